Source: an optimization exercise on an open RTL-to-GDS flow (aim: small area and a short achievable clock period). Production flows keep margins and buffers that such runs may drop.
RTL that was checked went through simulation tests only; none was proved equivalent to the original.
Runs are listed by start time; runs that overlapped did not see each other's results, and the first one shown may already differ from the original design.
The series may have gaps, and a smaller design here may also do less where the tests do not look.
Function not checked in runs 1 to 7: the RTL went through the layout flow alone.
No activity file was given, so power comes from the tool's default toggle rates.

[flow/run.sh]
#!/bin/bash
# synth_recipe.tcl (not shown) runs the flow's synth.tcl, then flattens the netlist and writes it again
# the make line also repeats each setting of config.mk as NAME=value (left out here)
make -C /OpenROAD-flow-scripts/flow DESIGN_CONFIG=/design/flow/config.mk WORK_HOME=/design/flow/orfs CLKGATE_MAP_FILE= SYNTH_SCRIPT=/design/flow/synth_recipe.tcl finish
[flow/config.mk]
export PLATFORM = sky130hd
export DESIGN_NAME = conv3x3_mac_stage
export DESIGN_NICKNAME = conv3x3_mac_stage
export VERILOG_FILES = /design/flow/design.v
export SDC_FILE = /design/flow/constraint.sdc
export NUM_CORES = 4
export LEC_CHECK = 0
export CAP_MARGIN = 20
export CORE_MARGIN = 2
export CORE_UTILIZATION = 40
export SLEW_MARGIN = 20
[flow/constraint.sdc]
create_clock -name core_clock -period 6.0 [get_ports {clk}]
set_input_delay 1.2000 -clock core_clock [delete_from_list [all_inputs] [get_ports {clk}]]
set_output_delay 1.2000 -clock core_clock [all_outputs]
set_load 0.01 [all_outputs]
[flow/design.v]
package conv_pkg;
    localparam int KSIZE  = 9;
    localparam int PROD_W = 17;
    localparam int ACC_W  = 21;
    typedef logic signed [7:0]        coef_t;
    typedef logic signed [PROD_W-1:0] prod_t;
    typedef logic signed [ACC_W-1:0]  acc_t;
    typedef logic        [7:0]        pix_t;
    function automatic pix_t clamp_u8(input acc_t v);
        clamp_u8 = v[ACC_W-1] ? 8'h00 : (v > acc_t'(255)) ? 8'hFF : v[7:0];
    endfunction
endpackage
module conv_kernel_regs
#(
    parameter int SHIFT = 4
) (
    input  logic       clk,
    input  logic       rst,
    input  logic       we,
    input  logic [3:0] addr,
    input  logic signed [7:0] data,
    output logic [8*conv_pkg::KSIZE-1:0] coef
);
    localparam conv_pkg::coef_t ID = (SHIFT >= 7) ? conv_pkg::coef_t'(127) : conv_pkg::coef_t'(1 << SHIFT);
    always_ff @(posedge clk) begin
        if (!rst) begin
            for (int k = 0; k < conv_pkg::KSIZE; k++) coef[8*k +: 8] <= (k == 4) ? ID : '0;
        end else if (we && addr < 4'(conv_pkg::KSIZE)) begin
            coef[8*addr +: 8] <= data;
        end
    end
endmodule
module conv3x3_mac_stage
#(
    parameter int N     = 32,
    parameter int SHIFT = 4
) (
    input  logic        clk,
    input  logic        rst,
    input  logic        data_load,
    input  logic [71:0] window,
    input  logic        frame_start,
    input  logic        coef_we,
    input  logic [3:0]  coef_addr,
    input  logic [7:0]  coef_data,
    output logic [7:0]  pix_o,
    output logic        valid_o,
    output logic        frame_done_o
);
    localparam int   CW   = $clog2(N);
    localparam conv_pkg::acc_t BIAS = conv_pkg::acc_t'((1 << SHIFT) >> 1);
    logic [CW-1:0] col, row;
    logic          ld_d, in_frame_d, s1_v, s1_in, s2_v, s2_in, last;
    logic [8*conv_pkg::KSIZE-1:0] coef;
    conv_pkg::prod_t         p    [conv_pkg::KSIZE];
    conv_pkg::acc_t          sum, sum_c, r, mag;
    conv_kernel_regs #(.SHIFT(SHIFT)) u_coef (
        .clk  (clk),
        .rst  (rst),
        .we   (coef_we),
        .addr (coef_addr),
        .data (conv_pkg::coef_t'(coef_data)),
        .coef (coef)
    );
    assign last = (col == CW'(N-1)) && (row == CW'(N-1));
    always_comb begin
        sum_c = '0;
        for (int k = 0; k < conv_pkg::KSIZE; k++) sum_c = sum_c + conv_pkg::acc_t'(p[k]);
        r = (sum + BIAS) >>> SHIFT;
        mag = r;
    end
    always_ff @(posedge clk) begin
        if (!rst) begin
            col          <= '0;
            row          <= '0;
            ld_d         <= 1'b0;
            in_frame_d   <= 1'b0;
            s1_v         <= 1'b0;
            s1_in        <= 1'b0;
            s2_v         <= 1'b0;
            s2_in        <= 1'b0;
            for (int k = 0; k < conv_pkg::KSIZE; k++) p[k] <= '0;
            sum          <= '0;
            pix_o        <= '0;
            valid_o      <= 1'b0;
            frame_done_o <= 1'b0;
        end else begin
            if (frame_start) begin
                col <= '0;
                row <= '0;
            end else if (data_load) begin
                col <= (col == CW'(N-1)) ? '0 : col + 1'b1;
                if (col == CW'(N-1)) row <= last ? '0 : row + 1'b1;
            end
            frame_done_o <= data_load && !frame_start && last;
            ld_d       <= data_load && !frame_start;
            in_frame_d <= (row >= CW'(2)) && (col >= CW'(2));
            s1_v       <= ld_d;
            if (ld_d) begin
                s1_in <= in_frame_d;
                for (int k = 0; k < conv_pkg::KSIZE; k++)
                    p[k] <= conv_pkg::prod_t'($signed({1'b0, window[8*k +: 8]})) * conv_pkg::prod_t'($signed(coef[8*k +: 8]));
            end
            s2_v    <= s1_v;
            s2_in   <= s1_in;
            sum     <= sum_c;
            valid_o <= s2_v && s2_in;
            if (s2_v && s2_in) pix_o <= conv_pkg::clamp_u8(mag);
        end
    end
endmodule
==> results.yml, run 1 <==
placed_design:
  dp.cells: 5084
  portBuffers: 98
  gp_congestion: 0.842
  dp_worst_setup_slack_ps: -44.6
  dpl.hpwl_mm: 69.2
detailed_routing:
  wire_per_inst_um: 16.7
  wl_mm: 86.1
  drtAntennaViolNets: 0
  vias: 25835
  vias_per_cell: 5.02
  detail_route.iter0.violations: 1321
  dr.pass1.iters: 5
  remaining_drc_errors: 0
cells_and_area:
  nNetsFinal: 4945
  drive_above_1_share: 0.0553
  seqCellArea_um2: 5390
  stdcell_count: 5147
  syn2layout_area_growth_pct: 12.3
  final_cell_mix: "inv_1, fa_1, ha_1, nand2_1, and2_1"
  n_fill_cell: 8241
  multi_input_area_um2: 25200
  layout_commonest_cell: "inv_1"
setup_path:
  max_stage_delay_ps: 540
  crit_arrival_ps: 5920
  crit_path_max_fanout: 5
  cp_cell_sequence: "clkdlybuf4s50_1, and2_1, fa_1, inv_1, fa_1, inv_1, fa_1, inv_1, fa_1, inv_1, ha_1, and4_1, a211oi_1, o21ai_0, a221oi_1, nor4b_1, a211o_1"
  critical_path_depth: 17
  required_ps: 6430
  end_kind: "flop"
  reg2regPathDepth: 13
  crit_family: "adder cells"
  start_kind: "input port"
  r2r_slack_ps: 1000
  critical-path-slowest-cell: "fa_1"
  crit-reg2reg-launch: "p[6][2]"
  worstReg2RegEnd: "sum[14]"
  path_class: "input port to flop"
  path_buf_inv: 5
global_routing:
  grt_max_degree: 165
  track_usage: 0.204
  overflow: 0
  grt_pass1_wl_mm: 140
  antenna_found_initial: 1
  grt_pass1_vias: 26002
floorplan:
  die_y_um: 295
  die_w_um: 295
  num_rows: 106
  ioPinCount: 99
  core_area_um2: 83700
  initial_core_util: 0.404
  dieArea_um2: 86800
synthesis:
  synthCells: 3835
  yosys_warnings: 3
  yosysTopAreaCellShare: 0.270
  synthArstFlopShare: 0
  ys_seq_area_frac: 0.159
  synth-main-ff-cell: "dfxtp_1"
  synthDistinctLibCells: 71
  syn_area_per_cell_um2: 8.81
  synth_area_leaders: "fa_1, dfxtp_1, ha_1"
  synth_top_area_cell: "fa_1"
  ys_ff_latch: 269
  syn-cell-area_um2: 33800
  synth_edf_count: 0
timing:
  finalCritPeriodShare: 0.916
  fmaxAchievable_mhz: 182
  finalCriticalPeriod_ps: 5500
  finalMaxSlewViolations: 0
  finClkSkew_ps: 20.1
  setup_viol: 0
  setup_ws_ps: 504
  rsz0062_at_grt: "false"
  hold_slack_ps: 438
  tightest_slew_ps: 1110
  relSlewSlack: 0.260
  hold_violations: 0
cts:
  cts.sink_count: 269
  cts_setup_buffers: 0
  clkTransAtPathRegs_ps: 50
  worstSkewPairLatency_ps: 560
  cts_buffers: 35
  htree_levels: 2
  cts_tree: "done"
  hold_buffers: 0
  cts_root_buf: "clkbuf_16"
  ctsResizeCount: 0
  cts_max_path_buffers: 3
worst_hold_path:
  whs_path_depth: 1
  hp-class: "flop to flop"
  worst_hold_path.endpoint: "s2_v"
  holdCritStartpoint: "s1_v"
flow_run:
  cap_violations: 0
power:
  p_int_w: 0.00343
  netSwitchingPower_w: 0.00132
  comb_power_share: 0.147
  vdd_drop_max_mv: 0.147
  switching_share: 0.278
  p_leak_nw: 18.7
  seqPwrFrac: 0.392
  power_density_nw_per_um2: 125
  clockPowerShare: 0.461
outcome:
  status: "timing/DRC/antenna clean"
[sequential cells by signal, summed over array words and instances (netlist names)]
name	flops
col	5
frame_done_o	1
in_frame_d	1
ld_d	1
p	153
pix_o	8
row	5
s1_in	1
s1_v	1
s2_in	1
s2_v	1
sum	18
u_coef.coef	72
valid_o	1
[cell usage after synthesis (all sizes together), types with 4 or more instances]
cell type / instances
o2111ai: 10
dfxtp: 269
and4: 14
or3: 23
a22oi: 24
a21o: 33
and3: 4
mux2: 4
a2bb2oi: 4
nor3: 31
o31a: 9
nand2b: 77
a31oi: 13
nand3b: 42
buf: 12
o211ai: 11
ha: 414
nand4b: 6
o311ai: 4
nor2: 241
inv: 740
a211oi: 31
o21bai: 10
nor2b: 26
o21a: 30
o31ai: 4
xnor2: 57
nand2: 300
clkbuf: 104
a21oi: 148
xor2: 31
o21ai: 115
nand4: 38
fa: 455
a221oi: 9
nor4: 12
and2: 291
o21ba: 8
nand3: 49
mux2i: 101
a211o: 7
[logic make-up after synthesis]
group	count (synthesis)	synth area share
flip-flops	269	0.159
XOR/XNOR	88	0.0228
buffers and inverters	857	0.0959
multiplexers	105	0.0313
AO/OA/AOI/OAI	481	0.0904
AND/OR/NAND/NOR	1166	0.177
adder cells (fa/ha/maj)	869	0.423
[worst reg2reg max path: stages (launching register included)]
cell,delay [ps]
dfxtp_1,340
fa_1,680
fa_1,480
fa_1,550
inv_1,50
fa_1,460
and4bb_2,250
fa_1,480
a211oi_1,320
o21ai_0,270
a41o_1,330
nor4_1,280
o311ai_0,180
o41ai_1,160
[per-layer routing]
layer / wire length (um) / up-vias / global-route usage / part of all wire
met1: 39500 / 12836 / 0.274 / 0.46
met5: 0 / - / 0 / 0
met2: 42400 / 367 / 0.359 / 0.49
li1: - / 12551 / - / -
met4: 1560 / 0 / 0.0432 / 0.018
met3: 2630 / 81 / 0.0148 / 0.031
[power by group through the flow]
stage	logic, W	clock network [W]	registers (W)
finish	0.000699	0.00219	0.00186
detailed placement	0.000696	0	0.00190
global route	0.000782	0.00230	0.00187
floorplan	0.000414	0	0.00188
global placement	0.000693	0	0.00190
CTS	0.000703	0.00223	0.00186
[layout make-up]
type / count / share of cell area
Sequential cell: 269 / 0.142
Inverter: 741 / 0.0735
Timing Repair Buffer: 231 / 0.0525
Tap cell: 1134 / 0.0374
Clock buffer: 48 / 0.0265
Antenna cell: 1 / 0.0000660
Clock inverter: 14 / 0.00459
Multi-Input combinational cell: 2709 / 0.663
[worst max-delay path by stage]
stage	slack, ps	end	startpoint
global placement	40	p[0][15]	window[2]
CTS	530	p[6][15]	window[51]
floorplan	660	p[1][15]	window[11]
global route	230	p[6][15]	window[51]
finish	500	p[6][15]	window[51]
detailed placement	-40	p[0][15]	window[3]
[stage by stage]
stage / setup TNS (ps) / total power (W) / cell area [um2] / utilization
CTS: 0 / 0.00480 / 37900 / 0.453
floorplan: 0 / 0.00230 / 33800 / -
global placement: 0 / 0.00259 / 36800 / 0.439
global route: 0 / 0.00495 / 37900 / 0.453
finish: 0 / 0.00475 / 37900 / 0.453
detailed placement: -44.6 / 0.00260 / 36700 / 0.439
==> run 2, diff against run 1 <==
==> flow/design.v (replaced) <==
package conv_pkg;
    localparam int KSIZE = 9;
    localparam int SUM_W = 20;
    typedef logic [7:0] pix_t;
    function automatic pix_t clamp_u8(input logic [SUM_W-1:0] v);
        clamp_u8 = v[SUM_W-1] ? 8'h00 : (|v[SUM_W-2:12]) ? 8'hFF : v[11:4];
    endfunction
endpackage
module conv_kernel_regs
#(
    parameter int SHIFT = 4
) (
    input  logic        clk,
    input  logic        rst,
    input  logic        we,
    input  logic [3:0]  addr,
    input  logic [7:0]  data,
    output logic [71:0] coef,
    output logic [35:0] psum
);
    localparam logic [7:0] ID = (SHIFT >= 7) ? 8'd127 : 8'(1 << SHIFT);
    logic       pend_v;
    logic [3:0] pend_a;
    logic [7:0] pend_d;
    logic [71:0] coef_n;
    always_comb begin
        for (int k = 0; k < 9; k++) begin
            if (!rst) coef_n[8*k +: 8] = (k == 4) ? ID : 8'd0;
            else if (pend_v && pend_a == 4'(k)) coef_n[8*k +: 8] = pend_d;
            else coef_n[8*k +: 8] = coef[8*k +: 8];
        end
    end
    always_ff @(posedge clk) begin
        pend_v <= rst && we && (addr < 4'd9);
        pend_a <= addr;
        pend_d <= data;
        coef   <= coef_n;
        for (int g = 0; g < 4; g++)
            psum[9*g +: 9] <= {coef_n[16*g+7], coef_n[16*g +: 8]} + {coef_n[16*g+15], coef_n[16*g+8 +: 8]};
    end
endmodule
module conv3x3_mac_stage
#(
    parameter int N     = 32,
    parameter int SHIFT = 4
) (
    input  logic        clk,
    input  logic        rst,
    input  logic        data_load,
    input  logic [71:0] window,
    input  logic        frame_start,
    input  logic        coef_we,
    input  logic [3:0]  coef_addr,
    input  logic [7:0]  coef_data,
    output logic [7:0]  pix_o,
    output logic        valid_o,
    output logic        frame_done_o
);
    localparam int CW = $clog2(N);
    logic [CW-1:0] col, row;
    logic          last;
    logic [2:0] vpipe;
    logic [71:0]   win_q;
    logic [71:0]   coef_q;
    logic [35:0]   psum_q;
    logic [8:0] c1x_0, c2x_0, psum_0;
    logic [8:0] c1x_1, c2x_1, psum_1;
    logic [8:0] c1x_2, c2x_2, psum_2;
    logic [8:0] c1x_3, c2x_3, psum_3;
    logic sa_0_0;
    logic sb_0_0;
    logic sc_0_0;
    logic [8:0] u_0_0;
    logic sa_0_1;
    logic sb_0_1;
    logic sc_0_1;
    logic [8:0] u_0_1;
    logic sa_0_2;
    logic sb_0_2;
    logic sc_0_2;
    logic [8:0] u_0_2;
    logic sa_0_3;
    logic sb_0_3;
    logic sc_0_3;
    logic [8:0] u_0_3;
    logic sa_1_0;
    logic sb_1_0;
    logic sc_1_0;
    logic [8:0] u_1_0;
    logic sa_1_1;
    logic sb_1_1;
    logic sc_1_1;
    logic [8:0] u_1_1;
    logic sa_1_2;
    logic sb_1_2;
    logic sc_1_2;
    logic [8:0] u_1_2;
    logic sa_1_3;
    logic sb_1_3;
    logic sc_1_3;
    logic [8:0] u_1_3;
    logic sa_2_0;
    logic sb_2_0;
    logic sc_2_0;
    logic [8:0] u_2_0;
    logic sa_2_1;
    logic sb_2_1;
    logic sc_2_1;
    logic [8:0] u_2_1;
    logic sa_2_2;
    logic sb_2_2;
    logic sc_2_2;
    logic [8:0] u_2_2;
    logic sa_2_3;
    logic sb_2_3;
    logic sc_2_3;
    logic [8:0] u_2_3;
    logic sa_3_0;
    logic sb_3_0;
    logic sc_3_0;
    logic [8:0] u_3_0;
    logic sa_3_1;
    logic sb_3_1;
    logic sc_3_1;
    logic [8:0] u_3_1;
    logic sa_3_2;
    logic sb_3_2;
    logic sc_3_2;
    logic [8:0] u_3_2;
    logic sa_3_3;
    logic sb_3_3;
    logic sc_3_3;
    logic [8:0] u_3_3;
    logic sa_4_0;
    logic sb_4_0;
    logic sc_4_0;
    logic [8:0] u_4_0;
    logic sa_4_1;
    logic sb_4_1;
    logic sc_4_1;
    logic [8:0] u_4_1;
    logic sa_4_2;
    logic sb_4_2;
    logic sc_4_2;
    logic [8:0] u_4_2;
    logic sa_4_3;
    logic sb_4_3;
    logic sc_4_3;
    logic [8:0] u_4_3;
    logic sa_5_0;
    logic sb_5_0;
    logic sc_5_0;
    logic [8:0] u_5_0;
    logic sa_5_1;
    logic sb_5_1;
    logic sc_5_1;
    logic [8:0] u_5_1;
    logic sa_5_2;
    logic sb_5_2;
    logic sc_5_2;
    logic [8:0] u_5_2;
    logic sa_5_3;
    logic sb_5_3;
    logic sc_5_3;
    logic [8:0] u_5_3;
    logic sa_6_0;
    logic sb_6_0;
    logic sc_6_0;
    logic [8:0] u_6_0;
    logic sa_6_1;
    logic sb_6_1;
    logic sc_6_1;
    logic [8:0] u_6_1;
    logic sa_6_2;
    logic sb_6_2;
    logic sc_6_2;
    logic [8:0] u_6_2;
    logic sa_6_3;
    logic sb_6_3;
    logic sc_6_3;
    logic [8:0] u_6_3;
    logic sa_7_0;
    logic sb_7_0;
    logic sc_7_0;
    logic [8:0] u_7_0;
    logic sa_7_1;
    logic sb_7_1;
    logic sc_7_1;
    logic [8:0] u_7_1;
    logic sa_7_2;
    logic sb_7_2;
    logic sc_7_2;
    logic [8:0] u_7_2;
    logic sa_7_3;
    logic sb_7_3;
    logic sc_7_3;
    logic [8:0] u_7_3;
    logic fs1;
    logic fc2;
    logic fs3;
    logic fc4;
    logic fs5;
    logic fc6;
    logic fs7;
    logic fc8;
    logic fs9;
    logic fc10;
    logic fs11;
    logic fc12;
    logic fs13;
    logic fc14;
    logic fs15;
    logic fc16;
    logic fs17;
    logic fc18;
    logic fs19;
    logic fc20;
    logic fs21;
    logic fc22;
    logic fs23;
    logic fc24;
    logic fs25;
    logic fc26;
    logic fs27;
    logic fc28;
    logic fs29;
    logic fc30;
    logic fs31;
    logic fc32;
    logic fs33;
    logic fc34;
    logic fs35;
    logic fc36;
    logic fs37;
    logic fc38;
    logic fs39;
    logic fc40;
    logic fs41;
    logic fc42;
    logic fs43;
    logic fc44;
    logic fs45;
    logic fc46;
    logic fs47;
    logic fc48;
    logic fs49;
    logic fc50;
    logic fs51;
    logic fc52;
    logic fs53;
    logic fc54;
    logic fs55;
    logic fc56;
    logic fs57;
    logic fc58;
    logic fs59;
    logic fc60;
    logic fs61;
    logic fc62;
    logic fs63;
    logic fc64;
    logic fs65;
    logic fc66;
    logic fs67;
    logic fc68;
    logic fs69;
    logic fc70;
    logic fs71;
    logic fc72;
    logic fs73;
    logic fc74;
    logic fs75;
    logic fc76;
    logic fs77;
    logic fc78;
    logic fs79;
    logic fc80;
    logic fs81;
    logic fc82;
    logic fs83;
    logic fc84;
    logic fs85;
    logic fc86;
    logic fs87;
    logic fc88;
    logic fs89;
    logic fc90;
    logic fs91;
    logic fc92;
    logic fs93;
    logic fc94;
    logic fs95;
    logic fc96;
    logic fs97;
    logic fc98;
    logic fs99;
    logic fc100;
    logic fs101;
    logic fc102;
    logic fs103;
    logic fc104;
    logic fs105;
    logic fc106;
    logic fs107;
    logic fc108;
    logic fs109;
    logic fc110;
    logic fs111;
    logic fc112;
    logic fs113;
    logic fc114;
    logic fs115;
    logic fc116;
    logic fs117;
    logic fc118;
    logic fs119;
    logic fc120;
    logic fs121;
    logic fc122;
    logic fs123;
    logic fc124;
    logic fs125;
    logic fc126;
    logic fs127;
    logic fc128;
    logic fs129;
    logic fc130;
    logic fs131;
    logic fc132;
    logic fs133;
    logic fc134;
    logic fs135;
    logic fc136;
    logic fs137;
    logic fc138;
    logic fs139;
    logic fc140;
    logic fs141;
    logic fc142;
    logic fs143;
    logic fc144;
    logic fs145;
    logic fc146;
    logic fs147;
    logic fc148;
    logic fs149;
    logic fc150;
    logic fs151;
    logic fc152;
    logic fs153;
    logic fc154;
    logic fs155;
    logic fc156;
    logic fs157;
    logic fc158;
    logic fs159;
    logic fc160;
    logic fs161;
    logic fc162;
    logic fs163;
    logic fc164;
    logic fs165;
    logic fc166;
    logic fs167;
    logic fc168;
    logic fs169;
    logic fc170;
    logic fs171;
    logic fc172;
    logic fs173;
    logic fc174;
    logic fs175;
    logic fc176;
    logic fs177;
    logic fc178;
    logic fs179;
    logic fc180;
    logic fs181;
    logic fc182;
    logic fs183;
    logic fc184;
    logic fs185;
    logic fc186;
    logic fs187;
    logic fc188;
    logic fs189;
    logic fc190;
    logic fs191;
    logic fc192;
    logic fs193;
    logic fc194;
    logic fs195;
    logic fc196;
    logic fs197;
    logic fc198;
    logic fs199;
    logic fc200;
    logic fs201;
    logic fc202;
    logic fs203;
    logic fc204;
    logic fs205;
    logic fc206;
    logic fs207;
    logic fc208;
    logic fs209;
    logic fc210;
    logic fs211;
    logic fc212;
    logic fs213;
    logic fc214;
    logic fs215;
    logic fc216;
    logic fs217;
    logic fc218;
    logic fs219;
    logic fc220;
    logic fs221;
    logic fc222;
    logic fs223;
    logic fc224;
    logic fs225;
    logic fc226;
    logic fs227;
    logic fc228;
    logic fs229;
    logic fc230;
    logic fs231;
    logic fc232;
    logic fs233;
    logic fc234;
    logic fs235;
    logic fc236;
    logic fs237;
    logic fc238;
    logic fs239;
    logic fc240;
    logic fs241;
    logic fc242;
    logic fs243;
    logic fc244;
    logic fs245;
    logic fc246;
    logic fs247;
    logic fc248;
    logic fs249;
    logic fc250;
    logic fs251;
    logic fc252;
    logic fs253;
    logic fc254;
    logic fs255;
    logic fc256;
    logic fs257;
    logic fc258;
    logic fs259;
    logic fc260;
    logic fs261;
    logic fc262;
    logic fs263;
    logic fc264;
    logic fs265;
    logic fc266;
    logic fs267;
    logic fc268;
    logic fs269;
    logic fc270;
    logic fs271;
    logic fc272;
    logic fs273;
    logic fc274;
    logic fs275;
    logic fc276;
    logic fs277;
    logic fc278;
    logic fs279;
    logic fc280;
    logic fs281;
    logic fc282;
    logic fs283;
    logic fc284;
    logic fs285;
    logic fc286;
    logic fs287;
    logic fc288;
    logic fs289;
    logic fc290;
    logic fs291;
    logic fc292;
    logic fs293;
    logic fc294;
    logic fs295;
    logic fc296;
    logic fs297;
    logic fc298;
    logic fs299;
    logic fc300;
    logic fs301;
    logic fc302;
    logic fs303;
    logic fc304;
    logic fs305;
    logic fc306;
    logic fs307;
    logic fc308;
    logic fs309;
    logic fc310;
    logic fs311;
    logic fc312;
    logic fs313;
    logic fc314;
    logic fs315;
    logic fc316;
    logic fs317;
    logic fc318;
    logic fs319;
    logic fc320;
    logic fs321;
    logic fc322;
    logic fs323;
    logic fc324;
    logic fs325;
    logic fc326;
    logic fs327;
    logic fc328;
    logic fs329;
    logic fc330;
    logic fs331;
    logic fc332;
    logic fs333;
    logic fc334;
    logic fs335;
    logic fc336;
    logic fs337;
    logic fc338;
    logic fs339;
    logic fc340;
    logic fs341;
    logic fc342;
    logic fs343;
    logic fc344;
    logic fs345;
    logic fc346;
    logic fs347;
    logic fc348;
    logic fs349;
    logic fc350;
    logic fs351;
    logic fc352;
    logic fs353;
    logic fc354;
    logic fs355;
    logic fc356;
    logic fs357;
    logic fc358;
    logic fs359;
    logic fc360;
    logic fs361;
    logic fc362;
    logic fs363;
    logic fc364;
    logic fs365;
    logic fc366;
    logic fs367;
    logic fc368;
    logic fs369;
    logic fc370;
    logic fs371;
    logic fc372;
    logic fs373;
    logic fc374;
    logic fs375;
    logic fc376;
    logic fs377;
    logic fc378;
    logic fs379;
    logic fc380;
    logic fs381;
    logic fc382;
    logic fs383;
    logic fc384;
    logic fs385;
    logic fc386;
    logic fs387;
    logic fc388;
    logic fs389;
    logic fc390;
    logic fs391;
    logic fc392;
    logic fs393;
    logic fc394;
    logic [161:0] pr0;
    logic fs395;
    logic fc396;
    logic fs397;
    logic fc398;
    logic fs399;
    logic fc400;
    logic fs401;
    logic fc402;
    logic fs403;
    logic fc404;
    logic fs405;
    logic fc406;
    logic fs407;
    logic fc408;
    logic fs409;
    logic fc410;
    logic fs411;
    logic fc412;
    logic fs413;
    logic fc414;
    logic fs415;
    logic fc416;
    logic fs417;
    logic fc418;
    logic fs419;
    logic fc420;
    logic fs421;
    logic fc422;
    logic fs423;
    logic fc424;
    logic fs425;
    logic fc426;
    logic fs427;
    logic fc428;
    logic fs429;
    logic fc430;
    logic fs431;
    logic fc432;
    logic fs433;
    logic fc434;
    logic fs435;
    logic fc436;
    logic fs437;
    logic fc438;
    logic fs439;
    logic fc440;
    logic fs441;
    logic fc442;
    logic fs443;
    logic fc444;
    logic fs445;
    logic fc446;
    logic fs447;
    logic fc448;
    logic fs449;
    logic fc450;
    logic fs451;
    logic fc452;
    logic fs453;
    logic fc454;
    logic fs455;
    logic fc456;
    logic fs457;
    logic fc458;
    logic fs459;
    logic fc460;
    logic fs461;
    logic fc462;
    logic fs463;
    logic fc464;
    logic fs465;
    logic fc466;
    logic fs467;
    logic fc468;
    logic fs469;
    logic fc470;
    logic fs471;
    logic fc472;
    logic fs473;
    logic fc474;
    logic fs475;
    logic fc476;
    logic fs477;
    logic fc478;
    logic fs479;
    logic fc480;
    logic fs481;
    logic fc482;
    logic fs483;
    logic fc484;
    logic fs485;
    logic fc486;
    logic fs487;
    logic fc488;
    logic fs489;
    logic fc490;
    logic fs491;
    logic fc492;
    logic fs493;
    logic fc494;
    logic fs495;
    logic fc496;
    logic fs497;
    logic fc498;
    logic fs499;
    logic fc500;
    logic fs501;
    logic fc502;
    logic fs503;
    logic fc504;
    logic fs505;
    logic fc506;
    logic fs507;
    logic fc508;
    logic fs509;
    logic fc510;
    logic fs511;
    logic fc512;
    logic fs513;
    logic fc514;
    logic fs515;
    logic fc516;
    logic fs517;
    logic fc518;
    logic fs519;
    logic fc520;
    logic fs521;
    logic fc522;
    logic fs523;
    logic fc524;
    logic fs525;
    logic fc526;
    logic fs527;
    logic fc528;
    logic fs529;
    logic fc530;
    logic fs531;
    logic fc532;
    logic fs533;
    logic fc534;
    logic fs535;
    logic fc536;
    logic fs537;
    logic fc538;
    logic fs539;
    logic fc540;
    logic fs541;
    logic fc542;
    logic fs543;
    logic fc544;
    logic fs545;
    logic fc546;
    logic fs547;
    logic fc548;
    logic fs549;
    logic fc550;
    logic fs551;
    logic fc552;
    logic fs553;
    logic fc554;
    logic fs555;
    logic fc556;
    logic fs557;
    logic fc558;
    logic fs559;
    logic fc560;
    logic fs561;
    logic fc562;
    logic fs563;
    logic fc564;
    logic fs565;
    logic fc566;
    logic fs567;
    logic fc568;
    logic fs569;
    logic fc570;
    logic fs571;
    logic fc572;
    logic fs573;
    logic fc574;
    logic fs575;
    logic fc576;
    logic fs577;
    logic fc578;
    logic fs579;
    logic fc580;
    logic fs581;
    logic fc582;
    logic fs583;
    logic fc584;
    logic fs585;
    logic fc586;
    logic fs587;
    logic fc588;
    logic fs589;
    logic fc590;
    logic fs591;
    logic fc592;
    logic fs593;
    logic fc594;
    logic fs595;
    logic fc596;
    logic fs597;
    logic fc598;
    logic fs599;
    logic fc600;
    logic fs601;
    logic fc602;
    logic fs603;
    logic fc604;
    logic fs605;
    logic fc606;
    logic fs607;
    logic fc608;
    logic fs609;
    logic fc610;
    logic fs611;
    logic fc612;
    logic fs613;
    logic fc614;
    logic fs615;
    logic fc616;
    logic fs617;
    logic fc618;
    logic fs619;
    logic fc620;
    logic fs621;
    logic fc622;
    logic fs623;
    logic fc624;
    logic fs625;
    logic fc626;
    logic fs627;
    logic fc628;
    logic fs629;
    logic fc630;
    logic fs631;
    logic fc632;
    logic fs633;
    logic fc634;
    logic fs635;
    logic fc636;
    logic fs637;
    logic fc638;
    logic fs639;
    logic fc640;
    logic fs641;
    logic fc642;
    logic fs643;
    logic fc644;
    logic fs645;
    logic fc646;
    logic fs647;
    logic fc648;
    logic fs649;
    logic fc650;
    logic fs651;
    logic fc652;
    logic fs653;
    logic fc654;
    logic fs655;
    logic fc656;
    logic fs657;
    logic fc658;
    logic [19:0] sx;
    logic [19:0] sy;
    logic [19:0] fsum;
    conv_kernel_regs #(.SHIFT(SHIFT)) u_coef (
        .clk  (clk),
        .rst  (rst),
        .we   (coef_we),
        .addr (coef_addr),
        .data (coef_data),
        .coef (coef_q),
        .psum (psum_q)
    );
    assign c1x_0 = {coef_q[7], coef_q[7:0]};
    assign c2x_0 = {coef_q[15], coef_q[15:8]};
    assign psum_0 = psum_q[8:0];
    assign c1x_1 = {coef_q[23], coef_q[23:16]};
    assign c2x_1 = {coef_q[31], coef_q[31:24]};
    assign psum_1 = psum_q[17:9];
    assign c1x_2 = {coef_q[39], coef_q[39:32]};
    assign c2x_2 = {coef_q[47], coef_q[47:40]};
    assign psum_2 = psum_q[26:18];
    assign c1x_3 = {coef_q[55], coef_q[55:48]};
    assign c2x_3 = {coef_q[63], coef_q[63:56]};
    assign psum_3 = psum_q[35:27];
    assign sa_0_0 = win_q[0] & ~win_q[8];
    assign sb_0_0 = ~win_q[0] & win_q[8];
    assign sc_0_0 = win_q[0] & win_q[8];
    assign u_0_0 = ~(({9{sa_0_0}} & c1x_0) | ({9{sb_0_0}} & c2x_0) | ({9{sc_0_0}} & psum_0));
    assign sa_0_1 = win_q[16] & ~win_q[24];
    assign sb_0_1 = ~win_q[16] & win_q[24];
    assign sc_0_1 = win_q[16] & win_q[24];
    assign u_0_1 = ~(({9{sa_0_1}} & c1x_1) | ({9{sb_0_1}} & c2x_1) | ({9{sc_0_1}} & psum_1));
    assign sa_0_2 = win_q[32] & ~win_q[40];
    assign sb_0_2 = ~win_q[32] & win_q[40];
    assign sc_0_2 = win_q[32] & win_q[40];
    assign u_0_2 = ~(({9{sa_0_2}} & c1x_2) | ({9{sb_0_2}} & c2x_2) | ({9{sc_0_2}} & psum_2));
    assign sa_0_3 = win_q[48] & ~win_q[56];
    assign sb_0_3 = ~win_q[48] & win_q[56];
    assign sc_0_3 = win_q[48] & win_q[56];
    assign u_0_3 = ~(({9{sa_0_3}} & c1x_3) | ({9{sb_0_3}} & c2x_3) | ({9{sc_0_3}} & psum_3));
    assign sa_1_0 = win_q[1] & ~win_q[9];
    assign sb_1_0 = ~win_q[1] & win_q[9];
    assign sc_1_0 = win_q[1] & win_q[9];
    assign u_1_0 = ~(({9{sa_1_0}} & c1x_0) | ({9{sb_1_0}} & c2x_0) | ({9{sc_1_0}} & psum_0));
    assign sa_1_1 = win_q[17] & ~win_q[25];
    assign sb_1_1 = ~win_q[17] & win_q[25];
    assign sc_1_1 = win_q[17] & win_q[25];
    assign u_1_1 = ~(({9{sa_1_1}} & c1x_1) | ({9{sb_1_1}} & c2x_1) | ({9{sc_1_1}} & psum_1));
    assign sa_1_2 = win_q[33] & ~win_q[41];
    assign sb_1_2 = ~win_q[33] & win_q[41];
    assign sc_1_2 = win_q[33] & win_q[41];
    assign u_1_2 = ~(({9{sa_1_2}} & c1x_2) | ({9{sb_1_2}} & c2x_2) | ({9{sc_1_2}} & psum_2));
    assign sa_1_3 = win_q[49] & ~win_q[57];
    assign sb_1_3 = ~win_q[49] & win_q[57];
    assign sc_1_3 = win_q[49] & win_q[57];
    assign u_1_3 = ~(({9{sa_1_3}} & c1x_3) | ({9{sb_1_3}} & c2x_3) | ({9{sc_1_3}} & psum_3));
    assign sa_2_0 = win_q[2] & ~win_q[10];
    assign sb_2_0 = ~win_q[2] & win_q[10];
    assign sc_2_0 = win_q[2] & win_q[10];
    assign u_2_0 = ~(({9{sa_2_0}} & c1x_0) | ({9{sb_2_0}} & c2x_0) | ({9{sc_2_0}} & psum_0));
    assign sa_2_1 = win_q[18] & ~win_q[26];
    assign sb_2_1 = ~win_q[18] & win_q[26];
    assign sc_2_1 = win_q[18] & win_q[26];
    assign u_2_1 = ~(({9{sa_2_1}} & c1x_1) | ({9{sb_2_1}} & c2x_1) | ({9{sc_2_1}} & psum_1));
    assign sa_2_2 = win_q[34] & ~win_q[42];
    assign sb_2_2 = ~win_q[34] & win_q[42];
    assign sc_2_2 = win_q[34] & win_q[42];
    assign u_2_2 = ~(({9{sa_2_2}} & c1x_2) | ({9{sb_2_2}} & c2x_2) | ({9{sc_2_2}} & psum_2));
    assign sa_2_3 = win_q[50] & ~win_q[58];
    assign sb_2_3 = ~win_q[50] & win_q[58];
    assign sc_2_3 = win_q[50] & win_q[58];
    assign u_2_3 = ~(({9{sa_2_3}} & c1x_3) | ({9{sb_2_3}} & c2x_3) | ({9{sc_2_3}} & psum_3));
    assign sa_3_0 = win_q[3] & ~win_q[11];
    assign sb_3_0 = ~win_q[3] & win_q[11];
    assign sc_3_0 = win_q[3] & win_q[11];
    assign u_3_0 = ~(({9{sa_3_0}} & c1x_0) | ({9{sb_3_0}} & c2x_0) | ({9{sc_3_0}} & psum_0));
    assign sa_3_1 = win_q[19] & ~win_q[27];
    assign sb_3_1 = ~win_q[19] & win_q[27];
    assign sc_3_1 = win_q[19] & win_q[27];
    assign u_3_1 = ~(({9{sa_3_1}} & c1x_1) | ({9{sb_3_1}} & c2x_1) | ({9{sc_3_1}} & psum_1));
    assign sa_3_2 = win_q[35] & ~win_q[43];
    assign sb_3_2 = ~win_q[35] & win_q[43];
    assign sc_3_2 = win_q[35] & win_q[43];
    assign u_3_2 = ~(({9{sa_3_2}} & c1x_2) | ({9{sb_3_2}} & c2x_2) | ({9{sc_3_2}} & psum_2));
    assign sa_3_3 = win_q[51] & ~win_q[59];
    assign sb_3_3 = ~win_q[51] & win_q[59];
    assign sc_3_3 = win_q[51] & win_q[59];
    assign u_3_3 = ~(({9{sa_3_3}} & c1x_3) | ({9{sb_3_3}} & c2x_3) | ({9{sc_3_3}} & psum_3));
    assign sa_4_0 = win_q[4] & ~win_q[12];
    assign sb_4_0 = ~win_q[4] & win_q[12];
    assign sc_4_0 = win_q[4] & win_q[12];
    assign u_4_0 = ~(({9{sa_4_0}} & c1x_0) | ({9{sb_4_0}} & c2x_0) | ({9{sc_4_0}} & psum_0));
    assign sa_4_1 = win_q[20] & ~win_q[28];
    assign sb_4_1 = ~win_q[20] & win_q[28];
    assign sc_4_1 = win_q[20] & win_q[28];
    assign u_4_1 = ~(({9{sa_4_1}} & c1x_1) | ({9{sb_4_1}} & c2x_1) | ({9{sc_4_1}} & psum_1));
    assign sa_4_2 = win_q[36] & ~win_q[44];
    assign sb_4_2 = ~win_q[36] & win_q[44];
    assign sc_4_2 = win_q[36] & win_q[44];
    assign u_4_2 = ~(({9{sa_4_2}} & c1x_2) | ({9{sb_4_2}} & c2x_2) | ({9{sc_4_2}} & psum_2));
    assign sa_4_3 = win_q[52] & ~win_q[60];
    assign sb_4_3 = ~win_q[52] & win_q[60];
    assign sc_4_3 = win_q[52] & win_q[60];
    assign u_4_3 = ~(({9{sa_4_3}} & c1x_3) | ({9{sb_4_3}} & c2x_3) | ({9{sc_4_3}} & psum_3));
    assign sa_5_0 = win_q[5] & ~win_q[13];
    assign sb_5_0 = ~win_q[5] & win_q[13];
    assign sc_5_0 = win_q[5] & win_q[13];
    assign u_5_0 = ~(({9{sa_5_0}} & c1x_0) | ({9{sb_5_0}} & c2x_0) | ({9{sc_5_0}} & psum_0));
    assign sa_5_1 = win_q[21] & ~win_q[29];
    assign sb_5_1 = ~win_q[21] & win_q[29];
    assign sc_5_1 = win_q[21] & win_q[29];
    assign u_5_1 = ~(({9{sa_5_1}} & c1x_1) | ({9{sb_5_1}} & c2x_1) | ({9{sc_5_1}} & psum_1));
    assign sa_5_2 = win_q[37] & ~win_q[45];
    assign sb_5_2 = ~win_q[37] & win_q[45];
    assign sc_5_2 = win_q[37] & win_q[45];
    assign u_5_2 = ~(({9{sa_5_2}} & c1x_2) | ({9{sb_5_2}} & c2x_2) | ({9{sc_5_2}} & psum_2));
    assign sa_5_3 = win_q[53] & ~win_q[61];
    assign sb_5_3 = ~win_q[53] & win_q[61];
    assign sc_5_3 = win_q[53] & win_q[61];
    assign u_5_3 = ~(({9{sa_5_3}} & c1x_3) | ({9{sb_5_3}} & c2x_3) | ({9{sc_5_3}} & psum_3));
    assign sa_6_0 = win_q[6] & ~win_q[14];
    assign sb_6_0 = ~win_q[6] & win_q[14];
    assign sc_6_0 = win_q[6] & win_q[14];
    assign u_6_0 = ~(({9{sa_6_0}} & c1x_0) | ({9{sb_6_0}} & c2x_0) | ({9{sc_6_0}} & psum_0));
    assign sa_6_1 = win_q[22] & ~win_q[30];
    assign sb_6_1 = ~win_q[22] & win_q[30];
    assign sc_6_1 = win_q[22] & win_q[30];
    assign u_6_1 = ~(({9{sa_6_1}} & c1x_1) | ({9{sb_6_1}} & c2x_1) | ({9{sc_6_1}} & psum_1));
    assign sa_6_2 = win_q[38] & ~win_q[46];
    assign sb_6_2 = ~win_q[38] & win_q[46];
    assign sc_6_2 = win_q[38] & win_q[46];
    assign u_6_2 = ~(({9{sa_6_2}} & c1x_2) | ({9{sb_6_2}} & c2x_2) | ({9{sc_6_2}} & psum_2));
    assign sa_6_3 = win_q[54] & ~win_q[62];
    assign sb_6_3 = ~win_q[54] & win_q[62];
    assign sc_6_3 = win_q[54] & win_q[62];
    assign u_6_3 = ~(({9{sa_6_3}} & c1x_3) | ({9{sb_6_3}} & c2x_3) | ({9{sc_6_3}} & psum_3));
    assign sa_7_0 = win_q[7] & ~win_q[15];
    assign sb_7_0 = ~win_q[7] & win_q[15];
    assign sc_7_0 = win_q[7] & win_q[15];
    assign u_7_0 = ~(({9{sa_7_0}} & c1x_0) | ({9{sb_7_0}} & c2x_0) | ({9{sc_7_0}} & psum_0));
    assign sa_7_1 = win_q[23] & ~win_q[31];
    assign sb_7_1 = ~win_q[23] & win_q[31];
    assign sc_7_1 = win_q[23] & win_q[31];
    assign u_7_1 = ~(({9{sa_7_1}} & c1x_1) | ({9{sb_7_1}} & c2x_1) | ({9{sc_7_1}} & psum_1));
    assign sa_7_2 = win_q[39] & ~win_q[47];
    assign sb_7_2 = ~win_q[39] & win_q[47];
    assign sc_7_2 = win_q[39] & win_q[47];
    assign u_7_2 = ~(({9{sa_7_2}} & c1x_2) | ({9{sb_7_2}} & c2x_2) | ({9{sc_7_2}} & psum_2));
    assign sa_7_3 = win_q[55] & ~win_q[63];
    assign sb_7_3 = ~win_q[55] & win_q[63];
    assign sc_7_3 = win_q[55] & win_q[63];
    assign u_7_3 = ~(({9{sa_7_3}} & c1x_3) | ({9{sb_7_3}} & c2x_3) | ({9{sc_7_3}} & psum_3));
    assign fs1 = 1'b1 ^ ~(win_q[64] & coef_q[64]) ^ u_0_0[0];
    assign fc2 = (1'b1 & ~(win_q[64] & coef_q[64])) | (1'b1 & u_0_0[0]) | (~(win_q[64] & coef_q[64]) & u_0_0[0]);
    assign fs3 = u_0_1[0] ^ u_0_2[0] ^ u_0_3[0];
    assign fc4 = (u_0_1[0] & u_0_2[0]) | (u_0_1[0] & u_0_3[0]) | (u_0_2[0] & u_0_3[0]);
    assign fs5 = ~(win_q[64] & coef_q[65]) ^ ~(win_q[65] & coef_q[64]) ^ u_0_0[1];
    assign fc6 = (~(win_q[64] & coef_q[65]) & ~(win_q[65] & coef_q[64])) | (~(win_q[64] & coef_q[65]) & u_0_0[1]) | (~(win_q[65] & coef_q[64]) & u_0_0[1]);
    assign fs7 = u_0_1[1] ^ u_0_2[1] ^ u_0_3[1];
    assign fc8 = (u_0_1[1] & u_0_2[1]) | (u_0_1[1] & u_0_3[1]) | (u_0_2[1] & u_0_3[1]);
    assign fs9 = u_1_0[0] ^ u_1_1[0] ^ u_1_2[0];
    assign fc10 = (u_1_0[0] & u_1_1[0]) | (u_1_0[0] & u_1_2[0]) | (u_1_1[0] & u_1_2[0]);
    assign fs11 = u_1_3[0] ^ fc2 ^ fc4;
    assign fc12 = (u_1_3[0] & fc2) | (u_1_3[0] & fc4) | (fc2 & fc4);
    assign fs13 = fs5 ^ fs7 ^ fs9;
    assign fc14 = (fs5 & fs7) | (fs5 & fs9) | (fs7 & fs9);
    assign fs15 = ~(win_q[64] & coef_q[66]) ^ ~(win_q[65] & coef_q[65]) ^ ~(win_q[66] & coef_q[64]);
    assign fc16 = (~(win_q[64] & coef_q[66]) & ~(win_q[65] & coef_q[65])) | (~(win_q[64] & coef_q[66]) & ~(win_q[66] & coef_q[64])) | (~(win_q[65] & coef_q[65]) & ~(win_q[66] & coef_q[64]));
    assign fs17 = u_0_0[2] ^ u_0_1[2] ^ u_0_2[2];
    assign fc18 = (u_0_0[2] & u_0_1[2]) | (u_0_0[2] & u_0_2[2]) | (u_0_1[2] & u_0_2[2]);
    assign fs19 = u_0_3[2] ^ u_1_0[1] ^ u_1_1[1];
    assign fc20 = (u_0_3[2] & u_1_0[1]) | (u_0_3[2] & u_1_1[1]) | (u_1_0[1] & u_1_1[1]);
    assign fs21 = u_1_2[1] ^ u_1_3[1] ^ u_2_0[0];
    assign fc22 = (u_1_2[1] & u_1_3[1]) | (u_1_2[1] & u_2_0[0]) | (u_1_3[1] & u_2_0[0]);
    assign fs23 = u_2_1[0] ^ u_2_2[0] ^ u_2_3[0];
    assign fc24 = (u_2_1[0] & u_2_2[0]) | (u_2_1[0] & u_2_3[0]) | (u_2_2[0] & u_2_3[0]);
    assign fs25 = fs15 ^ fc6 ^ fc8;
    assign fc26 = (fs15 & fc6) | (fs15 & fc8) | (fc6 & fc8);
    assign fs27 = fc10 ^ fs17 ^ fs19;
    assign fc28 = (fc10 & fs17) | (fc10 & fs19) | (fs17 & fs19);
    assign fs29 = ~(win_q[64] & coef_q[67]) ^ ~(win_q[65] & coef_q[66]) ^ ~(win_q[66] & coef_q[65]);
    assign fc30 = (~(win_q[64] & coef_q[67]) & ~(win_q[65] & coef_q[66])) | (~(win_q[64] & coef_q[67]) & ~(win_q[66] & coef_q[65])) | (~(win_q[65] & coef_q[66]) & ~(win_q[66] & coef_q[65]));
    assign fs31 = ~(win_q[67] & coef_q[64]) ^ u_0_0[3] ^ u_0_1[3];
    assign fc32 = (~(win_q[67] & coef_q[64]) & u_0_0[3]) | (~(win_q[67] & coef_q[64]) & u_0_1[3]) | (u_0_0[3] & u_0_1[3]);
    assign fs33 = u_0_2[3] ^ u_0_3[3] ^ u_1_0[2];
    assign fc34 = (u_0_2[3] & u_0_3[3]) | (u_0_2[3] & u_1_0[2]) | (u_0_3[3] & u_1_0[2]);
    assign fs35 = u_1_1[2] ^ u_1_2[2] ^ u_1_3[2];
    assign fc36 = (u_1_1[2] & u_1_2[2]) | (u_1_1[2] & u_1_3[2]) | (u_1_2[2] & u_1_3[2]);
    assign fs37 = u_2_0[1] ^ u_2_1[1] ^ u_2_2[1];
    assign fc38 = (u_2_0[1] & u_2_1[1]) | (u_2_0[1] & u_2_2[1]) | (u_2_1[1] & u_2_2[1]);
    assign fs39 = u_2_3[1] ^ u_3_0[0] ^ u_3_1[0];
    assign fc40 = (u_2_3[1] & u_3_0[0]) | (u_2_3[1] & u_3_1[0]) | (u_3_0[0] & u_3_1[0]);
    assign fs41 = u_3_2[0] ^ u_3_3[0] ^ fc16;
    assign fc42 = (u_3_2[0] & u_3_3[0]) | (u_3_2[0] & fc16) | (u_3_3[0] & fc16);
    assign fs43 = fs29 ^ fc18 ^ fc20;
    assign fc44 = (fs29 & fc18) | (fs29 & fc20) | (fc18 & fc20);
    assign fs45 = fc22 ^ fc24 ^ fs31;
    assign fc46 = (fc22 & fc24) | (fc22 & fs31) | (fc24 & fs31);
    assign fs47 = fs33 ^ fs35 ^ fs37;
    assign fc48 = (fs33 & fs35) | (fs33 & fs37) | (fs35 & fs37);
    assign fs49 = 1'b1 ^ ~(win_q[64] & coef_q[68]) ^ ~(win_q[65] & coef_q[67]);
    assign fc50 = (1'b1 & ~(win_q[64] & coef_q[68])) | (1'b1 & ~(win_q[65] & coef_q[67])) | (~(win_q[64] & coef_q[68]) & ~(win_q[65] & coef_q[67]));
    assign fs51 = ~(win_q[66] & coef_q[66]) ^ ~(win_q[67] & coef_q[65]) ^ ~(win_q[68] & coef_q[64]);
    assign fc52 = (~(win_q[66] & coef_q[66]) & ~(win_q[67] & coef_q[65])) | (~(win_q[66] & coef_q[66]) & ~(win_q[68] & coef_q[64])) | (~(win_q[67] & coef_q[65]) & ~(win_q[68] & coef_q[64]));
    assign fs53 = u_0_0[4] ^ u_0_1[4] ^ u_0_2[4];
    assign fc54 = (u_0_0[4] & u_0_1[4]) | (u_0_0[4] & u_0_2[4]) | (u_0_1[4] & u_0_2[4]);
    assign fs55 = u_0_3[4] ^ u_1_0[3] ^ u_1_1[3];
    assign fc56 = (u_0_3[4] & u_1_0[3]) | (u_0_3[4] & u_1_1[3]) | (u_1_0[3] & u_1_1[3]);
    assign fs57 = u_1_2[3] ^ u_1_3[3] ^ u_2_0[2];
    assign fc58 = (u_1_2[3] & u_1_3[3]) | (u_1_2[3] & u_2_0[2]) | (u_1_3[3] & u_2_0[2]);
    assign fs59 = u_2_1[2] ^ u_2_2[2] ^ u_2_3[2];
    assign fc60 = (u_2_1[2] & u_2_2[2]) | (u_2_1[2] & u_2_3[2]) | (u_2_2[2] & u_2_3[2]);
    assign fs61 = u_3_0[1] ^ u_3_1[1] ^ u_3_2[1];
    assign fc62 = (u_3_0[1] & u_3_1[1]) | (u_3_0[1] & u_3_2[1]) | (u_3_1[1] & u_3_2[1]);
    assign fs63 = u_3_3[1] ^ u_4_0[0] ^ u_4_1[0];
    assign fc64 = (u_3_3[1] & u_4_0[0]) | (u_3_3[1] & u_4_1[0]) | (u_4_0[0] & u_4_1[0]);
    assign fs65 = u_4_2[0] ^ u_4_3[0] ^ fc30;
    assign fc66 = (u_4_2[0] & u_4_3[0]) | (u_4_2[0] & fc30) | (u_4_3[0] & fc30);
    assign fs67 = fs49 ^ fs51 ^ fc32;
    assign fc68 = (fs49 & fs51) | (fs49 & fc32) | (fs51 & fc32);
    assign fs69 = fc34 ^ fc36 ^ fc38;
    assign fc70 = (fc34 & fc36) | (fc34 & fc38) | (fc36 & fc38);
    assign fs71 = fc40 ^ fs53 ^ fs55;
    assign fc72 = (fc40 & fs53) | (fc40 & fs55) | (fs53 & fs55);
    assign fs73 = fs57 ^ fs59 ^ fs61;
    assign fc74 = (fs57 & fs59) | (fs57 & fs61) | (fs59 & fs61);
    assign fs75 = fs63 ^ fc42 ^ fs65;
    assign fc76 = (fs63 & fc42) | (fs63 & fs65) | (fc42 & fs65);
    assign fs77 = 1'b1 ^ ~(win_q[64] & coef_q[69]) ^ ~(win_q[65] & coef_q[68]);
    assign fc78 = (1'b1 & ~(win_q[64] & coef_q[69])) | (1'b1 & ~(win_q[65] & coef_q[68])) | (~(win_q[64] & coef_q[69]) & ~(win_q[65] & coef_q[68]));
    assign fs79 = ~(win_q[66] & coef_q[67]) ^ ~(win_q[67] & coef_q[66]) ^ ~(win_q[68] & coef_q[65]);
    assign fc80 = (~(win_q[66] & coef_q[67]) & ~(win_q[67] & coef_q[66])) | (~(win_q[66] & coef_q[67]) & ~(win_q[68] & coef_q[65])) | (~(win_q[67] & coef_q[66]) & ~(win_q[68] & coef_q[65]));
    assign fs81 = ~(win_q[69] & coef_q[64]) ^ u_0_0[5] ^ u_0_1[5];
    assign fc82 = (~(win_q[69] & coef_q[64]) & u_0_0[5]) | (~(win_q[69] & coef_q[64]) & u_0_1[5]) | (u_0_0[5] & u_0_1[5]);
    assign fs83 = u_0_2[5] ^ u_0_3[5] ^ u_1_0[4];
    assign fc84 = (u_0_2[5] & u_0_3[5]) | (u_0_2[5] & u_1_0[4]) | (u_0_3[5] & u_1_0[4]);
    assign fs85 = u_1_1[4] ^ u_1_2[4] ^ u_1_3[4];
    assign fc86 = (u_1_1[4] & u_1_2[4]) | (u_1_1[4] & u_1_3[4]) | (u_1_2[4] & u_1_3[4]);
    assign fs87 = u_2_0[3] ^ u_2_1[3] ^ u_2_2[3];
    assign fc88 = (u_2_0[3] & u_2_1[3]) | (u_2_0[3] & u_2_2[3]) | (u_2_1[3] & u_2_2[3]);
    assign fs89 = u_2_3[3] ^ u_3_0[2] ^ u_3_1[2];
    assign fc90 = (u_2_3[3] & u_3_0[2]) | (u_2_3[3] & u_3_1[2]) | (u_3_0[2] & u_3_1[2]);
    assign fs91 = u_3_2[2] ^ u_3_3[2] ^ u_4_0[1];
    assign fc92 = (u_3_2[2] & u_3_3[2]) | (u_3_2[2] & u_4_0[1]) | (u_3_3[2] & u_4_0[1]);
    assign fs93 = u_4_1[1] ^ u_4_2[1] ^ u_4_3[1];
    assign fc94 = (u_4_1[1] & u_4_2[1]) | (u_4_1[1] & u_4_3[1]) | (u_4_2[1] & u_4_3[1]);
    assign fs95 = u_5_0[0] ^ u_5_1[0] ^ u_5_2[0];
    assign fc96 = (u_5_0[0] & u_5_1[0]) | (u_5_0[0] & u_5_2[0]) | (u_5_1[0] & u_5_2[0]);
    assign fs97 = u_5_3[0] ^ fc50 ^ fc52;
    assign fc98 = (u_5_3[0] & fc50) | (u_5_3[0] & fc52) | (fc50 & fc52);
    assign fs99 = fs77 ^ fs79 ^ fc54;
    assign fc100 = (fs77 & fs79) | (fs77 & fc54) | (fs79 & fc54);
    assign fs101 = fc56 ^ fc58 ^ fc60;
    assign fc102 = (fc56 & fc58) | (fc56 & fc60) | (fc58 & fc60);
    assign fs103 = fc62 ^ fc64 ^ fs81;
    assign fc104 = (fc62 & fc64) | (fc62 & fs81) | (fc64 & fs81);
    assign fs105 = fs83 ^ fs85 ^ fs87;
    assign fc106 = (fs83 & fs85) | (fs83 & fs87) | (fs85 & fs87);
    assign fs107 = fs89 ^ fs91 ^ fs93;
    assign fc108 = (fs89 & fs91) | (fs89 & fs93) | (fs91 & fs93);
    assign fs109 = fs95 ^ fc66 ^ fs97;
    assign fc110 = (fs95 & fc66) | (fs95 & fs97) | (fc66 & fs97);
    assign fs111 = 1'b1 ^ ~(win_q[64] & coef_q[70]) ^ ~(win_q[65] & coef_q[69]);
    assign fc112 = (1'b1 & ~(win_q[64] & coef_q[70])) | (1'b1 & ~(win_q[65] & coef_q[69])) | (~(win_q[64] & coef_q[70]) & ~(win_q[65] & coef_q[69]));
    assign fs113 = ~(win_q[66] & coef_q[68]) ^ ~(win_q[67] & coef_q[67]) ^ ~(win_q[68] & coef_q[66]);
    assign fc114 = (~(win_q[66] & coef_q[68]) & ~(win_q[67] & coef_q[67])) | (~(win_q[66] & coef_q[68]) & ~(win_q[68] & coef_q[66])) | (~(win_q[67] & coef_q[67]) & ~(win_q[68] & coef_q[66]));
    assign fs115 = ~(win_q[69] & coef_q[65]) ^ ~(win_q[70] & coef_q[64]) ^ u_0_0[6];
    assign fc116 = (~(win_q[69] & coef_q[65]) & ~(win_q[70] & coef_q[64])) | (~(win_q[69] & coef_q[65]) & u_0_0[6]) | (~(win_q[70] & coef_q[64]) & u_0_0[6]);
    assign fs117 = u_0_1[6] ^ u_0_2[6] ^ u_0_3[6];
    assign fc118 = (u_0_1[6] & u_0_2[6]) | (u_0_1[6] & u_0_3[6]) | (u_0_2[6] & u_0_3[6]);
    assign fs119 = u_1_0[5] ^ u_1_1[5] ^ u_1_2[5];
    assign fc120 = (u_1_0[5] & u_1_1[5]) | (u_1_0[5] & u_1_2[5]) | (u_1_1[5] & u_1_2[5]);
    assign fs121 = u_1_3[5] ^ u_2_0[4] ^ u_2_1[4];
    assign fc122 = (u_1_3[5] & u_2_0[4]) | (u_1_3[5] & u_2_1[4]) | (u_2_0[4] & u_2_1[4]);
    assign fs123 = u_2_2[4] ^ u_2_3[4] ^ u_3_0[3];
    assign fc124 = (u_2_2[4] & u_2_3[4]) | (u_2_2[4] & u_3_0[3]) | (u_2_3[4] & u_3_0[3]);
    assign fs125 = u_3_1[3] ^ u_3_2[3] ^ u_3_3[3];
    assign fc126 = (u_3_1[3] & u_3_2[3]) | (u_3_1[3] & u_3_3[3]) | (u_3_2[3] & u_3_3[3]);
    assign fs127 = u_4_0[2] ^ u_4_1[2] ^ u_4_2[2];
    assign fc128 = (u_4_0[2] & u_4_1[2]) | (u_4_0[2] & u_4_2[2]) | (u_4_1[2] & u_4_2[2]);
    assign fs129 = u_4_3[2] ^ u_5_0[1] ^ u_5_1[1];
    assign fc130 = (u_4_3[2] & u_5_0[1]) | (u_4_3[2] & u_5_1[1]) | (u_5_0[1] & u_5_1[1]);
    assign fs131 = u_5_2[1] ^ u_5_3[1] ^ u_6_0[0];
    assign fc132 = (u_5_2[1] & u_5_3[1]) | (u_5_2[1] & u_6_0[0]) | (u_5_3[1] & u_6_0[0]);
    assign fs133 = u_6_1[0] ^ u_6_2[0] ^ u_6_3[0];
    assign fc134 = (u_6_1[0] & u_6_2[0]) | (u_6_1[0] & u_6_3[0]) | (u_6_2[0] & u_6_3[0]);
    assign fs135 = fc78 ^ fc80 ^ fs111;
    assign fc136 = (fc78 & fc80) | (fc78 & fs111) | (fc80 & fs111);
    assign fs137 = fs113 ^ fc82 ^ fc84;
    assign fc138 = (fs113 & fc82) | (fs113 & fc84) | (fc82 & fc84);
    assign fs139 = fc86 ^ fc88 ^ fc90;
    assign fc140 = (fc86 & fc88) | (fc86 & fc90) | (fc88 & fc90);
    assign fs141 = fc92 ^ fc94 ^ fc96;
    assign fc142 = (fc92 & fc94) | (fc92 & fc96) | (fc94 & fc96);
    assign fs143 = fs115 ^ fs117 ^ fs119;
    assign fc144 = (fs115 & fs117) | (fs115 & fs119) | (fs117 & fs119);
    assign fs145 = fs121 ^ fs123 ^ fs125;
    assign fc146 = (fs121 & fs123) | (fs121 & fs125) | (fs123 & fs125);
    assign fs147 = fs127 ^ fs129 ^ fs131;
    assign fc148 = (fs127 & fs129) | (fs127 & fs131) | (fs129 & fs131);
    assign fs149 = fs133 ^ fc98 ^ fs135;
    assign fc150 = (fs133 & fc98) | (fs133 & fs135) | (fc98 & fs135);
    assign fs151 = (win_q[64] & coef_q[71]) ^ ~(win_q[65] & coef_q[70]) ^ ~(win_q[66] & coef_q[69]);
    assign fc152 = ((win_q[64] & coef_q[71]) & ~(win_q[65] & coef_q[70])) | ((win_q[64] & coef_q[71]) & ~(win_q[66] & coef_q[69])) | (~(win_q[65] & coef_q[70]) & ~(win_q[66] & coef_q[69]));
    assign fs153 = ~(win_q[67] & coef_q[68]) ^ ~(win_q[68] & coef_q[67]) ^ ~(win_q[69] & coef_q[66]);
    assign fc154 = (~(win_q[67] & coef_q[68]) & ~(win_q[68] & coef_q[67])) | (~(win_q[67] & coef_q[68]) & ~(win_q[69] & coef_q[66])) | (~(win_q[68] & coef_q[67]) & ~(win_q[69] & coef_q[66]));
    assign fs155 = ~(win_q[70] & coef_q[65]) ^ ~(win_q[71] & coef_q[64]) ^ u_0_0[7];
    assign fc156 = (~(win_q[70] & coef_q[65]) & ~(win_q[71] & coef_q[64])) | (~(win_q[70] & coef_q[65]) & u_0_0[7]) | (~(win_q[71] & coef_q[64]) & u_0_0[7]);
    assign fs157 = u_0_1[7] ^ u_0_2[7] ^ u_0_3[7];
    assign fc158 = (u_0_1[7] & u_0_2[7]) | (u_0_1[7] & u_0_3[7]) | (u_0_2[7] & u_0_3[7]);
    assign fs159 = u_1_0[6] ^ u_1_1[6] ^ u_1_2[6];
    assign fc160 = (u_1_0[6] & u_1_1[6]) | (u_1_0[6] & u_1_2[6]) | (u_1_1[6] & u_1_2[6]);
    assign fs161 = u_1_3[6] ^ u_2_0[5] ^ u_2_1[5];
    assign fc162 = (u_1_3[6] & u_2_0[5]) | (u_1_3[6] & u_2_1[5]) | (u_2_0[5] & u_2_1[5]);
    assign fs163 = u_2_2[5] ^ u_2_3[5] ^ u_3_0[4];
    assign fc164 = (u_2_2[5] & u_2_3[5]) | (u_2_2[5] & u_3_0[4]) | (u_2_3[5] & u_3_0[4]);
    assign fs165 = u_3_1[4] ^ u_3_2[4] ^ u_3_3[4];
    assign fc166 = (u_3_1[4] & u_3_2[4]) | (u_3_1[4] & u_3_3[4]) | (u_3_2[4] & u_3_3[4]);
    assign fs167 = u_4_0[3] ^ u_4_1[3] ^ u_4_2[3];
    assign fc168 = (u_4_0[3] & u_4_1[3]) | (u_4_0[3] & u_4_2[3]) | (u_4_1[3] & u_4_2[3]);
    assign fs169 = u_4_3[3] ^ u_5_0[2] ^ u_5_1[2];
    assign fc170 = (u_4_3[3] & u_5_0[2]) | (u_4_3[3] & u_5_1[2]) | (u_5_0[2] & u_5_1[2]);
    assign fs171 = u_5_2[2] ^ u_5_3[2] ^ u_6_0[1];
    assign fc172 = (u_5_2[2] & u_5_3[2]) | (u_5_2[2] & u_6_0[1]) | (u_5_3[2] & u_6_0[1]);
    assign fs173 = u_6_1[1] ^ u_6_2[1] ^ u_6_3[1];
    assign fc174 = (u_6_1[1] & u_6_2[1]) | (u_6_1[1] & u_6_3[1]) | (u_6_2[1] & u_6_3[1]);
    assign fs175 = u_7_0[0] ^ u_7_1[0] ^ u_7_2[0];
    assign fc176 = (u_7_0[0] & u_7_1[0]) | (u_7_0[0] & u_7_2[0]) | (u_7_1[0] & u_7_2[0]);
    assign fs177 = u_7_3[0] ^ fc112 ^ fc114;
    assign fc178 = (u_7_3[0] & fc112) | (u_7_3[0] & fc114) | (fc112 & fc114);
    assign fs179 = fs151 ^ fs153 ^ fc116;
    assign fc180 = (fs151 & fs153) | (fs151 & fc116) | (fs153 & fc116);
    assign fs181 = fc118 ^ fc120 ^ fc122;
    assign fc182 = (fc118 & fc120) | (fc118 & fc122) | (fc120 & fc122);
    assign fs183 = fc124 ^ fc126 ^ fc128;
    assign fc184 = (fc124 & fc126) | (fc124 & fc128) | (fc126 & fc128);
    assign fs185 = fc130 ^ fc132 ^ fc134;
    assign fc186 = (fc130 & fc132) | (fc130 & fc134) | (fc132 & fc134);
    assign fs187 = fs155 ^ fs157 ^ fs159;
    assign fc188 = (fs155 & fs157) | (fs155 & fs159) | (fs157 & fs159);
    assign fs189 = fs161 ^ fs163 ^ fs165;
    assign fc190 = (fs161 & fs163) | (fs161 & fs165) | (fs163 & fs165);
    assign fs191 = fs167 ^ fs169 ^ fs171;
    assign fc192 = (fs167 & fs169) | (fs167 & fs171) | (fs169 & fs171);
    assign fs193 = fs173 ^ fs175 ^ fc136;
    assign fc194 = (fs173 & fs175) | (fs173 & fc136) | (fs175 & fc136);
    assign fs195 = 1'b1 ^ (win_q[65] & coef_q[71]) ^ ~(win_q[66] & coef_q[70]);
    assign fc196 = (1'b1 & (win_q[65] & coef_q[71])) | (1'b1 & ~(win_q[66] & coef_q[70])) | ((win_q[65] & coef_q[71]) & ~(win_q[66] & coef_q[70]));
    assign fs197 = ~(win_q[67] & coef_q[69]) ^ ~(win_q[68] & coef_q[68]) ^ ~(win_q[69] & coef_q[67]);
    assign fc198 = (~(win_q[67] & coef_q[69]) & ~(win_q[68] & coef_q[68])) | (~(win_q[67] & coef_q[69]) & ~(win_q[69] & coef_q[67])) | (~(win_q[68] & coef_q[68]) & ~(win_q[69] & coef_q[67]));
    assign fs199 = ~(win_q[70] & coef_q[66]) ^ ~(win_q[71] & coef_q[65]) ^ u_1_0[7];
    assign fc200 = (~(win_q[70] & coef_q[66]) & ~(win_q[71] & coef_q[65])) | (~(win_q[70] & coef_q[66]) & u_1_0[7]) | (~(win_q[71] & coef_q[65]) & u_1_0[7]);
    assign fs201 = u_1_1[7] ^ u_1_2[7] ^ u_1_3[7];
    assign fc202 = (u_1_1[7] & u_1_2[7]) | (u_1_1[7] & u_1_3[7]) | (u_1_2[7] & u_1_3[7]);
    assign fs203 = u_2_0[6] ^ u_2_1[6] ^ u_2_2[6];
    assign fc204 = (u_2_0[6] & u_2_1[6]) | (u_2_0[6] & u_2_2[6]) | (u_2_1[6] & u_2_2[6]);
    assign fs205 = u_2_3[6] ^ u_3_0[5] ^ u_3_1[5];
    assign fc206 = (u_2_3[6] & u_3_0[5]) | (u_2_3[6] & u_3_1[5]) | (u_3_0[5] & u_3_1[5]);
    assign fs207 = u_3_2[5] ^ u_3_3[5] ^ u_4_0[4];
    assign fc208 = (u_3_2[5] & u_3_3[5]) | (u_3_2[5] & u_4_0[4]) | (u_3_3[5] & u_4_0[4]);
    assign fs209 = u_4_1[4] ^ u_4_2[4] ^ u_4_3[4];
    assign fc210 = (u_4_1[4] & u_4_2[4]) | (u_4_1[4] & u_4_3[4]) | (u_4_2[4] & u_4_3[4]);
    assign fs211 = u_5_0[3] ^ u_5_1[3] ^ u_5_2[3];
    assign fc212 = (u_5_0[3] & u_5_1[3]) | (u_5_0[3] & u_5_2[3]) | (u_5_1[3] & u_5_2[3]);
    assign fs213 = u_5_3[3] ^ u_6_0[2] ^ u_6_1[2];
    assign fc214 = (u_5_3[3] & u_6_0[2]) | (u_5_3[3] & u_6_1[2]) | (u_6_0[2] & u_6_1[2]);
    assign fs215 = u_6_2[2] ^ u_6_3[2] ^ u_7_0[1];
    assign fc216 = (u_6_2[2] & u_6_3[2]) | (u_6_2[2] & u_7_0[1]) | (u_6_3[2] & u_7_0[1]);
    assign fs217 = u_7_1[1] ^ u_7_2[1] ^ u_7_3[1];
    assign fc218 = (u_7_1[1] & u_7_2[1]) | (u_7_1[1] & u_7_3[1]) | (u_7_2[1] & u_7_3[1]);
    assign fs219 = ~u_0_0[8] ^ ~u_0_1[8] ^ ~u_0_2[8];
    assign fc220 = (~u_0_0[8] & ~u_0_1[8]) | (~u_0_0[8] & ~u_0_2[8]) | (~u_0_1[8] & ~u_0_2[8]);
    assign fs221 = ~u_0_3[8] ^ fc152 ^ fc154;
    assign fc222 = (~u_0_3[8] & fc152) | (~u_0_3[8] & fc154) | (fc152 & fc154);
    assign fs223 = fs195 ^ fs197 ^ fc156;
    assign fc224 = (fs195 & fs197) | (fs195 & fc156) | (fs197 & fc156);
    assign fs225 = fc158 ^ fc160 ^ fc162;
    assign fc226 = (fc158 & fc160) | (fc158 & fc162) | (fc160 & fc162);
    assign fs227 = fc164 ^ fc166 ^ fc168;
    assign fc228 = (fc164 & fc166) | (fc164 & fc168) | (fc166 & fc168);
    assign fs229 = fc170 ^ fc172 ^ fc174;
    assign fc230 = (fc170 & fc172) | (fc170 & fc174) | (fc172 & fc174);
    assign fs231 = fc176 ^ fs199 ^ fs201;
    assign fc232 = (fc176 & fs199) | (fc176 & fs201) | (fs199 & fs201);
    assign fs233 = fs203 ^ fs205 ^ fs207;
    assign fc234 = (fs203 & fs205) | (fs203 & fs207) | (fs205 & fs207);
    assign fs235 = fs209 ^ fs211 ^ fs213;
    assign fc236 = (fs209 & fs211) | (fs209 & fs213) | (fs211 & fs213);
    assign fs237 = fs215 ^ fs217 ^ fs219;
    assign fc238 = (fs215 & fs217) | (fs215 & fs219) | (fs217 & fs219);
    assign fs239 = (win_q[66] & coef_q[71]) ^ ~(win_q[67] & coef_q[70]) ^ ~(win_q[68] & coef_q[69]);
    assign fc240 = ((win_q[66] & coef_q[71]) & ~(win_q[67] & coef_q[70])) | ((win_q[66] & coef_q[71]) & ~(win_q[68] & coef_q[69])) | (~(win_q[67] & coef_q[70]) & ~(win_q[68] & coef_q[69]));
    assign fs241 = ~(win_q[69] & coef_q[68]) ^ ~(win_q[70] & coef_q[67]) ^ ~(win_q[71] & coef_q[66]);
    assign fc242 = (~(win_q[69] & coef_q[68]) & ~(win_q[70] & coef_q[67])) | (~(win_q[69] & coef_q[68]) & ~(win_q[71] & coef_q[66])) | (~(win_q[70] & coef_q[67]) & ~(win_q[71] & coef_q[66]));
    assign fs243 = u_2_0[7] ^ u_2_1[7] ^ u_2_2[7];
    assign fc244 = (u_2_0[7] & u_2_1[7]) | (u_2_0[7] & u_2_2[7]) | (u_2_1[7] & u_2_2[7]);
    assign fs245 = u_2_3[7] ^ u_3_0[6] ^ u_3_1[6];
    assign fc246 = (u_2_3[7] & u_3_0[6]) | (u_2_3[7] & u_3_1[6]) | (u_3_0[6] & u_3_1[6]);
    assign fs247 = u_3_2[6] ^ u_3_3[6] ^ u_4_0[5];
    assign fc248 = (u_3_2[6] & u_3_3[6]) | (u_3_2[6] & u_4_0[5]) | (u_3_3[6] & u_4_0[5]);
    assign fs249 = u_4_1[5] ^ u_4_2[5] ^ u_4_3[5];
    assign fc250 = (u_4_1[5] & u_4_2[5]) | (u_4_1[5] & u_4_3[5]) | (u_4_2[5] & u_4_3[5]);
    assign fs251 = u_5_0[4] ^ u_5_1[4] ^ u_5_2[4];
    assign fc252 = (u_5_0[4] & u_5_1[4]) | (u_5_0[4] & u_5_2[4]) | (u_5_1[4] & u_5_2[4]);
    assign fs253 = u_5_3[4] ^ u_6_0[3] ^ u_6_1[3];
    assign fc254 = (u_5_3[4] & u_6_0[3]) | (u_5_3[4] & u_6_1[3]) | (u_6_0[3] & u_6_1[3]);
    assign fs255 = u_6_2[3] ^ u_6_3[3] ^ u_7_0[2];
    assign fc256 = (u_6_2[3] & u_6_3[3]) | (u_6_2[3] & u_7_0[2]) | (u_6_3[3] & u_7_0[2]);
    assign fs257 = u_7_1[2] ^ u_7_2[2] ^ u_7_3[2];
    assign fc258 = (u_7_1[2] & u_7_2[2]) | (u_7_1[2] & u_7_3[2]) | (u_7_2[2] & u_7_3[2]);
    assign fs259 = ~u_1_0[8] ^ ~u_1_1[8] ^ ~u_1_2[8];
    assign fc260 = (~u_1_0[8] & ~u_1_1[8]) | (~u_1_0[8] & ~u_1_2[8]) | (~u_1_1[8] & ~u_1_2[8]);
    assign fs261 = ~u_1_3[8] ^ fc196 ^ fc198;
    assign fc262 = (~u_1_3[8] & fc196) | (~u_1_3[8] & fc198) | (fc196 & fc198);
    assign fs263 = fs239 ^ fs241 ^ fc200;
    assign fc264 = (fs239 & fs241) | (fs239 & fc200) | (fs241 & fc200);
    assign fs265 = fc202 ^ fc204 ^ fc206;
    assign fc266 = (fc202 & fc204) | (fc202 & fc206) | (fc204 & fc206);
    assign fs267 = fc208 ^ fc210 ^ fc212;
    assign fc268 = (fc208 & fc210) | (fc208 & fc212) | (fc210 & fc212);
    assign fs269 = fc214 ^ fc216 ^ fc218;
    assign fc270 = (fc214 & fc216) | (fc214 & fc218) | (fc216 & fc218);
    assign fs271 = fs243 ^ fs245 ^ fs247;
    assign fc272 = (fs243 & fs245) | (fs243 & fs247) | (fs245 & fs247);
    assign fs273 = fs249 ^ fs251 ^ fs253;
    assign fc274 = (fs249 & fs251) | (fs249 & fs253) | (fs251 & fs253);
    assign fs275 = fs255 ^ fs257 ^ fc220;
    assign fc276 = (fs255 & fs257) | (fs255 & fc220) | (fs257 & fc220);
    assign fs277 = fs259 ^ fc222 ^ fs261;
    assign fc278 = (fs259 & fc222) | (fs259 & fs261) | (fc222 & fs261);
    assign fs279 = (win_q[67] & coef_q[71]) ^ ~(win_q[68] & coef_q[70]) ^ ~(win_q[69] & coef_q[69]);
    assign fc280 = ((win_q[67] & coef_q[71]) & ~(win_q[68] & coef_q[70])) | ((win_q[67] & coef_q[71]) & ~(win_q[69] & coef_q[69])) | (~(win_q[68] & coef_q[70]) & ~(win_q[69] & coef_q[69]));
    assign fs281 = ~(win_q[70] & coef_q[68]) ^ ~(win_q[71] & coef_q[67]) ^ u_3_0[7];
    assign fc282 = (~(win_q[70] & coef_q[68]) & ~(win_q[71] & coef_q[67])) | (~(win_q[70] & coef_q[68]) & u_3_0[7]) | (~(win_q[71] & coef_q[67]) & u_3_0[7]);
    assign fs283 = u_3_1[7] ^ u_3_2[7] ^ u_3_3[7];
    assign fc284 = (u_3_1[7] & u_3_2[7]) | (u_3_1[7] & u_3_3[7]) | (u_3_2[7] & u_3_3[7]);
    assign fs285 = u_4_0[6] ^ u_4_1[6] ^ u_4_2[6];
    assign fc286 = (u_4_0[6] & u_4_1[6]) | (u_4_0[6] & u_4_2[6]) | (u_4_1[6] & u_4_2[6]);
    assign fs287 = u_4_3[6] ^ u_5_0[5] ^ u_5_1[5];
    assign fc288 = (u_4_3[6] & u_5_0[5]) | (u_4_3[6] & u_5_1[5]) | (u_5_0[5] & u_5_1[5]);
    assign fs289 = u_5_2[5] ^ u_5_3[5] ^ u_6_0[4];
    assign fc290 = (u_5_2[5] & u_5_3[5]) | (u_5_2[5] & u_6_0[4]) | (u_5_3[5] & u_6_0[4]);
    assign fs291 = u_6_1[4] ^ u_6_2[4] ^ u_6_3[4];
    assign fc292 = (u_6_1[4] & u_6_2[4]) | (u_6_1[4] & u_6_3[4]) | (u_6_2[4] & u_6_3[4]);
    assign fs293 = u_7_0[3] ^ u_7_1[3] ^ u_7_2[3];
    assign fc294 = (u_7_0[3] & u_7_1[3]) | (u_7_0[3] & u_7_2[3]) | (u_7_1[3] & u_7_2[3]);
    assign fs295 = u_7_3[3] ^ ~u_2_0[8] ^ ~u_2_1[8];
    assign fc296 = (u_7_3[3] & ~u_2_0[8]) | (u_7_3[3] & ~u_2_1[8]) | (~u_2_0[8] & ~u_2_1[8]);
    assign fs297 = ~u_2_2[8] ^ ~u_2_3[8] ^ fc240;
    assign fc298 = (~u_2_2[8] & ~u_2_3[8]) | (~u_2_2[8] & fc240) | (~u_2_3[8] & fc240);
    assign fs299 = fc242 ^ fs279 ^ fc244;
    assign fc300 = (fc242 & fs279) | (fc242 & fc244) | (fs279 & fc244);
    assign fs301 = fc246 ^ fc248 ^ fc250;
    assign fc302 = (fc246 & fc248) | (fc246 & fc250) | (fc248 & fc250);
    assign fs303 = fc252 ^ fc254 ^ fc256;
    assign fc304 = (fc252 & fc254) | (fc252 & fc256) | (fc254 & fc256);
    assign fs305 = fc258 ^ fs281 ^ fs283;
    assign fc306 = (fc258 & fs281) | (fc258 & fs283) | (fs281 & fs283);
    assign fs307 = fs285 ^ fs287 ^ fs289;
    assign fc308 = (fs285 & fs287) | (fs285 & fs289) | (fs287 & fs289);
    assign fs309 = fs291 ^ fs293 ^ fc260;
    assign fc310 = (fs291 & fs293) | (fs291 & fc260) | (fs293 & fc260);
    assign fs311 = fs295 ^ fc262 ^ fs297;
    assign fc312 = (fs295 & fc262) | (fs295 & fs297) | (fc262 & fs297);
    assign fs313 = 1'b1 ^ (win_q[68] & coef_q[71]) ^ ~(win_q[69] & coef_q[70]);
    assign fc314 = (1'b1 & (win_q[68] & coef_q[71])) | (1'b1 & ~(win_q[69] & coef_q[70])) | ((win_q[68] & coef_q[71]) & ~(win_q[69] & coef_q[70]));
    assign fs315 = ~(win_q[70] & coef_q[69]) ^ ~(win_q[71] & coef_q[68]) ^ u_4_0[7];
    assign fc316 = (~(win_q[70] & coef_q[69]) & ~(win_q[71] & coef_q[68])) | (~(win_q[70] & coef_q[69]) & u_4_0[7]) | (~(win_q[71] & coef_q[68]) & u_4_0[7]);
    assign fs317 = u_4_1[7] ^ u_4_2[7] ^ u_4_3[7];
    assign fc318 = (u_4_1[7] & u_4_2[7]) | (u_4_1[7] & u_4_3[7]) | (u_4_2[7] & u_4_3[7]);
    assign fs319 = u_5_0[6] ^ u_5_1[6] ^ u_5_2[6];
    assign fc320 = (u_5_0[6] & u_5_1[6]) | (u_5_0[6] & u_5_2[6]) | (u_5_1[6] & u_5_2[6]);
    assign fs321 = u_5_3[6] ^ u_6_0[5] ^ u_6_1[5];
    assign fc322 = (u_5_3[6] & u_6_0[5]) | (u_5_3[6] & u_6_1[5]) | (u_6_0[5] & u_6_1[5]);
    assign fs323 = u_6_2[5] ^ u_6_3[5] ^ u_7_0[4];
    assign fc324 = (u_6_2[5] & u_6_3[5]) | (u_6_2[5] & u_7_0[4]) | (u_6_3[5] & u_7_0[4]);
    assign fs325 = u_7_1[4] ^ u_7_2[4] ^ u_7_3[4];
    assign fc326 = (u_7_1[4] & u_7_2[4]) | (u_7_1[4] & u_7_3[4]) | (u_7_2[4] & u_7_3[4]);
    assign fs327 = ~u_3_0[8] ^ ~u_3_1[8] ^ ~u_3_2[8];
    assign fc328 = (~u_3_0[8] & ~u_3_1[8]) | (~u_3_0[8] & ~u_3_2[8]) | (~u_3_1[8] & ~u_3_2[8]);
    assign fs329 = ~u_3_3[8] ^ fc280 ^ fs313;
    assign fc330 = (~u_3_3[8] & fc280) | (~u_3_3[8] & fs313) | (fc280 & fs313);
    assign fs331 = fc282 ^ fc284 ^ fc286;
    assign fc332 = (fc282 & fc284) | (fc282 & fc286) | (fc284 & fc286);
    assign fs333 = fc288 ^ fc290 ^ fc292;
    assign fc334 = (fc288 & fc290) | (fc288 & fc292) | (fc290 & fc292);
    assign fs335 = fc294 ^ fs315 ^ fs317;
    assign fc336 = (fc294 & fs315) | (fc294 & fs317) | (fs315 & fs317);
    assign fs337 = fs319 ^ fs321 ^ fs323;
    assign fc338 = (fs319 & fs321) | (fs319 & fs323) | (fs321 & fs323);
    assign fs339 = fs325 ^ fc296 ^ fs327;
    assign fc340 = (fs325 & fc296) | (fs325 & fs327) | (fc296 & fs327);
    assign fs341 = (win_q[69] & coef_q[71]) ^ ~(win_q[70] & coef_q[70]) ^ ~(win_q[71] & coef_q[69]);
    assign fc342 = ((win_q[69] & coef_q[71]) & ~(win_q[70] & coef_q[70])) | ((win_q[69] & coef_q[71]) & ~(win_q[71] & coef_q[69])) | (~(win_q[70] & coef_q[70]) & ~(win_q[71] & coef_q[69]));
    assign fs343 = u_5_0[7] ^ u_5_1[7] ^ u_5_2[7];
    assign fc344 = (u_5_0[7] & u_5_1[7]) | (u_5_0[7] & u_5_2[7]) | (u_5_1[7] & u_5_2[7]);
    assign fs345 = u_5_3[7] ^ u_6_0[6] ^ u_6_1[6];
    assign fc346 = (u_5_3[7] & u_6_0[6]) | (u_5_3[7] & u_6_1[6]) | (u_6_0[6] & u_6_1[6]);
    assign fs347 = u_6_2[6] ^ u_6_3[6] ^ u_7_0[5];
    assign fc348 = (u_6_2[6] & u_6_3[6]) | (u_6_2[6] & u_7_0[5]) | (u_6_3[6] & u_7_0[5]);
    assign fs349 = u_7_1[5] ^ u_7_2[5] ^ u_7_3[5];
    assign fc350 = (u_7_1[5] & u_7_2[5]) | (u_7_1[5] & u_7_3[5]) | (u_7_2[5] & u_7_3[5]);
    assign fs351 = ~u_4_0[8] ^ ~u_4_1[8] ^ ~u_4_2[8];
    assign fc352 = (~u_4_0[8] & ~u_4_1[8]) | (~u_4_0[8] & ~u_4_2[8]) | (~u_4_1[8] & ~u_4_2[8]);
    assign fs353 = ~u_4_3[8] ^ fc314 ^ fs341;
    assign fc354 = (~u_4_3[8] & fc314) | (~u_4_3[8] & fs341) | (fc314 & fs341);
    assign fs355 = fc316 ^ fc318 ^ fc320;
    assign fc356 = (fc316 & fc318) | (fc316 & fc320) | (fc318 & fc320);
    assign fs357 = fc322 ^ fc324 ^ fc326;
    assign fc358 = (fc322 & fc324) | (fc322 & fc326) | (fc324 & fc326);
    assign fs359 = fs343 ^ fs345 ^ fs347;
    assign fc360 = (fs343 & fs345) | (fs343 & fs347) | (fs345 & fs347);
    assign fs361 = fs349 ^ fc328 ^ fs351;
    assign fc362 = (fs349 & fc328) | (fs349 & fs351) | (fc328 & fs351);
    assign fs363 = (win_q[70] & coef_q[71]) ^ ~(win_q[71] & coef_q[70]) ^ u_6_0[7];
    assign fc364 = ((win_q[70] & coef_q[71]) & ~(win_q[71] & coef_q[70])) | ((win_q[70] & coef_q[71]) & u_6_0[7]) | (~(win_q[71] & coef_q[70]) & u_6_0[7]);
    assign fs365 = u_6_1[7] ^ u_6_2[7] ^ u_6_3[7];
    assign fc366 = (u_6_1[7] & u_6_2[7]) | (u_6_1[7] & u_6_3[7]) | (u_6_2[7] & u_6_3[7]);
    assign fs367 = u_7_0[6] ^ u_7_1[6] ^ u_7_2[6];
    assign fc368 = (u_7_0[6] & u_7_1[6]) | (u_7_0[6] & u_7_2[6]) | (u_7_1[6] & u_7_2[6]);
    assign fs369 = u_7_3[6] ^ ~u_5_0[8] ^ ~u_5_1[8];
    assign fc370 = (u_7_3[6] & ~u_5_0[8]) | (u_7_3[6] & ~u_5_1[8]) | (~u_5_0[8] & ~u_5_1[8]);
    assign fs371 = ~u_5_2[8] ^ ~u_5_3[8] ^ fc342;
    assign fc372 = (~u_5_2[8] & ~u_5_3[8]) | (~u_5_2[8] & fc342) | (~u_5_3[8] & fc342);
    assign fs373 = fc344 ^ fc346 ^ fc348;
    assign fc374 = (fc344 & fc346) | (fc344 & fc348) | (fc346 & fc348);
    assign fs375 = fc350 ^ fs363 ^ fs365;
    assign fc376 = (fc350 & fs363) | (fc350 & fs365) | (fs363 & fs365);
    assign fs377 = fs367 ^ fc352 ^ fs369;
    assign fc378 = (fs367 & fc352) | (fs367 & fs369) | (fc352 & fs369);
    assign fs379 = (win_q[71] & coef_q[71]) ^ u_7_0[7] ^ u_7_1[7];
    assign fc380 = ((win_q[71] & coef_q[71]) & u_7_0[7]) | ((win_q[71] & coef_q[71]) & u_7_1[7]) | (u_7_0[7] & u_7_1[7]);
    assign fs381 = u_7_2[7] ^ u_7_3[7] ^ ~u_6_0[8];
    assign fc382 = (u_7_2[7] & u_7_3[7]) | (u_7_2[7] & ~u_6_0[8]) | (u_7_3[7] & ~u_6_0[8]);
    assign fs383 = ~u_6_1[8] ^ ~u_6_2[8] ^ ~u_6_3[8];
    assign fc384 = (~u_6_1[8] & ~u_6_2[8]) | (~u_6_1[8] & ~u_6_3[8]) | (~u_6_2[8] & ~u_6_3[8]);
    assign fs385 = fc364 ^ fc366 ^ fc368;
    assign fc386 = (fc364 & fc366) | (fc364 & fc368) | (fc366 & fc368);
    assign fs387 = fs379 ^ fc370 ^ fs381;
    assign fc388 = (fs379 & fc370) | (fs379 & fs381) | (fc370 & fs381);
    assign fs389 = 1'b1 ^ ~u_7_0[8] ^ ~u_7_1[8];
    assign fc390 = (1'b1 & ~u_7_0[8]) | (1'b1 & ~u_7_1[8]) | (~u_7_0[8] & ~u_7_1[8]);
    assign fs391 = ~u_7_2[8] ^ ~u_7_3[8] ^ fc380;
    assign fc392 = (~u_7_2[8] & ~u_7_3[8]) | (~u_7_2[8] & fc380) | (~u_7_3[8] & fc380);
    assign fs393 = fc382 ^ fc384 ^ fs389;
    assign fc394 = (fc382 & fc384) | (fc382 & fs389) | (fc384 & fs389);
    assign fs395 = pr0[4] ^ pr0[5] ^ pr0[6];
    assign fc396 = (pr0[4] & pr0[5]) | (pr0[4] & pr0[6]) | (pr0[5] & pr0[6]);
    assign fs397 = pr0[7] ^ pr0[8] ^ pr0[9];
    assign fc398 = (pr0[7] & pr0[8]) | (pr0[7] & pr0[9]) | (pr0[8] & pr0[9]);
    assign fs399 = pr0[10] ^ pr0[11] ^ pr0[12];
    assign fc400 = (pr0[10] & pr0[11]) | (pr0[10] & pr0[12]) | (pr0[11] & pr0[12]);
    assign fs401 = pr0[13] ^ pr0[14] ^ pr0[15];
    assign fc402 = (pr0[13] & pr0[14]) | (pr0[13] & pr0[15]) | (pr0[14] & pr0[15]);
    assign fs403 = pr0[16] ^ fc396 ^ fc398;
    assign fc404 = (pr0[16] & fc396) | (pr0[16] & fc398) | (fc396 & fc398);
    assign fs405 = fs399 ^ fs401 ^ fs403;
    assign fc406 = (fs399 & fs401) | (fs399 & fs403) | (fs401 & fs403);
    assign fs407 = pr0[17] ^ pr0[18] ^ pr0[19];
    assign fc408 = (pr0[17] & pr0[18]) | (pr0[17] & pr0[19]) | (pr0[18] & pr0[19]);
    assign fs409 = pr0[20] ^ pr0[21] ^ pr0[22];
    assign fc410 = (pr0[20] & pr0[21]) | (pr0[20] & pr0[22]) | (pr0[21] & pr0[22]);
    assign fs411 = pr0[23] ^ pr0[24] ^ fc400;
    assign fc412 = (pr0[23] & pr0[24]) | (pr0[23] & fc400) | (pr0[24] & fc400);
    assign fs413 = fc402 ^ fs407 ^ fs409;
    assign fc414 = (fc402 & fs407) | (fc402 & fs409) | (fs407 & fs409);
    assign fs415 = fc404 ^ fs411 ^ fs413;
    assign fc416 = (fc404 & fs411) | (fc404 & fs413) | (fs411 & fs413);
    assign fs417 = pr0[25] ^ pr0[26] ^ pr0[27];
    assign fc418 = (pr0[25] & pr0[26]) | (pr0[25] & pr0[27]) | (pr0[26] & pr0[27]);
    assign fs419 = pr0[28] ^ pr0[29] ^ pr0[30];
    assign fc420 = (pr0[28] & pr0[29]) | (pr0[28] & pr0[30]) | (pr0[29] & pr0[30]);
    assign fs421 = pr0[31] ^ pr0[32] ^ pr0[33];
    assign fc422 = (pr0[31] & pr0[32]) | (pr0[31] & pr0[33]) | (pr0[32] & pr0[33]);
    assign fs423 = pr0[34] ^ pr0[35] ^ fc408;
    assign fc424 = (pr0[34] & pr0[35]) | (pr0[34] & fc408) | (pr0[35] & fc408);
    assign fs425 = fc410 ^ fs417 ^ fs419;
    assign fc426 = (fc410 & fs417) | (fc410 & fs419) | (fs417 & fs419);
    assign fs427 = fs421 ^ fc412 ^ fc414;
    assign fc428 = (fs421 & fc412) | (fs421 & fc414) | (fc412 & fc414);
    assign fs429 = fs423 ^ fs425 ^ fc416;
    assign fc430 = (fs423 & fs425) | (fs423 & fc416) | (fs425 & fc416);
    assign fs431 = pr0[36] ^ pr0[37] ^ pr0[38];
    assign fc432 = (pr0[36] & pr0[37]) | (pr0[36] & pr0[38]) | (pr0[37] & pr0[38]);
    assign fs433 = pr0[39] ^ pr0[40] ^ pr0[41];
    assign fc434 = (pr0[39] & pr0[40]) | (pr0[39] & pr0[41]) | (pr0[40] & pr0[41]);
    assign fs435 = pr0[42] ^ pr0[43] ^ pr0[44];
    assign fc436 = (pr0[42] & pr0[43]) | (pr0[42] & pr0[44]) | (pr0[43] & pr0[44]);
    assign fs437 = pr0[45] ^ pr0[46] ^ pr0[47];
    assign fc438 = (pr0[45] & pr0[46]) | (pr0[45] & pr0[47]) | (pr0[46] & pr0[47]);
    assign fs439 = pr0[48] ^ fc418 ^ fc420;
    assign fc440 = (pr0[48] & fc418) | (pr0[48] & fc420) | (fc418 & fc420);
    assign fs441 = fc422 ^ fs431 ^ fs433;
    assign fc442 = (fc422 & fs431) | (fc422 & fs433) | (fs431 & fs433);
    assign fs443 = fs435 ^ fs437 ^ fc424;
    assign fc444 = (fs435 & fs437) | (fs435 & fc424) | (fs437 & fc424);
    assign fs445 = fc426 ^ fs439 ^ fs441;
    assign fc446 = (fc426 & fs439) | (fc426 & fs441) | (fs439 & fs441);
    assign fs447 = fc428 ^ fs443 ^ fs445;
    assign fc448 = (fc428 & fs443) | (fc428 & fs445) | (fs443 & fs445);
    assign fs449 = pr0[49] ^ pr0[50] ^ pr0[51];
    assign fc450 = (pr0[49] & pr0[50]) | (pr0[49] & pr0[51]) | (pr0[50] & pr0[51]);
    assign fs451 = pr0[52] ^ pr0[53] ^ pr0[54];
    assign fc452 = (pr0[52] & pr0[53]) | (pr0[52] & pr0[54]) | (pr0[53] & pr0[54]);
    assign fs453 = pr0[55] ^ pr0[56] ^ pr0[57];
    assign fc454 = (pr0[55] & pr0[56]) | (pr0[55] & pr0[57]) | (pr0[56] & pr0[57]);
    assign fs455 = pr0[58] ^ pr0[59] ^ pr0[60];
    assign fc456 = (pr0[58] & pr0[59]) | (pr0[58] & pr0[60]) | (pr0[59] & pr0[60]);
    assign fs457 = pr0[61] ^ pr0[62] ^ pr0[63];
    assign fc458 = (pr0[61] & pr0[62]) | (pr0[61] & pr0[63]) | (pr0[62] & pr0[63]);
    assign fs459 = pr0[64] ^ fc432 ^ fc434;
    assign fc460 = (pr0[64] & fc432) | (pr0[64] & fc434) | (fc432 & fc434);
    assign fs461 = fc436 ^ fc438 ^ fs449;
    assign fc462 = (fc436 & fc438) | (fc436 & fs449) | (fc438 & fs449);
    assign fs463 = fs451 ^ fs453 ^ fs455;
    assign fc464 = (fs451 & fs453) | (fs451 & fs455) | (fs453 & fs455);
    assign fs465 = fs457 ^ fc440 ^ fc442;
    assign fc466 = (fs457 & fc440) | (fs457 & fc442) | (fc440 & fc442);
    assign fs467 = fs459 ^ fs461 ^ fs463;
    assign fc468 = (fs459 & fs461) | (fs459 & fs463) | (fs461 & fs463);
    assign fs469 = fc444 ^ fc446 ^ fs465;
    assign fc470 = (fc444 & fc446) | (fc444 & fs465) | (fc446 & fs465);
    assign fs471 = fs467 ^ fc448 ^ fs469;
    assign fc472 = (fs467 & fc448) | (fs467 & fs469) | (fc448 & fs469);
    assign fs473 = pr0[65] ^ pr0[66] ^ pr0[67];
    assign fc474 = (pr0[65] & pr0[66]) | (pr0[65] & pr0[67]) | (pr0[66] & pr0[67]);
    assign fs475 = pr0[68] ^ pr0[69] ^ pr0[70];
    assign fc476 = (pr0[68] & pr0[69]) | (pr0[68] & pr0[70]) | (pr0[69] & pr0[70]);
    assign fs477 = pr0[71] ^ pr0[72] ^ pr0[73];
    assign fc478 = (pr0[71] & pr0[72]) | (pr0[71] & pr0[73]) | (pr0[72] & pr0[73]);
    assign fs479 = pr0[74] ^ pr0[75] ^ pr0[76];
    assign fc480 = (pr0[74] & pr0[75]) | (pr0[74] & pr0[76]) | (pr0[75] & pr0[76]);
    assign fs481 = pr0[77] ^ pr0[78] ^ pr0[79];
    assign fc482 = (pr0[77] & pr0[78]) | (pr0[77] & pr0[79]) | (pr0[78] & pr0[79]);
    assign fs483 = pr0[80] ^ pr0[81] ^ pr0[82];
    assign fc484 = (pr0[80] & pr0[81]) | (pr0[80] & pr0[82]) | (pr0[81] & pr0[82]);
    assign fs485 = fc450 ^ fc452 ^ fc454;
    assign fc486 = (fc450 & fc452) | (fc450 & fc454) | (fc452 & fc454);
    assign fs487 = fc456 ^ fc458 ^ fs473;
    assign fc488 = (fc456 & fc458) | (fc456 & fs473) | (fc458 & fs473);
    assign fs489 = fs475 ^ fs477 ^ fs479;
    assign fc490 = (fs475 & fs477) | (fs475 & fs479) | (fs477 & fs479);
    assign fs491 = fs481 ^ fs483 ^ fc460;
    assign fc492 = (fs481 & fs483) | (fs481 & fc460) | (fs483 & fc460);
    assign fs493 = fc462 ^ fc464 ^ fs485;
    assign fc494 = (fc462 & fc464) | (fc462 & fs485) | (fc464 & fs485);
    assign fs495 = fs487 ^ fs489 ^ fc466;
    assign fc496 = (fs487 & fs489) | (fs487 & fc466) | (fs489 & fc466);
    assign fs497 = fc468 ^ fs491 ^ fs493;
    assign fc498 = (fc468 & fs491) | (fc468 & fs493) | (fs491 & fs493);
    assign fs499 = fc470 ^ fs495 ^ fs497;
    assign fc500 = (fc470 & fs495) | (fc470 & fs497) | (fs495 & fs497);
    assign fs501 = pr0[83] ^ pr0[84] ^ pr0[85];
    assign fc502 = (pr0[83] & pr0[84]) | (pr0[83] & pr0[85]) | (pr0[84] & pr0[85]);
    assign fs503 = pr0[86] ^ pr0[87] ^ pr0[88];
    assign fc504 = (pr0[86] & pr0[87]) | (pr0[86] & pr0[88]) | (pr0[87] & pr0[88]);
    assign fs505 = pr0[89] ^ pr0[90] ^ pr0[91];
    assign fc506 = (pr0[89] & pr0[90]) | (pr0[89] & pr0[91]) | (pr0[90] & pr0[91]);
    assign fs507 = pr0[92] ^ pr0[93] ^ pr0[94];
    assign fc508 = (pr0[92] & pr0[93]) | (pr0[92] & pr0[94]) | (pr0[93] & pr0[94]);
    assign fs509 = pr0[95] ^ pr0[96] ^ pr0[97];
    assign fc510 = (pr0[95] & pr0[96]) | (pr0[95] & pr0[97]) | (pr0[96] & pr0[97]);
    assign fs511 = pr0[98] ^ fc474 ^ fc476;
    assign fc512 = (pr0[98] & fc474) | (pr0[98] & fc476) | (fc474 & fc476);
    assign fs513 = fc478 ^ fc480 ^ fc482;
    assign fc514 = (fc478 & fc480) | (fc478 & fc482) | (fc480 & fc482);
    assign fs515 = fc484 ^ fs501 ^ fs503;
    assign fc516 = (fc484 & fs501) | (fc484 & fs503) | (fs501 & fs503);
    assign fs517 = fs505 ^ fs507 ^ fs509;
    assign fc518 = (fs505 & fs507) | (fs505 & fs509) | (fs507 & fs509);
    assign fs519 = fc486 ^ fc488 ^ fc490;
    assign fc520 = (fc486 & fc488) | (fc486 & fc490) | (fc488 & fc490);
    assign fs521 = fs511 ^ fs513 ^ fs515;
    assign fc522 = (fs511 & fs513) | (fs511 & fs515) | (fs513 & fs515);
    assign fs523 = fs517 ^ fc492 ^ fc494;
    assign fc524 = (fs517 & fc492) | (fs517 & fc494) | (fc492 & fc494);
    assign fs525 = fs519 ^ fs521 ^ fc496;
    assign fc526 = (fs519 & fs521) | (fs519 & fc496) | (fs521 & fc496);
    assign fs527 = fc498 ^ fs523 ^ fc500;
    assign fc528 = (fc498 & fs523) | (fc498 & fc500) | (fs523 & fc500);
    assign fs529 = pr0[99] ^ pr0[100] ^ pr0[101];
    assign fc530 = (pr0[99] & pr0[100]) | (pr0[99] & pr0[101]) | (pr0[100] & pr0[101]);
    assign fs531 = pr0[102] ^ pr0[103] ^ pr0[104];
    assign fc532 = (pr0[102] & pr0[103]) | (pr0[102] & pr0[104]) | (pr0[103] & pr0[104]);
    assign fs533 = pr0[105] ^ pr0[106] ^ pr0[107];
    assign fc534 = (pr0[105] & pr0[106]) | (pr0[105] & pr0[107]) | (pr0[106] & pr0[107]);
    assign fs535 = pr0[108] ^ pr0[109] ^ pr0[110];
    assign fc536 = (pr0[108] & pr0[109]) | (pr0[108] & pr0[110]) | (pr0[109] & pr0[110]);
    assign fs537 = pr0[111] ^ pr0[112] ^ pr0[113];
    assign fc538 = (pr0[111] & pr0[112]) | (pr0[111] & pr0[113]) | (pr0[112] & pr0[113]);
    assign fs539 = fc502 ^ fc504 ^ fc506;
    assign fc540 = (fc502 & fc504) | (fc502 & fc506) | (fc504 & fc506);
    assign fs541 = fc508 ^ fc510 ^ fs529;
    assign fc542 = (fc508 & fc510) | (fc508 & fs529) | (fc510 & fs529);
    assign fs543 = fs531 ^ fs533 ^ fs535;
    assign fc544 = (fs531 & fs533) | (fs531 & fs535) | (fs533 & fs535);
    assign fs545 = fs537 ^ fc512 ^ fc514;
    assign fc546 = (fs537 & fc512) | (fs537 & fc514) | (fc512 & fc514);
    assign fs547 = fc516 ^ fc518 ^ fs539;
    assign fc548 = (fc516 & fc518) | (fc516 & fs539) | (fc518 & fs539);
    assign fs549 = fs541 ^ fs543 ^ fc520;
    assign fc550 = (fs541 & fs543) | (fs541 & fc520) | (fs543 & fc520);
    assign fs551 = fc522 ^ fs545 ^ fs547;
    assign fc552 = (fc522 & fs545) | (fc522 & fs547) | (fs545 & fs547);
    assign fs553 = fc524 ^ fs549 ^ fs551;
    assign fc554 = (fc524 & fs549) | (fc524 & fs551) | (fs549 & fs551);
    assign fs555 = fc526 ^ fs553 ^ fc528;
    assign fc556 = (fc526 & fs553) | (fc526 & fc528) | (fs553 & fc528);
    assign fs557 = pr0[114] ^ pr0[115] ^ pr0[116];
    assign fc558 = (pr0[114] & pr0[115]) | (pr0[114] & pr0[116]) | (pr0[115] & pr0[116]);
    assign fs559 = pr0[117] ^ pr0[118] ^ pr0[119];
    assign fc560 = (pr0[117] & pr0[118]) | (pr0[117] & pr0[119]) | (pr0[118] & pr0[119]);
    assign fs561 = pr0[120] ^ pr0[121] ^ pr0[122];
    assign fc562 = (pr0[120] & pr0[121]) | (pr0[120] & pr0[122]) | (pr0[121] & pr0[122]);
    assign fs563 = pr0[123] ^ pr0[124] ^ pr0[125];
    assign fc564 = (pr0[123] & pr0[124]) | (pr0[123] & pr0[125]) | (pr0[124] & pr0[125]);
    assign fs565 = pr0[126] ^ pr0[127] ^ fc530;
    assign fc566 = (pr0[126] & pr0[127]) | (pr0[126] & fc530) | (pr0[127] & fc530);
    assign fs567 = fc532 ^ fc534 ^ fc536;
    assign fc568 = (fc532 & fc534) | (fc532 & fc536) | (fc534 & fc536);
    assign fs569 = fc538 ^ fs557 ^ fs559;
    assign fc570 = (fc538 & fs557) | (fc538 & fs559) | (fs557 & fs559);
    assign fs571 = fs561 ^ fs563 ^ fc540;
    assign fc572 = (fs561 & fs563) | (fs561 & fc540) | (fs563 & fc540);
    assign fs573 = fc542 ^ fc544 ^ fs565;
    assign fc574 = (fc542 & fc544) | (fc542 & fs565) | (fc544 & fs565);
    assign fs575 = fs567 ^ fs569 ^ fc546;
    assign fc576 = (fs567 & fs569) | (fs567 & fc546) | (fs569 & fc546);
    assign fs577 = fc548 ^ fs571 ^ fs573;
    assign fc578 = (fc548 & fs571) | (fc548 & fs573) | (fs571 & fs573);
    assign fs579 = fc550 ^ fc552 ^ fs575;
    assign fc580 = (fc550 & fc552) | (fc550 & fs575) | (fc552 & fs575);
    assign fs581 = fs577 ^ fc554 ^ fs579;
    assign fc582 = (fs577 & fc554) | (fs577 & fs579) | (fc554 & fs579);
    assign fs583 = pr0[128] ^ pr0[129] ^ pr0[130];
    assign fc584 = (pr0[128] & pr0[129]) | (pr0[128] & pr0[130]) | (pr0[129] & pr0[130]);
    assign fs585 = pr0[131] ^ pr0[132] ^ pr0[133];
    assign fc586 = (pr0[131] & pr0[132]) | (pr0[131] & pr0[133]) | (pr0[132] & pr0[133]);
    assign fs587 = pr0[134] ^ pr0[135] ^ pr0[136];
    assign fc588 = (pr0[134] & pr0[135]) | (pr0[134] & pr0[136]) | (pr0[135] & pr0[136]);
    assign fs589 = pr0[137] ^ pr0[138] ^ fc558;
    assign fc590 = (pr0[137] & pr0[138]) | (pr0[137] & fc558) | (pr0[138] & fc558);
    assign fs591 = fc560 ^ fc562 ^ fc564;
    assign fc592 = (fc560 & fc562) | (fc560 & fc564) | (fc562 & fc564);
    assign fs593 = fs583 ^ fs585 ^ fs587;
    assign fc594 = (fs583 & fs585) | (fs583 & fs587) | (fs585 & fs587);
    assign fs595 = fc566 ^ fc568 ^ fc570;
    assign fc596 = (fc566 & fc568) | (fc566 & fc570) | (fc568 & fc570);
    assign fs597 = fs589 ^ fs591 ^ fs593;
    assign fc598 = (fs589 & fs591) | (fs589 & fs593) | (fs591 & fs593);
    assign fs599 = fc572 ^ fc574 ^ fs595;
    assign fc600 = (fc572 & fc574) | (fc572 & fs595) | (fc574 & fs595);
    assign fs601 = fs597 ^ fc576 ^ fc578;
    assign fc602 = (fs597 & fc576) | (fs597 & fc578) | (fc576 & fc578);
    assign fs603 = fs599 ^ fc580 ^ fs601;
    assign fc604 = (fs599 & fc580) | (fs599 & fs601) | (fc580 & fs601);
    assign fs605 = pr0[139] ^ pr0[140] ^ pr0[141];
    assign fc606 = (pr0[139] & pr0[140]) | (pr0[139] & pr0[141]) | (pr0[140] & pr0[141]);
    assign fs607 = pr0[142] ^ pr0[143] ^ pr0[144];
    assign fc608 = (pr0[142] & pr0[143]) | (pr0[142] & pr0[144]) | (pr0[143] & pr0[144]);
    assign fs609 = pr0[145] ^ pr0[146] ^ pr0[147];
    assign fc610 = (pr0[145] & pr0[146]) | (pr0[145] & pr0[147]) | (pr0[146] & pr0[147]);
    assign fs611 = fc584 ^ fc586 ^ fc588;
    assign fc612 = (fc584 & fc586) | (fc584 & fc588) | (fc586 & fc588);
    assign fs613 = fs605 ^ fs607 ^ fs609;
    assign fc614 = (fs605 & fs607) | (fs605 & fs609) | (fs607 & fs609);
    assign fs615 = fc590 ^ fc592 ^ fc594;
    assign fc616 = (fc590 & fc592) | (fc590 & fc594) | (fc592 & fc594);
    assign fs617 = fs611 ^ fs613 ^ fc596;
    assign fc618 = (fs611 & fs613) | (fs611 & fc596) | (fs613 & fc596);
    assign fs619 = fc598 ^ fs615 ^ fc600;
    assign fc620 = (fc598 & fs615) | (fc598 & fc600) | (fs615 & fc600);
    assign fs621 = fs617 ^ fc602 ^ fs619;
    assign fc622 = (fs617 & fc602) | (fs617 & fs619) | (fc602 & fs619);
    assign fs623 = pr0[148] ^ pr0[149] ^ pr0[150];
    assign fc624 = (pr0[148] & pr0[149]) | (pr0[148] & pr0[150]) | (pr0[149] & pr0[150]);
    assign fs625 = pr0[151] ^ pr0[152] ^ pr0[153];
    assign fc626 = (pr0[151] & pr0[152]) | (pr0[151] & pr0[153]) | (pr0[152] & pr0[153]);
    assign fs627 = pr0[154] ^ fc606 ^ fc608;
    assign fc628 = (pr0[154] & fc606) | (pr0[154] & fc608) | (fc606 & fc608);
    assign fs629 = fc610 ^ fs623 ^ fs625;
    assign fc630 = (fc610 & fs623) | (fc610 & fs625) | (fs623 & fs625);
    assign fs631 = fc612 ^ fc614 ^ fs627;
    assign fc632 = (fc612 & fc614) | (fc612 & fs627) | (fc614 & fs627);
    assign fs633 = fs629 ^ fc616 ^ fs631;
    assign fc634 = (fs629 & fc616) | (fs629 & fs631) | (fc616 & fs631);
    assign fs635 = fc618 ^ fs633 ^ fc620;
    assign fc636 = (fc618 & fs633) | (fc618 & fc620) | (fs633 & fc620);
    assign fs637 = pr0[155] ^ pr0[156] ^ pr0[157];
    assign fc638 = (pr0[155] & pr0[156]) | (pr0[155] & pr0[157]) | (pr0[156] & pr0[157]);
    assign fs639 = pr0[158] ^ fc624 ^ fc626;
    assign fc640 = (pr0[158] & fc624) | (pr0[158] & fc626) | (fc624 & fc626);
    assign fs641 = fs637 ^ fc628 ^ fc630;
    assign fc642 = (fs637 & fc628) | (fs637 & fc630) | (fc628 & fc630);
    assign fs643 = fs639 ^ fc632 ^ fs641;
    assign fc644 = (fs639 & fc632) | (fs639 & fs641) | (fc632 & fs641);
    assign fs645 = fc634 ^ fs643 ^ fc636;
    assign fc646 = (fc634 & fs643) | (fc634 & fc636) | (fs643 & fc636);
    assign fs647 = 1'b1 ^ pr0[159] ^ pr0[160];
    assign fc648 = (1'b1 & pr0[159]) | (1'b1 & pr0[160]) | (pr0[159] & pr0[160]);
    assign fs649 = pr0[161] ^ fc638 ^ fs647;
    assign fc650 = (pr0[161] & fc638) | (pr0[161] & fs647) | (fc638 & fs647);
    assign fs651 = fc640 ^ fs649 ^ fc642;
    assign fc652 = (fc640 & fs649) | (fc640 & fc642) | (fs649 & fc642);
    assign fs653 = fc644 ^ fs651 ^ fc646;
    assign fc654 = (fc644 & fs651) | (fc644 & fc646) | (fs651 & fc646);
    assign fs655 = 1'b1 ^ fc648 ^ fc650;
    assign fc656 = (1'b1 & fc648) | (1'b1 & fc650) | (fc648 & fc650);
    assign fs657 = fs655 ^ fc652 ^ fc654;
    assign fc658 = (fs655 & fc652) | (fs655 & fc654) | (fc652 & fc654);
    assign sx = {1'b1, fc656, fs657, fs653, fs645, fc622, fc604, fc582, fc556, fs555, fs525, fc472, fs471, fc430, fs427, fc406, fs405, fs395, pr0[2], pr0[0]};
    assign sy = {1'b0, fc658, 1'b0, 1'b0, 1'b0, fs635, fs621, fs603, fs581, 1'b0, fs527, fs499, 1'b0, fs447, fs429, fs415, 1'b0, fs397, pr0[3], pr0[1]};
    assign fsum = ~sx + ~sy;
    assign last = (col == CW'(N-1)) && (row == CW'(N-1));
    always_ff @(posedge clk) begin
        if (!rst) begin
            col          <= '0;
            row          <= '0;
            vpipe        <= '0;
            valid_o      <= 1'b0;
            frame_done_o <= 1'b0;
        end else begin
            if (frame_start) begin
                col <= '0;
                row <= '0;
            end else if (data_load) begin
                col <= (col == CW'(N-1)) ? '0 : col + 1'b1;
                if (col == CW'(N-1)) row <= last ? '0 : row + 1'b1;
            end
            frame_done_o <= data_load && !frame_start && last;
            vpipe        <= {vpipe[1:0], data_load && !frame_start && (row >= CW'(2)) && (col >= CW'(2))};
            valid_o      <= vpipe[2];
        end
    end
    always_ff @(posedge clk) begin
        win_q <= window;
        pr0 <= {fc394, fc392, fc390, fs393, fc388, fs391, fc386, fs387, fc378, fs385, fc376, fc374, fc372, fs383, fs377, fc362, fs375, fs373, fc360, fc358, fc356, fs371, fc354, fs361, fc340, fs359, fs357, fs355, fc338, fc336, fc334, fc332, fs353, fc330, fc312, fs339, fc310, fs337, fs335, fs333, fs331, fc308, fc306, fc304, fc302, fc300, fs329, fc298, fs311, fc278, fs309, fc276, fs307, fs305, fs303, fs301, fs299, fc274, fc272, fc270, fc268, fc266, fc264, fs277, fs275, fc238, fs273, fs271, fs269, fs267, fs265, fs263, fc236, fc234, fc232, fc230, fc228, fc226, fc224, fc194, fs237, fs235, fs233, fs231, fs229, fs227, fs225, fs223, fc192, fc190, fc188, fc186, fc184, fc182, fc180, fs221, fc178, fs193, fc150, fs191, fs189, fs187, fs185, fs183, fs181, fs179, fc148, fc146, fc144, fc142, fc140, fc138, fs177, fs149, fc110, fs147, fs145, fs143, fs141, fs139, fs137, fc108, fc106, fc104, fc102, fc100, fs109, fc76, fs107, fs105, fs103, fs101, fs99, fc74, fc72, fc70, fc68, fs75, fs73, fs71, fs69, fs67, fc48, fc46, fc44, fs47, fs45, fs43, fc28, fc26, fs41, fs39, fs27, fs25, fc14, fc12, fs23, fs21, fs13, fs11, fs3, fs1};
        pix_o <= conv_pkg::clamp_u8(fsum);
    end
endmodule
==> results.yml, run 2 <==
global_routing:
  grt_pass1_vias: 18903
  grt_max_degree: 55
  grt_pass1_wl_mm: 134
  antenna_found_initial: 5
  overflow: 0
  track_usage: 0.284
synthesis:
  yosysTopAreaCellShare: 0.296
  synth-main-ff-cell: "dfxtp_1"
  synth_most_common_cell: "dfxtp_1"
  syn_area_per_cell_um2: 10.5
  synth_area_leaders: "dfxtp_1, fa_1, mux2_2"
  ys_ff_latch: 378
  syn-cell-area_um2: 25500
  synth_edf_count: 0
  synthCells: 2439
  yosys_warnings: 2
  synthArstFlopShare: 0
  synthDistinctLibCells: 53
  synth_top_area_cell: "dfxtp_1"
  ys_seq_area_frac: 0.296
  synth_top_cells_by_count: "dfxtp_1, inv_1, fa_1"
timing:
  setup_ws_ps: 237
  finalCriticalPeriod_ps: 5760
  finalMaxSlewViolations: 0
  fmaxAchievable_mhz: 174
  hold_slack_ps: 434
  finClkSkew_ps: 29.2
  finalCritPeriodShare: 0.960
  setup_viol: 0
  relSlewSlack: 0.269
  tightest_slew_ps: 1090
  hold_violations: 0
setup_path:
  critical-path-slowest-cell: "fa_1"
  cp_cell_sequence: "inv_1, fa_1, fa_1, fa_1, inv_1, fa_1, fa_1, fa_1, inv_1, fa_2, nor2_1, o21ai_1, a211o_1, a2111oi_2, o2111ai_2, a211oi_4, buf_4, a31oi_1"
  end_kind: "flop"
  crit-reg2reg-launch: "pr0[55]"
  reg2regPathDepth: 18
  critPathLaunch: "pr0[55]"
  max_stage_delay_ps: 550
  required_ps: 6450
  cp_common_cell: "fa_1"
  crit_arrival_ps: 6220
  r2r_slack_ps: 240
  start_kind: "flop"
  path_class: "flop to flop"
  crit_path_max_fanout: 8
cts:
  cts_max_path_buffers: 3
  cts_root_buf: "clkbuf_16"
  clkTransAtPathRegs_ps: 60
  cts_tree: "done"
  cts_buffers: 44
  worstSkewPairLatency_ps: 610
  htree_levels: 2
  cts.sink_count: 378
floorplan:
  dieArea_um2: 65800
  initial_core_util: 0.405
  core_area_um2: 63100
  die_y_um: 257
  ioPinCount: 99
  num_rows: 92
  die_w_um: 257
power:
  power_density_nw_per_um2: 244
  clockPowerShare: 0.409
  comb_power_share: 0.196
  p_leak_nw: 12.2
  vdd_drop_max_mv: 0.176
  seqPwrFrac: 0.395
  netSwitchingPower_w: 0.00204
  p_int_w: 0.00492
  switching_share: 0.293
detailed_routing:
  vias: 18115
  route.met3.wl_mm: 5.96
  top_layer: "met5"
  vias_per_cell: 5.48
  dr.pass1.iters: 5
  remaining_drc_errors: 0
  wire_per_inst_um: 28.1
  met1Wirelength_mm: 38.0
  wl_met2_mm: 42.7
  detail_route.iter0.violations: 1683
  drtAntennaViolNets: 0
  wl_mm: 92.8
outcome:
  status: "timing/DRC/antenna clean"
placed_design:
  gp_congestion: 0.999
  dpl.hpwl_mm: 75.3
  portBuffers: 98
  dp_worst_setup_slack_ps: 248
flow_run:
  cap_violations: 0
cells_and_area:
  drive_above_1_share: 0.129
  syn2layout_area_growth_pct: 11.8
  reg_top3: "pr0: 162 flops, u_coef.coef: 72 flops, win_q: 72 flops"
  layout_commonest_cell: "dfxtp_1"
  nNetsFinal: 2896
  largest_reg_flops: 162
  diodes: 0
  regMostFlops: "pr0"
  final_cell_mix: "dfxtp_1, inv_1, fa_1, mux2_2, nand2_1"
worst_hold_path:
  whs_path_depth: 1
  hp-class: "flop to flop"
  holdCritStartpoint: "vpipe[0]"
## run 2: changes by cell type in the layout (fill, tap and decap cells not counted), sizes merged, moves of 92 or more
cell,change
a22o,+163
a22oi,+102
mux2,+221
inv,-373
buf,-127
a21oi,-108
o21ai,-92
nand2,-124
dfxtp,+109
ha,-355
fa,-131
nor2,-214
and2,-248
## run 2: through the flow
| step | cells | TNS, ps | instance area (um2) | utilization | power (W) |
|---|---|---|---|---|---|
| floorplan | 2439 | 0 | 25500 | - | 0.00369 |
| global placement | 3223 | 0 | 27000 | 0.428 | 0.00412 |
| detailed placement | 3223 | 0 | 27000 | 0.428 | 0.00414 |
| CTS | 3302 | 0 | 28500 | 0.452 | 0.00699 |
| global route | 3303 | -238 | 28500 | 0.452 | 0.00728 |
| finish | 3303 | 0 | 28500 | 0.452 | 0.00696 |
## run 2: cell type report
type	instances	area (um2)
fillers	5929	34500
multi-input cells	1531	16000
flip-flops and latches	378	7570
inverters	363	1360
clock buffers	60	1230
well taps	846	1060
repair buffers	106	1040
clock inverters	19	303
## run 2: power groups by stage
| stage | Combinational [W] | Clock (W) | Sequential, W |
|---|---|---|---|
| 2_1_floorplan | 0.000987 | 0 | 0.00270 |
| 3_3_place_gp | 0.00132 | 0 | 0.00280 |
| 3_5_place_dp | 0.00133 | 0 | 0.00281 |
| 4_1_cts | 0.00134 | 0.00290 | 0.00275 |
| 5_1_grt | 0.00151 | 0.00301 | 0.00276 |
| 6_report | 0.00137 | 0.00284 | 0.00275 |
## run 2: metal layers
layer | global-route usage | vias to the layer above
met5 | 0 | -
met2 | 0.458 | 788
met3 | 0.0438 | 197
met4 | 0.161 | 4
met1 | 0.365 | 9163
li1 | - | 7963
## run 2: path summary, 6_finish.rpt
| path | end |
|---|---|
| max | pix_o[6] |
| min | vpipe[1] |
| max reg2reg | pix_o[6] |
| min reg2reg | vpipe[1] |
## run 2: worst max-delay path: cells and delay by family (launching register included)
family	cells	cell delay, ps
DFF	1	320
and+or+nand+nor	1	170
AOI/OAI and AO/OA	6	1390
adders and majority gates	7	3370
buffers and inverters	4	390
## run 2: cells by family (layout without fill, tap and decap cells)
kind of cell,after synthesis,in the layout,share of synthesized area
buf+inv,530,548,0.0780
mux,299,299,0.128
compound gates,392,392,0.118
flops,378,378,0.296
fa+ha+maj,383,383,0.283
xor+xnor,33,33,0.0113
simple gates,424,424,0.0845
## run 2: repair_timing
item / CTS / global route
endpoints found under the setup margin: 0 / 8
hold buffers: 0 / 0
setup buffers: 0 / 1
resized for setup: 0 / 3
==> run 3: too many edits to list; what changed since run 2 <==
flow/design.v: 1696 -> 1698 lines; modules unchanged: 1
  conv3x3_mac_stage: edited, 1655 -> 1657 lines, shown in part
==> module conv3x3_mac_stage as of run 3, first 79 of 1657 lines <==
module conv3x3_mac_stage
#(
    parameter int N     = 32,
    parameter int SHIFT = 4
) (
    input  logic        clk,
    input  logic        rst,
    input  logic        data_load,
    input  logic [71:0] window,
    input  logic        frame_start,
    input  logic        coef_we,
    input  logic [3:0]  coef_addr,
    input  logic [7:0]  coef_data,
    output logic [7:0]  pix_o,
    output logic        valid_o,
    output logic        frame_done_o
);
    localparam int CW = $clog2(N);
    logic [CW-1:0] col, row;
    logic          last;
    logic [3:0] vpipe;
    logic [71:0]   win_q;
    logic [71:0]   coef_q;
    logic [35:0]   psum_q;
    logic [8:0] c1x_0, c2x_0, psum_0;
    logic [8:0] c1x_1, c2x_1, psum_1;
    logic [8:0] c1x_2, c2x_2, psum_2;
    logic [8:0] c1x_3, c2x_3, psum_3;
    logic sa_0_0;
    logic sb_0_0;
    logic sc_0_0;
    logic [8:0] u_0_0;
    logic sa_0_1;
    logic sb_0_1;
    logic sc_0_1;
    logic [8:0] u_0_1;
    logic sa_0_2;
    logic sb_0_2;
    logic sc_0_2;
    logic [8:0] u_0_2;
    logic sa_0_3;
    logic sb_0_3;
    logic sc_0_3;
    logic [8:0] u_0_3;
    logic sa_1_0;
    logic sb_1_0;
    logic sc_1_0;
    logic [8:0] u_1_0;
    logic sa_1_1;
    logic sb_1_1;
    logic sc_1_1;
    logic [8:0] u_1_1;
    logic sa_1_2;
    logic sb_1_2;
    logic sc_1_2;
    logic [8:0] u_1_2;
    logic sa_1_3;
    logic sb_1_3;
    logic sc_1_3;
    logic [8:0] u_1_3;
    logic sa_2_0;
    logic sb_2_0;
    logic sc_2_0;
    logic [8:0] u_2_0;
    logic sa_2_1;
    logic sb_2_1;
    logic sc_2_1;
    logic [8:0] u_2_1;
    logic sa_2_2;
    logic sb_2_2;
    logic sc_2_2;
    logic [8:0] u_2_2;
    logic sa_2_3;
    logic sb_2_3;
    logic sc_2_3;
    logic [8:0] u_2_3;
    logic sa_3_0;
    logic sb_3_0;
    logic sc_3_0;
==> results.yml, run 3 <==
cts:
  cts_tree: "done"
  clkTransAtPathRegs_ps: 60
  cts.sink_count: 566
  worstSkewPairLatency_ps: 620
  cts_root_buf: "clkbuf_16"
  cts_buffers: 67
  ctsResizeCount: 0
  htree_levels: 3
  cts_max_path_buffers: 3
  cts_setup_buffers: 0
  hold_buffers: 0
cells_and_area:
  stdcell_count: 3856
  layout_commonest_cell: "dfxtp_1"
  nNetsFinal: 3309
  reg_top3: "pr0: 234 flops, pr1: 115 flops"
  drive_above_1_share: 0.126
  syn2layout_area_growth_pct: 12.7
  final_cell_mix: "dfxtp_1, inv_1, fa_1, a22o_1, mux2_2"
  n_fill_cell: 6876
  regMostFlops: "pr0"
  largest_reg_flops: 234
  fin_area_um2: 34100
placed_design:
  gp_congestion: 0.973
  dp.cells: 3737
  dp_worst_setup_slack_ps: 834
  portBuffers: 98
  dpl.hpwl_mm: 82.6
  placed_area_um2: 31800
global_routing:
  grt_pass1_vias: 20858
  grt_max_degree: 35
  antenna_found_initial: 3
  grt_pass1_wl_mm: 146
  overflow: 0
  track_usage: 0.263
detailed_routing:
  dr.pass1.iters: 5
  drtAntennaViolNets: 0
  detail_route.iter0.violations: 1606
  wl_mm: 101
  vias: 20184
  wire_per_inst_um: 26.3
  remaining_drc_errors: 0
  vias_per_cell: 5.23
synthesis:
  synth_compound_area_frac: 0.108
  synthArstFlopShare: 0
  yosys.area_share.simple: 0.0765
  syn-cell-area_um2: 30200
  muxShareOfSynthArea: 0.103
  ys_seq_area_frac: 0.375
  synth_top_area_cell: "dfxtp_1"
  synth_comb_area_leader: "adder cells"
  synth_area_leaders: "dfxtp_1, fa_1, mux2_2"
  syn_area_per_cell_um2: 10.6
  yosys_warnings: 2
  synth_most_common_cell: "dfxtp_1"
  ys_ff_latch: 566
  synthAdderAreaFrac: 0.239
  synth_xor_area_frac: 0.00724
  synthDistinctLibCells: 63
  synth_top_cells_by_count: "dfxtp_1, inv_1, fa_1"
  synthCells: 2843
  yosysTopAreaCellShare: 0.375
  synth_edf_count: 0
  synth-main-ff-cell: "dfxtp_1"
flow_run:
  cap_violations: 0
power:
  seqPwrFrac: 0.424
  switching_share: 0.261
  p_leak_nw: 15.4
  clockPowerShare: 0.447
  vdd_drop_max_mv: 0.213
  comb_power_share: 0.129
  p_int_w: 0.00706
  power_density_nw_per_um2: 280
  netSwitchingPower_w: 0.00249
floorplan:
  num_rows: 100
  dieArea_um2: 77800
  initial_core_util: 0.405
  core_area_um2: 74700
  die_w_um: 279
  die_y_um: 279
  ioPinCount: 99
timing:
  totalNegativeSetupSlack_ps: 0
  finClkSkew_ps: 20.7
  finalCritPeriodShare: 0.856
  setup_ws_ps: 862
  finalCriticalPeriod_ps: 5140
  hold_violations: 0
  relSlewSlack: 0.351
  rsz0062_at_grt: "false"
  setup_viol: 0
  tightest_slew_ps: 971
  fmaxAchievable_mhz: 195
  finalMaxSlewViolations: 0
setup_path:
  path_class: "flop to flop"
  end_kind: "flop"
  crit_path_max_fanout: 8
  start_kind: "flop"
  crit_arrival_ps: 5600
  required_ps: 6460
outcome:
  status: "timing/DRC/antenna clean"
worst_hold_path:
  hp-class: "flop to flop"
==> run 3: changes by cell type in the layout (fill, tap and decap cells not counted), moves of 21 or more <==
cell / before / now
a22o_1: 163 / 269
a22oi_1: 126 / 19
and2_1: 43 / 22
clkbuf_16: 44 / 69
dfxtp_1: 378 / 566
inv_1: 362 / 550
nand2_1: 176 / 210
==> run 3: cell families after synthesis <==
kind of cell / after synthesis
mux: 284
xor+xnor: 25
compound gates: 396
simple gates: 462
flops: 566
buf+inv: 727
fa+ha+maj: 383
==> run 3: path summary, 6_finish.rpt <==
path	from	end	slack (ps)	cells past startpoint
worst min-delay path	pr0[0]	pr1[0]	340	0
worst max register to register	pr1[75]	pix_o[5]	860	16
worst max-delay path	pr1[75]	pix_o[5]	860	16
worst min register to register	pr0[0]	pr1[0]	340	0
==> run 3: final cells by class <==
class,count,area (um2),area share
multi-input combinational,1550,16200,0.474
sequential,566,11300,0.332
inverter,550,2060,0.0606
clock buffer,84,1840,0.0541
tap,969,1210,0.0356
timing repair buffer,102,1010,0.0295
clock inverter,34,468,0.0137
antenna,1,2.50,0.0000734
==> run 3: metrics by stage <==
stage / power (W) / hold WS [ps] / util
after floorplan: 0.00497 / 310 / -
final: 0.00954 / 343 / 0.456
after global routing: 0.00990 / 367 / 0.456
after detailed placement: 0.00535 / 322 / 0.425
after global placement: 0.00531 / 315 / 0.425
after CTS: 0.00960 / 351 / 0.456
==> run 3: metal layers <==
metal	vias up	GRT usage	part of all wire
met3	167	0.0289	0.045
met5	-	0	0
met2	653	0.435	0.47
met4	0	0.106	0.043
met1	10319	0.353	0.44
li1	9045	-	-
==> run 3: critical path: stages, from the launching register on <==
cell and delay, ps:
dfxtp_1 310, fa_1 530, inv_1 60, fa_1 440, fa_1 450, fa_1 430
inv_1 90, fa_1 170, inv_1 50, fa_1 450, fa_1 430, inv_1 80
fa_1 180, or4b_2 590, o31ai_1 180, nor2b_1 460, a31oi_1 100
==> run 3: power groups by stage <==
| stage | combinational [W] | clock [W] | sequential (W) |
|---|---|---|---|
| 6_report | 0.00123 | 0.00427 | 0.00404 |
| 2_1_floorplan | 0.000964 | 0 | 0.00400 |
| 3_5_place_dp | 0.00123 | 0 | 0.00412 |
| 3_3_place_gp | 0.00119 | 0 | 0.00412 |
| 4_1_cts | 0.00123 | 0.00433 | 0.00404 |
| 5_1_grt | 0.00136 | 0.00449 | 0.00405 |
==> run 4: too many edits to list; what changed since run 3 <==
flow/design.v: 1698 -> 1790 lines; modules unchanged: 1
  conv3x3_mac_stage: edited, 1657 -> 1749 lines, shown in part
==> module conv3x3_mac_stage, changes in run 4, first 98 of 1832 lines <==
@@ -21,3 +21,3 @@
     logic [3:0] vpipe;
-    logic [71:0]   win_q;
+    logic [71:64]   win_q;
     logic [71:0]   coef_q;
@@ -158,4 +158,4 @@
     logic fc2;
-    logic fs3;
-    logic fc4;
+    logic hs3;
+    logic hc4;
     logic fs5;
@@ -186,4 +186,4 @@
     logic fc30;
-    logic fs31;
-    logic fc32;
+    logic hs31;
+    logic hc32;
     logic fs33;
@@ -208,4 +208,4 @@
     logic fc52;
-    logic fs53;
-    logic fc54;
+    logic hs53;
+    logic hc54;
     logic fs55;
@@ -226,4 +226,4 @@
     logic fc70;
-    logic fs71;
-    logic fc72;
+    logic hs71;
+    logic hc72;
     logic fs73;
@@ -240,4 +240,4 @@
     logic fc84;
-    logic fs85;
-    logic fc86;
+    logic hs85;
+    logic hc86;
     logic fs87;
@@ -262,4 +262,4 @@
     logic fc106;
-    logic fs107;
-    logic fc108;
+    logic hs107;
+    logic hc108;
     logic fs109;
@@ -296,4 +296,4 @@
     logic fc140;
-    logic fs141;
-    logic fc142;
+    logic hs141;
+    logic hc142;
     logic fs143;
@@ -388,4 +388,4 @@
     logic fc232;
-    logic fs233;
-    logic fc234;
+    logic hs233;
+    logic hc234;
     logic fs235;
@@ -406,3 +406,2 @@
     logic fc250;
-    logic [233:0] pr0;
     logic fs251;
@@ -411,4 +410,4 @@
     logic fc254;
-    logic fs255;
-    logic fc256;
+    logic hs255;
+    logic hc256;
     logic fs257;
@@ -511,4 +510,4 @@
     logic fc354;
-    logic fs355;
-    logic fc356;
+    logic hs355;
+    logic hc356;
     logic fs357;
@@ -517,4 +516,4 @@
     logic fc360;
-    logic fs361;
-    logic fc362;
+    logic hs361;
+    logic hc362;
     logic fs363;
@@ -525,4 +524,4 @@
     logic fc368;
-    logic fs369;
-    logic fc370;
+    logic hs369;
+    logic hc370;
     logic fs371;
@@ -615,4 +614,4 @@
     logic fc458;
-    logic fs459;
-    logic fc460;
+    logic hs459;
==> results.yml, run 4 <==
timing:
  rsz0062_at_grt: "false"
  finClkSkew_ps: 50.8
  hold_violations: 0
  relSlewSlack: 0.139
  fmaxAchievable_mhz: 269
  finalCriticalPeriod_ps: 3720
  finalMaxSlewViolations: 0
  finalCritPeriodShare: 0.620
  tightest_slew_ps: 1290
  totalNegativeSetupSlack_ps: 0
  setup_viol: 0
  hold_slack_ps: 325
synthesis:
  muxShareOfSynthArea: 0.0309
  synthDistinctLibCells: 53
  yosysTopAreaCellShare: 0.308
  synthCells: 2393
  yosys_warnings: 2
  synth_compound_area_frac: 0.145
  synthAdderAreaFrac: 0.308
  synth_comb_area_leader: "adder cells"
  syn-cell-area_um2: 24400
  synth_edf_count: 0
  synth-main-ff-cell: "dfxtp_1"
  synth_area_leaders: "dfxtp_1, fa_1, a222oi_1"
  synthArstFlopShare: 0
  synth_most_common_cell: "inv_1"
  ys_seq_area_frac: 0.308
  synth_top_cells_by_count: "inv_1, dfxtp_1, fa_1"
  synth_xor_area_frac: 0.0126
  syn_area_per_cell_um2: 10.2
  synth_top_area_cell: "dfxtp_1"
  ys_ff_latch: 376
  yosys.area_share.simple: 0.0780
cells_and_area:
  final_cell_mix: "inv_1, dfxtp_1, fa_1, a222oi_1, nor2b_1"
  drive_above_1_share: 0.0441
  nNetsFinal: 2821
  regMostFlops: "pr0"
  diodes: 0
  reg_top3: "pr0: 90 flops, u_coef.coef: 72 flops, pr1: 37 flops"
  largest_reg_flops: 90
  syn2layout_area_growth_pct: 11.0
  layout_commonest_cell: "inv_1"
setup_path:
  start_kind: "flop"
  required_ps: 6460
  path_class: "flop to flop"
  crit_family: "adder cells"
  end_kind: "flop"
  cp_common_cell: "fa_1"
  crit_arrival_ps: 4180
  max_stage_delay_ps: 830
  crit_path_max_fanout: 9
  path_buf_inv: 2
  cp_cell_sequence: "a222oi_1, fa_1, fa_1, inv_1, fa_1, inv_1, fa_1"
  critical-path-slowest-cell: "a222oi_1"
power:
  p_leak_nw: 12.5
  power_density_nw_per_um2: 255
  vdd_drop_max_mv: 0.192
detailed_routing:
  dr.pass1.iters: 17
  drtAntennaViolNets: 0
  detail_route.iter0.violations: 4347
  wire_per_inst_um: 28.1
  remaining_drc_errors: 0
  vias_per_cell: 5.82
  vias: 18280
  wl_mm: 88.3
placed_design:
  gp_congestion: 1.05
  dpl.hpwl_mm: 71.8
  portBuffers: 98
global_routing:
  antenna_found_initial: 5
  track_usage: 0.280
  grt_pass1_vias: 18690
  overflow: 0
  grt_pass1_wl_mm: 128
  grt_max_degree: 45
cts:
  cts.sink_count: 376
  cts_tree: "done"
  htree_levels: 2
  worstSkewPairLatency_ps: 620
  cts_buffers: 44
  hold_buffers: 0
  cts_setup_buffers: 0
  cts_root_buf: "clkbuf_16"
  cts_max_path_buffers: 3
  ctsResizeCount: 0
  clkTransAtPathRegs_ps: 60
outcome:
  status: "timing/DRC/antenna clean"
floorplan:
  ioPinCount: 99
  die_w_um: 251
  num_rows: 90
  dieArea_um2: 63000
  die_y_um: 251
  initial_core_util: 0.404
  core_area_um2: 60400
flow_run:
  cap_violations: 0
worst_hold_path:
  hp-class: "flop to flop"
==> run 4: cell types whose count changed in the layout (fill, tap and decap cells not counted), sizes merged, moves of 29 or more <==
cell    previous run  this run
a222oi             0       260
and2              22        65
a21oi             22        60
a22o             269        10
nor2b             89       136
mux2             225         2
dfxtp            566       376
nand2b            43         7
nand2            212        67
ha                59        88
clkbuf            84        51
==> run 4: layout make-up <==
| type | count | area, um2 |
|---|---|---|
| Clock buffer | 51 | 1150 |
| Clock inverter | 30 | 372 |
| Fill cell | 5655 | 33200 |
| Inverter | 537 | 2020 |
| Multi-Input combinational cell | 1259 | 14000 |
| Sequential cell | 376 | 7530 |
| Tap cell | 782 | 978 |
| Timing Repair Buffer | 105 | 1030 |
==> run 4: through the flow <==
| step | total power (W) | std cells | setup slack (ps) | instance area, um2 | utilization |
|---|---|---|---|---|---|
| after floorplan | 0.00376 | 2393 | 2810 | 24400 | - |
| after global placement | 0.00415 | 3058 | 2180 | 25600 | 0.424 |
| after detailed placement | 0.00419 | 3058 | 2050 | 25600 | 0.424 |
| after CTS | 0.00698 | 3139 | 2350 | 27100 | 0.449 |
| after global routing | 0.00723 | 3140 | 2190 | 27100 | 0.449 |
| final | 0.00691 | 3140 | 2280 | 27100 | 0.449 |
==> run 4: worst register-to-register path, stage by stage, from the launching register on <==
cell	delay, ps
dfxtp_1	450
a222oi_1	840
fa_1	560
fa_1	560
inv_1	70
fa_1	550
inv_1	60
fa_1	480
==> run 4: path summary, 6_finish.rpt <==
kind                    from       to  slack (ps)  depth (start not counted)
min reg2reg           pr0[0]   pr1[0]         330                          0
max reg2reg  u_coef.coef[19]  pr0[47]        2280                          7
min                   pr0[0]   pr1[0]         330                          0
max          u_coef.coef[19]  pr0[47]        2280                          7
==> run 4: cell families after synthesis <==
family                   after synthesis
AO/OA/AOI/OAI                        405
XOR/XNOR                              35
adder cells (fa/ha/maj)              409
buffers and inverters                758
flip-flops                           376
multiplexers                          75
AND/OR/NAND/NOR                      335
==> run 4: routing by layer <==
metal | global-route usage | vias to the layer above | part of all wire
li1 | - | 7799 | -
met1 | 0.360 | 9024 | 0.40
met2 | 0.451 | 1181 | 0.45
met3 | 0.0769 | 268 | 0.11
met4 | 0.104 | 8 | 0.044
met5 | 0 | - | 0.00057
==> run 4: power breakdown <==
group / leakage (nW) / switching [W] / internal [W]
Clock: 0.723 / 0.00115 / 0.00162
Sequential: 3.08 / 0.000197 / 0.00269
Combinational: 8.65 / 0.000703 / 0.000555
==> run 5, diff against run 4 <==
--- a/flow/design.v
+++ b/flow/design.v
@@ -61,3 +61,3 @@
     logic          last;
-    logic [3:0] vpipe;
+    logic [2:0] vpipe;
     logic [71:64]   win_q;
@@ -902,3 +902,2 @@
     logic fc704;
-    logic [36:0] pr1;
     logic [19:0] sx;
@@ -1663,4 +1662,4 @@
     assign fc704 = (pr0[89] & hs673) | (pr0[89] & fc672) | (hs673 & fc672);
-    assign sx = {1'b1, pr1[35], pr1[33], pr1[31], pr1[29], pr1[27], pr1[25], pr1[23], pr1[21], pr1[19], pr1[17], pr1[15], pr1[13], pr1[11], pr1[9], pr1[7], pr1[5], pr1[3], pr1[2], pr1[0]};
-    assign sy = {1'b0, pr1[36], pr1[34], pr1[32], pr1[30], pr1[28], pr1[26], pr1[24], pr1[22], pr1[20], pr1[18], pr1[16], pr1[14], pr1[12], pr1[10], pr1[8], pr1[6], pr1[4], 1'b0, pr1[1]};
+    assign sx = {1'b1, fc704, fc702, fc700, fc698, fc696, fc694, fc692, fc690, fc688, fc686, fc684, fc682, fc680, fc678, hc676, hs675, pr0[3], pr0[2], pr0[0]};
+    assign sy = {1'b0, hc674, fs703, fs701, fs699, fs697, fs695, fs693, fs691, fs689, fs687, fs685, fs683, fs681, fs679, fs677, pr0[7], pr0[4], 1'b0, pr0[1]};
     assign fsum = ~sx + ~sy;
@@ -1683,4 +1682,4 @@
             frame_done_o <= data_load && !frame_start && last;
-            vpipe        <= {vpipe[2:0], data_load && !frame_start && (row >= CW'(2)) && (col >= CW'(2))};
-            valid_o      <= vpipe[3];
+            vpipe        <= {vpipe[1:0], data_load && !frame_start && (row >= CW'(2)) && (col >= CW'(2))};
+            valid_o      <= vpipe[2];
         end
@@ -1786,3 +1785,2 @@
         pr0 <= {fc566, fc564, fs565, fc562, fs561, fc554, fc552, fs559, fs553, fc548, fc546, fs551, fs549, fc544, fs547, fc542, fs545, fc442, fs449, fs447, fs543, fs541, fc540, fc434, fs441, fc432, fs539, fc538, fs433, fc426, fc424, fs431, fc422, fs429, fs537, fc536, fs425, fs423, fc418, fc416, fs421, fc414, fs535, fc534, fc532, fs417, fs415, fc410, fs413, fc408, fs303, fs533, fs531, fc530, fc528, fc526, fs409, fs407, fc402, fs529, fs527, fs525, fc524, fc522, fc520, fs401, fs523, fs521, fs519, fc516, fc514, fs515, fc508, fs513, fc506, fs511, fs509, fs507, fc498, fs505, fs503, fc496, fs497, fc486, fs495, fs485, fs483, fs473, fs463, fs461};
-        pr1 <= {hc674, fc704, fs703, fc702, fs701, fc700, fs699, fc698, fs697, fc696, fs695, fc694, fs693, fc692, fs691, fc690, fs689, fc688, fs687, fc686, fs685, fc684, fs683, fc682, fs681, fc680, fs679, fc678, fs677, hc676, pr0[7], hs675, pr0[4], pr0[3], pr0[2], pr0[1], pr0[0]};
         pix_o <= conv_pkg::clamp_u8(fsum);
==> results.yml, run 5 <==
timing:
  setup_ws_ps: 1640
  setup_viol: 0
  rsz0062_at_grt: "false"
  finalMaxSlewViolations: 0
  finClkSkew_ps: 23.9
  hold_violations: 0
  relSlewSlack: 0.190
  finalCriticalPeriod_ps: 4360
  finalCritPeriodShare: 0.726
  totalNegativeSetupSlack_ps: 0
  tightest_slew_ps: 1210
  fmaxAchievable_mhz: 230
cts:
  hold_buffers: 0
  cts_tree: "done"
  htree_levels: 2
  ctsResizeCount: 0
  worstSkewPairLatency_ps: 580
  clkTransAtPathRegs_ps: 60
  cts_setup_buffers: 0
  cts.sink_count: 338
  cts_root_buf: "clkbuf_16"
  cts_buffers: 40
  cts_max_path_buffers: 3
synthesis:
  ys_seq_area_frac: 0.287
  synthCells: 2340
  yosys_warnings: 2
  synthDistinctLibCells: 60
  synth_top_area_cell: "dfxtp_1"
  synth_most_common_cell: "inv_1"
  synth_area_leaders: "dfxtp_1, fa_1, a222oi_1"
  synthArstFlopShare: 0
  synth_top_cells_by_count: "inv_1, dfxtp_1, fa_1"
  yosysTopAreaCellShare: 0.287
  syn_area_per_cell_um2: 10.1
  ys_ff_latch: 338
  syn-cell-area_um2: 23600
  synth_edf_count: 0
  synth-main-ff-cell: "dfxtp_1"
detailed_routing:
  met1Wirelength_mm: 35.0
  detail_route.iter0.violations: 3809
  wl_met2_mm: 38.1
  route.met3.wl_mm: 8.41
  wire_per_inst_um: 28.3
  wl_mm: 86.5
  dr.pass1.iters: 15
  drtAntennaViolNets: 0
  vias_per_cell: 5.84
  vias: 17830
  top_layer: "met4"
  remaining_drc_errors: 0
cells_and_area:
  largest_reg_flops: 90
  reg_top3: "pr0: 90 flops, u_coef.coef: 72 flops, u_coef.psum: 36 flops"
  layout_commonest_cell: "inv_1"
  diodes: 0
  drive_above_1_share: 0.0384
  regMostFlops: "pr0"
  nNetsFinal: 2760
  final_cell_mix: "inv_1, dfxtp_1, fa_1, a222oi_1, nor2b_1"
  syn2layout_area_growth_pct: 10.4
  stdcell_count: 3055
setup_path:
  required_ps: 6420
  cp_common_cell: "fa_1"
  critical-path-slowest-cell: "fa_1"
  end_kind: "flop"
  start_kind: "flop"
  path_class: "flop to flop"
  path_buf_inv: 4
  max_stage_delay_ps: 540
  cp_cell_sequence: "inv_1, fa_1, fa_1, inv_1, fa_1, fa_1, inv_1, ha_1, inv_2, o31ai_4, nand2_2, a31o_2, a22oi_2, a32oi_1"
  crit_family: "adder cells"
  crit_path_max_fanout: 8
  crit_arrival_ps: 4770
floorplan:
  core_area_um2: 57900
  initial_core_util: 0.407
  dieArea_um2: 60900
  die_w_um: 247
  num_rows: 88
  ioPinCount: 99
  die_y_um: 247
power:
  power_density_nw_per_um2: 255
  p_leak_nw: 11.6
  vdd_drop_max_mv: 0.245
placed_design:
  dpl.hpwl_mm: 70.6
  gp_congestion: 1.07
  portBuffers: 98
  dp.cells: 2985
  dp_worst_setup_slack_ps: 1680
global_routing:
  grt_max_degree: 51
  track_usage: 0.285
  grt_pass1_vias: 18063
  antenna_found_initial: 1
  overflow: 0
  grt_pass1_wl_mm: 123
outcome:
  status: "timing/DRC/antenna clean"
worst_hold_path:
  hp-class: "flop to flop"
flow_run:
  cap_violations: 0
[run 5: changes by cell type after synthesis, moves of 8 or more]
cell / before / now
inv_1: 537 / 496
dfxtp_1: 376 / 338
nand2_1: 67 / 95
clkbuf_1: 208 / 195
a31oi_1: 13 / 2
a21oi_1: 59 / 49
a21boi_0: 0 / 8
a222oi_1: 260 / 252
a32oi_1: 0 / 8
buf_1: 13 / 21
nor2_1: 28 / 36
[run 5: final timing paths]
kind / start / to / slack [ps] / depth (start not counted)
worst min-delay path: vpipe[0] / vpipe[1] / 430 / 1
worst min register to register: vpipe[0] / vpipe[1] / 430 / 1
worst max register to register: pr0[39] / pix_o[5] / 1640 / 14
worst max-delay path: pr0[39] / pix_o[5] / 1640 / 14
[run 5: stage by stage]
step | hold slack [ps] | cell area, um2 | total power, W | utilization
detailed placement | 423 | 24700 | 0.00419 | 0.426
global route | 456 | 26000 | 0.00695 | 0.449
CTS | 438 | 26000 | 0.00668 | 0.449
floorplan | 412 | 23600 | 0.00365 | -
finish | 433 | 26000 | 0.00662 | 0.449
global placement | 418 | 24700 | 0.00414 | 0.426
[run 5: power breakdown]
| part | leakage (nW) | total [W] | internal [W] | switching (W) |
|---|---|---|---|---|
| sequential | 2.77 | 0.00254 | 0.00236 | 0.000181 |
| clock | 0.660 | 0.00247 | 0.00146 | 0.00101 |
| combinational | 8.16 | 0.00162 | 0.000689 | 0.000927 |
[run 5: cells by family (layout without fill, tap and decap cells)]
group	Yosys count	count (layout)	share of synthesized area
compound gates	392	392	0.148
buf+inv	717	667	0.114
flops	338	338	0.287
mux	74	74	0.0320
xor+xnor	25	25	0.00929
simple gates	385	385	0.0898
fa+ha+maj	409	409	0.320
[run 5: routing by layer]
metal  up-vias  global-route usage
met2      1074               0.452
met3       233              0.0687
li1       7640                   -
met5         -                   0
met1      8883               0.368
met4         0               0.130
[run 5: worst reg2reg max path, delay by kind of cell (launching register included)]
kind            cells  cell delay (ps)
flops               1              310
compound gates      4             1070
fa+ha+maj           5             2430
buf+inv             4              240
simple gates        1              150
[run 5: area by class of cell]
| cell class | count | area (um2) |
|---|---|---|
| sequential | 338 | 6770 |
| fill | 5530 | 31900 |
| clock inverter | 23 | 273 |
| clock buffer | 47 | 1070 |
| timing repair buffer | 100 | 991 |
| inverter | 497 | 1870 |
| tap | 765 | 957 |
| multi-input combinational | 1285 | 14100 |
## Run 6: large edit since run 5, in outline
flow/design.v: 1788 -> 3059 lines; modules unchanged: 0
  conv_kernel_regs: edited, 33 -> 31 lines
  conv3x3_mac_stage: edited, 1747 -> 2956 lines, shown in part
  conv_nand2: new, 7 lines
  conv_nand3: new, 8 lines
  conv_pg: new, 9 lines
  conv_go: new, 8 lines
  conv_and: new, 7 lines
  conv_fa: new, 10 lines
  conv_ha: new, 9 lines
  code outside the modules changed too, not shown
==> module conv_kernel_regs as of run 6 <==
module conv_kernel_regs
#(
    parameter int SHIFT = 4
) (
    input  logic        clk,
    input  logic        rst,
    input  logic        we,
    input  logic [3:0]  addr,
    input  logic [7:0]  data,
    output logic [71:0] coef,
    output logic [35:0] psum
);
    localparam logic [7:0] ID = (SHIFT >= 7) ? 8'd127 : 8'(1 << SHIFT);
    logic [8:0]  pend_hit;
    logic [7:0]  pend_d;
    logic [71:0] coef_w;
    always_comb begin
        for (int k = 0; k < 9; k++)
            coef_w[8*k +: 8] = pend_hit[k] ? pend_d : coef[8*k +: 8];
    end
    always_ff @(posedge clk) begin
        for (int k = 0; k < 9; k++)
            pend_hit[k] <= rst && we && (addr == 4'(k));
        pend_d <= data;
        for (int k = 0; k < 9; k++)
            coef[8*k +: 8] <= !rst ? ((k == 4) ? ID : 8'd0) : coef_w[8*k +: 8];
        for (int g = 0; g < 4; g++)
            psum[9*g +: 9] <= !rst ? ((g == 2) ? {1'b0, ID} : 9'd0)
                                   : {coef_w[16*g+7], coef_w[16*g +: 8]} + {coef_w[16*g+15], coef_w[16*g+8 +: 8]};
    end
endmodule
==> module conv3x3_mac_stage, changes in run 6, first 51 of 3086 lines <==
@@ -20,3 +20,3 @@
     logic          last;
-    logic [2:0] vpipe;
+    logic [3:0] vpipe;
     logic [71:64]   win_q;
@@ -32,2 +32,11 @@
     logic [8:0] u_0_0;
+    logic u_0_0_a0, u_0_0_b0, u_0_0_c0;
+    logic u_0_0_a1, u_0_0_b1, u_0_0_c1;
+    logic u_0_0_a2, u_0_0_b2, u_0_0_c2;
+    logic u_0_0_a3, u_0_0_b3, u_0_0_c3;
+    logic u_0_0_a4, u_0_0_b4, u_0_0_c4;
+    logic u_0_0_a5, u_0_0_b5, u_0_0_c5;
+    logic u_0_0_a6, u_0_0_b6, u_0_0_c6;
+    logic u_0_0_a7, u_0_0_b7, u_0_0_c7;
+    logic u_0_0_a8, u_0_0_b8, u_0_0_c8;
     logic sa_0_1;
@@ -36,2 +45,11 @@
     logic [8:0] u_0_1;
+    logic u_0_1_a0, u_0_1_b0, u_0_1_c0;
+    logic u_0_1_a1, u_0_1_b1, u_0_1_c1;
+    logic u_0_1_a2, u_0_1_b2, u_0_1_c2;
+    logic u_0_1_a3, u_0_1_b3, u_0_1_c3;
+    logic u_0_1_a4, u_0_1_b4, u_0_1_c4;
+    logic u_0_1_a5, u_0_1_b5, u_0_1_c5;
+    logic u_0_1_a6, u_0_1_b6, u_0_1_c6;
+    logic u_0_1_a7, u_0_1_b7, u_0_1_c7;
+    logic u_0_1_a8, u_0_1_b8, u_0_1_c8;
     logic sa_0_2;
@@ -40,2 +58,11 @@
     logic [8:0] u_0_2;
+    logic u_0_2_a0, u_0_2_b0, u_0_2_c0;
+    logic u_0_2_a1, u_0_2_b1, u_0_2_c1;
+    logic u_0_2_a2, u_0_2_b2, u_0_2_c2;
+    logic u_0_2_a3, u_0_2_b3, u_0_2_c3;
+    logic u_0_2_a4, u_0_2_b4, u_0_2_c4;
+    logic u_0_2_a5, u_0_2_b5, u_0_2_c5;
+    logic u_0_2_a6, u_0_2_b6, u_0_2_c6;
+    logic u_0_2_a7, u_0_2_b7, u_0_2_c7;
+    logic u_0_2_a8, u_0_2_b8, u_0_2_c8;
     logic sa_0_3;
@@ -44,2 +71,11 @@
     logic [8:0] u_0_3;
+    logic u_0_3_a0, u_0_3_b0, u_0_3_c0;
+    logic u_0_3_a1, u_0_3_b1, u_0_3_c1;
+    logic u_0_3_a2, u_0_3_b2, u_0_3_c2;
+    logic u_0_3_a3, u_0_3_b3, u_0_3_c3;
+    logic u_0_3_a4, u_0_3_b4, u_0_3_c4;
+    logic u_0_3_a5, u_0_3_b5, u_0_3_c5;
+    logic u_0_3_a6, u_0_3_b6, u_0_3_c6;
+    logic u_0_3_a7, u_0_3_b7, u_0_3_c7;
==> module conv_nand2 as of run 6 <==
module conv_nand2 (
    input  logic a,
    input  logic b,
    output logic y
);
    assign y = ~(a & b);
endmodule
==> module conv_nand3 as of run 6 <==
module conv_nand3 (
    input  logic a,
    input  logic b,
    input  logic c,
    output logic y
);
    assign y = ~(a & b & c);
endmodule
==> module conv_pg as of run 6 <==
module conv_pg (
    input  logic a,
    input  logic b,
    output logic g,
    output logic p
);
    assign g = a & b;
    assign p = a ^ b;
endmodule
==> module conv_go as of run 6 <==
module conv_go (
    input  logic gh,
    input  logic ph,
    input  logic gl,
    output logic g
);
    assign g = gh | (ph & gl);
endmodule
==> module conv_and as of run 6 <==
module conv_and (
    input  logic a,
    input  logic b,
    output logic y
);
    assign y = a & b;
endmodule
==> module conv_fa as of run 6 <==
module conv_fa (
    input  logic a,
    input  logic b,
    input  logic c,
    output logic s,
    output logic co
);
    assign s  = a ^ b ^ c;
    assign co = (a & b) | (a & c) | (b & c);
endmodule
==> module conv_ha as of run 6 <==
module conv_ha (
    input  logic a,
    input  logic b,
    output logic s,
    output logic co
);
    assign s  = a ^ b;
    assign co = a & b;
endmodule
--- a/flow/config.mk
+++ b/flow/config.mk
@@ -11 +11,2 @@
 export SLEW_MARGIN = 20
+export SYNTH_HIERARCHICAL = 1
==> results.yml, run 6 <==
outcome:
  status: "timing/DRC/antenna clean"
floorplan:
  num_rows: 90
  core_area_um2: 60100
  initial_core_util: 0.403
  die_y_um: 250
  dieArea_um2: 62600
  die_w_um: 250
  ioPinCount: 99
cts:
  htree_levels: 2
  cts_buffers: 44
  cts_max_path_buffers: 3
  hold_buffers: 0
  clkTransAtPathRegs_ps: 60
  cts_tree: "done"
  worstSkewPairLatency_ps: 600
  cts.sink_count: 371
  cts_root_buf: "clkbuf_16"
  ctsResizeCount: 0
  cts_setup_buffers: 0
cells_and_area:
  syn2layout_area_growth_pct: 13.9
  utilization: 0.459
  nNetsFinal: 3256
  final_cell_mix: "nand2_1, dfxtp_1, fa_1, nand3_1, and2_1"
  layout_commonest_cell: "nand2_1"
  stdcell_count: 3578
  n_fill_cell: 5699
  reg_top3: "pr0: 87 flops, u_coef.coef: 72 flops, u_coef.psum: 36 flops"
  drive_above_1_share: 0.0544
  regMostFlops: "pr0"
  diodes: 0
  largest_reg_flops: 87
setup_path:
  start_kind: "flop"
  crit_path_max_fanout: 17
  end_kind: "flop"
  required_ps: 6460
  path_class: "flop to flop"
  crit_arrival_ps: 3830
global_routing:
  antenna_found_initial: 3
  track_usage: 0.336
  grt_pass1_vias: 19935
  overflow: 0
  grt_pass1_wl_mm: 148
  grt_max_degree: 57
detailed_routing:
  wl_mm: 105
  vias_per_cell: 5.62
  drtAntennaViolNets: 0
  detail_route.iter0.violations: 2213
  vias: 20110
  remaining_drc_errors: 0
  wire_per_inst_um: 29.2
  dr.pass1.iters: 8
flow_run:
  cap_violations: 0
synthesis:
  syn-cell-area_um2: 24200
  synth_edf_count: 0
  synthArstFlopShare: 0
  synth-main-ff-cell: "dfxtp_1"
  synthDistinctLibCells: 61
  syn_area_per_cell_um2: 9.19
  yosys_warnings: 8
  synth_top_cells_by_count: "nand2_1, dfxtp_1, fa_1"
  ys_seq_area_frac: 0.306
  synth_area_leaders: "dfxtp_1, fa_1, nand2_1"
  synthCells: 2637
  synth_top_area_cell: "dfxtp_1"
  yosysTopAreaCellShare: 0.306
  synth_most_common_cell: "nand2_1"
  ys_ff_latch: 371
timing:
  finalCritPeriodShare: 0.562
  rsz0062_at_grt: "false"
  relSlewSlack: 0.383
  hold_violations: 0
  tightest_slew_ps: 924
  finalMaxSlewViolations: 0
  finalCriticalPeriod_ps: 3370
  finClkSkew_ps: 30.0
  setup_viol: 0
  fmaxAchievable_mhz: 297
  hold_slack_ps: 435
  totalNegativeSetupSlack_ps: 0
power:
  p_leak_nw: 12.5
  power_density_nw_per_um2: 245
  switching_share: 0.288
  comb_power_share: 0.154
  netSwitchingPower_w: 0.00195
  clockPowerShare: 0.412
  p_int_w: 0.00481
  seqPwrFrac: 0.434
  vdd_drop_max_mv: 0.233
placed_design:
  dp.cells: 3496
  dpl.hpwl_mm: 84.7
  portBuffers: 98
  gp_congestion: 0.973
worst_hold_path:
  hp-class: "flop to flop"
-- run 6: area by class of cell --
type	instances	area, um2	share of cell area
multi-input combinational	2198	16500	0.599
sequential	371	7430	0.269
clock buffer	58	1200	0.0436
timing repair buffer	99	983	0.0356
tap	782	978	0.0354
clock inverter	24	303	0.0110
inverter	46	173	0.00625
-- run 6: worst paths after layout --
path              slack, ps        to      startpoint  depth (start not counted)
setup / recovery       2630   pr0[62]  u_coef.coef[7]                          6
hold / removal          430  vpipe[3]        vpipe[2]                          1
setup reg to reg       2630   pr0[62]  u_coef.coef[7]                          6
hold reg to reg         430  vpipe[3]        vpipe[2]                          1
-- run 6: modules after synthesis, one instance, submodules excluded, excerpt --
| module | times used | area [um2] | cells inside |
|---|---|---|---|
| conv_nand3 | 288 | 5.00 | 1 |
| conv_go | 27 | 7.51 | 1 |
| conv_ha | 26 | 12.5 | 1 |
| conv_and | 19 | 6.26 | 1 |
| conv3x3_mac_stage | 1 | 6750 | 553 |
| conv_nand2 | 864 | 3.75 | 1 |
| conv_pg | 16 | 12.5 | 1 |
| conv_fa | 322 | 20.0 | 1 |
-- run 6: cell families after synthesis --
family	synth area share
simple gates	0.290
fa+ha+maj	0.311
flops	0.306
compound gates	0.0408
mux	0.0343
buf+inv	0.0121
xor+xnor	0.00537
other cells	0.000310
-- run 6: critical path, stage by stage, from the launching register on --
cell	delay, ps
dfxtp_1	830
nand2_1	100
nand3_1	270
fa_1	500
fa_1	520
fa_1	570
fa_1	410
-- run 6: per-layer routing --
metal | track usage | share of wire | wire [um] | vias up
met1 | 0.460 | 0.43 | 44800 | 10115
li1 | - | - | - | 8892
met3 | 0.0604 | 0.082 | 8540 | 172
met5 | 0 | 0.00017 | 18 | -
met4 | 0.140 | 0.048 | 5050 | 2
met2 | 0.527 | 0.44 | 46200 | 929
-- run 6: power groups by stage --
stage               clock network, W  logic (W)  registers, W
floorplan                          0   0.000676       0.00287
global placement                   0    0.00101       0.00298
detailed placement                 0    0.00105       0.00298
CTS                          0.00284    0.00105       0.00293
global route                 0.00294    0.00117       0.00295
finish                       0.00278    0.00104       0.00294
-- run 6: through the flow --
step | setup slack, ps | area (um2) | power [W]
after floorplan | 3250 | 24300 | 0.00354
after global placement | 2610 | 26100 | 0.00399
after detailed placement | 2550 | 26100 | 0.00403
after CTS | 2640 | 27600 | 0.00682
after global routing | 2520 | 27600 | 0.00706
final | 2630 | 27600 | 0.00676
==> run 7, diff against run 6 <==
--- a/flow/config.mk
+++ b/flow/config.mk
@@ -10,2 +10,3 @@
 export CORE_UTILIZATION = 40
+export SETUP_SLACK_MARGIN = 3.5
 export SLEW_MARGIN = 20
==> results.yml, run 7 <==
cts:
  cts_tree: "done"
  cts_max_path_buffers: 3
  clkTransAtPathRegs_ps: 70
  htree_levels: 2
  cts_root_buf: "clkbuf_16"
  worstSkewPairLatency_ps: 590
  cts.sink_count: 371
  cts_buffers: 43
timing:
  setup_ws_ps: 3190
  finalMaxSlewViolations: 0
  finClkSkew_ps: 23.8
  setup_viol: 0
  fmaxAchievable_mhz: 356
  totalNegativeSetupSlack_ps: 0
  hold_slack_ps: 429
  finalCritPeriodShare: 0.469
  hold_violations: 0
  relSlewSlack: 0.578
  rsz0062_at_grt: "true"
  finalCriticalPeriod_ps: 2810
  tightest_slew_ps: 631
floorplan:
  core_area_um2: 60100
  ioPinCount: 99
  die_y_um: 250
  die_w_um: 250
  dieArea_um2: 62600
  num_rows: 90
  initial_core_util: 0.403
cells_and_area:
  syn2layout_area_growth_pct: 29.0
  n_fill_cell: 5429
  drive_above_1_share: 0.299
  multi_input_area_um2: 18400
  reg_top3: "pr0: 87 flops, u_coef.coef: 72 flops, u_coef.psum: 36 flops"
  largest_reg_flops: 87
  final_cell_mix: "nand2_1, fa_1, dfxtp_4, and2_1, dfxtp_1"
  layout_commonest_cell: "nand2_1"
  regMostFlops: "pr0"
  nNetsFinal: 3356
  utilization: 0.520
  seqCellArea_um2: 8160
placed_design:
  gp_congestion: 1.01
  portBuffers: 98
  dp_worst_setup_slack_ps: 2850
  dpl.hpwl_mm: 75.1
global_routing:
  antenna_found_initial: 6
  overflow: 0
  track_usage: 0.304
  grt_pass1_wl_mm: 138
  grt_pass1_vias: 20570
  grt_max_degree: 59
worst_hold_path:
  hp-class: "flop to flop"
  holdCritStartpoint: "vpipe[0]"
setup_path:
  critPathLaunch: "u_coef.coef[69]"
  end_kind: "flop"
  crit_arrival_ps: 3280
  crit_path_end: "pr0[67]"
  crit-reg2reg-launch: "u_coef.coef[69]"
  max_stage_delay_ps: 580
  cp_common_cell: "fa_2"
  path_class: "flop to flop"
  critical-path-slowest-cell: "fa_2"
  worstReg2RegEnd: "pr0[67]"
  start_kind: "flop"
  critical_path_depth: 6
  crit_family: "adder cells"
  r2r_slack_ps: 3190
  cp_cell_sequence: "buf_8, and2_4, fa_2, fa_2, fa_2, fa_2"
  crit_path_max_fanout: 7
  path_buf_inv: 1
  reg2regPathDepth: 6
  required_ps: 6470
detailed_routing:
  drtAntennaViolNets: 0
  remaining_drc_errors: 0
  vias_per_cell: 5.71
  wire_per_inst_um: 26.6
  detail_route.iter0.violations: 2216
  vias: 21014
  dr.pass1.iters: 6
  wl_mm: 97.8
power:
  p_int_w: 0.00488
  power_density_nw_per_um2: 218
  seqPwrFrac: 0.419
  p_leak_nw: 14.4
  clockPowerShare: 0.419
  netSwitchingPower_w: 0.00195
  vdd_drop_max_mv: 0.190
  comb_power_share: 0.163
  switching_share: 0.286
synthesis:
  synthCells: 2637
  synth_top_area_cell: "dfxtp_1"
  synthArstFlopShare: 0
  synthDistinctLibCells: 61
  yosysTopAreaCellShare: 0.306
  ys_seq_area_frac: 0.306
  synth_area_leaders: "dfxtp_1, fa_1, nand2_1"
  synth_edf_count: 0
  syn_area_per_cell_um2: 9.19
  synth_most_common_cell: "nand2_1"
  synth-main-ff-cell: "dfxtp_1"
  synth_top_cells_by_count: "nand2_1, dfxtp_1, fa_1"
  yosys_warnings: 8
  syn-cell-area_um2: 24200
  ys_ff_latch: 371
outcome:
  status: "timing/DRC/antenna clean"
flow_run:
  cap_violations: 0
## run 7: cell counts after synthesis
Identical to the previous run, type by type.
## run 7: power by group through the flow
stage / Sequential (W) / Combinational [W] / Clock (W)
after CTS: 0.00287 / 0.00108 / 0.00291
after global placement: 0.00296 / 0.00103 / 0
after detailed placement: 0.00296 / 0.00106 / 0
after global routing: 0.00288 / 0.00125 / 0.00301
final: 0.00286 / 0.00111 / 0.00286
after floorplan: 0.00287 / 0.000677 / 0
## run 7: final cells by class
type,count,area share
multi-input combinational,2198,0.589
sequential,371,0.261
timing repair buffer,200,0.0633
clock buffer,55,0.0368
tap,782,0.0313
clock inverter,25,0.0127
inverter,46,0.00552
antenna,4,0.000320
## run 7: per-module statistics from Yosys (local to each module, per instance), a selection
module / cells inside / copies in the design
conv3x3_mac_stage: 553 / 1
conv_fa: 1 / 322
conv_ha: 1 / 26
conv_pg: 1 / 16
conv_go: 1 / 27
conv_and: 1 / 19
conv_nand3: 1 / 288
conv_nand2: 1 / 864
## run 7: cells by family after synthesis
kind of cell             share of synthesized area
multiplexers                                0.0343
XOR/XNOR                                   0.00537
other                                     0.000310
AO/OA/AOI/OAI                               0.0408
buffers and inverters                       0.0121
AND/OR/NAND/NOR                              0.290
adder cells (fa/ha/maj)                      0.311
flip-flops                                   0.306
## run 7: worst min path at each step
stage                           to  slack, ps  depth (start not counted)
after global placement    vpipe[1]        420                          1
after detailed placement  vpipe[1]        420                          1
after global routing      vpipe[1]        470                          1
final                     vpipe[1]        430                          1
after CTS                 vpipe[1]        430                          1
after floorplan            valid_o        410                          1
## run 7: through the flow
step | instance area [um2] | std cells | power, W
6_report | 31300 | 3681 | 0.00683
5_1_grt | 31300 | 3678 | 0.00714
4_1_cts | 30000 | 3625 | 0.00686
3_5_place_dp | 26400 | 3497 | 0.00403
3_3_place_gp | 26400 | 3497 | 0.00399
2_1_floorplan | 24600 | 2643 | 0.00355
## run 7: timing repair
item,CTS,global route
resized for setup,503,232
endpoints found under the setup margin,104,86
hold buffers,0,0
setup buffers,48,52
pin swaps,67,93
## run 7: metal layers
layer  GRT usage  vias to the layer above  routed length, um
met5           0                        -                 26
met4       0.189                        4               7430
met3      0.0530                      267               8440
met2       0.474                     1130              43300
met1       0.394                    10500              38500
li1            -                     9113                  -
==> run 8, diff against run 7 <==
--- a/flow/design.v
+++ b/flow/design.v
@@ -65,3 +65,3 @@
     logic          last;
-    logic [3:0] vpipe;
+    logic [4:0] vpipe;
     logic [71:64]   win_q;
@@ -835,4 +835,4 @@
     logic fc346;
-    logic hs347;
-    logic hc348;
+    logic fs347;
+    logic fc348;
     logic fs349;
@@ -841,4 +841,4 @@
     logic fc352;
-    logic hs353;
-    logic hc354;
+    logic fs353;
+    logic fc354;
     logic fs355;
@@ -849,4 +849,4 @@
     logic fc360;
-    logic hs361;
-    logic hc362;
+    logic fs361;
+    logic fc362;
     logic fs363;
@@ -939,4 +939,4 @@
     logic fc450;
-    logic hs451;
-    logic hc452;
+    logic fs451;
+    logic fc452;
     logic fs453;
@@ -973,6 +973,7 @@
     logic fc484;
+    logic [121:0] pr0;
     logic fs485;
     logic fc486;
-    logic fs487;
-    logic fc488;
+    logic hs487;
+    logic hc488;
     logic fs489;
@@ -981,4 +982,4 @@
     logic fc492;
-    logic fs493;
-    logic fc494;
+    logic hs493;
+    logic hc494;
     logic fs495;
@@ -987,4 +988,4 @@
     logic fc498;
-    logic fs499;
-    logic fc500;
+    logic hs499;
+    logic hc500;
     logic fs501;
@@ -993,4 +994,4 @@
     logic fc504;
-    logic fs505;
-    logic fc506;
+    logic hs505;
+    logic hc506;
     logic fs507;
@@ -999,16 +1000,16 @@
     logic fc510;
-    logic fs511;
-    logic fc512;
+    logic hs511;
+    logic hc512;
     logic fs513;
     logic fc514;
-    logic fs515;
-    logic fc516;
-    logic fs517;
-    logic fc518;
-    logic fs519;
-    logic fc520;
+    logic hs515;
+    logic hc516;
+    logic hs517;
+    logic hc518;
+    logic hs519;
+    logic hc520;
     logic fs521;
     logic fc522;
-    logic fs523;
-    logic fc524;
+    logic hs523;
+    logic hc524;
     logic fs525;
@@ -1017,4 +1018,4 @@
     logic fc528;
-    logic fs529;
-    logic fc530;
+    logic hs529;
+    logic hc530;
     logic fs531;
@@ -1047,9 +1048,8 @@
     logic fc558;
-    logic [88:0] pr0;
-    logic hs559;
-    logic hc560;
+    logic fs559;
+    logic fc560;
     logic fs561;
     logic fc562;
-    logic hs563;
-    logic hc564;
+    logic fs563;
+    logic fc564;
     logic fs565;
@@ -1058,4 +1058,4 @@
     logic fc568;
-    logic hs569;
-    logic hc570;
+    logic fs569;
+    logic fc570;
     logic fs571;
@@ -1074,20 +1074,20 @@
     logic fc584;
-    logic hs585;
-    logic hc586;
+    logic fs585;
+    logic fc586;
     logic fs587;
     logic fc588;
-    logic hs589;
-    logic hc590;
-    logic hs591;
-    logic hc592;
-    logic hs593;
-    logic hc594;
+    logic fs589;
+    logic fc590;
+    logic fs591;
+    logic fc592;
+    logic fs593;
+    logic fc594;
     logic fs595;
     logic fc596;
-    logic hs597;
-    logic hc598;
+    logic fs597;
+    logic fc598;
     logic fs599;
     logic fc600;
-    logic hs601;
-    logic hc602;
+    logic fs601;
+    logic fc602;
     logic fs603;
@@ -1112,4 +1112,4 @@
     logic fc622;
-    logic fs623;
-    logic fc624;
+    logic hs623;
+    logic hc624;
     logic fs625;
@@ -1120,4 +1120,5 @@
     logic fc630;
-    logic fs631;
-    logic fc632;
+    logic [62:0] pr1;
+    logic hs631;
+    logic hc632;
     logic fs633;
@@ -1126,6 +1127,6 @@
     logic fc636;
-    logic hs637;
-    logic hc638;
-    logic hs639;
-    logic hc640;
+    logic fs637;
+    logic fc638;
+    logic fs639;
+    logic fc640;
     logic fs641;
@@ -1146,4 +1147,4 @@
     logic fc656;
-    logic fs657;
-    logic fc658;
+    logic hs657;
+    logic hc658;
     logic fs659;
@@ -1154,6 +1155,6 @@
     logic fc664;
-    logic hs665;
-    logic hc666;
-    logic hs667;
-    logic hc668;
+    logic fs665;
+    logic fc666;
+    logic fs667;
+    logic fc668;
     logic fs669;
@@ -1176,14 +1177,6 @@
     logic fc686;
-    logic fs687;
-    logic fc688;
-    logic fs689;
-    logic fc690;
-    logic fs691;
-    logic fc692;
-    logic fs693;
-    logic fc694;
-    logic fs695;
-    logic fc696;
+    logic hs687;
+    logic hc688;
     logic [4:0] lowsum;
-    logic [30:0] pr1;
+    logic [30:0] pr2;
     logic [19:0] sx;
@@ -2603,181 +2596,177 @@
     conv_fa u_fs345 (.a(~(win_q[71] & coef_q[71])), .b(u_7_0[7]), .c(u_7_1[7]), .s(fs345), .co(fc346));
-    conv_ha u_hs347 (.a((win_q[64] & coef_q[65])), .b((win_q[65] & coef_q[64])), .s(hs347), .co(hc348));
-    conv_fa u_fs349 (.a(u_0_0[2]), .b(u_0_1[2]), .c(u_0_2[2]), .s(fs349), .co(fc350));
-    conv_fa u_fs351 (.a(u_0_3[2]), .b(u_1_0[1]), .c(u_1_1[1]), .s(fs351), .co(fc352));
-    conv_ha u_hs353 (.a(u_1_2[1]), .b(u_1_3[1]), .s(hs353), .co(hc354));
-    conv_fa u_fs355 (.a(u_2_1[1]), .b(u_2_2[1]), .c(u_2_3[1]), .s(fs355), .co(fc356));
-    conv_fa u_fs357 (.a(u_3_0[0]), .b(u_3_1[0]), .c(u_3_2[0]), .s(fs357), .co(fc358));
-    conv_fa u_fs359 (.a(u_3_3[0]), .b(hs225), .c(fc218), .s(fs359), .co(fc360));
-    conv_ha u_hs361 (.a(fs77), .b(fs219), .s(hs361), .co(hc362));
-    conv_fa u_fs363 (.a(hc226), .b(fc78), .c(fs79), .s(fs363), .co(fc364));
-    conv_fa u_fs365 (.a(fc220), .b(fc222), .c(fc224), .s(fs365), .co(fc366));
-    conv_fa u_fs367 (.a(fs227), .b(fs229), .c(fs231), .s(fs367), .co(fc368));
-    conv_fa u_fs369 (.a(fs233), .b(fs81), .c(fs83), .s(fs369), .co(fc370));
-    conv_fa u_fs371 (.a(fc228), .b(fc230), .c(fc232), .s(fs371), .co(fc372));
-    conv_fa u_fs373 (.a(fc234), .b(fs237), .c(fs239), .s(fs373), .co(fc374));
-    conv_fa u_fs375 (.a(fs95), .b(fs97), .c(fc236), .s(fs375), .co(fc376));
-    conv_fa u_fs377 (.a(fs241), .b(hs247), .c(fs243), .s(fs377), .co(fc378));
-    conv_fa u_fs379 (.a(fc238), .b(fc240), .c(fc242), .s(fs379), .co(fc380));
-    conv_fa u_fs381 (.a(hc248), .b(fc244), .c(fs249), .s(fs381), .co(fc382));
-    conv_fa u_fs383 (.a(fs115), .b(fc246), .c(fs251), .s(fs383), .co(fc384));
-    conv_fa u_fs385 (.a(fs253), .b(fs255), .c(fs257), .s(fs385), .co(fc386));
-    conv_fa u_fs387 (.a(fc250), .b(fc252), .c(fc254), .s(fs387), .co(fc388));
-    conv_fa u_fs389 (.a(fc256), .b(fc258), .c(fc260), .s(fs389), .co(fc390));
-    conv_fa u_fs391 (.a(fs261), .b(fs263), .c(fs265), .s(fs391), .co(fc392));
-    conv_fa u_fs393 (.a(fs267), .b(fs131), .c(fs269), .s(fs393), .co(fc394));
-    conv_fa u_fs395 (.a(fc262), .b(fc264), .c(fc266), .s(fs395), .co(fc396));
-    conv_fa u_fs397 (.a(fc268), .b(fs273), .c(fs275), .s(fs397), .co(fc398));
-    conv_fa u_fs399 (.a(fs151), .b(fs277), .c(fc270), .s(fs399), .co(fc400));
-    conv_fa u_fs401 (.a(fc272), .b(fs279), .c(fs281), .s(fs401), .co(fc402));
-    conv_fa u_fs403 (.a(fc274), .b(fc276), .c(fs285), .s(fs403), .co(fc404));
-    conv_fa u_fs405 (.a(fs169), .b(fc278), .c(fs287), .s(fs405), .co(fc406));
-    conv_fa u_fs407 (.a(fc280), .b(fs289), .c(fc282), .s(fs407), .co(fc408));
-    conv_fa u_fs409 (.a(fc284), .b(fs291), .c(fs293), .s(fs409), .co(fc410));
-    conv_fa u_fs411 (.a(fc286), .b(fs297), .c(fs299), .s(fs411), .co(fc412));
-    conv_fa u_fs413 (.a(fs187), .b(fc288), .c(fs301), .s(fs413), .co(fc414));
-    conv_fa u_fs415 (.a(fc290), .b(fc292), .c(fc294), .s(fs415), .co(fc416));
-    conv_fa u_fs417 (.a(fc296), .b(fs303), .c(fs305), .s(fs417), .co(fc418));
-    conv_fa u_fs419 (.a(fc298), .b(fc300), .c(fs309), .s(fs419), .co(fc420));
-    conv_fa u_fs421 (.a(fs311), .b(fs313), .c(fs205), .s(fs421), .co(fc422));
-    conv_fa u_fs423 (.a(fc302), .b(fs315), .c(fs317), .s(fs423), .co(fc424));
-    conv_fa u_fs425 (.a(fc304), .b(fc306), .c(fc308), .s(fs425), .co(fc426));
-    conv_fa u_fs427 (.a(fs321), .b(fs323), .c(fc310), .s(fs427), .co(fc428));
-    conv_fa u_fs429 (.a(fc312), .b(fc314), .c(fs325), .s(fs429), .co(fc430));
-    conv_fa u_fs431 (.a(fs327), .b(fs329), .c(fc206), .s(fs431), .co(fc432));
-    conv_fa u_fs433 (.a(fc316), .b(fc318), .c(fs331), .s(fs433), .co(fc434));
-    conv_fa u_fs435 (.a(fs333), .b(fs335), .c(fs337), .s(fs435), .co(fc436));
-    conv_fa u_fs437 (.a(fc216), .b(fc322), .c(fs339), .s(fs437), .co(fc438));
-    conv_fa u_fs439 (.a(fc324), .b(fs341), .c(fc326), .s(fs439), .co(fc440));
-    conv_fa u_fs441 (.a(fc328), .b(fc330), .c(fs343), .s(fs441), .co(fc442));
-    conv_fa u_fs443 (.a(u_7_2[7]), .b(u_7_3[7]), .c(~u_6_0[8]), .s(fs443), .co(fc444));
-    conv_fa u_fs445 (.a(~u_6_1[8]), .b(~u_6_2[8]), .c(~u_6_3[8]), .s(fs445), .co(fc446));
-    conv_fa u_fs447 (.a(fc334), .b(fc336), .c(fc338), .s(fs447), .co(fc448));
-    conv_fa u_fs449 (.a(fs345), .b(fc340), .c(fc342), .s(fs449), .co(fc450));
-    conv_ha u_hs451 (.a(1'b1), .b(~u_7_0[8]), .s(hs451), .co(hc452));
-    conv_fa u_fs453 (.a((win_q[64] & coef_q[64])), .b(u_0_0[0]), .c(u_0_1[0]), .s(fs453), .co(fc454));
-    conv_fa u_fs455 (.a(u_0_2[0]), .b(u_0_3[0]), .c(fs453), .s(fs455), .co(fc456));
-    conv_fa u_fs457 (.a(u_0_0[1]), .b(u_0_1[1]), .c(u_0_2[1]), .s(fs457), .co(fc458));
-    conv_fa u_fs459 (.a(u_0_3[1]), .b(u_1_0[0]), .c(u_1_1[0]), .s(fs459), .co(fc460));
-    conv_fa u_fs461 (.a(u_1_2[0]), .b(u_1_3[0]), .c(hs347), .s(fs461), .co(fc462));
-    conv_fa u_fs463 (.a(fc454), .b(fs457), .c(fs459), .s(fs463), .co(fc464));
-    conv_fa u_fs465 (.a(fs461), .b(fc456), .c(fs463), .s(fs465), .co(fc466));
-    conv_fa u_fs467 (.a(u_2_0[0]), .b(u_2_1[0]), .c(u_2_2[0]), .s(fs467), .co(fc468));
-    conv_fa u_fs469 (.a(u_2_3[0]), .b(hc348), .c(hs353), .s(fs469), .co(fc470));
-    conv_fa u_fs471 (.a(fs217), .b(fs349), .c(fs351), .s(fs471), .co(fc472));
-    conv_fa u_fs473 (.a(fc458), .b(fc460), .c(fs467), .s(fs473), .co(fc474));
-    conv_fa u_fs475 (.a(fc462), .b(fs469), .c(fc464), .s(fs475), .co(fc476));
-    conv_fa u_fs477 (.a(fs471), .b(fs473), .c(fc466), .s(fs477), .co(fc478));
-    conv_fa u_fs479 (.a(hc354), .b(fc350), .c(fc352), .s(fs479), .co(fc480));
-    conv_fa u_fs481 (.a(fs355), .b(fs357), .c(fs221), .s(fs481), .co(fc482));
-    conv_fa u_fs483 (.a(fs223), .b(fc468), .c(hs361), .s(fs483), .co(fc484));
-    conv_fa u_fs485 (.a(fc470), .b(fs359), .c(fc472), .s(fs485), .co(fc486));
-    conv_fa u_fs487 (.a(fc474), .b(fs479), .c(fs481), .s(fs487), .co(fc488));
-    conv_fa u_fs489 (.a(fs483), .b(fc476), .c(fs485), .s(fs489), .co(fc490));
-    conv_fa u_fs491 (.a(fc356), .b(fc358), .c(hc362), .s(fs491), .co(fc492));
-    conv_fa u_fs493 (.a(fs235), .b(fc360), .c(fs363), .s(fs493), .co(fc494));
-    conv_fa u_fs495 (.a(fs365), .b(fs367), .c(fs369), .s(fs495), .co(fc496));
-    conv_fa u_fs497 (.a(fc480), .b(fc482), .c(fc484), .s(fs497), .co(fc498));
-    conv_fa u_fs499 (.a(fs491), .b(fs493), .c(fc486), .s(fs499), .co(fc500));
-    conv_fa u_fs501 (.a(fc364), .b(fc366), .c(fc368), .s(fs501), .co(fc502));
-    conv_fa u_fs503 (.a(fc370), .b(fs371), .c(fs373), .s(fs503), .co(fc504));
-    conv_fa u_fs505 (.a(fs245), .b(fs375), .c(fc492), .s(fs505), .co(fc506));
-    conv_fa u_fs507 (.a(fs377), .b(fc494), .c(fc496), .s(fs507), .co(fc508));
-    conv_fa u_fs509 (.a(fc372), .b(fc374), .c(fs259), .s(fs509), .co(fc510));
-    conv_fa u_fs511 (.a(fc376), .b(fs379), .c(fc378), .s(fs511), .co(fc512));
-    conv_fa u_fs513 (.a(fs381), .b(fs383), .c(fs385), .s(fs513), .co(fc514));
-    conv_fa u_fs515 (.a(fc502), .b(fc504), .c(fs509), .s(fs515), .co(fc516));
-    conv_fa u_fs517 (.a(fc380), .b(fc382), .c(fs271), .s(fs517), .co(fc518));
-    conv_fa u_fs519 (.a(fc384), .b(fc386), .c(fs387), .s(fs519), .co(fc520));
-    conv_fa u_fs521 (.a(fs389), .b(fs391), .c(fc510), .s(fs521), .co(fc522));
-    conv_fa u_fs523 (.a(fc388), .b(fc390), .c(fc392), .s(fs523), .co(fc524));
-    conv_fa u_fs525 (.a(fs395), .b(fs397), .c(fs283), .s(fs525), .co(fc526));
-    conv_fa u_fs527 (.a(fc396), .b(fc398), .c(fs403), .s(fs527), .co(fc528));
-    conv_fa u_fs529 (.a(fc404), .b(fs411), .c(fs307), .s(fs529), .co(fc530));
-    conv_fa u_fs531 (.a(fc412), .b(fs419), .c(fs421), .s(fs531), .co(fc532));
-    conv_fa u_fs533 (.a(fc420), .b(fc422), .c(fs427), .s(fs533), .co(fc534));
-    conv_fa u_fs535 (.a(fs429), .b(fs431), .c(fc320), .s(fs535), .co(fc536));
-    conv_fa u_fs537 (.a(fs435), .b(fs437), .c(fc332), .s(fs537), .co(fc538));
-    conv_fa u_fs539 (.a(fc428), .b(fc430), .c(fc432), .s(fs539), .co(fc540));
-    conv_fa u_fs541 (.a(fs443), .b(fs445), .c(fc436), .s(fs541), .co(fc542));
-    conv_fa u_fs543 (.a(fs447), .b(fc344), .c(fc438), .s(fs543), .co(fc544));
-    conv_fa u_fs545 (.a(fs449), .b(fc440), .c(fc442), .s(fs545), .co(fc546));
-    conv_fa u_fs547 (.a(~u_7_1[8]), .b(~u_7_2[8]), .c(~u_7_3[8]), .s(fs547), .co(fc548));
-    conv_fa u_fs549 (.a(hs451), .b(fc346), .c(fc444), .s(fs549), .co(fc550));
-    conv_fa u_fs551 (.a(fc446), .b(fs547), .c(fc448), .s(fs551), .co(fc552));
-    conv_fa u_fs553 (.a(fs549), .b(fc450), .c(fc542), .s(fs553), .co(fc554));
-    conv_fa u_fs555 (.a(1'b1), .b(hc452), .c(fc548), .s(fs555), .co(fc556));
-    conv_fa u_fs557 (.a(fc550), .b(fs555), .c(fc552), .s(fs557), .co(fc558));
-    conv_ha u_hs559 (.a(pr0[23]), .b(pr0[24]), .s(hs559), .co(hc560));
-    conv_fa u_fs561 (.a(pr0[30]), .b(pr0[31]), .c(pr0[32]), .s(fs561), .co(fc562));
-    conv_ha u_hs563 (.a(pr0[33]), .b(pr0[34]), .s(hs563), .co(hc564));
-    conv_fa u_fs565 (.a(pr0[38]), .b(pr0[39]), .c(pr0[40]), .s(fs565), .co(fc566));
-    conv_fa u_fs567 (.a(pr0[41]), .b(pr0[42]), .c(pr0[43]), .s(fs567), .co(fc568));
-    conv_ha u_hs569 (.a(pr0[44]), .b(pr0[45]), .s(hs569), .co(hc570));
-    conv_fa u_fs571 (.a(pr0[47]), .b(pr0[48]), .c(pr0[49]), .s(fs571), .co(fc572));
-    conv_fa u_fs573 (.a(pr0[50]), .b(pr0[51]), .c(pr0[52]), .s(fs573), .co(fc574));
-    conv_ha u_hs575 (.a(pr0[53]), .b(pr0[54]), .s(hs575), .co(hc576));
-    conv_fa u_fs577 (.a(pr0[55]), .b(pr0[56]), .c(pr0[57]), .s(fs577), .co(fc578));
-    conv_fa u_fs579 (.a(pr0[58]), .b(pr0[59]), .c(pr0[60]), .s(fs579), .co(fc580));
-    conv_ha u_hs581 (.a(pr0[61]), .b(pr0[62]), .s(hs581), .co(hc582));
-    conv_fa u_fs583 (.a(pr0[63]), .b(pr0[64]), .c(pr0[65]), .s(fs583), .co(fc584));
-    conv_ha u_hs585 (.a(pr0[66]), .b(pr0[67]), .s(hs585), .co(hc586));
-    conv_fa u_fs587 (.a(pr0[69]), .b(pr0[70]), .c(pr0[71]), .s(fs587), .co(fc588));
-    conv_ha u_hs589 (.a(pr0[72]), .b(pr0[73]), .s(hs589), .co(hc590));
-    conv_ha u_hs591 (.a(pr0[76]), .b(pr0[77]), .s(hs591), .co(hc592));
-    conv_ha u_hs593 (.a(pr0[7]), .b(pr0[8]), .s(hs593), .co(hc594));
-    conv_fa u_fs595 (.a(pr0[12]), .b(pr0[13]), .c(pr0[14]), .s(fs595), .co(fc596));
-    conv_ha u_hs597 (.a(pr0[15]), .b(pr0[16]), .s(hs597), .co(hc598));
-    conv_fa u_fs599 (.a(pr0[18]), .b(pr0[19]), .c(pr0[20]), .s(fs599), .co(fc600));
-    conv_ha u_hs601 (.a(pr0[21]), .b(pr0[22]), .s(hs601), .co(hc602));
-    conv_fa u_fs603 (.a(pr0[25]), .b(pr0[26]), .c(pr0[27]), .s(fs603), .co(fc604));
-    conv_fa u_fs605 (.a(pr0[28]), .b(pr0[29]), .c(hs559), .s(fs605), .co(fc606));
-    conv_fa u_fs607 (.a(pr0[35]), .b(pr0[36]), .c(pr0[37]), .s(fs607), .co(fc608));
-    conv_fa u_fs609 (.a(hc560), .b(hs563), .c(fs561), .s(fs609), .co(fc610));
-    conv_fa u_fs611 (.a(pr0[46]), .b(hc564), .c(hs569), .s(fs611), .co(fc612));
-    conv_fa u_fs613 (.a(fc562), .b(fs565), .c(fs567), .s(fs613), .co(fc614));
-    conv_fa u_fs615 (.a(hc570), .b(hs575), .c(fc566), .s(fs615), .co(fc616));
-    conv_fa u_fs617 (.a(fc568), .b(fs571), .c(fs573), .s(fs617), .co(fc618));
-    conv_fa u_fs619 (.a(hc576), .b(hs581), .c(fc572), .s(fs619), .co(fc620));
-    conv_fa u_fs621 (.a(fc574), .b(fs577), .c(fs579), .s(fs621), .co(fc622));
-    conv_fa u_fs623 (.a(pr0[68]), .b(hc582), .c(hs585), .s(fs623), .co(fc624));
-    conv_fa u_fs625 (.a(fc578), .b(fc580), .c(fs583), .s(fs625), .co(fc626));
-    conv_fa u_fs627 (.a(pr0[74]), .b(pr0[75]), .c(hc586), .s(fs627), .co(fc628));
-    conv_fa u_fs629 (.a(hs589), .b(fc584), .c(fs587), .s(fs629), .co(fc630));
-    conv_fa u_fs631 (.a(pr0[78]), .b(pr0[79]), .c(pr0[80]), .s(fs631), .co(fc632));
-    conv_fa u_fs633 (.a(hc590), .b(hs591), .c(fc588), .s(fs633), .co(fc634));
-    conv_fa u_fs635 (.a(pr0[81]), .b(pr0[82]), .c(pr0[83]), .s(fs635), .co(fc636));
-    conv_ha u_hs637 (.a(pr0[84]), .b(hc592), .s(hs637), .co(hc638));
-    conv_ha u_hs639 (.a(pr0[9]), .b(pr0[10]), .s(hs639), .co(hc640));
-    conv_fa u_fs641 (.a(pr0[17]), .b(hc594), .c(hs597), .s(fs641), .co(fc642));
-    conv_fa u_fs643 (.a(hc598), .b(hs601), .c(fc596), .s(fs643), .co(fc644));
-    conv_fa u_fs645 (.a(hc602), .b(fc600), .c(fs603), .s(fs645), .co(fc646));
-    conv_fa u_fs647 (.a(fc604), .b(fs607), .c(fc606), .s(fs647), .co(fc648));
-    conv_fa u_fs649 (.a(fc608), .b(fs611), .c(fc610), .s(fs649), .co(fc650));
-    conv_fa u_fs651 (.a(fc612), .b(fc614), .c(fs615), .s(fs651), .co(fc652));
-    conv_fa u_fs653 (.a(fc616), .b(fc618), .c(fs619), .s(fs653), .co(fc654));
-    conv_fa u_fs655 (.a(fs623), .b(fc620), .c(fc622), .s(fs655), .co(fc656));
-    conv_fa u_fs657 (.a(fc624), .b(fs627), .c(fc626), .s(fs657), .co(fc658));
-    conv_fa u_fs659 (.a(fs631), .b(fc628), .c(fc630), .s(fs659), .co(fc660));
-    conv_fa u_fs661 (.a(fc632), .b(fs635), .c(hs637), .s(fs661), .co(fc662));
-    conv_fa u_fs663 (.a(pr0[85]), .b(pr0[86]), .c(fc636), .s(fs663), .co(fc664));
-    conv_ha u_hs665 (.a(1'b1), .b(pr0[87]), .s(hs665), .co(hc666));
-    conv_ha u_hs667 (.a(pr0[4]), .b(pr0[5]), .s(hs667), .co(hc668));
-    conv_fa u_fs669 (.a(pr0[11]), .b(hs639), .c(hs593), .s(fs669), .co(fc670));
-    conv_fa u_fs671 (.a(hc640), .b(fs595), .c(fs641), .s(fs671), .co(fc672));
-    conv_fa u_fs673 (.a(fs599), .b(fc642), .c(fs643), .s(fs673), .co(fc674));
-    conv_fa u_fs675 (.a(fs605), .b(fc644), .c(fs645), .s(fs675), .co(fc676));
-    conv_fa u_fs677 (.a(fc646), .b(fs609), .c(fs647), .s(fs677), .co(fc678));
-    conv_fa u_fs679 (.a(fs613), .b(fc648), .c(fs649), .s(fs679), .co(fc680));
-    conv_fa u_fs681 (.a(fs617), .b(fc650), .c(fs651), .s(fs681), .co(fc682));
-    conv_fa u_fs683 (.a(fs621), .b(fc652), .c(fs653), .s(fs683), .co(fc684));
-    conv_fa u_fs685 (.a(fs625), .b(fc654), .c(fs655), .s(fs685), .co(fc686));
-    conv_fa u_fs687 (.a(fs629), .b(fc656), .c(fs657), .s(fs687), .co(fc688));
-    conv_fa u_fs689 (.a(fs633), .b(fc658), .c(fs659), .s(fs689), .co(fc690));
-    conv_fa u_fs691 (.a(fc634), .b(fs661), .c(fc660), .s(fs691), .co(fc692));
-    conv_fa u_fs693 (.a(hc638), .b(fs663), .c(fc662), .s(fs693), .co(fc694));
-    conv_fa u_fs695 (.a(pr0[88]), .b(hs665), .c(fc664), .s(fs695), .co(fc696));
-    assign lowsum = {1'b0, {hs667, pr0[2], pr0[1], pr0[0]}} + {1'b0, {pr0[6], pr0[3], 1'b0, 1'b0}};
-    assign sx = {1'b1, pr1[28], pr1[26], pr1[24], pr1[22], pr1[20], pr1[18], pr1[16], pr1[14], pr1[12], pr1[10], pr1[8], pr1[6], pr1[4], pr1[2], pr1[0], 1'b0, 1'b0, 1'b0, 1'b0};
-    assign sy = {1'b0, pr1[29], pr1[27], pr1[25], pr1[23], pr1[21], pr1[19], pr1[17], pr1[15], pr1[13], pr1[11], pr1[9], pr1[7], pr1[5], pr1[3], pr1[1], 1'b0, 1'b0, 1'b0, 1'b0};
-    assign c4 = pr1[30];
+    conv_fa u_fs347 (.a((win_q[64] & coef_q[64])), .b(u_0_0[0]), .c(u_0_1[0]), .s(fs347), .co(fc348));
+    conv_fa u_fs349 (.a(u_0_2[0]), .b(u_0_3[0]), .c(fs347), .s(fs349), .co(fc350));
+    conv_fa u_fs351 (.a((win_q[64] & coef_q[65])), .b((win_q[65] & coef_q[64])), .c(u_0_0[1]), .s(fs351), .co(fc352));
+    conv_fa u_fs353 (.a(u_0_1[1]), .b(u_0_2[1]), .c(u_0_3[1]), .s(fs353), .co(fc354));
+    conv_fa u_fs355 (.a(u_1_0[0]), .b(u_1_1[0]), .c(u_1_2[0]), .s(fs355), .co(fc356));
+    conv_fa u_fs357 (.a(u_1_3[0]), .b(fc348), .c(fs351), .s(fs357), .co(fc358));
+    conv_fa u_fs359 (.a(fs353), .b(fs355), .c(fc350), .s(fs359), .co(fc360));
+    conv_fa u_fs361 (.a(u_0_0[2]), .b(u_0_1[2]), .c(u_0_2[2]), .s(fs361), .co(fc362));
+    conv_fa u_fs363 (.a(u_0_3[2]), .b(u_1_0[1]), .c(u_1_1[1]), .s(fs363), .co(fc364));
+    conv_fa u_fs365 (.a(u_1_2[1]), .b(u_1_3[1]), .c(u_2_0[0]), .s(fs365), .co(fc366));
+    conv_fa u_fs367 (.a(u_2_1[0]), .b(u_2_2[0]), .c(u_2_3[0]), .s(fs367), .co(fc368));
+    conv_fa u_fs369 (.a(fs217), .b(fc352), .c(fc354), .s(fs369), .co(fc370));
+    conv_fa u_fs371 (.a(fc356), .b(fs361), .c(fs363), .s(fs371), .co(fc372));
+    conv_fa u_fs373 (.a(fs365), .b(fs367), .c(fc358), .s(fs373), .co(fc374));
+    conv_fa u_fs375 (.a(u_2_1[1]), .b(u_2_2[1]), .c(u_2_3[1]), .s(fs375), .co(fc376));
+    conv_fa u_fs377 (.a(u_3_0[0]), .b(u_3_1[0]), .c(u_3_2[0]), .s(fs377), .co(fc378));
+    conv_fa u_fs379 (.a(u_3_3[0]), .b(hs225), .c(fc218), .s(fs379), .co(fc380));
+    conv_fa u_fs381 (.a(fs77), .b(fs219), .c(fs221), .s(fs381), .co(fc382));
+    conv_fa u_fs383 (.a(fs223), .b(fc362), .c(fc364), .s(fs383), .co(fc384));
+    conv_fa u_fs385 (.a(fc366), .b(fc368), .c(fs375), .s(fs385), .co(fc386));
+    conv_fa u_fs387 (.a(fs377), .b(fs379), .c(fc370), .s(fs387), .co(fc388));
+    conv_fa u_fs389 (.a(fc372), .b(fs381), .c(fs383), .s(fs389), .co(fc390));
+    conv_fa u_fs391 (.a(hc226), .b(fc78), .c(fs79), .s(fs391), .co(fc392));
+    conv_fa u_fs393 (.a(fc220), .b(fc222), .c(fc224), .s(fs393), .co(fc394));
+    conv_fa u_fs395 (.a(fs227), .b(fs229), .c(fs231), .s(fs395), .co(fc396));
+    conv_fa u_fs397 (.a(fs233), .b(fs81), .c(fs83), .s(fs397), .co(fc398));
+    conv_fa u_fs399 (.a(fc376), .b(fc378), .c(fs235), .s(fs399), .co(fc400));
+    conv_fa u_fs401 (.a(fc380), .b(fs391), .c(fc382), .s(fs401), .co(fc402));
+    conv_fa u_fs403 (.a(fc384), .b(fc386), .c(fs393), .s(fs403), .co(fc404));
+    conv_fa u_fs405 (.a(fc228), .b(fc230), .c(fc232), .s(fs405), .co(fc406));
+    conv_fa u_fs407 (.a(fc234), .b(fs237), .c(fs239), .s(fs407), .co(fc408));
+    conv_fa u_fs409 (.a(fs95), .b(fs97), .c(fc236), .s(fs409), .co(fc410));
+    conv_fa u_fs411 (.a(fs241), .b(hs247), .c(fs243), .s(fs411), .co(fc412));
+    conv_fa u_fs413 (.a(fc392), .b(fs245), .c(fc394), .s(fs413), .co(fc414));
+    conv_fa u_fs415 (.a(fc396), .b(fc398), .c(fs405), .s(fs415), .co(fc416));
+    conv_fa u_fs417 (.a(fc238), .b(fc240), .c(fc242), .s(fs417), .co(fc418));
+    conv_fa u_fs419 (.a(hc248), .b(fc244), .c(fs249), .s(fs419), .co(fc420));
+    conv_fa u_fs421 (.a(fs115), .b(fc246), .c(fs251), .s(fs421), .co(fc422));
+    conv_fa u_fs423 (.a(fs253), .b(fs255), .c(fs257), .s(fs423), .co(fc424));
+    conv_fa u_fs425 (.a(fs259), .b(fc406), .c(fc408), .s(fs425), .co(fc426));
+    conv_fa u_fs427 (.a(fc250), .b(fc252), .c(fc254), .s(fs427), .co(fc428));
+    conv_fa u_fs429 (.a(fc256), .b(fc258), .c(fc260), .s(fs429), .co(fc430));
+    conv_fa u_fs431 (.a(fs261), .b(fs263), .c(fs265), .s(fs431), .co(fc432));
+    conv_fa u_fs433 (.a(fc262), .b(fc264), .c(fc266), .s(fs433), .co(fc434));
+    conv_fa u_fs435 (.a(fc268), .b(fs273), .c(fs275), .s(fs435), .co(fc436));
+    conv_fa u_fs437 (.a(fc274), .b(fc276), .c(fs285), .s(fs437), .co(fc438));
+    conv_fa u_fs439 (.a(fs169), .b(fc278), .c(fs287), .s(fs439), .co(fc440));
+    conv_fa u_fs441 (.a(fc286), .b(fs297), .c(fs299), .s(fs441), .co(fc442));
+    conv_fa u_fs443 (.a(fs187), .b(fc288), .c(fs301), .s(fs443), .co(fc444));
+    conv_fa u_fs445 (.a(fc298), .b(fc300), .c(fs309), .s(fs445), .co(fc446));
+    conv_fa u_fs447 (.a(fs311), .b(fs313), .c(fs205), .s(fs447), .co(fc448));
+    conv_fa u_fs449 (.a(fs321), .b(fs323), .c(fc310), .s(fs449), .co(fc450));
+    conv_fa u_fs451 (.a(fc312), .b(fc314), .c(fs325), .s(fs451), .co(fc452));
+    conv_fa u_fs453 (.a(fs327), .b(fs329), .c(fc206), .s(fs453), .co(fc454));
+    conv_fa u_fs455 (.a(fs333), .b(fs335), .c(fs337), .s(fs455), .co(fc456));
+    conv_fa u_fs457 (.a(fc216), .b(fc322), .c(fs339), .s(fs457), .co(fc458));
+    conv_fa u_fs459 (.a(fc324), .b(fs341), .c(fc326), .s(fs459), .co(fc460));
+    conv_fa u_fs461 (.a(fc328), .b(fc330), .c(fs343), .s(fs461), .co(fc462));
+    conv_fa u_fs463 (.a(u_7_2[7]), .b(u_7_3[7]), .c(~u_6_0[8]), .s(fs463), .co(fc464));
+    conv_fa u_fs465 (.a(~u_6_1[8]), .b(~u_6_2[8]), .c(~u_6_3[8]), .s(fs465), .co(fc466));
+    conv_fa u_fs467 (.a(fc334), .b(fc336), .c(fc338), .s(fs467), .co(fc468));
+    conv_fa u_fs469 (.a(fs345), .b(fc340), .c(fs463), .s(fs469), .co(fc470));
+    conv_fa u_fs471 (.a(fs465), .b(fc342), .c(fc344), .s(fs471), .co(fc472));
+    conv_fa u_fs473 (.a(fc456), .b(fs467), .c(fc458), .s(fs473), .co(fc474));
+    conv_fa u_fs475 (.a(1'b1), .b(~u_7_0[8]), .c(~u_7_1[8]), .s(fs475), .co(fc476));
+    conv_fa u_fs477 (.a(~u_7_2[8]), .b(~u_7_3[8]), .c(fc346), .s(fs477), .co(fc478));
+    conv_fa u_fs479 (.a(fc464), .b(fc466), .c(fs475), .s(fs479), .co(fc480));
+    conv_fa u_fs481 (.a(fc468), .b(fs477), .c(fc470), .s(fs481), .co(fc482));
+    conv_fa u_fs483 (.a(1'b1), .b(fc476), .c(fc478), .s(fs483), .co(fc484));
+    conv_fa u_fs485 (.a(pr0[35]), .b(pr0[36]), .c(pr0[37]), .s(fs485), .co(fc486));
+    conv_ha u_hs487 (.a(pr0[38]), .b(pr0[39]), .s(hs487), .co(hc488));
+    conv_fa u_fs489 (.a(pr0[47]), .b(pr0[48]), .c(pr0[49]), .s(fs489), .co(fc490));
+    conv_fa u_fs491 (.a(pr0[50]), .b(pr0[51]), .c(pr0[52]), .s(fs491), .co(fc492));
+    conv_ha u_hs493 (.a(pr0[53]), .b(pr0[54]), .s(hs493), .co(hc494));
+    conv_fa u_fs495 (.a(pr0[59]), .b(pr0[60]), .c(pr0[61]), .s(fs495), .co(fc496));
+    conv_fa u_fs497 (.a(pr0[62]), .b(pr0[63]), .c(pr0[64]), .s(fs497), .co(fc498));
+    conv_ha u_hs499 (.a(pr0[65]), .b(pr0[66]), .s(hs499), .co(hc500));
+    conv_fa u_fs501 (.a(pr0[70]), .b(pr0[71]), .c(pr0[72]), .s(fs501), .co(fc502));
+    conv_fa u_fs503 (.a(pr0[73]), .b(pr0[74]), .c(pr0[75]), .s(fs503), .co(fc504));
+    conv_ha u_hs505 (.a(pr0[76]), .b(pr0[77]), .s(hs505), .co(hc506));
+    conv_fa u_fs507 (.a(pr0[81]), .b(pr0[82]), .c(pr0[83]), .s(fs507), .co(fc508));
+    conv_fa u_fs509 (.a(pr0[84]), .b(pr0[85]), .c(pr0[86]), .s(fs509), .co(fc510));
+    conv_ha u_hs511 (.a(pr0[87]), .b(pr0[88]), .s(hs511), .co(hc512));
+    conv_fa u_fs513 (.a(pr0[92]), .b(pr0[93]), .c(pr0[94]), .s(fs513), .co(fc514));
+    conv_ha u_hs515 (.a(pr0[95]), .b(pr0[96]), .s(hs515), .co(hc516));
+    conv_ha u_hs517 (.a(pr0[101]), .b(pr0[102]), .s(hs517), .co(hc518));
+    conv_ha u_hs519 (.a(pr0[11]), .b(pr0[12]), .s(hs519), .co(hc520));
+    conv_fa u_fs521 (.a(pr0[18]), .b(pr0[19]), .c(pr0[20]), .s(fs521), .co(fc522));
+    conv_ha u_hs523 (.a(pr0[21]), .b(pr0[22]), .s(hs523), .co(hc524));
+    conv_fa u_fs525 (.a(pr0[26]), .b(pr0[27]), .c(pr0[28]), .s(fs525), .co(fc526));
+    conv_fa u_fs527 (.a(pr0[29]), .b(pr0[30]), .c(pr0[31]), .s(fs527), .co(fc528));
+    conv_ha u_hs529 (.a(pr0[32]), .b(pr0[33]), .s(hs529), .co(hc530));
+    conv_fa u_fs531 (.a(pr0[40]), .b(pr0[41]), .c(pr0[42]), .s(fs531), .co(fc532));
+    conv_fa u_fs533 (.a(pr0[43]), .b(pr0[44]), .c(pr0[45]), .s(fs533), .co(fc534));
+    conv_fa u_fs535 (.a(pr0[46]), .b(hs487), .c(fs485), .s(fs535), .co(fc536));
+    conv_fa u_fs537 (.a(pr0[55]), .b(pr0[56]), .c(pr0[57]), .s(fs537), .co(fc538));
+    conv_fa u_fs539 (.a(pr0[58]), .b(hc488), .c(hs493), .s(fs539), .co(fc540));
+    conv_fa u_fs541 (.a(fc486), .b(fs489), .c(fs491), .s(fs541), .co(fc542));
+    conv_fa u_fs543 (.a(pr0[67]), .b(pr0[68]), .c(pr0[69]), .s(fs543), .co(fc544));
+    conv_fa u_fs545 (.a(hc494), .b(hs499), .c(fc490), .s(fs545), .co(fc546));
+    conv_fa u_fs547 (.a(fc492), .b(fs495), .c(fs497), .s(fs547), .co(fc548));
+    conv_fa u_fs549 (.a(pr0[78]), .b(pr0[79]), .c(pr0[80]), .s(fs549), .co(fc550));
+    conv_fa u_fs551 (.a(hc500), .b(hs505), .c(fc496), .s(fs551), .co(fc552));
+    conv_fa u_fs553 (.a(fc498), .b(fs501), .c(fs503), .s(fs553), .co(fc554));
+    conv_fa u_fs555 (.a(pr0[89]), .b(pr0[90]), .c(pr0[91]), .s(fs555), .co(fc556));
+    conv_fa u_fs557 (.a(hc506), .b(hs511), .c(fc502), .s(fs557), .co(fc558));
+    conv_fa u_fs559 (.a(fc504), .b(fs507), .c(fs509), .s(fs559), .co(fc560));
+    conv_fa u_fs561 (.a(pr0[97]), .b(pr0[98]), .c(pr0[99]), .s(fs561), .co(fc562));
+    conv_fa u_fs563 (.a(pr0[100]), .b(hc512), .c(hs515), .s(fs563), .co(fc564));
+    conv_fa u_fs565 (.a(fc508), .b(fc510), .c(fs513), .s(fs565), .co(fc566));
+    conv_fa u_fs567 (.a(pr0[103]), .b(pr0[104]), .c(pr0[105]), .s(fs567), .co(fc568));
+    conv_fa u_fs569 (.a(pr0[106]), .b(pr0[107]), .c(pr0[108]), .s(fs569), .co(fc570));
+    conv_fa u_fs571 (.a(hc516), .b(hs517), .c(fc514), .s(fs571), .co(fc572));
+    conv_fa u_fs573 (.a(pr0[109]), .b(pr0[110]), .c(pr0[111]), .s(fs573), .co(fc574));
+    conv_ha u_hs575 (.a(pr0[112]), .b(pr0[113]), .s(hs575), .co(hc576));
+    conv_fa u_fs577 (.a(pr0[13]), .b(pr0[14]), .c(pr0[15]), .s(fs577), .co(fc578));
+    conv_fa u_fs579 (.a(pr0[23]), .b(pr0[24]), .c(pr0[25]), .s(fs579), .co(fc580));
+    conv_ha u_hs581 (.a(hc520), .b(hs523), .s(hs581), .co(hc582));
+    conv_fa u_fs583 (.a(pr0[34]), .b(hc524), .c(hs529), .s(fs583), .co(fc584));
+    conv_fa u_fs585 (.a(fc522), .b(fs525), .c(fs527), .s(fs585), .co(fc586));
+    conv_fa u_fs587 (.a(hc530), .b(fc526), .c(fc528), .s(fs587), .co(fc588));
+    conv_fa u_fs589 (.a(fs531), .b(fs533), .c(fs535), .s(fs589), .co(fc590));
+    conv_fa u_fs591 (.a(fc532), .b(fc534), .c(fs537), .s(fs591), .co(fc592));
+    conv_fa u_fs593 (.a(fs539), .b(fc536), .c(fs541), .s(fs593), .co(fc594));
+    conv_fa u_fs595 (.a(fc538), .b(fs543), .c(fc540), .s(fs595), .co(fc596));
+    conv_fa u_fs597 (.a(fc542), .b(fs545), .c(fs547), .s(fs597), .co(fc598));
+    conv_fa u_fs599 (.a(fc544), .b(fs549), .c(fc546), .s(fs599), .co(fc600));
+    conv_fa u_fs601 (.a(fc548), .b(fs551), .c(fs553), .s(fs601), .co(fc602));
+    conv_fa u_fs603 (.a(fc550), .b(fs555), .c(fc552), .s(fs603), .co(fc604));
+    conv_fa u_fs605 (.a(fc554), .b(fs557), .c(fs559), .s(fs605), .co(fc606));
+    conv_fa u_fs607 (.a(fc556), .b(fs561), .c(fs563), .s(fs607), .co(fc608));
+    conv_fa u_fs609 (.a(fc558), .b(fc560), .c(fs565), .s(fs609), .co(fc610));
+    conv_fa u_fs611 (.a(fc562), .b(fs567), .c(fs569), .s(fs611), .co(fc612));
+    conv_fa u_fs613 (.a(fc564), .b(fc566), .c(fs571), .s(fs613), .co(fc614));
+    conv_fa u_fs615 (.a(hs575), .b(hc518), .c(fc568), .s(fs615), .co(fc616));
+    conv_fa u_fs617 (.a(fc570), .b(fs573), .c(fc572), .s(fs617), .co(fc618));
+    conv_fa u_fs619 (.a(pr0[114]), .b(pr0[115]), .c(pr0[116]), .s(fs619), .co(fc620));
+    conv_fa u_fs621 (.a(pr0[117]), .b(hc576), .c(fc574), .s(fs621), .co(fc622));
+    conv_ha u_hs623 (.a(pr0[118]), .b(pr0[119]), .s(hs623), .co(hc624));
+    conv_fa u_fs625 (.a(fs619), .b(fc616), .c(fs621), .s(fs625), .co(fc626));
+    conv_fa u_fs627 (.a(pr0[120]), .b(hs623), .c(fc620), .s(fs627), .co(fc628));
+    conv_fa u_fs629 (.a(1'b1), .b(pr0[121]), .c(hc624), .s(fs629), .co(fc630));
+    conv_ha u_hs631 (.a(pr1[3]), .b(pr1[4]), .s(hs631), .co(hc632));
+    conv_fa u_fs633 (.a(pr1[7]), .b(pr1[8]), .c(pr1[9]), .s(fs633), .co(fc634));
+    conv_fa u_fs635 (.a(pr1[11]), .b(pr1[12]), .c(pr1[13]), .s(fs635), .co(fc636));
+    conv_fa u_fs637 (.a(pr1[15]), .b(pr1[16]), .c(pr1[17]), .s(fs637), .co(fc638));
+    conv_fa u_fs639 (.a(pr1[19]), .b(pr1[20]), .c(pr1[21]), .s(fs639), .co(fc640));
+    conv_fa u_fs641 (.a(pr1[23]), .b(pr1[24]), .c(pr1[25]), .s(fs641), .co(fc642));
+    conv_fa u_fs643 (.a(pr1[27]), .b(pr1[28]), .c(pr1[29]), .s(fs643), .co(fc644));
+    conv_fa u_fs645 (.a(pr1[31]), .b(pr1[32]), .c(pr1[33]), .s(fs645), .co(fc646));
+    conv_fa u_fs647 (.a(pr1[35]), .b(pr1[36]), .c(pr1[37]), .s(fs647), .co(fc648));
+    conv_fa u_fs649 (.a(pr1[39]), .b(pr1[40]), .c(pr1[41]), .s(fs649), .co(fc650));
+    conv_fa u_fs651 (.a(pr1[43]), .b(pr1[44]), .c(pr1[45]), .s(fs651), .co(fc652));
+    conv_fa u_fs653 (.a(pr1[47]), .b(pr1[48]), .c(pr1[49]), .s(fs653), .co(fc654));
+    conv_fa u_fs655 (.a(pr1[51]), .b(pr1[52]), .c(pr1[53]), .s(fs655), .co(fc656));
+    conv_ha u_hs657 (.a(pr1[5]), .b(pr1[6]), .s(hs657), .co(hc658));
+    conv_fa u_fs659 (.a(pr1[10]), .b(hc632), .c(fs633), .s(fs659), .co(fc660));
+    conv_fa u_fs661 (.a(pr1[14]), .b(fc634), .c(fs635), .s(fs661), .co(fc662));
+    conv_fa u_fs663 (.a(pr1[18]), .b(fc636), .c(fs637), .s(fs663), .co(fc664));
+    conv_fa u_fs665 (.a(pr1[22]), .b(fc638), .c(fs639), .s(fs665), .co(fc666));
+    conv_fa u_fs667 (.a(pr1[26]), .b(fc640), .c(fs641), .s(fs667), .co(fc668));
+    conv_fa u_fs669 (.a(pr1[30]), .b(fc642), .c(fs643), .s(fs669), .co(fc670));
+    conv_fa u_fs671 (.a(pr1[34]), .b(fc644), .c(fs645), .s(fs671), .co(fc672));
+    conv_fa u_fs673 (.a(pr1[38]), .b(fc646), .c(fs647), .s(fs673), .co(fc674));
+    conv_fa u_fs675 (.a(pr1[42]), .b(fc648), .c(fs649), .s(fs675), .co(fc676));
+    conv_fa u_fs677 (.a(pr1[46]), .b(fc650), .c(fs651), .s(fs677), .co(fc678));
+    conv_fa u_fs679 (.a(pr1[50]), .b(fc652), .c(fs653), .s(fs679), .co(fc680));
+    conv_fa u_fs681 (.a(pr1[54]), .b(fc654), .c(fs655), .s(fs681), .co(fc682));
+    conv_fa u_fs683 (.a(pr1[55]), .b(pr1[56]), .c(fc656), .s(fs683), .co(fc684));
+    conv_fa u_fs685 (.a(pr1[57]), .b(pr1[58]), .c(pr1[59]), .s(fs685), .co(fc686));
+    conv_ha u_hs687 (.a(pr1[60]), .b(pr1[61]), .s(hs687), .co(hc688));
+    assign lowsum = {1'b0, {hc658, hs657, pr1[1], pr1[0]}} + {1'b0, {fs659, hs631, pr1[2], 1'b0}};
+    assign sx = {1'b1, pr2[28], pr2[26], pr2[24], pr2[22], pr2[20], pr2[18], pr2[16], pr2[14], pr2[12], pr2[10], pr2[8], pr2[6], pr2[4], pr2[2], pr2[0], 1'b0, 1'b0, 1'b0, 1'b0};
+    assign sy = {1'b0, pr2[29], pr2[27], pr2[25], pr2[23], pr2[21], pr2[19], pr2[17], pr2[15], pr2[13], pr2[11], pr2[9], pr2[7], pr2[5], pr2[3], pr2[1], 1'b0, 1'b0, 1'b0, 1'b0};
+    assign c4 = pr2[30];
     assign fa_ = sx[19:4];
@@ -2894,4 +2883,4 @@
             frame_done_o <= data_load && !frame_start && last;
-            vpipe        <= {vpipe[2:0], data_load && !frame_start && (row >= CW'(2)) && (col >= CW'(2))};
-            valid_o      <= vpipe[3];
+            vpipe        <= {vpipe[3:0], data_load && !frame_start && (row >= CW'(2)) && (col >= CW'(2))};
+            valid_o      <= vpipe[4];
         end
@@ -2996,4 +2985,5 @@
         sc_7_3 <= window[55] & window[63];
-        pr0 <= {fc558, fc556, fs557, fc554, fs553, fc546, fc544, fs551, fs545, fc540, fc538, fs543, fs541, fs539, fc536, fc534, fs537, fc434, fs441, fs439, fs535, fs533, fc532, fc426, fs433, fc424, fs531, fc530, fs425, fc418, fc416, fs423, fc414, fs319, fs529, fc528, fs417, fs415, fc410, fc408, fs413, fc406, fs527, fc526, fc524, fs409, fs407, fc402, fc400, fs405, fs295, fs525, fs523, fc522, fc520, fs401, fc518, fs399, fc394, fs521, fs519, fc516, fc514, fs517, fc512, fs393, fs515, fs513, fc508, fs511, fc506, fs507, fc500, fs505, fc498, fs503, fs501, fs499, fc490, fs497, fs495, fc488, fs489, fc478, fs487, fs477, fs475, fs465, fs455};
-        pr1 <= {lowsum[4], hc666, fc696, fs695, fc694, fs693, fc692, fs691, fc690, fs689, fc688, fs687, fc686, fs685, fc684, fs683, fc682, fs681, fc680, fs679, fc678, fs677, fc676, fs675, fc674, fs673, fc672, fs671, fc670, fs669, hc668};
+        pr0 <= {fc484, fc482, fs483, fc480, fs481, fc474, fc472, fs479, fs473, fs471, fc462, fc460, fs469, fs461, fs459, fc454, fc452, fc450, fc332, fs457, fs455, fs453, fs451, fs449, fc448, fc446, fc320, fs331, fc318, fc316, fc444, fs447, fs445, fc442, fs319, fc308, fc306, fc304, fs317, fs315, fc302, fs443, fc440, fs441, fc438, fs307, fs305, fs303, fc296, fc294, fc292, fc290, fs439, fs437, fc436, fc434, fs295, fs293, fs291, fc284, fc282, fs289, fc280, fs435, fs433, fc432, fc430, fc428, fs283, fs281, fs279, fc272, fc270, fs277, fs151, fs431, fs429, fs427, fc426, fc424, fc422, fc420, fs271, fc418, fs269, fs131, fs267, fs425, fs423, fs421, fc416, fc414, fs419, fc412, fs417, fc410, fs415, fs413, fc404, fc402, fs411, fs409, fc400, fs407, fs403, fs401, fc390, fc388, fs399, fs397, fs395, fs389, fs387, fc374, fs385, fs373, fc360, fs371, fs369, fs359, fs357, fs349};
+        pr1 <= {fc630, fs629, fc628, fc626, fs627, fc622, fs625, fc618, fs617, fc614, fs615, fc612, fs613, fc610, fc608, fs611, fs609, fc606, fc604, fs607, fs605, fs603, fc602, fc600, fs601, fs599, fc598, fc596, fs597, fc594, fs595, fc592, fs593, fc590, fs591, fc588, fs589, fs587, fc586, fc584, fs585, fs583, hc582, fc580, fs521, hs581, fs579, fc578, hs519, pr0[17], pr0[16], fs577, pr0[10], pr0[9], pr0[8], pr0[7], pr0[6], pr0[5], pr0[4], pr0[3], pr0[2], pr0[1], pr0[0]};
+        pr2 <= {lowsum[4], pr1[62], hc688, hs687, fc686, fs685, fc684, fs683, fc682, fs681, fc680, fs679, fc678, fs677, fc676, fs675, fc674, fs673, fc672, fs671, fc670, fs669, fc668, fs667, fc666, fs665, fc664, fs663, fc662, fs661, fc660};
         pix_o <= hneg ? 8'h00 : hzero ? lsum : 8'hFF;
--- a/flow/config.mk
+++ b/flow/config.mk
@@ -10,3 +10,3 @@
 export CORE_UTILIZATION = 40
-export SETUP_SLACK_MARGIN = 3.5
+export SETUP_SLACK_MARGIN = 3.6
 export SLEW_MARGIN = 20
==> results.yml, run 8 <==
synthesis:
  synth_top_area_cell: "dfxtp_1"
  yosys_warnings: 8
  synthAdderAreaFrac: 0.287
  synthDistinctLibCells: 60
  synthCells: 2733
  muxShareOfSynthArea: 0.0318
  synthArstFlopShare: 0
  ys_seq_area_frac: 0.358
  synth_most_common_cell: "nand2_1"
  synth_comb_area_leader: "adder cells"
  ys_ff_latch: 468
  yosys.area_share.simple: 0.269
  syn_area_per_cell_um2: 9.57
  synth_area_leaders: "dfxtp_1, fa_1, nand2_1"
  syn-cell-area_um2: 26200
  synth_compound_area_frac: 0.0382
  synth-main-ff-cell: "dfxtp_1"
  synth_top_cells_by_count: "nand2_1, dfxtp_1, fa_1"
  yosysTopAreaCellShare: 0.358
  synth_edf_count: 0
  synth_xor_area_frac: 0.00498
timing:
  fmaxAchievable_mhz: 398
  finalCriticalPeriod_ps: 2510
  hold_violations: 0
  setup_ws_ps: 3490
  tightest_slew_ps: 686
  relSlewSlack: 0.543
  finClkSkew_ps: 47.8
  finalCritPeriodShare: 0.419
  setup_viol: 0
  finalMaxSlewViolations: 0
  rsz0062_at_grt: "true"
  totalNegativeSetupSlack_ps: 0
cells_and_area:
  n_fill_cell: 5845
  reg_top3: "pr0: 121 flops, u_coef.coef: 72 flops, pr1: 62 flops"
  final_cell_mix: "nand2_1, fa_1, dfxtp_1, nand3_1, and2_1"
  drive_above_1_share: 0.200
  regMostFlops: "pr0"
  seqCellArea_um2: 9940
  multi_input_area_um2: 17400
  syn2layout_area_growth_pct: 21.8
  largest_reg_flops: 121
  layout_commonest_cell: "nand2_1"
  nNetsFinal: 3418
  stdcell_count: 3822
  utilization: 0.493
detailed_routing:
  vias_per_cell: 5.60
  remaining_drc_errors: 0
  wire_per_inst_um: 26.4
  vias: 21405
  detail_route.iter0.violations: 2713
  dr.pass1.iters: 7
  drtAntennaViolNets: 0
  wl_mm: 101
global_routing:
  grt_pass1_vias: 21331
  grt_max_degree: 108
  track_usage: 0.297
  overflow: 0
  grt_pass1_wl_mm: 144
  antenna_found_initial: 4
power:
  power_density_nw_per_um2: 248
  clockPowerShare: 0.400
  seqPwrFrac: 0.462
  vdd_drop_max_mv: 0.215
  p_int_w: 0.00572
  switching_share: 0.277
  p_leak_nw: 14.5
  finalPower_w: 0.00791
  comb_power_share: 0.137
  netSwitchingPower_w: 0.00219
setup_path:
  start_kind: "flop"
  required_ps: 6460
  cp_cell_sequence: "buf_4, nand2_1, nand3_1, fa_1, fa_1, fa_1"
  crit_family: "adder cells"
  cp_common_cell: "fa_1"
  crit_path_max_fanout: 5
  critical-path-slowest-cell: "fa_1"
  max_stage_delay_ps: 560
  path_class: "flop to flop"
  path_buf_inv: 1
  end_kind: "flop"
  crit_arrival_ps: 2980
placed_design:
  gp_congestion: 1.11
  portBuffers: 98
  dp.cells: 3667
  dpl.hpwl_mm: 77.1
  dp_worst_setup_slack_ps: 3080
worst_hold_path:
  hp-class: "flop to flop"
cts:
  clkTransAtPathRegs_ps: 60
  worstSkewPairLatency_ps: 630
  cts_tree: "done"
  cts_max_path_buffers: 3
  cts_buffers: 51
  cts.sink_count: 468
  hold_buffers: 0
  htree_levels: 2
  cts_root_buf: "clkbuf_16"
floorplan:
  dieArea_um2: 67400
  die_w_um: 260
  initial_core_util: 0.405
  core_area_um2: 64600
  die_y_um: 260
  ioPinCount: 99
  num_rows: 93
outcome:
  status: "timing/DRC/antenna clean"
flow_run:
  cap_violations: 0
-- run 8: path summary, 6_finish.rpt --
| check | start | end | slack [ps] | cells after the start |
|---|---|---|---|---|
| setup reg to reg | u_coef.coef[35] | pr0[80] | 3490 | 6 |
| setup / recovery | u_coef.coef[35] | pr0[80] | 3490 | 6 |
| hold / removal | pr0[7] | pr1[7] | 320 | 0 |
| hold reg to reg | pr0[7] | pr1[7] | 320 | 0 |
-- run 8: cell type report --
class                   instances  share of cell area
multi-input cells            2198               0.547
flip-flops and latches        468               0.312
repair buffers                160              0.0482
clock buffers                  64              0.0435
well taps                     855              0.0336
clock inverters                29              0.0100
inverters                      46             0.00542
diodes                          2            0.000157
-- run 8: stage by stage --
| step | area [um2] | hold WS, ps |
|---|---|---|
| detailed placement | 28100 | 312 |
| finish | 31800 | 324 |
| global placement | 28100 | 315 |
| floorplan | 26200 | 310 |
| CTS | 30900 | 322 |
| global route | 31800 | 329 |
-- run 8: timing repair --
action | CTS | global route
pin swaps | 16 | 43
setup buffers | 36 | 24
setup endpoints to repair | 117 | 71
resized for setup | 350 | 189
-- run 8: logic make-up (layout without fill, tap and decap cells) --
kind of cell,after synthesis,in the layout
AOI/OAI and AO/OA,145,145
xor gates and xnor gates,14,14
adders and majority gates,404,404
buffers and inverters,73,299
DFF,468,468
muxes,75,75
other,2,10
and+or+nand+nor,1552,1552
-- run 8: power groups by stage --
stage	clock, W	combinational [W]	sequential (W)
finish	0.00317	0.00108	0.00366
global route	0.00336	0.00123	0.00368
CTS	0.00324	0.00106	0.00367
detailed placement	0	0.00102	0.00374
global placement	0	0.000991	0.00373
floorplan	0	0.000650	0.00363
-- run 8: worst reg2reg max path: cells and delay by family, from the launching register on --
kind	cells	cell delay, ps
adder cells (fa/ha/maj)	3	1520
buffers and inverters	1	190
flip-flops	1	380
AND/OR/NAND/NOR	2	280
-- run 8: modules after synthesis, one instance, submodules excluded, excerpt --
module / flip-flops and latches / times used
conv_ha: 0 / 23
conv_and: 0 / 19
conv_pg: 0 / 16
conv_fa: 0 / 321
conv_go: 0 / 27
conv_nand2: 0 / 864
conv3x3_mac_stage: 343 / 1
conv_nand3: 0 / 288
-- run 8: per-layer routing --
layer  up-vias  part of all wire  global-route usage
met1     10547              0.39               0.377
met4         4             0.076               0.191
li1       9346                 -                   -
met3       272             0.099              0.0664
met2      1236              0.44               0.459
met5         -           0.00028                   0
==> run 9, diff against run 8 <==
--- a/flow/config.mk
+++ b/flow/config.mk
@@ -9,3 +9,5 @@
 export CORE_MARGIN = 2
-export CORE_UTILIZATION = 40
+export CORE_UTILIZATION = 60
+export CTS_CLUSTER_DIAMETER = 100
+export CTS_CLUSTER_SIZE = 30
 export SETUP_SLACK_MARGIN = 3.6
==> results.yml, run 9 <==
floorplan:
  die_y_um: 213
  die_w_um: 213
  core_area_um2: 43100
  ioPinCount: 99
  dieArea_um2: 45300
  num_rows: 76
  initial_core_util: 0.607
setup_path:
  worstReg2RegEnd: "pr0[117]"
  critPathLaunch: "u_coef.coef[7]"
  r2r_slack_ps: 3530
  end_kind: "flop"
  crit_path_end: "pr0[117]"
  start_kind: "flop"
  crit_arrival_ps: 2930
  reg2regPathDepth: 5
  required_ps: 6460
  path_class: "flop to flop"
  crit_path_max_fanout: 17
  crit-reg2reg-launch: "u_coef.coef[7]"
timing:
  finClkSkew_ps: 29.3
  hold_violations: 0
  totalNegativeSetupSlack_ps: 0
  finalMaxSlewViolations: 0
  fmaxAchievable_mhz: 404
  setup_viol: 0
  rsz0062_at_grt: "true"
  finalCritPeriodShare: 0.412
  finalCriticalPeriod_ps: 2470
  relSlewSlack: 0.555
  setup_ws_ps: 3530
  tightest_slew_ps: 667
synthesis:
  ys_ff_latch: 468
  synthArstFlopShare: 0
  synth_top_cells_by_count: "nand2_1, dfxtp_1, fa_1"
  yosysTopAreaCellShare: 0.358
  syn-cell-area_um2: 26200
  synth_top_area_cell: "dfxtp_1"
  yosys_warnings: 8
  synthDistinctLibCells: 60
  synth_area_leaders: "dfxtp_1, fa_1, nand2_1"
  ys_seq_area_frac: 0.358
  synth-main-ff-cell: "dfxtp_1"
  synth_edf_count: 0
  synthCells: 2733
  synth_most_common_cell: "nand2_1"
  syn_area_per_cell_um2: 9.57
power:
  vdd_drop_max_mv: 0.224
  p_leak_nw: 13.4
  power_density_nw_per_um2: 220
cts:
  hold_buffers: 0
  cts_root_buf: "clkbuf_16"
  cts_buffers: 21
  cts_tree: "done"
  htree_levels: 1
  clkTransAtPathRegs_ps: 110
  worstSkewPairLatency_ps: 580
  cts.sink_count: 468
  cts_max_path_buffers: 3
detailed_routing:
  met1Wirelength_mm: 35.8
  route.met3.wl_mm: 12.0
  wl_met2_mm: 41.0
  vias_per_cell: 6.25
  vias: 21564
  wl_mm: 96.4
  top_layer: "met4"
  detail_route.iter0.violations: 3397
  drtAntennaViolNets: 0
  dr.pass1.iters: 6
  wire_per_inst_um: 28.0
  remaining_drc_errors: 0
placed_design:
  gp_congestion: 1.07
  portBuffers: 98
  dp_worst_setup_slack_ps: 2930
  dpl.hpwl_mm: 73.9
global_routing:
  grt_pass1_wl_mm: 137
  grt_pass1_vias: 20467
  grt_max_degree: 59
  overflow: 0
  antenna_found_initial: 4
  track_usage: 0.426
cells_and_area:
  drive_above_1_share: 0.153
  regMostFlops: "pr0"
  largest_reg_flops: 121
  final_cell_mix: "nand2_1, fa_1, dfxtp_1, nand3_1, and2_1"
  reg_top3: "pr0: 121 flops, u_coef.coef: 72 flops, pr1: 62 flops"
  syn2layout_area_growth_pct: 13.6
  nNetsFinal: 3352
  layout_commonest_cell: "nand2_1"
worst_hold_path:
  hp-class: "flop to flop"
  holdCritStartpoint: "pr0[3]"
  whs_path_depth: 0
flow_run:
  cap_violations: 0
outcome:
  status: "timing/DRC/antenna clean"
[run 9: metrics by stage]
| stage | hold slack [ps] | util | cells | power [W] | cell area (um2) |
|---|---|---|---|---|---|
| after global routing | 340 | 0.690 | 3448 | 0.00679 | 29700 |
| after detailed placement | 313 | 0.645 | 3398 | 0.00483 | 27800 |
| after floorplan | 310 | - | 2739 | 0.00428 | 26200 |
| after CTS | 338 | 0.676 | 3435 | 0.00649 | 29100 |
| final | 338 | 0.690 | 3449 | 0.00654 | 29700 |
| after global placement | 313 | 0.645 | 3398 | 0.00476 | 27800 |
[run 9: per-layer routing]
layer  GRT usage  vias to the layer above
li1            -                     9153
met1       0.560                    10452
met2       0.644                     1613
met3       0.110                      346
met4       0.241                        0
met5           0                        -
[run 9: final cells by class]
class	count	area, um2
antenna	2	5.00
clock buffer	22	529
clock inverter	4	98.8
fill	3151	13400
inverter	46	173
multi-input combinational	2198	17000
sequential	468	9930
tap	585	732
timing repair buffer	124	1190
[run 9: critical path, stage by stage, from the launching register on]
cell	delay (ps)
dfxtp_4	430
nand2_1	80
nand3_1	250
fa_1	520
fa_1	620
fa_1	450
[run 9: per-module statistics from Yosys (local to each module, per instance), a selection]
module,flops+latches,times used
conv_nand3,0,288
conv_pg,0,16
conv_nand2,0,864
conv3x3_mac_stage,343,1
conv_and,0,19
conv_ha,0,23
[run 9: worst min-delay path by stage]
stage	end	slack, ps
after floorplan	pr1[10]	310
after global placement	pr1[12]	310
after detailed placement	pr1[10]	310
after CTS	pr1[10]	340
after global routing	pr1[10]	340
final	pr1[3]	340
[run 9: repair_timing]
item                       4_1_cts  5_1_grt
setup buffers                   11       12
gates resized for setup        315      134
cloned                           0        0
pin swaps                        7       14
setup endpoints to repair      115       62
[run 9: logic make-up after synthesis]
group | synth area share
xor+xnor | 0.00498
simple gates | 0.269
fa+ha+maj | 0.287
buf+inv | 0.0110
flops | 0.358
other cells | 0.000287
mux | 0.0318
compound gates | 0.0382
[run 9: where the power goes]
group | leakage [nW] | switching [W] | internal (W)
clock network | 0.299 | 0.00102 | 0.000670
registers | 3.95 | 0.000317 | 0.00335
logic | 9.12 | 0.000617 | 0.000563
==> run 10, diff against run 9 <==
==> flow/design.v (replaced) <==
package conv_pkg;
    localparam int KSIZE = 9;
    localparam int SUM_W = 20;
    typedef logic [7:0] pix_t;
    function automatic pix_t clamp_u8(input logic [SUM_W-1:0] v);
        clamp_u8 = v[SUM_W-1] ? 8'h00 : (|v[SUM_W-2:12]) ? 8'hFF : v[11:4];
    endfunction
    function automatic pix_t clamp_sel(input logic c, input logic [7:0] h0, input logic [7:0] h1, input pix_t m);
        logic neg, zero;
        neg  = c ? h1[7] : h0[7];
        zero = c ? (h1 == 8'd0) : (h0 == 8'd0);
        clamp_sel = neg ? 8'h00 : zero ? m : 8'hFF;
    endfunction
endpackage
module conv_kernel_regs
#(
    parameter int SHIFT = 4
) (
    input  logic        clk,
    input  logic        rst,
    input  logic        we,
    input  logic [3:0]  addr,
    input  logic [7:0]  data,
    output logic [71:0] coef,
    output logic [35:0] psum
);
    localparam logic [7:0] ID = (SHIFT >= 7) ? 8'd127 : 8'(1 << SHIFT);
    logic [8:0]  pend_hit;
    logic [7:0]  pend_d;
    logic [71:0] coef_w;
    always_comb begin
        for (int k = 0; k < 9; k++)
            coef_w[8*k +: 8] = pend_hit[k] ? pend_d : coef[8*k +: 8];
    end
    always_ff @(posedge clk) begin
        for (int k = 0; k < 9; k++)
            pend_hit[k] <= rst && we && (addr == 4'(k));
        pend_d <= data;
        for (int k = 0; k < 9; k++)
            coef[8*k +: 8] <= !rst ? ((k == 4) ? ID : 8'd0) : coef_w[8*k +: 8];
        for (int g = 0; g < 4; g++)
            psum[9*g +: 9] <= !rst ? ((g == 2) ? {1'b0, ID} : 9'd0)
                                   : {coef_w[16*g+7], coef_w[16*g +: 8]} + {coef_w[16*g+15], coef_w[16*g+8 +: 8]};
    end
endmodule
module conv3x3_mac_stage
#(
    parameter int N     = 32,
    parameter int SHIFT = 4
) (
    input  logic        clk,
    input  logic        rst,
    input  logic        data_load,
    input  logic [71:0] window,
    input  logic        frame_start,
    input  logic        coef_we,
    input  logic [3:0]  coef_addr,
    input  logic [7:0]  coef_data,
    output logic [7:0]  pix_o,
    output logic        valid_o,
    output logic        frame_done_o
);
    localparam int CW = $clog2(N);
    logic [CW-1:0] col, row;
    logic          last;
    logic [4:0] vpipe;
    logic [71:64]   win_q;
    logic [71:0]   coef_q;
    logic [35:0]   psum_q;
    logic [8:0] c1x_0, c2x_0, psum_0;
    logic [8:0] c1x_1, c2x_1, psum_1;
    logic [8:0] c1x_2, c2x_2, psum_2;
    logic [8:0] c1x_3, c2x_3, psum_3;
    logic sa_0_0;
    logic sb_0_0;
    logic sc_0_0;
    logic [8:0] u_0_0;
    logic sa_0_1;
    logic sb_0_1;
    logic sc_0_1;
    logic [8:0] u_0_1;
    logic sa_0_2;
    logic sb_0_2;
    logic sc_0_2;
    logic [8:0] u_0_2;
    logic sa_0_3;
    logic sb_0_3;
    logic sc_0_3;
    logic [8:0] u_0_3;
    logic sa_1_0;
    logic sb_1_0;
    logic sc_1_0;
    logic [8:0] u_1_0;
    logic sa_1_1;
    logic sb_1_1;
    logic sc_1_1;
    logic [8:0] u_1_1;
    logic sa_1_2;
    logic sb_1_2;
    logic sc_1_2;
    logic [8:0] u_1_2;
    logic sa_1_3;
    logic sb_1_3;
    logic sc_1_3;
    logic [8:0] u_1_3;
    logic sa_2_0;
    logic sb_2_0;
    logic sc_2_0;
    logic [8:0] u_2_0;
    logic sa_2_1;
    logic sb_2_1;
    logic sc_2_1;
    logic [8:0] u_2_1;
    logic sa_2_2;
    logic sb_2_2;
    logic sc_2_2;
    logic [8:0] u_2_2;
    logic sa_2_3;
    logic sb_2_3;
    logic sc_2_3;
    logic [8:0] u_2_3;
    logic sa_3_0;
    logic sb_3_0;
    logic sc_3_0;
    logic [8:0] u_3_0;
    logic sa_3_1;
    logic sb_3_1;
    logic sc_3_1;
    logic [8:0] u_3_1;
    logic sa_3_2;
    logic sb_3_2;
    logic sc_3_2;
    logic [8:0] u_3_2;
    logic sa_3_3;
    logic sb_3_3;
    logic sc_3_3;
    logic [8:0] u_3_3;
    logic sa_4_0;
    logic sb_4_0;
    logic sc_4_0;
    logic [8:0] u_4_0;
    logic sa_4_1;
    logic sb_4_1;
    logic sc_4_1;
    logic [8:0] u_4_1;
    logic sa_4_2;
    logic sb_4_2;
    logic sc_4_2;
    logic [8:0] u_4_2;
    logic sa_4_3;
    logic sb_4_3;
    logic sc_4_3;
    logic [8:0] u_4_3;
    logic sa_5_0;
    logic sb_5_0;
    logic sc_5_0;
    logic [8:0] u_5_0;
    logic sa_5_1;
    logic sb_5_1;
    logic sc_5_1;
    logic [8:0] u_5_1;
    logic sa_5_2;
    logic sb_5_2;
    logic sc_5_2;
    logic [8:0] u_5_2;
    logic sa_5_3;
    logic sb_5_3;
    logic sc_5_3;
    logic [8:0] u_5_3;
    logic sa_6_0;
    logic sb_6_0;
    logic sc_6_0;
    logic [8:0] u_6_0;
    logic sa_6_1;
    logic sb_6_1;
    logic sc_6_1;
    logic [8:0] u_6_1;
    logic sa_6_2;
    logic sb_6_2;
    logic sc_6_2;
    logic [8:0] u_6_2;
    logic sa_6_3;
    logic sb_6_3;
    logic sc_6_3;
    logic [8:0] u_6_3;
    logic sa_7_0;
    logic sb_7_0;
    logic sc_7_0;
    logic [8:0] u_7_0;
    logic sa_7_1;
    logic sb_7_1;
    logic sc_7_1;
    logic [8:0] u_7_1;
    logic sa_7_2;
    logic sb_7_2;
    logic sc_7_2;
    logic [8:0] u_7_2;
    logic sa_7_3;
    logic sb_7_3;
    logic sc_7_3;
    logic [8:0] u_7_3;
    logic fs1;
    logic fc2;
    logic hs3;
    logic hc4;
    logic fs5;
    logic fc6;
    logic fs7;
    logic fc8;
    logic fs9;
    logic fc10;
    logic fs11;
    logic fc12;
    logic fs13;
    logic fc14;
    logic fs15;
    logic fc16;
    logic fs17;
    logic fc18;
    logic fs19;
    logic fc20;
    logic fs21;
    logic fc22;
    logic fs23;
    logic fc24;
    logic fs25;
    logic fc26;
    logic fs27;
    logic fc28;
    logic fs29;
    logic fc30;
    logic hs31;
    logic hc32;
    logic fs33;
    logic fc34;
    logic fs35;
    logic fc36;
    logic fs37;
    logic fc38;
    logic fs39;
    logic fc40;
    logic fs41;
    logic fc42;
    logic fs43;
    logic fc44;
    logic fs45;
    logic fc46;
    logic fs47;
    logic fc48;
    logic fs49;
    logic fc50;
    logic fs51;
    logic fc52;
    logic hs53;
    logic hc54;
    logic fs55;
    logic fc56;
    logic fs57;
    logic fc58;
    logic fs59;
    logic fc60;
    logic fs61;
    logic fc62;
    logic fs63;
    logic fc64;
    logic fs65;
    logic fc66;
    logic fs67;
    logic fc68;
    logic fs69;
    logic fc70;
    logic hs71;
    logic hc72;
    logic fs73;
    logic fc74;
    logic fs75;
    logic fc76;
    logic fs77;
    logic fc78;
    logic fs79;
    logic fc80;
    logic fs81;
    logic fc82;
    logic fs83;
    logic fc84;
    logic hs85;
    logic hc86;
    logic fs87;
    logic fc88;
    logic fs89;
    logic fc90;
    logic fs91;
    logic fc92;
    logic fs93;
    logic fc94;
    logic fs95;
    logic fc96;
    logic fs97;
    logic fc98;
    logic fs99;
    logic fc100;
    logic fs101;
    logic fc102;
    logic fs103;
    logic fc104;
    logic fs105;
    logic fc106;
    logic hs107;
    logic hc108;
    logic fs109;
    logic fc110;
    logic fs111;
    logic fc112;
    logic fs113;
    logic fc114;
    logic fs115;
    logic fc116;
    logic fs117;
    logic fc118;
    logic fs119;
    logic fc120;
    logic fs121;
    logic fc122;
    logic fs123;
    logic fc124;
    logic fs125;
    logic fc126;
    logic fs127;
    logic fc128;
    logic fs129;
    logic fc130;
    logic fs131;
    logic fc132;
    logic fs133;
    logic fc134;
    logic fs135;
    logic fc136;
    logic fs137;
    logic fc138;
    logic fs139;
    logic fc140;
    logic hs141;
    logic hc142;
    logic fs143;
    logic fc144;
    logic fs145;
    logic fc146;
    logic fs147;
    logic fc148;
    logic fs149;
    logic fc150;
    logic fs151;
    logic fc152;
    logic fs153;
    logic fc154;
    logic fs155;
    logic fc156;
    logic fs157;
    logic fc158;
    logic fs159;
    logic fc160;
    logic fs161;
    logic fc162;
    logic fs163;
    logic fc164;
    logic fs165;
    logic fc166;
    logic fs167;
    logic fc168;
    logic fs169;
    logic fc170;
    logic fs171;
    logic fc172;
    logic fs173;
    logic fc174;
    logic fs175;
    logic fc176;
    logic fs177;
    logic fc178;
    logic fs179;
    logic fc180;
    logic fs181;
    logic fc182;
    logic fs183;
    logic fc184;
    logic fs185;
    logic fc186;
    logic fs187;
    logic fc188;
    logic fs189;
    logic fc190;
    logic fs191;
    logic fc192;
    logic fs193;
    logic fc194;
    logic fs195;
    logic fc196;
    logic fs197;
    logic fc198;
    logic fs199;
    logic fc200;
    logic fs201;
    logic fc202;
    logic fs203;
    logic fc204;
    logic fs205;
    logic fc206;
    logic fs207;
    logic fc208;
    logic fs209;
    logic fc210;
    logic fs211;
    logic fc212;
    logic fs213;
    logic fc214;
    logic fs215;
    logic fc216;
    logic fs217;
    logic fc218;
    logic fs219;
    logic fc220;
    logic fs221;
    logic fc222;
    logic fs223;
    logic fc224;
    logic fs225;
    logic fc226;
    logic fs227;
    logic fc228;
    logic fs229;
    logic fc230;
    logic fs231;
    logic fc232;
    logic fs233;
    logic fc234;
    logic fs235;
    logic fc236;
    logic fs237;
    logic fc238;
    logic fs239;
    logic fc240;
    logic fs241;
    logic fc242;
    logic fs243;
    logic fc244;
    logic fs245;
    logic fc246;
    logic fs247;
    logic fc248;
    logic fs249;
    logic fc250;
    logic fs251;
    logic fc252;
    logic fs253;
    logic fc254;
    logic fs255;
    logic fc256;
    logic fs257;
    logic fc258;
    logic fs259;
    logic fc260;
    logic fs261;
    logic fc262;
    logic fs263;
    logic fc264;
    logic fs265;
    logic fc266;
    logic fs267;
    logic fc268;
    logic fs269;
    logic fc270;
    logic fs271;
    logic fc272;
    logic fs273;
    logic fc274;
    logic fs275;
    logic fc276;
    logic fs277;
    logic fc278;
    logic fs279;
    logic fc280;
    logic fs281;
    logic fc282;
    logic fs283;
    logic fc284;
    logic fs285;
    logic fc286;
    logic fs287;
    logic fc288;
    logic fs289;
    logic fc290;
    logic fs291;
    logic fc292;
    logic fs293;
    logic fc294;
    logic fs295;
    logic fc296;
    logic fs297;
    logic fc298;
    logic fs299;
    logic fc300;
    logic fs301;
    logic fc302;
    logic fs303;
    logic fc304;
    logic fs305;
    logic fc306;
    logic fs307;
    logic fc308;
    logic fs309;
    logic fc310;
    logic fs311;
    logic fc312;
    logic fs313;
    logic fc314;
    logic fs315;
    logic fc316;
    logic fs317;
    logic fc318;
    logic fs319;
    logic fc320;
    logic fs321;
    logic fc322;
    logic fs323;
    logic fc324;
    logic fs325;
    logic fc326;
    logic fs327;
    logic fc328;
    logic fs329;
    logic fc330;
    logic fs331;
    logic fc332;
    logic fs333;
    logic fc334;
    logic fs335;
    logic fc336;
    logic fs337;
    logic fc338;
    logic fs339;
    logic fc340;
    logic fs341;
    logic fc342;
    logic fs343;
    logic fc344;
    logic fs345;
    logic fc346;
    logic fs347;
    logic fc348;
    logic fs349;
    logic fc350;
    logic fs351;
    logic fc352;
    logic fs353;
    logic fc354;
    logic fs355;
    logic fc356;
    logic fs357;
    logic fc358;
    logic fs359;
    logic fc360;
    logic fs361;
    logic fc362;
    logic fs363;
    logic fc364;
    logic fs365;
    logic fc366;
    logic fs367;
    logic fc368;
    logic fs369;
    logic fc370;
    logic fs371;
    logic fc372;
    logic fs373;
    logic fc374;
    logic fs375;
    logic fc376;
    logic fs377;
    logic fc378;
    logic fs379;
    logic fc380;
    logic fs381;
    logic fc382;
    logic fs383;
    logic fc384;
    logic fs385;
    logic fc386;
    logic fs387;
    logic fc388;
    logic [171:0] pr0;
    logic fs389;
    logic fc390;
    logic fs391;
    logic fc392;
    logic fs393;
    logic fc394;
    logic hs395;
    logic hc396;
    logic fs397;
    logic fc398;
    logic fs399;
    logic fc400;
    logic fs401;
    logic fc402;
    logic fs403;
    logic fc404;
    logic hs405;
    logic hc406;
    logic fs407;
    logic fc408;
    logic fs409;
    logic fc410;
    logic fs411;
    logic fc412;
    logic fs413;
    logic fc414;
    logic fs415;
    logic fc416;
    logic hs417;
    logic hc418;
    logic fs419;
    logic fc420;
    logic fs421;
    logic fc422;
    logic fs423;
    logic fc424;
    logic fs425;
    logic fc426;
    logic hs427;
    logic hc428;
    logic fs429;
    logic fc430;
    logic fs431;
    logic fc432;
    logic hs433;
    logic hc434;
    logic hs435;
    logic hc436;
    logic fs437;
    logic fc438;
    logic fs439;
    logic fc440;
    logic fs441;
    logic fc442;
    logic fs443;
    logic fc444;
    logic fs445;
    logic fc446;
    logic fs447;
    logic fc448;
    logic fs449;
    logic fc450;
    logic fs451;
    logic fc452;
    logic fs453;
    logic fc454;
    logic hs455;
    logic hc456;
    logic fs457;
    logic fc458;
    logic fs459;
    logic fc460;
    logic fs461;
    logic fc462;
    logic fs463;
    logic fc464;
    logic fs465;
    logic fc466;
    logic fs467;
    logic fc468;
    logic fs469;
    logic fc470;
    logic fs471;
    logic fc472;
    logic fs473;
    logic fc474;
    logic fs475;
    logic fc476;
    logic fs477;
    logic fc478;
    logic fs479;
    logic fc480;
    logic fs481;
    logic fc482;
    logic fs483;
    logic fc484;
    logic fs485;
    logic fc486;
    logic fs487;
    logic fc488;
    logic fs489;
    logic fc490;
    logic fs491;
    logic fc492;
    logic fs493;
    logic fc494;
    logic fs495;
    logic fc496;
    logic fs497;
    logic fc498;
    logic fs499;
    logic fc500;
    logic hs501;
    logic hc502;
    logic hs503;
    logic hc504;
    logic fs505;
    logic fc506;
    logic hs507;
    logic hc508;
    logic fs509;
    logic fc510;
    logic fs511;
    logic fc512;
    logic hs513;
    logic hc514;
    logic fs515;
    logic fc516;
    logic fs517;
    logic fc518;
    logic fs519;
    logic fc520;
    logic fs521;
    logic fc522;
    logic fs523;
    logic fc524;
    logic fs525;
    logic fc526;
    logic fs527;
    logic fc528;
    logic fs529;
    logic fc530;
    logic fs531;
    logic fc532;
    logic fs533;
    logic fc534;
    logic fs535;
    logic fc536;
    logic fs537;
    logic fc538;
    logic fs539;
    logic fc540;
    logic fs541;
    logic fc542;
    logic fs543;
    logic fc544;
    logic fs545;
    logic fc546;
    logic fs547;
    logic fc548;
    logic fs549;
    logic fc550;
    logic fs551;
    logic fc552;
    logic fs553;
    logic fc554;
    logic fs555;
    logic fc556;
    logic fs557;
    logic fc558;
    logic fs559;
    logic fc560;
    logic fs561;
    logic fc562;
    logic fs563;
    logic fc564;
    logic fs565;
    logic fc566;
    logic fs567;
    logic fc568;
    logic fs569;
    logic fc570;
    logic fs571;
    logic fc572;
    logic fs573;
    logic fc574;
    logic hs575;
    logic hc576;
    logic fs577;
    logic fc578;
    logic fs579;
    logic fc580;
    logic fs581;
    logic fc582;
    logic fs583;
    logic fc584;
    logic fs585;
    logic fc586;
    logic fs587;
    logic fc588;
    logic fs589;
    logic fc590;
    logic fs591;
    logic fc592;
    logic fs593;
    logic fc594;
    logic fs595;
    logic fc596;
    logic fs597;
    logic fc598;
    logic fs599;
    logic fc600;
    logic fs601;
    logic fc602;
    logic fs603;
    logic fc604;
    logic fs605;
    logic fc606;
    logic fs607;
    logic fc608;
    logic fs609;
    logic fc610;
    logic fs611;
    logic fc612;
    logic fs613;
    logic fc614;
    logic fs615;
    logic fc616;
    logic fs617;
    logic fc618;
    logic fs619;
    logic fc620;
    logic fs621;
    logic fc622;
    logic fs623;
    logic fc624;
    logic fs625;
    logic fc626;
    logic hs627;
    logic hc628;
    logic fs629;
    logic fc630;
    logic fs631;
    logic fc632;
    logic fs633;
    logic fc634;
    logic [63:0] pr1;
    logic hs635;
    logic hc636;
    logic fs637;
    logic fc638;
    logic fs639;
    logic fc640;
    logic fs641;
    logic fc642;
    logic fs643;
    logic fc644;
    logic fs645;
    logic fc646;
    logic fs647;
    logic fc648;
    logic fs649;
    logic fc650;
    logic fs651;
    logic fc652;
    logic fs653;
    logic fc654;
    logic fs655;
    logic fc656;
    logic fs657;
    logic fc658;
    logic fs659;
    logic fc660;
    logic hs661;
    logic hc662;
    logic fs663;
    logic fc664;
    logic fs665;
    logic fc666;
    logic fs667;
    logic fc668;
    logic fs669;
    logic fc670;
    logic fs671;
    logic fc672;
    logic fs673;
    logic fc674;
    logic fs675;
    logic fc676;
    logic fs677;
    logic fc678;
    logic fs679;
    logic fc680;
    logic fs681;
    logic fc682;
    logic fs683;
    logic fc684;
    logic fs685;
    logic fc686;
    logic fs687;
    logic fc688;
    logic fs689;
    logic fc690;
    logic hs691;
    logic hc692;
    logic [4:0] lowsum;
    logic [30:0] pr2;
    logic [19:0] sx;
    logic [19:0] sy;
    logic c4;
    logic [15:0] fa_, fb_;
    logic [15:0] pg, pp;
    logic neg0, neg1, zero0, zero1, c12, hneg, hzero;
    logic [7:0] lsum;
    logic log0_1;
    logic log0_2;
    logic lop0_2;
    logic log0_3;
    logic lop0_3;
    logic log0_4;
    logic lop0_4;
    logic log0_5;
    logic lop0_5;
    logic log0_6;
    logic lop0_6;
    logic log0_7;
    logic lop0_7;
    logic log0_8;
    logic lop0_8;
    logic log1_2;
    logic log1_3;
    logic log1_4;
    logic lop1_4;
    logic log1_5;
    logic lop1_5;
    logic log1_6;
    logic lop1_6;
    logic log1_7;
    logic lop1_7;
    logic log1_8;
    logic lop1_8;
    logic log2_4;
    logic log2_5;
    logic log2_6;
    logic log2_7;
    logic log2_8;
    logic lop2_8;
    logic log3_8;
    logic hig0_1;
    logic hip0_1;
    logic hig0_2;
    logic hip0_2;
    logic hig0_3;
    logic hip0_3;
    logic hig0_4;
    logic hip0_4;
    logic hig0_5;
    logic hip0_5;
    logic hig0_6;
    logic hip0_6;
    logic hig1_2;
    logic hip1_2;
    logic hig1_3;
    logic hip1_3;
    logic hig1_4;
    logic hip1_4;
    logic hig1_5;
    logic hip1_5;
    logic hig1_6;
    logic hip1_6;
    logic hig2_4;
    logic hip2_4;
    logic hig2_5;
    logic hip2_5;
    logic hig2_6;
    logic hip2_6;
    conv_kernel_regs #(.SHIFT(SHIFT)) u_coef (
        .clk  (clk),
        .rst  (rst),
        .we   (coef_we),
        .addr (coef_addr),
        .data (coef_data),
        .coef (coef_q),
        .psum (psum_q)
    );
    assign c1x_0 = {coef_q[7], coef_q[7:0]};
    assign c2x_0 = {coef_q[15], coef_q[15:8]};
    assign psum_0 = psum_q[8:0];
    assign c1x_1 = {coef_q[23], coef_q[23:16]};
    assign c2x_1 = {coef_q[31], coef_q[31:24]};
    assign psum_1 = psum_q[17:9];
    assign c1x_2 = {coef_q[39], coef_q[39:32]};
    assign c2x_2 = {coef_q[47], coef_q[47:40]};
    assign psum_2 = psum_q[26:18];
    assign c1x_3 = {coef_q[55], coef_q[55:48]};
    assign c2x_3 = {coef_q[63], coef_q[63:56]};
    assign psum_3 = psum_q[35:27];
    assign u_0_0 = ~(({9{sa_0_0}} & c1x_0) | ({9{sb_0_0}} & c2x_0) | ({9{sc_0_0}} & psum_0));
    assign u_0_1 = ~(({9{sa_0_1}} & c1x_1) | ({9{sb_0_1}} & c2x_1) | ({9{sc_0_1}} & psum_1));
    assign u_0_2 = ~(({9{sa_0_2}} & c1x_2) | ({9{sb_0_2}} & c2x_2) | ({9{sc_0_2}} & psum_2));
    assign u_0_3 = ~(({9{sa_0_3}} & c1x_3) | ({9{sb_0_3}} & c2x_3) | ({9{sc_0_3}} & psum_3));
    assign u_1_0 = ~(({9{sa_1_0}} & c1x_0) | ({9{sb_1_0}} & c2x_0) | ({9{sc_1_0}} & psum_0));
    assign u_1_1 = ~(({9{sa_1_1}} & c1x_1) | ({9{sb_1_1}} & c2x_1) | ({9{sc_1_1}} & psum_1));
    assign u_1_2 = ~(({9{sa_1_2}} & c1x_2) | ({9{sb_1_2}} & c2x_2) | ({9{sc_1_2}} & psum_2));
    assign u_1_3 = ~(({9{sa_1_3}} & c1x_3) | ({9{sb_1_3}} & c2x_3) | ({9{sc_1_3}} & psum_3));
    assign u_2_0 = ~(({9{sa_2_0}} & c1x_0) | ({9{sb_2_0}} & c2x_0) | ({9{sc_2_0}} & psum_0));
    assign u_2_1 = ~(({9{sa_2_1}} & c1x_1) | ({9{sb_2_1}} & c2x_1) | ({9{sc_2_1}} & psum_1));
    assign u_2_2 = ~(({9{sa_2_2}} & c1x_2) | ({9{sb_2_2}} & c2x_2) | ({9{sc_2_2}} & psum_2));
    assign u_2_3 = ~(({9{sa_2_3}} & c1x_3) | ({9{sb_2_3}} & c2x_3) | ({9{sc_2_3}} & psum_3));
    assign u_3_0 = ~(({9{sa_3_0}} & c1x_0) | ({9{sb_3_0}} & c2x_0) | ({9{sc_3_0}} & psum_0));
    assign u_3_1 = ~(({9{sa_3_1}} & c1x_1) | ({9{sb_3_1}} & c2x_1) | ({9{sc_3_1}} & psum_1));
    assign u_3_2 = ~(({9{sa_3_2}} & c1x_2) | ({9{sb_3_2}} & c2x_2) | ({9{sc_3_2}} & psum_2));
    assign u_3_3 = ~(({9{sa_3_3}} & c1x_3) | ({9{sb_3_3}} & c2x_3) | ({9{sc_3_3}} & psum_3));
    assign u_4_0 = ~(({9{sa_4_0}} & c1x_0) | ({9{sb_4_0}} & c2x_0) | ({9{sc_4_0}} & psum_0));
    assign u_4_1 = ~(({9{sa_4_1}} & c1x_1) | ({9{sb_4_1}} & c2x_1) | ({9{sc_4_1}} & psum_1));
    assign u_4_2 = ~(({9{sa_4_2}} & c1x_2) | ({9{sb_4_2}} & c2x_2) | ({9{sc_4_2}} & psum_2));
    assign u_4_3 = ~(({9{sa_4_3}} & c1x_3) | ({9{sb_4_3}} & c2x_3) | ({9{sc_4_3}} & psum_3));
    assign u_5_0 = ~(({9{sa_5_0}} & c1x_0) | ({9{sb_5_0}} & c2x_0) | ({9{sc_5_0}} & psum_0));
    assign u_5_1 = ~(({9{sa_5_1}} & c1x_1) | ({9{sb_5_1}} & c2x_1) | ({9{sc_5_1}} & psum_1));
    assign u_5_2 = ~(({9{sa_5_2}} & c1x_2) | ({9{sb_5_2}} & c2x_2) | ({9{sc_5_2}} & psum_2));
    assign u_5_3 = ~(({9{sa_5_3}} & c1x_3) | ({9{sb_5_3}} & c2x_3) | ({9{sc_5_3}} & psum_3));
    assign u_6_0 = ~(({9{sa_6_0}} & c1x_0) | ({9{sb_6_0}} & c2x_0) | ({9{sc_6_0}} & psum_0));
    assign u_6_1 = ~(({9{sa_6_1}} & c1x_1) | ({9{sb_6_1}} & c2x_1) | ({9{sc_6_1}} & psum_1));
    assign u_6_2 = ~(({9{sa_6_2}} & c1x_2) | ({9{sb_6_2}} & c2x_2) | ({9{sc_6_2}} & psum_2));
    assign u_6_3 = ~(({9{sa_6_3}} & c1x_3) | ({9{sb_6_3}} & c2x_3) | ({9{sc_6_3}} & psum_3));
    assign u_7_0 = ~(({9{sa_7_0}} & c1x_0) | ({9{sb_7_0}} & c2x_0) | ({9{sc_7_0}} & psum_0));
    assign u_7_1 = ~(({9{sa_7_1}} & c1x_1) | ({9{sb_7_1}} & c2x_1) | ({9{sc_7_1}} & psum_1));
    assign u_7_2 = ~(({9{sa_7_2}} & c1x_2) | ({9{sb_7_2}} & c2x_2) | ({9{sc_7_2}} & psum_2));
    assign u_7_3 = ~(({9{sa_7_3}} & c1x_3) | ({9{sb_7_3}} & c2x_3) | ({9{sc_7_3}} & psum_3));
    conv_fa u_fs1 (.a(1'b1), .b(~(win_q[64] & coef_q[69])), .c(~(win_q[65] & coef_q[68])), .s(fs1), .co(fc2));
    conv_ha u_hs3 (.a(~(win_q[66] & coef_q[67])), .b(~(win_q[67] & coef_q[66])), .s(hs3), .co(hc4));
    conv_fa u_fs5 (.a(1'b1), .b(~(win_q[64] & coef_q[70])), .c(~(win_q[65] & coef_q[69])), .s(fs5), .co(fc6));
    conv_fa u_fs7 (.a(~(win_q[66] & coef_q[68])), .b(~(win_q[67] & coef_q[67])), .c(~(win_q[68] & coef_q[66])), .s(fs7), .co(fc8));
    conv_fa u_fs9 (.a(~(win_q[69] & coef_q[65])), .b(~(win_q[70] & coef_q[64])), .c(u_0_0[6]), .s(fs9), .co(fc10));
    conv_fa u_fs11 (.a(u_0_1[6]), .b(u_0_2[6]), .c(u_0_3[6]), .s(fs11), .co(fc12));
    conv_fa u_fs13 (.a(u_1_0[5]), .b(u_1_1[5]), .c(u_1_2[5]), .s(fs13), .co(fc14));
    conv_fa u_fs15 (.a((win_q[64] & coef_q[71])), .b(~(win_q[65] & coef_q[70])), .c(~(win_q[66] & coef_q[69])), .s(fs15), .co(fc16));
    conv_fa u_fs17 (.a(~(win_q[67] & coef_q[68])), .b(~(win_q[68] & coef_q[67])), .c(~(win_q[69] & coef_q[66])), .s(fs17), .co(fc18));
    conv_fa u_fs19 (.a(~(win_q[70] & coef_q[65])), .b(~(win_q[71] & coef_q[64])), .c(u_0_0[7]), .s(fs19), .co(fc20));
    conv_fa u_fs21 (.a(u_0_1[7]), .b(u_0_2[7]), .c(u_0_3[7]), .s(fs21), .co(fc22));
    conv_fa u_fs23 (.a(u_1_0[6]), .b(u_1_1[6]), .c(u_1_2[6]), .s(fs23), .co(fc24));
    conv_fa u_fs25 (.a(u_1_3[6]), .b(u_2_0[5]), .c(u_2_1[5]), .s(fs25), .co(fc26));
    conv_fa u_fs27 (.a(u_2_2[5]), .b(u_2_3[5]), .c(u_3_0[4]), .s(fs27), .co(fc28));
    conv_fa u_fs29 (.a(u_3_1[4]), .b(u_3_2[4]), .c(u_3_3[4]), .s(fs29), .co(fc30));
    conv_ha u_hs31 (.a(u_4_0[3]), .b(u_4_1[3]), .s(hs31), .co(hc32));
    conv_fa u_fs33 (.a(1'b1), .b((win_q[65] & coef_q[71])), .c(~(win_q[66] & coef_q[70])), .s(fs33), .co(fc34));
    conv_fa u_fs35 (.a(~(win_q[67] & coef_q[69])), .b(~(win_q[68] & coef_q[68])), .c(~(win_q[69] & coef_q[67])), .s(fs35), .co(fc36));
    conv_fa u_fs37 (.a(~(win_q[70] & coef_q[66])), .b(~(win_q[71] & coef_q[65])), .c(u_1_0[7]), .s(fs37), .co(fc38));
    conv_fa u_fs39 (.a(u_1_1[7]), .b(u_1_2[7]), .c(u_1_3[7]), .s(fs39), .co(fc40));
    conv_fa u_fs41 (.a(u_2_0[6]), .b(u_2_1[6]), .c(u_2_2[6]), .s(fs41), .co(fc42));
    conv_fa u_fs43 (.a(u_2_3[6]), .b(u_3_0[5]), .c(u_3_1[5]), .s(fs43), .co(fc44));
    conv_fa u_fs45 (.a(u_3_2[5]), .b(u_3_3[5]), .c(u_4_0[4]), .s(fs45), .co(fc46));
    conv_fa u_fs47 (.a(u_4_1[4]), .b(u_4_2[4]), .c(u_4_3[4]), .s(fs47), .co(fc48));
    conv_fa u_fs49 (.a(u_5_0[3]), .b(u_5_1[3]), .c(u_5_2[3]), .s(fs49), .co(fc50));
    conv_fa u_fs51 (.a(u_5_3[3]), .b(u_6_0[2]), .c(u_6_1[2]), .s(fs51), .co(fc52));
    conv_ha u_hs53 (.a(u_6_2[2]), .b(u_6_3[2]), .s(hs53), .co(hc54));
    conv_fa u_fs55 (.a((win_q[66] & coef_q[71])), .b(~(win_q[67] & coef_q[70])), .c(~(win_q[68] & coef_q[69])), .s(fs55), .co(fc56));
    conv_fa u_fs57 (.a(~(win_q[69] & coef_q[68])), .b(~(win_q[70] & coef_q[67])), .c(~(win_q[71] & coef_q[66])), .s(fs57), .co(fc58));
    conv_fa u_fs59 (.a(u_2_0[7]), .b(u_2_1[7]), .c(u_2_2[7]), .s(fs59), .co(fc60));
    conv_fa u_fs61 (.a(u_2_3[7]), .b(u_3_0[6]), .c(u_3_1[6]), .s(fs61), .co(fc62));
    conv_fa u_fs63 (.a(u_3_2[6]), .b(u_3_3[6]), .c(u_4_0[5]), .s(fs63), .co(fc64));
    conv_fa u_fs65 (.a(u_4_1[5]), .b(u_4_2[5]), .c(u_4_3[5]), .s(fs65), .co(fc66));
    conv_fa u_fs67 (.a(u_5_0[4]), .b(u_5_1[4]), .c(u_5_2[4]), .s(fs67), .co(fc68));
    conv_fa u_fs69 (.a(u_5_3[4]), .b(u_6_0[3]), .c(u_6_1[3]), .s(fs69), .co(fc70));
    conv_ha u_hs71 (.a(u_6_2[3]), .b(u_6_3[3]), .s(hs71), .co(hc72));
    conv_fa u_fs73 (.a((win_q[67] & coef_q[71])), .b(~(win_q[68] & coef_q[70])), .c(~(win_q[69] & coef_q[69])), .s(fs73), .co(fc74));
    conv_fa u_fs75 (.a(~(win_q[70] & coef_q[68])), .b(~(win_q[71] & coef_q[67])), .c(u_3_0[7]), .s(fs75), .co(fc76));
    conv_fa u_fs77 (.a(u_3_1[7]), .b(u_3_2[7]), .c(u_3_3[7]), .s(fs77), .co(fc78));
    conv_fa u_fs79 (.a(u_4_0[6]), .b(u_4_1[6]), .c(u_4_2[6]), .s(fs79), .co(fc80));
    conv_fa u_fs81 (.a(u_4_3[6]), .b(u_5_0[5]), .c(u_5_1[5]), .s(fs81), .co(fc82));
    conv_fa u_fs83 (.a(1'b1), .b((win_q[68] & coef_q[71])), .c(~(win_q[69] & coef_q[70])), .s(fs83), .co(fc84));
    conv_ha u_hs85 (.a(~(win_q[64] & coef_q[67])), .b(~(win_q[65] & coef_q[66])), .s(hs85), .co(hc86));
    conv_fa u_fs87 (.a(1'b1), .b(~(win_q[64] & coef_q[68])), .c(~(win_q[65] & coef_q[67])), .s(fs87), .co(fc88));
    conv_fa u_fs89 (.a(~(win_q[66] & coef_q[66])), .b(~(win_q[67] & coef_q[65])), .c(~(win_q[68] & coef_q[64])), .s(fs89), .co(fc90));
    conv_fa u_fs91 (.a(u_0_0[4]), .b(u_0_1[4]), .c(u_0_2[4]), .s(fs91), .co(fc92));
    conv_fa u_fs93 (.a(u_0_3[4]), .b(u_1_0[3]), .c(u_1_1[3]), .s(fs93), .co(fc94));
    conv_fa u_fs95 (.a(~(win_q[68] & coef_q[65])), .b(~(win_q[69] & coef_q[64])), .c(u_0_0[5]), .s(fs95), .co(fc96));
    conv_fa u_fs97 (.a(u_0_1[5]), .b(u_0_2[5]), .c(u_0_3[5]), .s(fs97), .co(fc98));
    conv_fa u_fs99 (.a(u_1_0[4]), .b(u_1_1[4]), .c(u_1_2[4]), .s(fs99), .co(fc100));
    conv_fa u_fs101 (.a(u_1_3[4]), .b(u_2_0[3]), .c(u_2_1[3]), .s(fs101), .co(fc102));
    conv_fa u_fs103 (.a(u_2_2[3]), .b(u_2_3[3]), .c(u_3_0[2]), .s(fs103), .co(fc104));
    conv_fa u_fs105 (.a(u_3_1[2]), .b(u_3_2[2]), .c(u_3_3[2]), .s(fs105), .co(fc106));
    conv_ha u_hs107 (.a(u_4_0[1]), .b(u_4_1[1]), .s(hs107), .co(hc108));
    conv_fa u_fs109 (.a(u_1_3[5]), .b(u_2_0[4]), .c(u_2_1[4]), .s(fs109), .co(fc110));
    conv_fa u_fs111 (.a(u_2_2[4]), .b(u_2_3[4]), .c(u_3_0[3]), .s(fs111), .co(fc112));
    conv_fa u_fs113 (.a(u_3_1[3]), .b(u_3_2[3]), .c(u_3_3[3]), .s(fs113), .co(fc114));
    conv_fa u_fs115 (.a(u_4_0[2]), .b(u_4_1[2]), .c(u_4_2[2]), .s(fs115), .co(fc116));
    conv_fa u_fs117 (.a(u_4_3[2]), .b(u_5_0[1]), .c(u_5_1[1]), .s(fs117), .co(fc118));
    conv_fa u_fs119 (.a(u_5_2[1]), .b(u_5_3[1]), .c(u_6_0[0]), .s(fs119), .co(fc120));
    conv_fa u_fs121 (.a(u_6_1[0]), .b(u_6_2[0]), .c(u_6_3[0]), .s(fs121), .co(fc122));
    conv_fa u_fs123 (.a(hc4), .b(fc2), .c(fs5), .s(fs123), .co(fc124));
    conv_fa u_fs125 (.a(u_4_2[3]), .b(u_4_3[3]), .c(u_5_0[2]), .s(fs125), .co(fc126));
    conv_fa u_fs127 (.a(u_5_1[2]), .b(u_5_2[2]), .c(u_5_3[2]), .s(fs127), .co(fc128));
    conv_fa u_fs129 (.a(u_6_0[1]), .b(u_6_1[1]), .c(u_6_2[1]), .s(fs129), .co(fc130));
    conv_fa u_fs131 (.a(u_6_3[1]), .b(u_7_0[0]), .c(u_7_1[0]), .s(fs131), .co(fc132));
    conv_fa u_fs133 (.a(u_7_2[0]), .b(u_7_3[0]), .c(hs31), .s(fs133), .co(fc134));
    conv_fa u_fs135 (.a(fc6), .b(fc8), .c(fs15), .s(fs135), .co(fc136));
    conv_fa u_fs137 (.a(fs17), .b(fc10), .c(fc12), .s(fs137), .co(fc138));
    conv_fa u_fs139 (.a(fc14), .b(fs19), .c(fs21), .s(fs139), .co(fc140));
    conv_ha u_hs141 (.a(fs23), .b(fs25), .s(hs141), .co(hc142));
    conv_fa u_fs143 (.a(u_7_0[1]), .b(u_7_1[1]), .c(u_7_2[1]), .s(fs143), .co(fc144));
    conv_fa u_fs145 (.a(u_7_3[1]), .b(~u_0_0[8]), .c(~u_0_1[8]), .s(fs145), .co(fc146));
    conv_fa u_fs147 (.a(~u_0_2[8]), .b(~u_0_3[8]), .c(hc32), .s(fs147), .co(fc148));
    conv_fa u_fs149 (.a(hs53), .b(fc16), .c(fc18), .s(fs149), .co(fc150));
    conv_fa u_fs151 (.a(fs33), .b(fs35), .c(fc20), .s(fs151), .co(fc152));
    conv_fa u_fs153 (.a(fc22), .b(fc24), .c(fc26), .s(fs153), .co(fc154));
    conv_fa u_fs155 (.a(fc28), .b(fc30), .c(fs37), .s(fs155), .co(fc156));
    conv_fa u_fs157 (.a(fs39), .b(fs41), .c(fs43), .s(fs157), .co(fc158));
    conv_fa u_fs159 (.a(fs45), .b(fs47), .c(fs49), .s(fs159), .co(fc160));
    conv_fa u_fs161 (.a(u_7_0[2]), .b(u_7_1[2]), .c(u_7_2[2]), .s(fs161), .co(fc162));
    conv_fa u_fs163 (.a(u_7_3[2]), .b(~u_1_0[8]), .c(~u_1_1[8]), .s(fs163), .co(fc164));
    conv_fa u_fs165 (.a(~u_1_2[8]), .b(~u_1_3[8]), .c(hc54), .s(fs165), .co(fc166));
    conv_fa u_fs167 (.a(hs71), .b(fc34), .c(fc36), .s(fs167), .co(fc168));
    conv_fa u_fs169 (.a(fs55), .b(fs57), .c(fc38), .s(fs169), .co(fc170));
    conv_fa u_fs171 (.a(fc40), .b(fc42), .c(fc44), .s(fs171), .co(fc172));
    conv_fa u_fs173 (.a(fc46), .b(fc48), .c(fc50), .s(fs173), .co(fc174));
    conv_fa u_fs175 (.a(fc52), .b(fs59), .c(fs61), .s(fs175), .co(fc176));
    conv_fa u_fs177 (.a(fs63), .b(fs65), .c(fs67), .s(fs177), .co(fc178));
    conv_fa u_fs179 (.a(u_5_2[5]), .b(u_5_3[5]), .c(u_6_0[4]), .s(fs179), .co(fc180));
    conv_fa u_fs181 (.a(u_6_1[4]), .b(u_6_2[4]), .c(u_6_3[4]), .s(fs181), .co(fc182));
    conv_fa u_fs183 (.a(u_7_0[3]), .b(u_7_1[3]), .c(u_7_2[3]), .s(fs183), .co(fc184));
    conv_fa u_fs185 (.a(u_7_3[3]), .b(~u_2_0[8]), .c(~u_2_1[8]), .s(fs185), .co(fc186));
    conv_fa u_fs187 (.a(~u_2_2[8]), .b(~u_2_3[8]), .c(hc72), .s(fs187), .co(fc188));
    conv_fa u_fs189 (.a(fc56), .b(fc58), .c(fs73), .s(fs189), .co(fc190));
    conv_fa u_fs191 (.a(fc60), .b(fc62), .c(fc64), .s(fs191), .co(fc192));
    conv_fa u_fs193 (.a(fc66), .b(fc68), .c(fc70), .s(fs193), .co(fc194));
    conv_fa u_fs195 (.a(fs75), .b(fs77), .c(fs79), .s(fs195), .co(fc196));
    conv_fa u_fs197 (.a(~(win_q[70] & coef_q[69])), .b(~(win_q[71] & coef_q[68])), .c(u_4_0[7]), .s(fs197), .co(fc198));
    conv_fa u_fs199 (.a(u_4_1[7]), .b(u_4_2[7]), .c(u_4_3[7]), .s(fs199), .co(fc200));
    conv_fa u_fs201 (.a(u_5_0[6]), .b(u_5_1[6]), .c(u_5_2[6]), .s(fs201), .co(fc202));
    conv_fa u_fs203 (.a(u_5_3[6]), .b(u_6_0[5]), .c(u_6_1[5]), .s(fs203), .co(fc204));
    conv_fa u_fs205 (.a(u_6_2[5]), .b(u_6_3[5]), .c(u_7_0[4]), .s(fs205), .co(fc206));
    conv_fa u_fs207 (.a(u_7_1[4]), .b(u_7_2[4]), .c(u_7_3[4]), .s(fs207), .co(fc208));
    conv_fa u_fs209 (.a(~u_3_0[8]), .b(~u_3_1[8]), .c(~u_3_2[8]), .s(fs209), .co(fc210));
    conv_fa u_fs211 (.a(~u_3_3[8]), .b(fc74), .c(fs83), .s(fs211), .co(fc212));
    conv_fa u_fs213 (.a(fc76), .b(fc78), .c(fc80), .s(fs213), .co(fc214));
    conv_fa u_fs215 (.a((win_q[69] & coef_q[71])), .b(~(win_q[70] & coef_q[70])), .c(~(win_q[71] & coef_q[69])), .s(fs215), .co(fc216));
    conv_fa u_fs217 (.a(u_5_0[7]), .b(u_5_1[7]), .c(u_5_2[7]), .s(fs217), .co(fc218));
    conv_fa u_fs219 (.a(u_5_3[7]), .b(u_6_0[6]), .c(u_6_1[6]), .s(fs219), .co(fc220));
    conv_fa u_fs221 (.a(u_6_2[6]), .b(u_6_3[6]), .c(u_7_0[5]), .s(fs221), .co(fc222));
    conv_fa u_fs223 (.a(u_7_1[5]), .b(u_7_2[5]), .c(u_7_3[5]), .s(fs223), .co(fc224));
    conv_fa u_fs225 (.a(1'b1), .b(~(win_q[64] & coef_q[64])), .c(u_0_0[0]), .s(fs225), .co(fc226));
    conv_fa u_fs227 (.a(u_0_1[0]), .b(u_0_2[0]), .c(u_0_3[0]), .s(fs227), .co(fc228));
    conv_fa u_fs229 (.a(~(win_q[64] & coef_q[65])), .b(~(win_q[65] & coef_q[64])), .c(u_0_0[1]), .s(fs229), .co(fc230));
    conv_fa u_fs231 (.a(u_0_1[1]), .b(u_0_2[1]), .c(u_0_3[1]), .s(fs231), .co(fc232));
    conv_fa u_fs233 (.a(u_1_0[0]), .b(u_1_1[0]), .c(u_1_2[0]), .s(fs233), .co(fc234));
    conv_fa u_fs235 (.a(u_1_3[0]), .b(fc226), .c(fc228), .s(fs235), .co(fc236));
    conv_fa u_fs237 (.a(fs229), .b(fs231), .c(fs233), .s(fs237), .co(fc238));
    conv_fa u_fs239 (.a(~(win_q[64] & coef_q[66])), .b(~(win_q[65] & coef_q[65])), .c(~(win_q[66] & coef_q[64])), .s(fs239), .co(fc240));
    conv_fa u_fs241 (.a(u_0_0[2]), .b(u_0_1[2]), .c(u_0_2[2]), .s(fs241), .co(fc242));
    conv_fa u_fs243 (.a(u_0_3[2]), .b(u_1_0[1]), .c(u_1_1[1]), .s(fs243), .co(fc244));
    conv_fa u_fs245 (.a(u_1_2[1]), .b(u_1_3[1]), .c(u_2_0[0]), .s(fs245), .co(fc246));
    conv_fa u_fs247 (.a(u_2_1[0]), .b(u_2_2[0]), .c(u_2_3[0]), .s(fs247), .co(fc248));
    conv_fa u_fs249 (.a(fs239), .b(fc230), .c(fc232), .s(fs249), .co(fc250));
    conv_fa u_fs251 (.a(fc234), .b(fs241), .c(fs243), .s(fs251), .co(fc252));
    conv_fa u_fs253 (.a(~(win_q[66] & coef_q[65])), .b(~(win_q[67] & coef_q[64])), .c(u_0_0[3]), .s(fs253), .co(fc254));
    conv_fa u_fs255 (.a(u_0_1[3]), .b(u_0_2[3]), .c(u_0_3[3]), .s(fs255), .co(fc256));
    conv_fa u_fs257 (.a(u_1_0[2]), .b(u_1_1[2]), .c(u_1_2[2]), .s(fs257), .co(fc258));
    conv_fa u_fs259 (.a(u_1_3[2]), .b(u_2_0[1]), .c(u_2_1[1]), .s(fs259), .co(fc260));
    conv_fa u_fs261 (.a(u_2_2[1]), .b(u_2_3[1]), .c(u_3_0[0]), .s(fs261), .co(fc262));
    conv_fa u_fs263 (.a(u_3_1[0]), .b(u_3_2[0]), .c(u_3_3[0]), .s(fs263), .co(fc264));
    conv_fa u_fs265 (.a(hs85), .b(fc240), .c(fc242), .s(fs265), .co(fc266));
    conv_fa u_fs267 (.a(fc244), .b(fc246), .c(fc248), .s(fs267), .co(fc268));
    conv_fa u_fs269 (.a(fs253), .b(fs255), .c(fs257), .s(fs269), .co(fc270));
    conv_fa u_fs271 (.a(fs259), .b(fs261), .c(fs263), .s(fs271), .co(fc272));
    conv_fa u_fs273 (.a(u_1_2[3]), .b(u_1_3[3]), .c(u_2_0[2]), .s(fs273), .co(fc274));
    conv_fa u_fs275 (.a(u_2_1[2]), .b(u_2_2[2]), .c(u_2_3[2]), .s(fs275), .co(fc276));
    conv_fa u_fs277 (.a(u_3_0[1]), .b(u_3_1[1]), .c(u_3_2[1]), .s(fs277), .co(fc278));
    conv_fa u_fs279 (.a(u_3_3[1]), .b(u_4_0[0]), .c(u_4_1[0]), .s(fs279), .co(fc280));
    conv_fa u_fs281 (.a(u_4_2[0]), .b(u_4_3[0]), .c(hc86), .s(fs281), .co(fc282));
    conv_fa u_fs283 (.a(fs87), .b(fs89), .c(fs91), .s(fs283), .co(fc284));
    conv_fa u_fs285 (.a(fs93), .b(fc254), .c(fc256), .s(fs285), .co(fc286));
    conv_fa u_fs287 (.a(fc258), .b(fc260), .c(fc262), .s(fs287), .co(fc288));
    conv_fa u_fs289 (.a(fc264), .b(fs273), .c(fs275), .s(fs289), .co(fc290));
    conv_fa u_fs291 (.a(u_4_2[1]), .b(u_4_3[1]), .c(u_5_0[0]), .s(fs291), .co(fc292));
    conv_fa u_fs293 (.a(u_5_1[0]), .b(u_5_2[0]), .c(u_5_3[0]), .s(fs293), .co(fc294));
    conv_fa u_fs295 (.a(hs3), .b(hs107), .c(fc88), .s(fs295), .co(fc296));
    conv_fa u_fs297 (.a(fc90), .b(fs1), .c(fc92), .s(fs297), .co(fc298));
    conv_fa u_fs299 (.a(fc94), .b(fs95), .c(fs97), .s(fs299), .co(fc300));
    conv_fa u_fs301 (.a(fs99), .b(fs101), .c(fs103), .s(fs301), .co(fc302));
    conv_fa u_fs303 (.a(fs105), .b(fc274), .c(fc276), .s(fs303), .co(fc304));
    conv_fa u_fs305 (.a(fc278), .b(fc280), .c(fs291), .s(fs305), .co(fc306));
    conv_fa u_fs307 (.a(hc108), .b(fs7), .c(fc96), .s(fs307), .co(fc308));
    conv_fa u_fs309 (.a(fc98), .b(fc100), .c(fc102), .s(fs309), .co(fc310));
    conv_fa u_fs311 (.a(fc104), .b(fc106), .c(fs109), .s(fs311), .co(fc312));
    conv_fa u_fs313 (.a(fs111), .b(fs113), .c(fs115), .s(fs313), .co(fc314));
    conv_fa u_fs315 (.a(fs117), .b(fs119), .c(fs121), .s(fs315), .co(fc316));
    conv_fa u_fs317 (.a(fs9), .b(fs11), .c(fs13), .s(fs317), .co(fc318));
    conv_fa u_fs319 (.a(fc110), .b(fc112), .c(fc114), .s(fs319), .co(fc320));
    conv_fa u_fs321 (.a(fc116), .b(fc118), .c(fc120), .s(fs321), .co(fc322));
    conv_fa u_fs323 (.a(fc122), .b(fs125), .c(fs127), .s(fs323), .co(fc324));
    conv_fa u_fs325 (.a(fs129), .b(fs131), .c(fs27), .s(fs325), .co(fc326));
    conv_fa u_fs327 (.a(fc126), .b(fc128), .c(fc130), .s(fs327), .co(fc328));
    conv_fa u_fs329 (.a(fc132), .b(fs143), .c(fs51), .s(fs329), .co(fc330));
    conv_fa u_fs331 (.a(fc144), .b(fs161), .c(fs69), .s(fs331), .co(fc332));
    conv_fa u_fs333 (.a(fc162), .b(fs179), .c(fs181), .s(fs333), .co(fc334));
    conv_fa u_fs335 (.a(fs183), .b(fs81), .c(fc164), .s(fs335), .co(fc336));
    conv_fa u_fs337 (.a(fc180), .b(fc182), .c(fc184), .s(fs337), .co(fc338));
    conv_fa u_fs339 (.a(fs197), .b(fs199), .c(fs201), .s(fs339), .co(fc340));
    conv_fa u_fs341 (.a(fs203), .b(fs205), .c(fs207), .s(fs341), .co(fc342));
    conv_fa u_fs343 (.a(fc82), .b(fc186), .c(fs209), .s(fs343), .co(fc344));
    conv_fa u_fs345 (.a(~u_4_0[8]), .b(~u_4_1[8]), .c(~u_4_2[8]), .s(fs345), .co(fc346));
    conv_fa u_fs347 (.a(~u_4_3[8]), .b(fs215), .c(fc84), .s(fs347), .co(fc348));
    conv_fa u_fs349 (.a(fc198), .b(fc200), .c(fc202), .s(fs349), .co(fc350));
    conv_fa u_fs351 (.a(fc204), .b(fc206), .c(fc208), .s(fs351), .co(fc352));
    conv_fa u_fs353 (.a(fs217), .b(fs219), .c(fs221), .s(fs353), .co(fc354));
    conv_fa u_fs355 (.a(fs223), .b(fc210), .c(fs345), .s(fs355), .co(fc356));
    conv_fa u_fs357 (.a((win_q[70] & coef_q[71])), .b(~(win_q[71] & coef_q[70])), .c(u_6_0[7]), .s(fs357), .co(fc358));
    conv_fa u_fs359 (.a(u_6_1[7]), .b(u_6_2[7]), .c(u_6_3[7]), .s(fs359), .co(fc360));
    conv_fa u_fs361 (.a(u_7_0[6]), .b(u_7_1[6]), .c(u_7_2[6]), .s(fs361), .co(fc362));
    conv_fa u_fs363 (.a(u_7_3[6]), .b(~u_5_0[8]), .c(~u_5_1[8]), .s(fs363), .co(fc364));
    conv_fa u_fs365 (.a(~u_5_2[8]), .b(~u_5_3[8]), .c(fc216), .s(fs365), .co(fc366));
    conv_fa u_fs367 (.a(fc218), .b(fc220), .c(fc222), .s(fs367), .co(fc368));
    conv_fa u_fs369 (.a(fc224), .b(fs357), .c(fs359), .s(fs369), .co(fc370));
    conv_fa u_fs371 (.a(fs361), .b(fc346), .c(fs363), .s(fs371), .co(fc372));
    conv_fa u_fs373 (.a((win_q[71] & coef_q[71])), .b(u_7_0[7]), .c(u_7_1[7]), .s(fs373), .co(fc374));
    conv_fa u_fs375 (.a(u_7_2[7]), .b(u_7_3[7]), .c(~u_6_0[8]), .s(fs375), .co(fc376));
    conv_fa u_fs377 (.a(~u_6_1[8]), .b(~u_6_2[8]), .c(~u_6_3[8]), .s(fs377), .co(fc378));
    conv_fa u_fs379 (.a(fc358), .b(fc360), .c(fc362), .s(fs379), .co(fc380));
    conv_fa u_fs381 (.a(fs373), .b(fc364), .c(fs375), .s(fs381), .co(fc382));
    conv_fa u_fs383 (.a(1'b1), .b(~u_7_0[8]), .c(~u_7_1[8]), .s(fs383), .co(fc384));
    conv_fa u_fs385 (.a(~u_7_2[8]), .b(~u_7_3[8]), .c(fc374), .s(fs385), .co(fc386));
    conv_fa u_fs387 (.a(fc376), .b(fc378), .c(fs383), .s(fs387), .co(fc388));
    conv_fa u_fs389 (.a(pr0[39]), .b(pr0[40]), .c(pr0[41]), .s(fs389), .co(fc390));
    conv_fa u_fs391 (.a(pr0[54]), .b(pr0[55]), .c(pr0[56]), .s(fs391), .co(fc392));
    conv_fa u_fs393 (.a(pr0[57]), .b(pr0[58]), .c(pr0[59]), .s(fs393), .co(fc394));
    conv_ha u_hs395 (.a(pr0[60]), .b(pr0[61]), .s(hs395), .co(hc396));
    conv_fa u_fs397 (.a(pr0[71]), .b(pr0[72]), .c(pr0[73]), .s(fs397), .co(fc398));
    conv_fa u_fs399 (.a(pr0[74]), .b(pr0[75]), .c(pr0[76]), .s(fs399), .co(fc400));
    conv_fa u_fs401 (.a(pr0[77]), .b(pr0[78]), .c(pr0[79]), .s(fs401), .co(fc402));
    conv_fa u_fs403 (.a(pr0[80]), .b(pr0[81]), .c(pr0[82]), .s(fs403), .co(fc404));
    conv_ha u_hs405 (.a(pr0[83]), .b(pr0[84]), .s(hs405), .co(hc406));
    conv_fa u_fs407 (.a(pr0[90]), .b(pr0[91]), .c(pr0[92]), .s(fs407), .co(fc408));
    conv_fa u_fs409 (.a(pr0[93]), .b(pr0[94]), .c(pr0[95]), .s(fs409), .co(fc410));
    conv_fa u_fs411 (.a(pr0[96]), .b(pr0[97]), .c(pr0[98]), .s(fs411), .co(fc412));
    conv_fa u_fs413 (.a(pr0[99]), .b(pr0[100]), .c(pr0[101]), .s(fs413), .co(fc414));
    conv_fa u_fs415 (.a(pr0[102]), .b(pr0[103]), .c(pr0[104]), .s(fs415), .co(fc416));
    conv_ha u_hs417 (.a(pr0[105]), .b(pr0[106]), .s(hs417), .co(hc418));
    conv_fa u_fs419 (.a(pr0[109]), .b(pr0[110]), .c(pr0[111]), .s(fs419), .co(fc420));
    conv_fa u_fs421 (.a(pr0[112]), .b(pr0[113]), .c(pr0[114]), .s(fs421), .co(fc422));
    conv_fa u_fs423 (.a(pr0[115]), .b(pr0[116]), .c(pr0[117]), .s(fs423), .co(fc424));
    conv_fa u_fs425 (.a(pr0[118]), .b(pr0[119]), .c(pr0[120]), .s(fs425), .co(fc426));
    conv_ha u_hs427 (.a(pr0[121]), .b(pr0[122]), .s(hs427), .co(hc428));
    conv_fa u_fs429 (.a(pr0[125]), .b(pr0[126]), .c(pr0[127]), .s(fs429), .co(fc430));
    conv_fa u_fs431 (.a(pr0[128]), .b(pr0[129]), .c(pr0[130]), .s(fs431), .co(fc432));
    conv_ha u_hs433 (.a(pr0[131]), .b(pr0[132]), .s(hs433), .co(hc434));
    conv_ha u_hs435 (.a(pr0[138]), .b(pr0[139]), .s(hs435), .co(hc436));
    conv_fa u_fs437 (.a(pr0[16]), .b(pr0[17]), .c(pr0[18]), .s(fs437), .co(fc438));
    conv_fa u_fs439 (.a(pr0[27]), .b(pr0[28]), .c(pr0[29]), .s(fs439), .co(fc440));
    conv_fa u_fs441 (.a(pr0[30]), .b(pr0[31]), .c(pr0[32]), .s(fs441), .co(fc442));
    conv_fa u_fs443 (.a(pr0[42]), .b(pr0[43]), .c(pr0[44]), .s(fs443), .co(fc444));
    conv_fa u_fs445 (.a(pr0[45]), .b(pr0[46]), .c(pr0[47]), .s(fs445), .co(fc446));
    conv_fa u_fs447 (.a(pr0[48]), .b(pr0[49]), .c(pr0[50]), .s(fs447), .co(fc448));
    conv_fa u_fs449 (.a(pr0[62]), .b(pr0[63]), .c(pr0[64]), .s(fs449), .co(fc450));
    conv_fa u_fs451 (.a(pr0[65]), .b(pr0[66]), .c(pr0[67]), .s(fs451), .co(fc452));
    conv_fa u_fs453 (.a(pr0[68]), .b(pr0[69]), .c(pr0[70]), .s(fs453), .co(fc454));
    conv_ha u_hs455 (.a(hs395), .b(fc390), .s(hs455), .co(hc456));
    conv_fa u_fs457 (.a(pr0[85]), .b(pr0[86]), .c(pr0[87]), .s(fs457), .co(fc458));
    conv_fa u_fs459 (.a(pr0[88]), .b(pr0[89]), .c(hc396), .s(fs459), .co(fc460));
    conv_fa u_fs461 (.a(hs405), .b(fc392), .c(fc394), .s(fs461), .co(fc462));
    conv_fa u_fs463 (.a(fs397), .b(fs399), .c(fs401), .s(fs463), .co(fc464));
    conv_fa u_fs465 (.a(pr0[107]), .b(pr0[108]), .c(hc406), .s(fs465), .co(fc466));
    conv_fa u_fs467 (.a(hs417), .b(fc398), .c(fc400), .s(fs467), .co(fc468));
    conv_fa u_fs469 (.a(fc402), .b(fc404), .c(fs407), .s(fs469), .co(fc470));
    conv_fa u_fs471 (.a(fs409), .b(fs411), .c(fs413), .s(fs471), .co(fc472));
    conv_fa u_fs473 (.a(pr0[123]), .b(pr0[124]), .c(hc418), .s(fs473), .co(fc474));
    conv_fa u_fs475 (.a(hs427), .b(fc408), .c(fc410), .s(fs475), .co(fc476));
    conv_fa u_fs477 (.a(fc412), .b(fc414), .c(fc416), .s(fs477), .co(fc478));
    conv_fa u_fs479 (.a(fs419), .b(fs421), .c(fs423), .s(fs479), .co(fc480));
    conv_fa u_fs481 (.a(pr0[133]), .b(pr0[134]), .c(pr0[135]), .s(fs481), .co(fc482));
    conv_fa u_fs483 (.a(pr0[136]), .b(pr0[137]), .c(hc428), .s(fs483), .co(fc484));
    conv_fa u_fs485 (.a(hs433), .b(fc420), .c(fc422), .s(fs485), .co(fc486));
    conv_fa u_fs487 (.a(fc424), .b(fc426), .c(fs429), .s(fs487), .co(fc488));
    conv_fa u_fs489 (.a(pr0[140]), .b(pr0[141]), .c(pr0[142]), .s(fs489), .co(fc490));
    conv_fa u_fs491 (.a(pr0[143]), .b(pr0[144]), .c(pr0[145]), .s(fs491), .co(fc492));
    conv_fa u_fs493 (.a(pr0[146]), .b(pr0[147]), .c(pr0[148]), .s(fs493), .co(fc494));
    conv_fa u_fs495 (.a(hc434), .b(hs435), .c(fc430), .s(fs495), .co(fc496));
    conv_fa u_fs497 (.a(pr0[149]), .b(pr0[150]), .c(pr0[151]), .s(fs497), .co(fc498));
    conv_fa u_fs499 (.a(pr0[152]), .b(pr0[153]), .c(pr0[154]), .s(fs499), .co(fc500));
    conv_ha u_hs501 (.a(pr0[155]), .b(pr0[156]), .s(hs501), .co(hc502));
    conv_ha u_hs503 (.a(pr0[158]), .b(pr0[159]), .s(hs503), .co(hc504));
    conv_fa u_fs505 (.a(pr0[19]), .b(pr0[20]), .c(pr0[21]), .s(fs505), .co(fc506));
    conv_ha u_hs507 (.a(pr0[22]), .b(pr0[23]), .s(hs507), .co(hc508));
    conv_fa u_fs509 (.a(pr0[33]), .b(pr0[34]), .c(pr0[35]), .s(fs509), .co(fc510));
    conv_fa u_fs511 (.a(pr0[36]), .b(pr0[37]), .c(pr0[38]), .s(fs511), .co(fc512));
    conv_ha u_hs513 (.a(fc438), .b(fs439), .s(hs513), .co(hc514));
    conv_fa u_fs515 (.a(pr0[51]), .b(pr0[52]), .c(pr0[53]), .s(fs515), .co(fc516));
    conv_fa u_fs517 (.a(fc440), .b(fc442), .c(fs443), .s(fs517), .co(fc518));
    conv_fa u_fs519 (.a(fs445), .b(fs447), .c(fs389), .s(fs519), .co(fc520));
    conv_fa u_fs521 (.a(fc444), .b(fc446), .c(fc448), .s(fs521), .co(fc522));
    conv_fa u_fs523 (.a(fs449), .b(fs451), .c(fs453), .s(fs523), .co(fc524));
    conv_fa u_fs525 (.a(fs391), .b(fs393), .c(hs455), .s(fs525), .co(fc526));
    conv_fa u_fs527 (.a(fc450), .b(fc452), .c(fc454), .s(fs527), .co(fc528));
    conv_fa u_fs529 (.a(fs457), .b(fs403), .c(fs459), .s(fs529), .co(fc530));
    conv_fa u_fs531 (.a(hc456), .b(fs461), .c(fs463), .s(fs531), .co(fc532));
    conv_fa u_fs533 (.a(fc458), .b(fs415), .c(fc460), .s(fs533), .co(fc534));
    conv_fa u_fs535 (.a(fs465), .b(fc462), .c(fc464), .s(fs535), .co(fc536));
    conv_fa u_fs537 (.a(fs467), .b(fs469), .c(fs471), .s(fs537), .co(fc538));
    conv_fa u_fs539 (.a(fs425), .b(fc466), .c(fs473), .s(fs539), .co(fc540));
    conv_fa u_fs541 (.a(fc468), .b(fc470), .c(fc472), .s(fs541), .co(fc542));
    conv_fa u_fs543 (.a(fs475), .b(fs477), .c(fs479), .s(fs543), .co(fc544));
    conv_fa u_fs545 (.a(fs481), .b(fs431), .c(fc474), .s(fs545), .co(fc546));
    conv_fa u_fs547 (.a(fs483), .b(fc476), .c(fc478), .s(fs547), .co(fc548));
    conv_fa u_fs549 (.a(fc480), .b(fs485), .c(fs487), .s(fs549), .co(fc550));
    conv_fa u_fs551 (.a(fc482), .b(fs489), .c(fs491), .s(fs551), .co(fc552));
    conv_fa u_fs553 (.a(fs493), .b(fc432), .c(fc484), .s(fs553), .co(fc554));
    conv_fa u_fs555 (.a(fc486), .b(fc488), .c(fs495), .s(fs555), .co(fc556));
    conv_fa u_fs557 (.a(pr0[157]), .b(hs501), .c(hc436), .s(fs557), .co(fc558));
    conv_fa u_fs559 (.a(fc490), .b(fc492), .c(fc494), .s(fs559), .co(fc560));
    conv_fa u_fs561 (.a(fs497), .b(fs499), .c(fc496), .s(fs561), .co(fc562));
    conv_fa u_fs563 (.a(pr0[160]), .b(pr0[161]), .c(pr0[162]), .s(fs563), .co(fc564));
    conv_fa u_fs565 (.a(pr0[163]), .b(pr0[164]), .c(hc502), .s(fs565), .co(fc566));
    conv_fa u_fs567 (.a(hs503), .b(fc498), .c(fc500), .s(fs567), .co(fc568));
    conv_fa u_fs569 (.a(pr0[165]), .b(pr0[166]), .c(pr0[167]), .s(fs569), .co(fc570));
    conv_fa u_fs571 (.a(pr0[4]), .b(pr0[5]), .c(pr0[6]), .s(fs571), .co(fc572));
    conv_fa u_fs573 (.a(pr0[10]), .b(pr0[11]), .c(pr0[12]), .s(fs573), .co(fc574));
    conv_ha u_hs575 (.a(pr0[13]), .b(pr0[14]), .s(hs575), .co(hc576));
    conv_fa u_fs577 (.a(pr0[24]), .b(pr0[25]), .c(pr0[26]), .s(fs577), .co(fc578));
    conv_fa u_fs579 (.a(hs507), .b(fs505), .c(fs437), .s(fs579), .co(fc580));
    conv_fa u_fs581 (.a(hc508), .b(fc506), .c(fs509), .s(fs581), .co(fc582));
    conv_fa u_fs583 (.a(fs511), .b(fs441), .c(hs513), .s(fs583), .co(fc584));
    conv_fa u_fs585 (.a(fc510), .b(fc512), .c(fs515), .s(fs585), .co(fc586));
    conv_fa u_fs587 (.a(hc514), .b(fs517), .c(fs519), .s(fs587), .co(fc588));
    conv_fa u_fs589 (.a(fc516), .b(fc518), .c(fc520), .s(fs589), .co(fc590));
    conv_fa u_fs591 (.a(fs521), .b(fs523), .c(fs525), .s(fs591), .co(fc592));
    conv_fa u_fs593 (.a(fc522), .b(fc524), .c(fs527), .s(fs593), .co(fc594));
    conv_fa u_fs595 (.a(fs529), .b(fc526), .c(fs531), .s(fs595), .co(fc596));
    conv_fa u_fs597 (.a(fc528), .b(fc530), .c(fs533), .s(fs597), .co(fc598));
    conv_fa u_fs599 (.a(fc532), .b(fs535), .c(fs537), .s(fs599), .co(fc600));
    conv_fa u_fs601 (.a(fc534), .b(fs539), .c(fc536), .s(fs601), .co(fc602));
    conv_fa u_fs603 (.a(fc538), .b(fs541), .c(fs543), .s(fs603), .co(fc604));
    conv_fa u_fs605 (.a(fc540), .b(fs545), .c(fc542), .s(fs605), .co(fc606));
    conv_fa u_fs607 (.a(fc544), .b(fs547), .c(fs549), .s(fs607), .co(fc608));
    conv_fa u_fs609 (.a(fs551), .b(fc546), .c(fs553), .s(fs609), .co(fc610));
    conv_fa u_fs611 (.a(fc548), .b(fc550), .c(fs555), .s(fs611), .co(fc612));
    conv_fa u_fs613 (.a(fs557), .b(fc552), .c(fs559), .s(fs613), .co(fc614));
    conv_fa u_fs615 (.a(fc554), .b(fc556), .c(fs561), .s(fs615), .co(fc616));
    conv_fa u_fs617 (.a(fs563), .b(fc558), .c(fs565), .s(fs617), .co(fc618));
    conv_fa u_fs619 (.a(fc560), .b(fs567), .c(fc562), .s(fs619), .co(fc620));
    conv_fa u_fs621 (.a(pr0[168]), .b(hc504), .c(fc564), .s(fs621), .co(fc622));
    conv_fa u_fs623 (.a(fs569), .b(fc566), .c(fc568), .s(fs623), .co(fc624));
    conv_fa u_fs625 (.a(1'b1), .b(pr0[169]), .c(pr0[170]), .s(fs625), .co(fc626));
    conv_ha u_hs627 (.a(pr0[171]), .b(fc570), .s(hs627), .co(hc628));
    conv_fa u_fs629 (.a(fs621), .b(fc618), .c(fs623), .s(fs629), .co(fc630));
    conv_fa u_fs631 (.a(fs625), .b(hs627), .c(fc622), .s(fs631), .co(fc632));
    conv_fa u_fs633 (.a(1'b1), .b(fc626), .c(hc628), .s(fs633), .co(fc634));
    conv_ha u_hs635 (.a(pr1[4]), .b(pr1[5]), .s(hs635), .co(hc636));
    conv_fa u_fs637 (.a(pr1[8]), .b(pr1[9]), .c(pr1[10]), .s(fs637), .co(fc638));
    conv_fa u_fs639 (.a(pr1[12]), .b(pr1[13]), .c(pr1[14]), .s(fs639), .co(fc640));
    conv_fa u_fs641 (.a(pr1[16]), .b(pr1[17]), .c(pr1[18]), .s(fs641), .co(fc642));
    conv_fa u_fs643 (.a(pr1[20]), .b(pr1[21]), .c(pr1[22]), .s(fs643), .co(fc644));
    conv_fa u_fs645 (.a(pr1[24]), .b(pr1[25]), .c(pr1[26]), .s(fs645), .co(fc646));
    conv_fa u_fs647 (.a(pr1[28]), .b(pr1[29]), .c(pr1[30]), .s(fs647), .co(fc648));
    conv_fa u_fs649 (.a(pr1[32]), .b(pr1[33]), .c(pr1[34]), .s(fs649), .co(fc650));
    conv_fa u_fs651 (.a(pr1[36]), .b(pr1[37]), .c(pr1[38]), .s(fs651), .co(fc652));
    conv_fa u_fs653 (.a(pr1[40]), .b(pr1[41]), .c(pr1[42]), .s(fs653), .co(fc654));
    conv_fa u_fs655 (.a(pr1[44]), .b(pr1[45]), .c(pr1[46]), .s(fs655), .co(fc656));
    conv_fa u_fs657 (.a(pr1[48]), .b(pr1[49]), .c(pr1[50]), .s(fs657), .co(fc658));
    conv_fa u_fs659 (.a(pr1[52]), .b(pr1[53]), .c(pr1[54]), .s(fs659), .co(fc660));
    conv_ha u_hs661 (.a(pr1[6]), .b(pr1[7]), .s(hs661), .co(hc662));
    conv_fa u_fs663 (.a(pr1[11]), .b(hc636), .c(fs637), .s(fs663), .co(fc664));
    conv_fa u_fs665 (.a(pr1[15]), .b(fc638), .c(fs639), .s(fs665), .co(fc666));
    conv_fa u_fs667 (.a(pr1[19]), .b(fc640), .c(fs641), .s(fs667), .co(fc668));
    conv_fa u_fs669 (.a(pr1[23]), .b(fc642), .c(fs643), .s(fs669), .co(fc670));
    conv_fa u_fs671 (.a(pr1[27]), .b(fc644), .c(fs645), .s(fs671), .co(fc672));
    conv_fa u_fs673 (.a(pr1[31]), .b(fc646), .c(fs647), .s(fs673), .co(fc674));
    conv_fa u_fs675 (.a(pr1[35]), .b(fc648), .c(fs649), .s(fs675), .co(fc676));
    conv_fa u_fs677 (.a(pr1[39]), .b(fc650), .c(fs651), .s(fs677), .co(fc678));
    conv_fa u_fs679 (.a(pr1[43]), .b(fc652), .c(fs653), .s(fs679), .co(fc680));
    conv_fa u_fs681 (.a(pr1[47]), .b(fc654), .c(fs655), .s(fs681), .co(fc682));
    conv_fa u_fs683 (.a(pr1[51]), .b(fc656), .c(fs657), .s(fs683), .co(fc684));
    conv_fa u_fs685 (.a(pr1[55]), .b(fc658), .c(fs659), .s(fs685), .co(fc686));
    conv_fa u_fs687 (.a(pr1[56]), .b(pr1[57]), .c(fc660), .s(fs687), .co(fc688));
    conv_fa u_fs689 (.a(pr1[58]), .b(pr1[59]), .c(pr1[60]), .s(fs689), .co(fc690));
    conv_ha u_hs691 (.a(pr1[61]), .b(pr1[62]), .s(hs691), .co(hc692));
    assign lowsum = {1'b0, ~{hc662, hs661, pr1[2], pr1[0]}} + {1'b0, ~{fs663, hs635, pr1[3], pr1[1]}};
    assign sx = {1'b1, pr2[28], pr2[26], pr2[24], pr2[22], pr2[20], pr2[18], pr2[16], pr2[14], pr2[12], pr2[10], pr2[8], pr2[6], pr2[4], pr2[2], pr2[0], 1'b0, 1'b0, 1'b0, 1'b0};
    assign sy = {1'b0, pr2[29], pr2[27], pr2[25], pr2[23], pr2[21], pr2[19], pr2[17], pr2[15], pr2[13], pr2[11], pr2[9], pr2[7], pr2[5], pr2[3], pr2[1], 1'b0, 1'b0, 1'b0, 1'b0};
    assign c4 = pr2[30];
    assign fa_ = ~sx[19:4];
    assign fb_ = ~sy[19:4];
    conv_pg u_pg0 (.a(fa_[0]), .b(fb_[0]), .g(pg[0]), .p(pp[0]));
    conv_pg u_pg1 (.a(fa_[1]), .b(fb_[1]), .g(pg[1]), .p(pp[1]));
    conv_pg u_pg2 (.a(fa_[2]), .b(fb_[2]), .g(pg[2]), .p(pp[2]));
    conv_pg u_pg3 (.a(fa_[3]), .b(fb_[3]), .g(pg[3]), .p(pp[3]));
    conv_pg u_pg4 (.a(fa_[4]), .b(fb_[4]), .g(pg[4]), .p(pp[4]));
    conv_pg u_pg5 (.a(fa_[5]), .b(fb_[5]), .g(pg[5]), .p(pp[5]));
    conv_pg u_pg6 (.a(fa_[6]), .b(fb_[6]), .g(pg[6]), .p(pp[6]));
    conv_pg u_pg7 (.a(fa_[7]), .b(fb_[7]), .g(pg[7]), .p(pp[7]));
    conv_pg u_pg8 (.a(fa_[8]), .b(fb_[8]), .g(pg[8]), .p(pp[8]));
    conv_pg u_pg9 (.a(fa_[9]), .b(fb_[9]), .g(pg[9]), .p(pp[9]));
    conv_pg u_pg10 (.a(fa_[10]), .b(fb_[10]), .g(pg[10]), .p(pp[10]));
    conv_pg u_pg11 (.a(fa_[11]), .b(fb_[11]), .g(pg[11]), .p(pp[11]));
    conv_pg u_pg12 (.a(fa_[12]), .b(fb_[12]), .g(pg[12]), .p(pp[12]));
    conv_pg u_pg13 (.a(fa_[13]), .b(fb_[13]), .g(pg[13]), .p(pp[13]));
    conv_pg u_pg14 (.a(fa_[14]), .b(fb_[14]), .g(pg[14]), .p(pp[14]));
    conv_pg u_pg15 (.a(fa_[15]), .b(fb_[15]), .g(pg[15]), .p(pp[15]));
    conv_go u_log0_1 (.gh(pg[0]), .ph(pp[0]), .gl(c4), .g(log0_1));
    conv_go u_log0_2 (.gh(pg[1]), .ph(pp[1]), .gl(pg[0]), .g(log0_2));
    conv_and u_lop0_2 (.a(pp[1]), .b(pp[0]), .y(lop0_2));
    conv_go u_log0_3 (.gh(pg[2]), .ph(pp[2]), .gl(pg[1]), .g(log0_3));
    conv_and u_lop0_3 (.a(pp[2]), .b(pp[1]), .y(lop0_3));
    conv_go u_log0_4 (.gh(pg[3]), .ph(pp[3]), .gl(pg[2]), .g(log0_4));
    conv_and u_lop0_4 (.a(pp[3]), .b(pp[2]), .y(lop0_4));
    conv_go u_log0_5 (.gh(pg[4]), .ph(pp[4]), .gl(pg[3]), .g(log0_5));
    conv_and u_lop0_5 (.a(pp[4]), .b(pp[3]), .y(lop0_5));
    conv_go u_log0_6 (.gh(pg[5]), .ph(pp[5]), .gl(pg[4]), .g(log0_6));
    conv_and u_lop0_6 (.a(pp[5]), .b(pp[4]), .y(lop0_6));
    conv_go u_log0_7 (.gh(pg[6]), .ph(pp[6]), .gl(pg[5]), .g(log0_7));
    conv_and u_lop0_7 (.a(pp[6]), .b(pp[5]), .y(lop0_7));
    conv_go u_log0_8 (.gh(pg[7]), .ph(pp[7]), .gl(pg[6]), .g(log0_8));
    conv_and u_lop0_8 (.a(pp[7]), .b(pp[6]), .y(lop0_8));
    conv_go u_log1_2 (.gh(log0_2), .ph(lop0_2), .gl(c4), .g(log1_2));
    conv_go u_log1_3 (.gh(log0_3), .ph(lop0_3), .gl(log0_1), .g(log1_3));
    conv_go u_log1_4 (.gh(log0_4), .ph(lop0_4), .gl(log0_2), .g(log1_4));
    conv_and u_lop1_4 (.a(lop0_4), .b(lop0_2), .y(lop1_4));
    conv_go u_log1_5 (.gh(log0_5), .ph(lop0_5), .gl(log0_3), .g(log1_5));
    conv_and u_lop1_5 (.a(lop0_5), .b(lop0_3), .y(lop1_5));
    conv_go u_log1_6 (.gh(log0_6), .ph(lop0_6), .gl(log0_4), .g(log1_6));
    conv_and u_lop1_6 (.a(lop0_6), .b(lop0_4), .y(lop1_6));
    conv_go u_log1_7 (.gh(log0_7), .ph(lop0_7), .gl(log0_5), .g(log1_7));
    conv_and u_lop1_7 (.a(lop0_7), .b(lop0_5), .y(lop1_7));
    conv_go u_log1_8 (.gh(log0_8), .ph(lop0_8), .gl(log0_6), .g(log1_8));
    conv_and u_lop1_8 (.a(lop0_8), .b(lop0_6), .y(lop1_8));
    conv_go u_log2_4 (.gh(log1_4), .ph(lop1_4), .gl(c4), .g(log2_4));
    conv_go u_log2_5 (.gh(log1_5), .ph(lop1_5), .gl(log0_1), .g(log2_5));
    conv_go u_log2_6 (.gh(log1_6), .ph(lop1_6), .gl(log1_2), .g(log2_6));
    conv_go u_log2_7 (.gh(log1_7), .ph(lop1_7), .gl(log1_3), .g(log2_7));
    conv_go u_log2_8 (.gh(log1_8), .ph(lop1_8), .gl(log1_4), .g(log2_8));
    conv_and u_lop2_8 (.a(lop1_8), .b(lop1_4), .y(lop2_8));
    conv_go u_log3_8 (.gh(log2_8), .ph(lop2_8), .gl(c4), .g(log3_8));
    assign lsum[0] = pp[0] ^ c4;
    assign lsum[1] = pp[1] ^ log0_1;
    assign lsum[2] = pp[2] ^ log1_2;
    assign lsum[3] = pp[3] ^ log1_3;
    assign lsum[4] = pp[4] ^ log2_4;
    assign lsum[5] = pp[5] ^ log2_5;
    assign lsum[6] = pp[6] ^ log2_6;
    assign lsum[7] = pp[7] ^ log2_7;
    assign c12 = log3_8;
    conv_go u_hig0_1 (.gh(pg[9]), .ph(pp[9]), .gl(pg[8]), .g(hig0_1));
    conv_and u_hip0_1 (.a(pp[9]), .b(pp[8]), .y(hip0_1));
    conv_go u_hig0_2 (.gh(pg[10]), .ph(pp[10]), .gl(pg[9]), .g(hig0_2));
    conv_and u_hip0_2 (.a(pp[10]), .b(pp[9]), .y(hip0_2));
    conv_go u_hig0_3 (.gh(pg[11]), .ph(pp[11]), .gl(pg[10]), .g(hig0_3));
    conv_and u_hip0_3 (.a(pp[11]), .b(pp[10]), .y(hip0_3));
    conv_go u_hig0_4 (.gh(pg[12]), .ph(pp[12]), .gl(pg[11]), .g(hig0_4));
    conv_and u_hip0_4 (.a(pp[12]), .b(pp[11]), .y(hip0_4));
    conv_go u_hig0_5 (.gh(pg[13]), .ph(pp[13]), .gl(pg[12]), .g(hig0_5));
    conv_and u_hip0_5 (.a(pp[13]), .b(pp[12]), .y(hip0_5));
    conv_go u_hig0_6 (.gh(pg[14]), .ph(pp[14]), .gl(pg[13]), .g(hig0_6));
    conv_and u_hip0_6 (.a(pp[14]), .b(pp[13]), .y(hip0_6));
    conv_go u_hig1_2 (.gh(hig0_2), .ph(hip0_2), .gl(pg[8]), .g(hig1_2));
    conv_and u_hip1_2 (.a(hip0_2), .b(pp[8]), .y(hip1_2));
    conv_go u_hig1_3 (.gh(hig0_3), .ph(hip0_3), .gl(hig0_1), .g(hig1_3));
    conv_and u_hip1_3 (.a(hip0_3), .b(hip0_1), .y(hip1_3));
    conv_go u_hig1_4 (.gh(hig0_4), .ph(hip0_4), .gl(hig0_2), .g(hig1_4));
    conv_and u_hip1_4 (.a(hip0_4), .b(hip0_2), .y(hip1_4));
    conv_go u_hig1_5 (.gh(hig0_5), .ph(hip0_5), .gl(hig0_3), .g(hig1_5));
    conv_and u_hip1_5 (.a(hip0_5), .b(hip0_3), .y(hip1_5));
    conv_go u_hig1_6 (.gh(hig0_6), .ph(hip0_6), .gl(hig0_4), .g(hig1_6));
    conv_and u_hip1_6 (.a(hip0_6), .b(hip0_4), .y(hip1_6));
    conv_go u_hig2_4 (.gh(hig1_4), .ph(hip1_4), .gl(pg[8]), .g(hig2_4));
    conv_and u_hip2_4 (.a(hip1_4), .b(pp[8]), .y(hip2_4));
    conv_go u_hig2_5 (.gh(hig1_5), .ph(hip1_5), .gl(hig0_1), .g(hig2_5));
    conv_and u_hip2_5 (.a(hip1_5), .b(hip0_1), .y(hip2_5));
    conv_go u_hig2_6 (.gh(hig1_6), .ph(hip1_6), .gl(hig1_2), .g(hig2_6));
    conv_and u_hip2_6 (.a(hip1_6), .b(hip1_2), .y(hip2_6));
    assign neg0 = pp[15] ^ hig2_6;
    assign neg1 = pp[15] ^ (hig2_6 | hip2_6);
    assign zero0 = ~pp[8] & (pp[9] ~^ (fa_[8] | fb_[8])) & (pp[10] ~^ (fa_[9] | fb_[9])) & (pp[11] ~^ (fa_[10] | fb_[10])) & (pp[12] ~^ (fa_[11] | fb_[11])) & (pp[13] ~^ (fa_[12] | fb_[12])) & (pp[14] ~^ (fa_[13] | fb_[13])) & (pp[15] ~^ (fa_[14] | fb_[14]));
    assign zero1 = &pp[15:8];
    assign hneg = c12 ? neg1 : neg0;
    assign hzero = c12 ? zero1 : zero0;
    assign last = (col == CW'(N-1)) && (row == CW'(N-1));
    always_ff @(posedge clk) begin
        if (!rst) begin
            col          <= '0;
            row          <= '0;
            vpipe        <= '0;
            valid_o      <= 1'b0;
            frame_done_o <= 1'b0;
        end else begin
            if (frame_start) begin
                col <= '0;
                row <= '0;
            end else if (data_load) begin
                col <= (col == CW'(N-1)) ? '0 : col + 1'b1;
                if (col == CW'(N-1)) row <= last ? '0 : row + 1'b1;
            end
            frame_done_o <= data_load && !frame_start && last;
            vpipe        <= {vpipe[3:0], data_load && !frame_start && (row >= CW'(2)) && (col >= CW'(2))};
            valid_o      <= vpipe[4];
        end
    end
    always_ff @(posedge clk) begin
        win_q[71:64] <= window[71:64];
        sa_0_0 <= window[0] & ~window[8];
        sb_0_0 <= ~window[0] & window[8];
        sc_0_0 <= window[0] & window[8];
        sa_0_1 <= window[16] & ~window[24];
        sb_0_1 <= ~window[16] & window[24];
        sc_0_1 <= window[16] & window[24];
        sa_0_2 <= window[32] & ~window[40];
        sb_0_2 <= ~window[32] & window[40];
        sc_0_2 <= window[32] & window[40];
        sa_0_3 <= window[48] & ~window[56];
        sb_0_3 <= ~window[48] & window[56];
        sc_0_3 <= window[48] & window[56];
        sa_1_0 <= window[1] & ~window[9];
        sb_1_0 <= ~window[1] & window[9];
        sc_1_0 <= window[1] & window[9];
        sa_1_1 <= window[17] & ~window[25];
        sb_1_1 <= ~window[17] & window[25];
        sc_1_1 <= window[17] & window[25];
        sa_1_2 <= window[33] & ~window[41];
        sb_1_2 <= ~window[33] & window[41];
        sc_1_2 <= window[33] & window[41];
        sa_1_3 <= window[49] & ~window[57];
        sb_1_3 <= ~window[49] & window[57];
        sc_1_3 <= window[49] & window[57];
        sa_2_0 <= window[2] & ~window[10];
        sb_2_0 <= ~window[2] & window[10];
        sc_2_0 <= window[2] & window[10];
        sa_2_1 <= window[18] & ~window[26];
        sb_2_1 <= ~window[18] & window[26];
        sc_2_1 <= window[18] & window[26];
        sa_2_2 <= window[34] & ~window[42];
        sb_2_2 <= ~window[34] & window[42];
        sc_2_2 <= window[34] & window[42];
        sa_2_3 <= window[50] & ~window[58];
        sb_2_3 <= ~window[50] & window[58];
        sc_2_3 <= window[50] & window[58];
        sa_3_0 <= window[3] & ~window[11];
        sb_3_0 <= ~window[3] & window[11];
        sc_3_0 <= window[3] & window[11];
        sa_3_1 <= window[19] & ~window[27];
        sb_3_1 <= ~window[19] & window[27];
        sc_3_1 <= window[19] & window[27];
        sa_3_2 <= window[35] & ~window[43];
        sb_3_2 <= ~window[35] & window[43];
        sc_3_2 <= window[35] & window[43];
        sa_3_3 <= window[51] & ~window[59];
        sb_3_3 <= ~window[51] & window[59];
        sc_3_3 <= window[51] & window[59];
        sa_4_0 <= window[4] & ~window[12];
        sb_4_0 <= ~window[4] & window[12];
        sc_4_0 <= window[4] & window[12];
        sa_4_1 <= window[20] & ~window[28];
        sb_4_1 <= ~window[20] & window[28];
        sc_4_1 <= window[20] & window[28];
        sa_4_2 <= window[36] & ~window[44];
        sb_4_2 <= ~window[36] & window[44];
        sc_4_2 <= window[36] & window[44];
        sa_4_3 <= window[52] & ~window[60];
        sb_4_3 <= ~window[52] & window[60];
        sc_4_3 <= window[52] & window[60];
        sa_5_0 <= window[5] & ~window[13];
        sb_5_0 <= ~window[5] & window[13];
        sc_5_0 <= window[5] & window[13];
        sa_5_1 <= window[21] & ~window[29];
        sb_5_1 <= ~window[21] & window[29];
        sc_5_1 <= window[21] & window[29];
        sa_5_2 <= window[37] & ~window[45];
        sb_5_2 <= ~window[37] & window[45];
        sc_5_2 <= window[37] & window[45];
        sa_5_3 <= window[53] & ~window[61];
        sb_5_3 <= ~window[53] & window[61];
        sc_5_3 <= window[53] & window[61];
        sa_6_0 <= window[6] & ~window[14];
        sb_6_0 <= ~window[6] & window[14];
        sc_6_0 <= window[6] & window[14];
        sa_6_1 <= window[22] & ~window[30];
        sb_6_1 <= ~window[22] & window[30];
        sc_6_1 <= window[22] & window[30];
        sa_6_2 <= window[38] & ~window[46];
        sb_6_2 <= ~window[38] & window[46];
        sc_6_2 <= window[38] & window[46];
        sa_6_3 <= window[54] & ~window[62];
        sb_6_3 <= ~window[54] & window[62];
        sc_6_3 <= window[54] & window[62];
        sa_7_0 <= window[7] & ~window[15];
        sb_7_0 <= ~window[7] & window[15];
        sc_7_0 <= window[7] & window[15];
        sa_7_1 <= window[23] & ~window[31];
        sb_7_1 <= ~window[23] & window[31];
        sc_7_1 <= window[23] & window[31];
        sa_7_2 <= window[39] & ~window[47];
        sb_7_2 <= ~window[39] & window[47];
        sc_7_2 <= window[39] & window[47];
        sa_7_3 <= window[55] & ~window[63];
        sb_7_3 <= ~window[55] & window[63];
        sc_7_3 <= window[55] & window[63];
        pr0 <= {fc388, fc386, fc384, fs387, fc382, fs385, fc380, fs381, fc372, fs379, fc370, fc368, fc366, fs377, fs371, fc356, fs369, fs367, fc354, fc352, fc350, fs365, fc348, fs355, fc344, fs353, fs351, fs349, fc342, fc340, fc338, fc214, fs347, fc212, fs343, fc336, fs341, fs339, fs337, fc334, fs213, fc196, fc194, fc192, fs211, fc190, fc188, fs335, fs333, fc332, fs195, fs193, fs191, fc178, fc176, fc174, fc172, fc170, fs189, fc168, fs187, fc166, fs185, fs331, fc330, fc328, fs177, fs175, fs173, fs171, fs169, fc160, fc158, fc156, fc154, fc152, fs167, fc150, fs165, fc148, fs163, fc146, fs329, fs327, fc326, fc324, fc322, fc320, fs159, fs157, fs155, fs153, fs151, fc140, fc138, fs149, fc136, fs147, hc142, fc134, fs145, fs325, fs323, fs321, fs319, fc318, fc316, fc314, fc312, fc310, fc308, fs139, fs137, fs135, fc124, hs141, fs133, fs29, fs317, fs315, fs313, fs311, fs309, fs307, fc306, fc304, fc302, fc300, fc298, fc296, fs123, fc294, fc292, fs305, fs303, fs301, fs299, fs297, fc290, fc288, fc286, fc284, fs295, fc282, fs293, fs289, fs287, fs285, fs283, fc272, fc270, fc268, fc266, fs281, fs279, fs277, fs271, fs269, fs267, fs265, fc252, fc250, fs251, fs249, fc238, fc236, fs247, fs245, fs237, fs235, fs227, fs225};
        pr1 <= {fc634, fs633, fc632, fc630, fs631, fc624, fs629, fc620, fs619, fc616, fc614, fs617, fs615, fc612, fc610, fs613, fs611, fc608, fc606, fs609, fs607, fs605, fc604, fc602, fs603, fs601, fc600, fc598, fs599, fc596, fs597, fc594, fs595, fc592, fs593, fc590, fs591, fs589, fc588, fc586, fs587, fs585, fc584, fc582, fs583, fs581, fc580, fc578, fs579, fs577, hc576, fc574, pr0[15], hs575, fs573, fc572, pr0[9], pr0[8], pr0[7], fs571, pr0[3], pr0[2], pr0[1], pr0[0]};
        pr2 <= {lowsum[4], pr1[63], hc692, hs691, fc690, fs689, fc688, fs687, fc686, fs685, fc684, fs683, fc682, fs681, fc680, fs679, fc678, fs677, fc676, fs675, fc674, fs673, fc672, fs671, fc670, fs669, fc668, fs667, fc666, fs665, fc664};
        pix_o <= hneg ? 8'h00 : hzero ? lsum : 8'hFF;
    end
endmodule
module conv_pg (
    input  logic a,
    input  logic b,
    output logic g,
    output logic p
);
    assign g = a & b;
    assign p = a ^ b;
endmodule
module conv_go (
    input  logic gh,
    input  logic ph,
    input  logic gl,
    output logic g
);
    assign g = gh | (ph & gl);
endmodule
module conv_and (
    input  logic a,
    input  logic b,
    output logic y
);
    assign y = a & b;
endmodule
module conv_fa (
    input  logic a,
    input  logic b,
    input  logic c,
    output logic s,
    output logic co
);
    assign s  = a ^ b ^ c;
    assign co = (a & b) | (a & c) | (b & c);
endmodule
module conv_ha (
    input  logic a,
    input  logic b,
    output logic s,
    output logic co
);
    assign s  = a ^ b;
    assign co = a & b;
endmodule
==> results.yml, run 10 <==
outcome:
  status: "timing/DRC/antenna clean"
power:
  vdd_drop_max_mv: 0.195
  clockPowerShare: 0.243
  seqPwrFrac: 0.550
  netSwitchingPower_w: 0.00218
  switching_share: 0.295
  power_density_nw_per_um2: 255
  comb_power_share: 0.206
  p_int_w: 0.00521
  p_leak_nw: 10.2
floorplan:
  ioPinCount: 99
  num_rows: 76
  initial_core_util: 0.609
  die_w_um: 213
  dieArea_um2: 45500
  die_y_um: 213
  core_area_um2: 43200
synthesis:
  synthAdderAreaFrac: 0.287
  muxShareOfSynthArea: 0.0316
  synth_top_cells_by_count: "dfxtp_1, fa_1, a222oi_1"
  synth_area_leaders: "dfxtp_1, fa_1, a222oi_1"
  synthDistinctLibCells: 62
  ys_ff_latch: 521
  syn_area_per_cell_um2: 12.1
  syn-cell-area_um2: 26300
  synth_comb_area_leader: "adder cells"
  synth-main-ff-cell: "dfxtp_1"
  yosys.area_share.simple: 0.0864
  synth_most_common_cell: "dfxtp_1"
  synthArstFlopShare: 0
  yosys_warnings: 8
  synth_top_area_cell: "dfxtp_1"
  synth_edf_count: 0
  synth_xor_area_frac: 0.00567
  synthCells: 2176
  synth_compound_area_frac: 0.145
  ys_seq_area_frac: 0.397
  yosysTopAreaCellShare: 0.397
cells_and_area:
  diodes: 0
  reg_top3: "pr0: 172 flops, u_coef.coef: 72 flops, pr1: 64 flops"
  syn2layout_area_growth_pct: 10.0
  largest_reg_flops: 172
  regMostFlops: "pr0"
  layout_commonest_cell: "dfxtp_1"
  nNetsFinal: 2646
  final_cell_mix: "dfxtp_1, fa_1, a222oi_1, and2_1, clkdlybuf4s50_1"
  drive_above_1_share: 0.158
setup_path:
  cp_cell_sequence: "buf_6, a222oi_1, fa_1, fa_1"
  max_stage_delay_ps: 1060
  crit_family: "adder cells"
  end_kind: "flop"
  path_class: "flop to flop"
  required_ps: 6460
  path_buf_inv: 1
  start_kind: "flop"
  crit_path_max_fanout: 5
  crit_arrival_ps: 3290
  critical-path-slowest-cell: "a222oi_1"
  cp_common_cell: "fa_1"
detailed_routing:
  drtAntennaViolNets: 0
  vias_per_cell: 6.86
  wire_per_inst_um: 32.2
  vias: 18788
  dr.pass1.iters: 20
  wl_mm: 88.1
  detail_route.iter0.violations: 4665
  remaining_drc_errors: 0
placed_design:
  dpl.hpwl_mm: 67.3
  portBuffers: 98
  dp_worst_setup_slack_ps: 2960
  gp_congestion: 1.08
cts:
  cts_buffers: 22
  clkTransAtPathRegs_ps: 110
  htree_levels: 1
  cts_root_buf: "clkbuf_16"
  cts_max_path_buffers: 3
  cts.sink_count: 521
  hold_buffers: 0
  worstSkewPairLatency_ps: 610
  cts_tree: "done"
global_routing:
  grt_max_degree: 109
  track_usage: 0.388
  grt_pass1_wl_mm: 124
  overflow: 0
  grt_pass1_vias: 18552
  antenna_found_initial: 4
timing:
  relSlewSlack: 0.155
  totalNegativeSetupSlack_ps: 0
  setup_ws_ps: 3170
  finalCriticalPeriod_ps: 2830
  rsz0062_at_grt: "true"
  tightest_slew_ps: 1270
  hold_violations: 0
  setup_viol: 0
  finalCritPeriodShare: 0.472
  finClkSkew_ps: 29.9
  finalMaxSlewViolations: 0
  fmaxAchievable_mhz: 353
worst_hold_path:
  hp-class: "flop to flop"
flow_run:
  cap_violations: 0
## run 10: cell types whose count changed in the layout (fill, tap and decap cells not counted), sizes merged, moves of 4 or more
cell / before / now
dfxtp: 468 / 521
and2: 183 / 135
nand3: 293 / 5
nor3: 20 / 16
inv: 47 / 85
a222oi: 0 / 288
o21a: 7 / 2
buf: 27 / 87
nand2: 892 / 78
and3: 4 / 10
dlygate4sd2: 7 / 1
clkdlybuf4s15: 3 / 8
## run 10: layout make-up
| class | instances | area [um2] |
|---|---|---|
| clock inverter | 5 | 71.3 |
| tap | 585 | 732 |
| timing repair buffer | 184 | 1660 |
| inverter | 81 | 304 |
| multi-input combinational | 1340 | 14900 |
| fill | 3247 | 14300 |
| clock buffer | 23 | 554 |
| sequential | 521 | 10700 |
## run 10: worst paths after layout
kind         depth (start not counted)           start  endpoint  slack (ps)
max                                  4  u_coef.coef[4]   pr0[83]        3170
min                                  0          pr0[8]    pr1[6]         340
max reg2reg                          4  u_coef.coef[4]   pr0[83]        3170
min reg2reg                          0          pr0[8]    pr1[6]         340
## run 10: cell families after synthesis
kind of cell | Yosys count
AO/OA/AOI/OAI | 425
multiplexers | 75
AND/OR/NAND/NOR | 405
flip-flops | 521
buffers and inverters | 324
XOR/XNOR | 17
adder cells (fa/ha/maj) | 407
other | 2
## run 10: power by group through the flow
stage | logic [W] | clock network, W | registers (W)
6_report | 0.00152 | 0.00180 | 0.00406
2_1_floorplan | 0.000999 | 0 | 0.00398
5_1_grt | 0.00171 | 0.00194 | 0.00409
3_3_place_gp | 0.00134 | 0 | 0.00414
3_5_place_dp | 0.00140 | 0 | 0.00415
4_1_cts | 0.00142 | 0.00182 | 0.00405
## run 10: per-stage QoR
| stage | hold slack (ps) | total power [W] | utilization | cell area [um2] | std cells |
|---|---|---|---|---|---|
| final | 336 | 0.00739 | 0.670 | 28900 | 2739 |
| after global routing | 346 | 0.00775 | 0.670 | 28900 | 2739 |
| after CTS | 336 | 0.00729 | 0.656 | 28300 | 2697 |
| after detailed placement | 312 | 0.00555 | 0.629 | 27200 | 2634 |
| after global placement | 312 | 0.00548 | 0.629 | 27100 | 2631 |
| after floorplan | 310 | 0.00498 | - | 26300 | 2185 |
## run 10: modules after synthesis (local to each module, per instance), a selection
module	times used	flip-flops and latches
conv3x3_mac_stage	1	396
conv_fa	323	0
conv_go	27	0
conv_and	19	0
conv_ha	23	0
conv_pg	16	0
## run 10: timing repair
item / 4_1_cts / 5_1_grt
setup buffers: 35 / 36
pin swaps: 75 / 78
endpoints found under the setup margin: 97 / 88
gates resized for setup: 142 / 99
## run 10: worst register-to-register path, cell delays in order, from the launching register on
cell,delay [ps]
dfxtp_4,390
buf_6,120
a222oi_1,1060
fa_1,620
fa_1,490
## run 10: layer usage
layer	wire length [um]	track usage	up-vias
met5	28	0	-
met4	6240	0.200	4
met3	11900	0.111	309
met2	37800	0.597	1422
met1	32100	0.501	9267
li1	-	-	7786
## Run 11: large edit since run 10, in outline
flow/design.v: 1632 -> 3058 lines; modules unchanged: 6
  conv3x3_mac_stage: edited, 1544 -> 2946 lines, shown in part
  conv_nand2: new, 7 lines
  conv_a22oi: new, 9 lines
  conv_nand3: new, 8 lines
==> module conv3x3_mac_stage, changes in run 11, first 50 of 2543 lines <==
@@ -32,2 +32,11 @@
     logic [8:0] u_0_0;
+    logic u_0_0_a0, u_0_0_b0, u_0_0_c0;
+    logic u_0_0_a1, u_0_0_b1, u_0_0_c1;
+    logic u_0_0_a2, u_0_0_b2, u_0_0_c2;
+    logic u_0_0_a3, u_0_0_b3, u_0_0_c3;
+    logic u_0_0_a4, u_0_0_b4, u_0_0_c4;
+    logic u_0_0_a5, u_0_0_b5, u_0_0_c5;
+    logic u_0_0_a6, u_0_0_b6, u_0_0_c6;
+    logic u_0_0_a7, u_0_0_b7, u_0_0_c7;
+    logic u_0_0_a8, u_0_0_b8, u_0_0_c8;
     logic sa_0_1;
@@ -36,2 +45,11 @@
     logic [8:0] u_0_1;
+    logic u_0_1_a0, u_0_1_b0, u_0_1_c0;
+    logic u_0_1_a1, u_0_1_b1, u_0_1_c1;
+    logic u_0_1_a2, u_0_1_b2, u_0_1_c2;
+    logic u_0_1_a3, u_0_1_b3, u_0_1_c3;
+    logic u_0_1_a4, u_0_1_b4, u_0_1_c4;
+    logic u_0_1_a5, u_0_1_b5, u_0_1_c5;
+    logic u_0_1_a6, u_0_1_b6, u_0_1_c6;
+    logic u_0_1_a7, u_0_1_b7, u_0_1_c7;
+    logic u_0_1_a8, u_0_1_b8, u_0_1_c8;
     logic sa_0_2;
@@ -40,2 +58,11 @@
     logic [8:0] u_0_2;
+    logic u_0_2_a0, u_0_2_b0, u_0_2_c0;
+    logic u_0_2_a1, u_0_2_b1, u_0_2_c1;
+    logic u_0_2_a2, u_0_2_b2, u_0_2_c2;
+    logic u_0_2_a3, u_0_2_b3, u_0_2_c3;
+    logic u_0_2_a4, u_0_2_b4, u_0_2_c4;
+    logic u_0_2_a5, u_0_2_b5, u_0_2_c5;
+    logic u_0_2_a6, u_0_2_b6, u_0_2_c6;
+    logic u_0_2_a7, u_0_2_b7, u_0_2_c7;
+    logic u_0_2_a8, u_0_2_b8, u_0_2_c8;
     logic sa_0_3;
@@ -44,2 +71,11 @@
     logic [8:0] u_0_3;
+    logic u_0_3_a0, u_0_3_b0, u_0_3_c0;
+    logic u_0_3_a1, u_0_3_b1, u_0_3_c1;
+    logic u_0_3_a2, u_0_3_b2, u_0_3_c2;
+    logic u_0_3_a3, u_0_3_b3, u_0_3_c3;
+    logic u_0_3_a4, u_0_3_b4, u_0_3_c4;
+    logic u_0_3_a5, u_0_3_b5, u_0_3_c5;
+    logic u_0_3_a6, u_0_3_b6, u_0_3_c6;
+    logic u_0_3_a7, u_0_3_b7, u_0_3_c7;
+    logic u_0_3_a8, u_0_3_b8, u_0_3_c8;
     logic sa_1_0;
@@ -48,2 +84,11 @@
     logic [8:0] u_1_0;
==> module conv_nand2 as of run 11 <==
module conv_nand2 (
    input  logic a,
    input  logic b,
    output logic y
);
    assign y = ~(a & b);
endmodule
==> module conv_a22oi as of run 11 <==
module conv_a22oi (
    input  logic a1,
    input  logic a2,
    input  logic b1,
    input  logic b2,
    output logic y
);
    assign y = ~((a1 & a2) | (b1 & b2));
endmodule
==> module conv_nand3 as of run 11 <==
module conv_nand3 (
    input  logic a,
    input  logic b,
    input  logic c,
    output logic y
);
    assign y = ~(a & b & c);
endmodule
--- a/flow/config.mk
+++ b/flow/config.mk
@@ -9,5 +9,6 @@
 export CORE_MARGIN = 2
-export CORE_UTILIZATION = 60
+export CORE_UTILIZATION = 68
 export CTS_CLUSTER_DIAMETER = 100
 export CTS_CLUSTER_SIZE = 30
+export PLACE_DENSITY = 0.72
 export SETUP_SLACK_MARGIN = 3.6
==> results.yml, run 11 <==
timing:
  hold_violations: 0
  totalNegativeSetupSlack_ps: 0
  setup_ws_ps: 3500
  relSlewSlack: 0.529
  rsz0062_at_grt: "true"
  setup_viol: 0
  finalMaxSlewViolations: 0
  finalCritPeriodShare: 0.417
  fmaxAchievable_mhz: 400
  finalCriticalPeriod_ps: 2500
  tightest_slew_ps: 706
  finClkSkew_ps: 27.7
cells_and_area:
  regMostFlops: "pr0"
  final_cell_mix: "nand2_1, fa_1, nand3_1, dfxtp_1, and2_1"
  reg_top3: "pr0: 121 flops, u_coef.coef: 72 flops, pr1: 62 flops"
  fin_area_um2: 29600
  nNetsFinal: 3350
  layout_commonest_cell: "nand2_1"
  drive_above_1_share: 0.159
  largest_reg_flops: 121
  syn2layout_area_growth_pct: 13.2
  utilization: 0.784
synthesis:
  synthDistinctLibCells: 60
  synth_top_area_cell: "dfxtp_1"
  syn-cell-area_um2: 26200
  yosys_warnings: 8
  synthCells: 2733
  ys_ff_latch: 468
  synth_area_leaders: "dfxtp_1, fa_1, nand2_1"
  synthArstFlopShare: 0
  synth_top_cells_by_count: "nand2_1, dfxtp_1, fa_1"
  synth_edf_count: 0
  yosysTopAreaCellShare: 0.358
  syn_area_per_cell_um2: 9.57
  synth-main-ff-cell: "dfxtp_1"
  ys_seq_area_frac: 0.358
  synth_most_common_cell: "nand2_1"
cts:
  htree_levels: 1
  worstSkewPairLatency_ps: 590
  cts_root_buf: "clkbuf_16"
  cts_tree: "done"
  cts_buffers: 20
  cts_max_path_buffers: 3
  hold_buffers: 0
  cts.sink_count: 468
  clkTransAtPathRegs_ps: 120
power:
  switching_share: 0.323
  netSwitchingPower_w: 0.00222
  vdd_drop_max_mv: 0.235
  comb_power_share: 0.212
  p_leak_nw: 13.4
  seqPwrFrac: 0.541
  clockPowerShare: 0.248
  p_int_w: 0.00465
  power_density_nw_per_um2: 232
setup_path:
  r2r_slack_ps: 3500
  end_kind: "flop"
  crit-reg2reg-launch: "win_q[68]"
  critPathLaunch: "win_q[68]"
  path_class: "flop to flop"
  worstReg2RegEnd: "pr0[51]"
  cp_common_cell: "fa_1"
  path_buf_inv: 0
  crit_arrival_ps: 2970
  required_ps: 6470
  crit_path_end: "pr0[51]"
  reg2regPathDepth: 4
  crit_family: "adder cells"
  critical_path_depth: 4
  crit_path_max_fanout: 8
  max_stage_delay_ps: 560
  cp_cell_sequence: "and2_1, fa_1, fa_1, fa_1"
  start_kind: "flop"
  critical-path-slowest-cell: "fa_1"
floorplan:
  ioPinCount: 99
  dieArea_um2: 40000
  die_w_um: 200
  die_y_um: 200
  num_rows: 71
  initial_core_util: 0.693
  core_area_um2: 37800
placed_design:
  gp_congestion: 1.06
  placed_area_um2: 27700
  portBuffers: 98
  dp_worst_setup_slack_ps: 2920
  dpl.hpwl_mm: 74.7
detailed_routing:
  remaining_drc_errors: 0
  vias: 23070
  route.met3.wl_mm: 16.0
  top_layer: "met5"
  wl_met2_mm: 44.2
  met1Wirelength_mm: 33.8
  dr.pass1.iters: 12
  vias_per_cell: 6.84
  wire_per_inst_um: 31.5
  detail_route.iter0.violations: 4196
  wl_mm: 106
  drtAntennaViolNets: 0
global_routing:
  antenna_found_initial: 8
  grt_max_degree: 59
  grt_pass1_wl_mm: 149
  track_usage: 0.512
  overflow: 0
  grt_pass1_vias: 22771
worst_hold_path:
  hp-class: "flop to flop"
flow_run:
  cap_violations: 0
outcome:
  status: "timing/DRC/antenna clean"
## run 11: cell count changes in the layout (fill, tap and decap cells not counted), moves of 12 or more
cell / delta
inv_1: -35
and2_1: +48
nand3_2: +43
fa_2: -21
buf_6: -12
dfxtp_1: -196
a222oi_1: -288
buf_4: -41
nand2_1: +815
nand3_1: +239
dfxtp_2: +77
dfxtp_4: +66
fa_1: +19
## run 11: cell type report
type / instances / area (um2)
well taps: 511 / 639
clock buffers: 21 / 526
diodes: 2 / 5.00
flip-flops and latches: 468 / 9940
fillers: 2209 / 8150
clock inverters: 4 / 47.5
repair buffers: 123 / 1170
multi-input cells: 2198 / 17100
inverters: 46 / 173
## run 11: worst min-delay path by stage
stage                 start  slack, ps       to  cells after the start
global route        pr0[17]        340  pr1[13]                      0
finish              pr0[17]        330  pr1[13]                      0
CTS                  pr0[3]        340   pr1[3]                      0
floorplan           pr0[10]        310  pr1[10]                      0
detailed placement   pr0[3]        310   pr1[3]                      0
global placement     pr0[9]        310   pr1[9]                      0
## run 11: through the flow
stage | power [W] | hold slack [ps] | instances
5_1_grt | 0.00700 | 342 | 3372
4_1_cts | 0.00663 | 337 | 3361
3_5_place_dp | 0.00489 | 312 | 3324
2_1_floorplan | 0.00428 | 310 | 2739
3_3_place_gp | 0.00473 | 312 | 3324
6_report | 0.00687 | 335 | 3373
## run 11: layer usage
layer / track usage / vias up
met2: 0.760 / 2307
li1: - / 9161
met1: 0.621 / 10887
met5: 0 / -
met4: 0.401 / 6
met3: 0.162 / 709
## run 11: worst reg2reg max path: cells and delay by family, from the launching register on
kind	cells	cell delay [ps]
adders and majority gates	3	1600
DFF	1	530
and+or+nand+nor	1	260
## run 11: cells by family (layout without fill, tap and decap cells)
kind of cell             after synthesis  in the layout  share of synthesized area
XOR/XNOR                              14             14                    0.00498
flip-flops                           468            468                      0.358
AO/OA/AOI/OAI                        145            145                     0.0382
multiplexers                          75             75                     0.0318
adder cells (fa/ha/maj)              404            404                      0.287
buffers and inverters                 73            194                     0.0110
other                                  2             10                   0.000287
AND/OR/NAND/NOR                     1552           1552                      0.269
## run 11: power groups by stage
stage / Combinational (W) / Sequential, W / Clock [W]
final: 0.00145 / 0.00371 / 0.00170
after global routing: 0.00151 / 0.00372 / 0.00177
after CTS: 0.00128 / 0.00369 / 0.00166
after detailed placement: 0.00115 / 0.00375 / 0
after global placement: 0.00101 / 0.00372 / 0
after floorplan: 0.000650 / 0.00363 / 0
## run 11: repair_timing
item	CTS	global route
setup buffers	12	10
gates resized for setup	314	167
pin swaps	12	24
setup endpoints to repair	119	73
## run 11: Yosys stat by module (local to each module, per instance), a selection
module,cell area (um2),copies in the design,cells,flip-flops and latches
conv3x3_mac_stage,8710,1,653,343
conv_fa,20.0,321,1,0
conv_ha,12.5,23,1,0
conv_pg,12.5,16,1,0
conv_go,7.51,27,1,0
conv_and,6.26,19,1,0
conv_nand3,5.00,288,1,0
conv_nand2,3.75,864,1,0
==> run 12, diff against run 11 <==
--- a/flow/config.mk
+++ b/flow/config.mk
@@ -9,6 +9,5 @@
 export CORE_MARGIN = 2
-export CORE_UTILIZATION = 68
-export CTS_CLUSTER_DIAMETER = 100
-export CTS_CLUSTER_SIZE = 30
-export PLACE_DENSITY = 0.72
+export CORE_UTILIZATION = 60
+export CTS_CLUSTER_DIAMETER = 80
+export CTS_CLUSTER_SIZE = 25
 export SETUP_SLACK_MARGIN = 3.6
==> results.yml, run 12 <==
outcome:
  status: "timing/DRC/antenna clean"
synthesis:
  ys_ff_latch: 468
  synth_area_leaders: "dfxtp_1, fa_1, nand2_1"
  synth_top_area_cell: "dfxtp_1"
  synth_top_cells_by_count: "nand2_1, dfxtp_1, fa_1"
  synthCells: 2733
  synth-main-ff-cell: "dfxtp_1"
  synthArstFlopShare: 0
  synth_most_common_cell: "nand2_1"
  ys_seq_area_frac: 0.358
  syn-cell-area_um2: 26200
  synthDistinctLibCells: 60
  yosys_warnings: 8
  syn_area_per_cell_um2: 9.57
  yosysTopAreaCellShare: 0.358
  synth_edf_count: 0
cts:
  cts.sink_count: 468
  cts_tree: "done"
  worstSkewPairLatency_ps: 610
  clkTransAtPathRegs_ps: 90
  htree_levels: 1
  cts_root_buf: "clkbuf_16"
  cts_buffers: 28
  hold_buffers: 0
  cts_max_path_buffers: 3
floorplan:
  num_rows: 76
  dieArea_um2: 45300
  core_area_um2: 43100
  initial_core_util: 0.607
  die_w_um: 213
  die_y_um: 213
  ioPinCount: 99
detailed_routing:
  wire_per_inst_um: 28.4
  wl_met2_mm: 42.7
  remaining_drc_errors: 0
  drtAntennaViolNets: 0
  vias_per_cell: 6.27
  wl_mm: 98.6
  dr.pass1.iters: 9
  vias: 21767
  route.met3.wl_mm: 12.1
  detail_route.iter0.violations: 3790
  top_layer: "met4"
  met1Wirelength_mm: 36.1
timing:
  hold_slack_ps: 333
  finClkSkew_ps: 32.2
  finalMaxSlewViolations: 0
  totalNegativeSetupSlack_ps: 0
  finalCritPeriodShare: 0.411
  tightest_slew_ps: 651
  finalCriticalPeriod_ps: 2460
  setup_viol: 0
  rsz0062_at_grt: "true"
  fmaxAchievable_mhz: 406
  hold_violations: 0
  relSlewSlack: 0.566
cells_and_area:
  n_fill_cell: 3075
  syn2layout_area_growth_pct: 15.1
  multi_input_area_um2: 17100
  reg_top3: "pr0: 121 flops, u_coef.coef: 72 flops, pr1: 62 flops"
  regMostFlops: "pr0"
  nNetsFinal: 3364
  final_cell_mix: "nand2_1, fa_1, dfxtp_1, nand3_1, and2_1"
  fin_area_um2: 30100
  layout_commonest_cell: "nand2_1"
  largest_reg_flops: 121
  drive_above_1_share: 0.165
  seqCellArea_um2: 9920
setup_path:
  start_kind: "flop"
  crit_arrival_ps: 2920
  path_class: "flop to flop"
  end_kind: "flop"
  crit_path_max_fanout: 9
  required_ps: 6460
  reg2regPathDepth: 5
power:
  seqPwrFrac: 0.518
  power_density_nw_per_um2: 236
  switching_share: 0.304
  vdd_drop_max_mv: 0.311
  clockPowerShare: 0.307
  comb_power_share: 0.175
  netSwitchingPower_w: 0.00216
  p_int_w: 0.00494
  p_leak_nw: 13.6
  finalPower_w: 0.00709
global_routing:
  track_usage: 0.435
  grt_pass1_wl_mm: 139
  antenna_found_initial: 4
  overflow: 0
  grt_max_degree: 59
  grt_pass1_vias: 20638
flow_run:
  cap_violations: 0
placed_design:
  portBuffers: 98
  placed_area_um2: 27800
  dpl.hpwl_mm: 73.9
  gp_congestion: 1.07
worst_hold_path:
  whs_path_depth: 0
  hp-class: "flop to flop"
==> run 12: routing by layer <==
metal | GRT usage | up-vias
li1 | - | 9194
met1 | 0.570 | 10622
met2 | 0.659 | 1613
met3 | 0.106 | 338
met4 | 0.256 | 0
met5 | 0 | -
==> run 12: layout make-up <==
class | count | share of cell area
flip-flops and latches | 468 | 0.330
clock buffers | 30 | 0.0239
diodes | 1 | 0.0000831
multi-input cells | 2198 | 0.568
well taps | 585 | 0.0243
repair buffers | 129 | 0.0402
clock inverters | 13 | 0.00844
inverters | 46 | 0.00574
==> run 12: cell families (layout without fill, tap and decap cells) <==
kind of cell    after synthesis  after routing  synth area share
compound gates              145            145            0.0382
buf+inv                      73            218            0.0110
simple gates               1552           1552             0.269
other cells                   2              9          0.000287
mux                          75             75            0.0318
flops                       468            468             0.358
fa+ha+maj                   404            404             0.287
xor+xnor                     14             14           0.00498
==> run 12: worst max-delay path, cell delays in order, from the launching register on <==
cell and delay, ps:
dfxtp_4 410, nand2_1 110, nand3_2 150, fa_1 650
fa_1 460, fa_1 520
==> run 12: worst paths after layout <==
kind	startpoint	end	slack, ps
max reg2reg	sb_5_0	pr0[78]	3540
min reg2reg	pr1[62]	pr2[29]	330
min	pr1[62]	pr2[29]	330
max	sb_5_0	pr0[78]	3540
==> run 12: power groups by stage <==
stage	Clock [W]	Combinational [W]	Sequential [W]
3_3_place_gp	0	0.00103	0.00373
6_report	0.00218	0.00124	0.00368
3_5_place_dp	0	0.00109	0.00374
2_1_floorplan	0	0.000650	0.00363
4_1_cts	0.00220	0.00115	0.00367
5_1_grt	0.00230	0.00132	0.00370
==> run 12: Yosys stat by module (local to each module, per instance), excerpt <==
| module | cells inside | flip-flops and latches | copies in the design | area [um2] |
|---|---|---|---|---|
| conv_pg | 1 | 0 | 16 | 12.5 |
| conv_ha | 1 | 0 | 23 | 12.5 |
| conv_and | 1 | 0 | 19 | 6.26 |
| conv_nand2 | 1 | 0 | 864 | 3.75 |
| conv_fa | 1 | 0 | 321 | 20.0 |
| conv_nand3 | 1 | 0 | 288 | 5.00 |
| conv_go | 1 | 0 | 27 | 7.51 |
| conv3x3_mac_stage | 653 | 343 | 1 | 8710 |
==> run 12: what timing repair did <==
item,4_1_cts,5_1_grt
gates resized for setup,329,135
setup buffers,8,20
setup endpoints to repair,117,69
pin swaps,6,21
==> run 12: metrics by stage <==
stage	utilization	setup WS [ps]	cells
floorplan	-	3580	2739
CTS	0.684	3600	3449
detailed placement	0.645	2930	3398
global placement	0.645	2950	3398
global route	0.699	3550	3470
finish	0.699	3540	3470
==> run 13, diff against run 12 <==
--- a/flow/config.mk
+++ b/flow/config.mk
@@ -12,3 +12,3 @@
 export CTS_CLUSTER_SIZE = 25
-export SETUP_SLACK_MARGIN = 3.6
+export SETUP_SLACK_MARGIN = 3.75
 export SLEW_MARGIN = 20
==> results.yml, run 13 <==
synthesis:
  synthCells: 2733
  yosysTopAreaCellShare: 0.358
  synthArstFlopShare: 0
  synth_area_leaders: "dfxtp_1, fa_1, nand2_1"
  synth_most_common_cell: "nand2_1"
  synth-main-ff-cell: "dfxtp_1"
  syn-cell-area_um2: 26200
  syn_area_per_cell_um2: 9.57
  yosys_warnings: 8
  synthDistinctLibCells: 60
  synth_top_cells_by_count: "nand2_1, dfxtp_1, fa_1"
  ys_seq_area_frac: 0.358
  ys_ff_latch: 468
  synth_top_area_cell: "dfxtp_1"
  synth_edf_count: 0
placed_design:
  dp_worst_setup_slack_ps: 2990
  gp_congestion: 1.05
  dpl.hpwl_mm: 78.1
  portBuffers: 98
timing:
  setup_viol: 0
  fmaxAchievable_mhz: 397
  hold_slack_ps: 318
  hold_violations: 0
  setup_ws_ps: 3480
  tightest_slew_ps: 905
  finalCriticalPeriod_ps: 2520
  finalMaxSlewViolations: 0
  finalCritPeriodShare: 0.420
  rsz0062_at_grt: "true"
  finClkSkew_ps: 45.3
  totalNegativeSetupSlack_ps: 0
  relSlewSlack: 0.396
setup_path:
  crit_path_max_fanout: 6
  path_class: "flop to flop"
  reg2regPathDepth: 6
  start_kind: "flop"
  max_stage_delay_ps: 680
  crit_arrival_ps: 3010
  critical-path-slowest-cell: "fa_1"
  end_kind: "flop"
  cp_cell_sequence: "buf_2, nand2_1, nand3_2, ha_4, fa_1, fa_2"
  r2r_slack_ps: 3480
  required_ps: 6490
  crit-reg2reg-launch: "u_coef.coef[3]"
  worstReg2RegEnd: "pr0[39]"
cts:
  cts.sink_count: 468
  worstSkewPairLatency_ps: 650
  cts_buffers: 30
  cts_max_path_buffers: 3
  htree_levels: 1
  clkTransAtPathRegs_ps: 100
  cts_root_buf: "clkbuf_16"
  cts_tree: "done"
power:
  switching_share: 0.325
  p_int_w: 0.00513
  vdd_drop_max_mv: 0.339
  netSwitchingPower_w: 0.00247
  seqPwrFrac: 0.487
  finalPower_w: 0.00759
  comb_power_share: 0.202
  clockPowerShare: 0.311
  power_density_nw_per_um2: 230
  p_leak_nw: 15.1
detailed_routing:
  vias: 24187
  dr.pass1.iters: 28
  wire_per_inst_um: 32.8
  vias_per_cell: 6.76
  wl_mm: 117
  remaining_drc_errors: 0
  drtAntennaViolNets: 0
  detail_route.iter0.violations: 4566
global_routing:
  grt_max_degree: 96
  track_usage: 0.493
  antenna_found_initial: 10
  grt_pass1_wl_mm: 157
  overflow: 0
  grt_pass1_vias: 23237
cells_and_area:
  syn2layout_area_growth_pct: 26.5
  utilization: 0.768
  layout_commonest_cell: "nand2_1"
  regMostFlops: "pr0"
  drive_above_1_share: 0.300
  final_cell_mix: "nand2_1, dfxtp_1, fa_1, dfxtp_4, and2_1"
  reg_top3: "pr0: 121 flops, u_coef.coef: 72 flops, pr1: 62 flops"
  nNetsFinal: 3469
  largest_reg_flops: 121
floorplan:
  die_y_um: 213
  core_area_um2: 43100
  initial_core_util: 0.607
  dieArea_um2: 45300
  die_w_um: 213
  num_rows: 76
  ioPinCount: 99
outcome:
  status: "timing/DRC/antenna clean"
worst_hold_path:
  whs_path_depth: 0
  worst_hold_path.endpoint: "pr1[4]"
  hp-class: "flop to flop"
  holdCritStartpoint: "pr0[4]"
flow_run:
  cap_violations: 0
==> run 13: modules after synthesis (local to each module, per instance), excerpt <==
module             cell area [um2]  copies in the design
conv_nand2                    3.75                   864
conv_pg                       12.5                    16
conv_go                       7.51                    27
conv3x3_mac_stage             8710                     1
conv_ha                       12.5                    23
conv_and                      6.26                    19
conv_nand3                    5.00                   288
conv_fa                       20.0                   321
==> run 13: logic make-up (layout without fill, tap and decap cells) <==
group,Yosys count,after routing,share of synthesized area
compound gates,145,145,0.0382
mux,75,75,0.0318
flops,468,468,0.358
other cells,2,10,0.000287
simple gates,1552,1552,0.269
buf+inv,73,325,0.0110
fa+ha+maj,404,404,0.287
xor+xnor,14,14,0.00498
==> run 13: cell type report <==
type / instances / area, um2
antenna: 2 / 5.00
clock buffer: 30 / 751
clock inverter: 17 / 317
fill: 2566 / 10000
inverter: 46 / 178
multi-input combinational: 2198 / 18600
sequential: 468 / 10100
tap: 585 / 732
timing repair buffer: 232 / 2340
==> run 13: worst max-delay path, delay by kind of cell, from the launching register on <==
kind | cells | cell delay [ps]
adders and majority gates | 3 | 1500
DFF | 1 | 400
and+or+nand+nor | 2 | 260
buffers and inverters | 1 | 190
==> run 13: worst max-delay path by stage <==
stage / start / end / slack [ps] / cells after the start
floorplan: u_coef.pend_hit[6] / u_coef.psum[33] / 3700 / 8
global placement: pr2[13] / pix_o[0] / 3230 / 10
detailed placement: pr2[5] / pix_o[5] / 2990 / 10
CTS: pr2[15] / pix_o[7] / 3650 / 9
global route: sc_7_0 / pr0[90] / 3510 / 5
finish: u_coef.coef[3] / pr0[39] / 3480 / 6
==> run 13: power by group through the flow <==
stage,Sequential (W),Combinational (W),Clock [W]
after floorplan,0.00363,0.000650,0
after global placement,0.00374,0.00102,0
after detailed placement,0.00375,0.00112,0
after CTS,0.00366,0.00128,0.00234
after global routing,0.00371,0.00162,0.00247
final,0.00370,0.00154,0.00236
==> run 13: layer usage <==
layer,vias up,share of wire,GRT usage
met5,-,0.00076,0
met3,820,0.15,0.166
met1,11563,0.33,0.602
met2,2340,0.41,0.734
met4,6,0.11,0.355
li1,9458,-,-
==> run 13: timing repair <==
item / 4_1_cts / 5_1_grt
pin swaps: 92 / 129
setup buffers: 91 / 40
setup endpoints to repair: 130 / 111
hold buffers: 0 / 0
resized for setup: 707 / 298
==> run 13: per-stage QoR <==
stage | instance area [um2] | std cells
after floorplan | 26200 | 2739
after global placement | 27800 | 3398
after detailed placement | 27800 | 3398
after CTS | 31600 | 3536
after global routing | 33100 | 3577
final | 33100 | 3578
==> run 14, diff against run 13 <==
--- a/flow/config.mk
+++ b/flow/config.mk
@@ -12,3 +12,3 @@
 export CTS_CLUSTER_SIZE = 25
-export SETUP_SLACK_MARGIN = 3.75
+export SETUP_SLACK_MARGIN = 3.5
 export SLEW_MARGIN = 20
==> results.yml, run 14 <==
floorplan:
  dieArea_um2: 45300
  core_area_um2: 43100
  initial_core_util: 0.607
  die_y_um: 213
  ioPinCount: 99
  num_rows: 76
  die_w_um: 213
global_routing:
  grt_pass1_vias: 21173
  antenna_found_initial: 9
  grt_max_degree: 57
  track_usage: 0.446
  grt_pass1_wl_mm: 142
  overflow: 0
setup_path:
  start_kind: "flop"
  crit_arrival_ps: 2980
  reg2regPathDepth: 5
  cp_common_cell: "fa_1"
  cp_cell_sequence: "nand2_1, nand3_1, fa_1, fa_1, fa_1"
  max_stage_delay_ps: 690
  crit_family: "adder cells"
  required_ps: 6430
  crit_path_max_fanout: 9
  critical_path_depth: 5
  path_buf_inv: 0
  critical-path-slowest-cell: "fa_1"
  path_class: "flop to flop"
  end_kind: "flop"
synthesis:
  synth_comb_area_leader: "adder cells"
  synth_compound_area_frac: 0.0382
  synth_most_common_cell: "nand2_1"
  synth_edf_count: 0
  ys_seq_area_frac: 0.358
  synthDistinctLibCells: 60
  syn_area_per_cell_um2: 9.57
  synth-main-ff-cell: "dfxtp_1"
  ys_ff_latch: 468
  synth_top_cells_by_count: "nand2_1, dfxtp_1, fa_1"
  synth_area_leaders: "dfxtp_1, fa_1, nand2_1"
  synth_top_area_cell: "dfxtp_1"
  synthArstFlopShare: 0
  synthCells: 2733
  synth_xor_area_frac: 0.00498
  muxShareOfSynthArea: 0.0318
  yosys.area_share.simple: 0.269
  yosys_warnings: 8
  synthAdderAreaFrac: 0.287
  syn-cell-area_um2: 26200
  yosysTopAreaCellShare: 0.358
power:
  finalPower_w: 0.00688
  power_density_nw_per_um2: 235
  vdd_drop_max_mv: 0.285
  p_leak_nw: 13.2
timing:
  totalNegativeSetupSlack_ps: 0
  finalCritPeriodShare: 0.426
  setup_viol: 0
  rsz0062_at_grt: "true"
  finalCriticalPeriod_ps: 2560
  finClkSkew_ps: 27.2
  fmaxAchievable_mhz: 391
  hold_violations: 0
  relSlewSlack: 0.564
  tightest_slew_ps: 653
  finalMaxSlewViolations: 0
outcome:
  status: "timing/DRC/antenna clean"
detailed_routing:
  detail_route.iter0.violations: 3288
  remaining_drc_errors: 0
  route.met3.wl_mm: 12.5
  vias: 21830
  top_layer: "met5"
  wire_per_inst_um: 28.9
  wl_mm: 100
  met1Wirelength_mm: 36.6
  dr.pass1.iters: 8
  drtAntennaViolNets: 0
  vias_per_cell: 6.32
  wl_met2_mm: 42.4
worst_hold_path:
  hp-class: "flop to flop"
  whs_path_depth: 0
cells_and_area:
  reg_top3: "pr0: 121 flops, u_coef.coef: 72 flops, pr1: 62 flops"
  multi_input_area_um2: 16600
  drive_above_1_share: 0.126
  n_fill_cell: 3180
  largest_reg_flops: 121
  syn2layout_area_growth_pct: 11.9
  seqCellArea_um2: 9740
  layout_commonest_cell: "nand2_1"
  nNetsFinal: 3347
  regMostFlops: "pr0"
  final_cell_mix: "nand2_1, fa_1, nand3_1, dfxtp_1, and2_1"
flow_run:
  cap_violations: 0
placed_design:
  dpl.hpwl_mm: 76.4
  portBuffers: 98
  gp_congestion: 1.04
cts:
  worstSkewPairLatency_ps: 600
  cts_tree: "done"
  cts_buffers: 27
  hold_buffers: 0
  cts_root_buf: "clkbuf_16"
  htree_levels: 1
  clkTransAtPathRegs_ps: 100
  cts.sink_count: 468
  cts_max_path_buffers: 3
[run 14: cell counts after synthesis]
No cell type changed its count.
[run 14: final timing paths]
kind              to      startpoint  slack [ps]
max          pr0[88]  u_coef.coef[5]        3440
min           pr1[9]          pr0[9]         330
max reg2reg  pr0[88]  u_coef.coef[5]        3440
min reg2reg   pr1[9]          pr0[9]         330
[run 14: layout make-up]
type,instances,area share
inverters,46,0.00590
multi-input cells,2198,0.569
clock inverters,13,0.00586
diodes,5,0.000428
repair buffers,113,0.0375
clock buffers,28,0.0236
well taps,585,0.0250
flip-flops and latches,468,0.333
[run 14: routing by layer]
layer | GRT usage | vias up
li1 | - | 9162
met1 | 0.573 | 10575
met2 | 0.661 | 1681
met3 | 0.125 | 404
met4 | 0.296 | 8
met5 | 0 | -
[run 14: repair_timing]
action	in CTS	in global routing
setup buffers	2	9
endpoints found under the setup margin	100	62
pin swaps	2	2
gates resized for setup	172	116
[run 14: cell families after synthesis]
| family | after synthesis |
|---|---|
| other | 2 |
| adder cells (fa/ha/maj) | 404 |
| multiplexers | 75 |
| flip-flops | 468 |
| AO/OA/AOI/OAI | 145 |
| AND/OR/NAND/NOR | 1552 |
| XOR/XNOR | 14 |
| buffers and inverters | 73 |
[run 14: report_power, final]
part	leakage, nW	internal (W)	switching [W]
sequential	3.93	0.00337	0.000312
combinational	8.86	0.000538	0.000649
clock	0.415	0.000878	0.00113
total	13.2	0.00479	0.00210
[run 14: Yosys stat by module, one instance, submodules excluded, a selection]
module             cells inside  flops+latches
conv3x3_mac_stage           653            343
conv_pg                       1              0
conv_fa                       1              0
conv_go                       1              0
conv_and                      1              0
conv_nand3                    1              0
conv_ha                       1              0
conv_nand2                    1              0
[run 14: through the flow]
step | util | worst slack [ps] | area, um2 | std cells | hold slack [ps]
CTS | 0.671 | 3320 | 28900 | 3442 | 333
finish | 0.679 | 3440 | 29300 | 3456 | 332
global placement | 0.645 | 2870 | 27800 | 3399 | 311
global route | 0.679 | 3360 | 29200 | 3451 | 332
detailed placement | 0.645 | 2740 | 27800 | 3399 | 312
floorplan | - | 3560 | 26200 | 2739 | 310
==> run 15, diff against run 14 <==
--- a/flow/config.mk
+++ b/flow/config.mk
@@ -7,3 +7,3 @@
 export LEC_CHECK = 0
-export CAP_MARGIN = 20
+export CAP_MARGIN = 10
 export CORE_MARGIN = 2
@@ -12,4 +12,4 @@
 export CTS_CLUSTER_SIZE = 25
-export SETUP_SLACK_MARGIN = 3.5
-export SLEW_MARGIN = 20
+export SETUP_SLACK_MARGIN = 3.6
+export SLEW_MARGIN = 10
 export SYNTH_HIERARCHICAL = 1
==> results.yml, run 15 <==
timing:
  finalMaxSlewViolations: 0
  rsz0062_at_grt: "true"
  finClkSkew_ps: 32.2
  totalNegativeSetupSlack_ps: 0
  finalCriticalPeriod_ps: 2460
  relSlewSlack: 0.566
  hold_violations: 0
  tightest_slew_ps: 651
  finalCritPeriodShare: 0.411
  fmaxAchievable_mhz: 406
  setup_viol: 0
global_routing:
  grt_pass1_vias: 20638
  grt_max_degree: 59
  track_usage: 0.435
  overflow: 0
  grt_pass1_wl_mm: 139
  antenna_found_initial: 4
cells_and_area:
  regMostFlops: "pr0"
  utilization: 0.699
  syn2layout_area_growth_pct: 15.1
  reg_top3: "pr0: 121 flops, u_coef.coef: 72 flops, pr1: 62 flops"
  largest_reg_flops: 121
  final_cell_mix: "nand2_1, fa_1, dfxtp_1, nand3_1, and2_1"
  nNetsFinal: 3364
  drive_above_1_share: 0.165
  layout_commonest_cell: "nand2_1"
  fin_area_um2: 30100
outcome:
  status: "timing/DRC/antenna clean"
flow_run:
  cap_violations: 0
synthesis:
  yosys_warnings: 8
  synthDistinctLibCells: 60
  synth_top_area_cell: "dfxtp_1"
  syn-cell-area_um2: 26200
  syn_area_per_cell_um2: 9.57
  ys_ff_latch: 468
  synth_top_cells_by_count: "nand2_1, dfxtp_1, fa_1"
  yosysTopAreaCellShare: 0.358
  synth_edf_count: 0
  synthCells: 2733
  synthArstFlopShare: 0
  synth_area_leaders: "dfxtp_1, fa_1, nand2_1"
  synth_most_common_cell: "nand2_1"
  ys_seq_area_frac: 0.358
  synth-main-ff-cell: "dfxtp_1"
detailed_routing:
  remaining_drc_errors: 0
  drtAntennaViolNets: 0
  detail_route.iter0.violations: 3790
  vias_per_cell: 6.27
  wire_per_inst_um: 28.4
  vias: 21767
  wl_mm: 98.6
  dr.pass1.iters: 9
cts:
  worstSkewPairLatency_ps: 610
  clkTransAtPathRegs_ps: 90
  cts_tree: "done"
  hold_buffers: 0
  cts_max_path_buffers: 3
  cts_root_buf: "clkbuf_16"
  cts.sink_count: 468
  cts_buffers: 28
  htree_levels: 1
placed_design:
  placed_area_um2: 27800
  dpl.hpwl_mm: 73.9
  gp_congestion: 1.07
  portBuffers: 98
setup_path:
  crit-reg2reg-launch: "sb_5_0"
  end_kind: "flop"
  start_kind: "flop"
  cp_common_cell: "fa_1"
  cp_cell_sequence: "nand2_1, nand3_2, fa_1, fa_1, fa_1"
  critical-path-slowest-cell: "fa_1"
  r2r_slack_ps: 3540
  worstReg2RegEnd: "pr0[78]"
  path_class: "flop to flop"
  path_buf_inv: 0
  crit_arrival_ps: 2920
  critical_path_depth: 5
  crit_path_max_fanout: 9
  max_stage_delay_ps: 650
  crit_family: "adder cells"
  required_ps: 6460
  reg2regPathDepth: 5
floorplan:
  num_rows: 76
  core_area_um2: 43100
  initial_core_util: 0.607
  die_w_um: 213
  ioPinCount: 99
  dieArea_um2: 45300
  die_y_um: 213
worst_hold_path:
  whs_path_depth: 0
  worst_hold_path.endpoint: "pr2[29]"
  holdCritStartpoint: "pr1[62]"
  hp-class: "flop to flop"
power:
  finalPower_w: 0.00709
  netSwitchingPower_w: 0.00216
  vdd_drop_max_mv: 0.311
  power_density_nw_per_um2: 236
  switching_share: 0.304
  p_int_w: 0.00494
  seqPwrFrac: 0.518
  comb_power_share: 0.175
  p_leak_nw: 13.6
  clockPowerShare: 0.307
==> run 15: cells by family after synthesis <==
logic type / count (synthesis) / share of synthesized area
adder cells (fa/ha/maj): 404 / 0.287
AND/OR/NAND/NOR: 1552 / 0.269
buffers and inverters: 73 / 0.0110
XOR/XNOR: 14 / 0.00498
AO/OA/AOI/OAI: 145 / 0.0382
flip-flops: 468 / 0.358
other: 2 / 0.000287
multiplexers: 75 / 0.0318
==> run 15: cell type report <==
cell class,instances,area (um2)
Tap cell,585,732
Timing Repair Buffer,129,1210
Fill cell,3075,13000
Inverter,46,173
Clock buffer,30,718
Sequential cell,468,9920
Antenna cell,1,2.50
Clock inverter,13,254
Multi-Input combinational cell,2198,17100
==> run 15: how the worst max path moves through the flow <==
stage / start / end / slack [ps]
finish: sb_5_0 / pr0[78] / 3540
global route: u_coef.coef[7] / pr0[90] / 3550
floorplan: u_coef.pend_hit[7] / u_coef.psum[33] / 3580
detailed placement: rst / u_coef.psum[32] / 2930
global placement: rst / u_coef.psum[32] / 2950
CTS: pr2[6] / pix_o[6] / 3600
==> run 15: through the flow <==
| stage | worst slack [ps] | hold WS (ps) | instances |
|---|---|---|---|
| 4_1_cts | 3600 | 335 | 3449 |
| 6_report | 3540 | 333 | 3470 |
| 5_1_grt | 3550 | 337 | 3470 |
| 3_3_place_gp | 2950 | 313 | 3398 |
| 3_5_place_dp | 2930 | 313 | 3398 |
| 2_1_floorplan | 3580 | 310 | 2739 |
==> run 15: per-layer routing <==
metal  vias to the layer above  GRT usage  part of all wire
met4                         0      0.256             0.078
met3                       338      0.106              0.12
li1                       9194          -                 -
met1                     10622      0.570              0.37
met2                      1613      0.659              0.43
met5                         -          0                 0
==> run 15: repair_timing <==
action                                  4_1_cts  5_1_grt
setup buffers                                 8       20
pin swaps                                     6       21
gates resized for setup                     329      135
endpoints found under the setup margin      117       69
==> run 15: per-module statistics from Yosys (local to each module, per instance), a selection <==
module / area, um2 / flops+latches / copies in the design
conv_go: 7.51 / 0 / 27
conv_nand2: 3.75 / 0 / 864
conv_and: 6.26 / 0 / 19
conv_ha: 12.5 / 0 / 23
conv_fa: 20.0 / 0 / 321
conv_pg: 12.5 / 0 / 16
conv3x3_mac_stage: 8710 / 343 / 1
conv_nand3: 5.00 / 0 / 288
==> run 15: power groups by stage <==
stage	sequential (W)	combinational (W)	clock, W
floorplan	0.00363	0.000650	0
global placement	0.00373	0.00103	0
detailed placement	0.00374	0.00109	0
CTS	0.00367	0.00115	0.00220
global route	0.00370	0.00132	0.00230
finish	0.00368	0.00124	0.00218

-- separate check: timing with driven ports --
How much do the figures lean on ideal ports? The routed layouts below were timed once more, with nothing changed but the port constraints. Step 1, drivers: a clkbuf_16 drives clk and a buf_2 each remaining input, both assumed. Step 2, shift: input delay + t, output delay - t, t = (earliest + latest rising clock arrival at the registers) / 2. This alone moves slack from input paths to output paths. Three values: no drivers, after step 1, after step 2; two values: the first two.
| run | t, ns | slack for setup (ns) | worst data-port slew with drivers (ns) |
|---|---|---|---|
| run 1 | 0.605 | 0.504 / 0.526 / -0.079 | 0.09 |
| run 2 | 0.657 | 0.237 / 0.237 / 0.237 | 0.06 |
| run 3 | 0.668 | 0.862 / 0.862 / 0.862 | 0.06 |
| run 4 | 0.650 | 2.278 / 2.278 / 2.078 | 0.06 |
| run 5 | 0.627 | 1.643 / 1.643 / 1.643 | 0.05 |
| run 6 | 0.651 | 2.629 / 2.629 / 2.537 | 0.06 |
| run 7 | 0.642 | 3.188 / 3.188 / 3.173 | 0.04 |
| run 8 | 0.670 | 3.489 / 3.489 / 3.174 | 0.06 |
| run 9 | 0.631 | 3.526 / 3.526 / 3.158 | 0.07 |
| run 10 | 0.651 | 3.168 / 3.168 / 3.040 | 0.08 |
| run 11 | 0.641 | 3.499 / 3.499 / 3.109 | 0.05 |
| run 12 | 0.659 | 3.536 / 3.536 / 3.187 | 0.07 |
| run 13 | 0.684 | 3.478 / 3.478 / 3.162 | 0.05 |
| run 14 | 0.651 | 3.445 / 3.445 / 3.074 | 0.07 |
| run 15 | 0.659 | 3.536 / 3.536 / 3.187 | 0.07 |
Met with ideal ports but missed after step 2: setup timing in run 1. The setup slack of run 1, which loses most, moves by +0.022 ns with the drivers and by -0.583 ns with both steps.
